This is an optimization exercise on Yosys and OpenROAD, whose aim is a short achievable clock period and few clock cycles, not a production implementation.
In this exercise RTL edits were held to simulation tests only and were not proved equivalent to the original.
Runs are listed by start time; runs that overlapped did not see each other's results, and the first one shown may already differ from the original design.
The series may have gaps, and a smaller design here may also do less where the tests do not look.

<file path="flow/run.sh">
#!/bin/bash
# synth_recipe.tcl (not shown) runs the flow's synth.tcl, then flattens the netlist and writes it again
# the make line also repeats each setting of config.mk as NAME=value (left out here)
make -C /OpenROAD-flow-scripts/flow DESIGN_CONFIG=/design/flow/config.mk WORK_HOME=/design/flow/orfs CLKGATE_MAP_FILE= SYNTH_SCRIPT=/design/flow/synth_recipe.tcl finish
</file>
<file path="flow/config.mk">
export PLATFORM = sky130hd
export DESIGN_NAME = micro_riscv_top
export DESIGN_NICKNAME = micro_riscv_top
export VERILOG_FILES = /design/flow/design.v
export SDC_FILE = /design/flow/constraint.sdc
export NUM_CORES = 8
export LEC_CHECK = 0
export CAP_MARGIN = 20
export CORE_MARGIN = 2
export CORE_UTILIZATION = 25
export SLEW_MARGIN = 20
</file>
<file path="flow/constraint.sdc">
create_clock -name core_clock -period 8.0 [get_ports {clk_i}]
set_input_delay 1.6000 -clock core_clock [delete_from_list [all_inputs] [get_ports {clk_i}]]
set_output_delay 1.6000 -clock core_clock [all_outputs]
set_load 0.01 [all_outputs]
</file>
<file path="flow/design.v">
package riscv_isa_pkg;
  localparam int INSN_W     = 32;
  localparam int REG_ADDR_W = 5;
  typedef enum logic [6:0] {
    OPC_JAL    = 7'b110_1111,
    OPC_JALR   = 7'b110_0111,
    OPC_BRANCH = 7'b110_0011,
    OPC_LOAD   = 7'b000_0011,
    OPC_STORE  = 7'b010_0011,
    OPC_IMM    = 7'b001_0011,
    OPC_ALSU   = 7'b011_0011,
    OPC_SYSTEM = 7'b111_0011
  } opcode_t;
  localparam logic [2:0] F3_ADD = 3'b000;
  localparam logic [2:0] F3_XOR = 3'b100;
  localparam logic [2:0] F3_OR  = 3'b110;
  localparam logic [2:0] F3_AND = 3'b111;
  localparam logic [2:0] F3_BEQ = 3'b000;
  localparam logic [2:0] F3_BNE = 3'b001;
  localparam logic [2:0] F3_BLT = 3'b100;
  localparam logic [2:0] F3_BGE = 3'b101;
  localparam logic [6:0] F7_BASE = 7'b000_0000;
  localparam logic [6:0] F7_ALT  = 7'b010_0000;
  localparam logic [31:0] EBREAK_WORD = 32'h0010_0073;
  typedef enum logic [1:0] {
    IMM_I,
    IMM_S,
    IMM_B,
    IMM_J
  } imm_kind_t;
endpackage
package core_pkg;
  localparam int XLEN     = 32;
  localparam int NUM_REGS = 32;
  localparam logic [XLEN-1:0] RESET_ADDR = '0;
  localparam logic [XLEN-1:0] NOP_WORD = 32'h0000_0013;
  typedef enum logic [3:0] {
    ALU_ADD,
    ALU_SUB,
    ALU_XOR,
    ALU_OR,
    ALU_AND,
    ALU_EQ,
    ALU_NE,
    ALU_LTS,
    ALU_GES
  } alu_op_t;
  typedef struct packed {
    alu_op_t alu_op;
    logic    use_imm;
    logic    is_branch;
    logic    is_jump;
    logic    jump_reg_base;
    logic    mem_read;
    logic    mem_write;
    logic    reg_write;
    logic    mem_to_reg;
    logic    halt;
  } ctrl_t;
  localparam int CTRL_W = 13;   
endpackage
`timescale 1ns/10ps
import core_pkg::*;
module fetch_stage (
  input  logic            clk_i,
  input  logic            reset_i,
  input  logic            redirect_i,
  input  logic [XLEN-1:0] target_pc_i,
  input  logic            halt_i,
  input  logic [XLEN-1:0] instr_rdata_i,
  output logic [XLEN-1:0] instr_addr_o,
  output logic [XLEN-1:0] pc_o,
  output logic [XLEN-1:0] instr_o
);
  logic [XLEN-1:0] pc_p, pc_n;
  logic [XLEN-1:0] if_pc_p;
  logic [XLEN-1:0] if_instr_p;
  always_comb begin
    if (halt_i) begin
      pc_n = pc_p;
    end else if (redirect_i) begin
      pc_n = target_pc_i;
    end else begin
      pc_n = pc_p + XLEN'(4);
    end
  end
  always_ff @(posedge clk_i or posedge reset_i) begin
    if (reset_i) begin
      pc_p       <= RESET_ADDR;
      if_instr_p <= NOP_WORD;
    end else begin
      pc_p       <= pc_n;
      if_instr_p <= redirect_i ? NOP_WORD : instr_rdata_i;
    end
  end
  always_ff @(posedge clk_i) begin
    if_pc_p <= pc_p;
  end
  assign instr_addr_o = pc_p;
  assign pc_o         = if_pc_p;
  assign instr_o      = if_instr_p;
endmodule
`timescale 1ns/10ps
import core_pkg::*;
import riscv_isa_pkg::*;
module register_file (
  input  logic                  clk_i,
  input  logic                  reset_i,
  input  logic [REG_ADDR_W-1:0] rs1_i,
  input  logic [REG_ADDR_W-1:0] rs2_i,
  output logic [XLEN-1:0]       rs1_data_o,
  output logic [XLEN-1:0]       rs2_data_o,
  input  logic                  we_i,
  input  logic [REG_ADDR_W-1:0] rd_i,
  input  logic [XLEN-1:0]       wd_i
);
  logic [XLEN-1:0] regs_p [NUM_REGS];
  always_ff @(posedge clk_i or posedge reset_i) begin
    if (reset_i) begin
      for (int i = 0; i < NUM_REGS; i++) begin
        regs_p[i] <= '0;
      end
    end else if (we_i && (rd_i != '0)) begin
      regs_p[rd_i] <= wd_i;
    end
  end
  assign rs1_data_o = regs_p[rs1_i];
  assign rs2_data_o = regs_p[rs2_i];
endmodule
`timescale 1ns/10ps
import core_pkg::*;
import riscv_isa_pkg::*;
module decode_stage (
  input  logic                  clk_i,
  input  logic                  reset_i,
  input  logic [XLEN-1:0]       pc_i,
  input  logic [XLEN-1:0]       instr_i,
  input  logic                  redirect_i,
  input  logic                  halt_i,
  output logic [REG_ADDR_W-1:0] rs1_o,
  output logic [REG_ADDR_W-1:0] rs2_o,
  input  logic [XLEN-1:0]       rs1_data_i,
  input  logic [XLEN-1:0]       rs2_data_i,
  input  logic                  wb_we_i,
  input  logic [REG_ADDR_W-1:0] wb_rd_i,
  input  logic [XLEN-1:0]       wb_data_i,
  output logic [CTRL_W-1:0]     id_ex_ctrl,
  output logic [XLEN-1:0]       id_ex_pc,
  output logic [XLEN-1:0]       id_ex_rs1_data,
  output logic [XLEN-1:0]       id_ex_rs2_data,
  output logic [XLEN-1:0]       id_ex_imm,
  output logic [REG_ADDR_W-1:0] id_ex_rd,
  output logic [REG_ADDR_W-1:0] id_ex_rs1,
  output logic [REG_ADDR_W-1:0] id_ex_rs2
);
  logic [INSN_W-1:0]     insn;
  riscv_isa_pkg::opcode_t               opcode;
  logic [2:0]            funct3;
  logic [6:0]            funct7;
  logic [REG_ADDR_W-1:0] rd, rs1_field, rs2_field;
  logic                  rs1_used, rs2_used, illegal;
  riscv_isa_pkg::imm_kind_t             imm_kind;
  core_pkg::ctrl_t                 ctrl_n;
  logic [XLEN-1:0]       imm_n;
  logic [XLEN-1:0]       rs1_val, rs2_val;
  assign insn      = instr_i;
  assign opcode    = riscv_isa_pkg::opcode_t'(insn[6:0]);
  assign funct3    = insn[14:12];
  assign funct7    = insn[31:25];
  assign rd        = insn[11:7];
  assign rs1_field = insn[19:15];
  assign rs2_field = insn[24:20];
  assign rs1_o = rs1_used ? rs1_field : '0;
  assign rs2_o = rs2_used ? rs2_field : '0;
  always_comb begin
    ctrl_n   = '0;
    imm_kind = IMM_I;
    rs1_used = 1'b0;
    rs2_used = 1'b0;
    illegal  = 1'b0;
    case (opcode)
      OPC_JAL: begin
        imm_kind         = IMM_J;
        ctrl_n.is_jump   = 1'b1;
        ctrl_n.reg_write = 1'b1;
      end
      OPC_JALR: begin
        rs1_used             = 1'b1;
        ctrl_n.is_jump       = 1'b1;
        ctrl_n.jump_reg_base = 1'b1;
        ctrl_n.reg_write     = 1'b1;
      end
      OPC_BRANCH: begin
        imm_kind         = IMM_B;
        rs1_used         = 1'b1;
        rs2_used         = 1'b1;
        ctrl_n.is_branch = 1'b1;
        case (funct3)
          F3_BEQ:  ctrl_n.alu_op = ALU_EQ;
          F3_BNE:  ctrl_n.alu_op = ALU_NE;
          F3_BLT:  ctrl_n.alu_op = ALU_LTS;
          F3_BGE:  ctrl_n.alu_op = ALU_GES;
          default: illegal = 1'b1;
        endcase
      end
      OPC_LOAD: begin
        rs1_used          = 1'b1;
        ctrl_n.use_imm    = 1'b1;
        ctrl_n.mem_read   = 1'b1;
        ctrl_n.mem_to_reg = 1'b1;
        ctrl_n.reg_write  = 1'b1;
      end
      OPC_STORE: begin
        imm_kind         = IMM_S;
        rs1_used         = 1'b1;
        rs2_used         = 1'b1;
        ctrl_n.use_imm   = 1'b1;
        ctrl_n.mem_write = 1'b1;
      end
      OPC_IMM: begin
        rs1_used         = 1'b1;
        ctrl_n.use_imm   = 1'b1;
        ctrl_n.reg_write = 1'b1;
        if (funct3 != F3_ADD) begin
          illegal = 1'b1;
        end
      end
      OPC_ALSU: begin
        rs1_used         = 1'b1;
        rs2_used         = 1'b1;
        ctrl_n.reg_write = 1'b1;
        case ({funct7, funct3})
          {F7_BASE, F3_ADD}: ctrl_n.alu_op = ALU_ADD;
          {F7_ALT,  F3_ADD}: ctrl_n.alu_op = ALU_SUB;
          {F7_BASE, F3_XOR}: ctrl_n.alu_op = ALU_XOR;
          {F7_BASE, F3_OR }: ctrl_n.alu_op = ALU_OR;
          {F7_BASE, F3_AND}: ctrl_n.alu_op = ALU_AND;
          default:           illegal = 1'b1;
        endcase
      end
      OPC_SYSTEM: begin
        if (insn == EBREAK_WORD) begin
          ctrl_n.halt = 1'b1;
        end else begin
          illegal = 1'b1;
        end
      end
      default: illegal = 1'b1;
    endcase
    if (illegal || redirect_i || halt_i) begin
      ctrl_n   = '0;
      rs1_used = 1'b0;
      rs2_used = 1'b0;
    end
  end
  always_comb begin
    case (imm_kind)
      IMM_S:   imm_n = {{20{insn[31]}}, insn[31:25], insn[11:7]};
      IMM_B:   imm_n = {{19{insn[31]}}, insn[31], insn[7], insn[30:25], insn[11:8], 1'b0};
      IMM_J:   imm_n = {{11{insn[31]}}, insn[31], insn[19:12], insn[20], insn[30:21], 1'b0};
      default: imm_n = {{20{insn[31]}}, insn[31:20]};
    endcase
  end
  assign rs1_val = (wb_we_i && (wb_rd_i != '0) && (wb_rd_i == rs1_o)) ? wb_data_i : rs1_data_i;
  assign rs2_val = (wb_we_i && (wb_rd_i != '0) && (wb_rd_i == rs2_o)) ? wb_data_i : rs2_data_i;
  always_ff @(posedge clk_i or posedge reset_i) begin
    if (reset_i) begin
      id_ex_ctrl <= '0;
    end else begin
      id_ex_ctrl <= ctrl_n;
    end
  end
  always_ff @(posedge clk_i) begin
    id_ex_pc       <= pc_i;
    id_ex_rs1_data <= rs1_val;
    id_ex_rs2_data <= rs2_val;
    id_ex_imm      <= imm_n;
    id_ex_rd       <= rd;
    id_ex_rs1      <= rs1_o;
    id_ex_rs2      <= rs2_o;
  end
endmodule
`timescale 1ns/10ps
import core_pkg::*;
module alu (
  input  logic [XLEN-1:0] a_i,
  input  logic [XLEN-1:0] b_i,
  input  logic [3:0]      op_i,
  output logic [XLEN-1:0] result_o,
  output logic            branch_taken_o
);
  core_pkg::alu_op_t op;
  assign op = core_pkg::alu_op_t'(op_i);
  always_comb begin
    result_o       = '0;
    branch_taken_o = 1'b0;
    case (op)
      ALU_ADD: result_o = a_i + b_i;
      ALU_SUB: result_o = a_i - b_i;
      ALU_XOR: result_o = a_i ^ b_i;
      ALU_OR:  result_o = a_i | b_i;
      ALU_AND: result_o = a_i & b_i;
      ALU_EQ:  branch_taken_o = (a_i == b_i);
      ALU_NE:  branch_taken_o = (a_i != b_i);
      ALU_LTS: branch_taken_o = ($signed(a_i) < $signed(b_i));
      ALU_GES: branch_taken_o = ($signed(a_i) >= $signed(b_i));
    endcase
  end
endmodule
`timescale 1ns/10ps
import core_pkg::*;
import riscv_isa_pkg::*;
module execute_stage (
  input  logic                  clk_i,
  input  logic                  reset_i,
  input  logic [CTRL_W-1:0]     id_ex_ctrl_i,
  input  logic [XLEN-1:0]       id_ex_pc,
  input  logic [XLEN-1:0]       id_ex_rs1_data,
  input  logic [XLEN-1:0]       id_ex_rs2_data,
  input  logic [XLEN-1:0]       id_ex_imm,
  input  logic [REG_ADDR_W-1:0] id_ex_rd,
  input  logic [REG_ADDR_W-1:0] id_ex_rs1,
  input  logic [REG_ADDR_W-1:0] id_ex_rs2,
  input  logic [XLEN-1:0]       data_rdata_i,
  output logic [XLEN-1:0]       data_addr_o,
  output logic [XLEN-1:0]       data_wdata_o,
  output logic                  data_re_o,
  output logic                  data_we_o,
  output logic                  redirect_o,
  output logic [XLEN-1:0]       target_pc_o,
  output logic                  halt_o,
  output logic                  wb_we_o,
  output logic [REG_ADDR_W-1:0] wb_rd_o,
  output logic [XLEN-1:0]       wb_data_o
);
  core_pkg::ctrl_t                 id_ex_ctrl;
  logic [XLEN-1:0]       op_a, rs2_val, op_b;
  logic [XLEN-1:0]       alu_result, target_sum;
  logic                  alu_taken, redirect_n;
  core_pkg::ctrl_t                 ex_ctrl_p;
  logic                  redirect_p;
  logic [XLEN-1:0]       ex_result_p, ex_target_p, ex_store_p, ex_pc_p;
  logic [REG_ADDR_W-1:0] ex_rd_p;
  assign id_ex_ctrl = core_pkg::ctrl_t'(id_ex_ctrl_i);
  assign op_a = (wb_we_o && (wb_rd_o != '0) && (wb_rd_o == id_ex_rs1)) ?
                wb_data_o : id_ex_rs1_data;
  assign rs2_val = (wb_we_o && (wb_rd_o != '0) && (wb_rd_o == id_ex_rs2)) ?
                   wb_data_o : id_ex_rs2_data;
  assign op_b = id_ex_ctrl.use_imm ? id_ex_imm : rs2_val;
  alu u_alu (
    .a_i            (op_a),
    .b_i            (op_b),
    .op_i           (id_ex_ctrl.alu_op),
    .result_o       (alu_result),
    .branch_taken_o (alu_taken)
  );
  assign target_sum = (id_ex_ctrl.jump_reg_base ? op_a : id_ex_pc) + id_ex_imm;
  assign redirect_n = id_ex_ctrl.is_jump | (id_ex_ctrl.is_branch & alu_taken);
  always_ff @(posedge clk_i or posedge reset_i) begin
    if (reset_i) begin
      ex_ctrl_p  <= '0;
      redirect_p <= 1'b0;
    end else if (redirect_o) begin
      ex_ctrl_p  <= '0;
      redirect_p <= 1'b0;
    end else if (!halt_o) begin
      ex_ctrl_p  <= id_ex_ctrl;
      redirect_p <= redirect_n;
    end
  end
  always_ff @(posedge clk_i) begin
    ex_result_p <= alu_result;
    ex_target_p <= {target_sum[XLEN-1:1], 1'b0};
    ex_store_p  <= rs2_val;
    ex_rd_p     <= id_ex_rd;
    ex_pc_p     <= id_ex_pc;
  end
  assign redirect_o  = redirect_p;
  assign target_pc_o = ex_target_p;
  assign halt_o      = ex_ctrl_p.halt;
  assign data_addr_o  = ex_result_p;
  assign data_wdata_o = ex_store_p;
  assign data_re_o    = ex_ctrl_p.mem_read;
  assign data_we_o    = ex_ctrl_p.mem_write;
  assign wb_we_o = ex_ctrl_p.reg_write;
  assign wb_rd_o = ex_rd_p;
  always_comb begin
    if (ex_ctrl_p.is_jump) begin
      wb_data_o = ex_pc_p + XLEN'(4);
    end else if (ex_ctrl_p.mem_to_reg) begin
      wb_data_o = data_rdata_i;
    end else begin
      wb_data_o = ex_result_p;
    end
  end
endmodule
`timescale 1ns/10ps
import core_pkg::*;
import riscv_isa_pkg::*;
module micro_riscv_top (
  input  logic            clk_i,
  input  logic            reset_i,
  output logic [XLEN-1:0] instr_addr_o,
  input  logic [XLEN-1:0] instr_rdata_i,
  output logic [XLEN-1:0] data_addr_o,
  input  logic [XLEN-1:0] data_rdata_i,
  output logic [XLEN-1:0] data_wdata_o,
  output logic            data_re_o,
  output logic            data_we_o,
  output logic            finish_o
);
  logic [XLEN-1:0]       if_pc, if_instr;
  logic                  redirect, halt;
  logic [XLEN-1:0]       target_pc;
  logic [REG_ADDR_W-1:0] rs1_idx, rs2_idx;
  logic [XLEN-1:0]       rs1_data, rs2_data;
  logic                  wb_we;
  logic [REG_ADDR_W-1:0] wb_rd;
  logic [XLEN-1:0]       wb_data;
  logic [CTRL_W-1:0]     id_ex_ctrl;
  logic [XLEN-1:0]       id_ex_pc, id_ex_rs1_data, id_ex_rs2_data, id_ex_imm;
  logic [REG_ADDR_W-1:0] id_ex_rd, id_ex_rs1, id_ex_rs2;
  fetch_stage u_fetch (
    .clk_i         (clk_i),
    .reset_i       (reset_i),
    .redirect_i    (redirect),
    .target_pc_i   (target_pc),
    .halt_i        (halt),
    .instr_rdata_i (instr_rdata_i),
    .instr_addr_o  (instr_addr_o),
    .pc_o          (if_pc),
    .instr_o       (if_instr)
  );
  register_file u_regfile (
    .clk_i      (clk_i),
    .reset_i    (reset_i),
    .rs1_i      (rs1_idx),
    .rs2_i      (rs2_idx),
    .rs1_data_o (rs1_data),
    .rs2_data_o (rs2_data),
    .we_i       (wb_we),
    .rd_i       (wb_rd),
    .wd_i       (wb_data)
  );
  decode_stage u_decode (
    .clk_i      (clk_i),
    .reset_i    (reset_i),
    .pc_i       (if_pc),
    .instr_i    (if_instr),
    .redirect_i (redirect),
    .halt_i     (halt),
    .rs1_o      (rs1_idx),
    .rs2_o      (rs2_idx),
    .rs1_data_i (rs1_data),
    .rs2_data_i (rs2_data),
    .wb_we_i    (wb_we),
    .wb_rd_i    (wb_rd),
    .wb_data_i  (wb_data),
    .id_ex_ctrl       (id_ex_ctrl),
    .id_ex_pc         (id_ex_pc),
    .id_ex_rs1_data   (id_ex_rs1_data),
    .id_ex_rs2_data   (id_ex_rs2_data),
    .id_ex_imm        (id_ex_imm),
    .id_ex_rd         (id_ex_rd),
    .id_ex_rs1        (id_ex_rs1),
    .id_ex_rs2        (id_ex_rs2)
  );
  execute_stage u_execute (
    .clk_i        (clk_i),
    .reset_i      (reset_i),
    .id_ex_ctrl_i     (id_ex_ctrl),
    .id_ex_pc         (id_ex_pc),
    .id_ex_rs1_data   (id_ex_rs1_data),
    .id_ex_rs2_data   (id_ex_rs2_data),
    .id_ex_imm        (id_ex_imm),
    .id_ex_rd         (id_ex_rd),
    .id_ex_rs1        (id_ex_rs1),
    .id_ex_rs2        (id_ex_rs2),
    .data_rdata_i (data_rdata_i),
    .data_addr_o  (data_addr_o),
    .data_wdata_o (data_wdata_o),
    .data_re_o    (data_re_o),
    .data_we_o    (data_we_o),
    .redirect_o   (redirect),
    .target_pc_o  (target_pc),
    .halt_o       (halt),
    .wb_we_o      (wb_we),
    .wb_rd_o      (wb_rd),
    .wb_data_o    (wb_data)
  );
  assign finish_o = halt;
endmodule
</file>
==> out/results.ini, run 1 <==
[status]
outcome = finished clean

[die]
die-width_um = 529
fp-row-count = 192
die-area_um2 = 280000
die_h_um = 529
coreArea_um2 = 274000
start_util_pct = 25.1
ios = 165

[sta]
worst_slew_pin_slew_ps = 1370
rsz0062_at_grt = no
fin_worst_skew_ps = 48.6
min_period_over_period_pct = 87.5
hold_viol = 0
slew_violations = 0
setup_violations = 0
slew_headroom_pct = 7.68
fin_crit_ps = 7000
max_freq_ghz = 0.143

[global_routing]
grt_pass1_wl_um = 532000
globalRouteOverflowTotal = 0
grt_antenna_before_repair = 46
grt_use_total_pct = 26.9
grtUsageMet1_pct = 34.1
grt_use_met2_pct = 35.4
grt_pass1_vias = 65572
grt_max_degree = 170
use_met3_pct = 12.3
busiest_layer = met2

[routing]
drt_first_pass_iters = 12
avgRoutedWirePerCell_um = 34.4
postRouteAntennaNets = 0
drt_iter0_markers = 15372
vias = 70695
avgViaCountPerCell = 6.23
drt-total-wl_um = 390000
drcViolationCount = 0

[final_layout]
drive_gt1_share_pct = 11.1
final_core_util_pct = 29.7
area_delta_synth_final_pct = 18.1
nFillCells = 28516
multi_input_area_um2 = 33000
area.sequential_um2 = 33500
fin_nets = 7771
final_cell_mix = nand2_1, o21ai_0, dfrtp_1
final_cell_area_um2 = 81300
final_common_cell = nand2_1

[critical_path]
crit_type = flop to flop
startpoint_type = flop
setup.worst_path.end = u_execute.redirect_p
r2r-start = u_execute.ex_rd_p[1]
cp.required_ps = 8680
timing.rr.end = u_execute.redirect_p
rr_worst_depth = 20
crit_fanout = 32
end_kind = flop
critPathLaunch = u_execute.ex_rd_p[1]
crit_chain = inv_1 -> a21boi_1 -> nand4_1 -> nor3_2 -> buf_4 -> mux2_2 -> mux2_2 -> ha_1 -> fa_1 -> nor2_1 -> o311a_1 -> o211ai_1 -> buf_4 -> o211ai_1 -> nand3_1 -> nand2b_1 -> nand2b_1 -> a32oi_1 -> o31ai_1 -> a2111oi_0
cp.arrival_ps = 7680
crit_cells = 20
cp_slowest_cell = dfxtp_1
crit_family = compound AO/OA/AOI/OAI gates
cp.buffers_inverters = 3
slowest_delay_ps = 890
rrSetupSlack_ps = 1000

[synth]
synth_ff_type = dfrtp_1
synth_area_um2 = 68800
synth_edf_count = 0
synth_comb_area_leader = compound AO/OA/AOI/OAI gates
ys_warn_count = 6
ys_types = 99
synth_seq_area_share_pct = 48.7
syn_avg_cell_area_um2 = 9.01
synth_compound_gate_area_share_pct = 23.3
synth_fa_ha_area_share_pct = 2.41
synthArstFlopShare_pct = 79.0
synthSimpleGateAreaFrac_pct = 17.3
synth_xor_area_share_pct = 1.20
ys_ff_latch = 1398
netlist_instances = 7639
muxShareOfSynthArea_pct = 2.42

[clocking]
cts_resized = 0
cts_sinks = 1398
cts_max_path_buffers = 3
post_cts.repair.setup_buffers = 0
cts_tree = done
clkTransAtPathRegs_ps = 70
htreeDepth = 4
cts-hold-fix-buffers = 0
clk_latency_ps = 860
cts-root-buf = clkbuf_16
cts_buffers = 159

[place]
place_hpwl_um = 246000
portBuffers = 163
placed_area_um2 = 75500
gp_congestion = 1.00

[run]
maxCapViolCount = 0

[worst_hold_path]
hp-class = flop to flop
hp-start = u_fetch.if_pc_p[17]

[layout make-up]
cell class	instances	area share, %
Antenna cell	45	0.138
Clock buffer	229	5.87
Clock inverter	66	0.972
Inverter	144	0.669
Multi-Input combinational cell	5408	40.6
Sequential cell	1398	41.2
Tap cell	3589	5.52
Timing Repair Buffer	463	5.00
[cell families after synthesis]
logic type,count (synthesis)
and+or+nand+nor,2528
AOI/OAI and AO/OA,2497
DFF,1398
buffers and inverters,833
muxes,157
adders and majority gates,131
xor gates and xnor gates,94
other,1
[synth_stat cells, types with 12 or more instances]
cell	number	share of area, %
o21ai_0	1114	8.1
ha_1	128	2.3
nor2_2	14	0.13
o21a_1	14	0.15
a22oi_1	514	5.6
a211oi_1	17	0.19
a222oi_1	101	1.5
buf_2	73	0.53
nand3_1	245	1.8
xor2_1	34	0.43
or4_1	12	0.13
a221oi_1	69	0.88
and2_1	24	0.22
a31oi_1	32	0.29
a32oi_1	13	0.17
inv_1	142	0.77
clkbuf_1	589	3.2
nand4_1	148	1.3
nand2_1	1260	6.9
nor4_1	79	0.72
buf_1	18	0.098
nor2_1	275	1.5
or2_2	12	0.11
mux2_2	64	1.0
dfxtp_1	293	8.5
and3_1	231	2.1
nor2b_1	55	0.50
nand2b_1	23	0.21
xnor2_1	60	0.76
dfrtp_1	1102	40
and4_1	13	0.17
nor3_1	66	0.48
a221o_1	14	0.20
o21bai_1	17	0.19
mux2i_1	92	1.3
a21oi_1	233	1.7
o22ai_1	45	0.41
a22o_1	81	1.0
a2111oi_0	76	0.97
a21o_1	39	0.43
[per-layer routing]
| metal | vias to the layer above | share of wire, % | wire length (um) |
|---|---|---|---|
| met3 | 2001 | 15 | 59900 |
| met4 | 30 | 9.1 | 35500 |
| met1 | 34145 | 37 | 146000 |
| li1 | 27748 | - | - |
| met5 | - | 0.058 | 228 |
| met2 | 6771 | 38 | 148000 |
[how the worst min path moves through the flow]
stage                                  endpoint  slack [ps]  depth (start not counted)
after floorplan           u_decode.id_ex_pc[10]         310                          0
after global routing      u_decode.id_ex_pc[24]         320                          0
final                     u_decode.id_ex_pc[17]         310                          0
after CTS                 u_decode.id_ex_pc[24]         320                          0
after global placement     u_decode.id_ex_pc[2]         310                          0
after detailed placement   u_decode.id_ex_pc[1]         310                          0
[registers in the layout (all words and copies together), names as in the netlist, 32 cells and up]
| signal | flops |
|---|---|
| u_decode.id_ex_rs1_data | 32 |
| u_regfile.regs_p | 1024 |
| u_fetch.if_instr_p | 32 |
| u_execute.ex_store_p | 32 |
| u_execute.ex_result_p | 32 |
| u_decode.id_ex_rs2_data | 32 |
[stage by stage]
step                      instances  setup slack [ps]  hold slack (ps)  setup TNS, ps
final                         11342              1000              313              0
after global placement        10997              1150              313              0
after detailed placement      10998              1150              312              0
after floorplan                7639             -8840              310       -9760000
after global routing          11301               842              324              0
after CTS                     11293              1350              316              0
Testbench counts, summed over its fixed seeds: cycles 93,797.
Power of run 1 is not shown: the default activity estimate is doubtful for this run.
==> run 2, diff against run 1 <==
==> flow/design.v (replaced) <==
package riscv_isa_pkg;
  localparam int INSN_W     = 32;
  localparam int REG_ADDR_W = 5;
  typedef enum logic [6:0] {
    OPC_JAL    = 7'b110_1111,
    OPC_JALR   = 7'b110_0111,
    OPC_BRANCH = 7'b110_0011,
    OPC_LOAD   = 7'b000_0011,
    OPC_STORE  = 7'b010_0011,
    OPC_IMM    = 7'b001_0011,
    OPC_ALSU   = 7'b011_0011,
    OPC_SYSTEM = 7'b111_0011
  } opcode_t;
  localparam logic [2:0] F3_ADD = 3'b000;
  localparam logic [2:0] F3_XOR = 3'b100;
  localparam logic [2:0] F3_OR  = 3'b110;
  localparam logic [2:0] F3_AND = 3'b111;
  localparam logic [2:0] F3_BEQ = 3'b000;
  localparam logic [2:0] F3_BNE = 3'b001;
  localparam logic [2:0] F3_BLT = 3'b100;
  localparam logic [2:0] F3_BGE = 3'b101;
  localparam logic [6:0] F7_BASE = 7'b000_0000;
  localparam logic [6:0] F7_ALT  = 7'b010_0000;
  localparam logic [31:0] EBREAK_WORD = 32'h0010_0073;
  typedef enum logic [1:0] {
    IMM_I,
    IMM_S,
    IMM_B,
    IMM_J
  } imm_kind_t;
endpackage
package core_pkg;
  localparam int XLEN     = 32;
  localparam int NUM_REGS = 32;
  localparam logic [XLEN-1:0] RESET_ADDR = '0;
  localparam logic [XLEN-1:0] NOP_WORD = 32'h0000_0013;
  typedef enum logic [3:0] {
    ALU_ADD,
    ALU_SUB,
    ALU_XOR,
    ALU_OR,
    ALU_AND,
    ALU_EQ,
    ALU_NE,
    ALU_LTS,
    ALU_GES
  } alu_op_t;
  typedef struct packed {
    alu_op_t alu_op;
    logic    use_imm;
    logic    is_branch;
    logic    is_jump;
    logic    jump_reg_base;
    logic    mem_read;
    logic    mem_write;
    logic    reg_write;
    logic    mem_to_reg;
    logic    halt;
  } ctrl_t;
  localparam int CTRL_W = 13;   
endpackage
`timescale 1ns/10ps
module micro_riscv_top (
  input  logic        clk_i,
  input  logic        reset_i,
  output logic [31:0] instr_addr_o,
  input  logic [31:0] instr_rdata_i,
  output logic [31:0] data_addr_o,
  input  logic [31:0] data_rdata_i,
  output logic [31:0] data_wdata_o,
  output logic        data_re_o,
  output logic        data_we_o,
  output logic        finish_o
);
  logic [31:0] pc_f;
  logic        d_valid;
  logic [31:0] d_ir, d_pc;
  logic        e_valid, e_wen, e_ld, e_st, e_br, e_jal, e_jalr, e_jalr_done, e_ebreak;
  logic        e_sub, e_pred, e_off4, e_off8, e_blt, e_inv, e_link_res;
  logic [1:0]  e_op;
  logic [4:0]  e_rd;
  logic        e_fa, e_fb, e_fsd;
  logic [31:0] e_a, e_b, e_sd, e_link, e_alt;
  logic        m_re, m_we, m_wen, m_ld, m_jalr;
  logic [4:0]  m_rd;
  logic [31:0] m_result, m_addr, m_wdata;
  logic        fin;
  logic [31:0] regs [1:31];
  logic [31:0] wb_data;
  assign wb_data = m_ld ? data_rdata_i : m_result;
  logic [6:0] opc;
  logic [2:0] f3;
  logic [6:0] f7;
  logic [4:0] rd, rs1, rs2;
  assign opc = d_ir[6:0];
  assign f3  = d_ir[14:12];
  assign f7  = d_ir[31:25];
  assign rd  = d_ir[11:7];
  assign rs1 = d_ir[19:15];
  assign rs2 = d_ir[24:20];
  logic is_addi, is_r, is_ld, is_st, is_br, is_jal, is_jalr, is_ebreak;
  assign is_addi   = (opc == 7'b0010011) && (f3 == 3'b000);
  assign is_r      = (opc == 7'b0110011) &&
                     (((f7 == 7'b0000000) && (f3 == 3'b000 || f3 == 3'b100 || f3 == 3'b110 || f3 == 3'b111)) ||
                      ((f7 == 7'b0100000) && (f3 == 3'b000)));
  assign is_ld     = (opc == 7'b0000011);
  assign is_st     = (opc == 7'b0100011);
  assign is_br     = (opc == 7'b1100011) && (f3 == 3'b000 || f3 == 3'b001 || f3 == 3'b100 || f3 == 3'b101);
  assign is_jal    = (opc == 7'b1101111);
  assign is_jalr   = (opc == 7'b1100111);
  assign is_ebreak = (d_ir == 32'h0010_0073);
  logic uses_rs1, uses_rs2, writes;
  assign uses_rs1 = is_addi | is_r | is_ld | is_st | is_br | is_jalr;
  assign uses_rs2 = is_r | is_br;
  assign writes   = (is_addi | is_r | is_ld | is_jal | is_jalr) && (rd != 5'd0);
  logic [31:0] iimm, simm, bimm, jimm;
  assign iimm = {{20{d_ir[31]}}, d_ir[31:20]};
  assign simm = {{20{d_ir[31]}}, d_ir[31:25], d_ir[11:7]};
  assign bimm = {{19{d_ir[31]}}, d_ir[31], d_ir[7], d_ir[30:25], d_ir[11:8], 1'b0};
  assign jimm = {{11{d_ir[31]}}, d_ir[31], d_ir[19:12], d_ir[20], d_ir[30:21], 1'b0};
  logic [31:0] rf1, rf2, d_a, d_b;
  assign rf1 = (rs1 == 5'd0) ? 32'd0 : regs[rs1];
  assign rf2 = (rs2 == 5'd0) ? 32'd0 : regs[rs2];
  assign d_a = (m_wen && (m_rd == rs1)) ? wb_data : rf1;
  assign d_b = (m_wen && (m_rd == rs2)) ? wb_data : rf2;
  logic hit1, hit2;
  assign hit1 = e_wen && (e_rd == rs1);
  assign hit2 = e_wen && (e_rd == rs2);
  logic stall;
  assign stall = d_valid && e_ld && ((uses_rs1 && hit1) || (uses_rs2 && hit2));
  logic jalr_fwd, d_go;
  assign jalr_fwd = is_jalr && e_jal && hit1;
  assign d_go     = (is_jal && (jimm != 32'd4)) || (is_br && d_ir[31]) || jalr_fwd;
  logic [31:0] d_base, d_off, d_sum, d_target, d_link;
  assign d_base   = jalr_fwd ? e_link : d_pc;
  assign d_off    = is_jal ? jimm : (is_br ? bimm : iimm);
  assign d_sum    = d_base + d_off;
  assign d_target = {d_sum[31:1], 1'b0};
  assign d_link   = d_pc + 32'd4;
  logic [31:0] a, b, sd, sum, alu;
  assign a  = e_fa  ? m_result : e_a;
  assign b  = e_fb  ? m_result : e_b;
  assign sd = e_fsd ? wb_data  : e_sd;
  assign sum = a + (e_sub ? ~b : b) + {31'd0, e_sub};
  always_comb begin
    case (e_op)
      2'd0:    alu = sum;
      2'd1:    alu = a ^ b;
      2'd2:    alu = a | b;
      default: alu = a & b;
    endcase
  end
  logic eq, lt, cond, taken;
  assign eq    = (a == b);
  assign lt    = $signed(a) < $signed(b);
  assign cond  = e_blt ? lt : eq;
  assign taken = cond ^ e_inv;
  logic e_live, e_redir, e_skip, e_halt;
  assign e_live  = e_valid && !m_jalr;
  assign e_redir = e_live && e_br && (taken ? (!e_pred && !e_off4 && !e_off8) : e_pred);
  assign e_skip  = e_live && e_br && taken && !e_pred && e_off8;
  assign e_halt  = e_live && e_ebreak;
  logic kill_d, kill_f, d_redir;
  assign kill_d  = m_jalr || e_redir || e_skip || e_halt || fin;
  assign d_redir = d_valid && !stall && !kill_d && d_go;
  assign kill_f  = m_jalr || e_redir || e_halt || fin || d_redir;
  logic [31:0] pc_n;
  always_comb begin
    if (m_jalr)       pc_n = {m_addr[31:1], 1'b0};
    else if (e_redir) pc_n = e_alt;
    else if (d_redir) pc_n = d_target;
    else if (stall)   pc_n = pc_f;
    else              pc_n = pc_f + 32'd4;
  end
  always_ff @(posedge clk_i or posedge reset_i) begin
    if (reset_i) begin
      pc_f    <= 32'd0;
      d_valid <= 1'b0;
      e_valid <= 1'b0;
      e_wen   <= 1'b0;
      e_ld    <= 1'b0;
      e_jal   <= 1'b0;
      m_re    <= 1'b0;
      m_we    <= 1'b0;
      m_wen   <= 1'b0;
      m_jalr  <= 1'b0;
      fin     <= 1'b0;
    end else begin
      pc_f <= pc_n;
      if (!stall || kill_d) begin
        d_valid <= !kill_f;
      end
      e_valid <= d_valid && !kill_d && !stall;
      e_wen   <= d_valid && !kill_d && !stall && writes;
      e_ld    <= d_valid && !kill_d && !stall && is_ld;
      e_jal   <= d_valid && !kill_d && !stall && is_jal;
      m_re   <= e_live && e_ld;
      m_we   <= e_live && e_st;
      m_wen  <= e_live && e_wen;
      m_jalr <= e_live && e_jalr && !e_jalr_done;
      if (e_halt) fin <= 1'b1;
    end
  end
  always_ff @(posedge clk_i) begin
    if (!stall || kill_d) begin
      d_ir <= instr_rdata_i;
      d_pc <= pc_f;
    end
    e_st        <= is_st;
    e_br        <= is_br;
    e_jalr      <= is_jalr;
    e_jalr_done <= jalr_fwd;
    e_ebreak    <= is_ebreak;
    e_sub       <= is_r && f7[5];
    e_op        <= is_r ? {f3[1], f3[2] & ~(f3[1] & ~f3[0])} : 2'd0;
    e_pred      <= d_ir[31];
    e_off4      <= (bimm == 32'd4);
    e_off8      <= (bimm == 32'd8);
    e_blt       <= f3[2];
    e_inv       <= f3[0];
    e_link_res  <= is_jal || is_jalr;
    e_rd        <= rd;
    e_fa        <= uses_rs1 && hit1;
    e_fb        <= uses_rs2 && hit2;
    e_fsd       <= hit2;
    e_a         <= d_a;
    e_b         <= uses_rs2 ? d_b : (is_st ? simm : iimm);
    e_sd        <= d_b;
    e_link      <= d_link;
    e_alt       <= d_ir[31] ? d_link : d_target;
    m_ld     <= e_ld;
    m_rd     <= e_rd;
    m_result <= e_link_res ? e_link : alu;
    m_addr   <= sum;
    m_wdata  <= sd;
  end
  always_ff @(posedge clk_i or posedge reset_i) begin
    if (reset_i) begin
      for (int i = 1; i < 32; i++) regs[i] <= 32'd0;
    end else if (m_wen) begin
      regs[m_rd] <= wb_data;
    end
  end
  assign instr_addr_o = pc_f;
  assign data_addr_o  = m_addr;
  assign data_wdata_o = m_wdata;
  assign data_re_o    = m_re;
  assign data_we_o    = m_we;
  assign finish_o     = fin;
endmodule
--- a/flow/config.mk
+++ b/flow/config.mk
@@ -5,7 +5,9 @@
 export SDC_FILE = /design/flow/constraint.sdc
 export NUM_CORES = 8
 export LEC_CHECK = 0
+export ABC_CLOCK_PERIOD_IN_PS = 3000
 export CAP_MARGIN = 20
 export CORE_MARGIN = 2
 export CORE_UTILIZATION = 25
+export SETUP_SLACK_MARGIN = 5
 export SLEW_MARGIN = 20
==> run 2 against run 1 <==
  * Sequential share of layout area down 3.0 points
  * Non-clock buffer count up 363
  * Fmax up 54%
  * Die area down 3.1%
  * Cell area up 8.2%
  * Final cell count down 0.87%
  * Register-to-register slack better by 2500 ps
  * Flip-flop and latch count down 16
  * Clock skew up 1.7 ps
  * Synthesized cell count down 5.9%
==> out/results.ini, run 2 <==
[synth]
synth_common_cells = dfrtp_1, nor2_1, a21oi_1
synth_seq_area_share_pct = 50.2
synth_edf_count = 64
synth_top_area_share_pct = 38.8
ys_ff_latch = 1382
synth_area_um2 = 66700
synth_top_cells_by_area = dfrtp_1, dfxtp_1, a21oi_1
synth_ff_type = dfrtp_1
synth.most_common_cell = dfrtp_1
synthArstFlopShare_pct = 74.8
netlist_instances = 7189
ys_types = 87
syn_avg_cell_area_um2 = 9.28
ys_warn_count = 2
synth_largest_area_cell = dfrtp_1

[final_layout]
largest_reg_flops = 992
drive_gt1_share_pct = 23.1
final_cell_mix = dfrtp_1, a21oi_1, nor2_1
regMostFlops = regs
fin_nets = 7808
area_delta_synth_final_pct = 32.0
layout.cells.non_filler = 11243
final_common_cell = dfrtp_1

[place]
portBuffers = 164
pre_cts_slack_ps = 1980
place_hpwl_um = 192000
dp_cells = 10477
gp_congestion = 0.959

[sta]
fin_worst_skew_ps = 50.3
rsz0062_at_grt = yes
fin_crit_ps = 4540
worst_slew_pin_slew_ps = 1360
slew_violations = 0
min_period_over_period_pct = 56.7
fin_ws_ps = 3460
final.setup.tns_ps = 0
max_freq_ghz = 0.220
slew_headroom_pct = 9.10
setup_violations = 0
fin_hold_ws_ps = 399
hold_viol = 0

[critical_path]
startpoint_type = flop
crit_fanout = 5
rr_worst_depth = 20
end_kind = flop
cp.required_ps = 8690
crit_type = flop to flop
r2r-start = d_ir[18]
timing.rr.end = pc_f[31]
rrSetupSlack_ps = 3460
cp.arrival_ps = 5230

[routing]
drt_iter0_markers = 13486
drt-total-wl_um = 353000
postRouteAntennaNets = 0
drt_first_pass_iters = 17
drcViolationCount = 0
avgRoutedWirePerCell_um = 31.4
avgViaCountPerCell = 6.09
vias = 68502

[worst_hold_path]
hp-class = flop to flop
hold_depth = 0
whs_endpoint = m_rd[2]
hp-start = e_rd[2]

[die]
coreArea_um2 = 265000
die-width_um = 520
start_util_pct = 25.1
die_h_um = 520
ios = 165
fp-row-count = 189
die-area_um2 = 271000

[clocking]
cts-root-buf = clkbuf_16
cts_tree = done
cts_sinks = 1382
clk_latency_ps = 840
clkTransAtPathRegs_ps = 60
cts_max_path_buffers = 3
htreeDepth = 4
cts_buffers = 145

[global_routing]
grt_pass1_wl_um = 482000
globalRouteOverflowTotal = 0
grt_use_total_pct = 24.6
grt_max_degree = 181
grt_antenna_before_repair = 27
grt_pass1_vias = 63109

[run]
maxCapViolCount = 0

[status]
outcome = finished clean

[run 2: changes by cell type after synthesis, sizes merged, moves of 45 or more]
| cell | before | now |
|---|---|---|
| a22oi | 514 | 448 |
| a22o | 81 | 197 |
| nand2 | 1260 | 698 |
| nor2 | 289 | 847 |
| o21ai | 1119 | 557 |
| a221oi | 69 | 203 |
| dfrtp | 1102 | 1034 |
| a2111oi | 76 | 2 |
| buf | 100 | 55 |
| nand3 | 246 | 122 |
| edfxtp | 0 | 64 |
| a21oi | 234 | 824 |
| and3 | 231 | 31 |
| nor4 | 94 | 34 |
[run 2: layout make-up]
| cell class | instances | area, um^2 |
|---|---|---|
| Antenna cell | 9 | 22.5 |
| Clock buffer | 211 | 4190 |
| Clock inverter | 55 | 689 |
| Fill cell | 26408 | 177000 |
| Inverter | 121 | 462 |
| Multi-Input combinational cell | 5106 | 35900 |
| Sequential cell | 1382 | 33600 |
| Tap cell | 3533 | 4420 |
| Timing Repair Buffer | 826 | 8720 |
[run 2: per-stage QoR]
stage / utilization (%) / cell area (um^2)
4_1_cts: 31.9 / 84600
2_1_floorplan: - / 67000
6_report: 33.2 / 88000
3_5_place_dp: 27.6 / 73300
3_3_place_gp: 27.6 / 73300
5_1_grt: 33.2 / 88000
[run 2: logic make-up (layout without fill, tap and decap cells)]
group	Yosys count	count (layout)	share of synthesized area, %
and+or+nand+nor	2066	2081	13.4
xor gates and xnor gates	159	159	2.09
adders and majority gates	160	160	3.02
other	0	9	0
muxes	168	177	2.79
AOI/OAI and AO/OA	2528	2529	24.3
DFF	1382	1382	50.2
buffers and inverters	726	1213	4.14
[run 2: what timing repair did]
| action | CTS | global route |
|---|---|---|
| setup buffers | 308 | 125 |
| gates resized for setup | 1117 | 390 |
| hold buffers | 0 | 0 |
| endpoints found under the setup margin | 734 | 569 |
| pin swaps | 230 | 249 |
| cloned | 41 | 10 |
[run 2: critical path, stage by stage, from the launching register on]
cell	delay [ps]
edfxtp_1	440
xor2_2	190
nor4_4	320
buf_4	200
buf_12	110
nand4_4	130
nand2_2	140
nand2_2	80
ha_4	280
buf_6	100
nand4_1	130
nor3_2	300
mux2i_2	160
a21oi_4	230
a21oi_4	100
o31a_4	390
o21ai_4	230
a41oi_4	170
xor2_2	190
xnor2_1	180
a221oi_2	330
[run 2: worst max path at each step]
stage              from        to  slack (ps)  cells past startpoint
2_1_floorplan   reset_i   d_valid       -7850                      1
3_3_place_gp       e_fb  pc_f[12]        1950                     15
3_5_place_dp       e_fb  pc_f[12]        1980                     15
4_1_cts            e_fb  pc_f[13]        3710                     17
5_1_grt            e_fb  pc_f[15]        3430                     18
6_report       d_ir[18]  pc_f[31]        3460                     20
[run 2: per-layer routing]
layer,vias up,track usage [%],share of wire (%)
li1,27031,-,-
met1,32902,30.4,35
met2,6540,33.2,39
met3,1973,13.1,18
met4,56,14.7,8.0
met5,-,2.07,0.35
Testbench counts for the RTL of run 2, summed over its fixed seeds: cycles 77,548.
Power of run 2 is not shown: the default activity estimate is doubtful for this run.
==> run 3, diff against run 2 <==
==> flow/design.v (replaced) <==
package riscv_isa_pkg;
  localparam int INSN_W     = 32;
  localparam int REG_ADDR_W = 5;
  typedef enum logic [6:0] {
    OPC_JAL    = 7'b110_1111,
    OPC_JALR   = 7'b110_0111,
    OPC_BRANCH = 7'b110_0011,
    OPC_LOAD   = 7'b000_0011,
    OPC_STORE  = 7'b010_0011,
    OPC_IMM    = 7'b001_0011,
    OPC_ALSU   = 7'b011_0011,
    OPC_SYSTEM = 7'b111_0011
  } opcode_t;
  localparam logic [2:0] F3_ADD = 3'b000;
  localparam logic [2:0] F3_XOR = 3'b100;
  localparam logic [2:0] F3_OR  = 3'b110;
  localparam logic [2:0] F3_AND = 3'b111;
  localparam logic [2:0] F3_BEQ = 3'b000;
  localparam logic [2:0] F3_BNE = 3'b001;
  localparam logic [2:0] F3_BLT = 3'b100;
  localparam logic [2:0] F3_BGE = 3'b101;
  localparam logic [6:0] F7_BASE = 7'b000_0000;
  localparam logic [6:0] F7_ALT  = 7'b010_0000;
  localparam logic [31:0] EBREAK_WORD = 32'h0010_0073;
  typedef enum logic [1:0] {
    IMM_I,
    IMM_S,
    IMM_B,
    IMM_J
  } imm_kind_t;
endpackage
package core_pkg;
  localparam int XLEN     = 32;
  localparam int NUM_REGS = 32;
  localparam logic [XLEN-1:0] RESET_ADDR = '0;
  localparam logic [XLEN-1:0] NOP_WORD = 32'h0000_0013;
  typedef enum logic [3:0] {
    ALU_ADD,
    ALU_SUB,
    ALU_XOR,
    ALU_OR,
    ALU_AND,
    ALU_EQ,
    ALU_NE,
    ALU_LTS,
    ALU_GES
  } alu_op_t;
  typedef struct packed {
    alu_op_t alu_op;
    logic    use_imm;
    logic    is_branch;
    logic    is_jump;
    logic    jump_reg_base;
    logic    mem_read;
    logic    mem_write;
    logic    reg_write;
    logic    mem_to_reg;
    logic    halt;
  } ctrl_t;
  localparam int CTRL_W = 13;   
endpackage
`timescale 1ns/10ps
module rf_read (
  input  logic [31*32-1:0] regs_i,
  input  logic [31:1]      sel_i,
  output logic [31:0]      data_o
);
  always_comb begin
    data_o = '0;
    for (int k = 1; k < 32; k++) begin
      data_o = data_o | ({32{sel_i[k]}} & regs_i[(k-1)*32 +: 32]);
    end
  end
endmodule
`timescale 1ns/10ps
module pg_gen #(
  parameter int W = 32
) (
  input  logic [W-1:0] a_i,
  input  logic [W-1:0] b_i,
  output logic [W-1:0] p_o,
  output logic [W-1:0] g_o
);
  assign p_o = a_i ^ b_i;
  assign g_o = a_i & b_i;
endmodule
module ks_tree #(
  parameter int W = 32
) (
  input  logic [W-1:0] p_i,
  input  logic [W-1:0] g_i,
  input  logic         cin_i,
  output logic [W-1:0] c_o
);
  function automatic int ceil_log2(input int v);
    ceil_log2 = 0;
    for (int i = 0; i < 31; i++) begin
      if ((1 << i) < v) ceil_log2 = i + 1;
    end
  endfunction
  localparam int L = ceil_log2(W);
  logic [W-1:0] gg [0:L];
  logic [W-1:0] pp [0:L];
  always_comb begin
    gg[0]    = g_i;
    pp[0]    = p_i;
    gg[0][0] = g_i[0] | (p_i[0] & cin_i);
    for (int l = 0; l < L; l++) begin
      for (int i = 0; i < W; i++) begin
        if (i >= (1 << l)) begin
          gg[l+1][i] = gg[l][i] | (pp[l][i] & gg[l][i - (1 << l)]);
          pp[l+1][i] = pp[l][i] & pp[l][i - (1 << l)];
        end else begin
          gg[l+1][i] = gg[l][i];
          pp[l+1][i] = pp[l][i];
        end
      end
    end
    c_o = gg[L];
  end
endmodule
module ks_add #(
  parameter int W = 32
) (
  input  logic [W-1:0] a_i,
  input  logic [W-1:0] b_i,
  input  logic         cin_i,
  output logic [W-1:0] sum_o,
  output logic         cout_o
);
  logic [W-1:0] p, g, c;
  pg_gen  #(.W(W)) u_pg   (.a_i(a_i), .b_i(b_i), .p_o(p), .g_o(g));
  ks_tree #(.W(W)) u_tree (.p_i(p), .g_i(g), .cin_i(cin_i), .c_o(c));
  assign sum_o  = p ^ {c[W-2:0], cin_i};
  assign cout_o = c[W-1];
endmodule
module inc_dec #(
  parameter int W = 20
) (
  input  logic [W-1:0] v_i,
  output logic [W-1:0] inc_o,
  output logic [W-1:0] dec_o
);
  ks_add #(.W(W)) u_inc (.a_i(v_i), .b_i({W{1'b0}}), .cin_i(1'b1), .sum_o(inc_o), .cout_o());
  ks_add #(.W(W)) u_dec (.a_i(v_i), .b_i({W{1'b1}}), .cin_i(1'b0), .sum_o(dec_o), .cout_o());
endmodule
module cs_hi #(
  parameter int W = 20
) (
  input  logic [W-1:0] base_i,
  input  logic [W-1:0] inc_i,
  input  logic [W-1:0] dec_i,
  input  logic         c_i,
  input  logic         s_i,
  output logic [W-1:0] hi_o
);
  assign hi_o = (c_i == s_i) ? base_i : (c_i ? inc_i : dec_i);
endmodule
`timescale 1ns/10ps
module ao_sel #(
  parameter int N = 8
) (
  input  logic [N*32-1:0] d_i,
  input  logic [N-1:0]    s_i,
  input  logic [31:0]     or_i,
  output logic [31:0]     y_o
);
  always_comb begin
    y_o = or_i;
    for (int k = 0; k < N; k++) begin
      y_o = y_o | ({32{s_i[k]}} & d_i[k*32 +: 32]);
    end
  end
endmodule
`timescale 1ns/10ps
module micro_riscv_top (
  input  logic        clk_i,
  input  logic        reset_i,
  output logic [31:0] instr_addr_o,
  input  logic [31:0] instr_rdata_i,
  output logic [31:0] data_addr_o,
  input  logic [31:0] data_rdata_i,
  output logic [31:0] data_wdata_o,
  output logic        data_re_o,
  output logic        data_we_o,
  output logic        finish_o
);
  logic [31:0] pc_f, pc_o;
  logic        x_valid, x_wen, x_ld, x_st, x_br, x_fast, x_mjump, x_ebreak, x_lnk;
  logic        x_s_add, x_s_sub, x_s_xor, x_s_or, x_s_and, x_s_lnk;
  logic        x_pred, x_off4, x_off8, x_blt, x_inv, x_b0, x_fsd;
  logic [4:0]  x_rd;
  logic [31:0] x_a, x_b, x_off, x_link, x_alt;
  logic        m_re, m_we, m_ld, m_redir, m_skip;
  logic [31:1] m_wsel;
  logic [4:0]  m_rd;
  logic        m_wen;
  logic [31:0] m_result, m_addr, m_wdata, m_tgt;
  logic        fin, fin_o;
  logic [31:0] regs [1:31];
  logic [31*32-1:0] regs_flat;
  always_comb begin
    for (int k = 1; k < 32; k++) regs_flat[(k-1)*32 +: 32] = regs[k];
  end
  logic [31:0] wb_data;
  assign wb_data = m_ld ? data_rdata_i : m_result;
  logic [31:0] ir;
  assign ir = instr_rdata_i;
  logic [6:0] opc;
  logic [2:0] f3;
  logic [6:0] f7;
  logic [4:0] rd, rs1, rs2;
  assign opc = ir[6:0];
  assign f3  = ir[14:12];
  assign f7  = ir[31:25];
  assign rd  = ir[11:7];
  assign rs1 = ir[19:15];
  assign rs2 = ir[24:20];
  logic is_addi, is_r, is_ld, is_st, is_br, is_jal, is_jalr, is_ebreak;
  assign is_addi   = (opc == 7'b0010011) && (f3 == 3'b000);
  assign is_r      = (opc == 7'b0110011) &&
                     (((f7 == 7'b0000000) && (f3 == 3'b000 || f3 == 3'b100 || f3 == 3'b110 || f3 == 3'b111)) ||
                      ((f7 == 7'b0100000) && (f3 == 3'b000)));
  assign is_ld     = (opc == 7'b0000011);
  assign is_st     = (opc == 7'b0100011);
  assign is_br     = (opc == 7'b1100011) && (f3 == 3'b000 || f3 == 3'b001 || f3 == 3'b100 || f3 == 3'b101);
  assign is_jal    = (opc == 7'b1101111);
  assign is_jalr   = (opc == 7'b1100111);
  assign is_ebreak = (ir == 32'h0010_0073);
  logic uses_rs1, uses_rs2, b_rs2, writes;
  assign uses_rs1 = is_addi | is_r | is_ld | is_st | is_br | is_jalr;
  assign uses_rs2 = is_r | is_br;
  assign b_rs2    = is_r | is_br | is_st;
  assign writes   = (is_addi | is_r | is_ld | is_jal | is_jalr) && (rd != 5'd0);
  logic [31:0] iimm, simm, bimm, jimm;
  assign iimm = {{20{ir[31]}}, ir[31:20]};
  assign simm = {{20{ir[31]}}, ir[31:25], ir[11:7]};
  assign bimm = {{19{ir[31]}}, ir[31], ir[7], ir[30:25], ir[11:8], 1'b0};
  assign jimm = {{11{ir[31]}}, ir[31], ir[19:12], ir[20], ir[30:21], 1'b0};
  logic x_wl, hit1, hit2, fwd1, fwd2, byp1, byp2;
  assign x_wl = x_wen && !m_skip;
  assign hit1 = x_wl && (x_rd == rs1);
  assign hit2 = x_wl && (x_rd == rs2);
  assign fwd1 = hit1 && !x_ld;
  assign fwd2 = hit2 && !x_ld;
  assign byp1 = m_wen && (m_rd == rs1);
  assign byp2 = m_wen && (m_rd == rs2);
  logic stall;
  assign stall = x_ld && ((uses_rs1 && hit1) || (uses_rs2 && hit2));
  logic        a_res, a_wb, a_reg;
  logic [31:1] a_rf;
  assign a_res = !is_jal && fwd1;
  assign a_wb  = !is_jal && !fwd1 && byp1;
  assign a_reg = !is_jal && !fwd1 && !byp1;
  always_comb begin
    for (int k = 1; k < 32; k++) a_rf[k] = (rs1 == 5'(k));
  end
  logic        b_res, b_wb, b_reg;
  logic [31:1] b_rf;
  assign b_res = b_rs2 && fwd2;
  assign b_wb  = b_rs2 && !fwd2 && byp2;
  assign b_reg = b_rs2 && !fwd2 && !byp2;
  always_comb begin
    for (int k = 1; k < 32; k++) b_rf[k] = (rs2 == 5'(k));
  end
  logic [31:0] rf_a, rf_b;
  rf_read u_rf_a (.regs_i(regs_flat), .sel_i(a_rf), .data_o(rf_a));
  rf_read u_rf_b (.regs_i(regs_flat), .sel_i(b_rf), .data_o(rf_b));
  logic [31:0] pc_inc;
  assign pc_inc = pc_f + 32'd4;
  logic [19:0] pc_hi_p, pc_hi_m, lk_hi_p, lk_hi_m;
  inc_dec #(.W(20)) u_pc_hi (.v_i(pc_f[31:12]),   .inc_o(pc_hi_p), .dec_o(pc_hi_m));
  inc_dec #(.W(20)) u_lk_hi (.v_i(x_link[31:12]), .inc_o(lk_hi_p), .dec_o(lk_hi_m));
  logic [11:0] br_lo, jal_lo, jr_lo;
  logic        br_c, jal_c, jr_c;
  ks_add #(.W(12)) u_br_lo  (.a_i(pc_f[11:0]),   .b_i(bimm[11:0]), .cin_i(1'b0), .sum_o(br_lo),  .cout_o(br_c));
  ks_add #(.W(12)) u_jal_lo (.a_i(pc_f[11:0]),   .b_i(jimm[11:0]), .cin_i(1'b0), .sum_o(jal_lo), .cout_o(jal_c));
  ks_add #(.W(12)) u_jr_lo  (.a_i(x_link[11:0]), .b_i(iimm[11:0]), .cin_i(1'b0), .sum_o(jr_lo),  .cout_o(jr_c));
  logic [19:0] br_hi, jal_hi, jr_hi;
  cs_hi #(.W(20)) u_br_hi  (.base_i(pc_f[31:12]),   .inc_i(pc_hi_p), .dec_i(pc_hi_m), .c_i(br_c),  .s_i(ir[31]), .hi_o(br_hi));
  cs_hi #(.W(20)) u_jal_hi (.base_i(pc_f[31:12]),   .inc_i(pc_hi_p), .dec_i(pc_hi_m), .c_i(jal_c), .s_i(ir[31]), .hi_o(jal_hi));
  cs_hi #(.W(20)) u_jr_hi  (.base_i(x_link[31:12]), .inc_i(lk_hi_p), .dec_i(lk_hi_m), .c_i(jr_c),  .s_i(ir[31]), .hi_o(jr_hi));
  logic [31:0] t_br, t_jal, t_jr;
  assign t_br  = {br_hi, br_lo};
  assign t_jal = {jal_hi, jal_lo};
  assign t_jr  = {jr_hi, jr_lo[11:1], 1'b0};
  logic jal_short;
  assign jal_short = (ir[19:12] == {8{ir[31]}}) && (ir[20] == ir[31]);
  logic jalr_fwd, f_go;
  assign jalr_fwd = is_jalr && x_lnk && !m_skip && (x_rd == rs1);
  assign f_go     = (is_jal && jal_short && (jimm != 32'd4)) || (is_br && ir[31]) || jalr_fwd;
  logic [31:0] sum, dif, adr, r_xor, r_or, r_and;
  ks_add #(.W(32)) u_add (.a_i(x_a), .b_i(x_b),   .cin_i(1'b0), .sum_o(sum), .cout_o());
  ks_add #(.W(32)) u_sub (.a_i(x_a), .b_i(~x_b),  .cin_i(1'b1), .sum_o(dif), .cout_o());
  ks_add #(.W(32)) u_adr (.a_i(x_a), .b_i(x_off), .cin_i(1'b0), .sum_o(adr), .cout_o());
  assign r_xor = x_a ^ x_b;
  assign r_or  = x_a | x_b;
  assign r_and = x_a & x_b;
  logic [32*6-1:0] res_d;
  assign res_d = {x_link, r_and, r_or, r_xor, dif, sum};
  logic [31:0] res;
  ao_sel #(.N(6)) u_res (.d_i(res_d), .s_i({x_s_lnk, x_s_and, x_s_or, x_s_xor, x_s_sub, x_s_add}),
                         .or_i(32'd0), .y_o(res));
  logic [31:0] a_n, b_n;
  ao_sel #(.N(9)) u_a_n (.d_i({rf_a, pc_f, wb_data, res_d}),
                         .s_i({a_reg, is_jal, a_wb, {6{a_res}} & {x_s_lnk, x_s_and, x_s_or, x_s_xor, x_s_sub, x_s_add}}),
                         .or_i(32'd0), .y_o(a_n));
  ao_sel #(.N(9)) u_b_n (.d_i({rf_b, iimm, wb_data, res_d}),
                         .s_i({b_reg, is_addi, b_wb, {6{b_res}} & {x_s_lnk, x_s_and, x_s_or, x_s_xor, x_s_sub, x_s_add}}),
                         .or_i(32'd0), .y_o(b_n));
  logic eq, lt_fast, taken_fast;
  assign eq         = (x_a == x_b);
  assign lt_fast    = x_b0 ? x_a[31] : (!x_b[31] && !eq);
  assign taken_fast = (x_blt ? lt_fast : eq) ^ x_inv;
  logic lt, taken_slow;
  assign lt         = (x_a[31] != x_b[31]) ? x_a[31] : dif[31];
  assign taken_slow = lt ^ x_inv;
  logic x_live, x_redir, x_skip, x_halt;
  assign x_live  = x_valid && !m_redir && !m_skip;
  assign x_redir = x_live && x_br && x_fast &&
                   (taken_fast ? (!x_pred && !x_off4 && !x_off8) : x_pred);
  assign x_skip  = x_live && x_br && x_fast && taken_fast && !x_pred && x_off8;
  assign x_halt  = x_live && x_ebreak;
  logic kill_f, f_redir, f_live;
  assign kill_f  = m_redir || x_redir || x_skip || x_halt || fin;
  assign f_redir = !kill_f && !stall && f_go;
  assign f_live  = !kill_f && !stall;
  logic slow_br, slow_mis, slow_skip;
  assign slow_br   = x_live && x_br && !x_fast;
  assign slow_mis  = slow_br && (taken_slow ? (!x_pred && !x_off4 && !(x_off8 && !f_redir)) : x_pred);
  assign slow_skip = slow_br && taken_slow && !x_pred && x_off8 && !f_redir;
  logic s_m, s_x, s_hold, s_jal, s_br, s_jr, s_inc;
  assign s_m    = m_redir;
  assign s_x    = x_redir || x_skip;
  assign s_hold = stall && !m_redir;
  assign s_jal  = f_redir && is_jal;
  assign s_br   = f_redir && is_br;
  assign s_jr   = f_redir && is_jalr;
  assign s_inc  = !m_redir && !s_x && !stall && !f_redir;
  logic [31:0] pc_n, pc_no;
  ao_sel #(.N(7)) u_pc_n  (.d_i({pc_f, m_tgt, x_alt, t_jal, t_br, t_jr, pc_inc}),
                           .s_i({s_hold, s_m, s_x, s_jal, s_br, s_jr, s_inc}),
                           .or_i(32'd0), .y_o(pc_n));
  ao_sel #(.N(7)) u_pc_no (.d_i({pc_o, m_tgt, x_alt, t_jal, t_br, t_jr, pc_inc}),
                           .s_i({s_hold, s_m, s_x, s_jal, s_br, s_jr, s_inc}),
                           .or_i(32'd0), .y_o(pc_no));
  logic [31:1] wsel_n;
  always_comb begin
    for (int k = 1; k < 32; k++) wsel_n[k] = x_live && x_wen && (x_rd == 5'(k));
  end
  always_ff @(posedge clk_i or posedge reset_i) begin
    if (reset_i) begin
      pc_f    <= 32'd0;
      pc_o    <= 32'd0;
      x_valid <= 1'b0;
      x_wen   <= 1'b0;
      x_ld    <= 1'b0;
      x_lnk   <= 1'b0;
      m_re    <= 1'b0;
      m_we    <= 1'b0;
      m_wen   <= 1'b0;
      m_wsel  <= '0;
      m_redir <= 1'b0;
      m_skip  <= 1'b0;
      fin     <= 1'b0;
      fin_o   <= 1'b0;
    end else begin
      pc_f <= pc_n;
      pc_o <= pc_no;
      x_valid <= f_live;
      x_wen   <= f_live && writes;
      x_ld    <= f_live && is_ld;
      x_lnk   <= f_live && (is_jal || is_jalr) && (rd != 5'd0);
      m_re    <= x_live && x_ld;
      m_we    <= x_live && x_st;
      m_wen   <= x_live && x_wen;
      m_wsel  <= wsel_n;
      m_redir <= slow_mis || (x_live && x_mjump);
      m_skip  <= slow_skip;
      fin   <= fin   || x_halt;
      fin_o <= fin_o || x_halt;
    end
  end
  always_ff @(posedge clk_i) begin
    x_st     <= is_st;
    x_br     <= is_br;
    x_fast   <= !f3[2] || (rs1 == 5'd0) || (rs2 == 5'd0);
    x_b0     <= (rs2 == 5'd0);
    x_mjump  <= (is_jalr && !jalr_fwd) || (is_jal && !jal_short);
    x_ebreak <= is_ebreak;
    x_s_add  <= is_addi || (is_r && (f3 == 3'b000) && !f7[5]);
    x_s_sub  <= is_r && (f3 == 3'b000) && f7[5];
    x_s_xor  <= is_r && (f3 == 3'b100);
    x_s_or   <= is_r && (f3 == 3'b110);
    x_s_and  <= is_r && (f3 == 3'b111);
    x_s_lnk  <= is_jal || is_jalr;
    x_pred   <= ir[31];
    x_off4   <= (bimm == 32'd4);
    x_off8   <= (bimm == 32'd8);
    x_blt    <= f3[2];
    x_inv    <= f3[0];
    x_rd     <= rd;
    x_fsd    <= hit2 && x_ld;
    x_a      <= a_n;
    x_b      <= b_n;
    x_off    <= is_st ? simm : (is_jal ? jimm : iimm);
    x_link   <= pc_inc;
    x_alt    <= ir[31] ? pc_inc : t_br;
    m_ld     <= x_ld;
    m_rd     <= x_rd;
    m_result <= res;
    m_addr   <= adr;
    m_wdata  <= x_fsd ? data_rdata_i : x_b;
    m_tgt    <= x_mjump ? {adr[31:1], 1'b0} : x_alt;
  end
  always_ff @(posedge clk_i or posedge reset_i) begin
    if (reset_i) begin
      for (int i = 1; i < 32; i++) regs[i] <= 32'd0;
    end else begin
      for (int i = 1; i < 32; i++) begin
        if (m_wsel[i]) regs[i] <= wb_data;
      end
    end
  end
  assign instr_addr_o = pc_o;
  assign data_addr_o  = m_addr;
  assign data_wdata_o = m_wdata;
  assign data_re_o    = m_re;
  assign data_we_o    = m_we;
  assign finish_o     = fin_o;
endmodule
--- a/flow/config.mk
+++ b/flow/config.mk
@@ -5,9 +5,9 @@
 export SDC_FILE = /design/flow/constraint.sdc
 export NUM_CORES = 8
 export LEC_CHECK = 0
-export ABC_CLOCK_PERIOD_IN_PS = 3000
 export CAP_MARGIN = 20
 export CORE_MARGIN = 2
 export CORE_UTILIZATION = 25
 export SETUP_SLACK_MARGIN = 5
 export SLEW_MARGIN = 20
+export SYNTH_HIERARCHICAL = 1
==> run 3 against run 2 <==
  * Still clean on timing, DRC and antenna
  * Fmax is 29% higher
  * Final cell count is 16% higher
  * Utilization is 1.3 points lower
  * Register-to-register slack better by 1000 ps
  * Cell area is 13% higher
  * Die area is 17% higher
  * Critical path depth is 6 lower
  * Largest cell class unchanged
==> out/results.ini, run 3 <==
[status]
outcome = finished clean

[place]
place_hpwl_um = 207000
gp_congestion = 0.977
placed_area_um2 = 85300
portBuffers = 164

[synth]
synth_area_um2 = 78100
ys_warn_count = 21
syn_avg_cell_area_um2 = 9.36
netlist_instances = 8345

[final_layout]
final_cell_area_um2 = 99300
nFillCells = 31821
final_core_util_pct = 31.9
drive_gt1_share_pct = 22.4
final_cell_mix = a21oi_1, nor2_1, dfrtp_1
final_common_cell = a21oi_1
fin_nets = 9095
regMostFlops = regs
largest_reg_flops = 992
area_delta_synth_final_pct = 27.1

[critical_path]
critPathLaunch = instr_rdata_i[20]
crit_fanout = 9
rrSetupSlack_ps = 4490
cp.required_ps = 8680
crit_type = input port to flop
timing.rr.end = pc_o[12]
r2r-start = x_a[2]
rr_worst_depth = 14
end_kind = flop
setup.worst_path.end = pc_o[22]
cp.arrival_ps = 4210
startpoint_type = input port

[clocking]
cts_max_path_buffers = 3
cts_tree = done
cts_sinks = 1403
cts-root-buf = clkbuf_16
htreeDepth = 4
clk_latency_ps = 850
clkTransAtPathRegs_ps = 70
cts-hold-fix-buffers = 0
cts_buffers = 154

[global_routing]
grt_pass1_vias = 69280
grt_use_total_pct = 20.7
grt_antenna_before_repair = 18
grt_max_degree = 151
globalRouteOverflowTotal = 0
grt_pass1_wl_um = 489000

[die]
die-width_um = 563
coreArea_um2 = 311000
start_util_pct = 25.1
ios = 165
die-area_um2 = 317000
fp-row-count = 205
die_h_um = 563

[sta]
slew_headroom_pct = 18.1
max_freq_ghz = 0.284
rsz0062_at_grt = yes
setup_violations = 0
fin_worst_skew_ps = 55.7
worst_slew_pin_slew_ps = 1210
hold_viol = 0
min_period_over_period_pct = 44.1
slew_violations = 0
fin_hold_ws_ps = 488
fin_crit_ps = 3530

[routing]
drt_first_pass_iters = 10
postRouteAntennaNets = 0
dr_wl_met2_um = 144000
top_layer = met5
avgViaCountPerCell = 5.68
drt_iter0_markers = 11160
drt-total-wl_um = 344000
met1_length_um = 138000
avgRoutedWirePerCell_um = 26.4
vias = 74068
route.met3.wl_um = 40400
drcViolationCount = 0

[worst_hold_path]
hp-class = flop to flop
hp-start = x_off8

[run]
maxCapViolCount = 0

==> run 3: cell types whose count changed in the layout (fill, tap and decap cells not counted), sizes merged, moves of 92 or more <==
cell and change:
nand3 +151, ha +120, conb +263, xor2 +180
buf -135, nand2 -552, a21oi +447, a22oi +544
nor2 +350, mux2i +92, o21ai -441
==> run 3: metrics by stage <==
stage	setup TNS, ps	worst slack [ps]	instances
3_5_place_dp	0	2090	12404
5_1_grt	0	4420	13025
4_1_cts	0	4620	12961
2_1_floorplan	-9606410	-8750	8602
3_3_place_gp	0	2130	12397
6_report	0	4470	13030
==> run 3: final cells by class <==
class	count	area (um^2)	area share, %
flip-flops and latches	1403	33800	34.0
inverters	197	812	0.817
repair buffers	669	8160	8.21
repair inverters	1	5.00	0.00504
diodes	8	20.0	0.0202
clock buffers	226	4550	4.58
clock inverters	61	797	0.802
well taps	4140	5180	5.21
multi-input cells	6325	46000	46.3
==> run 3: worst min-delay path by stage <==
stage	to	slack (ps)	cells after the start
2_1_floorplan	m_rd[0]	330	0
3_3_place_gp	fin_o	460	1
3_5_place_dp	fin_o	460	1
4_1_cts	m_skip	470	2
5_1_grt	m_skip	490	2
6_report	m_skip	490	2
==> run 3: critical path, cell delays in order <==
cell and delay (ps):
buf_6 100, buf_12 140, ha_4 150, a21o_1 170, a21o_1 200, a31oi_4 220, o211ai_1 200, a31o_4 350
buf_12 140, buf_16 140, mux2i_1 170, mux2i_1 150, a221oi_2 360, nand3_1 100
==> run 3: timing repair <==
item,CTS,global route
cloned,64,3
setup endpoints to repair,326,278
pin swaps,409,221
gates resized for setup,1394,264
setup buffers,206,56
==> run 3: per-layer routing <==
layer,vias to the layer above,global-route usage (%)
li1,31997,-
met1,36295,27.7
met2,4743,29.8
met3,1027,5.65
met4,6,11.7
met5,-,0
Testbench counts for the RTL of run 3, summed over its fixed seeds: cycles 70,190.
Power of run 3 is not shown: the default activity estimate is doubtful for this run.
==> run 4, diff against run 3 <==
==> flow/design.v (replaced) <==
package riscv_isa_pkg;
  localparam int INSN_W     = 32;
  localparam int REG_ADDR_W = 5;
  typedef enum logic [6:0] {
    OPC_JAL    = 7'b110_1111,
    OPC_JALR   = 7'b110_0111,
    OPC_BRANCH = 7'b110_0011,
    OPC_LOAD   = 7'b000_0011,
    OPC_STORE  = 7'b010_0011,
    OPC_IMM    = 7'b001_0011,
    OPC_ALSU   = 7'b011_0011,
    OPC_SYSTEM = 7'b111_0011
  } opcode_t;
  localparam logic [2:0] F3_ADD = 3'b000;
  localparam logic [2:0] F3_XOR = 3'b100;
  localparam logic [2:0] F3_OR  = 3'b110;
  localparam logic [2:0] F3_AND = 3'b111;
  localparam logic [2:0] F3_BEQ = 3'b000;
  localparam logic [2:0] F3_BNE = 3'b001;
  localparam logic [2:0] F3_BLT = 3'b100;
  localparam logic [2:0] F3_BGE = 3'b101;
  localparam logic [6:0] F7_BASE = 7'b000_0000;
  localparam logic [6:0] F7_ALT  = 7'b010_0000;
  localparam logic [31:0] EBREAK_WORD = 32'h0010_0073;
  typedef enum logic [1:0] {
    IMM_I,
    IMM_S,
    IMM_B,
    IMM_J
  } imm_kind_t;
endpackage
package core_pkg;
  localparam int XLEN     = 32;
  localparam int NUM_REGS = 32;
  localparam logic [XLEN-1:0] RESET_ADDR = '0;
  localparam logic [XLEN-1:0] NOP_WORD = 32'h0000_0013;
  typedef enum logic [3:0] {
    ALU_ADD,
    ALU_SUB,
    ALU_XOR,
    ALU_OR,
    ALU_AND,
    ALU_EQ,
    ALU_NE,
    ALU_LTS,
    ALU_GES
  } alu_op_t;
  typedef struct packed {
    alu_op_t alu_op;
    logic    use_imm;
    logic    is_branch;
    logic    is_jump;
    logic    jump_reg_base;
    logic    mem_read;
    logic    mem_write;
    logic    reg_write;
    logic    mem_to_reg;
    logic    halt;
  } ctrl_t;
  localparam int CTRL_W = 13;   
endpackage
`timescale 1ns/10ps
module g_inv   (input logic a, output logic y);                                  assign y = ~a;                      endmodule
module g_nand2 (input logic a, b, output logic y);                               assign y = ~(a & b);                endmodule
module g_nand3 (input logic a, b, c, output logic y);                            assign y = ~(a & b & c);            endmodule
module g_nand4 (input logic a, b, c, d, output logic y);                         assign y = ~(a & b & c & d);        endmodule
module g_nor2  (input logic a, b, output logic y);                               assign y = ~(a | b);                endmodule
module g_nor3  (input logic a, b, c, output logic y);                            assign y = ~(a | b | c);            endmodule
module g_nor4  (input logic a, b, c, d, output logic y);                         assign y = ~(a | b | c | d);        endmodule
module g_a22oi (input logic a1, a2, b1, b2, output logic y);                     assign y = ~((a1 & a2) | (b1 & b2)); endmodule
module g_xor2  (input logic a, b, output logic y);                               assign y = a ^ b;                   endmodule
module g_xnor2 (input logic a, b, output logic y);                               assign y = ~(a ^ b);                endmodule
module g_a21oi (input logic a1, a2, b1, output logic y);                         assign y = ~((a1 & a2) | b1);       endmodule
module g_o21ai (input logic a1, a2, b1, output logic y);                         assign y = ~((a1 | a2) & b1);       endmodule
module g_nand2b(input logic an, b, output logic y);                              assign y = ~(~an & b);              endmodule
module g_nor2b (input logic a, bn, output logic y);                              assign y = ~(a | ~bn);              endmodule
module g_and2  (input logic a, b, output logic y);                               assign y = a & b;                   endmodule
module g_or2   (input logic a, b, output logic y);                               assign y = a | b;                   endmodule
`timescale 1ns/10ps
module rf_slice #(
  parameter int W = 8
) (
  input  logic [31*W-1:0] regs_i,
  input  logic [4:0]      idx_i,
  output logic [W-1:0]    data_o
);
  logic [4:0] ni;
  for (genvar b = 0; b < 5; b++) begin : g_ni
    g_inv u_i (.a(idx_i[b]), .y(ni[b]));
  end
  logic [7:0] lo_n;
  logic [3:0] hi_n;
  for (genvar j = 0; j < 8; j++) begin : g_lo
    g_nand3 u_n (.a(j[0] ? idx_i[0] : ni[0]), .b(j[1] ? idx_i[1] : ni[1]), .c(j[2] ? idx_i[2] : ni[2]),
                 .y(lo_n[j]));
  end
  for (genvar j = 0; j < 4; j++) begin : g_hi
    g_nand2 u_n (.a(j[0] ? idx_i[3] : ni[3]), .b(j[1] ? idx_i[4] : ni[4]), .y(hi_n[j]));
  end
  logic [31:0] sel;
  assign sel[0] = 1'b0;
  for (genvar k = 1; k < 32; k++) begin : g_sel
    g_nor2 u_s (.a(lo_n[k % 8]), .b(hi_n[k / 8]), .y(sel[k]));
  end
  for (genvar b = 0; b < W; b++) begin : g_bit
    logic [31:0] r;
    assign r[0] = 1'b0;
    for (genvar k = 1; k < 32; k++) begin : g_r
      assign r[k] = regs_i[(k-1)*W + b];
    end
    logic [15:0] t;
    for (genvar p = 0; p < 16; p++) begin : g_t
      g_a22oi u_a (.a1(sel[2*p]), .a2(r[2*p]), .b1(sel[2*p+1]), .b2(r[2*p+1]), .y(t[p]));
    end
    logic [3:0] u;
    for (genvar q = 0; q < 4; q++) begin : g_u
      g_nand4 u_n (.a(t[4*q]), .b(t[4*q+1]), .c(t[4*q+2]), .d(t[4*q+3]), .y(u[q]));
    end
    logic [1:0] v;
    g_nor2  u_v0 (.a(u[0]), .b(u[1]), .y(v[0]));
    g_nor2  u_v1 (.a(u[2]), .b(u[3]), .y(v[1]));
    g_nand2 u_w  (.a(v[0]), .b(v[1]), .y(data_o[b]));
  end
endmodule
`timescale 1ns/10ps
module f_ctl (
  input  logic [31:0] ir_i,
  input  logic [4:0]  x_rd_i,
  input  logic        k_i,
  input  logic        lnk_i,
  input  logic        m_redir_i,
  input  logic        pnz_i,
  input  logic        pn3_i,
  input  logic        lnz_i,
  input  logic        ln3_i,
  output logic        s_hold_o,
  output logic        s_jal_o,
  output logic        s_br_o,
  output logic        s_jr_o,
  output logic        s_inc_o,
  output logic        stall_o,
  output logic        stall_n_o,
  output logic        go_o
);
  logic [31:0] ni;
  for (genvar b = 0; b < 32; b++) begin : g_ni
    g_inv u_i (.a(ir_i[b]), .y(ni[b]));
  end
  logic k_n, lnk_n;
  g_inv u_kn (.a(k_i),   .y(k_n));
  g_inv u_ln (.a(lnk_i), .y(lnk_n));
  logic [4:0] x1, x2;
  for (genvar b = 0; b < 5; b++) begin : g_x
    g_xnor2 u_1 (.a(ir_i[15+b]), .b(x_rd_i[b]), .y(x1[b]));
    g_xnor2 u_2 (.a(ir_i[20+b]), .b(x_rd_i[b]), .y(x2[b]));
  end
  logic e1a_n, e1b_n, e2a_n, e2b_n;
  g_nand3 u_e1a (.a(x1[0]), .b(x1[1]), .c(x1[2]), .y(e1a_n));
  g_nand2 u_e1b (.a(x1[3]), .b(x1[4]), .y(e1b_n));
  g_nand3 u_e2a (.a(x2[0]), .b(x2[1]), .c(x2[2]), .y(e2a_n));
  g_nand2 u_e2b (.a(x2[3]), .b(x2[4]), .y(e2b_n));
  logic jal_a_n, jal_b_n, jr_a_n, jr_b_n, br_a_n, br_b_n, rb_a_n, rb_b_n, x64;
  g_nand4 u_jla (.a(ir_i[6]), .b(ir_i[5]), .c(ir_i[3]), .d(ir_i[2]), .y(jal_a_n));
  g_nand3 u_jlb (.a(ir_i[1]), .b(ir_i[0]), .c(ni[4]), .y(jal_b_n));
  g_nand4 u_jra (.a(ir_i[6]), .b(ir_i[5]), .c(ir_i[2]), .d(ir_i[1]), .y(jr_a_n));
  g_nand3 u_jrb (.a(ir_i[0]), .b(ni[4]), .c(ni[3]), .y(jr_b_n));
  g_nand4 u_bra (.a(ir_i[6]), .b(ir_i[5]), .c(ir_i[1]), .d(ir_i[0]), .y(br_a_n));
  g_nand4 u_brb (.a(ni[4]), .b(ni[3]), .c(ni[2]), .d(ni[13]), .y(br_b_n));
  g_xor2  u_x64 (.a(ir_i[6]), .b(ir_i[4]), .y(x64));
  g_nand4 u_rba (.a(ir_i[5]), .b(ni[3]), .c(ni[2]), .d(ir_i[1]), .y(rb_a_n));
  g_nand2 u_rbb (.a(ir_i[0]), .b(x64), .y(rb_b_n));
  logic is_jal, nj, rb;
  g_nor2 u_isj (.a(jal_a_n), .b(jal_b_n), .y(is_jal));
  g_inv  u_nj  (.a(is_jal), .y(nj));
  g_nor2 u_rb  (.a(rb_a_n), .b(rb_b_n), .y(rb));
  logic e1k, e2k, st_n, st;
  g_nor3  u_e1k (.a(e1a_n), .b(e1b_n), .c(k_n), .y(e1k));
  g_nor3  u_e2k (.a(e2a_n), .b(e2b_n), .c(k_n), .y(e2k));
  g_a22oi u_st  (.a1(e1k), .a2(nj), .b1(e2k), .b2(rb), .y(st_n));
  g_inv   u_sti (.a(st_n), .y(st));
  logic e1l, is_jr, h1_n, h2_n, ones6, z1, z2, p1, p2, near_jr, gojr_n;
  g_nor3  u_e1l (.a(e1a_n), .b(e1b_n), .c(lnk_n), .y(e1l));
  g_nor2  u_isr (.a(jr_a_n), .b(jr_b_n), .y(is_jr));
  g_nand3 u_h1  (.a(ir_i[31]), .b(ir_i[30]), .c(ir_i[29]), .y(h1_n));
  g_nand3 u_h2  (.a(ir_i[28]), .b(ir_i[27]), .c(ir_i[26]), .y(h2_n));
  g_nor2  u_o6  (.a(h1_n), .b(h2_n), .y(ones6));
  g_nor3  u_z1  (.a(ir_i[31]), .b(ir_i[30]), .c(ir_i[29]), .y(z1));
  g_nor3  u_z2  (.a(ir_i[28]), .b(ir_i[27]), .c(ir_i[26]), .y(z2));
  g_nand2 u_p1  (.a(ones6), .b(lnz_i), .y(p1));
  g_nand3 u_p2  (.a(z1), .b(z2), .c(ln3_i), .y(p2));
  g_nand2 u_njr (.a(p1), .b(p2), .y(near_jr));
  g_nand3 u_gjr (.a(e1l), .b(is_jr), .c(near_jr), .y(gojr_n));
  logic b1_n, b2_n, bra, brb, gobr_n;
  g_nand4 u_b1  (.a(ir_i[31]), .b(ir_i[30]), .c(ir_i[29]), .d(ir_i[28]), .y(b1_n));
  g_nand4 u_b2  (.a(ir_i[27]), .b(ir_i[26]), .c(ir_i[25]), .d(ir_i[7]), .y(b2_n));
  g_nor2  u_bo  (.a(br_a_n), .b(br_b_n), .y(bra));
  g_nor2  u_bi  (.a(b1_n), .b(b2_n), .y(brb));
  g_nand3 u_gbr (.a(bra), .b(brb), .c(pnz_i), .y(gobr_n));
  logic [3:0] jo_n, jz;
  g_nand4 u_jo0 (.a(ir_i[31]), .b(ir_i[30]), .c(ir_i[29]), .d(ir_i[28]), .y(jo_n[0]));
  g_nand4 u_jo1 (.a(ir_i[27]), .b(ir_i[26]), .c(ir_i[20]), .d(ir_i[19]), .y(jo_n[1]));
  g_nand4 u_jo2 (.a(ir_i[18]), .b(ir_i[17]), .c(ir_i[16]), .d(ir_i[15]), .y(jo_n[2]));
  g_nand3 u_jo3 (.a(ir_i[14]), .b(ir_i[13]), .c(ir_i[12]), .y(jo_n[3]));
  g_nor4  u_jz0 (.a(ir_i[31]), .b(ir_i[30]), .c(ir_i[29]), .d(ir_i[28]), .y(jz[0]));
  g_nor4  u_jz1 (.a(ir_i[27]), .b(ir_i[26]), .c(ir_i[20]), .d(ir_i[19]), .y(jz[1]));
  g_nor4  u_jz2 (.a(ir_i[18]), .b(ir_i[17]), .c(ir_i[16]), .d(ir_i[15]), .y(jz[2]));
  g_nor3  u_jz3 (.a(ir_i[14]), .b(ir_i[13]), .c(ir_i[12]), .y(jz[3]));
  logic w4a, w4_n;
  g_nor4  u_w4a (.a(ir_i[25]), .b(ir_i[24]), .c(ir_i[23]), .d(ir_i[21]), .y(w4a));
  g_nand2 u_w4  (.a(w4a), .b(ir_i[22]), .y(w4_n));
  logic jo01, jo23, q1, jz01_n, jz23_n, q2a_n, zok, jnear, jl, gojal_n;
  g_nor2  u_q01 (.a(jo_n[0]), .b(jo_n[1]), .y(jo01));
  g_nor2  u_q23 (.a(jo_n[2]), .b(jo_n[3]), .y(jo23));
  g_nand3 u_q1  (.a(jo01), .b(jo23), .c(pnz_i), .y(q1));
  g_nand2 u_z01 (.a(jz[0]), .b(jz[1]), .y(jz01_n));
  g_nand2 u_z23 (.a(jz[2]), .b(jz[3]), .y(jz23_n));
  g_nand2 u_z4  (.a(pn3_i), .b(w4_n), .y(q2a_n));
  g_nor3  u_zok (.a(jz01_n), .b(jz23_n), .c(q2a_n), .y(zok));
  g_inv   u_q2  (.a(zok), .y(jnear));
  g_nand2 u_jn  (.a(q1), .b(jnear), .y(jl));
  g_nand2 u_gjl (.a(is_jal), .b(jl), .y(gojal_n));
  g_nor2  u_sh  (.a(st_n), .b(m_redir_i), .y(s_hold_o));
  g_nor2  u_sj  (.a(gojal_n), .b(m_redir_i), .y(s_jal_o));
  g_nor3  u_sb  (.a(gobr_n), .b(st), .c(m_redir_i), .y(s_br_o));
  g_nor2  u_sr  (.a(gojr_n), .b(m_redir_i), .y(s_jr_o));
  logic all_n;
  g_nand4 u_an  (.a(st_n), .b(gojal_n), .c(gobr_n), .d(gojr_n), .y(all_n));
  g_nor2  u_si  (.a(all_n), .b(m_redir_i), .y(s_inc_o));
  assign stall_o   = st;
  assign stall_n_o = st_n;
  g_nand3 u_go  (.a(gojal_n), .b(gobr_n), .c(gojr_n), .y(go_o));
endmodule
module dec_fields (
  input  logic [31:0] ir_i,
  input  logic [5:0]  pcm_i,
  output logic        is_jal_o,
  output logic        is_jalr_o,
  output logic        op_rb_o,
  output logic        go_jal_o,
  output logic        go_br_o
);
  logic [6:0] opc;
  logic       s;
  assign opc       = ir_i[6:0];
  assign s         = ir_i[31];
  assign is_jal_o  = (opc == 7'b1101111);
  assign is_jalr_o = (opc == 7'b1100111);
  assign op_rb_o   = (opc == 7'b0110011) || (opc == 7'b1100011);
  assign go_jal_o  = is_jal_o && (ir_i[19:12] == {8{s}}) && (ir_i[20] == s) && (ir_i[30:26] == {5{s}}) &&
                     (s ? (pcm_i != 6'd0) : (pcm_i != 6'h3f)) &&
                     !({s, ir_i[19:12], ir_i[20], ir_i[30:21]} == 20'd2);
  assign go_br_o   = (opc == 7'b1100011) && !ir_i[13] && s && ir_i[7] && (ir_i[30:25] == 6'h3f) &&
                     (pcm_i != 6'd0);
endmodule
module c_stall (
  input  logic [31:0] ir_i,
  input  logic [5:0]  pcm_i,
  input  logic [4:0]  x_rd_i,
  input  logic        k_i,
  output logic        stall_o
);
  logic is_jal, is_jalr, op_rb, go_jal, go_br;
  dec_fields u_f (.ir_i(ir_i), .pcm_i(pcm_i), .is_jal_o(is_jal), .is_jalr_o(is_jalr), .op_rb_o(op_rb),
                  .go_jal_o(go_jal), .go_br_o(go_br));
  assign stall_o = k_i && ((!is_jal && (x_rd_i == ir_i[19:15])) || (op_rb && (x_rd_i == ir_i[24:20])));
endmodule
module c_gojr (
  input  logic [31:0] ir_i,
  input  logic [4:0]  x_rd_i,
  input  logic        lnk_i,
  input  logic [5:0]  lkm_i,
  output logic        go_o
);
  assign go_o = (ir_i[6:0] == 7'b1100111) && lnk_i && (x_rd_i == ir_i[19:15]) &&
                (ir_i[30:26] == {5{ir_i[31]}}) && (ir_i[31] ? (lkm_i != 6'd0) : (lkm_i != 6'h3f));
endmodule
module c_pcsel (
  input  logic [31:0] ir_i,
  input  logic [5:0]  pcm_i,
  input  logic [5:0]  lkm_i,
  input  logic [4:0]  x_rd_i,
  input  logic        k_i,
  input  logic        lnk_i,
  input  logic        m_redir_i,
  output logic        s_hold_o,
  output logic        s_jal_o,
  output logic        s_br_o,
  output logic        s_jr_o,
  output logic        s_inc_o
);
  logic st0, st1, st2, jr0, jr1;
  logic is_jal, is_jalr, op_rb, go_jal, go_br;
  dec_fields u_f (.ir_i(ir_i), .pcm_i(pcm_i), .is_jal_o(is_jal), .is_jalr_o(is_jalr), .op_rb_o(op_rb),
                  .go_jal_o(go_jal), .go_br_o(go_br));
  c_stall u_st0 (.ir_i(ir_i), .pcm_i(pcm_i), .x_rd_i(x_rd_i), .k_i(k_i), .stall_o(st0));
  c_stall u_st1 (.ir_i(ir_i), .pcm_i(pcm_i), .x_rd_i(x_rd_i), .k_i(k_i), .stall_o(st1));
  c_stall u_st2 (.ir_i(ir_i), .pcm_i(pcm_i), .x_rd_i(x_rd_i), .k_i(k_i), .stall_o(st2));
  c_gojr  u_jr0 (.ir_i(ir_i), .x_rd_i(x_rd_i), .lnk_i(lnk_i), .lkm_i(lkm_i), .go_o(jr0));
  c_gojr  u_jr1 (.ir_i(ir_i), .x_rd_i(x_rd_i), .lnk_i(lnk_i), .lkm_i(lkm_i), .go_o(jr1));
  assign s_hold_o = st0 && !m_redir_i;
  assign s_jal_o  = go_jal && !m_redir_i;
  assign s_br_o   = go_br && !st1 && !m_redir_i;
  assign s_jr_o   = jr0 && !m_redir_i;
  assign s_inc_o  = !m_redir_i && !st2 && !go_jal && !go_br && !jr1;
endmodule
module c_opsel (
  input  logic [4:0] rs_i,
  input  logic       none_i,
  input  logic [4:0] x_rd_i,
  input  logic       w_i,
  input  logic       m_wen_i,
  input  logic [4:0] m_rd_i,
  output logic       res_o,
  output logic       wb_o,
  output logic       reg_o
);
  logic fwd, byp;
  assign fwd   = w_i && (x_rd_i == rs_i);
  assign byp   = m_wen_i && (m_rd_i == rs_i);
  assign res_o = !none_i && fwd;
  assign wb_o  = !none_i && !fwd && byp;
  assign reg_o = !none_i && !fwd && !byp;
endmodule
module c_xnext (
  input  logic [31:0] ir_i,
  input  logic [5:0]  pcm_i,
  input  logic [4:0]  x_rd_i,
  input  logic        k_i,
  input  logic        kill_i,
  input  logic        writes_i,
  input  logic        is_ld_i,
  input  logic        is_lnk_i,
  output logic        valid_o,
  output logic        wen_o,
  output logic        ld_o,
  output logic        lnk_o
);
  logic st, live;
  c_stall u_st (.ir_i(ir_i), .pcm_i(pcm_i), .x_rd_i(x_rd_i), .k_i(k_i), .stall_o(st));
  assign live    = !kill_i && !st;
  assign valid_o = live;
  assign wen_o   = live && writes_i;
  assign ld_o    = live && is_ld_i;
  assign lnk_o   = live && is_lnk_i;
endmodule
module x_branch (
  input  logic [31:0] a_i,
  input  logic [31:0] b_i,
  input  logic        valid_i,
  input  logic        m_redir_i,
  input  logic        m_skip_i,
  input  logic        br_i,
  input  logic        fast_i,
  input  logic        b0_i,
  input  logic        blt_i,
  input  logic        inv_i,
  input  logic        pred_i,
  input  logic        off4_i,
  input  logic        off8_i,
  input  logic        ebreak_i,
  input  logic        fin_i,
  output logic        live_o,
  output logic        redir_o,
  output logic        skip_o,
  output logic        sx_o,
  output logic        halt_o,
  output logic        kill_o
);
  logic eq, lt_fast, taken;
  assign eq      = (a_i == b_i);
  assign lt_fast = b0_i ? a_i[31] : (!b_i[31] && !eq);
  assign taken   = (blt_i ? lt_fast : eq) ^ inv_i;
  assign live_o  = valid_i && !m_redir_i && !m_skip_i;
  assign redir_o = live_o && br_i && fast_i && (taken ? (!pred_i && !off4_i && !off8_i) : pred_i);
  assign skip_o  = live_o && br_i && fast_i && taken && !pred_i && off8_i;
  assign sx_o    = live_o && br_i && fast_i && (taken ? !pred_i && !off4_i : pred_i);
  assign halt_o  = live_o && ebreak_i;
  assign kill_o  = m_redir_i || redir_o || skip_o || halt_o || fin_i;
endmodule
module x_enter (
  input  logic kill_i,
  input  logic stall_i,
  input  logic writes_i,
  input  logic is_ld_i,
  input  logic is_lnk_i,
  output logic valid_o,
  output logic wen_o,
  output logic ld_o,
  output logic lnk_o
);
  logic live;
  g_nor2 u_l (.a(kill_i), .b(stall_i), .y(live));
  assign valid_o = live;
  g_and2 u_w (.a(live), .b(writes_i), .y(wen_o));
  g_and2 u_d (.a(live), .b(is_ld_i),  .y(ld_o));
  g_and2 u_k (.a(live), .b(is_lnk_i), .y(lnk_o));
endmodule
module x_slow (
  input  logic       live_i,
  input  logic       br_i,
  input  logic       fast_i,
  input  logic       mjump_i,
  input  logic       inv_i,
  input  logic       pred_i,
  input  logic       off4_i,
  input  logic       off8_i,
  input  logic       go_i,
  output logic [1:0] ms_lt_o,
  output logic [1:0] ms_ge_o
);
  logic slow_br, mis_t, mis_n, skp_t, mj;
  assign slow_br = live_i && br_i && !fast_i;
  assign mis_t   = !pred_i && !off4_i && !(off8_i && !go_i);
  assign mis_n   = pred_i;
  assign skp_t   = !pred_i && off8_i && !go_i;
  assign mj      = live_i && mjump_i;
  assign ms_lt_o = {mj || (slow_br && (inv_i ? mis_n : mis_t)), slow_br && !inv_i && skp_t};
  assign ms_ge_o = {mj || (slow_br && (inv_i ? mis_t : mis_n)), slow_br &&  inv_i && skp_t};
endmodule
module c_goany (
  input  logic [31:0] ir_i,
  input  logic [5:0]  pcm_i,
  input  logic [5:0]  lkm_i,
  input  logic [4:0]  x_rd_i,
  input  logic        lnk_i,
  output logic        go_o
);
  logic is_jal, is_jalr, op_rb, go_jal, go_br, jr;
  dec_fields u_f (.ir_i(ir_i), .pcm_i(pcm_i), .is_jal_o(is_jal), .is_jalr_o(is_jalr), .op_rb_o(op_rb),
                  .go_jal_o(go_jal), .go_br_o(go_br));
  c_gojr u_jr (.ir_i(ir_i), .x_rd_i(x_rd_i), .lnk_i(lnk_i), .lkm_i(lkm_i), .go_o(jr));
  assign go_o = go_jal || go_br || jr;
endmodule
module f_decode (
  input  logic [31:0] ir_i,
  output logic        is_addi_o,
  output logic        is_r_o,
  output logic        is_ld_o,
  output logic        is_st_o,
  output logic        is_br_o,
  output logic        is_jal_o,
  output logic        is_jalr_o,
  output logic        is_ebreak_o,
  output logic        op_rb_o,
  output logic        jal_short_o,
  output logic        go_jal_o,
  output logic        go_br_o,
  output logic        writes_o
);
  logic [6:0] opc;
  logic [2:0] f3;
  logic [6:0] f7;
  assign opc = ir_i[6:0];
  assign f3  = ir_i[14:12];
  assign f7  = ir_i[31:25];
  assign is_addi_o   = (opc == 7'b0010011) && (f3 == 3'b000);
  assign is_r_o      = (opc == 7'b0110011) &&
                       (((f7 == 7'b0000000) && (f3 == 3'b000 || f3 == 3'b100 || f3 == 3'b110 || f3 == 3'b111)) ||
                        ((f7 == 7'b0100000) && (f3 == 3'b000)));
  assign is_ld_o     = (opc == 7'b0000011);
  assign is_st_o     = (opc == 7'b0100011);
  assign is_br_o     = (opc == 7'b1100011) && !f3[1];
  assign is_jal_o    = (opc == 7'b1101111);
  assign is_jalr_o   = (opc == 7'b1100111);
  assign is_ebreak_o = (ir_i == 32'h0010_0073);
  assign op_rb_o     = (opc == 7'b0110011) || (opc == 7'b1100011);
  assign jal_short_o = (ir_i[19:12] == {8{ir_i[31]}}) && (ir_i[20] == ir_i[31]);
  assign go_jal_o    = is_jal_o && jal_short_o &&
                       !({ir_i[31], ir_i[19:12], ir_i[20], ir_i[30:21]} == 20'd2);
  assign go_br_o     = is_br_o && ir_i[31];
  assign writes_o    = (is_addi_o | is_r_o | is_ld_o | is_jal_o | is_jalr_o) && (ir_i[11:7] != 5'd0);
endmodule
`timescale 1ns/10ps
module pg_gen #(
  parameter int W = 32
) (
  input  logic [W-1:0] a_i,
  input  logic [W-1:0] b_i,
  output logic [W-1:0] p_o,
  output logic [W-1:0] g_o
);
  assign p_o = a_i ^ b_i;
  assign g_o = a_i & b_i;
endmodule
module ks_tree #(
  parameter int W = 32
) (
  input  logic [W-1:0] p_i,
  input  logic [W-1:0] g_i,
  input  logic         cin_i,
  output logic [W-1:0] c_o
);
  function automatic int ceil_log2(input int v);
    ceil_log2 = 0;
    for (int i = 0; i < 31; i++) begin
      if ((1 << i) < v) ceil_log2 = i + 1;
    end
  endfunction
  localparam int L = ceil_log2(W);
  logic [W-1:0] gg [0:L];
  logic [W-1:0] pp [0:L];
  always_comb begin
    gg[0]    = g_i;
    pp[0]    = p_i;
    gg[0][0] = g_i[0] | (p_i[0] & cin_i);
    for (int l = 0; l < L; l++) begin
      for (int i = 0; i < W; i++) begin
        if (i >= (1 << l)) begin
          gg[l+1][i] = gg[l][i] | (pp[l][i] & gg[l][i - (1 << l)]);
          pp[l+1][i] = pp[l][i] & pp[l][i - (1 << l)];
        end else begin
          gg[l+1][i] = gg[l][i];
          pp[l+1][i] = pp[l][i];
        end
      end
    end
    c_o = gg[L];
  end
endmodule
module ks_add #(
  parameter int W = 32
) (
  input  logic [W-1:0] a_i,
  input  logic [W-1:0] b_i,
  input  logic         cin_i,
  output logic [W-1:0] sum_o,
  output logic         cout_o
);
  logic [W-1:0] p, g, c;
  pg_gen  #(.W(W)) u_pg   (.a_i(a_i), .b_i(b_i), .p_o(p), .g_o(g));
  ks_tree #(.W(W)) u_tree (.p_i(p), .g_i(g), .cin_i(cin_i), .c_o(c));
  assign sum_o  = p ^ {c[W-2:0], cin_i};
  assign cout_o = c[W-1];
endmodule
module inc_dec #(
  parameter int W = 20
) (
  input  logic [W-1:0] v_i,
  output logic [W-1:0] inc_o,
  output logic [W-1:0] dec_o
);
  ks_add #(.W(W)) u_inc (.a_i(v_i), .b_i({W{1'b0}}), .cin_i(1'b1), .sum_o(inc_o), .cout_o());
  ks_add #(.W(W)) u_dec (.a_i(v_i), .b_i({W{1'b1}}), .cin_i(1'b0), .sum_o(dec_o), .cout_o());
endmodule
module mux2w #(
  parameter int W = 32
) (
  input  logic         s_i,
  input  logic [W-1:0] a_i,
  input  logic [W-1:0] b_i,
  output logic [W-1:0] y_o
);
  assign y_o = s_i ? a_i : b_i;
endmodule
module ks_add_g #(
  parameter int W    = 32,
  parameter int CIN  = 0,
  parameter int INVB = 0
) (
  input  logic [W-1:0] a_i,
  input  logic [W-1:0] b_i,
  output logic [W-1:0] sum_o,
  output logic         cout_o
);
  function automatic int ceil_log2(input int v);
    ceil_log2 = 0;
    for (int i = 0; i < 31; i++) begin
      if ((1 << i) < v) ceil_log2 = i + 1;
    end
  endfunction
  localparam int L = ceil_log2(W);
  logic [W-1:0] gg [0:L];
  logic [W-1:0] pp [0:L];
  logic [W-1:0] pn;
  for (genvar i = 0; i < W; i++) begin : g_pg
    if (INVB == 1) begin : g_ib
      g_xor2 u_p (.a(a_i[i]), .b(b_i[i]), .y(pn[i]));
      if (i == 0 && CIN == 1) begin : g_c1
        g_nor2b  u_g (.a(a_i[i]), .bn(b_i[i]), .y(gg[0][i]));
      end else begin : g_c0
        g_nand2b u_g (.an(b_i[i]), .b(a_i[i]), .y(gg[0][i]));
      end
    end else begin : g_b
      g_xnor2 u_p (.a(a_i[i]), .b(b_i[i]), .y(pn[i]));
      if (i == 0 && CIN == 1) begin : g_c1
        g_nor2  u_g (.a(a_i[i]), .b(b_i[i]), .y(gg[0][i]));
      end else begin : g_c0
        g_nand2 u_g (.a(a_i[i]), .b(b_i[i]), .y(gg[0][i]));
      end
    end
    assign pp[0][i] = pn[i];
  end
  for (genvar l = 0; l < L; l++) begin : g_lvl
    localparam int D = 1 << l;
    for (genvar i = 0; i < W; i++) begin : g_b
      if (i >= D) begin : g_op
        if (l % 2 == 0) begin : g_neg_in
          g_o21ai u_g (.a1(pp[l][i]), .a2(gg[l][i-D]), .b1(gg[l][i]), .y(gg[l+1][i]));
          g_nor2  u_p (.a(pp[l][i]), .b(pp[l][i-D]), .y(pp[l+1][i]));
        end else begin : g_pos_in
          g_a21oi u_g (.a1(pp[l][i]), .a2(gg[l][i-D]), .b1(gg[l][i]), .y(gg[l+1][i]));
          g_nand2 u_p (.a(pp[l][i]), .b(pp[l][i-D]), .y(pp[l+1][i]));
        end
      end else begin : g_pass
        g_inv u_g (.a(gg[l][i]), .y(gg[l+1][i]));
        g_inv u_p (.a(pp[l][i]), .y(pp[l+1][i]));
      end
    end
  end
  for (genvar i = 0; i < W; i++) begin : g_s
    if (i == 0) begin : g_s0
      if (CIN == 1) begin : g_1
        assign sum_o[0] = pn[0];
      end else begin : g_0
        g_inv u_s (.a(pn[0]), .y(sum_o[0]));
      end
    end else if (L % 2 == 1) begin : g_pos
      g_xnor2 u_s (.a(pn[i]), .b(gg[L][i-1]), .y(sum_o[i]));
    end else begin : g_neg
      g_xor2 u_s (.a(pn[i]), .b(gg[L][i-1]), .y(sum_o[i]));
    end
  end
  if (L % 2 == 1) begin : g_co_pos
    assign cout_o = gg[L][W-1];
  end else begin : g_co_neg
    g_inv u_co (.a(gg[L][W-1]), .y(cout_o));
  end
endmodule
`timescale 1ns/10ps
module ao_sel #(
  parameter int N = 8,
  parameter int W = 32
) (
  input  logic [N*W-1:0] d_i,
  input  logic [N-1:0]   s_i,
  input  logic [W-1:0]   or_i,
  output logic [W-1:0]   y_o
);
  always_comb begin
    y_o = or_i;
    for (int k = 0; k < N; k++) begin
      y_o = y_o | ({W{s_i[k]}} & d_i[k*W +: W]);
    end
  end
endmodule
`timescale 1ns/10ps
module micro_riscv_top (
  input  logic        clk_i,
  input  logic        reset_i,
  output logic [31:0] instr_addr_o,
  input  logic [31:0] instr_rdata_i,
  output logic [31:0] data_addr_o,
  input  logic [31:0] data_rdata_i,
  output logic [31:0] data_wdata_o,
  output logic        data_re_o,
  output logic        data_we_o,
  output logic        finish_o
);
  logic [31:0] pc_f, pc_o;
  logic        x_valid, x_wen, x_ld, x_st, x_br, x_fast, x_mjump, x_ebreak, x_lnk;
  logic        x_s_add, x_s_addi, x_s_sub, x_s_xor, x_s_or, x_s_and, x_s_lnk;
  logic        x_pred, x_off4, x_off8, x_blt, x_inv, x_b0, x_fsd;
  logic [4:0]  x_rd;
  logic [31:0] x_a, x_b, x_off, x_link;
  logic [11:0] x_pcl, x_bimm;
  logic [19:0] x_hi_c1, x_hi_c0;
  logic        m_re, m_we, m_ld, m_redir, m_skip;
  logic [31:1] m_wsel;
  logic [4:0]  m_rd;
  logic        m_wen;
  logic [31:0] m_result, m_addr, m_wdata, m_tgt;
  logic        fin, fin_o;
  logic [31:0] regs [1:31];
  logic [31:0] wb_data;
  assign wb_data = m_ld ? data_rdata_i : m_result;
  logic [31:0] ir;
  assign ir = instr_rdata_i;
  logic [6:0] opc;
  logic [2:0] f3;
  logic [6:0] f7;
  logic [4:0] rd, rs1, rs2;
  assign opc = ir[6:0];
  assign f3  = ir[14:12];
  assign f7  = ir[31:25];
  assign rd  = ir[11:7];
  assign rs1 = ir[19:15];
  assign rs2 = ir[24:20];
  logic is_addi, is_r, is_ld, is_st, is_br, is_jal, is_jalr, is_ebreak, op_rb;
  logic jal_short, dec_gojal, dec_gobr, writes;
  f_decode u_dec (.ir_i(ir), .is_addi_o(is_addi), .is_r_o(is_r), .is_ld_o(is_ld), .is_st_o(is_st),
                  .is_br_o(is_br), .is_jal_o(is_jal), .is_jalr_o(is_jalr), .is_ebreak_o(is_ebreak),
                  .op_rb_o(op_rb), .jal_short_o(jal_short), .go_jal_o(dec_gojal), .go_br_o(dec_gobr),
                  .writes_o(writes));
  logic [31:0] iimm, simm, bimm, jimm;
  assign iimm = {{20{ir[31]}}, ir[31:20]};
  assign simm = {{20{ir[31]}}, ir[31:25], ir[11:7]};
  assign bimm = {{19{ir[31]}}, ir[31], ir[7], ir[30:25], ir[11:8], 1'b0};
  assign jimm = {{11{ir[31]}}, ir[31], ir[19:12], ir[20], ir[30:21], 1'b0};
  logic k_ld, k_lnk, k_w;
  assign k_ld  = x_ld && x_wen && !m_skip;
  assign k_lnk = x_lnk && !m_skip;
  assign k_w   = x_wen && !m_skip && !x_ld;
  logic go_jr, fsd_n, a_res, a_wb, a_reg, b_res, b_wb, b_reg;
  c_gojr  u_gojr  (.ir_i(ir), .x_rd_i(x_rd), .lnk_i(k_lnk), .lkm_i(x_link[11:6]), .go_o(go_jr));
  c_opsel u_asel (.rs_i(rs1), .none_i(is_jal), .x_rd_i(x_rd), .w_i(k_w), .m_wen_i(m_wen), .m_rd_i(m_rd),
                  .res_o(a_res), .wb_o(a_wb), .reg_o(a_reg));
  c_opsel u_bsel (.rs_i(rs2), .none_i(1'b0), .x_rd_i(x_rd), .w_i(k_w), .m_wen_i(m_wen), .m_rd_i(m_rd),
                  .res_o(b_res), .wb_o(b_wb), .reg_o(b_reg));
  assign fsd_n = k_ld && (x_rd == rs2);
  logic [31:0] rf_a, rf_b;
  for (genvar s = 0; s < 4; s++) begin : g_rf
    logic [31*8-1:0] slice;
    always_comb begin
      for (int k = 1; k < 32; k++) slice[(k-1)*8 +: 8] = regs[k][s*8 +: 8];
    end
    rf_slice #(.W(8)) u_a (.regs_i(slice), .idx_i(rs1), .data_o(rf_a[s*8 +: 8]));
    rf_slice #(.W(8)) u_b (.regs_i(slice), .idx_i(rs2), .data_o(rf_b[s*8 +: 8]));
  end
  logic [31:0] pc_inc;
  assign pc_inc = pc_f + 32'd4;
  logic [19:0] pc_hi_p, pc_hi_m;
  inc_dec #(.W(20)) u_pc_hi (.v_i(pc_f[31:12]), .inc_o(pc_hi_p), .dec_o(pc_hi_m));
  logic [11:0] br_lo, jal_lo, jr_lo;
  logic        br_c, jal_c, jr_c;
  ks_add_g #(.W(12), .CIN(0)) u_br_lo  (.a_i(pc_f[11:0]),   .b_i(bimm[11:0]), .sum_o(br_lo),  .cout_o(br_c));
  ks_add_g #(.W(12), .CIN(0)) u_jal_lo (.a_i(pc_f[11:0]),   .b_i(jimm[11:0]), .sum_o(jal_lo), .cout_o(jal_c));
  ks_add_g #(.W(12), .CIN(0)) u_jr_lo  (.a_i(x_link[11:0]), .b_i(iimm[11:0]), .sum_o(jr_lo),  .cout_o(jr_c));
  logic [19:0] pc_hi_c1, pc_hi_c0;
  assign pc_hi_c1 = ir[31] ? pc_f[31:12] : pc_hi_p;
  assign pc_hi_c0 = ir[31] ? pc_hi_m     : pc_f[31:12];
  logic [31:0] t_br, t_jal, t_jr;
  assign t_br  = {pc_f[31:12], br_lo};
  assign t_jal = {pc_f[31:12], jal_lo};
  assign t_jr  = {x_link[31:12], jr_lo[11:1], 1'b0};
  logic go_jal, go_br, jal4;
  logic f_isjal, f_isjalr, f_oprb;
  dec_fields u_df (.ir_i(ir), .pcm_i(pc_f[11:6]), .is_jal_o(f_isjal), .is_jalr_o(f_isjalr),
                   .op_rb_o(f_oprb), .go_jal_o(go_jal), .go_br_o(go_br));
  assign jal4 = ({ir[31], ir[19:12], ir[20], ir[30:21]} == 20'd2);
  logic [31:0] sum, dif, adr, r_xor, r_or, r_and;
  ks_add_g #(.W(32), .CIN(0)) u_add (.a_i(x_a), .b_i(x_b), .sum_o(sum), .cout_o());
  ks_add_g #(.W(32), .CIN(1), .INVB(1)) u_sub (.a_i(x_a), .b_i(x_b), .sum_o(dif), .cout_o());
  ks_add_g #(.W(32), .CIN(0)) u_adr (.a_i(x_a), .b_i(x_off), .sum_o(adr), .cout_o());
  assign r_xor = x_a ^ x_b;
  assign r_or  = x_a | x_b;
  assign r_and = x_a & x_b;
  logic [32*7-1:0] res_d;
  logic [6:0]      res_s;
  assign res_d = {x_link, r_and, r_or, r_xor, dif, adr, sum};
  assign res_s = {x_s_lnk, x_s_and, x_s_or, x_s_xor, x_s_sub, x_s_addi, x_s_add};
  logic [31:0] res;
  ao_sel #(.N(7)) u_res (.d_i(res_d), .s_i(res_s), .or_i(32'd0), .y_o(res));
  logic [31:0] a_n, b_n;
  ao_sel #(.N(10)) u_a_n (.d_i({rf_a, pc_f, wb_data, res_d}),
                          .s_i({a_reg, is_jal, a_wb, {7{a_res}} & res_s}),
                          .or_i(32'd0), .y_o(a_n));
  ao_sel #(.N(9))  u_b_n (.d_i({rf_b, wb_data, res_d}),
                          .s_i({b_reg, b_wb, {7{b_res}} & res_s}),
                          .or_i(32'd0), .y_o(b_n));
  logic [11:0] xt_lo;
  logic        xt_c;
  logic [19:0] xt_hi;
  logic [31:0] x_alt;
  ks_add_g #(.W(12), .CIN(0)) u_xt_lo (.a_i(x_pcl), .b_i(x_bimm), .sum_o(xt_lo), .cout_o(xt_c));
  mux2w #(.W(20)) u_xt_hi (.s_i(xt_c), .a_i(x_hi_c1), .b_i(x_hi_c0), .y_o(xt_hi));
  assign x_alt = x_pred ? x_link : {xt_hi, xt_lo};
  logic x_live, x_redir, x_skip, x_halt, s_x, kill_f;
  x_branch u_xbr (.a_i(x_a), .b_i(x_b), .valid_i(x_valid), .m_redir_i(m_redir), .m_skip_i(m_skip),
                  .br_i(x_br), .fast_i(x_fast), .b0_i(x_b0), .blt_i(x_blt), .inv_i(x_inv),
                  .pred_i(x_pred), .off4_i(x_off4), .off8_i(x_off8), .ebreak_i(x_ebreak), .fin_i(fin),
                  .live_o(x_live), .redir_o(x_redir), .skip_o(x_skip), .sx_o(s_x), .halt_o(x_halt),
                  .kill_o(kill_f));
  logic f_st, f_st_n, f_go, f_sh, f_sj, f_sb, f_sr, f_si;
  logic pnz, pn3, lnz, ln3;
  assign pnz = |pc_f[11:6];
  assign pn3 = !(&pc_f[11:6]);
  assign lnz = |x_link[11:6];
  assign ln3 = !(&x_link[11:6]);
  f_ctl u_fc (.ir_i(ir), .x_rd_i(x_rd), .k_i(k_ld), .lnk_i(k_lnk), .m_redir_i(m_redir),
              .pnz_i(pnz), .pn3_i(pn3), .lnz_i(lnz), .ln3_i(ln3),
              .s_hold_o(f_sh), .s_jal_o(f_sj), .s_br_o(f_sb), .s_jr_o(f_sr), .s_inc_o(f_si),
              .stall_o(f_st), .stall_n_o(f_st_n), .go_o(f_go));
  logic xv_n, xw_n, xl_n, xk_n;
  x_enter u_xn (.kill_i(kill_f), .stall_i(f_st), .writes_i(writes), .is_ld_i(is_ld),
                .is_lnk_i((is_jal || is_jalr) && (rd != 5'd0)),
                .valid_o(xv_n), .wen_o(xw_n), .ld_o(xl_n), .lnk_o(xk_n));
  logic [3:0] ms_lt, ms_ge;
  logic [1:0] ms_n;
  x_slow u_xs0 (.live_i(x_live), .br_i(x_br), .fast_i(x_fast), .mjump_i(x_mjump), .inv_i(x_inv),
                .pred_i(x_pred), .off4_i(x_off4), .off8_i(x_off8), .go_i(1'b0),
                .ms_lt_o(ms_lt[1:0]), .ms_ge_o(ms_ge[1:0]));
  x_slow u_xs1 (.live_i(x_live), .br_i(x_br), .fast_i(x_fast), .mjump_i(x_mjump), .inv_i(x_inv),
                .pred_i(x_pred), .off4_i(x_off4), .off8_i(x_off8), .go_i(1'b1),
                .ms_lt_o(ms_lt[3:2]), .ms_ge_o(ms_ge[3:2]));
  logic [1:0] g_lt, g_ge, g_sg, c_lt, c_ge;
  logic [31:0] cmp;
  ks_add_g #(.W(32), .CIN(1), .INVB(1)) u_cmp (.a_i(x_a), .b_i(x_b), .sum_o(cmp), .cout_o());
  assign g_lt = f_go ? ms_lt[3:2] : ms_lt[1:0];
  assign g_ge = f_go ? ms_ge[3:2] : ms_ge[1:0];
  assign g_sg = x_a[31] ? g_lt : g_ge;
  assign c_lt = (x_a[31] != x_b[31]) ? g_sg : g_lt;
  assign c_ge = (x_a[31] != x_b[31]) ? g_sg : g_ge;
  mux2w #(.W(2)) u_ms_n (.s_i(cmp[31]), .a_i(c_lt), .b_i(c_ge), .y_o(ms_n));
  logic [31:0] pc_p, pc_po, pc_n, pc_no;
  for (genvar g = 0; g < 4; g++) begin : g_pcs
    logic s_hold, s_jal, s_br, s_jr, s_inc, st, st_n, go;
    f_ctl u_pcsel (.ir_i(ir), .x_rd_i(x_rd), .k_i(k_ld), .lnk_i(k_lnk), .m_redir_i(m_redir),
                   .pnz_i(pnz), .pn3_i(pn3), .lnz_i(lnz), .ln3_i(ln3),
                   .s_hold_o(s_hold), .s_jal_o(s_jal), .s_br_o(s_br), .s_jr_o(s_jr), .s_inc_o(s_inc),
                   .stall_o(st), .stall_n_o(st_n), .go_o(go));
    ao_sel #(.N(6), .W(8)) u_pc_p  (.d_i({pc_f[g*8 +: 8], m_tgt[g*8 +: 8], t_jal[g*8 +: 8], t_br[g*8 +: 8],
                                         t_jr[g*8 +: 8], pc_inc[g*8 +: 8]}),
                                    .s_i({s_hold, m_redir, s_jal, s_br, s_jr, s_inc}),
                                    .or_i(8'd0), .y_o(pc_p[g*8 +: 8]));
    ao_sel #(.N(6), .W(8)) u_pc_po (.d_i({pc_o[g*8 +: 8], m_tgt[g*8 +: 8], t_jal[g*8 +: 8], t_br[g*8 +: 8],
                                         t_jr[g*8 +: 8], pc_inc[g*8 +: 8]}),
                                    .s_i({s_hold, m_redir, s_jal, s_br, s_jr, s_inc}),
                                    .or_i(8'd0), .y_o(pc_po[g*8 +: 8]));
  end
  mux2w #(.W(32)) u_pc_n  (.s_i(s_x), .a_i(x_alt), .b_i(pc_p),  .y_o(pc_n));
  mux2w #(.W(32)) u_pc_no (.s_i(s_x), .a_i(x_alt), .b_i(pc_po), .y_o(pc_no));
  logic [31:1] wsel_n;
  always_comb begin
    for (int k = 1; k < 32; k++) wsel_n[k] = x_live && x_wen && (x_rd == 5'(k));
  end
  always_ff @(posedge clk_i or posedge reset_i) begin
    if (reset_i) begin
      pc_f    <= 32'd0;
      pc_o    <= 32'd0;
      x_valid <= 1'b0;
      x_wen   <= 1'b0;
      x_ld    <= 1'b0;
      x_lnk   <= 1'b0;
      m_re    <= 1'b0;
      m_we    <= 1'b0;
      m_wen   <= 1'b0;
      m_wsel  <= '0;
      m_redir <= 1'b0;
      m_skip  <= 1'b0;
      fin     <= 1'b0;
      fin_o   <= 1'b0;
    end else begin
      pc_f <= pc_n;
      pc_o <= pc_no;
      x_valid <= xv_n;
      x_wen   <= xw_n;
      x_ld    <= xl_n;
      x_lnk   <= xk_n;
      m_re    <= x_live && x_ld;
      m_we    <= x_live && x_st;
      m_wen   <= x_live && x_wen;
      m_wsel  <= wsel_n;
      m_redir <= ms_n[1];
      m_skip  <= ms_n[0];
      fin   <= fin   || x_halt;
      fin_o <= fin_o || x_halt;
    end
  end
  always_ff @(posedge clk_i) begin
    x_st     <= is_st;
    x_br     <= is_br;
    x_fast   <= !f3[2] || (rs1 == 5'd0) || (rs2 == 5'd0);
    x_b0     <= (rs2 == 5'd0);
    x_mjump  <= (is_jalr && !go_jr) || (is_jal && !go_jal && !jal4);
    x_ebreak <= is_ebreak;
    x_s_add  <= is_r && (f3 == 3'b000) && !f7[5];
    x_s_addi <= is_addi;
    x_s_sub  <= is_r && (f3 == 3'b000) && f7[5];
    x_s_xor  <= is_r && (f3 == 3'b100);
    x_s_or   <= is_r && (f3 == 3'b110);
    x_s_and  <= is_r && (f3 == 3'b111);
    x_s_lnk  <= is_jal || is_jalr;
    x_pred   <= go_br;
    x_off4   <= (bimm == 32'd4);
    x_off8   <= (bimm == 32'd8);
    x_blt    <= f3[2];
    x_inv    <= f3[0];
    x_rd     <= rd;
    x_fsd    <= fsd_n;
    x_a      <= a_n;
    x_b      <= b_n;
    x_off    <= is_st ? simm : (is_jal ? jimm : iimm);
    x_link   <= pc_inc;
    x_pcl    <= pc_f[11:0];
    x_bimm   <= bimm[11:0];
    x_hi_c1  <= pc_hi_c1;
    x_hi_c0  <= pc_hi_c0;
    m_ld     <= x_ld;
    m_rd     <= x_rd;
    m_result <= res;
    m_addr   <= adr;
    m_wdata  <= x_fsd ? data_rdata_i : x_b;
    m_tgt    <= x_mjump ? {adr[31:1], 1'b0} : x_alt;
  end
  always_ff @(posedge clk_i or posedge reset_i) begin
    if (reset_i) begin
      for (int i = 1; i < 32; i++) regs[i] <= 32'd0;
    end else begin
      for (int i = 1; i < 32; i++) begin
        if (m_wsel[i]) regs[i] <= wb_data;
      end
    end
  end
  assign instr_addr_o = pc_o;
  assign data_addr_o  = m_addr;
  assign data_wdata_o = m_wdata;
  assign data_re_o    = m_re;
  assign data_we_o    = m_we;
  assign finish_o     = fin_o;
endmodule
==> run 4 against run 3 <==
  * Still clean
  * Routed wire length grew 14%
  * Fmax grew 3.8%
  * Clock skew grew 15 ps
  * Global-route usage shrank 0.27 points
  * Critical path depth shrank 1
  * Critical endpoint is now x_a[20]
  * Largest cell class unchanged
==> out/results.ini, run 4 <==
[critical_path]
cp_slowest_cell = nand4_1
startpoint_type = input port
rr_worst_depth = 10
crit_chain = buf_16 -> buf_16 -> clkinvlp_4 -> nand3_4 -> nor2_4 -> buf_6 -> buf_4 -> a22oi_2 -> nand4_1 -> nor2_4 -> nand2_2 -> a222oi_1 -> nand3_1
crit_type = input port to flop
crit_fanout = 8
end_kind = flop
slowest_delay_ps = 290
cp.arrival_ps = 4110
r2r-start = x_a[9]
critPathLaunch = instr_rdata_i[15]
cp.required_ps = 8710

[final_layout]
drive_gt1_share_pct = 33.3
final_common_cell = nor2_1
final_cell_mix = nor2_1, a21oi_1, dfrtp_1
regMostFlops = regs
largest_reg_flops = 992
area_delta_synth_final_pct = 27.0
area.sequential_um2 = 34200
nFillCells = 36144
multi_input_area_um2 = 56600
fin_nets = 10582

[clocking]
cts_tree = done
cts-hold-fix-buffers = 0
cts_buffers = 172
cts-root-buf = clkbuf_16
htreeDepth = 4
clk_latency_ps = 880
cts_max_path_buffers = 4
clkTransAtPathRegs_ps = 60
cts_sinks = 1423

[status]
outcome = finished clean

[routing]
drt_iter0_markers = 11283
drcViolationCount = 0
postRouteAntennaNets = 0
avgViaCountPerCell = 5.47
avgRoutedWirePerCell_um = 25.7
drt_first_pass_iters = 13
vias = 83748
drt-total-wl_um = 393000

[global_routing]
grt_max_degree = 164
grt_pass1_vias = 76951
grt_pass1_wl_um = 546000
globalRouteOverflowTotal = 0
grt_use_total_pct = 20.4
grt_antenna_before_repair = 18

[sta]
slew_violations = 0
setup_violations = 0
slew_headroom_pct = 14.4
fin_ws_ps = 4600
max_freq_ghz = 0.294
worst_slew_pin_slew_ps = 1270
fin_crit_ps = 3400
rsz0062_at_grt = yes
hold_viol = 0
min_period_over_period_pct = 42.5
fin_worst_skew_ps = 70.8

[place]
place_hpwl_um = 257000
portBuffers = 164
pre_cts_slack_ps = 2620
gp_congestion = 0.997

[die]
die-width_um = 599
coreArea_um2 = 353000
fp-row-count = 218
ios = 165
die_h_um = 599
die-area_um2 = 359000
start_util_pct = 25.1

[synth]
netlist_instances = 9618
syn_avg_cell_area_um2 = 9.21
ys_warn_count = 27
synth_area_um2 = 88500

[worst_hold_path]
hold_depth = 1
hp-class = flop to flop
hp-start = fin

[run]
maxCapViolCount = 0

-- run 4: cell type report --
cell class                 count  share of cell area, %
clock buffer                 228                   4.22
multi-input combinational   7657                   50.3
clock inverter                80                   1.01
sequential                  1423                   30.4
timing repair buffer         754                   7.30
inverter                     401                   1.40
timing repair inverter         1                0.00445
tap                         4730                   5.26
antenna                       28                 0.0623
-- run 4: routing by layer --
| metal | wire length, um | up-vias | track usage, % | part of all wire, % |
|---|---|---|---|---|
| li1 | - | 36635 | - | - |
| met1 | 155000 | 41046 | 26.7 | 39 |
| met2 | 171000 | 4871 | 31.3 | 44 |
| met3 | 38800 | 1188 | 3.93 | 9.9 |
| met4 | 27900 | 8 | 12.0 | 7.1 |
| met5 | 142 | - | 0 | 0.036 |
-- run 4: what timing repair did --
| action | CTS | global route |
|---|---|---|
| setup endpoints to repair | 295 | 536 |
| pin swaps | 71 | 407 |
| gates cloned | 30 | 22 |
| setup buffers | 84 | 255 |
| gates resized for setup | 1238 | 600 |
| hold endpoints to repair | 0 | 0 |
-- run 4: final timing paths --
path                                      to  slack (ps)
worst max-delay path                 x_a[20]        4600
worst min-delay path                     fin         470
worst max register to register  m_result[31]        4870
worst min register to register           fin         470
max in group asynchronous        regs[14][4]        5150
min in group asynchronous       regs[21][30]        1300
-- run 4: stage by stage --
| stage | TNS, ps | area (um^2) | instances | hold slack, ps | utilization, % |
|---|---|---|---|---|---|
| global route | 0 | 112000 | 15297 | 475 | 31.9 |
| detailed placement | 0 | 97200 | 14575 | 445 | 27.6 |
| floorplan | -9606410 | 89900 | 9951 | 374 | - |
| global placement | 0 | 97100 | 14570 | 438 | 27.5 |
| CTS | 0 | 107000 | 14997 | 468 | 30.4 |
| finish | 0 | 112000 | 15302 | 469 | 31.9 |
-- run 4: critical path: cells and delay by family --
kind,cells,cell delay (ps)
buf+inv,5,950
simple gates,6,1090
compound gates,2,420
Testbench counts for the RTL of run 4, summed over its fixed seeds: cycles 70,743.
Power of run 4 is not shown: the default activity estimate is doubtful for this run.
==> run 5, diff against run 4 <==
--- a/flow/config.mk
+++ b/flow/config.mk
@@ -6,6 +6,8 @@
 export NUM_CORES = 8
 export LEC_CHECK = 0
 export CAP_MARGIN = 20
+export CELL_PAD_IN_SITES_DETAIL_PLACEMENT = 1
+export CELL_PAD_IN_SITES_GLOBAL_PLACEMENT = 2
 export CORE_MARGIN = 2
 export CORE_UTILIZATION = 25
 export SETUP_SLACK_MARGIN = 5
==> run 5 against run 4 <==
  * Synthesized cell count unchanged
  * Fmax increased by 5.4%
  * Worst setup slack improved by 180 ps
  * Global-route usage increased by 4.5 points
==> out/results.ini, run 5 <==
[status]
outcome = finished clean

[final_layout]
regMostFlops = regs
final_cell_mix = nor2_1, a21oi_1, dfrtp_1
final_core_util_pct = 32.8
area_delta_synth_final_pct = 30.5
drive_gt1_share_pct = 34.6
largest_reg_flops = 992
final_common_cell = nor2_1
fin_nets = 10746

[global_routing]
globalRouteOverflowTotal = 0
grt_pass1_wl_um = 650000
grt_pass1_vias = 85236
grt_antenna_before_repair = 25
grt_use_total_pct = 24.9
grt_max_degree = 157

[critical_path]
cp.buffers_inverters = 5
end_kind = flop
crit_fanout = 8
slowest_delay_ps = 300
cp.required_ps = 8800
crit_chain = buf_16 -> buf_12 -> buf_16 -> clkinvlp_4 -> nand3_4 -> nor2_1 -> buf_4 -> a22oi_2 -> nand4_1 -> nor2_2 -> nand2_4 -> a221oi_2 -> nand4_1
crit_family = simple AND/OR/NAND/NOR gates
crit_type = input port to flop
cp.arrival_ps = 4020
cp_slowest_cell = nand4_1
startpoint_type = input port

[sta]
worst_slew_pin_slew_ps = 1140
min_period_over_period_pct = 40.3
fin_worst_skew_ps = 75.7
hold_viol = 0
slew_headroom_pct = 23.9
slew_violations = 0
setup_violations = 0
rsz0062_at_grt = yes
max_freq_ghz = 0.310
fin_crit_ps = 3220

[clocking]
clk_latency_ps = 930
cts_sinks = 1423
cts-root-buf = clkbuf_16
cts_buffers = 189
clkTransAtPathRegs_ps = 70
cts-hold-fix-buffers = 0
cts_tree = done
htreeDepth = 4
cts_max_path_buffers = 4

[routing]
drcViolationCount = 0
drt_iter0_markers = 7498
vias = 84362
drt_first_pass_iters = 9
drt-total-wl_um = 468000
avgRoutedWirePerCell_um = 30.2
postRouteAntennaNets = 0
avgViaCountPerCell = 5.45

[die]
die_h_um = 599
coreArea_um2 = 353000
ios = 165
start_util_pct = 25.1
die-width_um = 599
die-area_um2 = 359000
fp-row-count = 218

[synth]
netlist_instances = 9618
synth_area_um2 = 88500
ys_warn_count = 27
syn_avg_cell_area_um2 = 9.21

[place]
place_hpwl_um = 308000
gp_congestion = 0.924
portBuffers = 164

[run]
maxCapViolCount = 0

[worst_hold_path]
hp-class = flop to flop

[run 5: through the flow]
step           hold slack, ps  instance area, um^2  setup TNS, ps  setup WS, ps  std cells
6_report                  472               116000              0          4780      15473
5_1_grt                   503               116000              0          4750      15469
3_5_place_dp              457                98100              0          2340      14681
3_3_place_gp              451                97900              0          2470      14672
2_1_floorplan             374                89900       -9606410         -8750       9951
4_1_cts                   470               110000              0          4800      15257
[run 5: worst paths after layout]
| path | start | end | slack [ps] | depth (start not counted) |
|---|---|---|---|---|
| hold / removal | fin | fin | 470 | 1 |
| setup reg to reg | x_a[25] | pc_o[22] | 4800 | 13 |
| max in group asynchronous | reset_i | pc_f[3] | 5140 | 4 |
| hold reg to reg | fin | fin | 470 | 1 |
| setup / recovery | instr_rdata_i[22] | x_b[15] | 4780 | 13 |
| min in group asynchronous | reset_i | regs[29][27] | 1150 | 2 |
[run 5: what timing repair did]
action	in CTS	in global routing
endpoints found under the hold margin	0	0
pin swaps	99	523
gates cloned	43	22
endpoints found under the setup margin	291	539
resized for setup	1275	732
setup buffers	185	182
[run 5: final cells by class]
class / instances / area, um^2
diodes: 12 / 30.0
clock buffers: 272 / 5540
clock inverters: 76 / 1060
fillers: 39938 / 237000
inverters: 401 / 1570
multi-input cells: 7657 / 56900
flip-flops and latches: 1423 / 34200
well taps: 4730 / 5920
repair buffers: 902 / 10300
[run 5: routing by layer]
layer | up-vias | share of wire, % | GRT usage [%]
li1 | 36959 | - | -
met1 | 43596 | 44 | 33.2
met2 | 2901 | 45 | 39.8
met3 | 904 | 5.9 | 3.63
met4 | 2 | 5.4 | 11.2
met5 | - | 0.0036 | 0
Power of run 5 is not shown: the default activity estimate is doubtful for this run.
==> run 6, diff against run 5 <==
--- a/flow/design.v
+++ b/flow/design.v
@@ -76,6 +76,7 @@
 module g_nor2b (input logic a, bn, output logic y);                              assign y = ~(a | ~bn);              endmodule
 module g_and2  (input logic a, b, output logic y);                               assign y = a & b;                   endmodule
 module g_or2   (input logic a, b, output logic y);                               assign y = a | b;                   endmodule
+module g_mux2  (input logic s, a1, a0, output logic y);                          assign y = s ? a1 : a0;             endmodule
 `timescale 1ns/10ps
 module rf_slice #(
   parameter int W = 8
@@ -131,6 +132,7 @@
   input  logic        m_redir_i,
   input  logic        pnz_i,
   input  logic        pn3_i,
+  input  logic        p5_i,
   input  logic        lnz_i,
   input  logic        ln3_i,
   output logic        s_hold_o,
@@ -190,12 +192,14 @@
   g_nand3 u_p2  (.a(z1), .b(z2), .c(ln3_i), .y(p2));
   g_nand2 u_njr (.a(p1), .b(p2), .y(near_jr));
   g_nand3 u_gjr (.a(e1l), .b(is_jr), .c(near_jr), .y(gojr_n));
-  logic b1_n, b2_n, bra, brb, gobr_n;
+  logic b1_n, b2_n, bra, brb, pg_n, pg, gobr_n;
   g_nand4 u_b1  (.a(ir_i[31]), .b(ir_i[30]), .c(ir_i[29]), .d(ir_i[28]), .y(b1_n));
-  g_nand4 u_b2  (.a(ir_i[27]), .b(ir_i[26]), .c(ir_i[25]), .d(ir_i[7]), .y(b2_n));
+  g_nand3 u_b2  (.a(ir_i[27]), .b(ir_i[26]), .c(ir_i[7]), .y(b2_n));
   g_nor2  u_bo  (.a(br_a_n), .b(br_b_n), .y(bra));
   g_nor2  u_bi  (.a(b1_n), .b(b2_n), .y(brb));
-  g_nand3 u_gbr (.a(bra), .b(brb), .c(pnz_i), .y(gobr_n));
+  g_a21oi u_pgn (.a1(ir_i[25]), .a2(p5_i), .b1(pnz_i), .y(pg_n));
+  g_inv   u_pg  (.a(pg_n), .y(pg));
+  g_nand3 u_gbr (.a(bra), .b(brb), .c(pg), .y(gobr_n));
   logic [3:0] jo_n, jz;
   g_nand4 u_jo0 (.a(ir_i[31]), .b(ir_i[30]), .c(ir_i[29]), .d(ir_i[28]), .y(jo_n[0]));
   g_nand4 u_jo1 (.a(ir_i[27]), .b(ir_i[26]), .c(ir_i[20]), .d(ir_i[19]), .y(jo_n[1]));
@@ -233,6 +237,7 @@
 module dec_fields (
   input  logic [31:0] ir_i,
   input  logic [5:0]  pcm_i,
+  input  logic        p5_i,
   output logic        is_jal_o,
   output logic        is_jalr_o,
   output logic        op_rb_o,
@@ -249,20 +254,8 @@
   assign go_jal_o  = is_jal_o && (ir_i[19:12] == {8{s}}) && (ir_i[20] == s) && (ir_i[30:26] == {5{s}}) &&
                      (s ? (pcm_i != 6'd0) : (pcm_i != 6'h3f)) &&
                      !({s, ir_i[19:12], ir_i[20], ir_i[30:21]} == 20'd2);
-  assign go_br_o   = (opc == 7'b1100011) && !ir_i[13] && s && ir_i[7] && (ir_i[30:25] == 6'h3f) &&
-                     (pcm_i != 6'd0);
-endmodule
-module c_stall (
-  input  logic [31:0] ir_i,
-  input  logic [5:0]  pcm_i,
-  input  logic [4:0]  x_rd_i,
-  input  logic        k_i,
-  output logic        stall_o
-);
-  logic is_jal, is_jalr, op_rb, go_jal, go_br;
-  dec_fields u_f (.ir_i(ir_i), .pcm_i(pcm_i), .is_jal_o(is_jal), .is_jalr_o(is_jalr), .op_rb_o(op_rb),
-                  .go_jal_o(go_jal), .go_br_o(go_br));
-  assign stall_o = k_i && ((!is_jal && (x_rd_i == ir_i[19:15])) || (op_rb && (x_rd_i == ir_i[24:20])));
+  assign go_br_o   = (opc == 7'b1100011) && !ir_i[13] && s && ir_i[7] && (ir_i[30:26] == 5'h1f) &&
+                     ((pcm_i != 6'd0) || (ir_i[25] && p5_i));
 endmodule
 module c_gojr (
   input  logic [31:0] ir_i,
@@ -274,35 +267,6 @@
   assign go_o = (ir_i[6:0] == 7'b1100111) && lnk_i && (x_rd_i == ir_i[19:15]) &&
                 (ir_i[30:26] == {5{ir_i[31]}}) && (ir_i[31] ? (lkm_i != 6'd0) : (lkm_i != 6'h3f));
 endmodule
-module c_pcsel (
-  input  logic [31:0] ir_i,
-  input  logic [5:0]  pcm_i,
-  input  logic [5:0]  lkm_i,
-  input  logic [4:0]  x_rd_i,
-  input  logic        k_i,
-  input  logic        lnk_i,
-  input  logic        m_redir_i,
-  output logic        s_hold_o,
-  output logic        s_jal_o,
-  output logic        s_br_o,
-  output logic        s_jr_o,
-  output logic        s_inc_o
-);
-  logic st0, st1, st2, jr0, jr1;
-  logic is_jal, is_jalr, op_rb, go_jal, go_br;
-  dec_fields u_f (.ir_i(ir_i), .pcm_i(pcm_i), .is_jal_o(is_jal), .is_jalr_o(is_jalr), .op_rb_o(op_rb),
-                  .go_jal_o(go_jal), .go_br_o(go_br));
-  c_stall u_st0 (.ir_i(ir_i), .pcm_i(pcm_i), .x_rd_i(x_rd_i), .k_i(k_i), .stall_o(st0));
-  c_stall u_st1 (.ir_i(ir_i), .pcm_i(pcm_i), .x_rd_i(x_rd_i), .k_i(k_i), .stall_o(st1));
-  c_stall u_st2 (.ir_i(ir_i), .pcm_i(pcm_i), .x_rd_i(x_rd_i), .k_i(k_i), .stall_o(st2));
-  c_gojr  u_jr0 (.ir_i(ir_i), .x_rd_i(x_rd_i), .lnk_i(lnk_i), .lkm_i(lkm_i), .go_o(jr0));
-  c_gojr  u_jr1 (.ir_i(ir_i), .x_rd_i(x_rd_i), .lnk_i(lnk_i), .lkm_i(lkm_i), .go_o(jr1));
-  assign s_hold_o = st0 && !m_redir_i;
-  assign s_jal_o  = go_jal && !m_redir_i;
-  assign s_br_o   = go_br && !st1 && !m_redir_i;
-  assign s_jr_o   = jr0 && !m_redir_i;
-  assign s_inc_o  = !m_redir_i && !st2 && !go_jal && !go_br && !jr1;
-endmodule
 module c_opsel (
   input  logic [4:0] rs_i,
   input  logic       none_i,
@@ -321,37 +285,13 @@
   assign wb_o  = !none_i && !fwd && byp;
   assign reg_o = !none_i && !fwd && !byp;
 endmodule
-module c_xnext (
-  input  logic [31:0] ir_i,
-  input  logic [5:0]  pcm_i,
-  input  logic [4:0]  x_rd_i,
-  input  logic        k_i,
-  input  logic        kill_i,
-  input  logic        writes_i,
-  input  logic        is_ld_i,
-  input  logic        is_lnk_i,
-  output logic        valid_o,
-  output logic        wen_o,
-  output logic        ld_o,
-  output logic        lnk_o
-);
-  logic st, live;
-  c_stall u_st (.ir_i(ir_i), .pcm_i(pcm_i), .x_rd_i(x_rd_i), .k_i(k_i), .stall_o(st));
-  assign live    = !kill_i && !st;
-  assign valid_o = live;
-  assign wen_o   = live && writes_i;
-  assign ld_o    = live && is_ld_i;
-  assign lnk_o   = live && is_lnk_i;
-endmodule
 module x_branch (
   input  logic [31:0] a_i,
   input  logic [31:0] b_i,
+  input  logic        dif31_i,
   input  logic        valid_i,
   input  logic        m_redir_i,
-  input  logic        m_skip_i,
   input  logic        br_i,
-  input  logic        fast_i,
-  input  logic        b0_i,
   input  logic        blt_i,
   input  logic        inv_i,
   input  logic        pred_i,
@@ -360,22 +300,41 @@
   input  logic        ebreak_i,
   input  logic        fin_i,
   output logic        live_o,
-  output logic        redir_o,
-  output logic        skip_o,
-  output logic        sx_o,
+  output logic        sx_n_o,
   output logic        halt_o,
   output logic        kill_o
 );
-  logic eq, lt_fast, taken;
-  assign eq      = (a_i == b_i);
-  assign lt_fast = b0_i ? a_i[31] : (!b_i[31] && !eq);
-  assign taken   = (blt_i ? lt_fast : eq) ^ inv_i;
-  assign live_o  = valid_i && !m_redir_i && !m_skip_i;
-  assign redir_o = live_o && br_i && fast_i && (taken ? (!pred_i && !off4_i && !off8_i) : pred_i);
-  assign skip_o  = live_o && br_i && fast_i && taken && !pred_i && off8_i;
-  assign sx_o    = live_o && br_i && fast_i && (taken ? !pred_i && !off4_i : pred_i);
-  assign halt_o  = live_o && ebreak_i;
-  assign kill_o  = m_redir_i || redir_o || skip_o || halt_o || fin_i;
+  logic [31:0] x;
+  logic [7:0]  n4;
+  logic [3:0]  e8;
+  logic        ne;
+  for (genvar i = 0; i < 32; i++) begin : g_x
+    g_xnor2 u_x (.a(a_i[i]), .b(b_i[i]), .y(x[i]));
+  end
+  for (genvar i = 0; i < 8; i++) begin : g_n4
+    g_nand4 u_n (.a(x[4*i]), .b(x[4*i+1]), .c(x[4*i+2]), .d(x[4*i+3]), .y(n4[i]));
+  end
+  for (genvar i = 0; i < 4; i++) begin : g_e8
+    g_nor2 u_e (.a(n4[2*i]), .b(n4[2*i+1]), .y(e8[i]));
+  end
+  g_nand4 u_ne (.a(e8[0]), .b(e8[1]), .c(e8[2]), .d(e8[3]), .y(ne));
+  logic q, t1, t0, e1, e0, sd, c_eq, c_ltd, c_lts;
+  assign live_o = valid_i && !m_redir_i;
+  assign q      = live_o && br_i;
+  assign t1     = !pred_i && !off4_i;
+  assign t0     = pred_i;
+  assign e1     = inv_i ? t0 : t1;    
+  assign e0     = inv_i ? t1 : t0;    
+  assign sd     = a_i[31] != b_i[31];
+  assign c_eq   = q && !blt_i;
+  assign c_ltd  = q && blt_i && !sd;
+  assign c_lts  = q && blt_i && sd && (a_i[31] ? e1 : e0);
+  logic u1, u2;
+  g_mux2 u_m1 (.s(ne),      .a1(c_eq && e0),  .a0(c_eq && e1),  .y(u1));
+  g_mux2 u_m2 (.s(dif31_i), .a1(c_ltd && e1), .a0(c_ltd && e0), .y(u2));
+  g_nor3 u_sx (.a(u1), .b(u2), .c(c_lts), .y(sx_n_o));
+  assign halt_o = live_o && ebreak_i;
+  assign kill_o = m_redir_i || fin_i || halt_o || !sx_n_o;
 endmodule
 module x_enter (
   input  logic kill_i,
@@ -395,42 +354,6 @@
   g_and2 u_d (.a(live), .b(is_ld_i),  .y(ld_o));
   g_and2 u_k (.a(live), .b(is_lnk_i), .y(lnk_o));
 endmodule
-module x_slow (
-  input  logic       live_i,
-  input  logic       br_i,
-  input  logic       fast_i,
-  input  logic       mjump_i,
-  input  logic       inv_i,
-  input  logic       pred_i,
-  input  logic       off4_i,
-  input  logic       off8_i,
-  input  logic       go_i,
-  output logic [1:0] ms_lt_o,
-  output logic [1:0] ms_ge_o
-);
-  logic slow_br, mis_t, mis_n, skp_t, mj;
-  assign slow_br = live_i && br_i && !fast_i;
-  assign mis_t   = !pred_i && !off4_i && !(off8_i && !go_i);
-  assign mis_n   = pred_i;
-  assign skp_t   = !pred_i && off8_i && !go_i;
-  assign mj      = live_i && mjump_i;
-  assign ms_lt_o = {mj || (slow_br && (inv_i ? mis_n : mis_t)), slow_br && !inv_i && skp_t};
-  assign ms_ge_o = {mj || (slow_br && (inv_i ? mis_t : mis_n)), slow_br &&  inv_i && skp_t};
-endmodule
-module c_goany (
-  input  logic [31:0] ir_i,
-  input  logic [5:0]  pcm_i,
-  input  logic [5:0]  lkm_i,
-  input  logic [4:0]  x_rd_i,
-  input  logic        lnk_i,
-  output logic        go_o
-);
-  logic is_jal, is_jalr, op_rb, go_jal, go_br, jr;
-  dec_fields u_f (.ir_i(ir_i), .pcm_i(pcm_i), .is_jal_o(is_jal), .is_jalr_o(is_jalr), .op_rb_o(op_rb),
-                  .go_jal_o(go_jal), .go_br_o(go_br));
-  c_gojr u_jr (.ir_i(ir_i), .x_rd_i(x_rd_i), .lnk_i(lnk_i), .lkm_i(lkm_i), .go_o(jr));
-  assign go_o = go_jal || go_br || jr;
-endmodule
 module f_decode (
   input  logic [31:0] ir_i,
   output logic        is_addi_o,
@@ -657,14 +580,14 @@
   output logic        finish_o
 );
   logic [31:0] pc_f, pc_o;
-  logic        x_valid, x_wen, x_ld, x_st, x_br, x_fast, x_mjump, x_ebreak, x_lnk;
+  logic        x_valid, x_wen, x_ld, x_st, x_br, x_mjump, x_ebreak, x_lnk;
   logic        x_s_add, x_s_addi, x_s_sub, x_s_xor, x_s_or, x_s_and, x_s_lnk;
-  logic        x_pred, x_off4, x_off8, x_blt, x_inv, x_b0, x_fsd;
+  logic        x_pred, x_off4, x_off8, x_blt, x_inv, x_fsd;
   logic [4:0]  x_rd;
   logic [31:0] x_a, x_b, x_off, x_link;
   logic [11:0] x_pcl, x_bimm;
   logic [19:0] x_hi_c1, x_hi_c0;
-  logic        m_re, m_we, m_ld, m_redir, m_skip;
+  logic        m_re, m_we, m_ld, m_redir;
   logic [31:1] m_wsel;
   logic [4:0]  m_rd;
   logic        m_wen;
@@ -697,9 +620,9 @@
   assign bimm = {{19{ir[31]}}, ir[31], ir[7], ir[30:25], ir[11:8], 1'b0};
   assign jimm = {{11{ir[31]}}, ir[31], ir[19:12], ir[20], ir[30:21], 1'b0};
   logic k_ld, k_lnk, k_w;
-  assign k_ld  = x_ld && x_wen && !m_skip;
-  assign k_lnk = x_lnk && !m_skip;
-  assign k_w   = x_wen && !m_skip && !x_ld;
+  assign k_ld  = x_ld && x_wen;
+  assign k_lnk = x_lnk;
+  assign k_w   = x_wen && !x_ld;
   logic go_jr, fsd_n, a_res, a_wb, a_reg, b_res, b_wb, b_reg;
   c_gojr  u_gojr  (.ir_i(ir), .x_rd_i(x_rd), .lnk_i(k_lnk), .lkm_i(x_link[11:6]), .go_o(go_jr));
   c_opsel u_asel (.rs_i(rs1), .none_i(is_jal), .x_rd_i(x_rd), .w_i(k_w), .m_wen_i(m_wen), .m_rd_i(m_rd),
@@ -734,7 +657,7 @@
   assign t_jr  = {x_link[31:12], jr_lo[11:1], 1'b0};
   logic go_jal, go_br, jal4;
   logic f_isjal, f_isjalr, f_oprb;
-  dec_fields u_df (.ir_i(ir), .pcm_i(pc_f[11:6]), .is_jal_o(f_isjal), .is_jalr_o(f_isjalr),
+  dec_fields u_df (.ir_i(ir), .pcm_i(pc_f[11:6]), .p5_i(pc_f[5]), .is_jal_o(f_isjal), .is_jalr_o(f_isjalr),
                    .op_rb_o(f_oprb), .go_jal_o(go_jal), .go_br_o(go_br));
   assign jal4 = ({ir[31], ir[19:12], ir[20], ir[30:21]} == 20'd2);
   logic [31:0] sum, dif, adr, r_xor, r_or, r_and;
@@ -764,12 +687,13 @@
   ks_add_g #(.W(12), .CIN(0)) u_xt_lo (.a_i(x_pcl), .b_i(x_bimm), .sum_o(xt_lo), .cout_o(xt_c));
   mux2w #(.W(20)) u_xt_hi (.s_i(xt_c), .a_i(x_hi_c1), .b_i(x_hi_c0), .y_o(xt_hi));
   assign x_alt = x_pred ? x_link : {xt_hi, xt_lo};
-  logic x_live, x_redir, x_skip, x_halt, s_x, kill_f;
-  x_branch u_xbr (.a_i(x_a), .b_i(x_b), .valid_i(x_valid), .m_redir_i(m_redir), .m_skip_i(m_skip),
-                  .br_i(x_br), .fast_i(x_fast), .b0_i(x_b0), .blt_i(x_blt), .inv_i(x_inv),
-                  .pred_i(x_pred), .off4_i(x_off4), .off8_i(x_off8), .ebreak_i(x_ebreak), .fin_i(fin),
-                  .live_o(x_live), .redir_o(x_redir), .skip_o(x_skip), .sx_o(s_x), .halt_o(x_halt),
-                  .kill_o(kill_f));
+  logic x_live, x_halt, sx_n, kill_f;
+  logic [31:0] cmp;
+  ks_add_g #(.W(32), .CIN(1), .INVB(1)) u_cmp (.a_i(x_a), .b_i(x_b), .sum_o(cmp), .cout_o());
+  x_branch u_xbr (.a_i(x_a), .b_i(x_b), .dif31_i(cmp[31]), .valid_i(x_valid), .m_redir_i(m_redir),
+                  .br_i(x_br), .blt_i(x_blt), .inv_i(x_inv), .pred_i(x_pred), .off4_i(x_off4),
+                  .off8_i(x_off8), .ebreak_i(x_ebreak), .fin_i(fin),
+                  .live_o(x_live), .sx_n_o(sx_n), .halt_o(x_halt), .kill_o(kill_f));
   logic f_st, f_st_n, f_go, f_sh, f_sj, f_sb, f_sr, f_si;
   logic pnz, pn3, lnz, ln3;
   assign pnz = |pc_f[11:6];
@@ -777,35 +701,18 @@
   assign lnz = |x_link[11:6];
   assign ln3 = !(&x_link[11:6]);
   f_ctl u_fc (.ir_i(ir), .x_rd_i(x_rd), .k_i(k_ld), .lnk_i(k_lnk), .m_redir_i(m_redir),
-              .pnz_i(pnz), .pn3_i(pn3), .lnz_i(lnz), .ln3_i(ln3),
+              .pnz_i(pnz), .pn3_i(pn3), .p5_i(pc_f[5]), .lnz_i(lnz), .ln3_i(ln3),
               .s_hold_o(f_sh), .s_jal_o(f_sj), .s_br_o(f_sb), .s_jr_o(f_sr), .s_inc_o(f_si),
               .stall_o(f_st), .stall_n_o(f_st_n), .go_o(f_go));
   logic xv_n, xw_n, xl_n, xk_n;
   x_enter u_xn (.kill_i(kill_f), .stall_i(f_st), .writes_i(writes), .is_ld_i(is_ld),
                 .is_lnk_i((is_jal || is_jalr) && (rd != 5'd0)),
                 .valid_o(xv_n), .wen_o(xw_n), .ld_o(xl_n), .lnk_o(xk_n));
-  logic [3:0] ms_lt, ms_ge;
-  logic [1:0] ms_n;
-  x_slow u_xs0 (.live_i(x_live), .br_i(x_br), .fast_i(x_fast), .mjump_i(x_mjump), .inv_i(x_inv),
-                .pred_i(x_pred), .off4_i(x_off4), .off8_i(x_off8), .go_i(1'b0),
-                .ms_lt_o(ms_lt[1:0]), .ms_ge_o(ms_ge[1:0]));
-  x_slow u_xs1 (.live_i(x_live), .br_i(x_br), .fast_i(x_fast), .mjump_i(x_mjump), .inv_i(x_inv),
-                .pred_i(x_pred), .off4_i(x_off4), .off8_i(x_off8), .go_i(1'b1),
-                .ms_lt_o(ms_lt[3:2]), .ms_ge_o(ms_ge[3:2]));
-  logic [1:0] g_lt, g_ge, g_sg, c_lt, c_ge;
-  logic [31:0] cmp;
-  ks_add_g #(.W(32), .CIN(1), .INVB(1)) u_cmp (.a_i(x_a), .b_i(x_b), .sum_o(cmp), .cout_o());
-  assign g_lt = f_go ? ms_lt[3:2] : ms_lt[1:0];
-  assign g_ge = f_go ? ms_ge[3:2] : ms_ge[1:0];
-  assign g_sg = x_a[31] ? g_lt : g_ge;
-  assign c_lt = (x_a[31] != x_b[31]) ? g_sg : g_lt;
-  assign c_ge = (x_a[31] != x_b[31]) ? g_sg : g_ge;
-  mux2w #(.W(2)) u_ms_n (.s_i(cmp[31]), .a_i(c_lt), .b_i(c_ge), .y_o(ms_n));
   logic [31:0] pc_p, pc_po, pc_n, pc_no;
   for (genvar g = 0; g < 4; g++) begin : g_pcs
     logic s_hold, s_jal, s_br, s_jr, s_inc, st, st_n, go;
     f_ctl u_pcsel (.ir_i(ir), .x_rd_i(x_rd), .k_i(k_ld), .lnk_i(k_lnk), .m_redir_i(m_redir),
-                   .pnz_i(pnz), .pn3_i(pn3), .lnz_i(lnz), .ln3_i(ln3),
+                   .pnz_i(pnz), .pn3_i(pn3), .p5_i(pc_f[5]), .lnz_i(lnz), .ln3_i(ln3),
                    .s_hold_o(s_hold), .s_jal_o(s_jal), .s_br_o(s_br), .s_jr_o(s_jr), .s_inc_o(s_inc),
                    .stall_o(st), .stall_n_o(st_n), .go_o(go));
     ao_sel #(.N(6), .W(8)) u_pc_p  (.d_i({pc_f[g*8 +: 8], m_tgt[g*8 +: 8], t_jal[g*8 +: 8], t_br[g*8 +: 8],
@@ -817,8 +724,8 @@
                                     .s_i({s_hold, m_redir, s_jal, s_br, s_jr, s_inc}),
                                     .or_i(8'd0), .y_o(pc_po[g*8 +: 8]));
   end
-  mux2w #(.W(32)) u_pc_n  (.s_i(s_x), .a_i(x_alt), .b_i(pc_p),  .y_o(pc_n));
-  mux2w #(.W(32)) u_pc_no (.s_i(s_x), .a_i(x_alt), .b_i(pc_po), .y_o(pc_no));
+  mux2w #(.W(32)) u_pc_n  (.s_i(sx_n), .a_i(pc_p),  .b_i(x_alt), .y_o(pc_n));
+  mux2w #(.W(32)) u_pc_no (.s_i(sx_n), .a_i(pc_po), .b_i(x_alt), .y_o(pc_no));
   logic [31:1] wsel_n;
   always_comb begin
     for (int k = 1; k < 32; k++) wsel_n[k] = x_live && x_wen && (x_rd == 5'(k));
@@ -836,7 +743,6 @@
       m_wen   <= 1'b0;
       m_wsel  <= '0;
       m_redir <= 1'b0;
-      m_skip  <= 1'b0;
       fin     <= 1'b0;
       fin_o   <= 1'b0;
     end else begin
@@ -850,8 +756,7 @@
       m_we    <= x_live && x_st;
       m_wen   <= x_live && x_wen;
       m_wsel  <= wsel_n;
-      m_redir <= ms_n[1];
-      m_skip  <= ms_n[0];
+      m_redir <= x_live && x_mjump;
       fin   <= fin   || x_halt;
       fin_o <= fin_o || x_halt;
     end
@@ -859,8 +764,6 @@
   always_ff @(posedge clk_i) begin
     x_st     <= is_st;
     x_br     <= is_br;
-    x_fast   <= !f3[2] || (rs1 == 5'd0) || (rs2 == 5'd0);
-    x_b0     <= (rs2 == 5'd0);
     x_mjump  <= (is_jalr && !go_jr) || (is_jal && !go_jal && !jal4);
     x_ebreak <= is_ebreak;
     x_s_add  <= is_r && (f3 == 3'b000) && !f7[5];
==> run 6 against run 5 <==
  * Global-route usage fell by 0.65 points
  * Count of clock-buffer cells in the layout shrank 12
  * Critical path depth increased by 1
  * Worst setup slack worse by 93 ps
  * Non-clock buffer count fell by 15
  * Synthesized cell count fell by 0.59%
  * Cell area down 1.9%
  * Die area down 0.85%
  * Via count fell by 2.0%
  * Area after synthesis down 0.85%
  * Critical endpoint is now pc_o[15]
==> out/results.ini, run 6 <==
[sta]
max_freq_ghz = 0.302
hold_viol = 0
slew_headroom_pct = 25.1
worst_slew_pin_slew_ps = 1120
slew_violations = 0
min_period_over_period_pct = 41.4
fin_worst_skew_ps = 73.0
fin_crit_ps = 3320
final.setup.tns_ps = 0
fin_ws_ps = 4680
setup_violations = 0
rsz0062_at_grt = yes

[die]
start_util_pct = 25.1
die_h_um = 597
coreArea_um2 = 349000
die-width_um = 597
die-area_um2 = 356000
fp-row-count = 217
ios = 165

[final_layout]
drive_gt1_share_pct = 34.0
final_common_cell = nor2_1
largest_reg_flops = 992
regMostFlops = regs
area.sequential_um2 = 34200
final_cell_mix = nor2_1, a21oi_1, dfrtp_1
fin_nets = 10665
layout.cells.non_filler = 15263
nFillCells = 39534
area_delta_synth_final_pct = 29.1
multi_input_area_um2 = 55800

[critical_path]
cp.required_ps = 8760
cp.arrival_ps = 4070
crit_type = flop to flop
end_kind = flop
crit_fanout = 6
startpoint_type = flop

[place]
place_hpwl_um = 298000
portBuffers = 164
dp_cells = 14471
gp_congestion = 0.919
pre_cts_slack_ps = 2370

[synth]
ys_warn_count = 27
netlist_instances = 9561
syn_avg_cell_area_um2 = 9.18
synth_area_um2 = 87800

[global_routing]
globalRouteOverflowTotal = 0
grt_max_degree = 126
grt_antenna_before_repair = 29
grt_pass1_vias = 83655
grt_use_total_pct = 24.3
grt_pass1_wl_um = 632000

[routing]
top_layer = met5
drcViolationCount = 0
drt-total-wl_um = 450000
postRouteAntennaNets = 0
drt_iter0_markers = 7403
avgViaCountPerCell = 5.41
dr_wl_met2_um = 203000
avgRoutedWirePerCell_um = 29.5
met1_length_um = 198000
route.met3.wl_um = 30000
drt_first_pass_iters = 10
vias = 82649

[clocking]
cts_tree = done
cts-root-buf = clkbuf_16
cts_max_path_buffers = 4
cts-hold-fix-buffers = 0
cts_buffers = 185
clkTransAtPathRegs_ps = 60
clk_latency_ps = 920
htreeDepth = 4
cts_sinks = 1419

[worst_hold_path]
hp-class = flop to flop

[status]
outcome = finished clean

[run]
maxCapViolCount = 0

## run 6: changes by cell type in the layout (fill, tap and decap cells not counted), sizes merged, moves of 4 or more
cell and change:
clkbuf -18, diode +8, nand2 -8, mux4 -4
inv +11, and2 -7, nor4 -10, nand4 -16
clkinv -5, nor2b -4, buf -5, a31oi -4
## run 6: worst paths after layout
kind                            startpoint      endpoint  slack (ps)  cells past startpoint
worst max-delay path                x_b[1]      pc_o[15]        4680                     14
worst min-delay path                  x_st          m_we         460                      1
worst max register to register      x_b[1]      pc_o[15]        4680                     14
worst min register to register        x_st          m_we         460                      1
max in group asynchronous          reset_i  regs[18][18]        5330                      6
min in group asynchronous          reset_i   regs[1][28]        1370                      2
## run 6: area by class of cell
class	count	area share [%]
repair inverters	1	0.00442
multi-input cells	7597	49.3
repair buffers	887	8.41
flip-flops and latches	1419	30.2
clock buffers	260	4.72
well taps	4599	5.08
clock inverters	78	0.930
inverters	402	1.37
diodes	20	0.0442
## run 6: worst max-delay path, cell delays in order, from the launching register on
cell and delay (ps):
dfxtp_4 370, nand2b_1 180, o21ai_1 190, a21oi_2 60
o21ai_2 210, a21oi_4 140, o21ai_4 360, xnor2_2 170
mux2_4 330, nor3_4 240, buf_12 190, buf_12 130
buf_12 100, buf_16 130, mux2_4 300
## run 6: metal layers
| metal | global-route usage (%) | vias to the layer above |
|---|---|---|
| li1 | - | 36635 |
| met1 | 32.9 | 42467 |
| met2 | 38.7 | 2843 |
| met3 | 3.82 | 694 |
| met4 | 9.08 | 10 |
| met5 | 0 | - |
## run 6: through the flow
step	hold WS [ps]	utilization (%)	cell area (um^2)
2_1_floorplan	373	-	89200
3_3_place_gp	449	27.7	96900
3_5_place_dp	450	27.8	97100
4_1_cts	466	31.3	109000
5_1_grt	472	32.4	113000
6_report	461	32.4	113000
## run 6: timing repair
item	4_1_cts	5_1_grt
setup buffers	216	167
gates resized for setup	1371	519
pin swaps	183	492
endpoints found under the setup margin	474	209
cloned	39	12
Testbench counts for the RTL of run 6, summed over its fixed seeds: cycles 69,345.
Power of run 6 is not shown: the default activity estimate is doubtful for this run.
==> run 7, diff against run 6 <==
--- a/flow/design.v
+++ b/flow/design.v
@@ -300,7 +300,7 @@
   input  logic        ebreak_i,
   input  logic        fin_i,
   output logic        live_o,
-  output logic        sx_n_o,
+  output logic [3:0]  sx_n_o,
   output logic        halt_o,
   output logic        kill_o
 );
@@ -329,12 +329,18 @@
   assign c_eq   = q && !blt_i;
   assign c_ltd  = q && blt_i && !sd;
   assign c_lts  = q && blt_i && sd && (a_i[31] ? e1 : e0);
-  logic u1, u2;
-  g_mux2 u_m1 (.s(ne),      .a1(c_eq && e0),  .a0(c_eq && e1),  .y(u1));
-  g_mux2 u_m2 (.s(dif31_i), .a1(c_ltd && e1), .a0(c_ltd && e0), .y(u2));
-  g_nor3 u_sx (.a(u1), .b(u2), .c(c_lts), .y(sx_n_o));
+  for (genvar k = 0; k < 4; k++) begin : g_sx
+    logic u1, u2;
+    g_mux2 u_m1 (.s(ne),      .a1(c_eq && e0),  .a0(c_eq && e1),  .y(u1));
+    g_mux2 u_m2 (.s(dif31_i), .a1(c_ltd && e1), .a0(c_ltd && e0), .y(u2));
+    g_nor3 u_sx (.a(u1), .b(u2), .c(c_lts), .y(sx_n_o[k]));
+  end
+  logic v1, v2, sx_k;
+  g_mux2 u_v1 (.s(ne),      .a1(c_eq && e0),  .a0(c_eq && e1),  .y(v1));
+  g_mux2 u_v2 (.s(dif31_i), .a1(c_ltd && e1), .a0(c_ltd && e0), .y(v2));
+  g_nor3 u_vk (.a(v1), .b(v2), .c(c_lts), .y(sx_k));
   assign halt_o = live_o && ebreak_i;
-  assign kill_o = m_redir_i || fin_i || halt_o || !sx_n_o;
+  assign kill_o = m_redir_i || fin_i || halt_o || !sx_k;
 endmodule
 module x_enter (
   input  logic kill_i,
@@ -687,7 +693,8 @@
   ks_add_g #(.W(12), .CIN(0)) u_xt_lo (.a_i(x_pcl), .b_i(x_bimm), .sum_o(xt_lo), .cout_o(xt_c));
   mux2w #(.W(20)) u_xt_hi (.s_i(xt_c), .a_i(x_hi_c1), .b_i(x_hi_c0), .y_o(xt_hi));
   assign x_alt = x_pred ? x_link : {xt_hi, xt_lo};
-  logic x_live, x_halt, sx_n, kill_f;
+  logic x_live, x_halt, kill_f;
+  logic [3:0] sx_n;
   logic [31:0] cmp;
   ks_add_g #(.W(32), .CIN(1), .INVB(1)) u_cmp (.a_i(x_a), .b_i(x_b), .sum_o(cmp), .cout_o());
   x_branch u_xbr (.a_i(x_a), .b_i(x_b), .dif31_i(cmp[31]), .valid_i(x_valid), .m_redir_i(m_redir),
@@ -724,8 +731,10 @@
                                     .s_i({s_hold, m_redir, s_jal, s_br, s_jr, s_inc}),
                                     .or_i(8'd0), .y_o(pc_po[g*8 +: 8]));
   end
-  mux2w #(.W(32)) u_pc_n  (.s_i(sx_n), .a_i(pc_p),  .b_i(x_alt), .y_o(pc_n));
-  mux2w #(.W(32)) u_pc_no (.s_i(sx_n), .a_i(pc_po), .b_i(x_alt), .y_o(pc_no));
+  for (genvar g = 0; g < 4; g++) begin : g_pcx
+    mux2w #(.W(8)) u_pc_n  (.s_i(sx_n[g]), .a_i(pc_p[g*8 +: 8]),  .b_i(x_alt[g*8 +: 8]), .y_o(pc_n[g*8 +: 8]));
+    mux2w #(.W(8)) u_pc_no (.s_i(sx_n[g]), .a_i(pc_po[g*8 +: 8]), .b_i(x_alt[g*8 +: 8]), .y_o(pc_no[g*8 +: 8]));
+  end
   logic [31:1] wsel_n;
   always_comb begin
     for (int k = 1; k < 32; k++) wsel_n[k] = x_live && x_wen && (x_rd == 5'(k));
==> run 7 against run 6 <==
  * Critical endpoint is now pc_f[28]
  * Fmax rose by 1.4%
  * Register-to-register slack better by 130 ps
  * Synthesized cell count up 0.13%
  * Worst setup slack better by 45 ps
==> out/results.ini, run 7 <==
[synth]
ys_warn_count = 27
netlist_instances = 9573
synth_area_um2 = 87900
syn_avg_cell_area_um2 = 9.18

[die]
fp-row-count = 217
start_util_pct = 25.1
coreArea_um2 = 350000
die-area_um2 = 356000
die_h_um = 597
ios = 165
die-width_um = 597

[final_layout]
multi_input_area_um2 = 56200
largest_reg_flops = 992
nFillCells = 39689
final_cell_mix = nor2_1, a21oi_1, dfrtp_1
fin_nets = 10639
drive_gt1_share_pct = 33.6
area.sequential_um2 = 34200
regMostFlops = regs
area_delta_synth_final_pct = 28.8
final_common_cell = nor2_1

[critical_path]
crit_type = input port to flop
end_kind = flop
startpoint_type = input port
r2r-start = pc_f[3]
cp.required_ps = 8780
rr_worst_depth = 8
timing.rr.end = pc_f[28]
crit_fanout = 7
cp.arrival_ps = 4050
rrSetupSlack_ps = 4810

[routing]
avgViaCountPerCell = 5.43
avgRoutedWirePerCell_um = 29.7
drt_iter0_markers = 7298
drt_first_pass_iters = 11
drt-total-wl_um = 453000
drcViolationCount = 0
postRouteAntennaNets = 0
vias = 82949

[sta]
rsz0062_at_grt = yes
hold_viol = 0
fin_crit_ps = 3270
slew_violations = 0
min_period_over_period_pct = 40.9
worst_slew_pin_slew_ps = 1180
fin_ws_ps = 4730
slew_headroom_pct = 20.4
fin_worst_skew_ps = 62.6
setup_violations = 0
max_freq_ghz = 0.306

[global_routing]
grt_use_total_pct = 24.6
grt_pass1_vias = 84413
grt_pass1_wl_um = 641000
globalRouteOverflowTotal = 0
grt_max_degree = 161
grt_antenna_before_repair = 25

[place]
gp_congestion = 0.928
place_hpwl_um = 299000
portBuffers = 164
pre_cts_slack_ps = 2470

[status]
outcome = finished clean

[clocking]
cts-root-buf = clkbuf_16
cts_buffers = 186
cts_tree = done
clkTransAtPathRegs_ps = 60
htreeDepth = 4
cts-hold-fix-buffers = 0
cts_max_path_buffers = 4
clk_latency_ps = 940
cts_sinks = 1419

[worst_hold_path]
hp-start = x_st
hp-class = flop to flop
hold_depth = 1
whs_endpoint = m_we

[run]
maxCapViolCount = 0

[run 7: worst max-delay path by stage]
stage | to | slack (ps) | from
6_report | pc_f[28] | 4730 | instr_rdata_i[21]
5_1_grt | pc_f[28] | 4690 | instr_rdata_i[21]
4_1_cts | instr_addr_o[29] | 4830 | pc_o[29]
3_5_place_dp | pc_o[25] | 2470 | instr_rdata_i[5]
3_3_place_gp | pc_f[25] | 2440 | instr_rdata_i[24]
2_1_floorplan | fin | -8740 | reset_i
[run 7: through the flow]
stage	hold slack [ps]	utilization (%)	setup TNS (ps)	cells	cell area, um^2
after floorplan	373	-	-9582320	9905	89300
after global placement	456	27.8	0	14483	97200
after detailed placement	440	27.8	0	14489	97300
after CTS	464	31.4	0	15083	110000
after global routing	472	32.4	0	15260	113000
final	450	32.4	0	15270	113000
[run 7: what timing repair did]
item | 4_1_cts | 5_1_grt
resized for setup | 1439 | 428
setup endpoints to repair | 309 | 523
gates cloned | 45 | 9
pin swaps | 190 | 384
setup buffers | 203 | 132
[run 7: layout make-up]
type / count / area share [%]
Clock inverter: 71 / 0.790
Sequential cell: 1419 / 30.2
Multi-Input combinational cell: 7611 / 49.6
Antenna cell: 46 / 0.102
Clock buffer: 275 / 4.78
Tap cell: 4599 / 5.08
Timing Repair Buffer: 847 / 8.06
Inverter: 402 / 1.39
[run 7: routing by layer]
layer / global-route usage [%] / vias to the layer above / part of all wire [%]
met4: 11.6 / 2 / 5.0
met3: 3.64 / 769 / 5.8
met5: 0 / - / 0.0038
met2: 37.9 / 2857 / 44
li1: - / 36671 / -
met1: 33.6 / 42650 / 45
[run 7: worst max-delay path: stages]
cell,delay [ps]
buf_16,160
buf_16,190
buf_8,130
xnor2_4,150
nand3_2,100
nor3_4,240
a22oi_2,100
buf_12,160
nand4_1,160
nor2_4,80
buf_6,170
a222oi_1,320
nand3_1,150
mux2_4,290
Testbench counts for the RTL of run 7, summed over its fixed seeds: cycles 69,345.
Power of run 7 is not shown: the default activity estimate is doubtful for this run.
==> run 8, diff against run 7 <==
--- a/flow/design.v
+++ b/flow/design.v
@@ -77,6 +77,7 @@
 module g_and2  (input logic a, b, output logic y);                               assign y = a & b;                   endmodule
 module g_or2   (input logic a, b, output logic y);                               assign y = a | b;                   endmodule
 module g_mux2  (input logic s, a1, a0, output logic y);                          assign y = s ? a1 : a0;             endmodule
+module g_o21a  (input logic a1, a2, b1, output logic y);                         assign y = (a1 | a2) & b1;          endmodule
 `timescale 1ns/10ps
 module rf_slice #(
   parameter int W = 8
@@ -199,7 +200,34 @@
   g_nor2  u_bi  (.a(b1_n), .b(b2_n), .y(brb));
   g_a21oi u_pgn (.a1(ir_i[25]), .a2(p5_i), .b1(pnz_i), .y(pg_n));
   g_inv   u_pg  (.a(pg_n), .y(pg));
-  g_nand3 u_gbr (.a(bra), .b(brb), .c(pg), .y(gobr_n));
+  logic bp_n, bp;
+  g_nand3 u_gbb (.a(bra), .b(brb), .c(pg), .y(bp_n));
+  g_inv   u_bp  (.a(bp_n), .y(bp));
+  logic [4:0] xs;
+  for (genvar b = 0; b < 5; b++) begin : g_xs
+    g_xnor2 u_x (.a(ir_i[15+b]), .b(ir_i[20+b]), .y(xs[b]));
+  end
+  logic sa_n, sb_n, same, l_eq, l_ne;
+  g_nand3 u_ssa (.a(xs[0]), .b(xs[1]), .c(xs[2]), .y(sa_n));
+  g_nand2 u_ssb (.a(xs[3]), .b(xs[4]), .y(sb_n));
+  g_nor2  u_ssm (.a(sa_n), .b(sb_n), .y(same));
+  g_xnor2 u_leq (.a(ir_i[14]), .b(ir_i[12]), .y(l_eq));
+  g_nor2  u_lne (.a(ir_i[14]), .b(ni[12]), .y(l_ne));
+  logic fz1, fz2, o4a, o4_n, f1_n, f0, fe_n, fn_n, fe, fn, fp;
+  g_nor4  u_fz1 (.a(ir_i[31]), .b(ir_i[30]), .c(ir_i[29]), .d(ir_i[28]), .y(fz1));
+  g_nor3  u_fz2 (.a(ir_i[27]), .b(ir_i[26]), .c(ir_i[7]), .y(fz2));
+  g_nor4  u_o4a (.a(ir_i[25]), .b(ir_i[11]), .c(ir_i[10]), .d(ir_i[8]), .y(o4a));
+  g_nand2 u_o4  (.a(o4a), .b(ir_i[9]), .y(o4_n));
+  logic pg_fn;
+  g_nand2 u_pgf (.a(o4_n), .b(pn3_i), .y(pg_fn));
+  g_nand3 u_f1  (.a(bra), .b(fz1), .c(fz2), .y(f1_n));
+  g_nor2  u_f0  (.a(f1_n), .b(pg_fn), .y(f0));
+  g_nand2 u_fen (.a(f0), .b(l_eq), .y(fe_n));
+  g_nand2 u_fnn (.a(f0), .b(l_ne), .y(fn_n));
+  g_inv   u_fe  (.a(fe_n), .y(fe));
+  g_inv   u_fn  (.a(fn_n), .y(fn));
+  g_mux2  u_fp  (.s(same), .a1(fe), .a0(fn), .y(fp));
+  g_nor2  u_gbr (.a(bp), .b(fp), .y(gobr_n));
   logic [3:0] jo_n, jz;
   g_nand4 u_jo0 (.a(ir_i[31]), .b(ir_i[30]), .c(ir_i[29]), .d(ir_i[28]), .y(jo_n[0]));
   g_nand4 u_jo1 (.a(ir_i[27]), .b(ir_i[26]), .c(ir_i[20]), .d(ir_i[19]), .y(jo_n[1]));
@@ -254,8 +282,13 @@
   assign go_jal_o  = is_jal_o && (ir_i[19:12] == {8{s}}) && (ir_i[20] == s) && (ir_i[30:26] == {5{s}}) &&
                      (s ? (pcm_i != 6'd0) : (pcm_i != 6'h3f)) &&
                      !({s, ir_i[19:12], ir_i[20], ir_i[30:21]} == 20'd2);
-  assign go_br_o   = (opc == 7'b1100011) && !ir_i[13] && s && ir_i[7] && (ir_i[30:26] == 5'h1f) &&
-                     ((pcm_i != 6'd0) || (ir_i[25] && p5_i));
+  logic same, likely;
+  assign same      = (ir_i[19:15] == ir_i[24:20]);
+  assign likely    = same ? (ir_i[14] == ir_i[12]) : (!ir_i[14] && ir_i[12]);
+  assign go_br_o   = (opc == 7'b1100011) && !ir_i[13] &&
+                     ((s && ir_i[7] && (ir_i[30:26] == 5'h1f) && ((pcm_i != 6'd0) || (ir_i[25] && p5_i))) ||
+                      (!s && !ir_i[7] && (ir_i[30:26] == 5'h00) && (pcm_i != 6'h3f) && likely &&
+                       !({ir_i[25], ir_i[11:8]} == 5'b00010)));
 endmodule
 module c_gojr (
   input  logic [31:0] ir_i,
==> run 8 against run 7 <==
  * Worst hold slack better by 4.8 ps
  * Utilization about the same
  * Critical path depth unchanged
  * Synthesized cell count up 1.2%
  * Area after synthesis up 0.82%
  * Flip-flop and latch count unchanged
  * Die area up 0.82%
  * Final cell count up 1.3%
  * Register-to-register slack about the same
  * Worst setup slack worse by 43 ps
==> out/results.ini, run 8 <==
[die]
die_h_um = 599
fp-row-count = 218
coreArea_um2 = 353000
die-width_um = 599
ios = 165
start_util_pct = 25.1
die-area_um2 = 359000

[clocking]
cts_max_path_buffers = 4
cts_buffers = 185
clk_latency_ps = 920
cts-root-buf = clkbuf_16
cts_tree = done
cts-hold-fix-buffers = 0
cts_sinks = 1419
htreeDepth = 4
clkTransAtPathRegs_ps = 60

[routing]
drcViolationCount = 0
drt-total-wl_um = 463000
drt_iter0_markers = 7794
avgRoutedWirePerCell_um = 29.9
vias = 83466
avgViaCountPerCell = 5.40
postRouteAntennaNets = 0
drt_first_pass_iters = 14

[sta]
rsz0062_at_grt = yes
min_period_over_period_pct = 41.4
hold_viol = 0
fin_crit_ps = 3310
max_freq_ghz = 0.302
worst_slew_pin_slew_ps = 1180
slew_headroom_pct = 20.5
slew_violations = 0
setup_violations = 0
fin_worst_skew_ps = 44.0

[critical_path]
timing.rr.end = pc_o[26]
rrSetupSlack_ps = 4810
r2r-start = x_link[11]
end_kind = flop
rr_worst_depth = 10
crit_type = input port to flop
crit_fanout = 6
cp.required_ps = 8780
cp.arrival_ps = 4090
startpoint_type = input port

[final_layout]
fin_nets = 10728
largest_reg_flops = 992
final_common_cell = nor2_1
area_delta_synth_final_pct = 29.0
layout.cells.non_filler = 15469
drive_gt1_share_pct = 34.2
final_cell_mix = nor2_1, a21oi_1, dfrtp_1
regMostFlops = regs

[worst_hold_path]
whs_endpoint = m_ld
hold_depth = 0
hp-start = x_ld
hp-class = flop to flop

[global_routing]
grt_pass1_vias = 85471
globalRouteOverflowTotal = 0
grt_antenna_before_repair = 21
grt_max_degree = 166
grt_pass1_wl_um = 652000
grt_use_total_pct = 25.0

[place]
place_hpwl_um = 309000
dp_cells = 14719
gp_congestion = 0.927
portBuffers = 164

[run]
maxCapViolCount = 0

[synth]
synth_area_um2 = 88600
syn_avg_cell_area_um2 = 9.15
netlist_instances = 9686
ys_warn_count = 27

[status]
outcome = finished clean

## run 8: stage by stage
| step | hold slack [ps] | util (%) | area [um^2] | setup WS [ps] | TNS (ps) |
|---|---|---|---|---|---|
| floorplan | 373 | - | 90000 | -8740 | -9582320 |
| global placement | 431 | 27.8 | 98000 | 2360 | 0 |
| detailed placement | 432 | 27.8 | 98100 | 2440 | 0 |
| CTS | 455 | 31.5 | 111000 | 4800 | 0 |
| global route | 491 | 32.4 | 114000 | 4610 | 0 |
| finish | 455 | 32.4 | 114000 | 4690 | 0 |
## run 8: final cells by class
class	count	area, um^2
Tap cell	4730	5920
Antenna cell	31	77.6
Timing Repair Buffer	828	9040
Clock inverter	82	1170
Fill cell	39941	238000
Clock buffer	258	5320
Multi-Input combinational cell	7702	57000
Sequential cell	1419	34200
Inverter	419	1630
## run 8: per-layer routing
layer | global-route usage, % | vias up | routed length [um]
li1 | - | 36969 | -
met1 | 34.5 | 43019 | 209000
met2 | 39.0 | 2802 | 205000
met3 | 3.47 | 668 | 27300
met4 | 10.2 | 8 | 20800
met5 | 0 | - | 65
## run 8: timing repair
item                                    4_1_cts  5_1_grt
resized for setup                          1552      476
cloned                                       36        7
setup buffers                               214      122
endpoints found under the setup margin      376      474
pin swaps                                   186      472
## run 8: worst max-delay path, cell delays in order
cell,delay [ps]
buf_16,140
buf_16,210
xnor2_2,160
nand2_1,90
nor2_2,120
mux2_4,320
nor2_4,130
buf_12,130
buf_4,120
nor3_4,50
buf_12,200
a222oi_1,350
nand3_1,140
mux2_4,270
## run 8: how the worst max path moves through the flow
stage	from	end	cells past startpoint
2_1_floorplan	reset_i	fin	1
3_3_place_gp	instr_rdata_i[4]	pc_o[11]	15
3_5_place_dp	instr_rdata_i[5]	pc_f[14]	13
4_1_cts	instr_rdata_i[30]	pc_o[28]	16
5_1_grt	instr_rdata_i[31]	pc_o[28]	14
6_report	instr_rdata_i[23]	pc_o[30]	14
Testbench counts for the RTL of run 8, summed over its fixed seeds: cycles 67,748.
Power of run 8 is not shown: the default activity estimate is doubtful for this run.
==> run 9, diff against run 8 <==
--- a/flow/design.v
+++ b/flow/design.v
@@ -78,6 +78,7 @@
 module g_or2   (input logic a, b, output logic y);                               assign y = a | b;                   endmodule
 module g_mux2  (input logic s, a1, a0, output logic y);                          assign y = s ? a1 : a0;             endmodule
 module g_o21a  (input logic a1, a2, b1, output logic y);                         assign y = (a1 | a2) & b1;          endmodule
+module g_o31a  (input logic a1, a2, a3, b1, output logic y);                     assign y = (a1 | a2 | a3) & b1;     endmodule
 `timescale 1ns/10ps
 module rf_slice #(
   parameter int W = 8
@@ -131,6 +132,8 @@
   input  logic        k_i,
   input  logic        lnk_i,
   input  logic        m_redir_i,
+  input  logic        k1_i,
+  input  logic        k2_i,
   input  logic        pnz_i,
   input  logic        pn3_i,
   input  logic        p5_i,
@@ -200,9 +203,19 @@
   g_nor2  u_bi  (.a(b1_n), .b(b2_n), .y(brb));
   g_a21oi u_pgn (.a1(ir_i[25]), .a2(p5_i), .b1(pnz_i), .y(pg_n));
   g_inv   u_pg  (.a(pg_n), .y(pg));
-  logic bp_n, bp;
+  logic bp_n;
   g_nand3 u_gbb (.a(bra), .b(brb), .c(pg), .y(bp_n));
-  g_inv   u_bp  (.a(bp_n), .y(bp));
+  logic r2z_a, r2z_b, r1z_a, r1z_b, f3bne, f3blt, c1_n, c2_n, nb1, nb2;
+  g_nor3  u_r2a (.a(ir_i[24]), .b(ir_i[23]), .c(ir_i[22]), .y(r2z_a));
+  g_nor2  u_r2b (.a(ir_i[21]), .b(ir_i[20]), .y(r2z_b));
+  g_nor3  u_r1a (.a(ir_i[19]), .b(ir_i[18]), .c(ir_i[17]), .y(r1z_a));
+  g_nor2  u_r1b (.a(ir_i[16]), .b(ir_i[15]), .y(r1z_b));
+  g_nor3  u_fbn (.a(ir_i[14]), .b(ir_i[13]), .c(ni[12]), .y(f3bne));
+  g_nor3  u_fbl (.a(ni[14]), .b(ir_i[13]), .c(ir_i[12]), .y(f3blt));
+  g_nand4 u_c1  (.a(r2z_a), .b(r2z_b), .c(f3bne), .d(k1_i), .y(c1_n));
+  g_nand4 u_c2  (.a(r1z_a), .b(r1z_b), .c(f3blt), .d(k2_i), .y(c2_n));
+  g_nor3  u_nb1 (.a(e1a_n), .b(e1b_n), .c(c1_n), .y(nb1));
+  g_nor3  u_nb2 (.a(e2a_n), .b(e2b_n), .c(c2_n), .y(nb2));
   logic [4:0] xs;
   for (genvar b = 0; b < 5; b++) begin : g_xs
     g_xnor2 u_x (.a(ir_i[15+b]), .b(ir_i[20+b]), .y(xs[b]));
@@ -213,7 +226,7 @@
   g_nor2  u_ssm (.a(sa_n), .b(sb_n), .y(same));
   g_xnor2 u_leq (.a(ir_i[14]), .b(ir_i[12]), .y(l_eq));
   g_nor2  u_lne (.a(ir_i[14]), .b(ni[12]), .y(l_ne));
-  logic fz1, fz2, o4a, o4_n, f1_n, f0, fe_n, fn_n, fe, fn, fp;
+  logic fz1, fz2, o4a, o4_n, f1_n, f0, fe_n, fn_n, fp_n;
   g_nor4  u_fz1 (.a(ir_i[31]), .b(ir_i[30]), .c(ir_i[29]), .d(ir_i[28]), .y(fz1));
   g_nor3  u_fz2 (.a(ir_i[27]), .b(ir_i[26]), .c(ir_i[7]), .y(fz2));
   g_nor4  u_o4a (.a(ir_i[25]), .b(ir_i[11]), .c(ir_i[10]), .d(ir_i[8]), .y(o4a));
@@ -224,10 +237,8 @@
   g_nor2  u_f0  (.a(f1_n), .b(pg_fn), .y(f0));
   g_nand2 u_fen (.a(f0), .b(l_eq), .y(fe_n));
   g_nand2 u_fnn (.a(f0), .b(l_ne), .y(fn_n));
-  g_inv   u_fe  (.a(fe_n), .y(fe));
-  g_inv   u_fn  (.a(fn_n), .y(fn));
-  g_mux2  u_fp  (.s(same), .a1(fe), .a0(fn), .y(fp));
-  g_nor2  u_gbr (.a(bp), .b(fp), .y(gobr_n));
+  g_mux2  u_fp  (.s(same), .a1(fe_n), .a0(fn_n), .y(fp_n));
+  g_o31a  u_gbr (.a1(nb1), .a2(nb2), .a3(bp_n), .b1(fp_n), .y(gobr_n));
   logic [3:0] jo_n, jz;
   g_nand4 u_jo0 (.a(ir_i[31]), .b(ir_i[30]), .c(ir_i[29]), .d(ir_i[28]), .y(jo_n[0]));
   g_nand4 u_jo1 (.a(ir_i[27]), .b(ir_i[26]), .c(ir_i[20]), .d(ir_i[19]), .y(jo_n[1]));
@@ -266,6 +277,9 @@
   input  logic [31:0] ir_i,
   input  logic [5:0]  pcm_i,
   input  logic        p5_i,
+  input  logic [4:0]  x_rd_i,
+  input  logic        k1_i,
+  input  logic        k2_i,
   output logic        is_jal_o,
   output logic        is_jalr_o,
   output logic        op_rb_o,
@@ -285,8 +299,11 @@
   logic same, likely;
   assign same      = (ir_i[19:15] == ir_i[24:20]);
   assign likely    = same ? (ir_i[14] == ir_i[12]) : (!ir_i[14] && ir_i[12]);
+  logic exit_n;
+  assign exit_n    = !((ir_i[14:12] == 3'b001) && (ir_i[24:20] == 5'd0) && (ir_i[19:15] == x_rd_i) && k1_i) &&
+                     !((ir_i[14:12] == 3'b100) && (ir_i[19:15] == 5'd0) && (ir_i[24:20] == x_rd_i) && k2_i);
   assign go_br_o   = (opc == 7'b1100011) && !ir_i[13] &&
-                     ((s && ir_i[7] && (ir_i[30:26] == 5'h1f) && ((pcm_i != 6'd0) || (ir_i[25] && p5_i))) ||
+                     ((s && ir_i[7] && (ir_i[30:26] == 5'h1f) && ((pcm_i != 6'd0) || (ir_i[25] && p5_i)) && exit_n) ||
                       (!s && !ir_i[7] && (ir_i[30:26] == 5'h00) && (pcm_i != 6'h3f) && likely &&
                        !({ir_i[25], ir_i[11:8]} == 5'b00010)));
 endmodule
@@ -381,10 +398,12 @@
   input  logic writes_i,
   input  logic is_ld_i,
   input  logic is_lnk_i,
+  input  logic is_dm1_i,
   output logic valid_o,
   output logic wen_o,
   output logic ld_o,
-  output logic lnk_o
+  output logic lnk_o,
+  output logic dm1_o
 );
   logic live;
   g_nor2 u_l (.a(kill_i), .b(stall_i), .y(live));
@@ -392,6 +411,22 @@
   g_and2 u_w (.a(live), .b(writes_i), .y(wen_o));
   g_and2 u_d (.a(live), .b(is_ld_i),  .y(ld_o));
   g_and2 u_k (.a(live), .b(is_lnk_i), .y(lnk_o));
+  g_and2 u_m (.a(live), .b(is_dm1_i), .y(dm1_o));
+endmodule
+module x_count (
+  input  logic [11:0] a_i,
+  input  logic        dm1_i,
+  output logic        k1_o,
+  output logic        k2_o
+);
+  logic [2:0] z;
+  g_nor4 u_z0 (.a(a_i[1]), .b(a_i[2]), .c(a_i[3]), .d(a_i[4]), .y(z[0]));
+  g_nor4 u_z1 (.a(a_i[5]), .b(a_i[6]), .c(a_i[7]), .d(a_i[8]), .y(z[1]));
+  g_nor3 u_z2 (.a(a_i[9]), .b(a_i[10]), .c(a_i[11]), .y(z[2]));
+  logic k2_n;
+  g_nand4 u_k1 (.a(dm1_i), .b(z[0]), .c(z[1]), .d(z[2]), .y(k2_n));
+  g_inv   u_i2 (.a(k2_n), .y(k2_o));
+  g_and2  u_i1 (.a(k2_o), .b(a_i[0]), .y(k1_o));
 endmodule
 module f_decode (
   input  logic [31:0] ir_i,
@@ -621,6 +656,7 @@
   logic [31:0] pc_f, pc_o;
   logic        x_valid, x_wen, x_ld, x_st, x_br, x_mjump, x_ebreak, x_lnk;
   logic        x_s_add, x_s_addi, x_s_sub, x_s_xor, x_s_or, x_s_and, x_s_lnk;
+  logic        x_dm1;
   logic        x_pred, x_off4, x_off8, x_blt, x_inv, x_fsd;
   logic [4:0]  x_rd;
   logic [31:0] x_a, x_b, x_off, x_link;
@@ -658,6 +694,8 @@
   assign simm = {{20{ir[31]}}, ir[31:25], ir[11:7]};
   assign bimm = {{19{ir[31]}}, ir[31], ir[7], ir[30:25], ir[11:8], 1'b0};
   assign jimm = {{11{ir[31]}}, ir[31], ir[19:12], ir[20], ir[30:21], 1'b0};
+  logic k1, k2;
+  x_count u_cnt (.a_i(x_a[11:0]), .dm1_i(x_dm1), .k1_o(k1), .k2_o(k2));
   logic k_ld, k_lnk, k_w;
   assign k_ld  = x_ld && x_wen;
   assign k_lnk = x_lnk;
@@ -696,7 +734,7 @@
   assign t_jr  = {x_link[31:12], jr_lo[11:1], 1'b0};
   logic go_jal, go_br, jal4;
   logic f_isjal, f_isjalr, f_oprb;
-  dec_fields u_df (.ir_i(ir), .pcm_i(pc_f[11:6]), .p5_i(pc_f[5]), .is_jal_o(f_isjal), .is_jalr_o(f_isjalr),
+  dec_fields u_df (.ir_i(ir), .pcm_i(pc_f[11:6]), .p5_i(pc_f[5]), .x_rd_i(x_rd), .k1_i(k1), .k2_i(k2), .is_jal_o(f_isjal), .is_jalr_o(f_isjalr),
                    .op_rb_o(f_oprb), .go_jal_o(go_jal), .go_br_o(go_br));
   assign jal4 = ({ir[31], ir[19:12], ir[20], ir[30:21]} == 20'd2);
   logic [31:0] sum, dif, adr, r_xor, r_or, r_and;
@@ -740,18 +778,20 @@
   assign pn3 = !(&pc_f[11:6]);
   assign lnz = |x_link[11:6];
   assign ln3 = !(&x_link[11:6]);
-  f_ctl u_fc (.ir_i(ir), .x_rd_i(x_rd), .k_i(k_ld), .lnk_i(k_lnk), .m_redir_i(m_redir),
+  f_ctl u_fc (.ir_i(ir), .x_rd_i(x_rd), .k_i(k_ld), .lnk_i(k_lnk), .m_redir_i(m_redir), .k1_i(k1), .k2_i(k2),
               .pnz_i(pnz), .pn3_i(pn3), .p5_i(pc_f[5]), .lnz_i(lnz), .ln3_i(ln3),
               .s_hold_o(f_sh), .s_jal_o(f_sj), .s_br_o(f_sb), .s_jr_o(f_sr), .s_inc_o(f_si),
               .stall_o(f_st), .stall_n_o(f_st_n), .go_o(f_go));
   logic xv_n, xw_n, xl_n, xk_n;
+  logic xd_n;
   x_enter u_xn (.kill_i(kill_f), .stall_i(f_st), .writes_i(writes), .is_ld_i(is_ld),
                 .is_lnk_i((is_jal || is_jalr) && (rd != 5'd0)),
-                .valid_o(xv_n), .wen_o(xw_n), .ld_o(xl_n), .lnk_o(xk_n));
+                .is_dm1_i(is_addi && (rs1 == rd) && (rd != 5'd0) && (ir[31:20] == 12'hfff)),
+                .valid_o(xv_n), .wen_o(xw_n), .ld_o(xl_n), .lnk_o(xk_n), .dm1_o(xd_n));
   logic [31:0] pc_p, pc_po, pc_n, pc_no;
   for (genvar g = 0; g < 4; g++) begin : g_pcs
     logic s_hold, s_jal, s_br, s_jr, s_inc, st, st_n, go;
-    f_ctl u_pcsel (.ir_i(ir), .x_rd_i(x_rd), .k_i(k_ld), .lnk_i(k_lnk), .m_redir_i(m_redir),
+    f_ctl u_pcsel (.ir_i(ir), .x_rd_i(x_rd), .k_i(k_ld), .lnk_i(k_lnk), .m_redir_i(m_redir), .k1_i(k1), .k2_i(k2),
                    .pnz_i(pnz), .pn3_i(pn3), .p5_i(pc_f[5]), .lnz_i(lnz), .ln3_i(ln3),
                    .s_hold_o(s_hold), .s_jal_o(s_jal), .s_br_o(s_br), .s_jr_o(s_jr), .s_inc_o(s_inc),
                    .stall_o(st), .stall_n_o(st_n), .go_o(go));
@@ -780,6 +820,7 @@
       x_wen   <= 1'b0;
       x_ld    <= 1'b0;
       x_lnk   <= 1'b0;
+      x_dm1   <= 1'b0;
       m_re    <= 1'b0;
       m_we    <= 1'b0;
       m_wen   <= 1'b0;
@@ -794,6 +835,7 @@
       x_wen   <= xw_n;
       x_ld    <= xl_n;
       x_lnk   <= xk_n;
+      x_dm1   <= xd_n;
       m_re    <= x_live && x_ld;
       m_we    <= x_live && x_st;
       m_wen   <= x_live && x_wen;
==> run 9 against run 8 <==
  * Final cell count is 0.69% higher
  * Flip-flop and latch count is 1 higher
  * Worst hold slack better by 13 ps
  * Critical path depth is 2 higher
  * Sequential share of layout area is 0.12 points higher
  * Fmax is 9.9% lower
  * Utilization is 0.72 points lower
  * Count of clock-buffer cells in the layout is 6 higher
  * Non-clock buffer count is 21 higher
  * Die area is 1.6% higher
  * Global-route usage is 0.24 points lower
  * Area after synthesis is 1.6% higher
  * Critical path type unchanged
  * Critical endpoint is now pc_o[31]
  * Largest cell class unchanged
==> out/results.ini, run 9 <==
[status]
outcome = finished clean

[routing]
drt-total-wl_um = 466000
avgViaCountPerCell = 5.43
vias = 84628
postRouteAntennaNets = 0
drcViolationCount = 0
avgRoutedWirePerCell_um = 29.9
drt_iter0_markers = 7537
drt_first_pass_iters = 8

[place]
gp_congestion = 0.931
dp_cells = 14864
portBuffers = 164
placed_area_um2 = 99000
place_hpwl_um = 312000

[die]
coreArea_um2 = 359000
die-width_um = 604
die_h_um = 604
ios = 165
start_util_pct = 25.1
fp-row-count = 220
die-area_um2 = 365000

[clocking]
cts_buffers = 178
clk_latency_ps = 910
clkTransAtPathRegs_ps = 70
cts_tree = done
cts-root-buf = clkbuf_16
cts_max_path_buffers = 4
htreeDepth = 4
cts_sinks = 1420

[global_routing]
grt_antenna_before_repair = 28
grtUsageMet1_pct = 33.6
grt_max_degree = 136
grt_pass1_wl_um = 660000
busiest_layer = met2
use_met3_pct = 4.27
grt_pass1_vias = 86753
globalRouteOverflowTotal = 0
grt_use_met2_pct = 38.5
grt_use_total_pct = 24.7

[critical_path]
cp.required_ps = 8770
startpoint_type = input port
crit_chain = buf_12 -> buf_12 -> clkinv_4 -> nand4_1 -> nor2_4 -> nand3_2 -> nor2_4 -> nand2_2 -> mux2_4 -> o31a_1 -> nand4_1 -> nor2_4 -> buf_12 -> a222oi_1 -> nand3_1 -> mux2_4
r2r-start = pc_f[7]
cp_slowest_cell = nand4_1
cp.arrival_ps = 4450
rrSetupSlack_ps = 4350
end_kind = flop
crit_type = input port to flop
rr_worst_depth = 14
crit_fanout = 8
timing.rr.end = pc_o[31]
slowest_delay_ps = 490

[sta]
setup_violations = 0
fin_crit_ps = 3680
hold_viol = 0
slew_headroom_pct = 15.6
rsz0062_at_grt = yes
min_period_over_period_pct = 46.0
slew_violations = 0
worst_slew_pin_slew_ps = 1250
final.setup.tns_ps = 0
max_freq_ghz = 0.272
fin_hold_ws_ps = 468
fin_worst_skew_ps = 60.9

[final_layout]
drive_gt1_share_pct = 33.0
area_delta_synth_final_pct = 26.4
final_common_cell = nor2_1
fin_nets = 10811
final_cell_area_um2 = 114000
largest_reg_flops = 992
regMostFlops = regs
final_cell_mix = nor2_1, a21oi_1, dfrtp_1
layout.cells.non_filler = 15576

[run]
maxCapViolCount = 0

[worst_hold_path]
hp-start = fin
whs_endpoint = fin
hold_depth = 1
hp-class = flop to flop

[synth]
netlist_instances = 9760
synth_area_um2 = 90100
syn_avg_cell_area_um2 = 9.23
ys_warn_count = 27

## run 9: worst max-delay path by stage
stage	start	endpoint	slack, ps	cells past startpoint
detailed placement	instr_rdata_i[5]	pc_o[31]	2350	13
global route	instr_rdata_i[13]	pc_f[29]	4180	15
CTS	instr_rdata_i[13]	pc_o[31]	4400	16
floorplan	reset_i	fin	-8750	1
finish	instr_rdata_i[13]	pc_o[31]	4320	16
global placement	instr_rdata_i[25]	pc_o[27]	2010	14
## run 9: per-stage QoR
stage | utilization (%) | setup WS, ps
after floorplan | - | -8750
after global routing | 31.7 | 4180
after CTS | 31.0 | 4400
after detailed placement | 27.6 | 2350
after global placement | 27.5 | 2010
final | 31.7 | 4320
## run 9: layout make-up
class,instances,area [um^2]
multi-input cells,7780,57000
inverters,409,1600
clock inverters,64,863
repair buffers,849,8970
clock buffers,264,5210
fillers,41014,245000
flip-flops and latches,1420,34200
well taps,4773,5970
diodes,17,42.5
## run 9: timing repair
| action | in CTS | in global routing |
|---|---|---|
| pin swaps | 236 | 262 |
| hold buffers | 0 | 0 |
| cloned | 32 | 2 |
| setup buffers | 207 | 125 |
| endpoints found under the setup margin | 382 | 301 |
| resized for setup | 1492 | 323 |
## run 9: critical path, delay by kind of cell
kind | cells | cell delay (ps)
simple gates | 8 | 1390
mux | 2 | 540
compound gates | 2 | 480
buf+inv | 4 | 440
## run 9: per-layer routing
metal | vias up | share of wire (%)
li1 | 37207 | -
met1 | 43619 | 45
met4 | 14 | 4.7
met5 | - | 0.018
met3 | 834 | 6.2
met2 | 2954 | 44
Testbench counts for the RTL of run 9, summed over its fixed seeds: cycles 66,291.
Power of run 9 is not shown: the default activity estimate is doubtful for this run.
==> run 10, diff against run 9 <==
--- a/flow/design.v
+++ b/flow/design.v
@@ -226,7 +226,7 @@
   g_nor2  u_ssm (.a(sa_n), .b(sb_n), .y(same));
   g_xnor2 u_leq (.a(ir_i[14]), .b(ir_i[12]), .y(l_eq));
   g_nor2  u_lne (.a(ir_i[14]), .b(ni[12]), .y(l_ne));
-  logic fz1, fz2, o4a, o4_n, f1_n, f0, fe_n, fn_n, fp_n;
+  logic fz1, fz2, o4a, o4_n, f1_n, f0, fe_n, fn_n, fe, fn, fp;
   g_nor4  u_fz1 (.a(ir_i[31]), .b(ir_i[30]), .c(ir_i[29]), .d(ir_i[28]), .y(fz1));
   g_nor3  u_fz2 (.a(ir_i[27]), .b(ir_i[26]), .c(ir_i[7]), .y(fz2));
   g_nor4  u_o4a (.a(ir_i[25]), .b(ir_i[11]), .c(ir_i[10]), .d(ir_i[8]), .y(o4a));
@@ -237,8 +237,12 @@
   g_nor2  u_f0  (.a(f1_n), .b(pg_fn), .y(f0));
   g_nand2 u_fen (.a(f0), .b(l_eq), .y(fe_n));
   g_nand2 u_fnn (.a(f0), .b(l_ne), .y(fn_n));
-  g_mux2  u_fp  (.s(same), .a1(fe_n), .a0(fn_n), .y(fp_n));
-  g_o31a  u_gbr (.a1(nb1), .a2(nb2), .a3(bp_n), .b1(fp_n), .y(gobr_n));
+  g_inv   u_fe  (.a(fe_n), .y(fe));
+  g_inv   u_fn  (.a(fn_n), .y(fn));
+  g_mux2  u_fp  (.s(same), .a1(fe), .a0(fn), .y(fp));
+  logic bk;
+  g_nor3  u_bk  (.a(nb1), .b(nb2), .c(bp_n), .y(bk));
+  g_nor2  u_gbr (.a(bk), .b(fp), .y(gobr_n));
   logic [3:0] jo_n, jz;
   g_nand4 u_jo0 (.a(ir_i[31]), .b(ir_i[30]), .c(ir_i[29]), .d(ir_i[28]), .y(jo_n[0]));
   g_nand4 u_jo1 (.a(ir_i[27]), .b(ir_i[26]), .c(ir_i[20]), .d(ir_i[19]), .y(jo_n[1]));
@@ -640,6 +644,21 @@
     end
   end
 endmodule
+module ao6_g #(
+  parameter int W = 8
+) (
+  input  logic [6*W-1:0] d_i,
+  input  logic [5:0]     s_i,
+  output logic [W-1:0]   y_o
+);
+  for (genvar b = 0; b < W; b++) begin : g_b
+    logic [2:0] t;
+    for (genvar p = 0; p < 3; p++) begin : g_p
+      g_a22oi u_a (.a1(s_i[2*p]), .a2(d_i[(2*p)*W + b]), .b1(s_i[2*p+1]), .b2(d_i[(2*p+1)*W + b]), .y(t[p]));
+    end
+    g_nand3 u_n (.a(t[0]), .b(t[1]), .c(t[2]), .y(y_o[b]));
+  end
+endmodule
 `timescale 1ns/10ps
 module micro_riscv_top (
   input  logic        clk_i,
@@ -795,14 +814,12 @@
                    .pnz_i(pnz), .pn3_i(pn3), .p5_i(pc_f[5]), .lnz_i(lnz), .ln3_i(ln3),
                    .s_hold_o(s_hold), .s_jal_o(s_jal), .s_br_o(s_br), .s_jr_o(s_jr), .s_inc_o(s_inc),
                    .stall_o(st), .stall_n_o(st_n), .go_o(go));
-    ao_sel #(.N(6), .W(8)) u_pc_p  (.d_i({pc_f[g*8 +: 8], m_tgt[g*8 +: 8], t_jal[g*8 +: 8], t_br[g*8 +: 8],
+    ao6_g #(.W(8)) u_pc_p  (.d_i({pc_f[g*8 +: 8], m_tgt[g*8 +: 8], t_jal[g*8 +: 8], t_br[g*8 +: 8],
                                          t_jr[g*8 +: 8], pc_inc[g*8 +: 8]}),
-                                    .s_i({s_hold, m_redir, s_jal, s_br, s_jr, s_inc}),
-                                    .or_i(8'd0), .y_o(pc_p[g*8 +: 8]));
-    ao_sel #(.N(6), .W(8)) u_pc_po (.d_i({pc_o[g*8 +: 8], m_tgt[g*8 +: 8], t_jal[g*8 +: 8], t_br[g*8 +: 8],
+                                    .s_i({s_hold, m_redir, s_jal, s_br, s_jr, s_inc}), .y_o(pc_p[g*8 +: 8]));
+    ao6_g #(.W(8)) u_pc_po (.d_i({pc_o[g*8 +: 8], m_tgt[g*8 +: 8], t_jal[g*8 +: 8], t_br[g*8 +: 8],
                                          t_jr[g*8 +: 8], pc_inc[g*8 +: 8]}),
-                                    .s_i({s_hold, m_redir, s_jal, s_br, s_jr, s_inc}),
-                                    .or_i(8'd0), .y_o(pc_po[g*8 +: 8]));
+                                    .s_i({s_hold, m_redir, s_jal, s_br, s_jr, s_inc}), .y_o(pc_po[g*8 +: 8]));
   end
   for (genvar g = 0; g < 4; g++) begin : g_pcx
     mux2w #(.W(8)) u_pc_n  (.s_i(sx_n[g]), .a_i(pc_p[g*8 +: 8]),  .b_i(x_alt[g*8 +: 8]), .y_o(pc_n[g*8 +: 8]));
==> run 10 against run 9 <==
  * Clock skew is 11 ps higher
  * Via count is 0.19% higher
  * Count of clock-buffer cells in the layout shrank 12
  * Cell area increased by 1.4%
  * First-iteration DRC count grew 5.2%
  * Synthesized cell count shrank 0.37%
  * Flip-flop and latch count is the same
  * Non-clock buffer count grew 32
  * Routed wire length increased by 1.1%
  * Sequential share of layout area decreased by 0.45 points
  * Critical path type is now flop to flop
  * Critical endpoint is now pc_o[19]
==> out/results.ini, run 10 <==
[final_layout]
final_cell_mix = nor2_1, a22oi_2, a21oi_1
largest_reg_flops = 992
fin_nets = 10789
final_core_util_pct = 31.9
area_delta_synth_final_pct = 27.2
drive_gt1_share_pct = 35.3
final_common_cell = nor2_1
regMostFlops = regs

[sta]
min_period_over_period_pct = 41.4
slew_headroom_pct = 19.9
setup_violations = 0
max_freq_ghz = 0.302
fin_crit_ps = 3310
slew_violations = 0
hold_viol = 0
rsz0062_at_grt = yes
worst_slew_pin_slew_ps = 1200
fin_worst_skew_ps = 71.5
fin_hold_ws_ps = 433

[die]
fp-row-count = 221
die_h_um = 607
coreArea_um2 = 362000
die-width_um = 607
die-area_um2 = 368000
start_util_pct = 25.1
ios = 165

[clocking]
htreeDepth = 4
cts_max_path_buffers = 4
cts-hold-fix-buffers = 0
cts_buffers = 178
cts_sinks = 1420
cts-root-buf = clkbuf_16
clk_latency_ps = 910
cts_tree = done
clkTransAtPathRegs_ps = 70

[worst_hold_path]
hp-class = flop to flop

[place]
place_hpwl_um = 313000
portBuffers = 164
gp_congestion = 0.907

[routing]
drt-total-wl_um = 471000
postRouteAntennaNets = 0
drt_iter0_markers = 7928
avgViaCountPerCell = 5.45
drcViolationCount = 0
avgRoutedWirePerCell_um = 30.3
vias = 84793
drt_first_pass_iters = 9

[global_routing]
grt_antenna_before_repair = 26
grt_pass1_vias = 86519
globalRouteOverflowTotal = 0
grt_use_total_pct = 24.9
grt_pass1_wl_um = 663000
grt_max_degree = 153

[critical_path]
cp.buffers_inverters = 2
cp.arrival_ps = 4040
crit_type = flop to flop
end_kind = flop
crit_fanout = 16
startpoint_type = flop
slowest_delay_ps = 470
crit_family = compound AO/OA/AOI/OAI gates
crit_chain = xor2_1 -> o21ai_1 -> a21oi_2 -> o21ai_2 -> a21oi_4 -> o21ai_4 -> xnor2_4 -> buf_4 -> mux2_4 -> nor3_4 -> buf_12 -> mux2_4
cp_slowest_cell = dfxtp_4
cpMostUsedCell = mux2_4
cp.required_ps = 8730

[synth]
ys_warn_count = 26
netlist_instances = 9724
syn_avg_cell_area_um2 = 9.33
synth_area_um2 = 90800

[status]
outcome = finished clean

[run]
maxCapViolCount = 0

==> run 10: cell type report <==
type | count | area [um^2]
Antenna cell | 9 | 22.5
Fill cell | 40949 | 246000
Sequential cell | 1420 | 34200
Clock buffer | 252 | 5100
Tap cell | 4794 | 6000
Timing Repair Buffer | 881 | 9740
Multi-Input combinational cell | 7718 | 57900
Clock inverter | 75 | 973
Inverter | 417 | 1610
==> run 10: what timing repair did <==
item / 4_1_cts / 5_1_grt
gates resized for setup: 1634 / 275
setup buffers: 265 / 109
endpoints found under the setup margin: 859 / 207
gates cloned: 41 / 3
pin swaps: 331 / 367
==> run 10: final timing paths <==
path / to / from / slack, ps / cells past startpoint
worst min register to register: m_ld / x_ld / 430 / 0
worst max-delay path: pc_o[19] / x_a[8] / 4690 / 12
min in group asynchronous: regs[21][24] / reset_i / 1380 / 3
max in group asynchronous: pc_f[4] / reset_i / 5300 / 4
worst min-delay path: m_ld / x_ld / 430 / 0
worst max register to register: pc_o[19] / x_a[8] / 4690 / 12
==> run 10: worst reg2reg max path, delay by kind of cell (launching register included) <==
family | cells | cell delay (ps)
DFF | 1 | 470
and+or+nand+nor | 1 | 220
muxes | 2 | 660
xor gates and xnor gates | 2 | 540
AOI/OAI and AO/OA | 5 | 930
buffers and inverters | 2 | 390
==> run 10: layer usage <==
metal / wire length (um) / part of all wire [%] / up-vias / GRT usage [%]
li1: - / - / 37227 / -
met1: 212000 / 45 / 43897 / 34.1
met2: 208000 / 44 / 2901 / 38.6
met3: 29700 / 6.3 / 762 / 4.09
met4: 21700 / 4.6 / 6 / 10.4
met5: 39 / 0.0083 / - / 0
==> run 10: metrics by stage <==
step | worst slack (ps) | instance area (um^2) | cells | setup TNS (ps)
floorplan | -8750 | 91800 | 9992 | -9606410
global placement | 2050 | 99400 | 14802 | 0
detailed placement | 2020 | 99600 | 14812 | 0
CTS | 4780 | 113000 | 15445 | 0
global route | 4690 | 115000 | 15562 | 0
finish | 4690 | 115000 | 15566 | 0
Testbench counts for the RTL of run 10, summed over its fixed seeds: cycles 66,291.
Power of run 10 is not shown: the default activity estimate is doubtful for this run.
==> run 11, diff against run 10 <==
--- a/flow/design.v
+++ b/flow/design.v
@@ -769,13 +769,15 @@
   assign res_s = {x_s_lnk, x_s_and, x_s_or, x_s_xor, x_s_sub, x_s_addi, x_s_add};
   logic [31:0] res;
   ao_sel #(.N(7)) u_res (.d_i(res_d), .s_i(res_s), .or_i(32'd0), .y_o(res));
-  logic [31:0] a_n, b_n;
-  ao_sel #(.N(10)) u_a_n (.d_i({rf_a, pc_f, wb_data, res_d}),
-                          .s_i({a_reg, is_jal, a_wb, {7{a_res}} & res_s}),
-                          .or_i(32'd0), .y_o(a_n));
-  ao_sel #(.N(9))  u_b_n (.d_i({rf_b, wb_data, res_d}),
-                          .s_i({b_reg, b_wb, {7{b_res}} & res_s}),
-                          .or_i(32'd0), .y_o(b_n));
+  logic [31:0] a_n, b_n, a_o, b_o;
+  ao_sel #(.N(9)) u_a_o (.d_i({pc_f, wb_data, res_d}),
+                         .s_i({is_jal, a_wb, {7{a_res}} & res_s}),
+                         .or_i(32'd0), .y_o(a_o));
+  ao_sel #(.N(8)) u_b_o (.d_i({wb_data, res_d}),
+                         .s_i({b_wb, {7{b_res}} & res_s}),
+                         .or_i(32'd0), .y_o(b_o));
+  mux2w #(.W(32)) u_a_n (.s_i(a_reg), .a_i(rf_a), .b_i(a_o), .y_o(a_n));
+  mux2w #(.W(32)) u_b_n (.s_i(b_reg), .a_i(rf_b), .b_i(b_o), .y_o(b_n));
   logic [11:0] xt_lo;
   logic        xt_c;
   logic [19:0] xt_hi;
==> run 11 against run 10 <==
  * Still clean on timing, DRC and antenna
  * Via count down 0.52%
  * First-iteration DRC count down 9.7%
  * Die area up 0.78%
==> out/results.ini, run 11 <==
[status]
outcome = finished clean

[die]
ios = 165
fp-row-count = 222
coreArea_um2 = 365000
die_h_um = 609
die-width_um = 609
die-area_um2 = 371000
start_util_pct = 25.1

[final_layout]
final_cell_mix = nor2_1, a22oi_2, a21oi_1
layout.cells.non_filler = 15559
area_delta_synth_final_pct = 26.0
drive_gt1_share_pct = 35.3
regMostFlops = regs
area.sequential_um2 = 34200
largest_reg_flops = 992
multi_input_area_um2 = 58200
fin_nets = 10721
nFillCells = 41500
final_common_cell = nor2_1

[synth]
netlist_instances = 9758
syn_avg_cell_area_um2 = 9.37
ys_warn_count = 26
synth_area_um2 = 91500

[clocking]
cts_tree = done
cts-root-buf = clkbuf_16
htreeDepth = 4
clkTransAtPathRegs_ps = 60
cts_buffers = 186
cts_sinks = 1420
cts-hold-fix-buffers = 0
cts_max_path_buffers = 4
clk_latency_ps = 930

[place]
gp_congestion = 0.925
place_hpwl_um = 313000
dp_cells = 14845
portBuffers = 164

[global_routing]
grt_antenna_before_repair = 26
grt_pass1_vias = 86571
globalRouteOverflowTotal = 0
grt_use_total_pct = 24.6
grt_max_degree = 140
grt_pass1_wl_um = 665000

[critical_path]
crit_fanout = 5
end_kind = flop
cp.arrival_ps = 4180
startpoint_type = flop
crit_type = flop to flop
cp.required_ps = 8850

[routing]
drt_iter0_markers = 7158
avgViaCountPerCell = 5.42
avgRoutedWirePerCell_um = 30.4
postRouteAntennaNets = 0
drt_first_pass_iters = 8
drt-total-wl_um = 473000
vias = 84355
drcViolationCount = 0

[sta]
rsz0062_at_grt = yes
fin_worst_skew_ps = 84.6
setup_violations = 0
worst_slew_pin_slew_ps = 1180
slew_headroom_pct = 20.4
max_freq_ghz = 0.300
min_period_over_period_pct = 41.7
fin_crit_ps = 3340
hold_viol = 0
slew_violations = 0

[worst_hold_path]
hp-class = flop to flop

[run]
maxCapViolCount = 0

[run 11: per-layer routing]
metal	vias up	GRT usage [%]	part of all wire (%)
met5	-	0	0.012
met4	8	10.8	4.7
met3	835	4.32	6.7
met2	3010	38.3	44
met1	43488	33.3	44
li1	37014	-	-
[run 11: worst max-delay path, cell delays in order (launching register included)]
cell,delay (ps)
dfxtp_4,390
buf_4,130
nand2b_1,110
o21ai_1,100
a21oi_2,170
o21ai_4,100
a21oi_4,320
o21ai_4,170
xnor2_2,220
buf_4,140
mux2_4,300
nor3_4,440
nand3_4,210
nor2_4,240
and2_4,190
[run 11: per-stage QoR]
stage | setup slack [ps] | util [%] | hold WS, ps | instance area (um^2) | setup TNS [ps]
4_1_cts | 4780 | 31.1 | 434 | 114000 | 0
6_report | 4660 | 31.6 | 430 | 115000 | 0
3_3_place_gp | 2040 | 27.4 | 405 | 100000 | 0
2_1_floorplan | -8750 | - | 373 | 92500 | -9606410
5_1_grt | 4680 | 31.6 | 441 | 115000 | 0
3_5_place_dp | 2000 | 27.4 | 427 | 100000 | 0
[run 11: worst paths after layout]
kind	start	to	slack, ps	depth (start not counted)
max in group asynchronous	reset_i	pc_f[14]	5290	5
min reg2reg	x_ld	m_ld	430	0
max reg2reg	x_b[6]	x_lnk	4660	14
min	x_ld	m_ld	430	0
max	x_b[6]	x_lnk	4660	14
min in group asynchronous	reset_i	regs[29][13]	1230	2
[run 11: timing repair]
| action | in CTS | in global routing |
|---|---|---|
| setup endpoints to repair | 529 | 210 |
| gates resized for setup | 1531 | 240 |
| setup buffers | 226 | 43 |
| pin swaps | 206 | 141 |
| cloned | 57 | 5 |
[run 11: area by class of cell]
class                   instances  share of cell area (%)
diodes                         43                  0.0933
clock buffers                 258                    4.64
clock inverters                82                   0.896
inverters                     417                    1.38
multi-input cells            7757                    50.5
flip-flops and latches       1420                    29.7
well taps                    4816                    5.23
repair buffers                765                    7.56
repair inverters                1                 0.00434
Testbench counts for the RTL of run 11, summed over its fixed seeds: cycles 66,291.
Power of run 11 is not shown: the default activity estimate is doubtful for this run.
==> run 12, diff against run 11 <==
--- a/flow/design.v
+++ b/flow/design.v
@@ -79,6 +79,8 @@
 module g_mux2  (input logic s, a1, a0, output logic y);                          assign y = s ? a1 : a0;             endmodule
 module g_o21a  (input logic a1, a2, b1, output logic y);                         assign y = (a1 | a2) & b1;          endmodule
 module g_o31a  (input logic a1, a2, a3, b1, output logic y);                     assign y = (a1 | a2 | a3) & b1;     endmodule
+module g_and3  (input logic a, b, c, output logic y);                            assign y = a & b & c;               endmodule
+module g_and4  (input logic a, b, c, d, output logic y);                         assign y = a & b & c & d;           endmodule
 `timescale 1ns/10ps
 module rf_slice #(
   parameter int W = 8
@@ -356,7 +358,8 @@
   output logic        live_o,
   output logic [3:0]  sx_n_o,
   output logic        halt_o,
-  output logic        kill_o
+  output logic        sxk_o,
+  output logic        e_n_o
 );
   logic [31:0] x;
   logic [7:0]  n4;
@@ -394,11 +397,13 @@
   g_mux2 u_v2 (.s(dif31_i), .a1(c_ltd && e1), .a0(c_ltd && e0), .y(v2));
   g_nor3 u_vk (.a(v1), .b(v2), .c(c_lts), .y(sx_k));
   assign halt_o = live_o && ebreak_i;
-  assign kill_o = m_redir_i || fin_i || halt_o || !sx_k;
+  assign sxk_o  = sx_k;
+  assign e_n_o  = !(m_redir_i || fin_i || halt_o);
 endmodule
 module x_enter (
-  input  logic kill_i,
-  input  logic stall_i,
+  input  logic sx_n_i,
+  input  logic e_n_i,
+  input  logic st_n_i,
   input  logic writes_i,
   input  logic is_ld_i,
   input  logic is_lnk_i,
@@ -409,13 +414,11 @@
   output logic lnk_o,
   output logic dm1_o
 );
-  logic live;
-  g_nor2 u_l (.a(kill_i), .b(stall_i), .y(live));
-  assign valid_o = live;
-  g_and2 u_w (.a(live), .b(writes_i), .y(wen_o));
-  g_and2 u_d (.a(live), .b(is_ld_i),  .y(ld_o));
-  g_and2 u_k (.a(live), .b(is_lnk_i), .y(lnk_o));
-  g_and2 u_m (.a(live), .b(is_dm1_i), .y(dm1_o));
+  g_and3 u_v (.a(sx_n_i), .b(e_n_i), .c(st_n_i), .y(valid_o));
+  g_and4 u_w (.a(sx_n_i), .b(e_n_i), .c(st_n_i), .d(writes_i), .y(wen_o));
+  g_and4 u_d (.a(sx_n_i), .b(e_n_i), .c(st_n_i), .d(is_ld_i),  .y(ld_o));
+  g_and4 u_k (.a(sx_n_i), .b(e_n_i), .c(st_n_i), .d(is_lnk_i), .y(lnk_o));
+  g_and4 u_m (.a(sx_n_i), .b(e_n_i), .c(st_n_i), .d(is_dm1_i), .y(dm1_o));
 endmodule
 module x_count (
   input  logic [11:0] a_i,
@@ -785,14 +788,14 @@
   ks_add_g #(.W(12), .CIN(0)) u_xt_lo (.a_i(x_pcl), .b_i(x_bimm), .sum_o(xt_lo), .cout_o(xt_c));
   mux2w #(.W(20)) u_xt_hi (.s_i(xt_c), .a_i(x_hi_c1), .b_i(x_hi_c0), .y_o(xt_hi));
   assign x_alt = x_pred ? x_link : {xt_hi, xt_lo};
-  logic x_live, x_halt, kill_f;
+  logic x_live, x_halt, x_sxk, x_en;
   logic [3:0] sx_n;
   logic [31:0] cmp;
   ks_add_g #(.W(32), .CIN(1), .INVB(1)) u_cmp (.a_i(x_a), .b_i(x_b), .sum_o(cmp), .cout_o());
   x_branch u_xbr (.a_i(x_a), .b_i(x_b), .dif31_i(cmp[31]), .valid_i(x_valid), .m_redir_i(m_redir),
                   .br_i(x_br), .blt_i(x_blt), .inv_i(x_inv), .pred_i(x_pred), .off4_i(x_off4),
                   .off8_i(x_off8), .ebreak_i(x_ebreak), .fin_i(fin),
-                  .live_o(x_live), .sx_n_o(sx_n), .halt_o(x_halt), .kill_o(kill_f));
+                  .live_o(x_live), .sx_n_o(sx_n), .halt_o(x_halt), .sxk_o(x_sxk), .e_n_o(x_en));
   logic f_st, f_st_n, f_go, f_sh, f_sj, f_sb, f_sr, f_si;
   logic pnz, pn3, lnz, ln3;
   assign pnz = |pc_f[11:6];
@@ -805,27 +808,23 @@
               .stall_o(f_st), .stall_n_o(f_st_n), .go_o(f_go));
   logic xv_n, xw_n, xl_n, xk_n;
   logic xd_n;
-  x_enter u_xn (.kill_i(kill_f), .stall_i(f_st), .writes_i(writes), .is_ld_i(is_ld),
+  x_enter u_xn (.sx_n_i(x_sxk), .e_n_i(x_en), .st_n_i(f_st_n), .writes_i(writes), .is_ld_i(is_ld),
                 .is_lnk_i((is_jal || is_jalr) && (rd != 5'd0)),
                 .is_dm1_i(is_addi && (rs1 == rd) && (rd != 5'd0) && (ir[31:20] == 12'hfff)),
                 .valid_o(xv_n), .wen_o(xw_n), .ld_o(xl_n), .lnk_o(xk_n), .dm1_o(xd_n));
-  logic [31:0] pc_p, pc_po, pc_n, pc_no;
-  for (genvar g = 0; g < 4; g++) begin : g_pcs
+  logic [31:0] pc_p, pc_n;
+  for (genvar g = 0; g < 2; g++) begin : g_pcs
     logic s_hold, s_jal, s_br, s_jr, s_inc, st, st_n, go;
-    f_ctl u_pcsel (.ir_i(ir), .x_rd_i(x_rd), .k_i(k_ld), .lnk_i(k_lnk), .m_redir_i(m_redir), .k1_i(k1), .k2_i(k2),
+    f_ctl u_pcsel (.ir_i(ir), .x_rd_i(x_rd), .k_i(k_ld), .lnk_i(k_lnk), .m_redir_i(m_redir || reset_i), .k1_i(k1), .k2_i(k2),
                    .pnz_i(pnz), .pn3_i(pn3), .p5_i(pc_f[5]), .lnz_i(lnz), .ln3_i(ln3),
                    .s_hold_o(s_hold), .s_jal_o(s_jal), .s_br_o(s_br), .s_jr_o(s_jr), .s_inc_o(s_inc),
                    .stall_o(st), .stall_n_o(st_n), .go_o(go));
-    ao6_g #(.W(8)) u_pc_p  (.d_i({pc_f[g*8 +: 8], m_tgt[g*8 +: 8], t_jal[g*8 +: 8], t_br[g*8 +: 8],
-                                         t_jr[g*8 +: 8], pc_inc[g*8 +: 8]}),
-                                    .s_i({s_hold, m_redir, s_jal, s_br, s_jr, s_inc}), .y_o(pc_p[g*8 +: 8]));
-    ao6_g #(.W(8)) u_pc_po (.d_i({pc_o[g*8 +: 8], m_tgt[g*8 +: 8], t_jal[g*8 +: 8], t_br[g*8 +: 8],
-                                         t_jr[g*8 +: 8], pc_inc[g*8 +: 8]}),
-                                    .s_i({s_hold, m_redir, s_jal, s_br, s_jr, s_inc}), .y_o(pc_po[g*8 +: 8]));
+    ao6_g #(.W(16)) u_pc_p (.d_i({pc_f[g*16 +: 16], m_tgt[g*16 +: 16], t_jal[g*16 +: 16], t_br[g*16 +: 16],
+                                   t_jr[g*16 +: 16], pc_inc[g*16 +: 16]}),
+                             .s_i({s_hold, m_redir, s_jal, s_br, s_jr, s_inc}), .y_o(pc_p[g*16 +: 16]));
   end
   for (genvar g = 0; g < 4; g++) begin : g_pcx
     mux2w #(.W(8)) u_pc_n  (.s_i(sx_n[g]), .a_i(pc_p[g*8 +: 8]),  .b_i(x_alt[g*8 +: 8]), .y_o(pc_n[g*8 +: 8]));
-    mux2w #(.W(8)) u_pc_no (.s_i(sx_n[g]), .a_i(pc_po[g*8 +: 8]), .b_i(x_alt[g*8 +: 8]), .y_o(pc_no[g*8 +: 8]));
   end
   logic [31:1] wsel_n;
   always_comb begin
@@ -834,7 +833,6 @@
   always_ff @(posedge clk_i or posedge reset_i) begin
     if (reset_i) begin
       pc_f    <= 32'd0;
-      pc_o    <= 32'd0;
       x_valid <= 1'b0;
       x_wen   <= 1'b0;
       x_ld    <= 1'b0;
@@ -849,7 +847,6 @@
       fin_o   <= 1'b0;
     end else begin
       pc_f <= pc_n;
-      pc_o <= pc_no;
       x_valid <= xv_n;
       x_wen   <= xw_n;
       x_ld    <= xl_n;
@@ -865,6 +862,9 @@
     end
   end
   always_ff @(posedge clk_i) begin
+    pc_o <= pc_n;
+  end
+  always_ff @(posedge clk_i) begin
     x_st     <= is_st;
     x_br     <= is_br;
     x_mjump  <= (is_jalr && !go_jr) || (is_jal && !go_jal && !jal4);
==> run 12 against run 11 <==
  * Still clean
  * Utilization down 0.37 points
  * Worst hold slack better by 11 ps
  * Fmax up 1.7%
  * Routed wire length down 7.6%
  * Register-to-register slack better by 120 ps
  * Die area down 3.8%
  * Highest routed layer unchanged
  * Critical path type is now input port to flop
  * Flip-flop and latch count unchanged
  * Global-route usage down 0.91 points
  * Worst setup slack better by 56 ps
  * Clock skew down 28 ps
  * Final cell count down 4.7%
==> out/results.ini, run 12 <==
[sta]
hold_viol = 0
max_freq_ghz = 0.305
fin_worst_skew_ps = 56.9
final.setup.tns_ps = 0
worst_slew_pin_slew_ps = 1180
fin_ws_ps = 4720
setup_violations = 0
rsz0062_at_grt = yes
slew_headroom_pct = 21.1
fin_crit_ps = 3280
min_period_over_period_pct = 41.0
slew_violations = 0

[routing]
vias = 78949
drt-total-wl_um = 437000
postRouteAntennaNets = 0
drt_iter0_markers = 6149
drt_first_pass_iters = 8
avgViaCountPerCell = 5.32
avgRoutedWirePerCell_um = 29.5
drcViolationCount = 0

[final_layout]
drive_gt1_share_pct = 33.5
area.sequential_um2 = 34100
multi_input_area_um2 = 54200
final_cell_mix = nor2_1, a22oi_2, a21oi_1
largest_reg_flops = 992
fin_nets = 10210
area_delta_synth_final_pct = 24.1
nFillCells = 39724
regMostFlops = regs
final_common_cell = nor2_1

[place]
pre_cts_slack_ps = 2180
place_hpwl_um = 299000
portBuffers = 164
gp_congestion = 0.891

[clocking]
cts_buffers = 183
cts_tree = done
cts_max_path_buffers = 4
cts_sinks = 1420
htreeDepth = 4
clkTransAtPathRegs_ps = 70
cts-root-buf = clkbuf_16
clk_latency_ps = 930

[synth]
ys_warn_count = 26
synth_area_um2 = 87900
netlist_instances = 9359
syn_avg_cell_area_um2 = 9.40

[die]
die-area_um2 = 357000
coreArea_um2 = 350000
die-width_um = 597
fp-row-count = 217
ios = 165
start_util_pct = 25.1
die_h_um = 597

[critical_path]
rrSetupSlack_ps = 4780
end_kind = flop
crit_type = input port to flop
cp.arrival_ps = 4090
cp.required_ps = 8810
crit_fanout = 8
startpoint_type = input port

[run]
maxCapViolCount = 0

[global_routing]
grt_pass1_vias = 81114
grt_use_total_pct = 23.7
grt_max_degree = 167
grt_pass1_wl_um = 617000
globalRouteOverflowTotal = 0
grt_antenna_before_repair = 24

[status]
outcome = finished clean

[worst_hold_path]
hp-class = flop to flop

-- run 12: routing by layer --
| layer | part of all wire (%) | vias up | global-route usage [%] |
|---|---|---|---|
| met2 | 45 | 2379 | 37.6 |
| met5 | 0.0087 | - | 0 |
| met4 | 4.7 | 6 | 10.9 |
| met3 | 5.2 | 728 | 3.37 |
| met1 | 45 | 40550 | 31.8 |
| li1 | - | 35286 | - |
-- run 12: what timing repair did --
action	CTS	global route
gates cloned	33	8
setup buffers	106	67
hold buffers	0	0
pin swaps	124	115
endpoints found under the setup margin	458	357
resized for setup	1284	301
-- run 12: path summary, 6_finish.rpt --
path,endpoint,from,cells after the start
min in group asynchronous,pc_f[3],reset_i,3
max in group asynchronous,regs[8][27],reset_i,4
setup reg to reg,pc_f[25],x_a[11],16
setup / recovery,x_b[14],instr_rdata_i[23],13
hold reg to reg,m_ld,x_ld,0
hold / removal,m_ld,x_ld,0
-- run 12: layout make-up --
class,count,area share (%)
Antenna cell,42,0.0963
Clock inverter,83,0.947
Tap cell,4599,5.27
Multi-Input combinational cell,7383,49.6
Sequential cell,1420,31.2
Clock buffer,251,4.80
Timing Repair Buffer,660,6.68
Inverter,389,1.35
-- run 12: critical path, cell delays in order --
cell,delay (ps)
buf_16,150
buf_16,180
xor2_1,170
nor4_1,70
and3_1,170
and2b_2,220
buf_6,120
and2_4,200
buf_12,160
buf_16,150
a222oi_1,410
nand3_1,140
mux2_4,280
-- run 12: per-stage QoR --
step | instances | utilization (%) | hold slack [ps] | cell area [um^2]
5_1_grt | 14819 | 31.2 | 453 | 109000
3_3_place_gp | 14236 | 27.6 | 419 | 96400
4_1_cts | 14710 | 30.6 | 440 | 107000
3_5_place_dp | 14237 | 27.6 | 432 | 96500
6_report | 14827 | 31.2 | 441 | 109000
2_1_floorplan | 9626 | - | 373 | 89000
Testbench counts for the RTL of run 12, summed over its fixed seeds: cycles 66,291.
Power of run 12 is not shown: the default activity estimate is doubtful for this run.
==> run 13, diff against run 12 <==
--- a/flow/design.v
+++ b/flow/design.v
@@ -81,6 +81,7 @@
 module g_o31a  (input logic a1, a2, a3, b1, output logic y);                     assign y = (a1 | a2 | a3) & b1;     endmodule
 module g_and3  (input logic a, b, c, output logic y);                            assign y = a & b & c;               endmodule
 module g_and4  (input logic a, b, c, d, output logic y);                         assign y = a & b & c & d;           endmodule
+module g_mux2i (input logic s, a1, a0, output logic y);                          assign y = ~(s ? a1 : a0);          endmodule
 `timescale 1ns/10ps
 module rf_slice #(
   parameter int W = 8
@@ -228,46 +229,50 @@
   g_nor2  u_ssm (.a(sa_n), .b(sb_n), .y(same));
   g_xnor2 u_leq (.a(ir_i[14]), .b(ir_i[12]), .y(l_eq));
   g_nor2  u_lne (.a(ir_i[14]), .b(ni[12]), .y(l_ne));
-  logic fz1, fz2, o4a, o4_n, f1_n, f0, fe_n, fn_n, fe, fn, fp;
-  g_nor4  u_fz1 (.a(ir_i[31]), .b(ir_i[30]), .c(ir_i[29]), .d(ir_i[28]), .y(fz1));
-  g_nor3  u_fz2 (.a(ir_i[27]), .b(ir_i[26]), .c(ir_i[7]), .y(fz2));
-  g_nor4  u_o4a (.a(ir_i[25]), .b(ir_i[11]), .c(ir_i[10]), .d(ir_i[8]), .y(o4a));
-  g_nand2 u_o4  (.a(o4a), .b(ir_i[9]), .y(o4_n));
-  logic pg_fn;
-  g_nand2 u_pgf (.a(o4_n), .b(pn3_i), .y(pg_fn));
-  g_nand3 u_f1  (.a(bra), .b(fz1), .c(fz2), .y(f1_n));
-  g_nor2  u_f0  (.a(f1_n), .b(pg_fn), .y(f0));
+  logic n3130, n2928, n2726, n2511, n1008, o4_n, f1a_n, f1b_n, f0, fe_n, fn_n, fp;
+  g_nor2  u_n31 (.a(ir_i[31]), .b(ir_i[30]), .y(n3130));
+  g_nor2  u_n29 (.a(ir_i[29]), .b(ir_i[28]), .y(n2928));
+  g_nor2  u_n27 (.a(ir_i[27]), .b(ir_i[26]), .y(n2726));
+  g_nor2  u_n25 (.a(ir_i[25]), .b(ir_i[11]), .y(n2511));
+  g_nor2  u_n10 (.a(ir_i[10]), .b(ir_i[8]), .y(n1008));
+  g_nand3 u_o4  (.a(n2511), .b(n1008), .c(ir_i[9]), .y(o4_n));
+  g_nand3 u_f1a (.a(bra), .b(n3130), .c(n2928), .y(f1a_n));
+  g_nand4 u_f1b (.a(n2726), .b(ni[7]), .c(o4_n), .d(pn3_i), .y(f1b_n));
+  g_nor2  u_f0  (.a(f1a_n), .b(f1b_n), .y(f0));
   g_nand2 u_fen (.a(f0), .b(l_eq), .y(fe_n));
   g_nand2 u_fnn (.a(f0), .b(l_ne), .y(fn_n));
-  g_inv   u_fe  (.a(fe_n), .y(fe));
-  g_inv   u_fn  (.a(fn_n), .y(fn));
-  g_mux2  u_fp  (.s(same), .a1(fe), .a0(fn), .y(fp));
+  g_mux2i u_fp  (.s(same), .a1(fe_n), .a0(fn_n), .y(fp));
   logic bk;
   g_nor3  u_bk  (.a(nb1), .b(nb2), .c(bp_n), .y(bk));
   g_nor2  u_gbr (.a(bk), .b(fp), .y(gobr_n));
-  logic [3:0] jo_n, jz;
+  logic [3:0] jo_n;
   g_nand4 u_jo0 (.a(ir_i[31]), .b(ir_i[30]), .c(ir_i[29]), .d(ir_i[28]), .y(jo_n[0]));
   g_nand4 u_jo1 (.a(ir_i[27]), .b(ir_i[26]), .c(ir_i[20]), .d(ir_i[19]), .y(jo_n[1]));
   g_nand4 u_jo2 (.a(ir_i[18]), .b(ir_i[17]), .c(ir_i[16]), .d(ir_i[15]), .y(jo_n[2]));
   g_nand3 u_jo3 (.a(ir_i[14]), .b(ir_i[13]), .c(ir_i[12]), .y(jo_n[3]));
-  g_nor4  u_jz0 (.a(ir_i[31]), .b(ir_i[30]), .c(ir_i[29]), .d(ir_i[28]), .y(jz[0]));
-  g_nor4  u_jz1 (.a(ir_i[27]), .b(ir_i[26]), .c(ir_i[20]), .d(ir_i[19]), .y(jz[1]));
-  g_nor4  u_jz2 (.a(ir_i[18]), .b(ir_i[17]), .c(ir_i[16]), .d(ir_i[15]), .y(jz[2]));
-  g_nor3  u_jz3 (.a(ir_i[14]), .b(ir_i[13]), .c(ir_i[12]), .y(jz[3]));
-  logic w4a, w4_n;
-  g_nor4  u_w4a (.a(ir_i[25]), .b(ir_i[24]), .c(ir_i[23]), .d(ir_i[21]), .y(w4a));
-  g_nand2 u_w4  (.a(w4a), .b(ir_i[22]), .y(w4_n));
-  logic jo01, jo23, q1, jz01_n, jz23_n, q2a_n, zok, jnear, jl, gojal_n;
+  logic [7:0] jp;
+  g_nor2  u_jp0 (.a(ir_i[31]), .b(ir_i[30]), .y(jp[0]));
+  g_nor2  u_jp1 (.a(ir_i[29]), .b(ir_i[28]), .y(jp[1]));
+  g_nor2  u_jp2 (.a(ir_i[27]), .b(ir_i[26]), .y(jp[2]));
+  g_nor2  u_jp3 (.a(ir_i[20]), .b(ir_i[19]), .y(jp[3]));
+  g_nor2  u_jp4 (.a(ir_i[18]), .b(ir_i[17]), .y(jp[4]));
+  g_nor2  u_jp5 (.a(ir_i[16]), .b(ir_i[15]), .y(jp[5]));
+  g_nor2  u_jp6 (.a(ir_i[14]), .b(ir_i[13]), .y(jp[6]));
+  assign jp[7] = ni[12];
+  logic za_n, zb_n;
+  g_nand4 u_za  (.a(jp[0]), .b(jp[1]), .c(jp[2]), .d(jp[3]), .y(za_n));
+  g_nand4 u_zb  (.a(jp[4]), .b(jp[5]), .c(jp[6]), .d(jp[7]), .y(zb_n));
+  logic w4a, w4b, w4_n;
+  g_nor2  u_w4a (.a(ir_i[25]), .b(ir_i[24]), .y(w4a));
+  g_nor2  u_w4b (.a(ir_i[23]), .b(ir_i[21]), .y(w4b));
+  g_nand3 u_w4  (.a(w4a), .b(w4b), .c(ir_i[22]), .y(w4_n));
+  logic jo01, jo23, oneok, q2a_n, zok, gojal_n;
   g_nor2  u_q01 (.a(jo_n[0]), .b(jo_n[1]), .y(jo01));
   g_nor2  u_q23 (.a(jo_n[2]), .b(jo_n[3]), .y(jo23));
-  g_nand3 u_q1  (.a(jo01), .b(jo23), .c(pnz_i), .y(q1));
-  g_nand2 u_z01 (.a(jz[0]), .b(jz[1]), .y(jz01_n));
-  g_nand2 u_z23 (.a(jz[2]), .b(jz[3]), .y(jz23_n));
+  g_and3  u_q1  (.a(jo01), .b(jo23), .c(pnz_i), .y(oneok));
   g_nand2 u_z4  (.a(pn3_i), .b(w4_n), .y(q2a_n));
-  g_nor3  u_zok (.a(jz01_n), .b(jz23_n), .c(q2a_n), .y(zok));
-  g_inv   u_q2  (.a(zok), .y(jnear));
-  g_nand2 u_jn  (.a(q1), .b(jnear), .y(jl));
-  g_nand2 u_gjl (.a(is_jal), .b(jl), .y(gojal_n));
+  g_nor3  u_zok (.a(za_n), .b(zb_n), .c(q2a_n), .y(zok));
+  g_a22oi u_gjl (.a1(is_jal), .a2(oneok), .b1(is_jal), .b2(zok), .y(gojal_n));
   g_nor2  u_sh  (.a(st_n), .b(m_redir_i), .y(s_hold_o));
   g_nor2  u_sj  (.a(gojal_n), .b(m_redir_i), .y(s_jal_o));
   g_nor3  u_sb  (.a(gobr_n), .b(st), .c(m_redir_i), .y(s_br_o));
==> run 13 against run 12 <==
  * Final cell count down 0.13%
  * Clock skew increased by 2.2 ps
  * Routed wire length grew 1.8%
  * Worst hold slack worse by 16 ps
  * Global-route usage is 0.41 points higher
  * Highest routed layer unchanged
  * Die area barely moved
  * Via count rose by 0.93%
==> out/results.ini, run 13 <==
[routing]
drt_first_pass_iters = 10
avgRoutedWirePerCell_um = 30.0
avgViaCountPerCell = 5.38
vias = 79684
drt_iter0_markers = 6247
postRouteAntennaNets = 0
drt-total-wl_um = 445000
drcViolationCount = 0

[sta]
fin_worst_skew_ps = 59.1
setup_violations = 0
worst_slew_pin_slew_ps = 1160
min_period_over_period_pct = 39.8
final.setup.tns_ps = 0
hold_viol = 0
rsz0062_at_grt = yes
max_freq_ghz = 0.314
slew_violations = 0
slew_headroom_pct = 22.0
fin_crit_ps = 3180

[die]
coreArea_um2 = 350000
die_h_um = 597
ios = 165
start_util_pct = 25.1
die-area_um2 = 356000
die-width_um = 597
fp-row-count = 217

[status]
outcome = finished clean

[critical_path]
startpoint_type = input port
slowest_delay_ps = 320
cp_slowest_cell = a22oi_2
crit_chain = buf_16 -> buf_16 -> nor3_2 -> nand4_1 -> nor3_4 -> nor3_2 -> nor2_4 -> nor3_4 -> buf_12 -> buf_16 -> a22oi_2 -> nand3_1 -> mux2_4
cpMostUsedCell = buf_16
end_kind = flop
crit_type = input port to flop
cp.required_ps = 8770
crit_fanout = 14
cp.arrival_ps = 3950

[clocking]
cts_buffers = 181
cts-root-buf = clkbuf_16
cts_sinks = 1420
cts_max_path_buffers = 4
cts_tree = done
clk_latency_ps = 920
htreeDepth = 4
clkTransAtPathRegs_ps = 50

[final_layout]
drive_gt1_share_pct = 34.1
fin_nets = 10204
regMostFlops = regs
largest_reg_flops = 992
nFillCells = 39760
final_cell_mix = nor2_1, a22oi_2, a21oi_1
area_delta_synth_final_pct = 24.4
final_common_cell = nor2_1

[global_routing]
grt_pass1_vias = 82254
grt_use_met2_pct = 38.4
grtUsageMet1_pct = 32.1
grt_pass1_wl_um = 626000
grt_antenna_before_repair = 26
use_met3_pct = 3.56
grt_use_total_pct = 24.1
grt_max_degree = 165
globalRouteOverflowTotal = 0
busiest_layer = met2

[run]
maxCapViolCount = 0

[place]
portBuffers = 164
place_hpwl_um = 305000
gp_congestion = 0.900

[worst_hold_path]
hp-class = flop to flop

[synth]
ys_warn_count = 26
syn_avg_cell_area_um2 = 9.38
synth_area_um2 = 87900
netlist_instances = 9365

[run 13: stage by stage]
stage               area [um^2]  setup WS, ps  utilization [%]  hold WS (ps)  std cells
CTS                      107000          4890             30.6           418      14705
finish                   109000          4820             31.3           425      14807
global route             109000          4780             31.3           442      14799
detailed placement        96500          2530             27.6           409      14249
global placement          96200          2420             27.5           401      14239
floorplan                 89000         -8300                -           373       9632
[run 13: layer usage]
| layer | part of all wire [%] | wire length (um) | up-vias |
|---|---|---|---|
| li1 | - | - | 35227 |
| met1 | 44 | 197000 | 41098 |
| met3 | 5.6 | 24900 | 815 |
| met4 | 5.0 | 22200 | 10 |
| met5 | 0.017 | 74 | - |
| met2 | 45 | 201000 | 2534 |
[run 13: critical path, delay by kind of cell]
family	cells	cell delay, ps
AO/OA/AOI/OAI	1	320
buffers and inverters	4	610
AND/OR/NAND/NOR	7	1060
multiplexers	1	290
[run 13: what timing repair did]
item | in CTS | in global routing
hold buffers | 0 | 0
cloned | 25 | 11
setup endpoints to repair | 425 | 322
resized for setup | 1317 | 319
pin swaps | 108 | 128
setup buffers | 99 | 63
[run 13: worst paths after layout]
check	startpoint	endpoint	slack, ps	cells after the start
max	instr_rdata_i[18]	pc_o[9]	4820	13
min	x_rd[0]	m_rd[0]	430	0
max reg2reg	x_a[5]	pc_o[9]	4860	15
min reg2reg	x_rd[0]	m_rd[0]	430	0
max in group asynchronous	reset_i	regs[9][30]	5080	4
min in group asynchronous	reset_i	fin	1570	3
[run 13: final cells by class]
type	instances	area, um^2	area share [%]
repair buffers	651	7180	6.56
multi-input cells	7392	54400	49.8
clock inverters	102	1270	1.17
well taps	4599	5750	5.26
clock buffers	230	5100	4.66
flip-flops and latches	1420	34100	31.1
diodes	28	70.1	0.0641
inverters	385	1490	1.36
Testbench counts for the RTL of run 13, summed over its fixed seeds: cycles 66,291.
Power of run 13 is not shown: the default activity estimate is doubtful for this run.
==> run 14, diff against run 13 <==
--- a/flow/design.v
+++ b/flow/design.v
@@ -667,6 +667,29 @@
     g_nand3 u_n (.a(t[0]), .b(t[1]), .c(t[2]), .y(y_o[b]));
   end
 endmodule
+module op_slice #(
+  parameter int W = 8
+) (
+  input  logic [W-1:0]   rf_i,
+  input  logic           reg_i,
+  input  logic [7*W-1:0] res_i,
+  input  logic [6:0]     res_s_i,
+  input  logic           res_en_i,
+  input  logic [W-1:0]   wb_i,
+  input  logic           wb_en_i,
+  input  logic [W-1:0]   ex_i,
+  input  logic           ex_en_i,
+  output logic [W-1:0]   y_o
+);
+  logic [6:0]   s;
+  logic [W-1:0] o;
+  assign s = {7{res_en_i}} & res_s_i;
+  always_comb begin
+    o = ({W{wb_en_i}} & wb_i) | ({W{ex_en_i}} & ex_i);
+    for (int k = 0; k < 7; k++) o = o | ({W{s[k]}} & res_i[k*W +: W]);
+  end
+  assign y_o = reg_i ? rf_i : o;
+endmodule
 `timescale 1ns/10ps
 module micro_riscv_top (
   input  logic        clk_i,
@@ -777,15 +800,19 @@
   assign res_s = {x_s_lnk, x_s_and, x_s_or, x_s_xor, x_s_sub, x_s_addi, x_s_add};
   logic [31:0] res;
   ao_sel #(.N(7)) u_res (.d_i(res_d), .s_i(res_s), .or_i(32'd0), .y_o(res));
-  logic [31:0] a_n, b_n, a_o, b_o;
-  ao_sel #(.N(9)) u_a_o (.d_i({pc_f, wb_data, res_d}),
-                         .s_i({is_jal, a_wb, {7{a_res}} & res_s}),
-                         .or_i(32'd0), .y_o(a_o));
-  ao_sel #(.N(8)) u_b_o (.d_i({wb_data, res_d}),
-                         .s_i({b_wb, {7{b_res}} & res_s}),
-                         .or_i(32'd0), .y_o(b_o));
-  mux2w #(.W(32)) u_a_n (.s_i(a_reg), .a_i(rf_a), .b_i(a_o), .y_o(a_n));
-  mux2w #(.W(32)) u_b_n (.s_i(b_reg), .a_i(rf_b), .b_i(b_o), .y_o(b_n));
+  logic [31:0] a_n, b_n;
+  for (genvar g = 0; g < 4; g++) begin : g_op
+    logic [55:0] rd8;
+    for (genvar k = 0; k < 7; k++) begin : g_k
+      assign rd8[k*8 +: 8] = res_d[k*32 + g*8 +: 8];
+    end
+    op_slice #(.W(8)) u_a (.rf_i(rf_a[g*8 +: 8]), .reg_i(a_reg), .res_i(rd8), .res_s_i(res_s), .res_en_i(a_res),
+                           .wb_i(wb_data[g*8 +: 8]), .wb_en_i(a_wb), .ex_i(pc_f[g*8 +: 8]), .ex_en_i(is_jal),
+                           .y_o(a_n[g*8 +: 8]));
+    op_slice #(.W(8)) u_b (.rf_i(rf_b[g*8 +: 8]), .reg_i(b_reg), .res_i(rd8), .res_s_i(res_s), .res_en_i(b_res),
+                           .wb_i(wb_data[g*8 +: 8]), .wb_en_i(b_wb), .ex_i(8'd0), .ex_en_i(1'b0),
+                           .y_o(b_n[g*8 +: 8]));
+  end
   logic [11:0] xt_lo;
   logic        xt_c;
   logic [19:0] xt_hi;
==> run 14 against run 13 <==
  * Still clean
  * Count of clock-buffer cells in the layout is 32 higher
  * Sequential share of layout area is 0.21 points higher
  * Die area is 1.3% lower
  * Fmax is 1.6% higher
  * Critical endpoint is now x_b[10]
  * Largest cell class unchanged
==> out/results.ini, run 14 <==
[critical_path]
cp.arrival_ps = 3940
crit_fanout = 12
cp.required_ps = 8810
startpoint_type = input port
end_kind = flop
crit_type = input port to flop

[die]
coreArea_um2 = 346000
die-area_um2 = 352000
die_h_um = 593
fp-row-count = 216
die-width_um = 593
ios = 165
start_util_pct = 25.1

[routing]
avgRoutedWirePerCell_um = 29.0
avgViaCountPerCell = 5.34
vias = 78900
drcViolationCount = 0
top_layer = met5
postRouteAntennaNets = 0
dr_wl_met2_um = 199000
drt_iter0_markers = 6258
drt-total-wl_um = 428000
drt_first_pass_iters = 10
route.met3.wl_um = 19400
met1_length_um = 190000

[global_routing]
grt_max_degree = 155
grt_pass1_vias = 80442
grt_antenna_before_repair = 22
grt_use_total_pct = 23.1
globalRouteOverflowTotal = 0
grt_pass1_wl_um = 597000

[place]
portBuffers = 164
gp_congestion = 0.911
place_hpwl_um = 300000

[clocking]
clkTransAtPathRegs_ps = 60
cts_buffers = 181
cts-root-buf = clkbuf_16
cts_max_path_buffers = 4
cts_tree = done
htreeDepth = 4
clk_latency_ps = 910
cts-hold-fix-buffers = 0
cts_sinks = 1420

[sta]
slew_headroom_pct = 23.9
fin_worst_skew_ps = 76.4
min_period_over_period_pct = 39.1
slew_violations = 0
worst_slew_pin_slew_ps = 1140
rsz0062_at_grt = yes
fin_crit_ps = 3130
hold_viol = 0
final.setup.tns_ps = 0
max_freq_ghz = 0.319
setup_violations = 0

[final_layout]
final_common_cell = nor2_1
largest_reg_flops = 992
area_delta_synth_final_pct = 25.5
regMostFlops = regs
fin_nets = 10203
nFillCells = 39052
drive_gt1_share_pct = 32.4
area.sequential_um2 = 34100
final_cell_mix = nor2_1, a22oi_2, a21oi_1
multi_input_area_um2 = 54200

[synth]
syn_avg_cell_area_um2 = 9.22
netlist_instances = 9406
ys_warn_count = 25
synth_area_um2 = 86700

[worst_hold_path]
hp-class = flop to flop

[status]
outcome = finished clean

[run]
maxCapViolCount = 0

run 14: worst max-delay path, stage by stage:
cell     delay, ps
buf_16         170
buf_16         210
nand3_1        330
nor2_2         720
a22oi_2        120
nand4_1        250
nor2_4          90
nand2_1        180
nor2b_1         80
a21oi_1        120
run 14: final cells by class:
type	instances	area share, %
clock inverter	64	0.917
timing repair buffer	653	6.33
clock buffer	262	4.88
tap	4578	5.26
antenna	13	0.0299
sequential	1420	31.4
multi-input combinational	7383	49.8
inverter	391	1.43
run 14: worst paths after layout:
| kind | start | endpoint | slack (ps) | depth (start not counted) |
|---|---|---|---|---|
| setup / recovery | instr_rdata_i[21] | x_b[10] | 4870 | 10 |
| hold / removal | x_ld | m_ld | 430 | 0 |
| setup reg to reg | x_b[17] | pc_f[20] | 5000 | 12 |
| hold reg to reg | x_ld | m_ld | 430 | 0 |
| max in group asynchronous | reset_i | regs[2][20] | 5320 | 5 |
| min in group asynchronous | reset_i | m_wsel[24] | 1250 | 3 |
run 14: repair_timing:
action / in CTS / in global routing
pin swaps: 52 / 102
gates cloned: 12 / 20
setup buffers: 56 / 146
gates resized for setup: 1233 / 469
setup endpoints to repair: 586 / 477
run 14: per-stage QoR:
step	instances	cell area, um^2	hold slack [ps]	setup WS, ps	utilization [%]
2_1_floorplan	9645	87700	373	-8300	-
6_report	14764	109000	434	4870	31.5
3_3_place_gp	14176	95300	418	2870	27.6
3_5_place_dp	14191	95600	426	2800	27.7
5_1_grt	14755	109000	463	4880	31.5
4_1_cts	14585	105000	441	4840	30.4
run 14: layer usage:
layer  up-vias  global-route usage, %
li1      35330                      -
met1     40901                   31.1
met2      2067                   38.0
met3       600                   2.64
met4         2                   8.74
met5         -                      0
Testbench counts for the RTL of run 14, summed over its fixed seeds: cycles 66,291.
Power of run 14 is not shown: the default activity estimate is doubtful for this run.
==> run 15, diff against run 14 <==
--- a/flow/design.v
+++ b/flow/design.v
@@ -845,15 +845,15 @@
                 .is_dm1_i(is_addi && (rs1 == rd) && (rd != 5'd0) && (ir[31:20] == 12'hfff)),
                 .valid_o(xv_n), .wen_o(xw_n), .ld_o(xl_n), .lnk_o(xk_n), .dm1_o(xd_n));
   logic [31:0] pc_p, pc_n;
-  for (genvar g = 0; g < 2; g++) begin : g_pcs
+  for (genvar g = 0; g < 4; g++) begin : g_pcs
     logic s_hold, s_jal, s_br, s_jr, s_inc, st, st_n, go;
     f_ctl u_pcsel (.ir_i(ir), .x_rd_i(x_rd), .k_i(k_ld), .lnk_i(k_lnk), .m_redir_i(m_redir || reset_i), .k1_i(k1), .k2_i(k2),
                    .pnz_i(pnz), .pn3_i(pn3), .p5_i(pc_f[5]), .lnz_i(lnz), .ln3_i(ln3),
                    .s_hold_o(s_hold), .s_jal_o(s_jal), .s_br_o(s_br), .s_jr_o(s_jr), .s_inc_o(s_inc),
                    .stall_o(st), .stall_n_o(st_n), .go_o(go));
-    ao6_g #(.W(16)) u_pc_p (.d_i({pc_f[g*16 +: 16], m_tgt[g*16 +: 16], t_jal[g*16 +: 16], t_br[g*16 +: 16],
-                                   t_jr[g*16 +: 16], pc_inc[g*16 +: 16]}),
-                             .s_i({s_hold, m_redir, s_jal, s_br, s_jr, s_inc}), .y_o(pc_p[g*16 +: 16]));
+    ao6_g #(.W(8)) u_pc_p (.d_i({pc_f[g*8 +: 8], m_tgt[g*8 +: 8], t_jal[g*8 +: 8], t_br[g*8 +: 8],
+                                 t_jr[g*8 +: 8], pc_inc[g*8 +: 8]}),
+                           .s_i({s_hold, m_redir, s_jal, s_br, s_jr, s_inc}), .y_o(pc_p[g*8 +: 8]));
   end
   for (genvar g = 0; g < 4; g++) begin : g_pcx
     mux2w #(.W(8)) u_pc_n  (.s_i(sx_n[g]), .a_i(pc_p[g*8 +: 8]),  .b_i(x_alt[g*8 +: 8]), .y_o(pc_n[g*8 +: 8]));
==> run 15 against run 14 <==
  * Worst hold slack got worse by 7.4 ps
  * Count of clock-buffer cells in the layout fell by 9
  * Cell area rose by 0.43%
  * Register-to-register slack improved by 40 ps
  * Via count rose by 2.0%
  * Highest routed layer unchanged
  * Utilization fell by 0.25 points
==> out/results.ini, run 15 <==
[critical_path]
crit_chain = buf_8 -> buf_12 -> clkinv_4 -> nand4_1 -> nor2_2 -> nand3_2 -> nor2_4 -> nand2_2 -> mux2i_4 -> nor2_4 -> buf_12 -> nand4_1 -> nor2_4 -> buf_12 -> a22oi_2 -> nand3_1 -> mux2_4
cp_slowest_cell = mux2_4
rrSetupSlack_ps = 5040
timing.rr.end = pc_f[18]
r2r-start = pc_f[3]
cp.required_ps = 8750
setup.worst_path.end = pc_f[19]
end_kind = flop
crit_fanout = 6
slowest_delay_ps = 280
rr_worst_depth = 9
cp.arrival_ps = 3830
startpoint_type = input port
crit_type = input port to flop
critPathLaunch = instr_rdata_i[13]

[final_layout]
nFillCells = 39698
area_delta_synth_final_pct = 24.0
fin_nets = 10406
largest_reg_flops = 992
final_common_cell = nor2_1
final_core_util_pct = 31.2
drive_gt1_share_pct = 31.4
regMostFlops = regs
final_cell_mix = nor2_1, a22oi_2, a21oi_1
layout.cells.non_filler = 14993

[worst_hold_path]
hp-class = flop to flop

[synth]
netlist_instances = 9644
synth_area_um2 = 88100
ys_warn_count = 25
syn_avg_cell_area_um2 = 9.14

[die]
die-area_um2 = 357000
fp-row-count = 217
die-width_um = 598
coreArea_um2 = 350000
ios = 165
die_h_um = 598
start_util_pct = 25.2

[sta]
hold_viol = 0
max_freq_ghz = 0.325
worst_slew_pin_slew_ps = 1150
fin_worst_skew_ps = 102
fin_ws_ps = 4920
setup_violations = 0
final.setup.tns_ps = 0
slew_violations = 0
min_period_over_period_pct = 38.4
slew_headroom_pct = 22.6
rsz0062_at_grt = yes
fin_crit_ps = 3080

[status]
outcome = finished clean

[global_routing]
grt_antenna_before_repair = 23
grt_pass1_wl_um = 601000
grt_use_total_pct = 22.7
globalRouteOverflowTotal = 0
grt_max_degree = 149
grtUsageMet1_pct = 30.7
busiest_layer = met2
grt_pass1_vias = 82728
use_met3_pct = 2.44
grt_use_met2_pct = 37.3

[clocking]
cts_tree = done
cts-hold-fix-buffers = 0
clk_latency_ps = 910
cts-root-buf = clkbuf_16
htreeDepth = 4
clkTransAtPathRegs_ps = 60
cts_sinks = 1420
cts_buffers = 178
cts_max_path_buffers = 4

[routing]
postRouteAntennaNets = 0
avgViaCountPerCell = 5.37
avgRoutedWirePerCell_um = 28.5
vias = 80470
drt_iter0_markers = 6126
drt-total-wl_um = 427000
drcViolationCount = 0
drt_first_pass_iters = 9

[place]
pre_cts_slack_ps = 2460
portBuffers = 164
gp_congestion = 0.893
place_hpwl_um = 301000
dp_cells = 14470

[run]
maxCapViolCount = 0

[run 15: area by class of cell]
type                    instances  area (um^2)  share of cell area, %
diodes                         15         37.5                 0.0344
clock buffers                 253         5160                   4.72
repair buffers                621         6560                   6.00
inverters                     415         1610                   1.48
flip-flops and latches       1420        34100                   31.2
well taps                    4599         5750                   5.27
clock inverters                73          918                  0.841
multi-input cells            7597        55100                   50.5
[run 15: worst min path at each step]
stage	start	end	slack (ps)	cells after the start
3_3_place_gp	x_ld	m_ld	410	0
2_1_floorplan	x_ld	m_ld	370	0
4_1_cts	x_ld	m_ld	430	0
6_report	x_ld	m_ld	430	0
3_5_place_dp	x_ld	m_ld	410	0
5_1_grt	x_ld	m_ld	450	0
[run 15: metal layers]
metal | up-vias | wire length [um] | part of all wire [%]
met2 | 2082 | 199000 | 47
met5 | - | 32 | 0.0075
met1 | 41686 | 190000 | 45
li1 | 36059 | - | -
met3 | 639 | 19800 | 4.6
met4 | 4 | 17800 | 4.2
[run 15: worst max-delay path: cells and delay by family]
family          cells  cell delay [ps]
buf+inv             5              580
mux                 2              460
compound gates      1              140
simple gates        9             1040
[run 15: per-stage QoR]
step,hold slack [ps],cell area [um^2]
2_1_floorplan,373,89100
3_3_place_gp,413,96800
3_5_place_dp,412,97000
4_1_cts,428,106000
5_1_grt,454,109000
6_report,426,109000
[run 15: what timing repair did]
item | 4_1_cts | 5_1_grt
gates resized for setup | 1177 | 430
setup endpoints to repair | 474 | 296
cloned | 10 | 17
pin swaps | 56 | 101
setup buffers | 39 | 116
Testbench counts for the RTL of run 15, summed over its fixed seeds: cycles 66,291.
Power of run 15 is not shown: the default activity estimate is doubtful for this run.
==> run 16, diff against run 15 <==
--- a/flow/design.v
+++ b/flow/design.v
@@ -103,10 +103,12 @@
   for (genvar j = 0; j < 4; j++) begin : g_hi
     g_nand2 u_n (.a(j[0] ? idx_i[3] : ni[3]), .b(j[1] ? idx_i[4] : ni[4]), .y(hi_n[j]));
   end
-  logic [31:0] sel;
-  assign sel[0] = 1'b0;
-  for (genvar k = 1; k < 32; k++) begin : g_sel
-    g_nor2 u_s (.a(lo_n[k % 8]), .b(hi_n[k / 8]), .y(sel[k]));
+  logic [31:0] sel [2];
+  for (genvar h = 0; h < 2; h++) begin : g_h
+    assign sel[h][0] = 1'b0;
+    for (genvar k = 1; k < 32; k++) begin : g_sel
+      g_nor2 u_s (.a(lo_n[k % 8]), .b(hi_n[k / 8]), .y(sel[h][k]));
+    end
   end
   for (genvar b = 0; b < W; b++) begin : g_bit
     logic [31:0] r;
@@ -116,7 +118,7 @@
     end
     logic [15:0] t;
     for (genvar p = 0; p < 16; p++) begin : g_t
-      g_a22oi u_a (.a1(sel[2*p]), .a2(r[2*p]), .b1(sel[2*p+1]), .b2(r[2*p+1]), .y(t[p]));
+      g_a22oi u_a (.a1(sel[b / (W/2)][2*p]), .a2(r[2*p]), .b1(sel[b / (W/2)][2*p+1]), .b2(r[2*p+1]), .y(t[p]));
     end
     logic [3:0] u;
     for (genvar q = 0; q < 4; q++) begin : g_u
@@ -845,15 +847,15 @@
                 .is_dm1_i(is_addi && (rs1 == rd) && (rd != 5'd0) && (ir[31:20] == 12'hfff)),
                 .valid_o(xv_n), .wen_o(xw_n), .ld_o(xl_n), .lnk_o(xk_n), .dm1_o(xd_n));
   logic [31:0] pc_p, pc_n;
-  for (genvar g = 0; g < 4; g++) begin : g_pcs
+  for (genvar g = 0; g < 2; g++) begin : g_pcs
     logic s_hold, s_jal, s_br, s_jr, s_inc, st, st_n, go;
     f_ctl u_pcsel (.ir_i(ir), .x_rd_i(x_rd), .k_i(k_ld), .lnk_i(k_lnk), .m_redir_i(m_redir || reset_i), .k1_i(k1), .k2_i(k2),
                    .pnz_i(pnz), .pn3_i(pn3), .p5_i(pc_f[5]), .lnz_i(lnz), .ln3_i(ln3),
                    .s_hold_o(s_hold), .s_jal_o(s_jal), .s_br_o(s_br), .s_jr_o(s_jr), .s_inc_o(s_inc),
                    .stall_o(st), .stall_n_o(st_n), .go_o(go));
-    ao6_g #(.W(8)) u_pc_p (.d_i({pc_f[g*8 +: 8], m_tgt[g*8 +: 8], t_jal[g*8 +: 8], t_br[g*8 +: 8],
-                                 t_jr[g*8 +: 8], pc_inc[g*8 +: 8]}),
-                           .s_i({s_hold, m_redir, s_jal, s_br, s_jr, s_inc}), .y_o(pc_p[g*8 +: 8]));
+    ao6_g #(.W(16)) u_pc_p (.d_i({pc_f[g*16 +: 16], m_tgt[g*16 +: 16], t_jal[g*16 +: 16], t_br[g*16 +: 16],
+                                   t_jr[g*16 +: 16], pc_inc[g*16 +: 16]}),
+                             .s_i({s_hold, m_redir, s_jal, s_br, s_jr, s_inc}), .y_o(pc_p[g*16 +: 16]));
   end
   for (genvar g = 0; g < 4; g++) begin : g_pcx
     mux2w #(.W(8)) u_pc_n  (.s_i(sx_n[g]), .a_i(pc_p[g*8 +: 8]),  .b_i(x_alt[g*8 +: 8]), .y_o(pc_n[g*8 +: 8]));
==> run 16 against run 15 <==
  * Utilization increased by 0.19 points
  * Synthesized cell count increased by 0.10%
  * Highest routed layer unchanged
  * Count of clock-buffer cells in the layout decreased by 2
  * Cell area increased by 0.37%
  * Routed wire length increased by 3.9%
  * Global-route usage increased by 1.4 points
  * First-iteration DRC count increased by 5.4%
  * Critical path depth decreased by 6
  * Worst setup slack got worse by 130 ps
==> out/results.ini, run 16 <==
[status]
outcome = finished clean

[routing]
avgViaCountPerCell = 5.39
drcViolationCount = 0
postRouteAntennaNets = 0
avgRoutedWirePerCell_um = 29.6
drt-total-wl_um = 443000
drt_iter0_markers = 6454
drt_first_pass_iters = 7
vias = 80729

[final_layout]
largest_reg_flops = 992
final_cell_area_um2 = 110000
final_cell_mix = nor2_1, a22oi_2, a21oi_1
nFillCells = 39805
drive_gt1_share_pct = 32.3
fin_nets = 10396
regMostFlops = regs
final_common_cell = nor2_1
area_delta_synth_final_pct = 25.2

[die]
die_h_um = 596
coreArea_um2 = 349000
ios = 165
die-width_um = 596
start_util_pct = 25.1
die-area_um2 = 355000
fp-row-count = 217

[place]
placed_area_um2 = 95800
gp_congestion = 0.911
place_hpwl_um = 310000
portBuffers = 164
pre_cts_slack_ps = 2520

[clocking]
cts_max_path_buffers = 4
htreeDepth = 4
clk_latency_ps = 910
clkTransAtPathRegs_ps = 60
cts_buffers = 180
cts_sinks = 1420
cts_tree = done
cts-hold-fix-buffers = 0
cts-root-buf = clkbuf_16

[run]
maxCapViolCount = 0

[synth]
netlist_instances = 9654
synth_area_um2 = 87600
ys_warn_count = 28
syn_avg_cell_area_um2 = 9.08

[global_routing]
grt_pass1_vias = 83692
grt_use_total_pct = 24.2
grt_pass1_wl_um = 629000
grt_antenna_before_repair = 13
globalRouteOverflowTotal = 0
grt_max_degree = 160

[critical_path]
end_kind = flop
crit_fanout = 14
crit_type = input port to flop
cp.arrival_ps = 3930
startpoint_type = input port
cp.required_ps = 8730

[sta]
max_freq_ghz = 0.312
slew_headroom_pct = 22.4
fin_ws_ps = 4800
min_period_over_period_pct = 40.0
fin_worst_skew_ps = 62.9
fin_hold_ws_ps = 465
final.setup.tns_ps = 0
fin_crit_ps = 3200
setup_violations = 0
slew_violations = 0
hold_viol = 0
rsz0062_at_grt = yes
worst_slew_pin_slew_ps = 1160

[worst_hold_path]
hp-class = flop to flop

==> run 16: path summary, 6_finish.rpt <==
| path | startpoint | to | slack [ps] | cells past startpoint |
|---|---|---|---|---|
| worst max-delay path | instr_rdata_i[24] | x_b[22] | 4800 | 11 |
| worst min-delay path | x_ld | m_ld | 460 | 0 |
| worst max register to register | pc_f[11] | pc_f[10] | 4940 | 14 |
| worst min register to register | x_ld | m_ld | 460 | 0 |
| max in group asynchronous | reset_i | regs[20][0] | 5160 | 4 |
| min in group asynchronous | reset_i | pc_f[15] | 1560 | 3 |
==> run 16: final cells by class <==
class                      instances  area, um^2  share of cell area (%)
clock inverter                    76        1110                    1.02
multi-input combinational       7633       55400                    50.5
timing repair buffer             597        6640                    6.05
antenna                            3        7.51                 0.00685
clock buffer                     251        5150                    4.70
tap                             4599        5750                    5.25
sequential                      1420       34100                    31.1
inverter                         391        1560                    1.42
==> run 16: critical path, stage by stage <==
cell,delay [ps]
buf_16,130
buf_16,190
inv_1,220
nand2_4,250
nor2_1,170
a22oi_2,240
nand4_1,210
nor2_1,290
nand2_2,190
nor2b_1,240
a21oi_1,60
==> run 16: what timing repair did <==
item / CTS / global route
setup buffers: 151 / 74
resized for setup: 1268 / 505
pin swaps: 108 / 122
cloned: 25 / 5
setup endpoints to repair: 417 / 622
==> run 16: metrics by stage <==
stage | utilization, % | cells
CTS | 30.6 | 14888
finish | 31.4 | 14970
floorplan | - | 9893
detailed placement | 27.4 | 14385
global route | 31.4 | 14968
global placement | 27.4 | 14384
==> run 16: routing by layer <==
layer | part of all wire (%) | vias to the layer above | global-route usage [%] | routed length (um)
met5 | 0.0025 | - | 0 | 11
met4 | 4.4 | 2 | 9.63 | 19700
met3 | 4.3 | 681 | 2.22 | 19100
met2 | 46 | 2240 | 39.7 | 206000
met1 | 45 | 41785 | 32.6 | 198000
li1 | - | 36021 | - | -
Testbench counts for the RTL of run 16, summed over its fixed seeds: cycles 66,291.
Power of run 16 is not shown: the default activity estimate is doubtful for this run.
==> run 17, diff against run 16 <==
--- a/flow/design.v
+++ b/flow/design.v
@@ -847,15 +847,15 @@
                 .is_dm1_i(is_addi && (rs1 == rd) && (rd != 5'd0) && (ir[31:20] == 12'hfff)),
                 .valid_o(xv_n), .wen_o(xw_n), .ld_o(xl_n), .lnk_o(xk_n), .dm1_o(xd_n));
   logic [31:0] pc_p, pc_n;
-  for (genvar g = 0; g < 2; g++) begin : g_pcs
+  for (genvar g = 0; g < 4; g++) begin : g_pcs
     logic s_hold, s_jal, s_br, s_jr, s_inc, st, st_n, go;
     f_ctl u_pcsel (.ir_i(ir), .x_rd_i(x_rd), .k_i(k_ld), .lnk_i(k_lnk), .m_redir_i(m_redir || reset_i), .k1_i(k1), .k2_i(k2),
                    .pnz_i(pnz), .pn3_i(pn3), .p5_i(pc_f[5]), .lnz_i(lnz), .ln3_i(ln3),
                    .s_hold_o(s_hold), .s_jal_o(s_jal), .s_br_o(s_br), .s_jr_o(s_jr), .s_inc_o(s_inc),
                    .stall_o(st), .stall_n_o(st_n), .go_o(go));
-    ao6_g #(.W(16)) u_pc_p (.d_i({pc_f[g*16 +: 16], m_tgt[g*16 +: 16], t_jal[g*16 +: 16], t_br[g*16 +: 16],
-                                   t_jr[g*16 +: 16], pc_inc[g*16 +: 16]}),
-                             .s_i({s_hold, m_redir, s_jal, s_br, s_jr, s_inc}), .y_o(pc_p[g*16 +: 16]));
+    ao6_g #(.W(8)) u_pc_p (.d_i({pc_f[g*8 +: 8], m_tgt[g*8 +: 8], t_jal[g*8 +: 8], t_br[g*8 +: 8],
+                                 t_jr[g*8 +: 8], pc_inc[g*8 +: 8]}),
+                           .s_i({s_hold, m_redir, s_jal, s_br, s_jr, s_inc}), .y_o(pc_p[g*8 +: 8]));
   end
   for (genvar g = 0; g < 4; g++) begin : g_pcx
     mux2w #(.W(8)) u_pc_n  (.s_i(sx_n[g]), .a_i(pc_p[g*8 +: 8]),  .b_i(x_alt[g*8 +: 8]), .y_o(pc_n[g*8 +: 8]));
==> run 17 against run 16 <==
  * Critical path depth increased by 1
  * Worst hold slack improved by 11 ps
  * Synthesized cell count increased by 2.5%
  * Global-route usage decreased by 0.28 points
  * Largest cell class unchanged
  * Final cell count increased by 3.0%
  * Register-to-register slack improved by 20 ps
  * Count of clock-buffer cells in the layout increased by 3
  * Highest routed layer unchanged
  * Sequential share of layout area decreased by 0.71 points
  * Non-clock buffer count increased by 52
  * Critical path type unchanged
  * Clock skew decreased by 15 ps
  * Flip-flop and latch count unchanged
==> out/results.ini, run 17 <==
[status]
outcome = finished clean

[critical_path]
cp_slowest_cell = nand4_1
cp.arrival_ps = 3860
crit_type = input port to flop
cpMostUsedCell = buf_16
cp.required_ps = 8770
crit_fanout = 14
crit_chain = buf_16 -> buf_16 -> clkinvlp_4 -> buf_12 -> nand3_4 -> nor2_1 -> a22oi_2 -> nand4_1 -> nor2_4 -> nand2_1 -> nor2b_1 -> a21oi_1
startpoint_type = input port
end_kind = flop
slowest_delay_ps = 250

[global_routing]
grt_pass1_wl_um = 636000
grt_pass1_vias = 85182
globalRouteOverflowTotal = 0
grt_antenna_before_repair = 19
grt_use_total_pct = 23.9
grt_max_degree = 167

[routing]
drcViolationCount = 0
vias = 83420
postRouteAntennaNets = 0
drt-total-wl_um = 457000
avgViaCountPerCell = 5.41
drt_iter0_markers = 6724
avgRoutedWirePerCell_um = 29.6
drt_first_pass_iters = 9

[clocking]
cts-root-buf = clkbuf_16
cts_sinks = 1420
cts_tree = done
cts_max_path_buffers = 4
htreeDepth = 4
clk_latency_ps = 900
cts_buffers = 181
clkTransAtPathRegs_ps = 60
cts-hold-fix-buffers = 0

[final_layout]
layout.cells.non_filler = 15421
drive_gt1_share_pct = 32.4
area_delta_synth_final_pct = 26.1
final_common_cell = nor2_1
regMostFlops = regs
final_cell_mix = nor2_1, a22oi_2, a21oi_1
nFillCells = 40468
largest_reg_flops = 992
final_cell_area_um2 = 112000
fin_nets = 10685

[sta]
fin_crit_ps = 3090
max_freq_ghz = 0.324
setup_violations = 0
slew_violations = 0
fin_ws_ps = 4910
fin_worst_skew_ps = 47.5
worst_slew_pin_slew_ps = 1220
min_period_over_period_pct = 38.6
hold_viol = 0
slew_headroom_pct = 17.8
rsz0062_at_grt = yes

[run]
maxCapViolCount = 0

[die]
start_util_pct = 25.1
coreArea_um2 = 355000
die-width_um = 601
fp-row-count = 219
die_h_um = 601
die-area_um2 = 361000
ios = 165

[synth]
netlist_instances = 9892
syn_avg_cell_area_um2 = 9.00
ys_warn_count = 28
synth_area_um2 = 89000

[place]
placed_area_um2 = 97500
gp_congestion = 0.930
pre_cts_slack_ps = 2250
portBuffers = 164
place_hpwl_um = 318000
dp_cells = 14788

[worst_hold_path]
hp-class = flop to flop

-- run 17: final cells by class --
cell class,instances,area [um^2],share of cell area [%]
multi-input cells,7845,56700,50.5
flip-flops and latches,1420,34100,30.4
repair buffers,649,7590,6.76
well taps,4751,5940,5.30
clock buffers,254,5250,4.68
inverters,415,1620,1.45
clock inverters,80,1060,0.945
diodes,7,17.5,0.0156
-- run 17: path summary, 6_finish.rpt --
check                                       start          end  slack [ps]  cells after the start
worst max-delay path            instr_rdata_i[15]       x_a[4]        4910                     12
worst max register to register             x_a[6]     pc_f[28]        4960                     12
min in group asynchronous                 reset_i     pc_f[10]        1180                      2
max in group asynchronous                 reset_i  regs[13][4]        5090                      4
worst min-delay path                         x_st         m_we         480                      1
worst min register to register               x_st         m_we         480                      1
-- run 17: per-layer routing --
| layer | vias up | routed length [um] | GRT usage, % | part of all wire (%) |
|---|---|---|---|---|
| met3 | 774 | 21000 | 2.38 | 4.6 |
| met5 | - | 270 | 0 | 0.059 |
| met4 | 18 | 22600 | 9.86 | 4.9 |
| met1 | 43319 | 203000 | 32.3 | 44 |
| li1 | 36967 | - | - | - |
| met2 | 2342 | 210000 | 38.8 | 46 |
-- run 17: worst max-delay path, delay by kind of cell --
kind	cells	cell delay, ps
AND/OR/NAND/NOR	6	1190
buffers and inverters	4	720
AO/OA/AOI/OAI	2	270
-- run 17: what timing repair did --
action / CTS / global route
setup endpoints to repair: 588 / 539
setup buffers: 110 / 143
gates resized for setup: 1252 / 543
gates cloned: 21 / 18
pin swaps: 69 / 147
-- run 17: per-stage QoR --
step / util, % / TNS [ps] / hold slack (ps)
finish: 31.6 / 0 / 476
global route: 31.6 / 0 / 493
floorplan: - / -8849300 / 373
detailed placement: 27.4 / 0 / 448
CTS: 30.5 / 0 / 472
global placement: 27.4 / 0 / 438
Testbench counts for the RTL of run 17, summed over its fixed seeds: cycles 66,291.
Power of run 17 is not shown: the default activity estimate is doubtful for this run.
==> run 18, diff against run 17 <==
--- a/flow/design.v
+++ b/flow/design.v
@@ -82,12 +82,15 @@
 module g_and3  (input logic a, b, c, output logic y);                            assign y = a & b & c;               endmodule
 module g_and4  (input logic a, b, c, d, output logic y);                         assign y = a & b & c & d;           endmodule
 module g_mux2i (input logic s, a1, a0, output logic y);                          assign y = ~(s ? a1 : a0);          endmodule
+module g_a21o  (input logic a1, a2, b1, output logic y);                         assign y = (a1 & a2) | b1;          endmodule
 `timescale 1ns/10ps
 module rf_slice #(
   parameter int W = 8
 ) (
   input  logic [31*W-1:0] regs_i,
   input  logic [4:0]      idx_i,
+  input  logic            rd_n_i,
+  input  logic [W-1:0]    o_i,
   output logic [W-1:0]    data_o
 );
   logic [4:0] ni;
@@ -127,7 +130,10 @@
     logic [1:0] v;
     g_nor2  u_v0 (.a(u[0]), .b(u[1]), .y(v[0]));
     g_nor2  u_v1 (.a(u[2]), .b(u[3]), .y(v[1]));
-    g_nand2 u_w  (.a(v[0]), .b(v[1]), .y(data_o[b]));
+    logic w, x;
+    g_a21o  u_w (.a1(v[0]), .a2(v[1]), .b1(rd_n_i), .y(w));
+    g_nand2 u_x (.a(rd_n_i), .b(o_i[b]), .y(x));
+    g_nand2 u_y (.a(w), .b(x), .y(data_o[b]));
   end
 endmodule
 `timescale 1ns/10ps
@@ -339,7 +345,8 @@
   input  logic [4:0] m_rd_i,
   output logic       res_o,
   output logic       wb_o,
-  output logic       reg_o
+  output logic       reg_o,
+  output logic       reg_n_o
 );
   logic fwd, byp;
   assign fwd   = w_i && (x_rd_i == rs_i);
@@ -347,6 +354,7 @@
   assign res_o = !none_i && fwd;
   assign wb_o  = !none_i && !fwd && byp;
   assign reg_o = !none_i && !fwd && !byp;
+  assign reg_n_o = none_i || fwd || byp;
 endmodule
 module x_branch (
   input  logic [31:0] a_i,
@@ -692,6 +700,25 @@
   end
   assign y_o = reg_i ? rf_i : o;
 endmodule
+module op_other #(
+  parameter int W = 8
+) (
+  input  logic [7*W-1:0] res_i,
+  input  logic [6:0]     res_s_i,
+  input  logic           res_en_i,
+  input  logic [W-1:0]   wb_i,
+  input  logic           wb_en_i,
+  input  logic [W-1:0]   ex_i,
+  input  logic           ex_en_i,
+  output logic [W-1:0]   y_o
+);
+  logic [6:0] s;
+  assign s = {7{res_en_i}} & res_s_i;
+  always_comb begin
+    y_o = ({W{wb_en_i}} & wb_i) | ({W{ex_en_i}} & ex_i);
+    for (int k = 0; k < 7; k++) y_o = y_o | ({W{s[k]}} & res_i[k*W +: W]);
+  end
+endmodule
 `timescale 1ns/10ps
 module micro_riscv_top (
   input  logic        clk_i,
@@ -752,21 +779,23 @@
   assign k_ld  = x_ld && x_wen;
   assign k_lnk = x_lnk;
   assign k_w   = x_wen && !x_ld;
-  logic go_jr, fsd_n, a_res, a_wb, a_reg, b_res, b_wb, b_reg;
+  logic go_jr, fsd_n, a_res, a_wb, a_reg, b_res, b_wb, b_reg, a_reg_n, b_reg_n;
   c_gojr  u_gojr  (.ir_i(ir), .x_rd_i(x_rd), .lnk_i(k_lnk), .lkm_i(x_link[11:6]), .go_o(go_jr));
   c_opsel u_asel (.rs_i(rs1), .none_i(is_jal), .x_rd_i(x_rd), .w_i(k_w), .m_wen_i(m_wen), .m_rd_i(m_rd),
-                  .res_o(a_res), .wb_o(a_wb), .reg_o(a_reg));
+                  .res_o(a_res), .wb_o(a_wb), .reg_o(a_reg), .reg_n_o(a_reg_n));
   c_opsel u_bsel (.rs_i(rs2), .none_i(1'b0), .x_rd_i(x_rd), .w_i(k_w), .m_wen_i(m_wen), .m_rd_i(m_rd),
-                  .res_o(b_res), .wb_o(b_wb), .reg_o(b_reg));
+                  .res_o(b_res), .wb_o(b_wb), .reg_o(b_reg), .reg_n_o(b_reg_n));
   assign fsd_n = k_ld && (x_rd == rs2);
-  logic [31:0] rf_a, rf_b;
+  logic [31:0] a_n, b_n, a_o, b_o;
   for (genvar s = 0; s < 4; s++) begin : g_rf
     logic [31*8-1:0] slice;
     always_comb begin
       for (int k = 1; k < 32; k++) slice[(k-1)*8 +: 8] = regs[k][s*8 +: 8];
     end
-    rf_slice #(.W(8)) u_a (.regs_i(slice), .idx_i(rs1), .data_o(rf_a[s*8 +: 8]));
-    rf_slice #(.W(8)) u_b (.regs_i(slice), .idx_i(rs2), .data_o(rf_b[s*8 +: 8]));
+    rf_slice #(.W(8)) u_a (.regs_i(slice), .idx_i(rs1), .rd_n_i(a_reg_n), .o_i(a_o[s*8 +: 8]),
+                           .data_o(a_n[s*8 +: 8]));
+    rf_slice #(.W(8)) u_b (.regs_i(slice), .idx_i(rs2), .rd_n_i(b_reg_n), .o_i(b_o[s*8 +: 8]),
+                           .data_o(b_n[s*8 +: 8]));
   end
   logic [31:0] pc_inc;
   assign pc_inc = pc_f + 32'd4;
@@ -802,18 +831,17 @@
   assign res_s = {x_s_lnk, x_s_and, x_s_or, x_s_xor, x_s_sub, x_s_addi, x_s_add};
   logic [31:0] res;
   ao_sel #(.N(7)) u_res (.d_i(res_d), .s_i(res_s), .or_i(32'd0), .y_o(res));
-  logic [31:0] a_n, b_n;
   for (genvar g = 0; g < 4; g++) begin : g_op
     logic [55:0] rd8;
     for (genvar k = 0; k < 7; k++) begin : g_k
       assign rd8[k*8 +: 8] = res_d[k*32 + g*8 +: 8];
     end
-    op_slice #(.W(8)) u_a (.rf_i(rf_a[g*8 +: 8]), .reg_i(a_reg), .res_i(rd8), .res_s_i(res_s), .res_en_i(a_res),
+    op_other #(.W(8)) u_a (.res_i(rd8), .res_s_i(res_s), .res_en_i(a_res),
                            .wb_i(wb_data[g*8 +: 8]), .wb_en_i(a_wb), .ex_i(pc_f[g*8 +: 8]), .ex_en_i(is_jal),
-                           .y_o(a_n[g*8 +: 8]));
-    op_slice #(.W(8)) u_b (.rf_i(rf_b[g*8 +: 8]), .reg_i(b_reg), .res_i(rd8), .res_s_i(res_s), .res_en_i(b_res),
+                           .y_o(a_o[g*8 +: 8]));
+    op_other #(.W(8)) u_b (.res_i(rd8), .res_s_i(res_s), .res_en_i(b_res),
                            .wb_i(wb_data[g*8 +: 8]), .wb_en_i(b_wb), .ex_i(8'd0), .ex_en_i(1'b0),
-                           .y_o(b_n[g*8 +: 8]));
+                           .y_o(b_o[g*8 +: 8]));
   end
   logic [11:0] xt_lo;
   logic        xt_c;
==> run 18 against run 17 <==
  * First-iteration DRC count grew 0.91%
  * Utilization decreased by 0.26 points
  * Routed wire length rose by 0.41%
  * Synthesized cell count rose by 0.57%
  * Global-route usage is 0.16 points higher
  * Sequential share of layout area grew 0.25 points
  * Worst hold slack worse by 16 ps
  * Final cell count grew 0.23%
  * Register-to-register slack barely moved
  * Flip-flop and latch count unchanged
  * Fmax decreased by 0.54%
  * Worst setup slack worse by 17 ps
==> out/results.ini, run 18 <==
[critical_path]
cp.required_ps = 8730
r2r-start = x_a[8]
cp.arrival_ps = 3830
startpoint_type = input port
end_kind = flop
crit_fanout = 8
crit_type = input port to flop
rr_worst_depth = 15
critPathLaunch = instr_rdata_i[20]
rrSetupSlack_ps = 4960
timing.rr.end = x_b[29]

[sta]
final.setup.tns_ps = 0
setup_violations = 0
max_freq_ghz = 0.322
slew_violations = 0
rsz0062_at_grt = yes
fin_worst_skew_ps = 63.6
fin_crit_ps = 3100
slew_headroom_pct = 26.1
hold_viol = 0
min_period_over_period_pct = 38.8
worst_slew_pin_slew_ps = 1100

[worst_hold_path]
hp-start = x_st
whs_endpoint = m_we
hold_depth = 1
hp-class = flop to flop

[die]
fp-row-count = 219
die-width_um = 601
start_util_pct = 25.1
ios = 165
die_h_um = 601
coreArea_um2 = 355000
die-area_um2 = 361000

[clocking]
cts_sinks = 1420
cts-root-buf = clkbuf_16
cts-hold-fix-buffers = 0
cts_tree = done
cts_max_path_buffers = 4
clkTransAtPathRegs_ps = 60
htreeDepth = 4
cts_buffers = 182
clk_latency_ps = 910

[final_layout]
final_common_cell = nor2_1
largest_reg_flops = 992
area_delta_synth_final_pct = 25.1
multi_input_area_um2 = 56300
regMostFlops = regs
final_cell_mix = nor2_1, a22oi_2, a21oi_1
area.sequential_um2 = 34100
nFillCells = 40768
drive_gt1_share_pct = 30.5
fin_nets = 10720

[synth]
synth_area_um2 = 89000
syn_avg_cell_area_um2 = 8.95
ys_warn_count = 28
netlist_instances = 9948

[global_routing]
grt_use_total_pct = 24.0
grt_antenna_before_repair = 30
grtUsageMet1_pct = 31.8
use_met3_pct = 3.12
grt_pass1_wl_um = 640000
busiest_layer = met2
grt_pass1_vias = 86092
globalRouteOverflowTotal = 0
grt_max_degree = 163
grt_use_met2_pct = 39.5

[routing]
drt_iter0_markers = 6785
drcViolationCount = 0
vias = 83595
drt_first_pass_iters = 9
drt-total-wl_um = 458000
avgViaCountPerCell = 5.41
postRouteAntennaNets = 0
avgRoutedWirePerCell_um = 29.7

[place]
portBuffers = 164
place_hpwl_um = 314000
gp_congestion = 0.920

[run]
maxCapViolCount = 0

[status]
outcome = finished clean

## run 18: final cells by class
| cell class | instances | share of cell area [%] |
|---|---|---|
| clock buffer | 250 | 4.65 |
| inverter | 415 | 1.44 |
| sequential | 1420 | 30.6 |
| multi-input combinational | 7914 | 50.5 |
| antenna | 11 | 0.0247 |
| tap | 4751 | 5.34 |
| timing repair buffer | 614 | 6.45 |
| clock inverter | 82 | 0.919 |
## run 18: how the worst max path moves through the flow
stage / end / depth (start not counted)
after detailed placement: x_a[31] / 8
after floorplan: fin / 1
final: x_b[27] / 10
after global routing: x_b[24] / 13
after global placement: x_a[31] / 7
after CTS: data_we_o / 1
## run 18: critical path, cell delays in order
cell	delay (ps)
buf_16	170
buf_4	190
inv_1	170
nand3_4	340
nor2_2	140
a22oi_2	210
nand4_1	170
nor2_1	340
a21o_2	330
nand2_1	90
## run 18: what timing repair did
item | 4_1_cts | 5_1_grt
setup endpoints to repair | 360 | 566
setup buffers | 87 | 135
cloned | 22 | 24
gates resized for setup | 1124 | 473
pin swaps | 56 | 148
## run 18: stage by stage
stage | area [um^2] | utilization [%] | hold WS (ps) | cells | worst slack [ps]
5_1_grt | 111000 | 31.3 | 495 | 15447 | 4850
3_5_place_dp | 97600 | 27.5 | 440 | 14846 | 2390
3_3_place_gp | 97500 | 27.5 | 453 | 14844 | 2270
4_1_cts | 108000 | 30.3 | 470 | 15287 | 4910
2_1_floorplan | 89900 | - | 373 | 10187 | -8300
6_report | 111000 | 31.3 | 460 | 15457 | 4900
## run 18: routing by layer
layer / part of all wire [%] / routed length [um]
met1: 44 / 201000
met3: 5.2 / 23800
met5: 0.014 / 66
met4: 5.0 / 22900
met2: 46 / 210000
Testbench counts for the RTL of run 18, summed over its fixed seeds: cycles 66,291.
Power of run 18 is not shown: the default activity estimate is doubtful for this run.
==> run 19, diff against run 18 <==
==> flow/design.v: back to that of run 15 <==
--- a/flow/config.mk
+++ b/flow/config.mk
@@ -10,6 +10,7 @@
 export CELL_PAD_IN_SITES_GLOBAL_PLACEMENT = 2
 export CORE_MARGIN = 2
 export CORE_UTILIZATION = 25
+export PLACE_DENSITY = 0.5
 export SETUP_SLACK_MARGIN = 5
 export SLEW_MARGIN = 20
 export SYNTH_HIERARCHICAL = 1
==> run 19 against run 18 <==
  * Still clean
  * Global-route usage rose by 1.1 points
  * Utilization up 0.98 points
  * Register-to-register slack about the same
  * Critical path depth increased by 3
  * Critical path type unchanged
  * Largest cell class unchanged
==> out/results.ini, run 19 <==
[sta]
slew_violations = 0
max_freq_ghz = 0.318
worst_slew_pin_slew_ps = 1380
final.setup.tns_ps = 0
hold_viol = 0
fin_crit_ps = 3140
fin_worst_skew_ps = 84.6
min_period_over_period_pct = 39.3
rsz0062_at_grt = yes
slew_headroom_pct = 7.36
setup_violations = 0

[place]
gp_congestion = 0.878
place_hpwl_um = 322000
portBuffers = 164

[critical_path]
rrSetupSlack_ps = 4970
crit_family = simple AND/OR/NAND/NOR gates
cp.buffers_inverters = 5
end_kind = flop
startpoint_type = input port
cp_slowest_cell = nor2_4
slowest_delay_ps = 330
timing.rr.end = pc_f[9]
crit_fanout = 8
rr_worst_depth = 11
crit_type = input port to flop
cp.required_ps = 8770
r2r-start = x_b[26]
cpMostUsedCell = buf_16
crit_chain = buf_16 -> buf_16 -> buf_16 -> clkinvlp_4 -> buf_6 -> nand3_4 -> nor2_4 -> a22oi_2 -> nand4_1 -> nor2_4 -> nand2_4 -> nor2b_1 -> a21oi_1
cp.arrival_ps = 3910

[global_routing]
grt_pass1_vias = 82078
grt_use_total_pct = 25.1
grt_pass1_wl_um = 649000
globalRouteOverflowTotal = 0
grt_max_degree = 157
grt_antenna_before_repair = 21

[synth]
netlist_instances = 9644
synth_area_um2 = 88100
syn_avg_cell_area_um2 = 9.14
ys_warn_count = 25

[routing]
avgRoutedWirePerCell_um = 30.7
drt-total-wl_um = 467000
avgViaCountPerCell = 5.33
drt_first_pass_iters = 9
drcViolationCount = 0
vias = 81003
drt_iter0_markers = 5690
postRouteAntennaNets = 0

[die]
start_util_pct = 25.2
die-width_um = 598
coreArea_um2 = 350000
die_h_um = 598
fp-row-count = 217
ios = 165
die-area_um2 = 357000

[final_layout]
fin_nets = 10616
nFillCells = 39365
regMostFlops = regs
final_common_cell = nor2_1
area_delta_synth_final_pct = 28.4
final_cell_mix = nor2_1, a22oi_2, a21oi_1
largest_reg_flops = 992
drive_gt1_share_pct = 33.9

[clocking]
htreeDepth = 4
clkTransAtPathRegs_ps = 50
cts_max_path_buffers = 4
cts-hold-fix-buffers = 0
cts-root-buf = clkbuf_16
cts_buffers = 191
clk_latency_ps = 930
cts_tree = done
cts_sinks = 1420

[run]
maxCapViolCount = 0

[worst_hold_path]
hold_depth = 0
whs_endpoint = m_ld
hp-start = x_ld
hp-class = flop to flop

[status]
outcome = finished clean

[run 19: cell count changes in the layout (fill, tap and decap cells not counted), sizes merged, moves of 14 or more]
cell,delta
a21o,-64
a21oi,+64
a221oi,+64
a22oi,-56
a31o,+64
and3,-58
buf,+200
clkbuf,+19
clkinvlp,+14
inv,-16
nand2,-64
nor2,-248
nor2b,+64
o21ai,-56
[run 19: worst max path at each step]
| stage | startpoint | cells after the start | end | slack (ps) |
|---|---|---|---|---|
| 2_1_floorplan | reset_i | 1 | fin | -8300 |
| 3_5_place_dp | instr_rdata_i[4] | 14 | pc_f[24] | 2280 |
| 5_1_grt | instr_rdata_i[20] | 14 | x_b[22] | 4850 |
| 4_1_cts | instr_rdata_i[23] | 12 | pc_f[2] | 4790 |
| 3_3_place_gp | instr_rdata_i[4] | 14 | pc_f[24] | 2190 |
| 6_report | instr_rdata_i[20] | 13 | x_b[20] | 4860 |
[run 19: routing by layer]
metal / vias up / track usage (%) / wire length, um
met2: 1817 / 41.0 / 217000
met4: 2 / 6.42 / 13300
met5: - / 0 / 13
met3: 504 / 2.23 / 17700
met1: 42150 / 35.4 / 219000
li1: 36530 / - / -
[run 19: layout make-up]
type	count	area [um^2]	share of cell area, %
well taps	4599	5750	5.09
multi-input cells	7600	56300	49.8
inverters	415	1640	1.45
clock buffers	279	5560	4.92
repair buffers	815	9110	8.05
clock inverters	67	686	0.606
diodes	8	20.0	0.0177
flip-flops and latches	1420	34100	30.1
[run 19: worst register-to-register path: stages, from the launching register on]
cell and delay [ps]:
dfxtp_4 480, xor2_1 280, o21ai_1 110, a21oi_2 130, o21ai_2 110, a21oi_4 220
o21ai_4 130, xnor2_4 280, mux2_4 350, nor3_4 240, buf_8 210, mux2_4 330
[run 19: timing repair]
action                     in CTS  in global routing
setup buffers                 116                167
setup endpoints to repair     474                535
gates resized for setup      1323                581
pin swaps                      97                300
hold endpoints to repair        0                  0
gates cloned                   29                 17
[run 19: metrics by stage]
step           setup WS (ps)  hold slack, ps  std cells  util (%)  cell area [um^2]
2_1_floorplan          -8300             373       9883         -             89100
3_3_place_gp            2190             426      14511      27.8             97300
3_5_place_dp            2280             423      14520      27.8             97500
4_1_cts                 4790             448      15011      31.0            109000
5_1_grt                 4850             460      15196      32.3            113000
6_report                4860             439      15203      32.3            113000
Testbench counts for the RTL of run 19, summed over its fixed seeds: cycles 66,291.
Power of run 19 is not shown: the default activity estimate is doubtful for this run.
==> run 20, diff against run 19 <==
--- a/flow/design.v
+++ b/flow/design.v
@@ -229,7 +229,7 @@
   g_nor2  u_ssm (.a(sa_n), .b(sb_n), .y(same));
   g_xnor2 u_leq (.a(ir_i[14]), .b(ir_i[12]), .y(l_eq));
   g_nor2  u_lne (.a(ir_i[14]), .b(ni[12]), .y(l_ne));
-  logic n3130, n2928, n2726, n2511, n1008, o4_n, f1a_n, f1b_n, f0, fe_n, fn_n, fp;
+  logic n3130, n2928, n2726, n2511, n1008, o4_n, f1a_n, f1b_n, f0, fp;
   g_nor2  u_n31 (.a(ir_i[31]), .b(ir_i[30]), .y(n3130));
   g_nor2  u_n29 (.a(ir_i[29]), .b(ir_i[28]), .y(n2928));
   g_nor2  u_n27 (.a(ir_i[27]), .b(ir_i[26]), .y(n2726));
@@ -239,11 +239,13 @@
   g_nand3 u_f1a (.a(bra), .b(n3130), .c(n2928), .y(f1a_n));
   g_nand4 u_f1b (.a(n2726), .b(ni[7]), .c(o4_n), .d(pn3_i), .y(f1b_n));
   g_nor2  u_f0  (.a(f1a_n), .b(f1b_n), .y(f0));
-  g_nand2 u_fen (.a(f0), .b(l_eq), .y(fe_n));
-  g_nand2 u_fnn (.a(f0), .b(l_ne), .y(fn_n));
-  g_mux2i u_fp  (.s(same), .a1(fe_n), .a0(fn_n), .y(fp));
-  logic bk;
+  logic lk, fp_n;
+  g_mux2  u_lk  (.s(same), .a1(l_eq), .a0(l_ne), .y(lk));
+  g_and2  u_fp  (.a(f0), .b(lk), .y(fp));
+  g_nand2 u_fpn (.a(f0), .b(lk), .y(fp_n));
+  logic bk, bk_n;
   g_nor3  u_bk  (.a(nb1), .b(nb2), .c(bp_n), .y(bk));
+  g_inv   u_bkn (.a(bk), .y(bk_n));
   g_nor2  u_gbr (.a(bk), .b(fp), .y(gobr_n));
   logic [3:0] jo_n;
   g_nand4 u_jo0 (.a(ir_i[31]), .b(ir_i[30]), .c(ir_i[29]), .d(ir_i[28]), .y(jo_n[0]));
@@ -277,9 +279,11 @@
   g_nor2  u_sj  (.a(gojal_n), .b(m_redir_i), .y(s_jal_o));
   g_nor3  u_sb  (.a(gobr_n), .b(st), .c(m_redir_i), .y(s_br_o));
   g_nor2  u_sr  (.a(gojr_n), .b(m_redir_i), .y(s_jr_o));
-  logic all_n;
-  g_nand4 u_an  (.a(st_n), .b(gojal_n), .c(gobr_n), .d(gojr_n), .y(all_n));
-  g_nor2  u_si  (.a(all_n), .b(m_redir_i), .y(s_inc_o));
+  logic m_n, all1_n, all2_n;
+  g_inv   u_mn  (.a(m_redir_i), .y(m_n));
+  g_nand3 u_an1 (.a(st_n), .b(gojal_n), .c(gojr_n), .y(all1_n));
+  g_nand3 u_an2 (.a(bk_n), .b(fp_n), .c(m_n), .y(all2_n));
+  g_nor2  u_si  (.a(all1_n), .b(all2_n), .y(s_inc_o));
   assign stall_o   = st;
   assign stall_n_o = st_n;
   g_nand3 u_go  (.a(gojal_n), .b(gobr_n), .c(gojr_n), .y(go_o));
--- a/flow/config.mk
+++ b/flow/config.mk
@@ -10,7 +10,6 @@
 export CELL_PAD_IN_SITES_GLOBAL_PLACEMENT = 2
 export CORE_MARGIN = 2
 export CORE_UTILIZATION = 25
-export PLACE_DENSITY = 0.5
 export SETUP_SLACK_MARGIN = 5
 export SLEW_MARGIN = 20
 export SYNTH_HIERARCHICAL = 1
==> run 20 against run 19 <==
  * Worst hold slack worse by 14 ps
  * Count of clock-buffer cells in the layout down 36
  * Non-clock buffer count down 200
  * Flip-flop and latch count unchanged
  * First-iteration DRC count is 6.5% higher
  * Synthesized cell count up 0.12%
==> out/results.ini, run 20 <==
[critical_path]
rr_worst_depth = 13
rrSetupSlack_ps = 4910
crit_type = input port to flop
end_kind = flop
crit_fanout = 8
cp_slowest_cell = nand3_1
cp.required_ps = 8770
crit_family = simple AND/OR/NAND/NOR gates
cpMostUsedCell = buf_12
timing.rr.end = pc_f[25]
cp.arrival_ps = 3870
slowest_delay_ps = 340
cp.buffers_inverters = 4
crit_chain = buf_16 -> buf_12 -> buf_12 -> inv_1 -> nand3_1 -> nor2_4 -> a22oi_2 -> nand4_1 -> nor2_2 -> nand2_1 -> nor2b_1 -> a21oi_1
startpoint_type = input port
r2r-start = x_b[2]

[synth]
netlist_instances = 9656
ys_warn_count = 25
synth_area_um2 = 88200
syn_avg_cell_area_um2 = 9.13

[die]
die_h_um = 598
coreArea_um2 = 352000
ios = 165
die-width_um = 598
fp-row-count = 218
start_util_pct = 25.1
die-area_um2 = 358000

[sta]
max_freq_ghz = 0.323
hold_viol = 0
fin_ws_ps = 4900
min_period_over_period_pct = 38.7
fin_hold_ws_ps = 425
slew_headroom_pct = 25.7
worst_slew_pin_slew_ps = 1110
fin_worst_skew_ps = 72.5
setup_violations = 0
fin_crit_ps = 3100
rsz0062_at_grt = yes
slew_violations = 0

[final_layout]
fin_nets = 10417
largest_reg_flops = 992
regMostFlops = regs
final_cell_area_um2 = 111000
final_common_cell = nor2_1
area_delta_synth_final_pct = 25.4
final_cell_mix = nor2_1, a22oi_2, a21oi_1
drive_gt1_share_pct = 31.8
final_core_util_pct = 31.4

[place]
gp_congestion = 0.918
portBuffers = 164
place_hpwl_um = 304000
pre_cts_slack_ps = 2810
placed_area_um2 = 97000

[global_routing]
grt_pass1_vias = 83746
grt_pass1_wl_um = 621000
grt_antenna_before_repair = 20
grt_max_degree = 155
globalRouteOverflowTotal = 0
grt_use_total_pct = 23.6

[clocking]
cts_tree = done
cts-root-buf = clkbuf_16
cts_max_path_buffers = 4
cts_sinks = 1420
htreeDepth = 4
cts_buffers = 178
cts-hold-fix-buffers = 0
clk_latency_ps = 920
clkTransAtPathRegs_ps = 60

[routing]
drt_first_pass_iters = 7
avgRoutedWirePerCell_um = 29.4
drcViolationCount = 0
vias = 81173
postRouteAntennaNets = 0
drt-total-wl_um = 442000
drt_iter0_markers = 6061
avgViaCountPerCell = 5.40

[worst_hold_path]
hp-start = x_ld
hp-class = flop to flop
hold_depth = 0
whs_endpoint = m_ld

[status]
outcome = finished clean

[run]
maxCapViolCount = 0

-- run 20: cell type report --
type,count,area [um^2]
inverters,423,1620
well taps,4620,5780
flip-flops and latches,1420,34100
clock buffers,243,5110
diodes,15,37.5
fillers,39965,241000
multi-input cells,7606,55700
clock inverters,86,1220
repair buffers,615,6990
-- run 20: stage by stage --
stage	cells	TNS [ps]
detailed placement	14478	0
global route	15014	0
CTS	14890	0
global placement	14468	0
floorplan	9895	-8849300
finish	15028	0
-- run 20: worst max-delay path by stage --
| stage | startpoint | to | slack, ps | cells after the start |
|---|---|---|---|---|
| floorplan | reset_i | fin | -8300 | 1 |
| global placement | instr_rdata_i[6] | x_a[2] | 2870 | 8 |
| detailed placement | instr_rdata_i[6] | x_a[12] | 2810 | 8 |
| CTS | fin_o | finish_o | 4880 | 1 |
| global route | x_a[19] | x_b[21] | 4860 | 11 |
| finish | instr_rdata_i[21] | x_b[23] | 4900 | 12 |
-- run 20: layer usage --
layer | vias up | global-route usage [%] | share of wire, %
li1 | 36120 | - | -
met1 | 42115 | 31.2 | 44
met2 | 2231 | 39.0 | 46
met3 | 705 | 2.85 | 5.0
met4 | 2 | 9.54 | 5.0
met5 | - | 0 | 0.0025
-- run 20: timing repair --
item | in CTS | in global routing
setup endpoints to repair | 492 | 180
hold endpoints to repair | 0 | 0
pin swaps | 50 | 93
setup buffers | 55 | 106
gates cloned | 28 | 15
resized for setup | 1201 | 465
-- run 20: worst register-to-register path, stage by stage, from the launching register on --
cell and delay [ps]:
dfxtp_4 350, buf_12 140, xor2_4 170, nor2_2 150, a21oi_2 80, o21ai_2 240, a21oi_4 140, o21ai_4 310
xnor2_2 150, buf_6 150, mux2_4 320, nor3_4 200, buf_12 180, mux2_4 350
Testbench counts for the RTL of run 20, summed over its fixed seeds: cycles 66,291.
Power of run 20 is not shown: the default activity estimate is doubtful for this run.
==> run 21, diff against run 20 <==
--- a/flow/design.v
+++ b/flow/design.v
@@ -134,7 +134,6 @@
   input  logic [4:0]  x_rd_i,
   input  logic        k_i,
   input  logic        lnk_i,
-  input  logic        m_redir_i,
   input  logic        k1_i,
   input  logic        k2_i,
   input  logic        pnz_i,
@@ -142,11 +141,11 @@
   input  logic        p5_i,
   input  logic        lnz_i,
   input  logic        ln3_i,
-  output logic        s_hold_o,
-  output logic        s_jal_o,
-  output logic        s_br_o,
-  output logic        s_jr_o,
-  output logic        s_inc_o,
+  output logic        gojal_n_o,
+  output logic        gobr_n_o,
+  output logic        gojr_n_o,
+  output logic        bk_n_o,
+  output logic        fp_n_o,
   output logic        stall_o,
   output logic        stall_n_o,
   output logic        go_o
@@ -275,19 +274,40 @@
   g_nand2 u_z4  (.a(pn3_i), .b(w4_n), .y(q2a_n));
   g_nor3  u_zok (.a(za_n), .b(zb_n), .c(q2a_n), .y(zok));
   g_a22oi u_gjl (.a1(is_jal), .a2(oneok), .b1(is_jal), .b2(zok), .y(gojal_n));
-  g_nor2  u_sh  (.a(st_n), .b(m_redir_i), .y(s_hold_o));
-  g_nor2  u_sj  (.a(gojal_n), .b(m_redir_i), .y(s_jal_o));
-  g_nor3  u_sb  (.a(gobr_n), .b(st), .c(m_redir_i), .y(s_br_o));
-  g_nor2  u_sr  (.a(gojr_n), .b(m_redir_i), .y(s_jr_o));
-  logic m_n, all1_n, all2_n;
-  g_inv   u_mn  (.a(m_redir_i), .y(m_n));
-  g_nand3 u_an1 (.a(st_n), .b(gojal_n), .c(gojr_n), .y(all1_n));
-  g_nand3 u_an2 (.a(bk_n), .b(fp_n), .c(m_n), .y(all2_n));
-  g_nor2  u_si  (.a(all1_n), .b(all2_n), .y(s_inc_o));
   assign stall_o   = st;
   assign stall_n_o = st_n;
+  assign gojal_n_o = gojal_n;
+  assign gobr_n_o  = gobr_n;
+  assign gojr_n_o  = gojr_n;
+  assign bk_n_o    = bk_n;
+  assign fp_n_o    = fp_n;
   g_nand3 u_go  (.a(gojal_n), .b(gobr_n), .c(gojr_n), .y(go_o));
 endmodule
+module f_sel (
+  input  logic st_i,
+  input  logic st_n_i,
+  input  logic gojal_n_i,
+  input  logic gobr_n_i,
+  input  logic gojr_n_i,
+  input  logic bk_n_i,
+  input  logic fp_n_i,
+  input  logic m_i,
+  output logic s_hold_o,
+  output logic s_jal_o,
+  output logic s_br_o,
+  output logic s_jr_o,
+  output logic s_inc_o
+);
+  g_nor2  u_sh  (.a(st_n_i), .b(m_i), .y(s_hold_o));
+  g_nor2  u_sj  (.a(gojal_n_i), .b(m_i), .y(s_jal_o));
+  g_nor3  u_sb  (.a(gobr_n_i), .b(st_i), .c(m_i), .y(s_br_o));
+  g_nor2  u_sr  (.a(gojr_n_i), .b(m_i), .y(s_jr_o));
+  logic m_n, all1_n, all2_n;
+  g_inv   u_mn  (.a(m_i), .y(m_n));
+  g_nand3 u_an1 (.a(st_n_i), .b(gojal_n_i), .c(gojr_n_i), .y(all1_n));
+  g_nand3 u_an2 (.a(bk_n_i), .b(fp_n_i), .c(m_n), .y(all2_n));
+  g_nor2  u_si  (.a(all1_n), .b(all2_n), .y(s_inc_o));
+endmodule
 module dec_fields (
   input  logic [31:0] ir_i,
   input  logic [5:0]  pcm_i,
@@ -832,15 +852,16 @@
                   .br_i(x_br), .blt_i(x_blt), .inv_i(x_inv), .pred_i(x_pred), .off4_i(x_off4),
                   .off8_i(x_off8), .ebreak_i(x_ebreak), .fin_i(fin),
                   .live_o(x_live), .sx_n_o(sx_n), .halt_o(x_halt), .sxk_o(x_sxk), .e_n_o(x_en));
-  logic f_st, f_st_n, f_go, f_sh, f_sj, f_sb, f_sr, f_si;
+  logic f_st, f_st_n, f_go;
   logic pnz, pn3, lnz, ln3;
   assign pnz = |pc_f[11:6];
   assign pn3 = !(&pc_f[11:6]);
   assign lnz = |x_link[11:6];
   assign ln3 = !(&x_link[11:6]);
-  f_ctl u_fc (.ir_i(ir), .x_rd_i(x_rd), .k_i(k_ld), .lnk_i(k_lnk), .m_redir_i(m_redir), .k1_i(k1), .k2_i(k2),
+  logic f_gojal_n, f_gobr_n, f_gojr_n, f_bk_n, f_fp_n;
+  f_ctl u_fc (.ir_i(ir), .x_rd_i(x_rd), .k_i(k_ld), .lnk_i(k_lnk), .k1_i(k1), .k2_i(k2),
               .pnz_i(pnz), .pn3_i(pn3), .p5_i(pc_f[5]), .lnz_i(lnz), .ln3_i(ln3),
-              .s_hold_o(f_sh), .s_jal_o(f_sj), .s_br_o(f_sb), .s_jr_o(f_sr), .s_inc_o(f_si),
+              .gojal_n_o(f_gojal_n), .gobr_n_o(f_gobr_n), .gojr_n_o(f_gojr_n), .bk_n_o(f_bk_n), .fp_n_o(f_fp_n),
               .stall_o(f_st), .stall_n_o(f_st_n), .go_o(f_go));
   logic xv_n, xw_n, xl_n, xk_n;
   logic xd_n;
@@ -850,11 +871,10 @@
                 .valid_o(xv_n), .wen_o(xw_n), .ld_o(xl_n), .lnk_o(xk_n), .dm1_o(xd_n));
   logic [31:0] pc_p, pc_n;
   for (genvar g = 0; g < 4; g++) begin : g_pcs
-    logic s_hold, s_jal, s_br, s_jr, s_inc, st, st_n, go;
-    f_ctl u_pcsel (.ir_i(ir), .x_rd_i(x_rd), .k_i(k_ld), .lnk_i(k_lnk), .m_redir_i(m_redir || reset_i), .k1_i(k1), .k2_i(k2),
-                   .pnz_i(pnz), .pn3_i(pn3), .p5_i(pc_f[5]), .lnz_i(lnz), .ln3_i(ln3),
-                   .s_hold_o(s_hold), .s_jal_o(s_jal), .s_br_o(s_br), .s_jr_o(s_jr), .s_inc_o(s_inc),
-                   .stall_o(st), .stall_n_o(st_n), .go_o(go));
+    logic s_hold, s_jal, s_br, s_jr, s_inc;
+    f_sel u_pcsel (.st_i(f_st), .st_n_i(f_st_n), .gojal_n_i(f_gojal_n), .gobr_n_i(f_gobr_n),
+                   .gojr_n_i(f_gojr_n), .bk_n_i(f_bk_n), .fp_n_i(f_fp_n), .m_i(m_redir || reset_i),
+                   .s_hold_o(s_hold), .s_jal_o(s_jal), .s_br_o(s_br), .s_jr_o(s_jr), .s_inc_o(s_inc));
     ao6_g #(.W(8)) u_pc_p (.d_i({pc_f[g*8 +: 8], m_tgt[g*8 +: 8], t_jal[g*8 +: 8], t_br[g*8 +: 8],
                                  t_jr[g*8 +: 8], pc_inc[g*8 +: 8]}),
                            .s_i({s_hold, m_redir, s_jal, s_br, s_jr, s_inc}), .y_o(pc_p[g*8 +: 8]));
==> run 21 against run 20 <==
  * Still clean on timing, DRC and antenna
  * Count of clock-buffer cells in the layout increased by 19
  * Final cell count decreased by 2.7%
  * Synthesized cell count decreased by 3.8%
  * Register-to-register slack improved by 40 ps
  * Routed wire length decreased by 4.4%
  * Worst hold slack improved by 55 ps
  * Fmax decreased by 1.1%
  * First-iteration DRC count increased by 2.1%
  * Via count decreased by 4.0%
  * Critical path type unchanged
  * Highest routed layer unchanged
==> out/results.ini, run 21 <==
[place]
gp_congestion = 0.957
place_hpwl_um = 303000
portBuffers = 164
placed_area_um2 = 94600

[final_layout]
area.sequential_um2 = 34100
area_delta_synth_final_pct = 25.7
largest_reg_flops = 992
final_cell_mix = nor2_1, a22oi_2, a21oi_1
final_common_cell = nor2_1
nFillCells = 38838
final_cell_area_um2 = 108000
fin_nets = 10077
regMostFlops = regs
multi_input_area_um2 = 53900
drive_gt1_share_pct = 32.9

[sta]
fin_worst_skew_ps = 57.2
min_period_over_period_pct = 39.1
rsz0062_at_grt = yes
max_freq_ghz = 0.319
slew_violations = 0
fin_crit_ps = 3130
hold_viol = 0
setup_violations = 0
slew_headroom_pct = 23.1
worst_slew_pin_slew_ps = 1150

[routing]
drcViolationCount = 0
avgViaCountPerCell = 5.33
vias = 77905
postRouteAntennaNets = 0
drt-total-wl_um = 423000
drt_first_pass_iters = 8
avgRoutedWirePerCell_um = 28.9
drt_iter0_markers = 6190

[die]
die-width_um = 590
ios = 165
start_util_pct = 25.1
die-area_um2 = 348000
die_h_um = 590
fp-row-count = 215
coreArea_um2 = 342000

[global_routing]
grt_pass1_vias = 79544
grt_antenna_before_repair = 20
globalRouteOverflowTotal = 0
grt_use_total_pct = 23.4
grt_pass1_wl_um = 597000
grt_max_degree = 146

[critical_path]
cpMostUsedCell = buf_4
crit_fanout = 8
startpoint_type = input port
rr_worst_depth = 13
cp.arrival_ps = 3860
cp_slowest_cell = nand4_1
slowest_delay_ps = 360
cp.buffers_inverters = 4
crit_chain = buf_4 -> buf_12 -> inv_1 -> nand2_4 -> nor2_1 -> buf_4 -> a22oi_2 -> nand4_1 -> nor2_2 -> nand2_2 -> nor2b_2 -> a21oi_1
end_kind = flop
cp.required_ps = 8730
crit_cells = 12
crit_type = input port to flop
crit_family = simple AND/OR/NAND/NOR gates
rrSetupSlack_ps = 4950

[clocking]
clkTransAtPathRegs_ps = 60
cts-root-buf = clkbuf_16
cts_max_path_buffers = 4
clk_latency_ps = 900
cts_tree = done
cts_buffers = 186
cts_sinks = 1420
htreeDepth = 4

[synth]
syn_avg_cell_area_um2 = 9.25
netlist_instances = 9285
synth_area_um2 = 85900
ys_warn_count = 25

[run]
maxCapViolCount = 0

[worst_hold_path]
hp-class = flop to flop
hold_depth = 1

[status]
outcome = finished clean

-- run 21: stage by stage --
stage                     utilization, %  hold WS [ps]  setup TNS (ps)  cells  worst slack [ps]
after floorplan                        -           373        -8849300   9524             -8300
after global placement              27.6           431               0  14034              2680
after detailed placement            27.6           449               0  14037              2750
after CTS                           30.5           472               0  14467              4900
after global routing                31.5           495               0  14622              4890
final                               31.6           481               0  14628              4870
-- run 21: repair_timing --
action	in CTS	in global routing
endpoints found under the hold margin	0	0
pin swaps	88	153
gates resized for setup	1223	464
hold buffers	0	0
setup buffers	82	132
endpoints found under the setup margin	524	385
cloned	13	8
-- run 21: final timing paths --
check                                   from          end
hold reg to reg                         x_st         m_we
setup / recovery           instr_rdata_i[19]      x_a[29]
hold / removal                          x_st         m_we
setup reg to reg                     x_b[20]      pc_o[1]
min in group asynchronous            reset_i  regs[2][16]
max in group asynchronous            reset_i   regs[4][8]
-- run 21: layer usage --
layer	GRT usage, %	share of wire [%]
met1	32.0	45
met2	37.5	46
met3	3.10	4.7
met4	8.55	4.0
met5	0	0.0052
-- run 21: cell type report --
cell class / instances / share of cell area, %
antenna: 20 / 0.0463
clock buffer: 262 / 4.96
clock inverter: 73 / 0.877
inverter: 379 / 1.37
multi-input combinational: 7276 / 49.9
sequential: 1420 / 31.6
tap: 4557 / 5.28
timing repair buffer: 641 / 5.98
-- run 21: worst reg2reg max path, cell delays in order (launching register included) --
cell	delay, ps
dfxtp_2	570
xor2_1	230
o21ai_1	100
a21oi_2	120
o21ai_1	90
a21oi_2	230
o21ai_4	130
xnor2_2	150
buf_6	140
buf_6	110
mux2_4	300
nor3_4	210
buf_12	180
mux2_4	320
Testbench counts for the RTL of run 21, summed over its fixed seeds: cycles 66,291.
Power of run 21 is not shown: the default activity estimate is doubtful for this run.
==> run 22, diff against run 21 <==
==> flow/design.v: back to that of run 15 <==
--- a/flow/config.mk
+++ b/flow/config.mk
@@ -10,6 +10,7 @@
 export CELL_PAD_IN_SITES_GLOBAL_PLACEMENT = 2
 export CORE_MARGIN = 2
 export CORE_UTILIZATION = 25
+export GPL_ROUTABILITY_DRIVEN = 0
 export SETUP_SLACK_MARGIN = 5
 export SLEW_MARGIN = 20
 export SYNTH_HIERARCHICAL = 1
==> run 22 against run 21 <==
  * Highest routed layer unchanged
  * Area after synthesis grew 2.5%
  * Largest cell class unchanged
  * Worst hold slack got worse by 27 ps
  * Global-route usage fell by 0.54 points
  * Still clean on timing, DRC and antenna
==> out/results.ini, run 22 <==
[status]
outcome = finished clean

[sta]
slew_violations = 0
fin_crit_ps = 3100
fin_worst_skew_ps = 99.7
min_period_over_period_pct = 38.7
max_freq_ghz = 0.323
worst_slew_pin_slew_ps = 1160
slew_headroom_pct = 22.6
hold_viol = 0
rsz0062_at_grt = yes
setup_violations = 0
fin_hold_ws_ps = 453

[clocking]
cts_sinks = 1420
cts-root-buf = clkbuf_16
clk_latency_ps = 910
cts-hold-fix-buffers = 0
cts_buffers = 177
clkTransAtPathRegs_ps = 70
cts_max_path_buffers = 4
htreeDepth = 4
cts_tree = done

[routing]
avgRoutedWirePerCell_um = 28.5
vias = 81645
drt_iter0_markers = 6442
postRouteAntennaNets = 0
drt-total-wl_um = 430000
avgViaCountPerCell = 5.41
drt_first_pass_iters = 7
drcViolationCount = 0

[final_layout]
largest_reg_flops = 992
multi_input_area_um2 = 56100
drive_gt1_share_pct = 32.9
area.sequential_um2 = 34100
fin_nets = 10516
area_delta_synth_final_pct = 26.8
final_cell_mix = nor2_1, a22oi_2, a21oi_1
final_common_cell = nor2_1
nFillCells = 39480
regMostFlops = regs

[die]
die-width_um = 598
ios = 165
start_util_pct = 25.2
fp-row-count = 217
die-area_um2 = 357000
die_h_um = 598
coreArea_um2 = 350000

[critical_path]
r2r-start = x_b[30]
startpoint_type = input port
rr_worst_depth = 12
cp_slowest_cell = nand4_1
cp.buffers_inverters = 5
cp.arrival_ps = 3840
crit_type = input port to flop
rrSetupSlack_ps = 4970
cpMostUsedCell = buf_16
timing.rr.end = pc_f[24]
crit_family = simple AND/OR/NAND/NOR gates
end_kind = flop
cp.required_ps = 8740
crit_fanout = 8
crit_chain = buf_16 -> buf_16 -> buf_16 -> clkinvlp_4 -> nand3_4 -> nor2_1 -> buf_6 -> a22oi_2 -> nand4_1 -> nor2_4 -> nand2_2 -> nor2b_1 -> a21oi_1
slowest_delay_ps = 280

[worst_hold_path]
hp-class = flop to flop
hp-start = x_ld
hold_depth = 0
whs_endpoint = m_ld

[synth]
syn_avg_cell_area_um2 = 9.14
netlist_instances = 9644
synth_area_um2 = 88100
ys_warn_count = 25

[global_routing]
grt_pass1_vias = 83442
grt_use_total_pct = 22.8
grt_antenna_before_repair = 19
globalRouteOverflowTotal = 0
grt_max_degree = 163
grt_pass1_wl_um = 604000

[place]
place_hpwl_um = 297000
portBuffers = 164

[run]
maxCapViolCount = 0

==> run 22: cell types whose count changed in the layout (fill, tap and decap cells not counted), moves of 18 or more <==
cell and delta:
buf_4 +18, xnor2_4 -21, nand4_1 +48, nor2_1 +73, nor3_2 +39, nand3_1 +31
xnor2_1 +80, nor2_4 +68, inv_1 +24, nor2_2 -55, nand2_1 +18, buf_12 +35
==> run 22: how the worst max path moves through the flow <==
stage | from | end | slack [ps] | cells past startpoint
final | instr_rdata_i[20] | x_b[26] | 4900 | 13
after global routing | x_a[1] | pc_f[24] | 4880 | 16
after global placement | instr_rdata_i[19] | pc_f[29] | 2300 | 12
after floorplan | reset_i | fin | -8300 | 1
after CTS | m_wdata[13] | data_wdata_o[13] | 4860 | 1
after detailed placement | instr_rdata_i[24] | pc_f[13] | 2350 | 12
==> run 22: metal layers <==
metal	wire [um]	vias up	global-route usage, %
met3	19800	675	2.57
met2	201000	2329	37.5
li1	-	36292	-
met5	22	-	0
met1	191000	42345	30.7
met4	18100	4	8.49
==> run 22: worst register-to-register path, stage by stage, from the launching register on <==
cell and delay, ps:
dfxtp_4 480, xor2_2 200, nor2_1 90, nand2_1 170
o21ai_1 120, a21oi_4 250, o21ai_4 110, xnor2_2 240
buf_4 180, mux2_4 310, nor3_4 220, buf_12 190
mux2_4 350
==> run 22: through the flow <==
stage | instances | setup slack, ps | area (um^2) | TNS [ps] | utilization (%)
after global routing | 15091 | 4880 | 112000 | 0 | 31.9
after detailed placement | 14447 | 2350 | 97000 | 0 | 27.7
final | 15097 | 4900 | 112000 | 0 | 31.9
after global placement | 14437 | 2300 | 96700 | 0 | 27.6
after CTS | 14854 | 4860 | 107000 | 0 | 30.6
after floorplan | 9883 | -8300 | 89100 | -8849300 | -
==> run 22: layout make-up <==
class	instances	share of cell area [%]
Multi-Input combinational cell	7598	50.2
Sequential cell	1420	30.5
Timing Repair Buffer	731	7.23
Tap cell	4599	5.15
Clock buffer	247	4.57
Inverter	415	1.48
Clock inverter	74	0.841
Antenna cell	13	0.0291
==> run 22: repair_timing <==
item,4_1_cts,5_1_grt
setup buffers,74,206
endpoints found under the setup margin,297,289
pin swaps,91,242
gates resized for setup,1335,469
gates cloned,12,24
Testbench counts for the RTL of run 22, summed over its fixed seeds: cycles 66,291.
Power of run 22 is not shown: the default activity estimate is doubtful for this run.
==> run 23, diff against run 22 <==
--- a/flow/design.v
+++ b/flow/design.v
@@ -83,30 +83,35 @@
 module g_and4  (input logic a, b, c, d, output logic y);                         assign y = a & b & c & d;           endmodule
 module g_mux2i (input logic s, a1, a0, output logic y);                          assign y = ~(s ? a1 : a0);          endmodule
 `timescale 1ns/10ps
-module rf_slice #(
-  parameter int W = 8
-) (
-  input  logic [31*W-1:0] regs_i,
-  input  logic [4:0]      idx_i,
-  output logic [W-1:0]    data_o
+module rf_pre (
+  input  logic [4:0] idx_i,
+  output logic [7:0] lo_n_o,
+  output logic [3:0] hi_n_o
 );
   logic [4:0] ni;
   for (genvar b = 0; b < 5; b++) begin : g_ni
     g_inv u_i (.a(idx_i[b]), .y(ni[b]));
   end
-  logic [7:0] lo_n;
-  logic [3:0] hi_n;
   for (genvar j = 0; j < 8; j++) begin : g_lo
     g_nand3 u_n (.a(j[0] ? idx_i[0] : ni[0]), .b(j[1] ? idx_i[1] : ni[1]), .c(j[2] ? idx_i[2] : ni[2]),
-                 .y(lo_n[j]));
+                 .y(lo_n_o[j]));
   end
   for (genvar j = 0; j < 4; j++) begin : g_hi
-    g_nand2 u_n (.a(j[0] ? idx_i[3] : ni[3]), .b(j[1] ? idx_i[4] : ni[4]), .y(hi_n[j]));
+    g_nand2 u_n (.a(j[0] ? idx_i[3] : ni[3]), .b(j[1] ? idx_i[4] : ni[4]), .y(hi_n_o[j]));
   end
+endmodule
+module rf_slice #(
+  parameter int W = 8
+) (
+  input  logic [31*W-1:0] regs_i,
+  input  logic [7:0]      lo_n_i,
+  input  logic [3:0]      hi_n_i,
+  output logic [W-1:0]    data_o
+);
   logic [31:0] sel;
   assign sel[0] = 1'b0;
   for (genvar k = 1; k < 32; k++) begin : g_sel
-    g_nor2 u_s (.a(lo_n[k % 8]), .b(hi_n[k / 8]), .y(sel[k]));
+    g_nor2 u_s (.a(lo_n_i[k % 8]), .b(hi_n_i[k / 8]), .y(sel[k]));
   end
   for (genvar b = 0; b < W; b++) begin : g_bit
     logic [31:0] r;
@@ -758,13 +763,17 @@
                   .res_o(b_res), .wb_o(b_wb), .reg_o(b_reg));
   assign fsd_n = k_ld && (x_rd == rs2);
   logic [31:0] rf_a, rf_b;
+  logic [7:0]  lo_a_n, lo_b_n;
+  logic [3:0]  hi_a_n, hi_b_n;
+  rf_pre u_pre_a (.idx_i(rs1), .lo_n_o(lo_a_n), .hi_n_o(hi_a_n));
+  rf_pre u_pre_b (.idx_i(rs2), .lo_n_o(lo_b_n), .hi_n_o(hi_b_n));
   for (genvar s = 0; s < 4; s++) begin : g_rf
     logic [31*8-1:0] slice;
     always_comb begin
       for (int k = 1; k < 32; k++) slice[(k-1)*8 +: 8] = regs[k][s*8 +: 8];
     end
-    rf_slice #(.W(8)) u_a (.regs_i(slice), .idx_i(rs1), .data_o(rf_a[s*8 +: 8]));
-    rf_slice #(.W(8)) u_b (.regs_i(slice), .idx_i(rs2), .data_o(rf_b[s*8 +: 8]));
+    rf_slice #(.W(8)) u_a (.regs_i(slice), .lo_n_i(lo_a_n), .hi_n_i(hi_a_n), .data_o(rf_a[s*8 +: 8]));
+    rf_slice #(.W(8)) u_b (.regs_i(slice), .lo_n_i(lo_b_n), .hi_n_i(hi_b_n), .data_o(rf_b[s*8 +: 8]));
   end
   logic [31:0] pc_inc;
   assign pc_inc = pc_f + 32'd4;
==> run 23 against run 22 <==
  * Die area decreased by 0.50%
  * Worst setup slack got worse by 130 ps
  * Clock skew decreased by 5.9 ps
  * Synthesized cell count decreased by 1.1%
  * Non-clock buffer count decreased by 52
  * Sequential share of layout area increased by 0.17 points
  * Count of clock-buffer cells in the layout increased by 13
  * Utilization decreased by 0.11 points
  * Global-route usage increased by 1.7 points
  * Register-to-register slack got worse by 200 ps
  * Worst hold slack got worse by 9.8 ps
  * Final cell count decreased by 0.80%
==> out/results.ini, run 23 <==
[global_routing]
grt_antenna_before_repair = 25
busiest_layer = met2
use_met3_pct = 3.08
grt_use_total_pct = 24.6
grt_pass1_wl_um = 637000
grtUsageMet1_pct = 33.3
globalRouteOverflowTotal = 0
grt_pass1_vias = 82980
grt_use_met2_pct = 38.8
grt_max_degree = 155

[run]
maxCapViolCount = 0

[critical_path]
cp.buffers_inverters = 2
rrSetupSlack_ps = 4770
cp.required_ps = 8750
crit_family = compound AO/OA/AOI/OAI gates
cp.arrival_ps = 3970
cpMostUsedCell = mux2_4
slowest_delay_ps = 550
cp_slowest_cell = dfxtp_4
startpoint_type = flop
crit_chain = xor2_2 -> nor2_1 -> a21oi_2 -> o21ai_2 -> a21oi_4 -> o21ai_4 -> xnor2_2 -> buf_6 -> mux2_4 -> nor3_4 -> buf_8 -> mux2_4
crit_type = flop to flop
end_kind = flop
crit_fanout = 8

[clocking]
cts-root-buf = clkbuf_16
clkTransAtPathRegs_ps = 60
cts_buffers = 186
clk_latency_ps = 930
cts-hold-fix-buffers = 0
cts_tree = done
cts_sinks = 1420
cts_max_path_buffers = 4
htreeDepth = 4

[final_layout]
regMostFlops = regs
largest_reg_flops = 992
final_cell_area_um2 = 111000
final_cell_mix = nor2_1, a22oi_2, a21oi_1
drive_gt1_share_pct = 33.5
fin_nets = 10377
final_common_cell = nor2_1
area_delta_synth_final_pct = 26.8

[die]
ios = 165
die-width_um = 596
start_util_pct = 25.1
die-area_um2 = 355000
fp-row-count = 217
coreArea_um2 = 349000
die_h_um = 596

[place]
place_hpwl_um = 313000
placed_area_um2 = 96500
portBuffers = 164

[synth]
netlist_instances = 9542
syn_avg_cell_area_um2 = 9.19
synth_area_um2 = 87700
ys_warn_count = 25

[sta]
fin_worst_skew_ps = 93.8
fin_crit_ps = 3230
min_period_over_period_pct = 40.3
worst_slew_pin_slew_ps = 1130
slew_headroom_pct = 24.4
setup_violations = 0
rsz0062_at_grt = yes
max_freq_ghz = 0.310
slew_violations = 0
hold_viol = 0

[routing]
drt_iter0_markers = 7317
drt-total-wl_um = 456000
vias = 81368
drt_first_pass_iters = 9
avgRoutedWirePerCell_um = 30.5
drcViolationCount = 0
avgViaCountPerCell = 5.43
postRouteAntennaNets = 0

[status]
outcome = finished clean

[worst_hold_path]
hp-class = flop to flop

-- run 23: changes by cell type in the layout (fill, tap and decap cells not counted), sizes merged, moves of 9 or more --
cell	before	now
clkinvlp	33	21
nand2	510	491
diode	13	22
inv	401	379
nand3	216	168
buf	657	621
-- run 23: path summary, 6_finish.rpt --
path	cells past startpoint	from	to
max	12	x_b[2]	pc_f[3]
min	1	m_wsel[26]	regs[26][9]
max reg2reg	12	x_b[2]	pc_f[3]
min reg2reg	1	m_wsel[26]	regs[26][9]
max in group asynchronous	5	reset_i	regs[21][5]
min in group asynchronous	4	reset_i	pc_f[20]
-- run 23: what timing repair did --
item                                     CTS  global route
setup buffers                            156           111
pin swaps                                114           134
gates cloned                              20            13
resized for setup                       1477           312
endpoints found under the setup margin   768           247
-- run 23: stage by stage --
stage	setup slack (ps)	instances	utilization (%)	hold slack [ps]	setup TNS (ps)
after global placement	2100	14310	27.6	435	0
after global routing	4760	14970	31.8	472	0
after CTS	4770	14830	31.0	446	0
after floorplan	-8300	9781	-	373	-8849300
after detailed placement	2100	14315	27.6	439	0
final	4770	14976	31.8	444	0
-- run 23: layout make-up --
| class | count | area, um^2 |
|---|---|---|
| Antenna cell | 22 | 55.1 |
| Sequential cell | 1420 | 34100 |
| Fill cell | 39615 | 238000 |
| Clock buffer | 260 | 5260 |
| Timing Repair Buffer | 679 | 7430 |
| Tap cell | 4599 | 5750 |
| Clock inverter | 79 | 1080 |
| Inverter | 385 | 1490 |
| Multi-Input combinational cell | 7532 | 56000 |
-- run 23: metal layers --
layer / wire length [um] / share of wire [%] / vias up
li1: - / - / 35970
met1: 206000 / 45 / 42117
met2: 205000 / 45 / 2523
met3: 21900 / 4.8 / 750
met4: 22700 / 5.0 / 8
met5: 59 / 0.013 / -
Testbench counts for the RTL of run 23, summed over its fixed seeds: cycles 66,291.
Power of run 23 is not shown: the default activity estimate is doubtful for this run.
==> run 24, diff against run 23 <==
--- a/flow/design.v
+++ b/flow/design.v
@@ -83,35 +83,30 @@
 module g_and4  (input logic a, b, c, d, output logic y);                         assign y = a & b & c & d;           endmodule
 module g_mux2i (input logic s, a1, a0, output logic y);                          assign y = ~(s ? a1 : a0);          endmodule
 `timescale 1ns/10ps
-module rf_pre (
-  input  logic [4:0] idx_i,
-  output logic [7:0] lo_n_o,
-  output logic [3:0] hi_n_o
+module rf_slice #(
+  parameter int W = 8
+) (
+  input  logic [31*W-1:0] regs_i,
+  input  logic [4:0]      idx_i,
+  output logic [W-1:0]    data_n_o
 );
   logic [4:0] ni;
   for (genvar b = 0; b < 5; b++) begin : g_ni
     g_inv u_i (.a(idx_i[b]), .y(ni[b]));
   end
+  logic [7:0] lo_n;
+  logic [3:0] hi_n;
   for (genvar j = 0; j < 8; j++) begin : g_lo
     g_nand3 u_n (.a(j[0] ? idx_i[0] : ni[0]), .b(j[1] ? idx_i[1] : ni[1]), .c(j[2] ? idx_i[2] : ni[2]),
-                 .y(lo_n_o[j]));
+                 .y(lo_n[j]));
   end
   for (genvar j = 0; j < 4; j++) begin : g_hi
-    g_nand2 u_n (.a(j[0] ? idx_i[3] : ni[3]), .b(j[1] ? idx_i[4] : ni[4]), .y(hi_n_o[j]));
+    g_nand2 u_n (.a(j[0] ? idx_i[3] : ni[3]), .b(j[1] ? idx_i[4] : ni[4]), .y(hi_n[j]));
   end
-endmodule
-module rf_slice #(
-  parameter int W = 8
-) (
-  input  logic [31*W-1:0] regs_i,
-  input  logic [7:0]      lo_n_i,
-  input  logic [3:0]      hi_n_i,
-  output logic [W-1:0]    data_o
-);
   logic [31:0] sel;
   assign sel[0] = 1'b0;
   for (genvar k = 1; k < 32; k++) begin : g_sel
-    g_nor2 u_s (.a(lo_n_i[k % 8]), .b(hi_n_i[k / 8]), .y(sel[k]));
+    g_nor2 u_s (.a(lo_n[k % 8]), .b(hi_n[k / 8]), .y(sel[k]));
   end
   for (genvar b = 0; b < W; b++) begin : g_bit
     logic [31:0] r;
@@ -130,7 +125,7 @@
     logic [1:0] v;
     g_nor2  u_v0 (.a(u[0]), .b(u[1]), .y(v[0]));
     g_nor2  u_v1 (.a(u[2]), .b(u[3]), .y(v[1]));
-    g_nand2 u_w  (.a(v[0]), .b(v[1]), .y(data_o[b]));
+    g_and2  u_w  (.a(v[0]), .b(v[1]), .y(data_n_o[b]));
   end
 endmodule
 `timescale 1ns/10ps
@@ -675,7 +670,7 @@
 module op_slice #(
   parameter int W = 8
 ) (
-  input  logic [W-1:0]   rf_i,
+  input  logic [W-1:0]   rf_n_i,
   input  logic           reg_i,
   input  logic [7*W-1:0] res_i,
   input  logic [6:0]     res_s_i,
@@ -693,7 +688,30 @@
     o = ({W{wb_en_i}} & wb_i) | ({W{ex_en_i}} & ex_i);
     for (int k = 0; k < 7; k++) o = o | ({W{s[k]}} & res_i[k*W +: W]);
   end
-  assign y_o = reg_i ? rf_i : o;
+  logic [W-1:0] o_n;
+  assign o_n = ~o;
+  for (genvar b = 0; b < W; b++) begin : g_m
+    g_mux2i u_m (.s(reg_i), .a1(rf_n_i[b]), .a0(o_n[b]), .y(y_o[b]));
+  end
+endmodule
+module pc_pick_g #(
+  parameter int W = 8
+) (
+  input  logic [6*W-1:0] d_i,
+  input  logic [5:0]     s_i,
+  input  logic           sx_n_i,
+  input  logic [W-1:0]   x_alt_n_i,
+  output logic [W-1:0]   y_o
+);
+  for (genvar b = 0; b < W; b++) begin : g_b
+    logic [2:0] t;
+    logic       p_n;
+    for (genvar p = 0; p < 3; p++) begin : g_p
+      g_a22oi u_a (.a1(s_i[2*p]), .a2(d_i[(2*p)*W + b]), .b1(s_i[2*p+1]), .b2(d_i[(2*p+1)*W + b]), .y(t[p]));
+    end
+    g_and3  u_n (.a(t[0]), .b(t[1]), .c(t[2]), .y(p_n));
+    g_mux2i u_m (.s(sx_n_i), .a1(p_n), .a0(x_alt_n_i[b]), .y(y_o[b]));
+  end
 endmodule
 `timescale 1ns/10ps
 module micro_riscv_top (
@@ -762,18 +780,14 @@
   c_opsel u_bsel (.rs_i(rs2), .none_i(1'b0), .x_rd_i(x_rd), .w_i(k_w), .m_wen_i(m_wen), .m_rd_i(m_rd),
                   .res_o(b_res), .wb_o(b_wb), .reg_o(b_reg));
   assign fsd_n = k_ld && (x_rd == rs2);
-  logic [31:0] rf_a, rf_b;
-  logic [7:0]  lo_a_n, lo_b_n;
-  logic [3:0]  hi_a_n, hi_b_n;
-  rf_pre u_pre_a (.idx_i(rs1), .lo_n_o(lo_a_n), .hi_n_o(hi_a_n));
-  rf_pre u_pre_b (.idx_i(rs2), .lo_n_o(lo_b_n), .hi_n_o(hi_b_n));
+  logic [31:0] rf_an, rf_bn;
   for (genvar s = 0; s < 4; s++) begin : g_rf
     logic [31*8-1:0] slice;
     always_comb begin
       for (int k = 1; k < 32; k++) slice[(k-1)*8 +: 8] = regs[k][s*8 +: 8];
     end
-    rf_slice #(.W(8)) u_a (.regs_i(slice), .lo_n_i(lo_a_n), .hi_n_i(hi_a_n), .data_o(rf_a[s*8 +: 8]));
-    rf_slice #(.W(8)) u_b (.regs_i(slice), .lo_n_i(lo_b_n), .hi_n_i(hi_b_n), .data_o(rf_b[s*8 +: 8]));
+    rf_slice #(.W(8)) u_a (.regs_i(slice), .idx_i(rs1), .data_n_o(rf_an[s*8 +: 8]));
+    rf_slice #(.W(8)) u_b (.regs_i(slice), .idx_i(rs2), .data_n_o(rf_bn[s*8 +: 8]));
   end
   logic [31:0] pc_inc;
   assign pc_inc = pc_f + 32'd4;
@@ -815,10 +829,10 @@
     for (genvar k = 0; k < 7; k++) begin : g_k
       assign rd8[k*8 +: 8] = res_d[k*32 + g*8 +: 8];
     end
-    op_slice #(.W(8)) u_a (.rf_i(rf_a[g*8 +: 8]), .reg_i(a_reg), .res_i(rd8), .res_s_i(res_s), .res_en_i(a_res),
+    op_slice #(.W(8)) u_a (.rf_n_i(rf_an[g*8 +: 8]), .reg_i(a_reg), .res_i(rd8), .res_s_i(res_s), .res_en_i(a_res),
                            .wb_i(wb_data[g*8 +: 8]), .wb_en_i(a_wb), .ex_i(pc_f[g*8 +: 8]), .ex_en_i(is_jal),
                            .y_o(a_n[g*8 +: 8]));
-    op_slice #(.W(8)) u_b (.rf_i(rf_b[g*8 +: 8]), .reg_i(b_reg), .res_i(rd8), .res_s_i(res_s), .res_en_i(b_res),
+    op_slice #(.W(8)) u_b (.rf_n_i(rf_bn[g*8 +: 8]), .reg_i(b_reg), .res_i(rd8), .res_s_i(res_s), .res_en_i(b_res),
                            .wb_i(wb_data[g*8 +: 8]), .wb_en_i(b_wb), .ex_i(8'd0), .ex_en_i(1'b0),
                            .y_o(b_n[g*8 +: 8]));
   end
@@ -853,19 +867,17 @@
                 .is_lnk_i((is_jal || is_jalr) && (rd != 5'd0)),
                 .is_dm1_i(is_addi && (rs1 == rd) && (rd != 5'd0) && (ir[31:20] == 12'hfff)),
                 .valid_o(xv_n), .wen_o(xw_n), .ld_o(xl_n), .lnk_o(xk_n), .dm1_o(xd_n));
-  logic [31:0] pc_p, pc_n;
+  logic [31:0] pc_n;
   for (genvar g = 0; g < 4; g++) begin : g_pcs
     logic s_hold, s_jal, s_br, s_jr, s_inc, st, st_n, go;
     f_ctl u_pcsel (.ir_i(ir), .x_rd_i(x_rd), .k_i(k_ld), .lnk_i(k_lnk), .m_redir_i(m_redir || reset_i), .k1_i(k1), .k2_i(k2),
                    .pnz_i(pnz), .pn3_i(pn3), .p5_i(pc_f[5]), .lnz_i(lnz), .ln3_i(ln3),
                    .s_hold_o(s_hold), .s_jal_o(s_jal), .s_br_o(s_br), .s_jr_o(s_jr), .s_inc_o(s_inc),
                    .stall_o(st), .stall_n_o(st_n), .go_o(go));
-    ao6_g #(.W(8)) u_pc_p (.d_i({pc_f[g*8 +: 8], m_tgt[g*8 +: 8], t_jal[g*8 +: 8], t_br[g*8 +: 8],
+    pc_pick_g #(.W(8)) u_pc_p (.d_i({pc_f[g*8 +: 8], m_tgt[g*8 +: 8], t_jal[g*8 +: 8], t_br[g*8 +: 8],
                                  t_jr[g*8 +: 8], pc_inc[g*8 +: 8]}),
-                           .s_i({s_hold, m_redir, s_jal, s_br, s_jr, s_inc}), .y_o(pc_p[g*8 +: 8]));
-  end
-  for (genvar g = 0; g < 4; g++) begin : g_pcx
-    mux2w #(.W(8)) u_pc_n  (.s_i(sx_n[g]), .a_i(pc_p[g*8 +: 8]),  .b_i(x_alt[g*8 +: 8]), .y_o(pc_n[g*8 +: 8]));
+                           .s_i({s_hold, m_redir, s_jal, s_br, s_jr, s_inc}), .sx_n_i(sx_n[g]),
+                              .x_alt_n_i(~x_alt[g*8 +: 8]), .y_o(pc_n[g*8 +: 8]));
   end
   logic [31:1] wsel_n;
   always_comb begin
==> run 24 against run 23 <==
  * Fmax up 0.69%
  * Final cell count is 1.2% higher
  * Flip-flop and latch count unchanged
  * Area after synthesis increased by 0.36%
  * Worst hold slack better by 47 ps
  * Sequential share of layout area decreased by 0.47 points
  * Routed wire length decreased by 1.8%
  * Synthesized cell count up 0.99%
  * First-iteration DRC count fell by 13%
  * Cell area is 1.6% higher
  * Global-route usage fell by 0.53 points
  * Utilization up 0.45 points
  * Critical path type is now input port to flop
  * Highest routed layer unchanged
==> out/results.ini, run 24 <==
[final_layout]
final_cell_area_um2 = 113000
final_common_cell = nor2_1
regMostFlops = regs
area.sequential_um2 = 34100
drive_gt1_share_pct = 32.8
area_delta_synth_final_pct = 28.3
fin_nets = 10559
multi_input_area_um2 = 56700
nFillCells = 39653
largest_reg_flops = 992
final_cell_mix = nor2_1, a22oi_2, a21oi_1

[sta]
min_period_over_period_pct = 40.0
fin_crit_ps = 3200
rsz0062_at_grt = yes
worst_slew_pin_slew_ps = 1210
setup_violations = 0
hold_viol = 0
slew_headroom_pct = 19.1
fin_worst_skew_ps = 52.9
slew_violations = 0
max_freq_ghz = 0.312

[critical_path]
r2r-start = x_a[8]
cp_slowest_cell = nand3_1
crit_fanout = 11
crit_type = input port to flop
crit_chain = buf_16 -> buf_4 -> bufbuf_16 -> nand3_1 -> nor2_4 -> buf_12 -> a22oi_2 -> nand4_1 -> nor2_2 -> and2_1 -> mux2i_1
timing.rr.end = pc_o[28]
startpoint_type = input port
rr_worst_depth = 15
rrSetupSlack_ps = 4850
slowest_delay_ps = 400
end_kind = flop
cp.arrival_ps = 3970
cp.required_ps = 8770

[clocking]
cts_sinks = 1420
clk_latency_ps = 910
cts-root-buf = clkbuf_16
clkTransAtPathRegs_ps = 60
cts_buffers = 182
cts_tree = done
htreeDepth = 4
cts_max_path_buffers = 4

[die]
fp-row-count = 217
ios = 165
die-width_um = 597
start_util_pct = 25.2
die_h_um = 597
coreArea_um2 = 350000
die-area_um2 = 357000

[global_routing]
grt_pass1_vias = 83333
globalRouteOverflowTotal = 0
grt_antenna_before_repair = 28
grt_use_total_pct = 24.0
grt_pass1_wl_um = 625000
grt_max_degree = 167

[worst_hold_path]
hp-start = x_ld
hold_depth = 0
whs_endpoint = m_ld
hp-class = flop to flop

[routing]
postRouteAntennaNets = 0
drt_iter0_markers = 6342
drt_first_pass_iters = 10
drt-total-wl_um = 448000
vias = 81984
avgRoutedWirePerCell_um = 29.6
drcViolationCount = 0
avgViaCountPerCell = 5.41

[place]
portBuffers = 164
place_hpwl_um = 302000
placed_area_um2 = 97200

[synth]
ys_warn_count = 25
netlist_instances = 9636
syn_avg_cell_area_um2 = 9.13
synth_area_um2 = 88000

[status]
outcome = finished clean

[run]
maxCapViolCount = 0

==> run 24: what timing repair did <==
action,4_1_cts,5_1_grt
cloned,35,11
setup buffers,131,136
gates resized for setup,1467,450
hold buffers,0,0
pin swaps,88,166
endpoints found under the setup margin,499,483
==> run 24: cell type report <==
| cell class | instances | area share [%] |
|---|---|---|
| Timing Repair Buffer | 756 | 7.54 |
| Clock inverter | 67 | 0.598 |
| Sequential cell | 1420 | 30.2 |
| Inverter | 438 | 1.50 |
| Multi-Input combinational cell | 7588 | 50.3 |
| Tap cell | 4599 | 5.10 |
| Antenna cell | 18 | 0.0399 |
| Clock buffer | 268 | 4.75 |
==> run 24: metal layers <==
layer / vias up / GRT usage (%) / wire length (um)
met4: 2 / 10.7 / 22000
li1: 36340 / - / -
met3: 728 / 2.80 / 23600
met2: 2486 / 38.7 / 205000
met5: - / 0 / 12
met1: 42428 / 32.3 / 197000
==> run 24: worst max path at each step <==
stage                     slack (ps)         startpoint       end  cells after the start
after global routing            4780             x_a[9]   x_b[30]                     12
final                           4800  instr_rdata_i[16]    x_a[8]                     11
after floorplan                -8300            reset_i       fin                      1
after CTS                       4850  instr_rdata_i[30]  pc_o[28]                     12
after global placement          2330   instr_rdata_i[4]   x_a[17]                     10
after detailed placement        2250   instr_rdata_i[4]   x_a[25]                     10
==> run 24: worst max-delay path: cells and delay by family <==
kind	cells	cell delay (ps)
buffers and inverters	4	820
AND/OR/NAND/NOR	5	1250
AO/OA/AOI/OAI	1	160
multiplexers	1	110
==> run 24: stage by stage <==
stage	utilization (%)	worst slack, ps	setup TNS, ps	instances	hold slack [ps]
after detailed placement	27.8	2250	0	14488	435
after floorplan	-	-8300	-8849300	9875	373
final	32.3	4800	0	15154	491
after global routing	32.3	4780	0	15144	496
after global placement	27.7	2330	0	14477	441
after CTS	31.2	4850	0	14989	444
Testbench counts for the RTL of run 24, summed over its fixed seeds: cycles 66,291.
Power of run 24 is not shown: the default activity estimate is doubtful for this run.

[afterwards: timing with drivers on the ports]
Ports are ideal in the flow. The routed layouts listed here were re-timed in OpenROAD.
Step 1 (the two cells are an assumption about what drives the block):
set clk [get_ports {clk_i}]
set_driving_cell -lib_cell sky130_fd_sc_hd__clkbuf_16 $clk
set_driving_cell -lib_cell sky130_fd_sc_hd__buf_2 [delete_from_list [all_inputs] $clk]
Step 2, shift: input delay + t, output delay - t, t = (earliest + latest rising clock arrival at the registers) / 2. This alone moves slack from input paths to output paths.
Three values: ideal, step 1, step 2; two values: the first two.
run	t (ns)	setup slack, ns	hold WS [ns]	slew at the worst register clock pin (ns)	worst data-port slew with drivers (ns)
run 1	0.927	1.000 / 1.000 / 0.823	0.313 / 0.313 / 0.313	0.07 / 0.07	0.12
run 2	0.897	3.464 / 3.464 / 3.464	0.399 / 0.399 / 0.399	0.07 / 0.07	0.19
run 3	0.925	4.474 / 4.492 / 3.580	0.488 / 0.488 / 0.488	0.07 / 0.07	0.19
run 4	0.931	4.602 / 4.526 / 3.595	0.469 / 0.469 / 0.469	0.08 / 0.08	0.37
run 5	0.989	4.777 / 4.561 / 3.572	0.472 / 0.472 / 0.472	0.07 / 0.07	0.35
run 6	0.984	4.684 / 4.567 / 3.584	0.461 / 0.461 / 0.461	0.07 / 0.07	0.44
run 7	1.002	4.730 / 4.573 / 3.571	0.450 / 0.450 / 0.450	0.07 / 0.07	0.38
run 8	0.994	4.687 / 4.366 / 3.373	0.455 / 0.455 / 0.455	0.07 / 0.07	0.58
run 9	0.998	4.324 / 4.169 / 3.170	0.468 / 0.468 / 0.468	0.07 / 0.07	0.50
run 10	0.986	4.687 / 4.470 / 3.484	0.433 / 0.433 / 0.433	0.07 / 0.07	0.49
run 11	0.999	4.665 / 4.466 / 3.467	0.430 / 0.430 / 0.430	0.07 / 0.07	0.53
run 12	1.009	4.721 / 4.480 / 3.471	0.441 / 0.441 / 0.441	0.07 / 0.07	0.43
run 13	0.997	4.819 / 4.610 / 3.613	0.425 / 0.425 / 0.425	0.07 / 0.07	0.43
run 14	0.977	4.870 / 4.787 / 3.810	0.434 / 0.434 / 0.434	0.07 / 0.07	0.19
run 15	0.960	4.924 / 4.719 / 3.760	0.426 / 0.426 / 0.426	0.07 / 0.07	0.39
run 16	0.980	4.798 / 4.599 / 3.618	0.465 / 0.465 / 0.465	0.07 / 0.07	0.43
run 17	0.984	4.912 / 4.720 / 3.736	0.476 / 0.476 / 0.476	0.07 / 0.07	0.40
run 18	0.988	4.895 / 4.665 / 3.677	0.460 / 0.460 / 0.460	0.07 / 0.07	0.42
run 19	0.976	4.857 / 4.811 / 3.835	0.439 / 0.439 / 0.439	0.07 / 0.07	0.22
run 20	0.991	4.904 / 4.626 / 3.635	0.425 / 0.425 / 0.425	0.08 / 0.08	0.50
run 21	0.973	4.869 / 4.726 / 3.753	0.481 / 0.481 / 0.481	0.07 / 0.07	0.36
run 22	0.958	4.900 / 4.835 / 3.876	0.453 / 0.453 / 0.453	0.07 / 0.07	0.23
run 23	0.984	4.774 / 4.753 / 3.769	0.444 / 0.444 / 0.444	0.08 / 0.08	0.22
run 24	0.995	4.796 / 4.613 / 3.618	0.491 / 0.491 / 0.491	0.08 / 0.08	0.46
After both steps every run listed still meets setup and hold. For run 8, which loses most, drivers alone change the setup slack by -0.321 ns; drivers and shift together by -1.314 ns.
